What follows belongs to an exercise in optimizing a design on an open flow for small area, a short achievable clock period and few clock cycles; a production flow would make more cautious choices.
Where RTL was checked, it was by simulation tests only, not by an equivalence proof against the original.
Runs are listed by start time; runs that overlapped did not see each other's results, and the first one shown may already differ from the original design.
Not every run is shown, and edits may drop behaviour that the tests do not exercise.
The RTL of runs 3 to 7, 11, 18 and 19 was laid out without a check of its function.

==> design/flow/design.v <==
module fwdkm_seq #(
  parameter int unsigned NJ    = 3,
  parameter int unsigned ANG_W = 32,
  parameter int unsigned COS_W = 32,
  parameter int unsigned LEN_W = 16,
  parameter int unsigned ACC_W = 64
) (
  input  logic                 clk,
  input  logic                reset,
  input  logic                in_valid,
  output logic                in_ready,
  input  logic [ANG_W-1:0]    yaw_ang,
  input  logic [NJ*ANG_W-1:0] jnt_ang,
  input  logic [NJ*ANG_W-1:0] jnt_off,
  input  logic [NJ*LEN_W-1:0] link_len,
  input  logic [LEN_W-1:0]    base_h,
  output logic                cos_req_valid,
  input  logic                cos_req_ready,
  output logic [ANG_W-1:0]    cos_req_angle,
  input  logic                cos_rsp_valid,
  input  logic [COS_W-1:0]    cos_rsp_data,
  output logic                out_valid,
  input  logic                out_ready,
  output logic [ACC_W-1:0]    pos_x,
  output logic [ACC_W-1:0]    pos_y,
  output logic [ACC_W-1:0]    pos_z,
  output logic                busy
);
  localparam int unsigned F    = COS_W - 2;
  localparam int unsigned NOPS = 2 * NJ + 2;
  localparam int unsigned OP_W = $clog2(NOPS);
  localparam logic [ANG_W-1:0] QTR = ANG_W'(1) << (ANG_W - 2);
  typedef enum logic [1:0] {StIdle, StReq, StWait, StDone} state_e;
  state_e                state_q, state_d;
  logic [OP_W-1:0]       op_q, op_d;
  logic [ANG_W-1:0]      yaw_q;
  logic [NJ*ANG_W-1:0]   ang_q, off_q;
  logic [NJ*LEN_W-1:0]   len_q;
  logic [LEN_W-1:0]      base_q;
  logic [ACC_W-1:0]      r_q, r_d, h_q, h_d;
  logic [ACC_W-1:0]      pos_x_q, pos_x_d, pos_y_q, pos_y_d, pos_z_q, pos_z_d;
  logic                  out_valid_q, out_valid_d;
  logic                  capture;
  logic [ANG_W-1:0]      theta [NJ];
  logic [ANG_W-1:0]      op_ang;
  logic [LEN_W-1:0]      op_len;
  logic                  is_yaw;
  logic [ACC_W-1:0]      c_ext, l_ext, lin_prod, base_term, yaw_res;
  logic [ACC_W+F-1:0]    r_wide, c_wide;
  always_comb begin : theta_gen
    logic [ANG_W-1:0] sum;
    sum = '0;
    for (int unsigned k = 0; k < NJ; k++) begin
      sum      = sum + off_q[k*ANG_W +: ANG_W] + ang_q[k*ANG_W +: ANG_W];
      theta[k] = sum;
    end
  end
  assign is_yaw = (op_q >= OP_W'(2 * NJ));
  always_comb begin
    op_ang = yaw_q;
    op_len = '0;
    for (int unsigned k = 0; k < NJ; k++) begin
      if (32'(op_q >> 1) == k) begin
        op_ang = theta[k];
        op_len = len_q[k*LEN_W +: LEN_W];
      end
    end
  end
  assign cos_req_angle = op_ang - (op_q[0] ? QTR : '0);
  assign c_ext     = {{(ACC_W-COS_W){cos_rsp_data[COS_W-1]}}, cos_rsp_data};
  assign l_ext     = {{(ACC_W-LEN_W){1'b0}}, op_len};
  assign lin_prod  = l_ext * c_ext;
  assign base_term = {{(ACC_W-LEN_W){1'b0}}, base_q} << F;
  assign r_wide  = {{F{r_q[ACC_W-1]}}, r_q};
  assign c_wide  = {{F{c_ext[ACC_W-1]}}, c_ext};
  assign yaw_res = ACC_W'((r_wide * c_wide) >> F);
  always_comb begin
    state_d       = state_q;
    op_d          = op_q;
    r_d           = r_q;
    h_d           = h_q;
    pos_x_d       = pos_x_q;
    pos_y_d       = pos_y_q;
    pos_z_d       = pos_z_q;
    out_valid_d   = out_valid_q;
    capture       = 1'b0;
    in_ready      = 1'b0;
    cos_req_valid = 1'b0;
    unique case (state_q)
      StIdle: begin
        in_ready = 1'b1;
        if (in_valid) begin
          capture = 1'b1;
          op_d    = '0;
          r_d     = '0;
          h_d     = '0;
          state_d = StReq;
        end
      end
      StReq: begin
        cos_req_valid = 1'b1;
        if (cos_req_ready) state_d = StWait;
      end
      StWait: begin
        if (cos_rsp_valid) begin
          op_d    = op_q + 1'b1;
          state_d = StReq;
          if (!is_yaw) begin
            if (op_q[0]) h_d = h_q + lin_prod;
            else         r_d = r_q + lin_prod;
          end else if (!op_q[0]) begin
            pos_z_d = yaw_res;
          end else begin
            pos_x_d     = yaw_res;
            pos_y_d     = base_term + h_q;
            out_valid_d = 1'b1;
            state_d     = StDone;
          end
        end
      end
      StDone: begin
        if (out_ready) begin
          out_valid_d = 1'b0;
          state_d     = StIdle;
        end
      end
      default: state_d = StIdle;
    endcase
  end
  always_ff @(posedge clk or posedge reset) begin
    if (reset) begin
      state_q     <= StIdle;
      op_q        <= '0;
      r_q         <= '0;
      h_q         <= '0;
      pos_x_q     <= '0;
      pos_y_q     <= '0;
      pos_z_q     <= '0;
      out_valid_q <= 1'b0;
    end else begin
      state_q     <= state_d;
      op_q        <= op_d;
      r_q         <= r_d;
      h_q         <= h_d;
      pos_x_q     <= pos_x_d;
      pos_y_q     <= pos_y_d;
      pos_z_q     <= pos_z_d;
      out_valid_q <= out_valid_d;
    end
  end
  always_ff @(posedge clk or posedge reset) begin
    if (reset) begin
      yaw_q  <= '0;
      ang_q  <= '0;
      off_q  <= '0;
      len_q  <= '0;
      base_q <= '0;
    end else if (capture) begin
      yaw_q  <= yaw_ang;
      ang_q  <= jnt_ang;
      off_q  <= jnt_off;
      len_q  <= link_len;
      base_q <= base_h;
    end
  end
  assign out_valid = out_valid_q;
  assign pos_x     = pos_x_q;
  assign pos_y     = pos_y_q;
  assign pos_z     = pos_z_q;
  assign busy      = (state_q != StIdle);
endmodule
==> design/flow/run.sh <==
#!/bin/bash
# synth_recipe.tcl (not shown) runs the flow's synth.tcl, then flattens the netlist and writes it again
# the make line also repeats each setting of config.mk as NAME=value (left out here)
make -C /OpenROAD-flow-scripts/flow DESIGN_CONFIG=/design/flow/config.mk WORK_HOME=/design/flow/orfs CLKGATE_MAP_FILE= SYNTH_SCRIPT=/design/flow/synth_recipe.tcl finish
==> design/flow/config.mk <==
export PLATFORM = sky130hd
export DESIGN_NAME = fwdkm_seq
export DESIGN_NICKNAME = fwdkm_seq
export VERILOG_FILES = /design/flow/design.v
export SDC_FILE = /design/flow/constraint.sdc
export NUM_CORES = 4
export LEC_CHECK = 0
export CAP_MARGIN = 20
export CORE_MARGIN = 2
export CORE_UTILIZATION = 40
export SLEW_MARGIN = 20
==> design/flow/constraint.sdc <==
create_clock -name core_clock -period 13.0 [get_ports {clk}]
set_input_delay 2.6000 -clock core_clock [delete_from_list [all_inputs] [get_ports {clk}]]
set_output_delay 2.6000 -clock core_clock [all_outputs]
set_load 0.01 [all_outputs]
==> flow_summary.toml, run 1 <==
[setup_path]
crit_required_ns = 10.40
criticalPathCategory = "reg -> out"
max_stage_delay_ns = 0.71
endpoint_kind = "output pin"
crit_path_frequent_cell = "a21oi_1"
path_max_fanout = 7
cp.buffers_inverters = 5
cp-start-kind = "flop"
crit_start = "ang_q[0]$_DFFE_PP0P_"
critical-path-top-delay-family = "compound AO/OA/AOI/OAI gates"
slowest_stage = "a221oi_1"
critPathArrivalTime_ns = 9.75
r2r_start = "op_q[1]$_DFFE_PP0P_"

[sta]
timing.final.crit_share_pct = 95.01
finalCriticalPeriod_ns = 12.35
setup_viol = 0
max_freq_mhz = 80.96
setup_tns_ns = 0
fin_skew_ns = 0.04725
hold_violations = 0
rsz0062_at_grt = "no"
tightest_slew_ns = 1.072
hold_ws_ns = 0.4705
setup_ws_ns = 0.6488
relSlewSlack_pct = 28.42
maxSlewViolCount = 0

[logic_synthesis]
synthTopCellsByCount = "2943 x inv_1, 2580 x nand2_1, 2578 x fa_1"
synth_top_area_cell = "fa_1"
avgSynthCellArea_um2 = 9.000
ys_ff_latch = 614
postSynthNetCount = 16919
ys_seq_area_share_pct = 12.73
synth.most_common_cell = "inv_1"
synthCells = 13407
ys.warnings.count = 2
synth_async_sr_flop_share_pct = 100.0
synth_edf_count = 0
synth_area_leaders = "fa_1 43%, dfrtp_1 13%, inv_1 9.2%"
yosys.area.top_type_share_pct = 42.77
ys_types = 90
synth_area_um2 = 120700
synthFlopType = "dfrtp_1"

[clocking]
cts_tree = "done"
max-clock-path-buffers = 3
clockRootBuffer = "clkbuf_16"
cts_buffers = 76
clk_pin_slew_ns = 0.06
insertion_delay_ns = 0.71
clock-sinks = 614
hold_buffers = 0
h-tree-depth = 3

[routing]
top_layer_used = "met5"
vias_per_cell = 5.179
wl_met2_um = 177000
num_vias = 91354
wl_um = 377100
wl_met1_um = 158700
wl_met3_um = 27630
drt_drc_violations_left = 0
drt_pass1_iterations = 6
drt_iter0_markers = 6111
ant_nets = 0
wire_per_inst_um = 21.38

[global_route]
grt_max_degree = 182
grt_pass1_vias = 95503
antenna_found_initial = 26
grt_pass1_wl_um = 585600
globalRouteTotalUtil_pct = 25.00
grt_overflow = 0

[worst_hold_path]
hold_start = "pos_y_q[30]$_DFFE_PP0P_"
hp-class = "reg -> reg"

[die]
start_util_pct = 40.22
die_h_um = 553.2
dieArea_um2 = 306100
num_rows = 201
io_pins = 554
core_region_area_um2 = 300000
die_x_um = 553.2

[layout]
layout-drive-gt1-share_pct = 5.531
nets = 17121
final_area_um2 = 133600
area_delta_synth_final_pct = 10.72
multiInputGateArea_um2 = 91800
fill_cells = 29466
regArea_um2 = 15370

[outcome]
status = "no timing/DRC/antenna violations"

[flow_run]
drv_cap = 0

[place]
place_ws_ns = 0.2696
io_buffers = 553
hpwl_um = 309000
gp_congestion = 0.9994
postPlaceCellArea_um2 = 130800
flip-flops by register name, summed over array words and instances, names as in the netlist:
| register | count |
|---|---|
| pos_y_q | 64 |
| yaw_q | 32 |
| pos_x_q | 64 |
| out_valid_q | 1 |
| ang_q | 96 |
| state_q | 2 |
| r_q | 64 |
| off_q | 96 |
| base_q | 16 |
| pos_z_q | 64 |
| op_q | 3 |
| len_q | 48 |
| h_q | 64 |
cells in the final DEF, fill, tap and decap left out, types with 50 or more instances in the layout:
cell type / instances
a211oi_1: 51
a21o_1: 181
a21oi_1: 361
and2_1: 678
buf_4: 263
clkbuf_16: 77
clkdlybuf4s50_1: 520
dfrtp_1: 611
fa_1: 2578
ha_1: 608
inv_1: 2942
mux2_2: 241
nand2_1: 2579
nand2b_1: 108
nand3_1: 61
nand4_1: 50
nor2_1: 232
o21ai_0: 445
xnor2_1: 217
xor2_1: 129
worst paths after layout:
check                                          end  slack [ns]  cells after the start
max in group asynchronous      h_q[26]$_DFFE_PP0P_        8.27                      4
setup / recovery                 cos_req_angle[30]        0.65                     38
hold reg to reg            pos_y_q[30]$_DFFE_PP0P_        0.47                      2
min in group asynchronous  pos_x_q[53]$_DFFE_PP0P_        2.42                      2
setup reg to reg               r_q[63]$_DFFE_PP0P_        1.15                     43
hold / removal             pos_y_q[30]$_DFFE_PP0P_        0.47                      2
kinds of logic (layout without fill, tap and decap cells):
| logic type | count (synthesis) | in the layout | synth area share (%) |
|---|---|---|---|
| flops | 614 | 614 | 12.73 |
| fa+ha+maj | 3186 | 3186 | 49.07 |
| other cells | 0 | 15 | 0 |
| mux | 270 | 270 | 2.531 |
| compound gates | 1427 | 1427 | 7.334 |
| buf+inv | 3645 | 3906 | 11.36 |
| xor+xnor | 349 | 349 | 2.545 |
| simple gates | 3916 | 3916 | 14.43 |
per-stage QoR:
stage,cells,utilization (%)
5_1_grt,17634,44.52
3_3_place_gp,17489,43.59
4_1_cts,17626,44.51
3_5_place_dp,17489,43.59
6_report,17641,44.53
2_1_floorplan,13407,-
layer usage:
layer	vias to the layer above	GRT usage, %
met5	-	0
met4	16	7.791
met3	578	4.685
met2	2919	40.57
met1	47463	33.81
li1	40378	-
worst min-delay path, delay by kind of cell, from the launching register on:
kind             cells  cell delay [ns]
AND/OR/NAND/NOR      2             0.10
flip-flops           1             0.33
what timing repair did:
| item | 4_1_cts | 5_1_grt |
|---|---|---|
| pin swaps | 0 | 0 |
| hold endpoints to repair | 0 | 0 |
| setup buffers | 0 | 0 |
| setup endpoints to repair | 1 | 3 |
| gates resized for setup | 1 | 6 |
cell type report:
cell class | count | area share [%]
Clock buffer | 97 | 1.558
Multi-Input combinational cell | 9148 | 68.72
Timing Repair Buffer | 825 | 5.705
Inverter | 2944 | 8.274
Tap cell | 3958 | 3.707
Antenna cell | 15 | 0.02810
Clock inverter | 40 | 0.5048
Sequential cell | 614 | 11.51
Testbench counts, summed over its fixed seeds: cycles 6,912.
Power of run 1 is left out: the tool's default activity adds up to more than one toggle a clock period on the data nets, which glitch-free logic cannot reach.
==> run 2: changes to the inputs <==
==> design/flow/design.v (replaced) <==
module fwdkm_seq #(
  parameter int unsigned NJ    = 3,
  parameter int unsigned ANG_W = 32,
  parameter int unsigned COS_W = 32,
  parameter int unsigned LEN_W = 16,
  parameter int unsigned ACC_W = 64
) (
  input  logic                 clk,
  input  logic                reset,
  input  logic                in_valid,
  output logic                in_ready,
  input  logic [ANG_W-1:0]    yaw_ang,
  input  logic [NJ*ANG_W-1:0] jnt_ang,
  input  logic [NJ*ANG_W-1:0] jnt_off,
  input  logic [NJ*LEN_W-1:0] link_len,
  input  logic [LEN_W-1:0]    base_h,
  output logic                cos_req_valid,
  input  logic                cos_req_ready,
  output logic [ANG_W-1:0]    cos_req_angle,
  input  logic                cos_rsp_valid,
  input  logic [COS_W-1:0]    cos_rsp_data,
  output logic                out_valid,
  input  logic                out_ready,
  output logic [ACC_W-1:0]    pos_x,
  output logic [ACC_W-1:0]    pos_y,
  output logic [ACC_W-1:0]    pos_z,
  output logic                busy
);
  localparam int unsigned RW = 50;
  localparam int unsigned PW = 51;
  localparam int unsigned SW = PW + 5;
  logic       occ_q;       
  logic       act_q;       
  logic       pend_q;      
  logic [2:0] q_q;         
  logic       outst_q;     
  logic       mac_v_q;     
  logic [2:0] mac_k_q;
  logic       bpend_q;     
  logic       bbusy_q;     
  logic [2:0] bcnt_q;      
  logic       ov_q;        
  logic [31:0] f0_q, s1_q, s2_q, yw_q, ra_q;
  logic [15:0] l0_q, l1_q, l2_q, bh_q;
  logic [31:0] creg_q, c6_q, c7_q;
  logic [RW-1:0] r_q, h_q, ry_q, py_q;
  logic [PW-1:0] pz_q, px_q;
  logic accept, req_fire, ans;
  logic [2:0] rsp_k;
  logic gate;
  logic [31:0] abase;
  assign in_ready = !occ_q;
  assign busy     = occ_q;
  assign accept   = in_valid && !occ_q;
  assign abase         = (q_q[2:1] == 2'd0) ? f0_q : ra_q;
  assign cos_req_angle = {abase[31:30] - {1'b0, q_q[0]}, abase[29:0]};
  always_comb begin
    gate = 1'b1;
    if (q_q == 3'd1) gate = !bpend_q;
    else if (q_q[2:1] == 2'b11) gate = !bpend_q && (!bbusy_q || bcnt_q >= 3'd5);
  end
  assign cos_req_valid = act_q && gate && (!outst_q || cos_rsp_valid);
  assign req_fire      = cos_req_valid && cos_req_ready;
  assign ans           = cos_rsp_valid && outst_q;
  assign rsp_k         = q_q - 3'd1;
  always_ff @(posedge clk or posedge reset) begin
    if (reset) begin
      occ_q   <= 1'b0;
      act_q   <= 1'b0;
      pend_q  <= 1'b0;
      q_q     <= '0;
      outst_q <= 1'b0;
      mac_v_q <= 1'b0;
      mac_k_q <= '0;
    end else begin
      if (accept) occ_q <= 1'b1;
      else if (ans && rsp_k == 3'd5) occ_q <= 1'b0;
      if (req_fire) q_q <= q_q + 3'd1;
      if (req_fire && q_q == 3'd7) begin
        act_q  <= pend_q || accept;
        pend_q <= 1'b0;
      end else if (accept) begin
        if (act_q) pend_q <= 1'b1;
        else       act_q  <= 1'b1;
      end
      if (req_fire)  outst_q <= 1'b1;
      else if (ans)  outst_q <= 1'b0;
      mac_v_q <= ans && (rsp_k <= 3'd5);
      if (ans) mac_k_q <= rsp_k;
    end
  end
  always_ff @(posedge clk) begin
    if (accept) begin
      f0_q <= jnt_off[31:0]  + jnt_ang[31:0];
      s1_q <= jnt_off[63:32] + jnt_ang[63:32];
      s2_q <= jnt_off[95:64] + jnt_ang[95:64];
      yw_q <= yaw_ang;
      l0_q <= link_len[15:0];
      l1_q <= link_len[31:16];
      l2_q <= link_len[47:32];
      bh_q <= base_h;
    end
    if (req_fire && q_q[0] && q_q != 3'd7)
      ra_q <= (q_q == 3'd5) ? yw_q : abase + (q_q[1] ? s2_q : s1_q);
    if (ans) creg_q <= cos_rsp_data;
    if (ans && rsp_k == 3'd6) c6_q <= cos_rsp_data;
    if (ans && rsp_k == 3'd7) begin
      c7_q <= cos_rsp_data;
      ry_q <= r_q;
    end
  end
  logic [15:0]   lsel;
  logic [RW-1:0] acc_in, mac_sum;
  always_comb begin
    case (mac_k_q[2:1])
      2'd0:    lsel = l0_q;
      2'd1:    lsel = l1_q;
      default: lsel = l2_q;
    endcase
    if (mac_k_q == 3'd0)      acc_in = '0;
    else if (mac_k_q == 3'd1) acc_in = {4'd0, bh_q, 30'd0};
    else if (mac_k_q[0])      acc_in = h_q;
    else                      acc_in = r_q;
  end
  logic signed [16:0] lsel_s;
  logic signed [31:0] creg_s;
  logic signed [48:0] lprod;
  assign lsel_s  = {1'b0, lsel};
  assign creg_s  = creg_q;
  assign lprod   = lsel_s * creg_s;
  assign mac_sum = acc_in + RW'(lprod);
  always_ff @(posedge clk) begin
    if (mac_v_q) begin
      if (mac_k_q[0]) h_q <= mac_sum;
      else            r_q <= mac_sum;
    end
  end
  logic ans7, pos_free, bstart, blast;
  assign ans7     = ans && rsp_k == 3'd7;
  assign pos_free = !bbusy_q && (!ov_q || out_ready);
  assign bstart   = (ans7 || bpend_q) && pos_free;
  assign blast    = (bcnt_q == 3'd6);
  logic signed [5:0] dz, dx;
  always_comb begin
    dz = {1'b0, 5'(c6_q >> (5 * bcnt_q))};
    dx = {1'b0, 5'(c7_q >> (5 * bcnt_q))};
    if (blast) begin
      dz = {{4{c6_q[31]}}, c6_q[31:30]};
      dx = {{4{c7_q[31]}}, c7_q[31:30]};
    end
  end
  logic signed [SW-1:0] sz, sx, pz_in, px_in, ry_s;
  logic signed [PW-1:0] pz_sq, px_sq;
  logic signed [RW-1:0] ry_sq;
  logic                 first;
  assign first = (bcnt_q == 3'd0);
  assign pz_sq = pz_q;
  assign px_sq = px_q;
  assign ry_sq = ry_q;
  assign pz_in = first ? '0 : SW'(pz_sq);
  assign px_in = first ? '0 : SW'(px_sq);
  assign ry_s  = SW'(ry_sq);
  assign sz = pz_in + ry_s * SW'(dz);
  assign sx = px_in + ry_s * SW'(dx);
  always_ff @(posedge clk or posedge reset) begin
    if (reset) begin
      bpend_q <= 1'b0;
      bbusy_q <= 1'b0;
      bcnt_q  <= '0;
      ov_q    <= 1'b0;
    end else begin
      if (bstart)    bpend_q <= 1'b0;
      else if (ans7) bpend_q <= 1'b1;
      if (bstart) begin
        bbusy_q <= 1'b1;
        bcnt_q  <= '0;
      end else if (bbusy_q) begin
        bcnt_q <= bcnt_q + 3'd1;
        if (blast) bbusy_q <= 1'b0;
      end
      if (bbusy_q && blast)      ov_q <= 1'b1;
      else if (ov_q && out_ready) ov_q <= 1'b0;
    end
  end
  always_ff @(posedge clk) begin
    if (bstart) py_q <= h_q;
    if (bbusy_q) begin
      pz_q <= blast ? sz[PW-1:0] : sz[SW-1:5];
      px_q <= blast ? sx[PW-1:0] : sx[SW-1:5];
    end
  end
  assign out_valid = ov_q;
  assign pos_x = {{(ACC_W-PW){px_q[PW-1]}}, px_q};
  assign pos_z = {{(ACC_W-PW){pz_q[PW-1]}}, pz_q};
  assign pos_y = {{(ACC_W-RW){py_q[RW-1]}}, py_q};
endmodule
==> run 2 against run 1 <==
Synthesized area decreased by 39%. Sequential share of layout area increased by 11 points. Largest cell class unchanged. Clock-buffer cell count decreased by 6. First-iteration DRC count decreased by 44%. Critical path depth unchanged.
==> flow_summary.toml, run 2 <==
[sta]
fin_skew_ns = 0.05715
setup_viol = 0
setup_tns_ns = 0
hold_violations = 0
max_freq_mhz = 90.90
rsz0062_at_grt = "no"
tightest_slew_ns = 1.056
timing.final.crit_share_pct = 84.62
relSlewSlack_pct = 29.60
setup_ws_ns = 1.999
maxSlewViolCount = 0
finalCriticalPeriod_ns = 11.00

[setup_path]
max_stage_delay_ns = 0.77
critPathArrivalTime_ns = 11.47
endpoint_kind = "flop"
cp-start-kind = "flop"
slowest_stage = "a21oi_2"
criticalPathCategory = "reg -> reg"
crit_required_ns = 13.47
path_max_fanout = 15
crit_path_frequent_cell = "fa_1"

[logic_synthesis]
synth.most_common_cell = "inv_1"
ys_seq_area_share_pct = 26.03
synth_compound_area_share_pct = 9.237
synthMuxAreaShare_pct = 2.566
synth_area_leaders = "fa_1 27%, edfxtp_1 25%, ha_1 9.0%"
ys_ff_latch = 639
ys_types = 87
synth_edf_count = 622
synth_top_area_cell = "fa_1"
synth_async_sr_flop_share_pct = 2.660
synthAdderAreaFrac_pct = 36.37
postSynthNetCount = 9144
synth_simple_gate_area_share_pct = 14.55
ys.warnings.count = 1
avgSynthCellArea_um2 = 10.07
synth-xor-area-share_pct = 3.700
synth_area_um2 = 73390
synthCells = 7286
yosys.area.top_type_share_pct = 27.33
synth_comb_area_leader = "adder cells"
synthFlopType = "edfxtp_1"
synthTopCellsByCount = "1102 x inv_1, 1002 x fa_1, 858 x nand2_1"

[clocking]
postCtsResizedCells = 0
h-tree-depth = 3
cts_tree = "done"
insertion_delay_ns = 0.75
max-clock-path-buffers = 3
clockRootBuffer = "clkbuf_16"
cts_buffers = 82
cts_setup_buffers = 0
hold_buffers = 0
clk_pin_slew_ns = 0.06
clock-sinks = 639

[routing]
wl_um = 221700
vias_per_cell = 5.268
num_vias = 53214
ant_nets = 0
wire_per_inst_um = 21.94
drt_pass1_iterations = 6
drt_iter0_markers = 3396
drt_drc_violations_left = 0

[global_route]
grt_pass1_vias = 57183
grt_pass1_wl_um = 342200
grt_max_degree = 79
antenna_found_initial = 21
globalRouteTotalUtil_pct = 24.04
grt_overflow = 0

[layout]
layout_common_cells = "1102 x inv_1, 1002 x fa_1, 857 x nand2_1, 622 x edfxtp_1, 553 x clkdlybuf4s50_1"
final_common_cell = "inv_1"
layout-drive-gt1-share_pct = 5.847
nets = 9505
reg_top3 = "px_q: 51 flops, pz_q: 51 flops"
area_delta_synth_final_pct = 14.41

[die]
die_x_um = 432.3
start_util_pct = 40.17
io_pins = 554
num_rows = 157
die_h_um = 432.3
core_region_area_um2 = 182700
dieArea_um2 = 186900

[place]
place_ws_ns = 2.119
io_buffers = 553
hpwl_um = 175000
gp_congestion = 0.9129

[worst_hold_path]
hp-class = "reg -> reg"

[outcome]
status = "no timing/DRC/antenna violations"

[flow_run]
drv_cap = 0
[run 2: changes by cell type after synthesis, moves of 248 or more]
cell	before	now
clkbuf_1	682	279
nand2_1	2580	858
and2_1	679	384
edfxtp_1	0	622
nor2b_1	38	286
fa_1	2578	1002
inv_1	2943	1102
dfrtp_1	614	17
[run 2: final cells by class]
class / instances / area (µm²)
multi-input combinational: 5211 / 48900
timing repair buffer: 611 / 5978
clock buffer: 91 / 2086
fill: 17269 / 98720
antenna: 4 / 10.01
inverter: 1102 / 4136
tap: 2385 / 2984
sequential: 639 / 19110
clock inverter: 59 / 757.0
[run 2: kinds of logic (layout without fill, tap and decap cells)]
family          after synthesis  in the layout
simple gates               2158           2158
mux                         166            166
other cells                   0              4
fa+ha+maj                  1532           1532
buf+inv                    1436           1863
xor+xnor                    310            310
flops                       639            639
compound gates             1045           1045
[run 2: stage by stage]
stage	util (%)	hold slack, ns	instance area, µm²	cells
4_1_cts	45.95	0.4488	83940	10097
5_1_grt	45.96	0.4529	83960	10100
6_report	45.96	0.4478	83970	10102
2_1_floorplan	-	0.4257	73390	7286
3_3_place_gp	44.39	0.4302	81090	9947
3_5_place_dp	44.39	0.4324	81100	9947
[run 2: critical path: cells and delay by family, from the launching register on]
family | cells | cell delay [ns]
AND/OR/NAND/NOR | 6 | 0.84
XOR/XNOR | 2 | 0.19
flip-flops | 1 | 0.58
adder cells (fa/ha/maj) | 8 | 3.71
buffers and inverters | 5 | 0.52
AO/OA/AOI/OAI | 16 | 4.67
multiplexers | 1 | 0.22
[run 2: path summary, 6_finish.rpt]
kind                                              from                endpoint  slack, ns  depth (start not counted)
worst max-delay path            mac_k_q[1]$_DFFE_PP0P_       h_q[47]$_DFFE_PP_       2.00                         38
worst min-delay path                  r_q[9]$_DFFE_PP_       ry_q[9]$_DFFE_PP_       0.45                          0
worst max register to register  mac_k_q[1]$_DFFE_PP0P_       h_q[47]$_DFFE_PP_       2.00                         38
worst min register to register        r_q[9]$_DFFE_PP_       ry_q[9]$_DFFE_PP_       0.45                          0
max in group asynchronous                        reset       bbusy_q$_DFF_PP0_      10.41                          3
min in group asynchronous                        reset  mac_k_q[1]$_DFFE_PP0P_       2.14                          2
[run 2: per-layer routing]
| layer | routed length [µm] | global-route usage (%) | up-vias | part of all wire (%) |
|---|---|---|---|---|
| met1 | 90670 | 29.90 | 26958 | 41 |
| met5 | 154 | 0 | - | 0.069 |
| li1 | - | - | 24336 | - |
| met3 | 11680 | 3.983 | 395 | 5.3 |
| met2 | 110200 | 41.98 | 1501 | 50 |
| met4 | 8947 | 8.604 | 24 | 4.0 |
Testbench counts for the RTL of run 2, summed over its fixed seeds: cycles 3,152.
Power of run 2 is left out for the same reason.
==> run 3: too many edits to list; what changed since run 2 <==
design/flow/design.v: 196 -> 5561 lines; modules unchanged: 0
  fwdkm_seq: edited, 196 -> 5542 lines, shown in part
  fwd_fa: new, 10 lines
  fwd_ha: new, 9 lines
==> module fwdkm_seq, changes in run 3, first 52 of 5529 lines <==
@@ -28,7 +28,7 @@
 );
   localparam int unsigned RW = 50;
   localparam int unsigned PW = 51;
-  localparam int unsigned SW = PW + 5;
+  localparam int unsigned ZW = 56;
   logic       occ_q;       
   logic       act_q;       
   logic       pend_q;      
@@ -40,11 +40,12 @@
   logic       bbusy_q;     
   logic [2:0] bcnt_q;      
   logic       ov_q;        
-  logic [31:0] f0_q, s1_q, s2_q, yw_q, ra_q;
-  logic [15:0] l0_q, l1_q, l2_q, bh_q;
-  logic [31:0] creg_q, c6_q, c7_q;
-  logic [RW-1:0] r_q, h_q, ry_q, py_q;
-  logic [PW-1:0] pz_q, px_q;
+  logic [31:0]   f0_q, s1_q, s2_q, yw_q, ra_q;
+  logic [15:0]   l0_q, l1_q, l2_q, bh_q;
+  logic [31:0]   creg_q, c6_q, c7_q;
+  logic          c6p_q, c7p_q;
+  logic [RW-1:0] x_q, y_q, ry_q, py_q;
+  logic [ZW-1:0] pz_q, px_q;
   logic accept, req_fire, ans;
   logic [2:0] rsp_k;
   logic gate;
@@ -56,8 +57,8 @@
   assign cos_req_angle = {abase[31:30] - {1'b0, q_q[0]}, abase[29:0]};
   always_comb begin
     gate = 1'b1;
-    if (q_q == 3'd1) gate = !bpend_q;
-    else if (q_q[2:1] == 2'b11) gate = !bpend_q && (!bbusy_q || bcnt_q >= 3'd5);
+    if (q_q == 3'd0) gate = !bpend_q;
+    else if (q_q[2:1] == 2'b11) gate = !bpend_q && (!bbusy_q || bcnt_q >= 3'd4);
   end
   assign cos_req_valid = act_q && gate && (!outst_q || cos_rsp_valid);
   assign req_fire      = cos_req_valid && cos_req_ready;
@@ -95,73 +96,64 @@
       s1_q <= jnt_off[63:32] + jnt_ang[63:32];
       s2_q <= jnt_off[95:64] + jnt_ang[95:64];
       yw_q <= yaw_ang;
+      bh_q <= base_h;
+    end
+    if (accept) begin
       l0_q <= link_len[15:0];
       l1_q <= link_len[31:16];
       l2_q <= link_len[47:32];
-      bh_q <= base_h;
+    end else if (mac_v_q && (mac_k_q == 3'd1 || mac_k_q == 3'd3)) begin
+      l0_q <= l1_q;
+      l1_q <= l2_q;
==> module fwd_fa as of run 3 <==
module fwd_fa (
  input  logic a,
  input  logic b,
  input  logic c,
  output logic s,
  output logic co
);
  assign s  = a ^ b ^ c;
  assign co = (a & b) | (c & (a ^ b));
endmodule
==> module fwd_ha as of run 3 <==
module fwd_ha (
  input  logic a,
  input  logic b,
  output logic s,
  output logic co
);
  assign s  = a ^ b;
  assign co = a & b;
endmodule
--- a/design/flow/config.mk
+++ b/design/flow/config.mk
@@ -9,3 +9,4 @@
 export CORE_MARGIN = 2
 export CORE_UTILIZATION = 40
 export SLEW_MARGIN = 20
+export SYNTH_HIERARCHICAL = 1
==> run 3 against run 2 <==
Sequential cell count is 12 higher. Synthesized cell count is 29% lower. Via count is 22% lower. Highest routed layer unchanged. Register-to-register slack better by 3.0 ns. Non-clock buffer count is 17 higher. Critical endpoint is now x_q[45]$_DFFE_PP_.
==> flow_summary.toml, run 3 <==
[clocking]
insertion_delay_ns = 0.71
clock-sinks = 651
h-tree-depth = 3
postCtsResizedCells = 0
clk_pin_slew_ns = 0.06
hold_buffers = 0
cts_setup_buffers = 0
cts_buffers = 79
cts_tree = "done"
max-clock-path-buffers = 3
clockRootBuffer = "clkbuf_16"

[routing]
wl_um = 180200
drt_drc_violations_left = 0
num_vias = 41697
wire_per_inst_um = 24.35
vias_per_cell = 5.635
ant_nets = 0
drt_iter0_markers = 3602
drt_pass1_iterations = 6

[sta]
tightest_slew_ns = 1.083
relSlewSlack_pct = 27.79
rsz0062_at_grt = "no"
timing.final.crit_share_pct = 61.66
finalCriticalPeriod_ns = 8.015
hold_violations = 0
max_freq_mhz = 124.8
setup_tns_ns = 0
maxSlewViolCount = 0
setup_viol = 0
fin_skew_ns = 0.04942

[logic_synthesis]
ys.warnings.count = 10
avgSynthCellArea_um2 = 11.27
synth_async_sr_flop_share_pct = 2.611
synth_edf_count = 600
yosys.area.top_type_share_pct = 30.83
synthCells = 5186
synthTopCellsByCount = "633 x xnor2_1, 600 x edfxtp_1, 536 x fa_1"
synth_top_area_cell = "edfxtp_1"
synth_area_um2 = 58440
ys_seq_area_share_pct = 32.73
ys_ff_latch = 651
synthFlopType = "edfxtp_1"
synth_area_leaders = "edfxtp_1 31%, fa_1 18%, xnor2_1 9.5%"
synth.most_common_cell = "xnor2_1"
ys_types = 74
postSynthNetCount = 6483

[place]
hpwl_um = 134300
gp_congestion = 0.9048
io_buffers = 553

[setup_path]
rrSetupSlack_ns = 4.98
cp.buffers_inverters = 2
r2r_cells = 23
criticalPathCategory = "reg -> reg"
max_stage_delay_ns = 0.62
slowest_stage = "o21ai_2"
crit_path_frequent_cell = "fa_1"
r2r_start = "l0_q[1]$_DFFE_PP_"
critical-path-top-delay-family = "adder cells"
r2r-end = "x_q[45]$_DFFE_PP_"
crit_cells = 23
path_max_fanout = 42
cp-start-kind = "flop"
crit_required_ns = 13.43
critPathArrivalTime_ns = 8.44
crit_chain = "buf_4 -> nand2_1 -> o21ai_2 -> buf_4 -> a22oi_1 -> xnor2_1 -> fa_1 -> fa_1 -> fa_1 -> fa_1 -> fa_1 -> ha_1 -> a21o_1 -> a21o_1 -> a21oi_1 -> nor2_1 -> a211oi_1 -> a211oi_1 -> o211a_1 -> a41oi_1 -> o21ai_0 -> fa_1 -> xor2_1"
endpoint_kind = "flop"

[layout]
layout-drive-gt1-share_pct = 6.498
final_common_cell = "xnor2_1"
layout_common_cells = "633 x xnor2_1, 600 x edfxtp_1, 553 x clkdlybuf4s50_1, 536 x fa_1, 515 x a22oi_1"
nets = 6699
reg_top3 = "px_q: 56 flops, pz_q: 56 flops"
area_delta_synth_final_pct = 15.33

[die]
io_pins = 554
die_h_um = 386.2
core_region_area_um2 = 145400
start_util_pct = 40.19
die_x_um = 386.2
dieArea_um2 = 149200
num_rows = 140

[global_route]
grt_overflow = 0
grt_max_degree = 73
grt_pass1_wl_um = 269300
globalRouteTotalUtil_pct = 23.98
grt_pass1_vias = 42254
antenna_found_initial = 33

[worst_hold_path]
hp-class = "reg -> reg"
whs_endpoint = "py_q[21]$_DFFE_PP_"
hold_start = "x_q[21]$_DFFE_PP_"
whs_path_depth = 0

[outcome]
status = "no timing/DRC/antenna violations"

[flow_run]
drv_cap = 0
## run 3: cell type report
class / count / area, µm²
clock buffers: 97 / 2086
multi-input cells: 3832 / 36320
diodes: 19 / 47.55
flip-flops and latches: 651 / 19130
well taps: 1917 / 2399
repair buffers: 628 / 6098
clock inverters: 45 / 524.3
inverters: 210 / 789.5
fillers: 13435 / 77990
## run 3: how the worst max path moves through the flow
stage	from	to	slack (ns)
2_1_floorplan	in_valid	l0_q[0]$_DFFE_PP_	4.07
3_3_place_gp	l0_q[1]$_DFFE_PP_	x_q[39]$_DFFE_PP_	5.17
3_5_place_dp	l0_q[1]$_DFFE_PP_	x_q[39]$_DFFE_PP_	5.13
4_1_cts	l0_q[1]$_DFFE_PP_	x_q[45]$_DFFE_PP_	5.10
5_1_grt	l0_q[1]$_DFFE_PP_	x_q[45]$_DFFE_PP_	4.79
6_report	l0_q[1]$_DFFE_PP_	x_q[45]$_DFFE_PP_	4.98
## run 3: stage by stage
stage               instances  setup slack [ns]  cell area (µm²)  util, %  hold slack (ns)
finish                   7399             4.985            67400    46.36           0.4456
global placement         7238             5.171            64740    44.53           0.4288
detailed placement       7238             5.130            64740    44.53           0.4354
floorplan                5186             4.072            58440        -           0.4174
global route             7396             4.790            67390    46.35           0.4589
CTS                      7380             5.098            67350    46.32           0.4494
## run 3: cell families (layout without fill, tap and decap cells)
logic type | Yosys count | count (layout) | share of synthesized area [%]
muxes | 103 | 103 | 1.970
AOI/OAI and AO/OA | 1160 | 1160 | 13.81
xor gates and xnor gates | 753 | 753 | 11.29
DFF | 651 | 651 | 32.73
adders and majority gates | 971 | 971 | 27.68
buffers and inverters | 703 | 980 | 5.430
other | 0 | 19 | 0
and+or+nand+nor | 845 | 845 | 7.106
## run 3: per-module statistics from Yosys, one instance, submodules excluded
module	copies in the design	area, µm²
fwd_ha	123	12.51
fwd_fa	451	20.02
fwdkm_seq	1	47870
## run 3: worst register-to-register path: stages, from the launching register on
cell      delay, ns
edfxtp_1       0.32
buf_4          0.48
nand2_1        0.13
o21ai_2        0.62
buf_4          0.37
a22oi_1        0.13
xnor2_1        0.20
fa_1           0.45
fa_1           0.46
fa_1           0.40
fa_1           0.53
fa_1           0.42
ha_1           0.34
a21o_1         0.19
a21o_1         0.17
a21oi_1        0.18
nor2_1         0.10
a211oi_1       0.51
a211oi_1       0.20
o211a_1        0.40
a41oi_1        0.35
o21ai_0        0.19
fa_1           0.41
xor2_1         0.17
## run 3: layer usage
metal	vias to the layer above	wire length (µm)	global-route usage [%]
met4	8	6568	8.685
met5	-	54	0
met1	21021	79080	33.34
met3	316	13100	4.559
li1	18688	-	-
met2	1664	81400	37.26
Power of run 3 is left out for the same reason.
==> run 4: too many edits to list; what changed since run 3 <==
design/flow/design.v: 5561 -> 6153 lines; modules unchanged: 2
  fwdkm_seq: edited, 5542 -> 6134 lines, shown in part
==> module fwdkm_seq, changes in run 4, first 93 of 1820 lines <==
@@ -1405,6 +1405,90 @@
   logic m_1203;
   logic m_1204;
   logic m_1205;
+  logic m_1206;
+  logic m_1207;
+  logic m_1208;
+  logic m_1209;
+  logic m_1210;
+  logic m_1211;
+  logic m_1212;
+  logic m_1213;
+  logic m_1214;
+  logic m_1215;
+  logic m_1216;
+  logic m_1217;
+  logic m_1218;
+  logic m_1219;
+  logic m_1220;
+  logic m_1221;
+  logic m_1222;
+  logic m_1223;
+  logic m_1224;
+  logic m_1225;
+  logic m_1226;
+  logic m_1227;
+  logic m_1228;
+  logic m_1229;
+  logic m_1230;
+  logic m_1231;
+  logic m_1232;
+  logic m_1233;
+  logic m_1234;
+  logic m_1235;
+  logic m_1236;
+  logic m_1237;
+  logic m_1238;
+  logic m_1239;
+  logic m_1240;
+  logic m_1241;
+  logic m_1242;
+  logic m_1243;
+  logic m_1244;
+  logic m_1245;
+  logic m_1246;
+  logic m_1247;
+  logic m_1248;
+  logic m_1249;
+  logic m_1250;
+  logic m_1251;
+  logic m_1252;
+  logic m_1253;
+  logic m_1254;
+  logic m_1255;
+  logic m_1256;
+  logic m_1257;
+  logic m_1258;
+  logic m_1259;
+  logic m_1260;
+  logic m_1261;
+  logic m_1262;
+  logic m_1263;
+  logic m_1264;
+  logic m_1265;
+  logic m_1266;
+  logic m_1267;
+  logic m_1268;
+  logic m_1269;
+  logic m_1270;
+  logic m_1271;
+  logic m_1272;
+  logic m_1273;
+  logic m_1274;
+  logic m_1275;
+  logic m_1276;
+  logic m_1277;
+  logic m_1278;
+  logic m_1279;
+  logic m_1280;
+  logic m_1281;
+  logic m_1282;
+  logic m_1283;
+  logic m_1284;
+  logic m_1285;
+  logic m_1286;
+  logic m_1287;
+  logic m_1288;
+  logic m_1289;
   assign m_1 = ((bm_one[0] & creg_q[0]) ^ bm_neg[0]);
   assign m_2 = (((bm_one[0] & creg_q[1]) | (bm_two[0] & creg_q[0])) ^ bm_neg[0]);
   assign m_3 = (((bm_one[0] & creg_q[2]) | (bm_two[0] & creg_q[1])) ^ bm_neg[0]);
@@ -2149,188 +2233,272 @@
   assign m_1022 = m_972 & m_971;
==> run 4 against run 3 <==
Still clean. First-iteration DRC count fell by 3.0%. Clock-buffer cell count unchanged. Clock skew is 0.0078 ns lower. Synthesized cell count rose by 2.6%. Critical path depth decreased by 1. Sequential cell count is the same. Global-route usage shrank 0.55 points. Utilization is essentially flat. Synthesized area shrank 0.16%. Critical path type unchanged. Critical endpoint is now x_q[49]$_DFFE_PP_.
==> flow_summary.toml, run 4 <==
[layout]
area_delta_synth_final_pct = 15.36
layout-drive-gt1-share_pct = 6.486
multiInputGateArea_um2 = 36380
final_common_cell = "xnor2_1"
nets = 6769
fill_cells = 13361
stdcell_count = 7529
final_area_um2 = 67300
layout_common_cells = "676 x xnor2_1, 600 x edfxtp_1, 553 x clkdlybuf4s50_1, 509 x a22oi_1, 473 x fa_1"
fin_util_pct = 46.35
reg_top3 = "px_q: 56 flops, pz_q: 56 flops"
regArea_um2 = 19130

[logic_synthesis]
synthCells = 5323
yosys.area.top_type_share_pct = 30.88
synthTopCellsByCount = "676 x xnor2_1, 600 x edfxtp_1, 509 x a22oi_1"
synth_async_sr_flop_share_pct = 2.611
avgSynthCellArea_um2 = 10.96
synthFlopType = "edfxtp_1"
synth_edf_count = 600
synth_area_leaders = "edfxtp_1 31%, fa_1 16%, xnor2_1 10%"
synth_top_area_cell = "edfxtp_1"
ys_seq_area_share_pct = 32.78
ys_ff_latch = 651
synth_area_um2 = 58340
postSynthNetCount = 6560
ys.warnings.count = 10
synth.most_common_cell = "xnor2_1"
ys_types = 77

[global_route]
antenna_found_initial = 23
globalRouteTotalUtil_pct = 23.42
grt_pass1_vias = 41944
grt_max_degree = 71
grt_overflow = 0
grt_pass1_wl_um = 263900

[die]
die_h_um = 385.9
core_region_area_um2 = 145200
num_rows = 140
dieArea_um2 = 148900
start_util_pct = 40.18
die_x_um = 385.9
io_pins = 554

[sta]
timing.final.crit_share_pct = 58.88
tightest_slew_ns = 1.143
relSlewSlack_pct = 23.81
max_freq_mhz = 130.7
fin_skew_ns = 0.04159
rsz0062_at_grt = "no"
maxSlewViolCount = 0
setup_tns_ns = 0
hold_violations = 0
setup_viol = 0
finalCriticalPeriod_ns = 7.654

[setup_path]
path_max_fanout = 42
critPathArrivalTime_ns = 8.09
endpoint_kind = "flop"
criticalPathCategory = "reg -> reg"
crit_required_ns = 13.43
cp-start-kind = "flop"

[clocking]
h-tree-depth = 3
cts_tree = "done"
clock-sinks = 651
hold_buffers = 0
cts_setup_buffers = 0
postCtsResizedCells = 0
max-clock-path-buffers = 3
insertion_delay_ns = 0.71
cts_buffers = 77
clockRootBuffer = "clkbuf_16"
clk_pin_slew_ns = 0.07

[outcome]
status = "no timing/DRC/antenna violations"

[routing]
drt_drc_violations_left = 0
num_vias = 41774
vias_per_cell = 5.548
drt_pass1_iterations = 6
ant_nets = 0
wire_per_inst_um = 23.38
drt_iter0_markers = 3494
wl_um = 176000

[place]
postPlaceCellArea_um2 = 64590
hpwl_um = 133900
gp_congestion = 0.9432
io_buffers = 553
place_inst = 7369

[worst_hold_path]
hp-class = "reg -> reg"

[flow_run]
drv_cap = 0
run 4: cell types whose count changed after synthesis, moves of 15 or more:
cell,delta
xnor2_1,+43
nand2_1,+32
a21oi_1,+42
o21bai_1,+16
inv_1,-54
nor2_1,+73
o21a_1,+15
a21o_1,-31
fa_1,-63
run 4: modules after synthesis (local to each module, per instance):
module	copies in the design	cell area, µm²
fwd_fa	451	20.02
fwdkm_seq	1	47780
fwd_ha	123	12.51
run 4: final timing paths:
| kind | startpoint | endpoint | slack, ns | cells after the start |
|---|---|---|---|---|
| worst max register to register | l0_q[1]$_DFFE_PP_ | x_q[49]$_DFFE_PP_ | 5.35 | 22 |
| min in group asynchronous | reset | mac_k_q[2]$_DFFE_PP0P_ | 2.31 | 2 |
| worst min-delay path | y_q[25]$_DFFE_PP_ | ry_q[25]$_DFFE_PP_ | 0.40 | 0 |
| worst max-delay path | l0_q[1]$_DFFE_PP_ | x_q[49]$_DFFE_PP_ | 5.35 | 22 |
| max in group asynchronous | reset | mac_v_q$_DFF_PP0_ | 10.20 | 2 |
| worst min register to register | y_q[25]$_DFFE_PP_ | ry_q[25]$_DFFE_PP_ | 0.40 | 0 |
run 4: metrics by stage:
step                      setup slack (ns)  hold WS, ns
after floorplan                      3.709       0.4174
after global placement               5.537       0.4236
after detailed placement             5.407       0.4284
after CTS                            5.383       0.3933
after global routing                 4.859       0.4131
final                                5.346       0.4006
run 4: critical path, cell delays in order, from the launching register on:
cell and delay (ns):
edfxtp_1 0.32, buf_4 0.52, nand2_1 0.13, o21ai_2 0.56, buf_4 0.38, a22oi_1 0.12, xnor2_1 0.24, fa_1 0.48
fa_1 0.47, fa_1 0.40, fa_1 0.53, fa_1 0.42, ha_1 0.36, and4_1 0.22, nor3b_1 0.48, nand2_1 0.14
a211o_1 0.30, a31oi_1 0.46, o2111ai_1 0.24, a21oi_2 0.25, nor3_1 0.11, o21bai_1 0.17, xnor2_1 0.08
run 4: cell type report:
class	count	area share [%]
diodes	15	0.05577
multi-input cells	4017	54.06
well taps	1917	3.564
clock buffers	97	3.160
clock inverters	47	0.7789
repair buffers	626	9.068
inverters	159	0.8886
flip-flops and latches	651	28.43
run 4: layer usage:
| layer | vias up | global-route usage, % | part of all wire, % | wire length, µm |
|---|---|---|---|---|
| met1 | 20753 | 32.28 | 44 | 77430 |
| li1 | 19233 | - | - | - |
| met4 | 4 | 7.285 | 2.8 | 4989 |
| met2 | 1544 | 36.62 | 45 | 79540 |
| met5 | - | 0 | 0.015 | 26 |
| met3 | 240 | 5.208 | 8.0 | 14030 |
run 4: cells by family after synthesis:
| family | share of synthesized area (%) |
|---|---|
| XOR/XNOR | 11.84 |
| buffers and inverters | 5.128 |
| AO/OA/AOI/OAI | 14.34 |
| adder cells (fa/ha/maj) | 25.62 |
| flip-flops | 32.78 |
| multiplexers | 1.937 |
| AND/OR/NAND/NOR | 8.355 |
Power of run 4 is left out for the same reason.
==> run 5: changes to the inputs <==
==> design/flow/flow/run.sh (new file) <==
#!/bin/bash
set -euo pipefail
bash standard.sh SETUP_SLACK_MARGIN=7 finish > standard_flow.log 2>&1
==> design/flow/standard.sh (new file) <==
#!/bin/bash
# synth_recipe.tcl (not shown) runs the flow's synth.tcl, then flattens the netlist and writes it again
# the make line also repeats each setting of config.mk as NAME=value (left out here)
make -C /OpenROAD-flow-scripts/flow DESIGN_CONFIG=/design/flow/config.mk WORK_HOME=/design/flow/orfs CLKGATE_MAP_FILE= SYNTH_SCRIPT=/design/flow/synth_recipe.tcl "${@:-finish}"
removed: design/flow/run.sh
==> run 5 against run 4 <==
Still clean. Worst setup slack gained 1.5 ns. Synthesized cell count is the same. Hold slack gained 0.0088 ns. Utilization increased by 1.3 points. Clock skew increased by 0.013 ns. Clock-buffer cell count rose by 4. Cell area is 2.8% higher. Global-route usage grew 0.41 points. Wire length grew 2.9%. Sequential cell count unchanged. Fmax up 25%. Critical path type unchanged. Critical endpoint is now x_q[45]$_DFFE_PP_. Highest routed layer unchanged.
==> flow_summary.toml, run 5 <==
[die]
core_region_area_um2 = 145200
io_pins = 554
dieArea_um2 = 148900
start_util_pct = 40.18
num_rows = 140
die_h_um = 385.9
die_x_um = 385.9

[global_route]
busiest_layer = "met2"
grt_pass1_wl_um = 268700
grt_pass1_vias = 42511
met1_usage_pct = 32.57
globalRouteTotalUtil_pct = 23.83
use_met2_pct = 37.20
grt_overflow = 0
grtUsageMet3_pct = 5.081
grt_max_degree = 76
antenna_found_initial = 18

[sta]
hold_ws_ns = 0.4094
setup_tns_ns = 0
tightest_slew_ns = 1.028
finalCriticalPeriod_ns = 6.128
maxSlewViolCount = 0
relSlewSlack_pct = 31.38
setup_viol = 0
timing.final.crit_share_pct = 47.14
rsz0062_at_grt = "yes"
max_freq_mhz = 163.2
hold_violations = 0
fin_skew_ns = 0.05458

[routing]
ant_nets = 0
drt_pass1_iterations = 7
wire_per_inst_um = 23.87
vias_per_cell = 5.611
num_vias = 42588
drt_iter0_markers = 3564
wl_um = 181200
drt_drc_violations_left = 0

[flow_run]
drv_cap = 0

[logic_synthesis]
ys_ff_latch = 651
synth.most_common_cell = "xnor2_1"
yosys.area.top_type_share_pct = 30.88
ys_seq_area_share_pct = 32.78
synth_comb_area_leader = "adder cells"
synthAdderAreaFrac_pct = 25.62
synthCells = 5323
ys_types = 77
synthMuxAreaShare_pct = 1.937
synthTopCellsByCount = "676 x xnor2_1, 600 x edfxtp_1, 509 x a22oi_1"
synth_area_um2 = 58340
avgSynthCellArea_um2 = 10.96
synth_top_area_cell = "edfxtp_1"
synth_compound_area_share_pct = 14.34
synth-xor-area-share_pct = 11.84
ys.warnings.count = 10
synth_async_sr_flop_share_pct = 2.611
synth_area_leaders = "edfxtp_1 31%, fa_1 16%, xnor2_1 10%"
synth_edf_count = 600
synthFlopType = "edfxtp_1"
synth_simple_gate_area_share_pct = 8.355
postSynthNetCount = 6560

[setup_path]
crit_path_frequent_cell = "fa_2"
crit_required_ns = 13.46
cp-start-kind = "flop"
max_stage_delay_ns = 0.65
path_max_fanout = 8
crit_start = "l0_q[1]$_DFFE_PP_"
r2r_cells = 25
r2r_start = "l0_q[1]$_DFFE_PP_"
crit_end = "x_q[45]$_DFFE_PP_"
rrSetupSlack_ns = 6.87
criticalPathCategory = "reg -> reg"
r2r-end = "x_q[45]$_DFFE_PP_"
endpoint_kind = "flop"
critPathArrivalTime_ns = 6.59
slowest_stage = "fa_2"

[clocking]
cts_buffers = 78
clock-sinks = 651
insertion_delay_ns = 0.72
cts_tree = "done"
max-clock-path-buffers = 3
h-tree-depth = 3
clockRootBuffer = "clkbuf_16"
clk_pin_slew_ns = 0.06

[layout]
fill_cells = 13156
layout_common_cells = "670 x xnor2_1, 600 x edfxtp_1, 551 x clkdlybuf4s50_1, 503 x a22oi_1, 428 x fa_1"
fin_util_pct = 47.63
nets = 6839
reg_top3 = "px_q: 56 flops, pz_q: 56 flops"
final_common_cell = "xnor2_1"
area_delta_synth_final_pct = 18.54
layout-drive-gt1-share_pct = 9.871

[place]
hpwl_um = 133100
io_buffers = 553
gp_congestion = 0.9094

[outcome]
status = "no timing/DRC/antenna violations"

[worst_hold_path]
hp-class = "reg -> reg"
-- run 5: critical path, delay by kind of cell (launching register included) --
family          cells  cell delay (ns)
flops               1             0.44
fa+ha+maj           6             2.69
xor+xnor            1             0.26
simple gates        6             0.52
compound gates      8             1.34
buf+inv             4             0.63
-- run 5: modules after synthesis (local to each module, per instance) --
module | cells | flip-flops and latches | times used
fwdkm_seq | 4749 | 651 | 1
fwd_ha | 1 | 0 | 123
fwd_fa | 1 | 0 | 451
-- run 5: logic make-up (layout without fill, tap and decap cells) --
family / after synthesis / in the layout
simple gates: 1004 / 1006
xor+xnor: 789 / 789
other cells: 0 / 10
compound gates: 1212 / 1213
buf+inv: 655 / 992
mux: 101 / 101
flops: 651 / 651
fa+ha+maj: 911 / 911
-- run 5: final cells by class --
cell class | count | area [µm²] | area share [%]
clock inverter | 40 | 411.6 | 0.5952
inverter | 159 | 691.9 | 1.000
antenna | 10 | 25.02 | 0.03618
sequential | 651 | 19140 | 27.67
timing repair inverter | 2 | 17.52 | 0.02533
multi-input combinational | 4020 | 37200 | 53.78
tap | 1917 | 2399 | 3.468
clock buffer | 101 | 2141 | 3.095
timing repair buffer | 690 | 7142 | 10.33
-- run 5: through the flow --
step / instances / cell area [µm²] / setup WS, ns
final: 7590 / 69160 / 6.872
after global routing: 7585 / 69150 / 6.640
after CTS: 7568 / 68540 / 6.942
after detailed placement: 7364 / 64600 / 5.580
after global placement: 7364 / 64600 / 5.367
after floorplan: 5323 / 58400 / 5.864
-- run 5: metal layers --
metal	vias up	wire [µm]	part of all wire [%]
li1	19352	-	-
met1	21162	77850	43
met2	1748	82070	45
met3	316	14390	7.9
met4	10	6823	3.8
met5	-	63	0.035
-- run 5: timing repair --
item / 4_1_cts / 5_1_grt
setup endpoints to repair: 63 / 38
cloned: 10 / 4
pin swaps: 61 / 48
hold buffers: 0 / 0
setup buffers: 53 / 8
gates resized for setup: 171 / 108
hold endpoints to repair: 0 / 0
-- run 5: worst min path at each step --
stage                            startpoint  cells past startpoint                 end  slack [ns]
final                     y_q[19]$_DFFE_PP_                      0  ry_q[19]$_DFFE_PP_        0.41
after CTS                 y_q[19]$_DFFE_PP_                      0  ry_q[19]$_DFFE_PP_        0.41
after floorplan            y_q[0]$_DFFE_PP_                      0   ry_q[0]$_DFFE_PP_        0.42
after detailed placement  y_q[19]$_DFFE_PP_                      0  ry_q[19]$_DFFE_PP_        0.43
after global routing      y_q[19]$_DFFE_PP_                      0  ry_q[19]$_DFFE_PP_        0.42
after global placement     y_q[1]$_DFFE_PP_                      0   ry_q[1]$_DFFE_PP_        0.43
Power of run 5 is left out for the same reason.
==> run 6: changes to the inputs <==
--- a/design/flow/design.v
+++ b/design/flow/design.v
@@ -41,9 +41,8 @@
   logic [2:0] bcnt_q;      
   logic       ov_q;        
   logic [31:0]   f0_q, s1_q, s2_q, yw_q, ra_q;
-  logic [15:0]   l0_q, l1_q, l2_q, bh_q;
+  logic [15:0]   l1_q, l2_q, bh_q;
   logic [31:0]   creg_q, c6_q, c7_q;
-  logic          c6p_q, c7p_q;
   logic [RW-1:0] x_q, y_q, ry_q, py_q;
   logic [ZW-1:0] pz_q, px_q;
   logic accept, req_fire, ans;
@@ -99,25 +98,34 @@
       bh_q <= base_h;
     end
     if (accept) begin
-      l0_q <= link_len[15:0];
       l1_q <= link_len[31:16];
       l2_q <= link_len[47:32];
     end else if (mac_v_q && (mac_k_q == 3'd1 || mac_k_q == 3'd3)) begin
-      l0_q <= l1_q;
       l1_q <= l2_q;
     end
     if (req_fire && q_q[0] && q_q != 3'd7)
       ra_q <= (q_q == 3'd5) ? yw_q : abase + (q_q[1] ? s2_q : s1_q);
     creg_q <= cos_rsp_data;
   end
-  logic [8:0]    bm_one, bm_two, bm_neg;
-  logic [17:0]   lx;
-  assign lx = {1'b0, l0_q, 1'b0};
+  logic [8:0]  bm_one;
+  logic [7:0]  bm_two, bm_neg;
+  logic [15:0] lnext;
+  logic [8:0]  bn_one, bn_two, bn_neg;
+  assign lnext = accept ? link_len[15:0] : l1_q;
   always_comb begin
+    logic [17:0] lx;
+    lx = {1'b0, lnext, 1'b0};
     for (int j = 0; j < 9; j++) begin
-      bm_one[j] = lx[2*j+1] ^ lx[2*j];
-      bm_two[j] = (lx[2*j+2] & ~lx[2*j+1] & ~lx[2*j]) | (~lx[2*j+2] & lx[2*j+1] & lx[2*j]);
-      bm_neg[j] = lx[2*j+2] & ~(lx[2*j+1] & lx[2*j]);
+      bn_one[j] = lx[2*j+1] ^ lx[2*j];
+      bn_two[j] = (lx[2*j+2] & ~lx[2*j+1] & ~lx[2*j]) | (~lx[2*j+2] & lx[2*j+1] & lx[2*j]);
+      bn_neg[j] = lx[2*j+2] & ~(lx[2*j+1] & lx[2*j]);
+    end
+  end
+  always_ff @(posedge clk) begin
+    if (accept || (mac_v_q && (mac_k_q == 3'd1 || mac_k_q == 3'd3))) begin
+      bm_one <= bn_one;
+      bm_two <= bn_two[7:0];
+      bm_neg <= bn_neg[7:0];
     end
   end
   logic [RW-1:0] acc_in, mac_sum;
@@ -141,16 +149,17 @@
   assign first    = (bcnt_q == 3'd0);
   logic [2:0] yz_one, yz_two, yz_neg, yx_one, yx_two, yx_neg;
   logic [6:0] wz, wx;
-  assign wz = {c6_q[5:0], c6p_q};
-  assign wx = {c7_q[5:0], c7p_q};
+  logic [2:0] nz_one, nz_two, nz_neg, nx_one, nx_two, nx_neg;
+  assign wz = ans6 ? {cos_rsp_data[5:0], 1'b0} : c6_q[11:5];
+  assign wx = ans7 ? {cos_rsp_data[5:0], 1'b0} : c7_q[11:5];
   always_comb begin
     for (int j = 0; j < 3; j++) begin
-      yz_one[j] = wz[2*j+1] ^ wz[2*j];
-      yz_two[j] = (wz[2*j+2] & ~wz[2*j+1] & ~wz[2*j]) | (~wz[2*j+2] & wz[2*j+1] & wz[2*j]);
-      yz_neg[j] = wz[2*j+2] & ~(wz[2*j+1] & wz[2*j]);
-      yx_one[j] = wx[2*j+1] ^ wx[2*j];
-      yx_two[j] = (wx[2*j+2] & ~wx[2*j+1] & ~wx[2*j]) | (~wx[2*j+2] & wx[2*j+1] & wx[2*j]);
-      yx_neg[j] = wx[2*j+2] & ~(wx[2*j+1] & wx[2*j]);
+      nz_one[j] = wz[2*j+1] ^ wz[2*j];
+      nz_two[j] = (wz[2*j+2] & ~wz[2*j+1] & ~wz[2*j]) | (~wz[2*j+2] & wz[2*j+1] & wz[2*j]);
+      nz_neg[j] = wz[2*j+2] & ~(wz[2*j+1] & wz[2*j]);
+      nx_one[j] = wx[2*j+1] ^ wx[2*j];
+      nx_two[j] = (wx[2*j+2] & ~wx[2*j+1] & ~wx[2*j]) | (~wx[2*j+2] & wx[2*j+1] & wx[2*j]);
+      nx_neg[j] = wx[2*j+2] & ~(wx[2*j+1] & wx[2*j]);
     end
   end
   logic [ZW-1:0] yz_sum, yx_sum;
@@ -175,21 +184,19 @@
     end
   end
   always_ff @(posedge clk) begin
-    if (ans6) begin
-      c6_q  <= cos_rsp_data;
-      c6p_q <= 1'b0;
-    end else if (bbusy_q) begin
-      c6_q  <= {{6{c6_q[31]}}, c6_q[31:6]};
-      c6p_q <= c6_q[5];
-    end
-    if (ans7) begin
-      c7_q  <= cos_rsp_data;
-      c7p_q <= 1'b0;
-      ry_q  <= y_q;
-    end else if (bbusy_q) begin
-      c7_q  <= {{6{c7_q[31]}}, c7_q[31:6]};
-      c7p_q <= c7_q[5];
+    if (ans6 || bbusy_q) begin
+      c6_q   <= ans6 ? cos_rsp_data : {{6{c6_q[31]}}, c6_q[31:6]};
+      yz_one <= nz_one;
+      yz_two <= nz_two;
+      yz_neg <= nz_neg;
+    end
+    if (ans7 || bbusy_q) begin
+      c7_q   <= ans7 ? cos_rsp_data : {{6{c7_q[31]}}, c7_q[31:6]};
+      yx_one <= nx_one;
+      yx_two <= nx_two;
+      yx_neg <= nx_neg;
     end
+    if (ans7) ry_q <= y_q;
     if (bstart) py_q <= x_q;
     if (bbusy_q) begin
       pz_q <= yz_sum;
==> design/flow/run.sh (new file) <==
#!/bin/bash
# synth_recipe.tcl (not shown) runs the flow's synth.tcl, then flattens the netlist and writes it again
# the make line also repeats each setting of config.mk as NAME=value (left out here)
make -C /OpenROAD-flow-scripts/flow DESIGN_CONFIG=/design/flow/config.mk WORK_HOME=/design/flow/orfs CLKGATE_MAP_FILE= SYNTH_SCRIPT=/design/flow/synth_recipe.tcl finish
removed: design/flow/flow/run.sh
removed: design/flow/standard.sh
==> run 6 against run 5 <==
Still clean on timing, DRC and antenna. Die area rose by 0.35%. Synthesized cell count fell by 0.68%. Non-clock buffer count fell by 58. Register-to-register slack got worse by 0.95 ns. Hold slack improved by 0.028 ns.
==> flow_summary.toml, run 6 <==
[logic_synthesis]
synth_area_um2 = 58550
synth_top_area_cell = "edfxtp_1"
yosys.area.top_type_share_pct = 31.65
synthTopCellsByCount = "715 x xnor2_1, 617 x edfxtp_1, 545 x a22oi_1"
ys_seq_area_share_pct = 33.47
ys.warnings.count = 10
synthFlopType = "edfxtp_1"
ys_types = 74
postSynthNetCount = 6521
synth_edf_count = 617
synth_async_sr_flop_share_pct = 2.553
avgSynthCellArea_um2 = 11.07
synth_area_leaders = "edfxtp_1 32%, fa_1 16%, xnor2_1 11%"
synth.most_common_cell = "xnor2_1"
synthCells = 5287
ys_ff_latch = 666

[clocking]
hold_buffers = 0
cts_tree = "done"
max-clock-path-buffers = 3
h-tree-depth = 3
cts_buffers = 82
clk_pin_slew_ns = 0.06
cts_setup_buffers = 0
clock-sinks = 666
clockRootBuffer = "clkbuf_16"
postCtsResizedCells = 0
insertion_delay_ns = 0.73

[setup_path]
criticalPathCategory = "reg -> reg"
slowest_stage = "edfxtp_1"
cp-start-kind = "flop"
crit_required_ns = 13.46
endpoint_kind = "flop"
crit_chain = "buf_4 -> o21ai_0 -> xor2_1 -> fa_1 -> fa_1 -> fa_1 -> fa_1 -> fa_1 -> ha_1 -> a21o_1 -> a21o_1 -> a2111oi_0 -> nor3_1 -> a21o_1 -> a21oi_1 -> o21ai_0 -> or3_1 -> a31o_2 -> a32o_1 -> o31ai_2 -> xnor2_1"
path_max_fanout = 17
crit_path_frequent_cell = "fa_1"
critPathArrivalTime_ns = 7.53
max_stage_delay_ns = 0.66

[global_route]
grtUsageMet3_pct = 4.391
grt_overflow = 0
busiest_layer = "met2"
globalRouteTotalUtil_pct = 22.99
use_met2_pct = 38.02
grt_pass1_wl_um = 264300
antenna_found_initial = 32
grt_pass1_vias = 42282
met1_usage_pct = 30.47
grt_max_degree = 143

[layout]
final_area_um2 = 67550
fin_util_pct = 46.41
final_common_cell = "xnor2_1"
layout-drive-gt1-share_pct = 5.899
nets = 6728
layout_common_cells = "715 x xnor2_1, 617 x edfxtp_1, 553 x clkdlybuf4s50_1, 545 x a22oi_1, 473 x fa_1"
area_delta_synth_final_pct = 15.38
reg_top3 = "px_q: 56 flops, pz_q: 56 flops"

[sta]
finalCriticalPeriod_ns = 7.074
relSlewSlack_pct = 27.23
timing.final.crit_share_pct = 54.41
rsz0062_at_grt = "no"
tightest_slew_ns = 1.064
hold_violations = 0
setup_viol = 0
maxSlewViolCount = 0
fin_skew_ns = 0.04109
setup_tns_ns = 0
max_freq_mhz = 141.4

[routing]
ant_nets = 0
drt_drc_violations_left = 0
vias_per_cell = 5.583
wire_per_inst_um = 23.17
wl_um = 173600
drt_iter0_markers = 3432
drt_pass1_iterations = 7
num_vias = 41830

[place]
gp_congestion = 0.9001
postPlaceCellArea_um2 = 64700
io_buffers = 553
hpwl_um = 129200

[die]
core_region_area_um2 = 145600
num_rows = 140
die_x_um = 386.6
io_pins = 554
dieArea_um2 = 149400
die_h_um = 386.6
start_util_pct = 40.22

[flow_run]
drv_cap = 0

[worst_hold_path]
hp-class = "reg -> reg"

[outcome]
status = "no timing/DRC/antenna violations"
## run 6: Yosys stat by module, one instance, submodules excluded
| module | copies in the design | cell area [µm²] |
|---|---|---|
| fwd_ha | 123 | 12.51 |
| fwdkm_seq | 1 | 47980 |
| fwd_fa | 451 | 20.02 |
## run 6: layout make-up
| type | instances | area, µm² |
|---|---|---|
| diodes | 15 | 37.54 |
| fillers | 13296 | 78010 |
| multi-input cells | 3955 | 35970 |
| clock buffers | 99 | 2156 |
| inverters | 157 | 590.6 |
| clock inverters | 51 | 658.1 |
| flip-flops and latches | 666 | 19600 |
| well taps | 1917 | 2399 |
| repair buffers | 632 | 6141 |
## run 6: final timing paths
check | startpoint | end | slack (ns) | cells after the start
worst min register to register | y_q[48]$_DFFE_PP_ | ry_q[48]$_DFFE_PP_ | 0.44 | 0
min in group asynchronous | reset | outst_q$_DFFE_PP0P_ | 2.36 | 2
max in group asynchronous | reset | bbusy_q$_DFF_PP0_ | 10.03 | 2
worst max-delay path | bm_two[0]$_DFFE_PP_ | x_q[49]$_DFFE_PP_ | 5.93 | 21
worst max register to register | bm_two[0]$_DFFE_PP_ | x_q[49]$_DFFE_PP_ | 5.93 | 21
worst min-delay path | y_q[48]$_DFFE_PP_ | ry_q[48]$_DFFE_PP_ | 0.44 | 0
## run 6: through the flow
| stage | hold WS, ns | instances | setup slack, ns |
|---|---|---|---|
| 6_report | 0.4372 | 7492 | 5.926 |
| 5_1_grt | 0.4509 | 7489 | 5.543 |
| 2_1_floorplan | 0.4174 | 5287 | 3.383 |
| 3_3_place_gp | 0.4295 | 7327 | 6.048 |
| 3_5_place_dp | 0.4254 | 7327 | 6.019 |
| 4_1_cts | 0.4362 | 7477 | 5.965 |
## run 6: worst max-delay path: cells and delay by family (launching register included)
kind | cells | cell delay (ns)
simple gates | 2 | 0.48
xor+xnor | 2 | 0.30
fa+ha+maj | 6 | 2.77
flops | 1 | 0.66
compound gates | 10 | 2.28
buf+inv | 1 | 0.32
## run 6: kinds of logic (layout without fill, tap and decap cells)
| group | count (synthesis) | count (layout) | synth area share (%) |
|---|---|---|---|
| buf+inv | 666 | 939 | 5.184 |
| mux | 121 | 121 | 2.248 |
| flops | 666 | 666 | 33.47 |
| other cells | 0 | 15 | 0 |
| compound gates | 1163 | 1163 | 13.68 |
| simple gates | 949 | 949 | 7.772 |
| fa+ha+maj | 910 | 910 | 25.50 |
| xor+xnor | 812 | 812 | 12.15 |
## run 6: layer usage
| layer | wire, µm | vias to the layer above | share of wire, % |
|---|---|---|---|
| met5 | 71 | - | 0.041 |
| met4 | 4897 | 10 | 2.8 |
| met3 | 12080 | 272 | 7.0 |
| met2 | 82540 | 1549 | 48 |
| met1 | 73970 | 20974 | 43 |
| li1 | - | 19025 | - |
Power of run 6 is left out for the same reason.
==> run 7: changes to the inputs <==
==> design/flow/flow/run.sh (new file) <==
#!/bin/bash
set -euo pipefail
bash standard.sh SETUP_SLACK_MARGIN=7.5 finish > standard_flow.log 2>&1
==> design/flow/standard.sh (new file) <==
#!/bin/bash
# synth_recipe.tcl (not shown) runs the flow's synth.tcl, then flattens the netlist and writes it again
# the make line also repeats each setting of config.mk as NAME=value (left out here)
make -C /OpenROAD-flow-scripts/flow DESIGN_CONFIG=/design/flow/config.mk WORK_HOME=/design/flow/orfs CLKGATE_MAP_FILE= SYNTH_SCRIPT=/design/flow/synth_recipe.tcl "${@:-finish}"
removed: design/flow/run.sh
==> run 7 against run 6 <==
Non-clock buffer count grew 88. Final cell count grew 1.2%. Synthesized area stayed put. Sequential share of layout area is 1.1 points lower. Clock skew up 0.0091 ns. Global-route usage rose by 1.0 points. Fmax increased by 14%. Critical path type unchanged. Utilization rose by 1.9 points. Die area unchanged. Hold slack improved by 0.0076 ns. Synthesized cell count unchanged. Critical path depth rose by 1. Still clean on timing, DRC and antenna.
==> flow_summary.toml, run 7 <==
[outcome]
status = "no timing/DRC/antenna violations"

[routing]
drt_iter0_markers = 2926
wire_per_inst_um = 24.11
ant_nets = 0
num_vias = 42694
wl_um = 182800
drt_drc_violations_left = 0
vias_per_cell = 5.630
drt_pass1_iterations = 6

[sta]
max_freq_mhz = 160.5
setup_viol = 0
rsz0062_at_grt = "yes"
fin_skew_ns = 0.05022
tightest_slew_ns = 0.9940
finalCriticalPeriod_ns = 6.230
hold_violations = 0
setup_ws_ns = 6.770
maxSlewViolCount = 0
timing.final.crit_share_pct = 47.92
setup_tns_ns = 0
relSlewSlack_pct = 33.73

[global_route]
grt_pass1_wl_um = 274700
grt_overflow = 0
antenna_found_initial = 33
grt_pass1_vias = 44048
globalRouteTotalUtil_pct = 23.99
grt_max_degree = 74

[setup_path]
r2r_cells = 22
crit_end = "x_q[48]$_DFFE_PP_"
crit_start = "mac_k_q[2]$_DFFE_PP0P_"
r2r-end = "x_q[48]$_DFFE_PP_"
path_max_fanout = 6
r2r_start = "mac_k_q[2]$_DFFE_PP0P_"
endpoint_kind = "flop"
crit_required_ns = 13.45
cp-start-kind = "flop"
criticalPathCategory = "reg -> reg"
rrSetupSlack_ns = 6.77
critPathArrivalTime_ns = 6.68

[logic_synthesis]
synth.most_common_cell = "xnor2_1"
yosys.area.top_type_share_pct = 31.65
synth_top_area_cell = "edfxtp_1"
synthTopCellsByCount = "715 x xnor2_1, 617 x edfxtp_1, 545 x a22oi_1"
synth_compound_area_share_pct = 13.68
synth_edf_count = 617
avgSynthCellArea_um2 = 11.07
ys.warnings.count = 10
synth_comb_area_leader = "adder cells"
synthMuxAreaShare_pct = 2.248
synth_area_um2 = 58550
postSynthNetCount = 6521
synthFlopType = "edfxtp_1"
ys_seq_area_share_pct = 33.47
synth_async_sr_flop_share_pct = 2.553
synth_area_leaders = "edfxtp_1 32%, fa_1 16%, xnor2_1 11%"
synth-xor-area-share_pct = 12.15
ys_ff_latch = 666
synthAdderAreaFrac_pct = 25.50
synthCells = 5287
synth_simple_gate_area_share_pct = 7.772
ys_types = 74

[clocking]
h-tree-depth = 3
hold_buffers = 0
clk_pin_slew_ns = 0.06
cts_tree = "done"
max-clock-path-buffers = 3
clock-sinks = 666
cts_buffers = 82
insertion_delay_ns = 0.71
clockRootBuffer = "clkbuf_16"

[layout]
reg_top3 = "px_q: 56 flops, pz_q: 56 flops"
regArea_um2 = 19620
layout_common_cells = "712 x xnor2_1, 617 x edfxtp_1, 546 x clkdlybuf4s50_1, 531 x a22oi_1, 429 x fa_1"
fill_cells = 13138
final_common_cell = "xnor2_1"
layout-drive-gt1-share_pct = 11.58
area_delta_synth_final_pct = 19.98
nets = 6820
multiInputGateArea_um2 = 37420

[place]
gp_congestion = 0.9014
hpwl_um = 130000
place_ws_ns = 6.209
io_buffers = 553

[worst_hold_path]
whs_path_depth = 0
hp-class = "reg -> reg"

[die]
die_x_um = 386.6
dieArea_um2 = 149400
core_region_area_um2 = 145600
num_rows = 140
io_pins = 554
start_util_pct = 40.22
die_h_um = 386.6

[flow_run]
drv_cap = 0
[run 7: final cells by class]
class	instances	share of cell area, %
Multi-Input combinational cell	3959	53.28
Tap cell	1917	3.414
Clock inverter	44	0.8211
Inverter	157	0.8407
Timing Repair Buffer	720	10.51
Sequential cell	666	27.93
Antenna cell	12	0.04275
Clock buffer	108	3.162
[run 7: cell families (layout without fill, tap and decap cells)]
logic type,after synthesis,after routing
other,0,12
DFF,666,666
and+or+nand+nor,949,953
buffers and inverters,666,1029
AOI/OAI and AO/OA,1163,1163
xor gates and xnor gates,812,812
adders and majority gates,910,910
muxes,121,121
[run 7: modules after synthesis, one instance, submodules excluded]
module     area (µm²)  cells  flops+latches  times used
fwd_fa          20.02      1              0         451
fwd_ha          12.51      1              0         123
fwdkm_seq       47980   4713            666           1
[run 7: per-layer routing]
layer	wire [µm]	vias to the layer above	GRT usage (%)
met5	120	-	0
li1	-	19213	-
met4	6464	18	8.335
met2	87050	1691	39.98
met1	74920	21392	30.58
met3	14240	380	5.462
[run 7: what timing repair did]
item / in CTS / in global routing
endpoints found under the setup margin: 181 / 122
cloned: 12 / 1
pin swaps: 56 / 67
setup buffers: 44 / 28
resized for setup: 217 / 158
[run 7: per-stage QoR]
step	hold WS [ns]	instances	utilization (%)	cell area (µm²)
after floorplan	0.4174	5287	-	58890
after global placement	0.4275	7333	44.59	64900
after detailed placement	0.4316	7333	44.59	64900
after CTS	0.4467	7541	47.59	69270
after global routing	0.4600	7581	48.26	70240
final	0.4448	7583	48.26	70250
[run 7: worst min-delay path by stage]
| stage | end | from | slack, ns |
|---|---|---|---|
| floorplan | ry_q[0]$_DFFE_PP_ | y_q[0]$_DFFE_PP_ | 0.42 |
| global placement | y_q[16]$_DFFE_PP_ | x_q[16]$_DFFE_PP_ | 0.43 |
| detailed placement | py_q[15]$_DFFE_PP_ | x_q[15]$_DFFE_PP_ | 0.43 |
| CTS | py_q[15]$_DFFE_PP_ | x_q[15]$_DFFE_PP_ | 0.45 |
| global route | y_q[18]$_DFFE_PP_ | x_q[18]$_DFFE_PP_ | 0.46 |
| finish | ry_q[47]$_DFFE_PP_ | y_q[47]$_DFFE_PP_ | 0.44 |
[run 7: critical path: stages, from the launching register on]
cell and delay (ns):
dfrtp_2 0.46, buf_12 0.15, or2_4 0.32, nand2_2 0.08, nand2_2 0.05, fa_2 0.54, fa_2 0.44, fa_2 0.35
fa_2 0.56, fa_2 0.47, ha_4 0.18, a21o_1 0.15, a21o_1 0.19, a2111oi_4 0.30, nor3_2 0.09, a21o_1 0.18
a21oi_2 0.13, o21ai_1 0.10, or3_1 0.33, a31o_4 0.24, a32o_2 0.33, o22a_1 0.19, xor2_1 0.14
Power of run 7 is left out for the same reason.
--- run 8: outline of the changes from run 7 ---
design/flow/design.v: 6160 -> 7716 lines; modules unchanged: 2
  fwdkm_seq: edited, 6141 -> 7697 lines, shown in part
==> module fwdkm_seq, changes in run 8, first 46 of 5700 lines <==
@@ -46,54 +46,94 @@
   logic [RW-1:0] x_q, y_q, ry_q, py_q;
   logic [ZW-1:0] pz_q, px_q;
   logic accept, req_fire, ans;
+  logic [31:0] in_s0, in_s1, in_s2;    
   logic [2:0] rsp_k;
-  logic gate;
   logic [31:0] abase;
   assign in_ready = !occ_q;
   assign busy     = occ_q;
   assign accept   = in_valid && !occ_q;
-  assign abase         = (q_q[2:1] == 2'd0) ? f0_q : ra_q;
-  assign cos_req_angle = {abase[31:30] - {1'b0, q_q[0]}, abase[29:0]};
-  always_comb begin
-    gate = 1'b1;
-    if (q_q == 3'd0) gate = !bpend_q;
-    else if (q_q[2:1] == 2'b11) gate = !bpend_q && (!bbusy_q || bcnt_q >= 3'd4);
-  end
-  assign cos_req_valid = act_q && gate && (!outst_q || cos_rsp_valid);
+  logic en_q, asel_q;
+  assign abase         = asel_q ? f0_q : ra_q;
+  assign cos_req_angle = {abase[31] ^ (q_q[0] & ~abase[30]), abase[30] ^ q_q[0], abase[29:0]};
+  assign cos_req_valid = en_q && (!outst_q || cos_rsp_valid);
   assign req_fire      = cos_req_valid && cos_req_ready;
   assign ans           = cos_rsp_valid && outst_q;
   assign rsp_k         = q_q - 3'd1;
+  logic ans6, ans7, pos_free, bstart, blast, first;
+  assign ans6     = ans && rsp_k == 3'd6;
+  assign ans7     = ans && rsp_k == 3'd7;
+  assign pos_free = !bbusy_q && (!ov_q || out_ready);
+  assign bstart   = (ans7 || bpend_q) && pos_free;
+  assign blast    = (bcnt_q == 3'd5);
+  assign first    = (bcnt_q == 3'd0);
+  logic       act_d, pend_d, bpend_d, bbusy_d, ov_d, gate_d;
+  logic [2:0] q_d, bcnt_d;
+  always_comb begin
+    q_d    = req_fire ? q_q + 3'd1 : q_q;
+    act_d  = act_q;
+    pend_d = pend_q;
+    if (req_fire && q_q == 3'd7) begin
+      act_d  = pend_q || accept;
+      pend_d = 1'b0;
+    end else if (accept) begin
+      if (act_q) pend_d = 1'b1;
+      else       act_d  = 1'b1;
+    end
==> run 8 against run 7 <==
Utilization is essentially flat. Sequential cell count grew 2. Critical endpoint is now x_q[49]$_DFFE_PP_. Final cell count shrank 1.9%.
==> flow_summary.toml, run 8 <==
[layout]
layout_common_cells = "670 x xnor2_1, 617 x edfxtp_1, 550 x clkdlybuf4s50_1, 501 x a22oi_1, 413 x fa_1"
layout-drive-gt1-share_pct = 12.04
reg_top3 = "px_q: 56 flops, pz_q: 56 flops"
area_delta_synth_final_pct = 19.63
final_common_cell = "xnor2_1"
fin_util_pct = 48.28
nets = 6703

[logic_synthesis]
synth.most_common_cell = "xnor2_1"
synth_top_area_cell = "edfxtp_1"
synth_async_sr_flop_share_pct = 2.844
ys_ff_latch = 668
ys_seq_area_share_pct = 33.89
synth_comb_area_leader = "adder cells"
postSynthNetCount = 6434
synthTopCellsByCount = "675 x xnor2_1, 617 x edfxtp_1, 544 x a22oi_1"
synth-xor-area-share_pct = 11.89
yosys.area.top_type_share_pct = 31.96
synthFlopType = "edfxtp_1"
synth_area_leaders = "edfxtp_1 32%, fa_1 17%, xnor2_1 10%"
synthCells = 5185
synth_simple_gate_area_share_pct = 7.802
avgSynthCellArea_um2 = 11.18
synthMuxAreaShare_pct = 1.630
ys_types = 86
synth_edf_count = 617
synth_area_um2 = 57970
synthAdderAreaFrac_pct = 26.18
ys.warnings.count = 10
synth_compound_area_share_pct = 13.23

[routing]
ant_nets = 0
drt_pass1_iterations = 6
num_vias = 41410
wl_met2_um = 81360
wl_met1_um = 75810
wire_per_inst_um = 23.61
wl_um = 175700
drt_drc_violations_left = 0
top_layer_used = "met5"
vias_per_cell = 5.565
drt_iter0_markers = 3411
wl_met3_um = 12890

[sta]
maxSlewViolCount = 0
setup_viol = 0
fin_skew_ns = 0.04023
setup_ws_ns = 7.113
relSlewSlack_pct = 28.47
max_freq_mhz = 169.9
tightest_slew_ns = 1.073
timing.final.crit_share_pct = 45.29
rsz0062_at_grt = "yes"
hold_violations = 0
hold_ws_ns = 0.4145
finalCriticalPeriod_ns = 5.887
setup_tns_ns = 0

[die]
die_x_um = 384.7
dieArea_um2 = 148000
start_util_pct = 40.35
io_pins = 554
die_h_um = 384.7
core_region_area_um2 = 143700
num_rows = 139

[clocking]
clock-sinks = 668
max-clock-path-buffers = 3
clockRootBuffer = "clkbuf_16"
insertion_delay_ns = 0.71
clk_pin_slew_ns = 0.06
cts_tree = "done"
h-tree-depth = 3
cts_buffers = 83

[global_route]
grt_overflow = 0
grt_pass1_vias = 42056
grt_pass1_wl_um = 263200
grt_max_degree = 107
antenna_found_initial = 23
globalRouteTotalUtil_pct = 23.42

[setup_path]
cp-start-kind = "flop"
critical-path-top-delay-family = "adder cells"
max_stage_delay_ns = 0.51
criticalPathCategory = "reg -> reg"
crit_required_ns = 13.45
slowest_stage = "fa_1"
crit_path_frequent_cell = "fa_1"
path_max_fanout = 6
crit_chain = "buf_12 -> or2_4 -> and2_4 -> fa_1 -> fa_2 -> fa_2 -> fa_1 -> fa_1 -> ha_4 -> nand2_4 -> or3_4 -> or4_4 -> a211oi_4 -> o31a_2 -> a31o_4 -> o21ai_4 -> o2111ai_4 -> a21oi_2 -> xnor2_1"
critPathArrivalTime_ns = 6.34
cp.buffers_inverters = 1
endpoint_kind = "flop"

[place]
hpwl_um = 126200
io_buffers = 553
gp_congestion = 0.9249
place_ws_ns = 6.411

[worst_hold_path]
hp-class = "reg -> reg"

[flow_run]
drv_cap = 0

[outcome]
status = "no timing/DRC/antenna violations"
-- run 8: logic make-up (layout without fill, tap and decap cells) --
logic type,count (synthesis),count (layout)
fa+ha+maj,923,923
other cells,0,15
buf+inv,690,1024
mux,87,87
simple gates,939,943
xor+xnor,787,787
compound gates,1091,1091
flops,668,668
-- run 8: worst register-to-register path, stage by stage, from the launching register on --
cell       delay (ns)
dfrtp_2          0.44
buf_12           0.15
or2_4            0.33
and2_4           0.20
fa_1             0.46
fa_2             0.36
fa_2             0.39
fa_1             0.46
fa_1             0.51
ha_4             0.32
nand2_4          0.05
or3_4            0.38
or4_4            0.49
a211oi_4         0.20
o31a_2           0.19
a31o_4           0.18
o21ai_4          0.08
o2111ai_4        0.22
a21oi_2          0.08
xnor2_1          0.13
-- run 8: timing repair --
item / in CTS / in global routing
gates resized for setup: 224 / 135
cloned: 7 / 3
hold endpoints to repair: 0 / 0
pin swaps: 62 / 42
hold buffers: 0 / 0
setup buffers: 51 / 25
endpoints found under the setup margin: 187 / 67
-- run 8: layout make-up --
class                      instances  area [µm²]
multi-input combinational       3831       36580
clock buffer                     108        2380
fill                           12946       74300
antenna                           15       37.54
timing repair buffer             696        7128
inverter                         174       661.9
clock inverter                    46       481.7
tap                             1903        2381
sequential                       668       19710
-- run 8: routing by layer --
metal  up-vias  track usage [%]
li1      18762                -
met1     20702            32.00
met2      1648            37.04
met3       290            4.690
met4         8            8.152
met5         -                0
-- run 8: final timing paths --
path | cells after the start | end | start | slack (ns)
min in group asynchronous | 2 | outst_q$_DFFE_PP0P_ | reset | 2.36
hold / removal | 0 | py_q[8]$_DFFE_PP_ | x_q[8]$_DFFE_PP_ | 0.41
hold reg to reg | 0 | py_q[8]$_DFFE_PP_ | x_q[8]$_DFFE_PP_ | 0.41
max in group asynchronous | 2 | bbusy_q$_DFF_PP0_ | reset | 10.02
setup / recovery | 19 | x_q[49]$_DFFE_PP_ | mac_k_q[1]$_DFFE_PP0P_ | 7.11
setup reg to reg | 19 | x_q[49]$_DFFE_PP_ | mac_k_q[1]$_DFFE_PP0P_ | 7.11
-- run 8: modules after synthesis (local to each module, per instance) --
module / flip-flops and latches / copies in the design / area (µm²) / cells inside
fwd_fa: 0 / 449 / 20.02 / 1
fwdkm_seq: 668 / 1 / 47420 / 4611
fwd_ha: 0 / 125 / 12.51 / 1
-- run 8: per-stage QoR --
| stage | cell area (µm²) | instances |
|---|---|---|
| after detailed placement | 64190 | 7185 |
| after global placement | 64190 | 7185 |
| after CTS | 68460 | 7397 |
| after global routing | 69340 | 7437 |
| after floorplan | 58420 | 5185 |
| final | 69350 | 7441 |
Testbench counts for the RTL of run 8, summed over its fixed seeds: cycles 3,144.
Power of run 8 is left out for the same reason.
==> run 9: changes to the inputs <==
--- a/design/flow/design.v
+++ b/design/flow/design.v
@@ -35,7 +35,9 @@
   logic [2:0] q_q;         
   logic       outst_q;     
   logic       mac_v_q;     
-  logic [2:0] mac_k_q;
+  logic       mac_z_q;     
+  logic       mac_b_q;     
+  logic       mac_a_q;     
   logic       bpend_q;     
   logic       bbusy_q;     
   logic [2:0] bcnt_q;      
@@ -106,7 +108,9 @@
       asel_q  <= 1'b1;
       outst_q <= 1'b0;
       mac_v_q <= 1'b0;
-      mac_k_q <= '0;
+      mac_z_q <= 1'b0;
+      mac_b_q <= 1'b0;
+      mac_a_q <= 1'b0;
       bpend_q <= 1'b0;
       bbusy_q <= 1'b0;
       bcnt_q  <= '0;
@@ -122,7 +126,11 @@
       if (req_fire)  outst_q <= 1'b1;
       else if (ans)  outst_q <= 1'b0;
       mac_v_q <= ans && (rsp_k <= 3'd5);
-      if (ans) mac_k_q <= rsp_k;
+      if (ans) begin
+        mac_z_q <= (rsp_k == 3'd0);
+        mac_b_q <= (rsp_k == 3'd1);
+        mac_a_q <= (rsp_k == 3'd1 || rsp_k == 3'd3);
+      end
       bpend_q <= bpend_d;
       bbusy_q <= bbusy_d;
       bcnt_q  <= bcnt_d;
@@ -140,7 +148,7 @@
     if (accept) begin
       l1_q <= link_len[31:16];
       l2_q <= link_len[47:32];
-    end else if (mac_v_q && (mac_k_q == 3'd1 || mac_k_q == 3'd3)) begin
+    end else if (mac_v_q && mac_a_q) begin
       l1_q <= l2_q;
     end
     if (req_fire && q_q[0] && q_q != 3'd7)
@@ -162,7 +170,7 @@
     end
   end
   always_ff @(posedge clk) begin
-    if (accept || (mac_v_q && (mac_k_q == 3'd1 || mac_k_q == 3'd3))) begin
+    if (accept || (mac_v_q && mac_a_q)) begin
       bm_one <= bn_one;
       bm_two <= bn_two[7:0];
       bm_neg <= bn_neg[7:0];
@@ -170,8 +178,8 @@
   end
   logic [RW-1:0] acc_in, mac_sum;
   always_comb begin
-    if (mac_k_q == 3'd0)      acc_in = '0;
-    else if (mac_k_q == 3'd1) acc_in = {4'd0, bh_q, 30'd0};
+    if (mac_z_q)      acc_in = '0;
+    else if (mac_b_q) acc_in = {4'd0, bh_q, 30'd0};
     else                      acc_in = y_q;
   end
   always_ff @(posedge clk) begin
==> run 9 against run 8 <==
Hold slack better by 0.031 ns. Global-route usage shrank 0.25 points. First-iteration DRC count is 11% lower. Critical path type unchanged. Critical endpoint is now x_q[37]$_DFFE_PP_. Largest cell class unchanged.
==> flow_summary.toml, run 9 <==
[outcome]
status = "no timing/DRC/antenna violations"

[layout]
layout_common_cells = "656 x xnor2_1, 617 x edfxtp_1, 541 x clkdlybuf4s50_1, 504 x a22oi_1, 434 x fa_1"
layout-drive-gt1-share_pct = 13.12
fin_util_pct = 48.72
area_delta_synth_final_pct = 20.86
final_common_cell = "xnor2_1"
reg_top3 = "px_q: 56 flops, pz_q: 56 flops"
final_area_um2 = 70000
nets = 6655

[sta]
setup_viol = 0
hold_violations = 0
fin_skew_ns = 0.02193
hold_ws_ns = 0.4456
tightest_slew_ns = 1.071
max_freq_mhz = 169.7
maxSlewViolCount = 0
finalCriticalPeriod_ns = 5.894
rsz0062_at_grt = "yes"
relSlewSlack_pct = 28.62
setup_tns_ns = 0
timing.final.crit_share_pct = 45.33

[logic_synthesis]
synth.most_common_cell = "xnor2_1"
ys_seq_area_share_pct = 33.92
synth_async_sr_flop_share_pct = 2.844
synth_area_leaders = "edfxtp_1 32%, fa_1 17%, xnor2_1 10%"
synth_top_area_cell = "edfxtp_1"
ys_ff_latch = 668
postSynthNetCount = 6334
ys_types = 77
ys.warnings.count = 10
synthCells = 5084
synth_edf_count = 617
synthTopCellsByCount = "673 x xnor2_1, 617 x edfxtp_1, 544 x a22oi_1"
synth_area_um2 = 57920
yosys.area.top_type_share_pct = 31.99
avgSynthCellArea_um2 = 11.39
synthFlopType = "edfxtp_1"

[clocking]
clock-sinks = 668
cts_tree = "done"
insertion_delay_ns = 0.71
max-clock-path-buffers = 3
cts_buffers = 82
clk_pin_slew_ns = 0.06
h-tree-depth = 3
clockRootBuffer = "clkbuf_16"
hold_buffers = 0

[routing]
drt_drc_violations_left = 0
vias_per_cell = 5.538
wire_per_inst_um = 23.64
drt_iter0_markers = 3045
drt_pass1_iterations = 21
wl_um = 174500
ant_nets = 0
num_vias = 40878

[setup_path]
r2r-end = "x_q[37]$_DFFE_PP_"
max_stage_delay_ns = 0.66
criticalPathCategory = "reg -> reg"
critPathArrivalTime_ns = 6.34
r2r_start = "bm_one[1]$_DFFE_PP_"
crit_path_frequent_cell = "fa_1"
crit_chain = "buf_4 -> bufbuf_16 -> a22oi_1 -> xnor2_1 -> fa_1 -> fa_1 -> fa_1 -> fa_1 -> ha_4 -> and4_4 -> a221oi_4 -> o32ai_2 -> or2_4 -> a21o_4 -> buf_6 -> and2_4 -> a211o_1 -> a21oi_2 -> xnor2_1"
path_max_fanout = 16
rrSetupSlack_ns = 7.11
r2r_cells = 19
cp-start-kind = "flop"
endpoint_kind = "flop"
slowest_stage = "fa_1"
crit_required_ns = 13.45

[place]
io_buffers = 553
postPlaceCellArea_um2 = 64210
hpwl_um = 122200
gp_congestion = 0.8927

[die]
die_h_um = 384.5
dieArea_um2 = 147800
io_pins = 554
core_region_area_um2 = 143700
start_util_pct = 40.32
num_rows = 139
die_x_um = 384.5

[worst_hold_path]
whs_endpoint = "py_q[14]$_DFFE_PP_"
hold_start = "x_q[14]$_DFFE_PP_"
whs_path_depth = 0
hp-class = "reg -> reg"

[flow_run]
drv_cap = 0

[global_route]
grt_overflow = 0
grt_max_degree = 153
met1_usage_pct = 31.23
antenna_found_initial = 28
grt_pass1_vias = 41784
grt_pass1_wl_um = 260700
globalRouteTotalUtil_pct = 23.18
use_met2_pct = 36.81
busiest_layer = "met2"
grtUsageMet3_pct = 4.754
## run 9: worst max-delay path by stage
stage / startpoint / end / slack [ns] / depth (start not counted)
2_1_floorplan: mac_b_q$_DFFE_PP0P_ / x_q[49]$_DFFE_PP_ / 7.35 / 23
6_report: bm_one[1]$_DFFE_PP_ / x_q[37]$_DFFE_PP_ / 7.11 / 19
5_1_grt: bm_one[0]$_DFFE_PP_ / x_q[49]$_DFFE_PP_ / 6.94 / 20
4_1_cts: bm_one[1]$_DFFE_PP_ / x_q[49]$_DFFE_PP_ / 7.22 / 21
3_3_place_gp: mac_z_q$_DFFE_PP0P_ / x_q[49]$_DFFE_PP_ / 6.32 / 19
3_5_place_dp: bcnt_q[0]$_DFF_PP0_ / px_q[45]$_DFFE_PP_ / 6.21 / 20
## run 9: stage by stage
step                      setup WS, ns  std cells
after global placement           6.320       7099
final                            7.106       7381
after CTS                        7.219       7324
after detailed placement         6.211       7099
after floorplan                  7.351       5084
after global routing             6.942       7381
## run 9: per-layer routing
metal | up-vias | part of all wire [%]
met3 | 322 | 7.5
li1 | 18554 | -
met2 | 1505 | 46
met5 | - | 0.084
met4 | 24 | 3.8
met1 | 20473 | 42
## run 9: critical path: cells and delay by family, from the launching register on
kind,cells,cell delay (ns)
AO/OA/AOI/OAI,6,1.32
XOR/XNOR,2,0.20
adder cells (fa/ha/maj),5,2.42
buffers and inverters,3,0.61
flip-flops,1,0.42
AND/OR/NAND/NOR,3,0.65
## run 9: layout make-up
class	count	area, µm²
multi-input combinational	3731	36730
tap	1903	2381
antenna	6	15.01
timing repair buffer	736	7689
clock inverter	51	539.3
inverter	186	699.4
clock buffer	100	2211
sequential	668	19730
fill	12959	73660
## run 9: cell families after synthesis
group | Yosys count | share of synthesized area, %
AO/OA/AOI/OAI | 1098 | 13.39
adder cells (fa/ha/maj) | 924 | 26.22
XOR/XNOR | 794 | 12.01
AND/OR/NAND/NOR | 783 | 6.704
buffers and inverters | 690 | 5.392
flip-flops | 668 | 33.92
multiplexers | 127 | 2.359
## run 9: Yosys stat by module, one instance, submodules excluded
| module | cells inside | flip-flops and latches |
|---|---|---|
| fwdkm_seq | 4510 | 668 |
| fwd_fa | 1 | 0 |
| fwd_ha | 1 | 0 |
## run 9: repair_timing
item	in CTS	in global routing
setup buffers	60	48
cloned	14	3
gates resized for setup	252	156
pin swaps	90	87
endpoints found under the setup margin	127	77
Testbench counts for the RTL of run 9, summed over its fixed seeds: cycles 3,144.
Power of run 9 is left out for the same reason.
==> run 10: changes to the inputs <==
==> design/flow/flow/run.sh (replaced) <==
#!/bin/bash
set -euo pipefail
bash standard.sh SETUP_SLACK_MARGIN=7.5 'BUFFER_PORTS_ARGS=-buffer_cell sky130_fd_sc_hd__buf_1' finish > standard_flow.log 2>&1
--- a/design/flow/config.mk
+++ b/design/flow/config.mk
@@ -8,5 +8,7 @@
 export CAP_MARGIN = 20
 export CORE_MARGIN = 2
 export CORE_UTILIZATION = 40
+export CTS_BUF_LIST = sky130_fd_sc_hd__clkbuf_8
+export CTS_CLUSTER_SIZE = 20
 export SLEW_MARGIN = 20
 export SYNTH_HIERARCHICAL = 1
==> run 10 against run 9 <==
Still clean on timing, DRC and antenna. Cell area is 7.1% lower. Sequential cell count stayed put. Final cell count is 0.15% higher. Synthesized area stayed put. Utilization is 3.5 points lower. Die area stayed put. Synthesized cell count stayed put. Non-clock buffer count is 71 lower. First-iteration DRC count is 7.9% higher.
==> flow_summary.toml, run 10 <==
[outcome]
status = "no timing/DRC/antenna violations"

[routing]
drt_drc_violations_left = 0
wl_um = 169300
drt_iter0_markers = 3286
drt_pass1_iterations = 23
vias_per_cell = 5.508
ant_nets = 0
wire_per_inst_um = 22.91
num_vias = 40715

[sta]
timing.final.crit_share_pct = 45.39
relSlewSlack_pct = 31.42
maxSlewViolCount = 0
setup_tns_ns = 0
rsz0062_at_grt = "yes"
setup_viol = 0
tightest_slew_ns = 1.029
setup_ws_ns = 7.099
max_freq_mhz = 169.5
hold_violations = 0
fin_skew_ns = 0.07396
finalCriticalPeriod_ns = 5.901

[die]
start_util_pct = 40.32
core_region_area_um2 = 143700
die_x_um = 384.5
num_rows = 139
io_pins = 554
dieArea_um2 = 147800
die_h_um = 384.5

[clocking]
h-tree-depth = 3
clk_pin_slew_ns = 0.06
cts_tree = "done"
clockRootBuffer = "clkbuf_8"
insertion_delay_ns = 0.91
cts_buffers = 119
hold_buffers = 0
clock-sinks = 668
max-clock-path-buffers = 3

[layout]
final_common_cell = "xnor2_1"
fill_cells = 13403
layout_common_cells = "671 x xnor2_1, 617 x edfxtp_1, 551 x buf_1, 516 x a22oi_1, 458 x fa_1"
final_area_um2 = 65040
reg_top3 = "px_q: 56 flops, pz_q: 56 flops"
area_delta_synth_final_pct = 12.30
layout-drive-gt1-share_pct = 10.86
nets = 6620

[setup_path]
critPathArrivalTime_ns = 6.51
path_max_fanout = 11
cp-start-kind = "flop"
endpoint_kind = "flop"
criticalPathCategory = "reg -> reg"
crit_required_ns = 13.61

[logic_synthesis]
yosys.area.top_type_share_pct = 31.99
avgSynthCellArea_um2 = 11.39
synth_area_leaders = "edfxtp_1 32%, fa_1 17%, xnor2_1 10%"
postSynthNetCount = 6334
synth.most_common_cell = "xnor2_1"
ys_seq_area_share_pct = 33.92
ys.warnings.count = 10
synthFlopType = "edfxtp_1"
synthCells = 5084
synthTopCellsByCount = "673 x xnor2_1, 617 x edfxtp_1, 544 x a22oi_1"
synth_top_area_cell = "edfxtp_1"
ys_types = 77
synth_edf_count = 617
ys_ff_latch = 668
synth_async_sr_flop_share_pct = 2.844
synth_area_um2 = 57920

[global_route]
grt_pass1_vias = 41074
grt_pass1_wl_um = 253900
grt_overflow = 0
antenna_found_initial = 37
globalRouteTotalUtil_pct = 22.52
grt_max_degree = 126

[place]
io_buffers = 553
place_ws_ns = 6.187
gp_congestion = 0.9014
hpwl_um = 119800
postPlaceCellArea_um2 = 60730

[worst_hold_path]
hp-class = "reg -> reg"

[flow_run]
drv_cap = 0
-- run 10: per-layer routing --
metal,part of all wire (%),vias up,track usage [%]
met5,0.10,-,0
met4,3.7,30,8.167
met3,7.9,328,4.925
met2,45,1641,35.08
met1,43,20223,30.79
li1,-,18493,-
-- run 10: kinds of logic (layout without fill, tap and decap cells) --
group                    count (synthesis)  count (layout)  synth area share, %
adder cells (fa/ha/maj)                924             924                26.22
flip-flops                             668             668                33.92
multiplexers                           127             127                2.359
buffers and inverters                  690            1074                5.392
XOR/XNOR                               794             794                12.01
AND/OR/NAND/NOR                        783             787                6.704
other                                    0              17                    0
AO/OA/AOI/OAI                         1098            1098                13.39
-- run 10: cell type report --
cell class / count / area (µm²) / share of cell area (%)
multi-input combinational: 3730 / 36130 / 55.56
sequential: 668 / 19740 / 30.34
timing repair buffer: 665 / 3356 / 5.160
tap: 1903 / 2381 / 3.661
clock buffer: 130 / 1789 / 2.751
clock inverter: 93 / 900.9 / 1.385
inverter: 186 / 699.4 / 1.075
antenna: 17 / 42.54 / 0.06541
-- run 10: worst max-delay path, cell delays in order (launching register included) --
cell	delay [ns]
edfxtp_1	0.46
buf_4	0.20
clkbuf_16	0.18
a22oi_2	0.13
xnor2_1	0.16
fa_1	0.48
fa_1	0.44
fa_1	0.51
fa_1	0.42
ha_1	0.33
ha_4	0.25
a21o_1	0.17
a21o_1	0.18
a21oi_2	0.19
o32ai_1	0.11
or2_4	0.28
a21o_4	0.26
a31oi_4	0.21
a21oi_4	0.12
a211oi_2	0.27
o21bai_1	0.11
xnor2_1	0.13
-- run 10: path summary, 6_finish.rpt --
| kind | start | to | slack [ns] | cells after the start |
|---|---|---|---|---|
| max | bm_two[0]$_DFFE_PP_ | x_q[49]$_DFFE_PP_ | 7.10 | 21 |
| min | y_q[48]$_DFFE_PP_ | ry_q[48]$_DFFE_PP_ | 0.45 | 0 |
| max reg2reg | bm_two[0]$_DFFE_PP_ | x_q[49]$_DFFE_PP_ | 7.10 | 21 |
| min reg2reg | y_q[48]$_DFFE_PP_ | ry_q[48]$_DFFE_PP_ | 0.45 | 0 |
| max in group asynchronous | reset | mac_z_q$_DFFE_PP0P_ | 10.35 | 2 |
| min in group asynchronous | reset | bcnt_q[1]$_DFF_PP0_ | 1.90 | 2 |
-- run 10: Yosys stat by module (local to each module, per instance) --
module | times used | cells inside | flops+latches
fwd_fa | 449 | 1 | 0
fwd_ha | 125 | 1 | 0
fwdkm_seq | 1 | 4510 | 668
-- run 10: stage by stage --
stage          hold WS (ns)  cells  utilization (%)
2_1_floorplan        0.4174   5084                -
3_3_place_gp         0.4253   7097            42.28
5_1_grt              0.4469   7386            45.26
3_5_place_dp         0.4290   7097            42.28
6_report             0.4468   7392            45.27
4_1_cts              0.4358   7349            44.68
-- run 10: what timing repair did --
| item | in CTS | in global routing |
|---|---|---|
| setup buffers | 24 | 23 |
| resized for setup | 137 | 118 |
| pin swaps | 17 | 43 |
| endpoints found under the setup margin | 101 | 75 |
| gates cloned | 5 | 3 |
Power of run 10 is left out for the same reason.
==> run 11: changes to the inputs <==
--- a/design/flow/design.v
+++ b/design/flow/design.v
@@ -3053,6 +3053,214 @@
   logic m_1290;
   logic m_1291;
   logic m_1292;
+  logic m_1293;
+  logic m_1294;
+  logic m_1295;
+  logic m_1296;
+  logic m_1297;
+  logic m_1298;
+  logic m_1299;
+  logic m_1300;
+  logic m_1301;
+  logic m_1302;
+  logic m_1303;
+  logic m_1304;
+  logic m_1305;
+  logic m_1306;
+  logic m_1307;
+  logic m_1308;
+  logic m_1309;
+  logic m_1310;
+  logic m_1311;
+  logic m_1312;
+  logic m_1313;
+  logic m_1314;
+  logic m_1315;
+  logic m_1316;
+  logic m_1317;
+  logic m_1318;
+  logic m_1319;
+  logic m_1320;
+  logic m_1321;
+  logic m_1322;
+  logic m_1323;
+  logic m_1324;
+  logic m_1325;
+  logic m_1326;
+  logic m_1327;
+  logic m_1328;
+  logic m_1329;
+  logic m_1330;
+  logic m_1331;
+  logic m_1332;
+  logic m_1333;
+  logic m_1334;
+  logic m_1335;
+  logic m_1336;
+  logic m_1337;
+  logic m_1338;
+  logic m_1339;
+  logic m_1340;
+  logic m_1341;
+  logic m_1342;
+  logic m_1343;
+  logic m_1344;
+  logic m_1345;
+  logic m_1346;
+  logic m_1347;
+  logic m_1348;
+  logic m_1349;
+  logic m_1350;
+  logic m_1351;
+  logic m_1352;
+  logic m_1353;
+  logic m_1354;
+  logic m_1355;
+  logic m_1356;
+  logic m_1357;
+  logic m_1358;
+  logic m_1359;
+  logic m_1360;
+  logic m_1361;
+  logic m_1362;
+  logic m_1363;
+  logic m_1364;
+  logic m_1365;
+  logic m_1366;
+  logic m_1367;
+  logic m_1368;
+  logic m_1369;
+  logic m_1370;
+  logic m_1371;
+  logic m_1372;
+  logic m_1373;
+  logic m_1374;
+  logic m_1375;
+  logic m_1376;
+  logic m_1377;
+  logic m_1378;
+  logic m_1379;
+  logic m_1380;
+  logic m_1381;
+  logic m_1382;
+  logic m_1383;
+  logic m_1384;
+  logic m_1385;
+  logic m_1386;
+  logic m_1387;
+  logic m_1388;
+  logic m_1389;
+  logic m_1390;
+  logic m_1391;
+  logic m_1392;
+  logic m_1393;
+  logic m_1394;
+  logic m_1395;
+  logic m_1396;
+  logic m_1397;
+  logic m_1398;
+  logic m_1399;
+  logic m_1400;
+  logic m_1401;
+  logic m_1402;
+  logic m_1403;
+  logic m_1404;
+  logic m_1405;
+  logic m_1406;
+  logic m_1407;
+  logic m_1408;
+  logic m_1409;
+  logic m_1410;
+  logic m_1411;
+  logic m_1412;
+  logic m_1413;
+  logic m_1414;
+  logic m_1415;
+  logic m_1416;
+  logic m_1417;
+  logic m_1418;
+  logic m_1419;
+  logic m_1420;
+  logic m_1421;
+  logic m_1422;
+  logic m_1423;
+  logic m_1424;
+  logic m_1425;
+  logic m_1426;
+  logic m_1427;
+  logic m_1428;
+  logic m_1429;
+  logic m_1430;
+  logic m_1431;
+  logic m_1432;
+  logic m_1433;
+  logic m_1434;
+  logic m_1435;
+  logic m_1436;
+  logic m_1437;
+  logic m_1438;
+  logic m_1439;
+  logic m_1440;
+  logic m_1441;
+  logic m_1442;
+  logic m_1443;
+  logic m_1444;
+  logic m_1445;
+  logic m_1446;
+  logic m_1447;
+  logic m_1448;
+  logic m_1449;
+  logic m_1450;
+  logic m_1451;
+  logic m_1452;
+  logic m_1453;
+  logic m_1454;
+  logic m_1455;
+  logic m_1456;
+  logic m_1457;
+  logic m_1458;
+  logic m_1459;
+  logic m_1460;
+  logic m_1461;
+  logic m_1462;
+  logic m_1463;
+  logic m_1464;
+  logic m_1465;
+  logic m_1466;
+  logic m_1467;
+  logic m_1468;
+  logic m_1469;
+  logic m_1470;
+  logic m_1471;
+  logic m_1472;
+  logic m_1473;
+  logic m_1474;
+  logic m_1475;
+  logic m_1476;
+  logic m_1477;
+  logic m_1478;
+  logic m_1479;
+  logic m_1480;
+  logic m_1481;
+  logic m_1482;
+  logic m_1483;
+  logic m_1484;
+  logic m_1485;
+  logic m_1486;
+  logic m_1487;
+  logic m_1488;
+  logic m_1489;
+  logic m_1490;
+  logic m_1491;
+  logic m_1492;
+  logic m_1493;
+  logic m_1494;
+  logic m_1495;
+  logic m_1496;
+  logic m_1497;
+  logic m_1498;
+  logic m_1499;
+  logic m_1500;
   assign m_1 = ((bm_one[0] & creg_q[0]) ^ bm_neg[0]);
   assign m_2 = (((bm_one[0] & creg_q[1]) | (bm_two[0] & creg_q[0])) ^ bm_neg[0]);
   assign m_3 = (((bm_one[0] & creg_q[2]) | (bm_two[0] & creg_q[1])) ^ bm_neg[0]);
@@ -3752,320 +3960,528 @@
   assign m_977 = m_876 ^ 1'b0;
   assign m_978 = m_879 | (m_929 & m_878);
   assign m_979 = m_929 & m_928;
-  assign m_980 = m_881 | (m_931 & m_880);
-  assign m_981 = m_931 & m_930;
-  assign m_982 = m_883 | (m_933 & m_882);
-  assign m_983 = m_933 & m_932;
-  assign m_984 = m_885 | (m_935 & m_884);
-  assign m_985 = m_935 & m_934;
-  assign m_986 = m_887 | (m_937 & m_886);
-  assign m_987 = m_937 & m_936;
-  assign m_988 = m_889 | (m_939 & m_888);
-  assign m_989 = m_939 & m_938;
-  assign m_990 = m_891 | (m_941 & m_890);
-  assign m_991 = m_941 & m_940;
-  assign m_992 = m_893 | (m_943 & m_892);
-  assign m_993 = m_943 & m_942;
-  assign m_994 = m_895 | (m_945 & m_894);
-  assign m_995 = m_945 & m_944;
-  assign m_996 = m_897 | (m_947 & m_896);
-  assign m_997 = m_947 & m_946;
-  assign m_998 = m_899 | (m_949 & m_898);
-  assign m_999 = m_949 & m_948;
-  assign m_1000 = m_901 | (m_951 & m_900);
-  assign m_1001 = m_951 & m_950;
-  assign m_1002 = m_903 | (m_953 & m_902);
-  assign m_1003 = m_953 & m_952;
-  assign m_1004 = m_905 | (m_955 & m_904);
-  assign m_1005 = m_955 & m_954;
-  assign m_1006 = m_907 | (m_957 & m_906);
-  assign m_1007 = m_957 & m_956;
-  assign m_1008 = m_909 | (m_959 & m_908);
-  assign m_1009 = m_959 & m_958;
-  assign m_1010 = m_911 | (m_961 & m_910);
-  assign m_1011 = m_961 & m_960;
-  assign m_1012 = m_913 | (m_963 & m_912);
-  assign m_1013 = m_963 & m_962;
-  assign m_1014 = m_915 | (m_965 & m_914);
-  assign m_1015 = m_965 & m_964;
-  assign m_1016 = m_917 | (m_967 & m_916);
-  assign m_1017 = m_967 & m_966;
-  assign m_1018 = m_919 | (m_969 & m_918);
-  assign m_1019 = m_969 & m_968;
-  assign m_1020 = m_921 | (m_971 & m_920);
-  assign m_1021 = m_971 & m_970;
-  assign m_1022 = m_923 | (m_973 & m_922);
-  assign m_1023 = m_973 & m_972;
-  assign m_1024 = m_925 | (m_975 & m_924);
-  assign m_1025 = m_975 & m_974;
-  assign m_1026 = m_927 | (m_977 & m_926);
-  assign m_1027 = m_977 & m_976;
-  assign m_1028 = m_880 | (m_930 & m_978);
-  assign m_1029 = m_930 & m_979;
-  assign m_1030 = m_980 | (m_981 & m_978);
-  assign m_1031 = m_981 & m_979;
-  assign m_1032 = m_884 | (m_934 & m_982);
-  assign m_1033 = m_934 & m_983;
-  assign m_1034 = m_984 | (m_985 & m_982);
-  assign m_1035 = m_985 & m_983;
-  assign m_1036 = m_888 | (m_938 & m_986);
-  assign m_1037 = m_938 & m_987;
-  assign m_1038 = m_988 | (m_989 & m_986);
-  assign m_1039 = m_989 & m_987;
-  assign m_1040 = m_892 | (m_942 & m_990);
-  assign m_1041 = m_942 & m_991;
-  assign m_1042 = m_992 | (m_993 & m_990);
-  assign m_1043 = m_993 & m_991;
-  assign m_1044 = m_896 | (m_946 & m_994);
-  assign m_1045 = m_946 & m_995;
-  assign m_1046 = m_996 | (m_997 & m_994);
-  assign m_1047 = m_997 & m_995;
-  assign m_1048 = m_900 | (m_950 & m_998);
-  assign m_1049 = m_950 & m_999;
-  assign m_1050 = m_1000 | (m_1001 & m_998);
-  assign m_1051 = m_1001 & m_999;
-  assign m_1052 = m_904 | (m_954 & m_1002);
-  assign m_1053 = m_954 & m_1003;
-  assign m_1054 = m_1004 | (m_1005 & m_1002);
-  assign m_1055 = m_1005 & m_1003;
-  assign m_1056 = m_908 | (m_958 & m_1006);
-  assign m_1057 = m_958 & m_1007;
-  assign m_1058 = m_1008 | (m_1009 & m_1006);
-  assign m_1059 = m_1009 & m_1007;
-  assign m_1060 = m_912 | (m_962 & m_1010);
-  assign m_1061 = m_962 & m_1011;
-  assign m_1062 = m_1012 | (m_1013 & m_1010);
-  assign m_1063 = m_1013 & m_1011;
-  assign m_1064 = m_916 | (m_966 & m_1014);
-  assign m_1065 = m_966 & m_1015;
-  assign m_1066 = m_1016 | (m_1017 & m_1014);
-  assign m_1067 = m_1017 & m_1015;
-  assign m_1068 = m_920 | (m_970 & m_1018);
-  assign m_1069 = m_970 & m_1019;
-  assign m_1070 = m_1020 | (m_1021 & m_1018);
-  assign m_1071 = m_1021 & m_1019;
-  assign m_1072 = m_924 | (m_974 & m_1022);
-  assign m_1073 = m_974 & m_1023;
-  assign m_1074 = m_1024 | (m_1025 & m_1022);
-  assign m_1075 = m_1025 & m_1023;
-  assign m_1076 = m_882 | (m_932 & m_1030);
-  assign m_1077 = m_932 & m_1031;
-  assign m_1078 = m_982 | (m_983 & m_1030);
-  assign m_1079 = m_983 & m_1031;
-  assign m_1080 = m_1032 | (m_1033 & m_1030);
-  assign m_1081 = m_1033 & m_1031;
-  assign m_1082 = m_1034 | (m_1035 & m_1030);
-  assign m_1083 = m_1035 & m_1031;
-  assign m_1084 = m_890 | (m_940 & m_1038);
-  assign m_1085 = m_940 & m_1039;
-  assign m_1086 = m_990 | (m_991 & m_1038);
-  assign m_1087 = m_991 & m_1039;
-  assign m_1088 = m_1040 | (m_1041 & m_1038);
-  assign m_1089 = m_1041 & m_1039;
-  assign m_1090 = m_1042 | (m_1043 & m_1038);
-  assign m_1091 = m_1043 & m_1039;
-  assign m_1092 = m_898 | (m_948 & m_1046);
-  assign m_1093 = m_948 & m_1047;
-  assign m_1094 = m_998 | (m_999 & m_1046);
-  assign m_1095 = m_999 & m_1047;
-  assign m_1096 = m_1048 | (m_1049 & m_1046);
-  assign m_1097 = m_1049 & m_1047;
-  assign m_1098 = m_1050 | (m_1051 & m_1046);
-  assign m_1099 = m_1051 & m_1047;
-  assign m_1100 = m_906 | (m_956 & m_1054);
-  assign m_1101 = m_956 & m_1055;
-  assign m_1102 = m_1006 | (m_1007 & m_1054);
-  assign m_1103 = m_1007 & m_1055;
-  assign m_1104 = m_1056 | (m_1057 & m_1054);
-  assign m_1105 = m_1057 & m_1055;
-  assign m_1106 = m_1058 | (m_1059 & m_1054);
-  assign m_1107 = m_1059 & m_1055;
-  assign m_1108 = m_914 | (m_964 & m_1062);
-  assign m_1109 = m_964 & m_1063;
-  assign m_1110 = m_1014 | (m_1015 & m_1062);
-  assign m_1111 = m_1015 & m_1063;
-  assign m_1112 = m_1064 | (m_1065 & m_1062);
-  assign m_1113 = m_1065 & m_1063;
-  assign m_1114 = m_1066 | (m_1067 & m_1062);
-  assign m_1115 = m_1067 & m_1063;
-  assign m_1116 = m_922 | (m_972 & m_1070);
-  assign m_1117 = m_972 & m_1071;
-  assign m_1118 = m_1022 | (m_1023 & m_1070);
-  assign m_1119 = m_1023 & m_1071;
-  assign m_1120 = m_1072 | (m_1073 & m_1070);
-  assign m_1121 = m_1073 & m_1071;
-  assign m_1122 = m_1074 | (m_1075 & m_1070);
-  assign m_1123 = m_1075 & m_1071;
-  assign m_1124 = m_886 | (m_936 & m_1082);
-  assign m_1125 = m_936 & m_1083;
-  assign m_1126 = m_986 | (m_987 & m_1082);
-  assign m_1127 = m_987 & m_1083;
-  assign m_1128 = m_1036 | (m_1037 & m_1082);
-  assign m_1129 = m_1037 & m_1083;
-  assign m_1130 = m_1038 | (m_1039 & m_1082);
-  assign m_1131 = m_1039 & m_1083;
-  assign m_1132 = m_1084 | (m_1085 & m_1082);
-  assign m_1133 = m_1085 & m_1083;
-  assign m_1134 = m_1086 | (m_1087 & m_1082);
-  assign m_1135 = m_1087 & m_1083;
-  assign m_1136 = m_1088 | (m_1089 & m_1082);
-  assign m_1137 = m_1089 & m_1083;
-  assign m_1138 = m_1090 | (m_1091 & m_1082);
-  assign m_1139 = m_1091 & m_1083;
-  assign m_1140 = m_902 | (m_952 & m_1098);
-  assign m_1141 = m_952 & m_1099;
-  assign m_1142 = m_1002 | (m_1003 & m_1098);
-  assign m_1143 = m_1003 & m_1099;
-  assign m_1144 = m_1052 | (m_1053 & m_1098);
-  assign m_1145 = m_1053 & m_1099;
-  assign m_1146 = m_1054 | (m_1055 & m_1098);
-  assign m_1147 = m_1055 & m_1099;
-  assign m_1148 = m_1100 | (m_1101 & m_1098);
-  assign m_1149 = m_1101 & m_1099;
-  assign m_1150 = m_1102 | (m_1103 & m_1098);
-  assign m_1151 = m_1103 & m_1099;
-  assign m_1152 = m_1104 | (m_1105 & m_1098);
-  assign m_1153 = m_1105 & m_1099;
-  assign m_1154 = m_1106 | (m_1107 & m_1098);
-  assign m_1155 = m_1107 & m_1099;
-  assign m_1156 = m_918 | (m_968 & m_1114);
-  assign m_1157 = m_968 & m_1115;
-  assign m_1158 = m_1018 | (m_1019 & m_1114);
-  assign m_1159 = m_1019 & m_1115;
-  assign m_1160 = m_1068 | (m_1069 & m_1114);
-  assign m_1161 = m_1069 & m_1115;
-  assign m_1162 = m_1070 | (m_1071 & m_1114);
-  assign m_1163 = m_1071 & m_1115;
-  assign m_1164 = m_1116 | (m_1117 & m_1114);
-  assign m_1165 = m_1117 & m_1115;
-  assign m_1166 = m_1118 | (m_1119 & m_1114);
-  assign m_1167 = m_1119 & m_1115;
-  assign m_1168 = m_1120 | (m_1121 & m_1114);
-  assign m_1169 = m_1121 & m_1115;
-  assign m_1170 = m_1122 | (m_1123 & m_1114);
-  assign m_1171 = m_1123 & m_1115;
-  assign m_1172 = m_894 | (m_944 & m_1138);
-  assign m_1173 = m_944 & m_1139;
-  assign m_1174 = m_994 | (m_995 & m_1138);
-  assign m_1175 = m_995 & m_1139;
-  assign m_1176 = m_1044 | (m_1045 & m_1138);
-  assign m_1177 = m_1045 & m_1139;
-  assign m_1178 = m_1046 | (m_1047 & m_1138);
-  assign m_1179 = m_1047 & m_1139;
-  assign m_1180 = m_1092 | (m_1093 & m_1138);
-  assign m_1181 = m_1093 & m_1139;
-  assign m_1182 = m_1094 | (m_1095 & m_1138);
-  assign m_1183 = m_1095 & m_1139;
-  assign m_1184 = m_1096 | (m_1097 & m_1138);
-  assign m_1185 = m_1097 & m_1139;
-  assign m_1186 = m_1098 | (m_1099 & m_1138);
-  assign m_1187 = m_1099 & m_1139;
-  assign m_1188 = m_1140 | (m_1141 & m_1138);
-  assign m_1189 = m_1141 & m_1139;
-  assign m_1190 = m_1142 | (m_1143 & m_1138);
-  assign m_1191 = m_1143 & m_1139;
-  assign m_1192 = m_1144 | (m_1145 & m_1138);
-  assign m_1193 = m_1145 & m_1139;
-  assign m_1194 = m_1146 | (m_1147 & m_1138);
-  assign m_1195 = m_1147 & m_1139;
-  assign m_1196 = m_1148 | (m_1149 & m_1138);
-  assign m_1197 = m_1149 & m_1139;
-  assign m_1198 = m_1150 | (m_1151 & m_1138);
-  assign m_1199 = m_1151 & m_1139;
-  assign m_1200 = m_1152 | (m_1153 & m_1138);
-  assign m_1201 = m_1153 & m_1139;
-  assign m_1202 = m_1154 | (m_1155 & m_1138);
-  assign m_1203 = m_1155 & m_1139;
-  assign m_1204 = m_926 | (m_976 & m_1170);
-  assign m_1205 = m_976 & m_1171;
-  assign m_1206 = m_1026 | (m_1027 & m_1170);
-  assign m_1207 = m_1027 & m_1171;
-  assign m_1208 = m_910 | (m_960 & m_1202);
-  assign m_1209 = m_960 & m_1203;
-  assign m_1210 = m_1010 | (m_1011 & m_1202);
-  assign m_1211 = m_1011 & m_1203;
-  assign m_1212 = m_1060 | (m_1061 & m_1202);
-  assign m_1213 = m_1061 & m_1203;
-  assign m_1214 = m_1062 | (m_1063 & m_1202);
-  assign m_1215 = m_1063 & m_1203;
-  assign m_1216 = m_1108 | (m_1109 & m_1202);
-  assign m_1217 = m_1109 & m_1203;
-  assign m_1218 = m_1110 | (m_1111 & m_1202);
-  assign m_1219 = m_1111 & m_1203;
-  assign m_1220 = m_1112 | (m_1113 & m_1202);
-  assign m_1221 = m_1113 & m_1203;
-  assign m_1222 = m_1114 | (m_1115 & m_1202);
-  assign m_1223 = m_1115 & m_1203;
-  assign m_1224 = m_1156 | (m_1157 & m_1202);
-  assign m_1225 = m_1157 & m_1203;
-  assign m_1226 = m_1158 | (m_1159 & m_1202);
-  assign m_1227 = m_1159 & m_1203;
-  assign m_1228 = m_1160 | (m_1161 & m_1202);
-  assign m_1229 = m_1161 & m_1203;
-  assign m_1230 = m_1162 | (m_1163 & m_1202);
-  assign m_1231 = m_1163 & m_1203;
-  assign m_1232 = m_1164 | (m_1165 & m_1202);
-  assign m_1233 = m_1165 & m_1203;
-  assign m_1234 = m_1166 | (m_1167 & m_1202);
-  assign m_1235 = m_1167 & m_1203;
-  assign m_1236 = m_1168 | (m_1169 & m_1202);
-  assign m_1237 = m_1169 & m_1203;
-  assign m_1238 = m_1170 | (m_1171 & m_1202);
-  assign m_1239 = m_1171 & m_1203;
-  assign m_1240 = m_1204 | (m_1205 & m_1202);
-  assign m_1241 = m_1205 & m_1203;
-  assign m_1242 = m_1206 | (m_1207 & m_1202);
-  assign m_1243 = m_1207 & m_1203;
-  assign m_1244 = m_929 ^ m_878;
-  assign m_1245 = m_930 ^ m_978;
-  assign m_1246 = m_931 ^ m_1028;
-  assign m_1247 = m_932 ^ m_1030;
-  assign m_1248 = m_933 ^ m_1076;
-  assign m_1249 = m_934 ^ m_1078;
-  assign m_1250 = m_935 ^ m_1080;
-  assign m_1251 = m_936 ^ m_1082;
-  assign m_1252 = m_937 ^ m_1124;
-  assign m_1253 = m_938 ^ m_1126;
-  assign m_1254 = m_939 ^ m_1128;
-  assign m_1255 = m_940 ^ m_1130;
-  assign m_1256 = m_941 ^ m_1132;
-  assign m_1257 = m_942 ^ m_1134;
-  assign m_1258 = m_943 ^ m_1136;
-  assign m_1259 = m_944 ^ m_1138;
-  assign m_1260 = m_945 ^ m_1172;
-  assign m_1261 = m_946 ^ m_1174;
-  assign m_1262 = m_947 ^ m_1176;
-  assign m_1263 = m_948 ^ m_1178;
-  assign m_1264 = m_949 ^ m_1180;
-  assign m_1265 = m_950 ^ m_1182;
-  assign m_1266 = m_951 ^ m_1184;
-  assign m_1267 = m_952 ^ m_1186;
-  assign m_1268 = m_953 ^ m_1188;
-  assign m_1269 = m_954 ^ m_1190;
-  assign m_1270 = m_955 ^ m_1192;
-  assign m_1271 = m_956 ^ m_1194;
-  assign m_1272 = m_957 ^ m_1196;
-  assign m_1273 = m_958 ^ m_1198;
-  assign m_1274 = m_959 ^ m_1200;
-  assign m_1275 = m_960 ^ m_1202;
-  assign m_1276 = m_961 ^ m_1208;
-  assign m_1277 = m_962 ^ m_1210;
-  assign m_1278 = m_963 ^ m_1212;
-  assign m_1279 = m_964 ^ m_1214;
-  assign m_1280 = m_965 ^ m_1216;
-  assign m_1281 = m_966 ^ m_1218;
-  assign m_1282 = m_967 ^ m_1220;
-  assign m_1283 = m_968 ^ m_1222;
-  assign m_1284 = m_969 ^ m_1224;
-  assign m_1285 = m_970 ^ m_1226;
-  assign m_1286 = m_971 ^ m_1228;
-  assign m_1287 = m_972 ^ m_1230;
-  assign m_1288 = m_973 ^ m_1232;
-  assign m_1289 = m_974 ^ m_1234;
-  assign m_1290 = m_975 ^ m_1236;
-  assign m_1291 = m_976 ^ m_1238;
-  assign m_1292 = m_977 ^ m_1240;
-  assign mac_sum = {m_1292, m_1291, m_1290, m_1289, m_1288, m_1287, m_1286, m_1285, m_1284, m_1283, m_1282, m_1281, m_1280, m_1279, m_1278, m_1277, m_1276, m_1275, m_1274, m_1273, m_1272, m_1271, m_1270, m_1269, m_1268, m_1267, m_1266, m_1265, m_1264, m_1263, m_1262, m_1261, m_1260, m_1259, m_1258, m_1257, m_1256, m_1255, m_1254, m_1253, m_1252, m_1251, m_1250, m_1249, m_1248, m_1247, m_1246, m_1245, m_1244, m_928};
+  assign m_980 = m_880 | (m_930 & m_879);
+  assign m_981 = m_930 & m_929;
+  assign m_982 = m_881 | (m_931 & m_880);
+  assign m_983 = m_931 & m_930;
+  assign m_984 = m_882 | (m_932 & m_881);
+  assign m_985 = m_932 & m_931;
+  assign m_986 = m_883 | (m_933 & m_882);
+  assign m_987 = m_933 & m_932;
+  assign m_988 = m_884 | (m_934 & m_883);
+  assign m_989 = m_934 & m_933;
+  assign m_990 = m_885 | (m_935 & m_884);
+  assign m_991 = m_935 & m_934;
+  assign m_992 = m_886 | (m_936 & m_885);
+  assign m_993 = m_936 & m_935;
+  assign m_994 = m_887 | (m_937 & m_886);
+  assign m_995 = m_937 & m_936;
+  assign m_996 = m_888 | (m_938 & m_887);
+  assign m_997 = m_938 & m_937;
+  assign m_998 = m_889 | (m_939 & m_888);
+  assign m_999 = m_939 & m_938;
+  assign m_1000 = m_890 | (m_940 & m_889);
+  assign m_1001 = m_940 & m_939;
+  assign m_1002 = m_891 | (m_941 & m_890);
+  assign m_1003 = m_941 & m_940;
+  assign m_1004 = m_892 | (m_942 & m_891);
+  assign m_1005 = m_942 & m_941;
+  assign m_1006 = m_893 | (m_943 & m_892);
+  assign m_1007 = m_943 & m_942;
+  assign m_1008 = m_894 | (m_944 & m_893);
+  assign m_1009 = m_944 & m_943;
+  assign m_1010 = m_895 | (m_945 & m_894);
+  assign m_1011 = m_945 & m_944;
+  assign m_1012 = m_896 | (m_946 & m_895);
+  assign m_1013 = m_946 & m_945;
+  assign m_1014 = m_897 | (m_947 & m_896);
+  assign m_1015 = m_947 & m_946;
+  assign m_1016 = m_898 | (m_948 & m_897);
+  assign m_1017 = m_948 & m_947;
+  assign m_1018 = m_899 | (m_949 & m_898);
+  assign m_1019 = m_949 & m_948;
+  assign m_1020 = m_900 | (m_950 & m_899);
+  assign m_1021 = m_950 & m_949;
+  assign m_1022 = m_901 | (m_951 & m_900);
+  assign m_1023 = m_951 & m_950;
+  assign m_1024 = m_902 | (m_952 & m_901);
+  assign m_1025 = m_952 & m_951;
+  assign m_1026 = m_903 | (m_953 & m_902);
+  assign m_1027 = m_953 & m_952;
+  assign m_1028 = m_904 | (m_954 & m_903);
+  assign m_1029 = m_954 & m_953;
+  assign m_1030 = m_905 | (m_955 & m_904);
+  assign m_1031 = m_955 & m_954;
+  assign m_1032 = m_906 | (m_956 & m_905);
+  assign m_1033 = m_956 & m_955;
+  assign m_1034 = m_907 | (m_957 & m_906);
+  assign m_1035 = m_957 & m_956;
+  assign m_1036 = m_908 | (m_958 & m_907);
+  assign m_1037 = m_958 & m_957;
+  assign m_1038 = m_909 | (m_959 & m_908);
+  assign m_1039 = m_959 & m_958;
+  assign m_1040 = m_910 | (m_960 & m_909);
+  assign m_1041 = m_960 & m_959;
+  assign m_1042 = m_911 | (m_961 & m_910);
+  assign m_1043 = m_961 & m_960;
+  assign m_1044 = m_912 | (m_962 & m_911);
+  assign m_1045 = m_962 & m_961;
+  assign m_1046 = m_913 | (m_963 & m_912);
+  assign m_1047 = m_963 & m_962;
+  assign m_1048 = m_914 | (m_964 & m_913);
+  assign m_1049 = m_964 & m_963;
+  assign m_1050 = m_915 | (m_965 & m_914);
+  assign m_1051 = m_965 & m_964;
+  assign m_1052 = m_916 | (m_966 & m_915);
+  assign m_1053 = m_966 & m_965;
+  assign m_1054 = m_917 | (m_967 & m_916);
+  assign m_1055 = m_967 & m_966;
+  assign m_1056 = m_918 | (m_968 & m_917);
+  assign m_1057 = m_968 & m_967;
+  assign m_1058 = m_919 | (m_969 & m_918);
+  assign m_1059 = m_969 & m_968;
+  assign m_1060 = m_920 | (m_970 & m_919);
+  assign m_1061 = m_970 & m_969;
+  assign m_1062 = m_921 | (m_971 & m_920);
+  assign m_1063 = m_971 & m_970;
+  assign m_1064 = m_922 | (m_972 & m_921);
+  assign m_1065 = m_972 & m_971;
+  assign m_1066 = m_923 | (m_973 & m_922);
+  assign m_1067 = m_973 & m_972;
+  assign m_1068 = m_924 | (m_974 & m_923);
+  assign m_1069 = m_974 & m_973;
+  assign m_1070 = m_925 | (m_975 & m_924);
+  assign m_1071 = m_975 & m_974;
+  assign m_1072 = m_926 | (m_976 & m_925);
+  assign m_1073 = m_976 & m_975;
+  assign m_1074 = m_927 | (m_977 & m_926);
+  assign m_1075 = m_977 & m_976;
+  assign m_1076 = m_980 | (m_981 & m_878);
+  assign m_1077 = m_981 & m_928;
+  assign m_1078 = m_982 | (m_983 & m_978);
+  assign m_1079 = m_983 & m_979;
+  assign m_1080 = m_984 | (m_985 & m_980);
+  assign m_1081 = m_985 & m_981;
+  assign m_1082 = m_986 | (m_987 & m_982);
+  assign m_1083 = m_987 & m_983;
+  assign m_1084 = m_988 | (m_989 & m_984);
+  assign m_1085 = m_989 & m_985;
+  assign m_1086 = m_990 | (m_991 & m_986);
+  assign m_1087 = m_991 & m_987;
+  assign m_1088 = m_992 | (m_993 & m_988);
+  assign m_1089 = m_993 & m_989;
+  assign m_1090 = m_994 | (m_995 & m_990);
+  assign m_1091 = m_995 & m_991;
+  assign m_1092 = m_996 | (m_997 & m_992);
+  assign m_1093 = m_997 & m_993;
+  assign m_1094 = m_998 | (m_999 & m_994);
+  assign m_1095 = m_999 & m_995;
+  assign m_1096 = m_1000 | (m_1001 & m_996);
+  assign m_1097 = m_1001 & m_997;
+  assign m_1098 = m_1002 | (m_1003 & m_998);
+  assign m_1099 = m_1003 & m_999;
+  assign m_1100 = m_1004 | (m_1005 & m_1000);
+  assign m_1101 = m_1005 & m_1001;
+  assign m_1102 = m_1006 | (m_1007 & m_1002);
+  assign m_1103 = m_1007 & m_1003;
+  assign m_1104 = m_1008 | (m_1009 & m_1004);
+  assign m_1105 = m_1009 & m_1005;
+  assign m_1106 = m_1010 | (m_1011 & m_1006);
+  assign m_1107 = m_1011 & m_1007;
+  assign m_1108 = m_1012 | (m_1013 & m_1008);
+  assign m_1109 = m_1013 & m_1009;
+  assign m_1110 = m_1014 | (m_1015 & m_1010);
+  assign m_1111 = m_1015 & m_1011;
+  assign m_1112 = m_1016 | (m_1017 & m_1012);
+  assign m_1113 = m_1017 & m_1013;
+  assign m_1114 = m_1018 | (m_1019 & m_1014);
+  assign m_1115 = m_1019 & m_1015;
+  assign m_1116 = m_1020 | (m_1021 & m_1016);
+  assign m_1117 = m_1021 & m_1017;
+  assign m_1118 = m_1022 | (m_1023 & m_1018);
+  assign m_1119 = m_1023 & m_1019;
+  assign m_1120 = m_1024 | (m_1025 & m_1020);
+  assign m_1121 = m_1025 & m_1021;
+  assign m_1122 = m_1026 | (m_1027 & m_1022);
+  assign m_1123 = m_1027 & m_1023;
+  assign m_1124 = m_1028 | (m_1029 & m_1024);
+  assign m_1125 = m_1029 & m_1025;
+  assign m_1126 = m_1030 | (m_1031 & m_1026);
+  assign m_1127 = m_1031 & m_1027;
+  assign m_1128 = m_1032 | (m_1033 & m_1028);
+  assign m_1129 = m_1033 & m_1029;
+  assign m_1130 = m_1034 | (m_1035 & m_1030);
+  assign m_1131 = m_1035 & m_1031;
+  assign m_1132 = m_1036 | (m_1037 & m_1032);
+  assign m_1133 = m_1037 & m_1033;
+  assign m_1134 = m_1038 | (m_1039 & m_1034);
+  assign m_1135 = m_1039 & m_1035;
+  assign m_1136 = m_1040 | (m_1041 & m_1036);
+  assign m_1137 = m_1041 & m_1037;
+  assign m_1138 = m_1042 | (m_1043 & m_1038);
+  assign m_1139 = m_1043 & m_1039;
+  assign m_1140 = m_1044 | (m_1045 & m_1040);
+  assign m_1141 = m_1045 & m_1041;
+  assign m_1142 = m_1046 | (m_1047 & m_1042);
+  assign m_1143 = m_1047 & m_1043;
+  assign m_1144 = m_1048 | (m_1049 & m_1044);
+  assign m_1145 = m_1049 & m_1045;
+  assign m_1146 = m_1050 | (m_1051 & m_1046);
+  assign m_1147 = m_1051 & m_1047;
+  assign m_1148 = m_1052 | (m_1053 & m_1048);
+  assign m_1149 = m_1053 & m_1049;
+  assign m_1150 = m_1054 | (m_1055 & m_1050);
+  assign m_1151 = m_1055 & m_1051;
+  assign m_1152 = m_1056 | (m_1057 & m_1052);
+  assign m_1153 = m_1057 & m_1053;
+  assign m_1154 = m_1058 | (m_1059 & m_1054);
+  assign m_1155 = m_1059 & m_1055;
+  assign m_1156 = m_1060 | (m_1061 & m_1056);
+  assign m_1157 = m_1061 & m_1057;
+  assign m_1158 = m_1062 | (m_1063 & m_1058);
+  assign m_1159 = m_1063 & m_1059;
+  assign m_1160 = m_1064 | (m_1065 & m_1060);
+  assign m_1161 = m_1065 & m_1061;
+  assign m_1162 = m_1066 | (m_1067 & m_1062);
+  assign m_1163 = m_1067 & m_1063;
+  assign m_1164 = m_1068 | (m_1069 & m_1064);
+  assign m_1165 = m_1069 & m_1065;
+  assign m_1166 = m_1070 | (m_1071 & m_1066);
+  assign m_1167 = m_1071 & m_1067;
+  assign m_1168 = m_1072 | (m_1073 & m_1068);
+  assign m_1169 = m_1073 & m_1069;
+  assign m_1170 = m_1074 | (m_1075 & m_1070);
+  assign m_1171 = m_1075 & m_1071;
+  assign m_1172 = m_1080 | (m_1081 & m_878);
+  assign m_1173 = m_1081 & m_928;
+  assign m_1174 = m_1082 | (m_1083 & m_978);
+  assign m_1175 = m_1083 & m_979;
+  assign m_1176 = m_1084 | (m_1085 & m_1076);
+  assign m_1177 = m_1085 & m_1077;
+  assign m_1178 = m_1086 | (m_1087 & m_1078);
+  assign m_1179 = m_1087 & m_1079;
+  assign m_1180 = m_1088 | (m_1089 & m_1080);
+  assign m_1181 = m_1089 & m_1081;
+  assign m_1182 = m_1090 | (m_1091 & m_1082);
+  assign m_1183 = m_1091 & m_1083;
+  assign m_1184 = m_1092 | (m_1093 & m_1084);
+  assign m_1185 = m_1093 & m_1085;
+  assign m_1186 = m_1094 | (m_1095 & m_1086);
+  assign m_1187 = m_1095 & m_1087;
+  assign m_1188 = m_1096 | (m_1097 & m_1088);
+  assign m_1189 = m_1097 & m_1089;
+  assign m_1190 = m_1098 | (m_1099 & m_1090);
+  assign m_1191 = m_1099 & m_1091;
+  assign m_1192 = m_1100 | (m_1101 & m_1092);
+  assign m_1193 = m_1101 & m_1093;
+  assign m_1194 = m_1102 | (m_1103 & m_1094);
+  assign m_1195 = m_1103 & m_1095;
+  assign m_1196 = m_1104 | (m_1105 & m_1096);
+  assign m_1197 = m_1105 & m_1097;
+  assign m_1198 = m_1106 | (m_1107 & m_1098);
+  assign m_1199 = m_1107 & m_1099;
+  assign m_1200 = m_1108 | (m_1109 & m_1100);
+  assign m_1201 = m_1109 & m_1101;
+  assign m_1202 = m_1110 | (m_1111 & m_1102);
+  assign m_1203 = m_1111 & m_1103;
+  assign m_1204 = m_1112 | (m_1113 & m_1104);
+  assign m_1205 = m_1113 & m_1105;
+  assign m_1206 = m_1114 | (m_1115 & m_1106);
+  assign m_1207 = m_1115 & m_1107;
+  assign m_1208 = m_1116 | (m_1117 & m_1108);
+  assign m_1209 = m_1117 & m_1109;
+  assign m_1210 = m_1118 | (m_1119 & m_1110);
+  assign m_1211 = m_1119 & m_1111;
+  assign m_1212 = m_1120 | (m_1121 & m_1112);
+  assign m_1213 = m_1121 & m_1113;
+  assign m_1214 = m_1122 | (m_1123 & m_1114);
+  assign m_1215 = m_1123 & m_1115;
+  assign m_1216 = m_1124 | (m_1125 & m_1116);
+  assign m_1217 = m_1125 & m_1117;
+  assign m_1218 = m_1126 | (m_1127 & m_1118);
+  assign m_1219 = m_1127 & m_1119;
+  assign m_1220 = m_1128 | (m_1129 & m_1120);
+  assign m_1221 = m_1129 & m_1121;
+  assign m_1222 = m_1130 | (m_1131 & m_1122);
+  assign m_1223 = m_1131 & m_1123;
+  assign m_1224 = m_1132 | (m_1133 & m_1124);
+  assign m_1225 = m_1133 & m_1125;
+  assign m_1226 = m_1134 | (m_1135 & m_1126);
+  assign m_1227 = m_1135 & m_1127;
+  assign m_1228 = m_1136 | (m_1137 & m_1128);
+  assign m_1229 = m_1137 & m_1129;
+  assign m_1230 = m_1138 | (m_1139 & m_1130);
+  assign m_1231 = m_1139 & m_1131;
+  assign m_1232 = m_1140 | (m_1141 & m_1132);
+  assign m_1233 = m_1141 & m_1133;
+  assign m_1234 = m_1142 | (m_1143 & m_1134);
+  assign m_1235 = m_1143 & m_1135;
+  assign m_1236 = m_1144 | (m_1145 & m_1136);
+  assign m_1237 = m_1145 & m_1137;
+  assign m_1238 = m_1146 | (m_1147 & m_1138);
+  assign m_1239 = m_1147 & m_1139;
+  assign m_1240 = m_1148 | (m_1149 & m_1140);
+  assign m_1241 = m_1149 & m_1141;
+  assign m_1242 = m_1150 | (m_1151 & m_1142);
+  assign m_1243 = m_1151 & m_1143;
+  assign m_1244 = m_1152 | (m_1153 & m_1144);
+  assign m_1245 = m_1153 & m_1145;
+  assign m_1246 = m_1154 | (m_1155 & m_1146);
+  assign m_1247 = m_1155 & m_1147;
+  assign m_1248 = m_1156 | (m_1157 & m_1148);
+  assign m_1249 = m_1157 & m_1149;
+  assign m_1250 = m_1158 | (m_1159 & m_1150);
+  assign m_1251 = m_1159 & m_1151;
+  assign m_1252 = m_1160 | (m_1161 & m_1152);
+  assign m_1253 = m_1161 & m_1153;
+  assign m_1254 = m_1162 | (m_1163 & m_1154);
+  assign m_1255 = m_1163 & m_1155;
+  assign m_1256 = m_1164 | (m_1165 & m_1156);
+  assign m_1257 = m_1165 & m_1157;
+  assign m_1258 = m_1166 | (m_1167 & m_1158);
+  assign m_1259 = m_1167 & m_1159;
+  assign m_1260 = m_1168 | (m_1169 & m_1160);
+  assign m_1261 = m_1169 & m_1161;
+  assign m_1262 = m_1170 | (m_1171 & m_1162);
+  assign m_1263 = m_1171 & m_1163;
+  assign m_1264 = m_1180 | (m_1181 & m_878);
+  assign m_1265 = m_1181 & m_928;
+  assign m_1266 = m_1182 | (m_1183 & m_978);
+  assign m_1267 = m_1183 & m_979;
+  assign m_1268 = m_1184 | (m_1185 & m_1076);
+  assign m_1269 = m_1185 & m_1077;
+  assign m_1270 = m_1186 | (m_1187 & m_1078);
+  assign m_1271 = m_1187 & m_1079;
+  assign m_1272 = m_1188 | (m_1189 & m_1172);
+  assign m_1273 = m_1189 & m_1173;
+  assign m_1274 = m_1190 | (m_1191 & m_1174);
+  assign m_1275 = m_1191 & m_1175;
+  assign m_1276 = m_1192 | (m_1193 & m_1176);
+  assign m_1277 = m_1193 & m_1177;
+  assign m_1278 = m_1194 | (m_1195 & m_1178);
+  assign m_1279 = m_1195 & m_1179;
+  assign m_1280 = m_1196 | (m_1197 & m_1180);
+  assign m_1281 = m_1197 & m_1181;
+  assign m_1282 = m_1198 | (m_1199 & m_1182);
+  assign m_1283 = m_1199 & m_1183;
+  assign m_1284 = m_1200 | (m_1201 & m_1184);
+  assign m_1285 = m_1201 & m_1185;
+  assign m_1286 = m_1202 | (m_1203 & m_1186);
+  assign m_1287 = m_1203 & m_1187;
+  assign m_1288 = m_1204 | (m_1205 & m_1188);
+  assign m_1289 = m_1205 & m_1189;
+  assign m_1290 = m_1206 | (m_1207 & m_1190);
+  assign m_1291 = m_1207 & m_1191;
+  assign m_1292 = m_1208 | (m_1209 & m_1192);
+  assign m_1293 = m_1209 & m_1193;
+  assign m_1294 = m_1210 | (m_1211 & m_1194);
+  assign m_1295 = m_1211 & m_1195;
+  assign m_1296 = m_1212 | (m_1213 & m_1196);
+  assign m_1297 = m_1213 & m_1197;
+  assign m_1298 = m_1214 | (m_1215 & m_1198);
+  assign m_1299 = m_1215 & m_1199;
+  assign m_1300 = m_1216 | (m_1217 & m_1200);
+  assign m_1301 = m_1217 & m_1201;
+  assign m_1302 = m_1218 | (m_1219 & m_1202);
+  assign m_1303 = m_1219 & m_1203;
+  assign m_1304 = m_1220 | (m_1221 & m_1204);
+  assign m_1305 = m_1221 & m_1205;
+  assign m_1306 = m_1222 | (m_1223 & m_1206);
+  assign m_1307 = m_1223 & m_1207;
+  assign m_1308 = m_1224 | (m_1225 & m_1208);
+  assign m_1309 = m_1225 & m_1209;
+  assign m_1310 = m_1226 | (m_1227 & m_1210);
+  assign m_1311 = m_1227 & m_1211;
+  assign m_1312 = m_1228 | (m_1229 & m_1212);
+  assign m_1313 = m_1229 & m_1213;
+  assign m_1314 = m_1230 | (m_1231 & m_1214);
+  assign m_1315 = m_1231 & m_1215;
+  assign m_1316 = m_1232 | (m_1233 & m_1216);
+  assign m_1317 = m_1233 & m_1217;
+  assign m_1318 = m_1234 | (m_1235 & m_1218);
+  assign m_1319 = m_1235 & m_1219;
+  assign m_1320 = m_1236 | (m_1237 & m_1220);
+  assign m_1321 = m_1237 & m_1221;
+  assign m_1322 = m_1238 | (m_1239 & m_1222);
+  assign m_1323 = m_1239 & m_1223;
+  assign m_1324 = m_1240 | (m_1241 & m_1224);
+  assign m_1325 = m_1241 & m_1225;
+  assign m_1326 = m_1242 | (m_1243 & m_1226);
+  assign m_1327 = m_1243 & m_1227;
+  assign m_1328 = m_1244 | (m_1245 & m_1228);
+  assign m_1329 = m_1245 & m_1229;
+  assign m_1330 = m_1246 | (m_1247 & m_1230);
+  assign m_1331 = m_1247 & m_1231;
+  assign m_1332 = m_1248 | (m_1249 & m_1232);
+  assign m_1333 = m_1249 & m_1233;
+  assign m_1334 = m_1250 | (m_1251 & m_1234);
+  assign m_1335 = m_1251 & m_1235;
+  assign m_1336 = m_1252 | (m_1253 & m_1236);
+  assign m_1337 = m_1253 & m_1237;
+  assign m_1338 = m_1254 | (m_1255 & m_1238);
+  assign m_1339 = m_1255 & m_1239;
+  assign m_1340 = m_1256 | (m_1257 & m_1240);
+  assign m_1341 = m_1257 & m_1241;
+  assign m_1342 = m_1258 | (m_1259 & m_1242);
+  assign m_1343 = m_1259 & m_1243;
+  assign m_1344 = m_1260 | (m_1261 & m_1244);
+  assign m_1345 = m_1261 & m_1245;
+  assign m_1346 = m_1262 | (m_1263 & m_1246);
+  assign m_1347 = m_1263 & m_1247;
+  assign m_1348 = m_1280 | (m_1281 & m_878);
+  assign m_1349 = m_1281 & m_928;
+  assign m_1350 = m_1282 | (m_1283 & m_978);
+  assign m_1351 = m_1283 & m_979;
+  assign m_1352 = m_1284 | (m_1285 & m_1076);
+  assign m_1353 = m_1285 & m_1077;
+  assign m_1354 = m_1286 | (m_1287 & m_1078);
+  assign m_1355 = m_1287 & m_1079;
+  assign m_1356 = m_1288 | (m_1289 & m_1172);
+  assign m_1357 = m_1289 & m_1173;
+  assign m_1358 = m_1290 | (m_1291 & m_1174);
+  assign m_1359 = m_1291 & m_1175;
+  assign m_1360 = m_1292 | (m_1293 & m_1176);
+  assign m_1361 = m_1293 & m_1177;
+  assign m_1362 = m_1294 | (m_1295 & m_1178);
+  assign m_1363 = m_1295 & m_1179;
+  assign m_1364 = m_1296 | (m_1297 & m_1264);
+  assign m_1365 = m_1297 & m_1265;
+  assign m_1366 = m_1298 | (m_1299 & m_1266);
+  assign m_1367 = m_1299 & m_1267;
+  assign m_1368 = m_1300 | (m_1301 & m_1268);
+  assign m_1369 = m_1301 & m_1269;
+  assign m_1370 = m_1302 | (m_1303 & m_1270);
+  assign m_1371 = m_1303 & m_1271;
+  assign m_1372 = m_1304 | (m_1305 & m_1272);
+  assign m_1373 = m_1305 & m_1273;
+  assign m_1374 = m_1306 | (m_1307 & m_1274);
+  assign m_1375 = m_1307 & m_1275;
+  assign m_1376 = m_1308 | (m_1309 & m_1276);
+  assign m_1377 = m_1309 & m_1277;
+  assign m_1378 = m_1310 | (m_1311 & m_1278);
+  assign m_1379 = m_1311 & m_1279;
+  assign m_1380 = m_1312 | (m_1313 & m_1280);
+  assign m_1381 = m_1313 & m_1281;
+  assign m_1382 = m_1314 | (m_1315 & m_1282);
+  assign m_1383 = m_1315 & m_1283;
+  assign m_1384 = m_1316 | (m_1317 & m_1284);
+  assign m_1385 = m_1317 & m_1285;
+  assign m_1386 = m_1318 | (m_1319 & m_1286);
+  assign m_1387 = m_1319 & m_1287;
+  assign m_1388 = m_1320 | (m_1321 & m_1288);
+  assign m_1389 = m_1321 & m_1289;
+  assign m_1390 = m_1322 | (m_1323 & m_1290);
+  assign m_1391 = m_1323 & m_1291;
+  assign m_1392 = m_1324 | (m_1325 & m_1292);
+  assign m_1393 = m_1325 & m_1293;
+  assign m_1394 = m_1326 | (m_1327 & m_1294);
+  assign m_1395 = m_1327 & m_1295;
+  assign m_1396 = m_1328 | (m_1329 & m_1296);
+  assign m_1397 = m_1329 & m_1297;
+  assign m_1398 = m_1330 | (m_1331 & m_1298);
+  assign m_1399 = m_1331 & m_1299;
+  assign m_1400 = m_1332 | (m_1333 & m_1300);
+  assign m_1401 = m_1333 & m_1301;
+  assign m_1402 = m_1334 | (m_1335 & m_1302);
+  assign m_1403 = m_1335 & m_1303;
+  assign m_1404 = m_1336 | (m_1337 & m_1304);
+  assign m_1405 = m_1337 & m_1305;
+  assign m_1406 = m_1338 | (m_1339 & m_1306);
+  assign m_1407 = m_1339 & m_1307;
+  assign m_1408 = m_1340 | (m_1341 & m_1308);
+  assign m_1409 = m_1341 & m_1309;
+  assign m_1410 = m_1342 | (m_1343 & m_1310);
+  assign m_1411 = m_1343 & m_1311;
+  assign m_1412 = m_1344 | (m_1345 & m_1312);
+  assign m_1413 = m_1345 & m_1313;
+  assign m_1414 = m_1346 | (m_1347 & m_1314);
+  assign m_1415 = m_1347 & m_1315;
+  assign m_1416 = m_1380 | (m_1381 & m_878);
+  assign m_1417 = m_1381 & m_928;
+  assign m_1418 = m_1382 | (m_1383 & m_978);
+  assign m_1419 = m_1383 & m_979;
+  assign m_1420 = m_1384 | (m_1385 & m_1076);
+  assign m_1421 = m_1385 & m_1077;
+  assign m_1422 = m_1386 | (m_1387 & m_1078);
+  assign m_1423 = m_1387 & m_1079;
+  assign m_1424 = m_1388 | (m_1389 & m_1172);
+  assign m_1425 = m_1389 & m_1173;
+  assign m_1426 = m_1390 | (m_1391 & m_1174);
+  assign m_1427 = m_1391 & m_1175;
+  assign m_1428 = m_1392 | (m_1393 & m_1176);
+  assign m_1429 = m_1393 & m_1177;
+  assign m_1430 = m_1394 | (m_1395 & m_1178);
+  assign m_1431 = m_1395 & m_1179;
+  assign m_1432 = m_1396 | (m_1397 & m_1264);
+  assign m_1433 = m_1397 & m_1265;
+  assign m_1434 = m_1398 | (m_1399 & m_1266);
+  assign m_1435 = m_1399 & m_1267;
+  assign m_1436 = m_1400 | (m_1401 & m_1268);
+  assign m_1437 = m_1401 & m_1269;
+  assign m_1438 = m_1402 | (m_1403 & m_1270);
+  assign m_1439 = m_1403 & m_1271;
+  assign m_1440 = m_1404 | (m_1405 & m_1272);
+  assign m_1441 = m_1405 & m_1273;
+  assign m_1442 = m_1406 | (m_1407 & m_1274);
+  assign m_1443 = m_1407 & m_1275;
+  assign m_1444 = m_1408 | (m_1409 & m_1276);
+  assign m_1445 = m_1409 & m_1277;
+  assign m_1446 = m_1410 | (m_1411 & m_1278);
+  assign m_1447 = m_1411 & m_1279;
+  assign m_1448 = m_1412 | (m_1413 & m_1348);
+  assign m_1449 = m_1413 & m_1349;
+  assign m_1450 = m_1414 | (m_1415 & m_1350);
+  assign m_1451 = m_1415 & m_1351;
+  assign m_1452 = m_929 ^ m_878;
+  assign m_1453 = m_930 ^ m_978;
+  assign m_1454 = m_931 ^ m_1076;
+  assign m_1455 = m_932 ^ m_1078;
+  assign m_1456 = m_933 ^ m_1172;
+  assign m_1457 = m_934 ^ m_1174;
+  assign m_1458 = m_935 ^ m_1176;
+  assign m_1459 = m_936 ^ m_1178;
+  assign m_1460 = m_937 ^ m_1264;
+  assign m_1461 = m_938 ^ m_1266;
+  assign m_1462 = m_939 ^ m_1268;
+  assign m_1463 = m_940 ^ m_1270;
+  assign m_1464 = m_941 ^ m_1272;
+  assign m_1465 = m_942 ^ m_1274;
+  assign m_1466 = m_943 ^ m_1276;
+  assign m_1467 = m_944 ^ m_1278;
+  assign m_1468 = m_945 ^ m_1348;
+  assign m_1469 = m_946 ^ m_1350;
+  assign m_1470 = m_947 ^ m_1352;
+  assign m_1471 = m_948 ^ m_1354;
+  assign m_1472 = m_949 ^ m_1356;
+  assign m_1473 = m_950 ^ m_1358;
+  assign m_1474 = m_951 ^ m_1360;
+  assign m_1475 = m_952 ^ m_1362;
+  assign m_1476 = m_953 ^ m_1364;
+  assign m_1477 = m_954 ^ m_1366;
+  assign m_1478 = m_955 ^ m_1368;
+  assign m_1479 = m_956 ^ m_1370;
+  assign m_1480 = m_957 ^ m_1372;
+  assign m_1481 = m_958 ^ m_1374;
+  assign m_1482 = m_959 ^ m_1376;
+  assign m_1483 = m_960 ^ m_1378;
+  assign m_1484 = m_961 ^ m_1416;
+  assign m_1485 = m_962 ^ m_1418;
+  assign m_1486 = m_963 ^ m_1420;
+  assign m_1487 = m_964 ^ m_1422;
+  assign m_1488 = m_965 ^ m_1424;
+  assign m_1489 = m_966 ^ m_1426;
+  assign m_1490 = m_967 ^ m_1428;
+  assign m_1491 = m_968 ^ m_1430;
+  assign m_1492 = m_969 ^ m_1432;
+  assign m_1493 = m_970 ^ m_1434;
+  assign m_1494 = m_971 ^ m_1436;
+  assign m_1495 = m_972 ^ m_1438;
+  assign m_1496 = m_973 ^ m_1440;
+  assign m_1497 = m_974 ^ m_1442;
+  assign m_1498 = m_975 ^ m_1444;
+  assign m_1499 = m_976 ^ m_1446;
+  assign m_1500 = m_977 ^ m_1448;
+  assign mac_sum = {m_1500, m_1499, m_1498, m_1497, m_1496, m_1495, m_1494, m_1493, m_1492, m_1491, m_1490, m_1489, m_1488, m_1487, m_1486, m_1485, m_1484, m_1483, m_1482, m_1481, m_1480, m_1479, m_1478, m_1477, m_1476, m_1475, m_1474, m_1473, m_1472, m_1471, m_1470, m_1469, m_1468, m_1467, m_1466, m_1465, m_1464, m_1463, m_1462, m_1461, m_1460, m_1459, m_1458, m_1457, m_1456, m_1455, m_1454, m_1453, m_1452, m_928};
   logic yz_1;
   logic yz_2;
   logic yz_3;
--- a/design/flow/config.mk
+++ b/design/flow/config.mk
@@ -6,9 +6,11 @@
 export NUM_CORES = 4
 export LEC_CHECK = 0
 export CAP_MARGIN = 20
-export CORE_MARGIN = 2
+export CORE_MARGIN = 5
 export CORE_UTILIZATION = 40
 export CTS_BUF_LIST = sky130_fd_sc_hd__clkbuf_8
-export CTS_CLUSTER_SIZE = 20
+export CTS_CLUSTER_DIAMETER = 80
+export CTS_CLUSTER_SIZE = 15
 export SLEW_MARGIN = 20
 export SYNTH_HIERARCHICAL = 1
+export TNS_END_PERCENT = 0
==> run 11 against run 10 <==
Still clean on timing, DRC and antenna. Register-to-register slack lost 0.05 ns. First-iteration DRC count grew 4.9%. Clock skew is 0.039 ns lower. Wire length grew 1.5%. Cell area is 2.3% lower.
==> flow_summary.toml, run 11 <==
[logic_synthesis]
synth_simple_gate_area_share_pct = 7.459
synth_compound_area_share_pct = 13.85
synthTopCellsByCount = "676 x xnor2_1, 617 x edfxtp_1, 542 x a22oi_1"
avgSynthCellArea_um2 = 11.17
synth_comb_area_leader = "adder cells"
synth_area_um2 = 58660
synthFlopType = "edfxtp_1"
synth_top_area_cell = "edfxtp_1"
synthAdderAreaFrac_pct = 25.74
synthCells = 5252
synth_edf_count = 617
synth_area_leaders = "edfxtp_1 32%, fa_1 16%, xnor2_1 10%"
synthMuxAreaShare_pct = 2.329
ys_types = 86
ys_ff_latch = 668
synth.most_common_cell = "xnor2_1"
ys_seq_area_share_pct = 33.49
yosys.area.top_type_share_pct = 31.58
synth-xor-area-share_pct = 11.79
postSynthNetCount = 6498
ys.warnings.count = 10
synth_async_sr_flop_share_pct = 2.844

[clocking]
max-clock-path-buffers = 3
clockRootBuffer = "clkbuf_8"
clock-sinks = 668
cts_tree = "done"
clk_pin_slew_ns = 0.10
insertion_delay_ns = 0.80
h-tree-depth = 3
hold_buffers = 0
cts_buffers = 67

[sta]
setup_viol = 0
hold_violations = 0
fin_skew_ns = 0.03511
relSlewSlack_pct = 28.67
tightest_slew_ns = 1.070
maxSlewViolCount = 0
setup_tns_ns = 0
rsz0062_at_grt = "yes"
hold_ws_ns = 0.4441
max_freq_mhz = 168.1
finalCriticalPeriod_ns = 5.949
setup_ws_ns = 7.051
timing.final.crit_share_pct = 45.76

[routing]
ant_nets = 0
num_vias = 41448
vias_per_cell = 5.591
wl_met3_um = 14010
drt_iter0_markers = 3447
top_layer_used = "met5"
wire_per_inst_um = 23.19
drt_pass1_iterations = 6
wl_met2_um = 77170
drt_drc_violations_left = 0
wl_um = 172000
wl_met1_um = 75380

[setup_path]
cp.buffers_inverters = 2
crit_required_ns = 13.54
endpoint_kind = "flop"
rrSetupSlack_ns = 7.05
critPathArrivalTime_ns = 6.48
path_max_fanout = 16
slowest_stage = "fa_1"
max_stage_delay_ns = 0.57
cp-start-kind = "flop"
crit_path_frequent_cell = "fa_1"
crit_chain = "buf_4 -> bufbuf_16 -> a22oi_1 -> xnor2_1 -> fa_1 -> fa_1 -> fa_1 -> fa_1 -> fa_1 -> ha_4 -> and2_4 -> nand4_1 -> or3b_4 -> nor4_4 -> o311ai_2 -> a211oi_1 -> o22ai_1 -> xnor2_1"
critical-path-top-delay-family = "adder cells"
criticalPathCategory = "reg -> reg"

[global_route]
grt_overflow = 0
grt_pass1_wl_um = 257800
grt_pass1_vias = 41168
grt_max_degree = 153
antenna_found_initial = 37
globalRouteTotalUtil_pct = 21.74

[die]
start_util_pct = 40.25
core_region_area_um2 = 145700
dieArea_um2 = 154400
io_pins = 554
num_rows = 140
die_x_um = 393.0
die_h_um = 393.0

[layout]
final_common_cell = "xnor2_1"
nets = 6690
fin_util_pct = 43.60
layout_common_cells = "673 x xnor2_1, 617 x edfxtp_1, 553 x buf_1, 514 x a22oi_1, 450 x fa_1"
fill_cells = 13845
reg_top3 = "px_q: 56 flops, pz_q: 56 flops"
layout-drive-gt1-share_pct = 8.095
area_delta_synth_final_pct = 8.310

[place]
io_buffers = 553
hpwl_um = 126600
place_ws_ns = 6.213
gp_congestion = 0.8999

[outcome]
status = "no timing/DRC/antenna violations"

[flow_run]
drv_cap = 0

[worst_hold_path]
hp-class = "reg -> reg"
## run 11: changes by cell type after synthesis, sizes merged, moves of 6 or more
cell,delta
a211oi,+9
a21oi,+35
clkbuf,+13
inv,-6
nand2,+31
nand4,+10
nor2,+43
nor2b,+7
nor3,+14
o21ai,+20
xor2,-7
## run 11: what timing repair did
item,in CTS,in global routing
endpoints found under the setup margin,95,90
gates resized for setup,130,74
pin swaps,19,38
setup buffers,16,6
gates cloned,1,0
## run 11: metrics by stage
| step | area, µm² | cells |
|---|---|---|
| after CTS | 63150 | 7395 |
| after global routing | 63520 | 7407 |
| after detailed placement | 61210 | 7268 |
| after floorplan | 58790 | 5252 |
| final | 63540 | 7414 |
| after global placement | 61210 | 7268 |
## run 11: layout make-up
class | count | area [µm²] | area share [%]
timing repair buffer | 636 | 2958 | 4.655
tap | 1917 | 2399 | 3.775
clock inverter | 43 | 361.6 | 0.5691
antenna | 12 | 30.03 | 0.04726
sequential | 668 | 19710 | 31.02
multi-input combinational | 3891 | 36480 | 57.42
clock buffer | 67 | 922.1 | 1.451
inverter | 180 | 676.9 | 1.065
## run 11: path summary, 6_finish.rpt
path                                     startpoint             endpoint  cells past startpoint
worst max-delay path            bm_one[2]$_DFFE_PP_    x_q[47]$_DFFE_PP_                     18
worst min-delay path              x_q[14]$_DFFE_PP_   py_q[14]$_DFFE_PP_                      0
worst min register to register    x_q[14]$_DFFE_PP_   py_q[14]$_DFFE_PP_                      0
min in group asynchronous                     reset  bcnt_q[2]$_DFF_PP0_                      2
worst max register to register  bm_one[2]$_DFFE_PP_    x_q[47]$_DFFE_PP_                     18
max in group asynchronous                     reset  mac_b_q$_DFFE_PP0P_                      2
## run 11: Yosys stat by module (local to each module, per instance)
| module | times used | cells inside | cell area, µm² |
|---|---|---|---|
| fwd_ha | 125 | 1 | 12.51 |
| fwd_fa | 449 | 1 | 20.02 |
| fwdkm_seq | 1 | 4678 | 48110 |
## run 11: layer usage
metal  vias up  global-route usage (%)
li1      18851                       -
met2      1658                   33.67
met4        18                   6.365
met5         -                       0
met3       281                   4.429
met1     20640                   30.92
## run 11: cells by family (layout without fill, tap and decap cells)
family	Yosys count	count (layout)
AO/OA/AOI/OAI	1161	1161
adder cells (fa/ha/maj)	920	920
flip-flops	668	668
buffers and inverters	693	926
other	0	12
multiplexers	127	127
XOR/XNOR	790	790
AND/OR/NAND/NOR	893	893
Power of run 11 is left out for the same reason.
==> run 12: changes to the inputs <==
==> design/flow/design.v: back to that of run 9 <==
==> run 12 against run 11 <==
Still clean. Non-clock buffer count is the same. Fmax grew 0.68%. First-iteration DRC count decreased by 2.8%. Synthesized cell count fell by 3.2%. Wire length is 2.6% lower. Sequential share of layout area increased by 0.34 points. Critical path depth is 2 higher. Register-to-register slack improved by 0.04 ns. Sequential cell count stayed put. Final cell count fell by 2.3%. Worst setup slack better by 0.040 ns. Die area is 1.2% lower. Critical path type unchanged. Critical endpoint is now x_q[49]$_DFFE_PP_. Highest routed layer unchanged.
==> flow_summary.toml, run 12 <==
[outcome]
status = "no timing/DRC/antenna violations"

[setup_path]
criticalPathCategory = "reg -> reg"
critPathArrivalTime_ns = 6.45
cp-start-kind = "flop"
endpoint_kind = "flop"
path_max_fanout = 17
crit_required_ns = 13.54

[routing]
wire_per_inst_um = 23.12
ant_nets = 0
drt_iter0_markers = 3349
drt_drc_violations_left = 0
num_vias = 40098
vias_per_cell = 5.534
drt_pass1_iterations = 8
wl_um = 167500

[logic_synthesis]
synth_comb_area_leader = "adder cells"
ys.warnings.count = 10
avgSynthCellArea_um2 = 11.39
synth.most_common_cell = "xnor2_1"
yosys.area.top_type_share_pct = 31.99
synth_edf_count = 617
synthCells = 5084
postSynthNetCount = 6334
synth_compound_area_share_pct = 13.39
synthTopCellsByCount = "673 x xnor2_1, 617 x edfxtp_1, 544 x a22oi_1"
synthMuxAreaShare_pct = 2.359
synth_simple_gate_area_share_pct = 6.704
synth_area_leaders = "edfxtp_1 32%, fa_1 17%, xnor2_1 10%"
synth_area_um2 = 57920
ys_seq_area_share_pct = 33.92
synth-xor-area-share_pct = 12.01
synthAdderAreaFrac_pct = 26.22
ys_types = 77
synthFlopType = "edfxtp_1"
synth_async_sr_flop_share_pct = 2.844
synth_top_area_cell = "edfxtp_1"
ys_ff_latch = 668

[sta]
maxSlewViolCount = 0
tightest_slew_ns = 1.069
timing.final.crit_share_pct = 45.45
finalCriticalPeriod_ns = 5.909
setup_viol = 0
hold_violations = 0
setup_tns_ns = 0
relSlewSlack_pct = 28.73
rsz0062_at_grt = "yes"
max_freq_mhz = 169.2
fin_skew_ns = 0.06450

[die]
dieArea_um2 = 152500
num_rows = 139
io_pins = 554
die_x_um = 390.5
core_region_area_um2 = 143800
start_util_pct = 40.27
die_h_um = 390.5

[clocking]
clockRootBuffer = "clkbuf_8"
max-clock-path-buffers = 3
clock-sinks = 668
insertion_delay_ns = 0.80
h-tree-depth = 2
clk_pin_slew_ns = 0.10
cts_buffers = 61
hold_buffers = 0
cts_tree = "done"

[layout]
fill_cells = 13506
nets = 6531
area_delta_synth_final_pct = 8.594
stdcell_count = 7246
layout-drive-gt1-share_pct = 8.227
final_area_um2 = 62890
final_common_cell = "xnor2_1"
reg_top3 = "px_q: 56 flops, pz_q: 56 flops"
multiInputGateArea_um2 = 35770
regArea_um2 = 19730
layout_common_cells = "665 x xnor2_1, 617 x edfxtp_1, 552 x buf_1, 513 x a22oi_1, 458 x fa_1"

[flow_run]
drv_cap = 0

[place]
postPlaceCellArea_um2 = 60510
io_buffers = 553
place_inst = 7098
gp_congestion = 0.9104
hpwl_um = 122000

[global_route]
antenna_found_initial = 35
globalRouteTotalUtil_pct = 21.28
grt_pass1_wl_um = 251800
grt_pass1_vias = 40070
grt_max_degree = 77
grt_overflow = 0

[worst_hold_path]
hp-class = "reg -> reg"
[run 12: repair_timing]
item | 4_1_cts | 5_1_grt
setup buffers | 12 | 4
gates resized for setup | 116 | 108
pin swaps | 14 | 27
cloned | 3 | 3
setup endpoints to repair | 98 | 87
[run 12: metrics by stage]
step / setup WS, ns / util (%) / hold slack [ns]
2_1_floorplan: 7.209 / - / 0.4174
3_3_place_gp: 6.293 / 42.07 / 0.4236
3_5_place_dp: 6.156 / 42.07 / 0.4330
4_1_cts: 7.089 / 43.29 / 0.4454
5_1_grt: 6.919 / 43.71 / 0.4721
6_report: 7.091 / 43.73 / 0.4483
[run 12: metal layers]
layer | part of all wire (%) | vias up | routed length (µm) | global-route usage, %
li1 | - | 18259 | - | -
met1 | 44 | 20034 | 73260 | 30.06
met2 | 45 | 1535 | 75820 | 33.24
met3 | 7.7 | 250 | 12830 | 4.037
met4 | 3.3 | 20 | 5482 | 6.701
met5 | 0.076 | - | 128 | 0
[run 12: cell type report]
cell class / count / area share, %
Timing Repair Buffer: 636 / 4.856
Multi-Input combinational cell: 3728 / 56.88
Sequential cell: 668 / 31.37
Inverter: 186 / 1.112
Clock buffer: 63 / 1.379
Clock inverter: 43 / 0.5511
Tap cell: 1903 / 3.786
Antenna cell: 19 / 0.07560
[run 12: per-module statistics from Yosys (local to each module, per instance)]
module | cell area (µm²) | cells inside
fwdkm_seq | 47360 | 4510
fwd_fa | 20.02 | 1
fwd_ha | 12.51 | 1
[run 12: kinds of logic (layout without fill, tap and decap cells)]
| logic type | count (synthesis) | in the layout |
|---|---|---|
| mux | 127 | 127 |
| fa+ha+maj | 924 | 924 |
| simple gates | 783 | 785 |
| buf+inv | 690 | 928 |
| xor+xnor | 794 | 794 |
| compound gates | 1098 | 1098 |
| other cells | 0 | 19 |
| flops | 668 | 668 |
[run 12: worst max-delay path, stage by stage (launching register included)]
cell,delay [ns]
edfxtp_1,0.46
buf_12,0.19
a22oi_2,0.24
xnor2_2,0.12
fa_1,0.52
fa_2,0.39
fa_2,0.36
fa_1,0.45
fa_1,0.54
ha_4,0.23
a21oi_1,0.18
nand2_1,0.13
a221oi_2,0.34
o32ai_2,0.12
or2_4,0.29
a21o_4,0.26
a31oi_4,0.21
a21oi_4,0.10
a211oi_2,0.29
o21bai_1,0.11
xnor2_1,0.13
[run 12: path summary, 6_finish.rpt]
| path | from | endpoint | slack (ns) | cells after the start |
|---|---|---|---|---|
| worst max-delay path | bm_one[0]$_DFFE_PP_ | x_q[49]$_DFFE_PP_ | 7.09 | 20 |
| worst min-delay path | x_q[15]$_DFFE_PP_ | y_q[15]$_DFFE_PP_ | 0.45 | 0 |
| worst max register to register | bm_one[0]$_DFFE_PP_ | x_q[49]$_DFFE_PP_ | 7.09 | 20 |
| worst min register to register | x_q[15]$_DFFE_PP_ | y_q[15]$_DFFE_PP_ | 0.45 | 0 |
| max in group asynchronous | reset | mac_z_q$_DFFE_PP0P_ | 10.73 | 3 |
| min in group asynchronous | reset | q_q[1]$_DFF_PP0_ | 1.76 | 2 |
Testbench counts for the RTL of run 12, summed over its fixed seeds: cycles 3,144.
Power of run 12 is left out for the same reason.
==> run 13: changes to the inputs <==
==> design/flow/flow/run.sh (replaced) <==
#!/bin/bash
set -euo pipefail
bash standard.sh SETUP_SLACK_MARGIN=7.0 'BUFFER_PORTS_ARGS=-buffer_cell sky130_fd_sc_hd__buf_1' finish > standard_flow.log 2>&1
==> run 13 against run 12 <==
Still clean on timing, DRC and antenna. Final cell count up 0.12%. Via count shrank 0.78%. Critical path depth did not move. First-iteration DRC count decreased by 1.6%. Clock-buffer cell count increased by 8. Clock skew decreased by 0.019 ns. Utilization is 0.17 points lower. Hold slack improved by 0.0065 ns. Synthesized area stayed put. Cell area decreased by 0.39%. Sequential cell count stayed put. Synthesized cell count is the same. Critical endpoint unchanged. Largest cell class unchanged.
==> flow_summary.toml, run 13 <==
[outcome]
status = "no timing/DRC/antenna violations"

[global_route]
grt_pass1_wl_um = 247000
antenna_found_initial = 31
grt_max_degree = 99
grt_overflow = 0
globalRouteTotalUtil_pct = 20.91
grt_pass1_vias = 40326

[sta]
tightest_slew_ns = 1.080
setup_viol = 0
finalCriticalPeriod_ns = 5.923
fin_skew_ns = 0.04502
timing.final.crit_share_pct = 45.56
maxSlewViolCount = 0
rsz0062_at_grt = "yes"
setup_tns_ns = 0
hold_ws_ns = 0.4548
max_freq_mhz = 168.8
hold_violations = 0
relSlewSlack_pct = 28.01

[logic_synthesis]
synth_area_um2 = 57920
postSynthNetCount = 6334
ys_ff_latch = 668
synth_top_area_cell = "edfxtp_1"
synth_area_leaders = "edfxtp_1 32%, fa_1 17%, xnor2_1 10%"
ys_seq_area_share_pct = 33.92
yosys.area.top_type_share_pct = 31.99
synthTopCellsByCount = "673 x xnor2_1, 617 x edfxtp_1, 544 x a22oi_1"
synth.most_common_cell = "xnor2_1"
synth_async_sr_flop_share_pct = 2.844
ys_types = 77
synthFlopType = "edfxtp_1"
avgSynthCellArea_um2 = 11.39
ys.warnings.count = 10
synthCells = 5084
synth_edf_count = 617

[clocking]
clock-sinks = 668
insertion_delay_ns = 0.81
clockRootBuffer = "clkbuf_8"
clk_pin_slew_ns = 0.09
cts_tree = "done"
hold_buffers = 0
max-clock-path-buffers = 3
cts_buffers = 69
h-tree-depth = 3

[routing]
vias_per_cell = 5.484
drt_iter0_markers = 3296
num_vias = 39785
top_layer_used = "met5"
wl_met3_um = 13050
wl_met2_um = 73590
wl_met1_um = 70790
wire_per_inst_um = 22.55
drt_drc_violations_left = 0
ant_nets = 0
wl_um = 163600
drt_pass1_iterations = 8

[die]
num_rows = 139
die_x_um = 390.5
die_h_um = 390.5
dieArea_um2 = 152500
core_region_area_um2 = 143800
start_util_pct = 40.27
io_pins = 554

[layout]
layout-drive-gt1-share_pct = 7.321
final_common_cell = "xnor2_1"
layout_common_cells = "670 x xnor2_1, 617 x edfxtp_1, 553 x buf_1, 529 x a22oi_1, 476 x fa_1"
reg_top3 = "px_q: 56 flops, pz_q: 56 flops"
nets = 6531
area_delta_synth_final_pct = 8.175

[setup_path]
endpoint_kind = "flop"
crit_required_ns = 13.55
criticalPathCategory = "reg -> reg"
cp-start-kind = "flop"
critPathArrivalTime_ns = 6.47
path_max_fanout = 17
rrSetupSlack_ns = 7.08

[place]
gp_congestion = 0.8787
hpwl_um = 120000
io_buffers = 553

[worst_hold_path]
hp-class = "reg -> reg"

[flow_run]
drv_cap = 0
==> run 13: cell types whose count changed in the layout (fill, tap and decap cells not counted), sizes merged <==
cell | previous run | this run
clkinv | 13 | 18
inv | 214 | 210
clkinvlp | 1 | 2
nand2b | 36 | 34
clkbuf | 68 | 75
bufinv | 1 | 2
diode | 19 | 25
bufbuf | 1 | 0
buf | 630 | 626
==> run 13: cells by family after synthesis <==
logic type / share of synthesized area, %
AOI/OAI and AO/OA: 13.39
xor gates and xnor gates: 12.01
adders and majority gates: 26.22
buffers and inverters: 5.392
DFF: 33.92
muxes: 2.359
and+or+nand+nor: 6.704
==> run 13: through the flow <==
step / cell area [µm²] / instances / setup WS [ns] / utilization [%]
3_3_place_gp: 60450 / 7098 / 6.031 / 42.03
4_1_cts: 62110 / 7220 / 6.950 / 43.18
3_5_place_dp: 60450 / 7098 / 5.964 / 42.03
2_1_floorplan: 57920 / 5084 / 5.861 / -
6_report: 62650 / 7255 / 7.077 / 43.56
5_1_grt: 62630 / 7246 / 6.882 / 43.54
==> run 13: final timing paths <==
path	depth (start not counted)	from	to
max in group asynchronous	2	reset	mac_b_q$_DFFE_PP0P_
max reg2reg	20	bm_one[0]$_DFFE_PP_	x_q[49]$_DFFE_PP_
max	20	bm_one[0]$_DFFE_PP_	x_q[49]$_DFFE_PP_
min	0	x_q[13]$_DFFE_PP_	y_q[13]$_DFFE_PP_
min in group asynchronous	2	reset	bcnt_q[0]$_DFF_PP0_
min reg2reg	0	x_q[13]$_DFFE_PP_	y_q[13]$_DFFE_PP_
==> run 13: cell type report <==
| class | count | area (µm²) |
|---|---|---|
| antenna | 25 | 62.56 |
| clock buffer | 71 | 977.2 |
| clock inverter | 46 | 390.4 |
| fill | 13449 | 81180 |
| inverter | 186 | 699.4 |
| multi-input combinational | 3726 | 35500 |
| sequential | 668 | 19710 |
| tap | 1903 | 2381 |
| timing repair buffer | 630 | 2932 |
==> run 13: timing repair <==
action / 4_1_cts / 5_1_grt
setup buffers: 5 / 7
gates cloned: 0 / 3
pin swaps: 1 / 14
resized for setup: 83 / 85
setup endpoints to repair: 72 / 44
==> run 13: per-module statistics from Yosys, one instance, submodules excluded <==
module / cells / area, µm² / times used
fwd_ha: 1 / 12.51 / 125
fwd_fa: 1 / 20.02 / 449
fwdkm_seq: 4510 / 47360 / 1
==> run 13: metal layers <==
layer | up-vias | GRT usage [%]
li1 | 18272 | -
met1 | 19746 | 28.97
met2 | 1494 | 32.60
met3 | 259 | 4.512
met4 | 14 | 7.257
met5 | - | 0
==> run 13: critical path: stages (launching register included) <==
cell and delay, ns:
edfxtp_1 0.44, buf_12 0.19, a22oi_2 0.21, xnor2_1 0.17
fa_1 0.47, fa_1 0.42, fa_1 0.39, fa_1 0.46
fa_1 0.55, ha_2 0.32, a21oi_1 0.16, nand2_1 0.11
a221oi_2 0.32, o32ai_1 0.13, or2_4 0.28, a21o_4 0.26
a31oi_4 0.18, a21oi_4 0.10, a211oi_2 0.26, o21bai_1 0.11
xnor2_1 0.12
Power of run 13 is left out for the same reason.
==> run 14: changes to the inputs <==
--- a/design/flow/design.v
+++ b/design/flow/design.v
@@ -153,7 +153,7 @@
     end
     if (req_fire && q_q[0] && q_q != 3'd7)
       ra_q <= (q_q == 3'd5) ? yw_q : abase + (q_q[1] ? s2_q : s1_q);
-    creg_q <= cos_rsp_data;
+    creg_q <= (ans && rsp_k <= 3'd5) ? cos_rsp_data : '0;
   end
   logic [8:0]  bm_one;
   logic [7:0]  bm_two, bm_neg;
@@ -178,15 +178,14 @@
   end
   logic [RW-1:0] acc_in, mac_sum;
   always_comb begin
-    if (mac_z_q)      acc_in = '0;
+    if (!mac_v_q)     acc_in = x_q;
+    else if (mac_z_q) acc_in = '0;
     else if (mac_b_q) acc_in = {4'd0, bh_q, 30'd0};
-    else                      acc_in = y_q;
+    else              acc_in = y_q;
   end
   always_ff @(posedge clk) begin
-    if (mac_v_q) begin
-      x_q <= mac_sum;
-      y_q <= x_q;
-    end
+    x_q <= mac_sum;
+    if (mac_v_q) y_q <= x_q;
   end
   logic [2:0] yz_one, yz_two, yz_neg, yx_one, yx_two, yx_neg;
   logic [6:0] wz, wx;
==> design/flow/flow/run.sh (replaced) <==
#!/bin/bash
set -euo pipefail
bash standard.sh SETUP_SLACK_MARGIN=7.5 'BUFFER_PORTS_ARGS=-buffer_cell sky130_fd_sc_hd__buf_1' finish > standard_flow.log 2>&1
--- a/design/flow/config.mk
+++ b/design/flow/config.mk
@@ -11,6 +11,7 @@
 export CTS_BUF_LIST = sky130_fd_sc_hd__clkbuf_8
 export CTS_CLUSTER_DIAMETER = 80
 export CTS_CLUSTER_SIZE = 15
+export PLACE_DENSITY = 0.75
 export SLEW_MARGIN = 20
 export SYNTH_HIERARCHICAL = 1
 export TNS_END_PERCENT = 0
==> run 14 against run 13 <==
Critical path type unchanged. Die area decreased by 0.71%. Clock-buffer cell count decreased by 8. Hold slack improved by 0.0041 ns. Final cell count increased by 0.11%. Still clean on timing, DRC and antenna. Global-route usage decreased by 0.57 points. Wire length decreased by 3.3%.
==> flow_summary.toml, run 14 <==
[setup_path]
r2r_start = "mac_v_q$_DFF_PP0_"
endpoint_kind = "flop"
r2r-end = "x_q[48]$_DFF_P_"
r2r_cells = 22
path_max_fanout = 7
crit_required_ns = 13.71
critPathArrivalTime_ns = 6.62
criticalPathCategory = "reg -> reg"
rrSetupSlack_ns = 7.08
cp-start-kind = "flop"

[logic_synthesis]
synth_area_leaders = "edfxtp_1 30%, fa_1 17%, xnor2_1 10%"
ys_types = 72
synth_edf_count = 567
synthTopCellsByCount = "682 x xnor2_1, 567 x edfxtp_1, 544 x a22oi_1"
synthCells = 5113
avgSynthCellArea_um2 = 11.25
ys.warnings.count = 10
synthFlopType = "edfxtp_1"
synth.most_common_cell = "xnor2_1"
yosys.area.top_type_share_pct = 29.61
postSynthNetCount = 6363
ys_ff_latch = 668
ys_seq_area_share_pct = 33.30
synth_area_um2 = 57500
synth_async_sr_flop_share_pct = 2.844
synth_top_area_cell = "edfxtp_1"

[global_route]
antenna_found_initial = 11
grt_overflow = 0
globalRouteTotalUtil_pct = 20.34
grt_max_degree = 121
grt_pass1_wl_um = 244600
grt_pass1_vias = 41193

[sta]
finalCriticalPeriod_ns = 5.917
setup_tns_ns = 0
setup_viol = 0
rsz0062_at_grt = "yes"
maxSlewViolCount = 0
relSlewSlack_pct = 26.14
timing.final.crit_share_pct = 45.52
hold_violations = 0
fin_skew_ns = 0.07319
tightest_slew_ns = 1.108
max_freq_mhz = 169.0

[routing]
drt_iter0_markers = 3247
vias_per_cell = 5.560
num_vias = 40385
drt_drc_violations_left = 0
wire_per_inst_um = 21.78
ant_nets = 0
drt_pass1_iterations = 8
wl_um = 158200

[layout]
area_delta_synth_final_pct = 8.037
fill_cells = 13395
final_common_cell = "xnor2_1"
layout_common_cells = "682 x xnor2_1, 567 x edfxtp_1, 552 x buf_1, 544 x a22oi_1, 460 x fa_1"
reg_top3 = "px_q: 56 flops, pz_q: 56 flops"
layout-drive-gt1-share_pct = 6.973
nets = 6548

[place]
io_buffers = 553
gp_congestion = 0.9352
hpwl_um = 118300

[worst_hold_path]
whs_endpoint = "ry_q[42]$_DFFE_PP_"
hold_start = "y_q[42]$_DFFE_PP_"
hp-class = "reg -> reg"
whs_path_depth = 0

[die]
start_util_pct = 40.12
num_rows = 139
core_region_area_um2 = 143300
dieArea_um2 = 151400
die_x_um = 389.1
die_h_um = 389.1
io_pins = 554

[clocking]
cts_tree = "done"
clock-sinks = 668
clockRootBuffer = "clkbuf_8"
insertion_delay_ns = 0.77
cts_buffers = 60
clk_pin_slew_ns = 0.11
max-clock-path-buffers = 3
h-tree-depth = 2

[flow_run]
drv_cap = 0

[outcome]
status = "no timing/DRC/antenna violations"
-- run 14: cell types whose count changed in the layout (fill, tap and decap cells not counted), sizes merged, moves of 14 or more --
cell | before | now
diode | 25 | 11
edfxtp | 617 | 567
a21o | 101 | 84
nor2 | 146 | 161
dfxtp | 32 | 82
a22o | 0 | 34
a21oi | 152 | 170
nor3 | 27 | 50
-- run 14: metal layers --
layer	track usage [%]	vias up	wire length (µm)
met1	26.74	20048	63620
li1	-	18263	-
met3	3.486	266	12740
met5	0	-	13
met4	6.420	2	5445
met2	34.32	1806	76340
-- run 14: worst max path at each step --
| stage | slack, ns | from | cells past startpoint | end |
|---|---|---|---|---|
| global route | 6.89 | mac_b_q$_DFFE_PP0P_ | 22 | x_q[48]$_DFF_P_ |
| CTS | 7.13 | mac_b_q$_DFFE_PP0P_ | 22 | x_q[48]$_DFF_P_ |
| finish | 7.08 | mac_v_q$_DFF_PP0_ | 22 | x_q[48]$_DFF_P_ |
| global placement | 6.31 | mac_v_q$_DFF_PP0_ | 19 | x_q[49]$_DFF_P_ |
| detailed placement | 6.25 | mac_v_q$_DFF_PP0_ | 19 | x_q[49]$_DFF_P_ |
| floorplan | 7.19 | mac_v_q$_DFF_PP0_ | 21 | x_q[27]$_DFF_P_ |
-- run 14: per-stage QoR --
step,instances,utilization (%),worst slack [ns],hold WS (ns),cell area [µm²]
6_report,7263,43.35,7.083,0.4588,62120
5_1_grt,7262,43.34,6.891,0.4677,62110
4_1_cts,7249,43.26,7.127,0.4619,61990
3_5_place_dp,7112,42.00,6.249,0.4370,60190
3_3_place_gp,7112,42.00,6.312,0.4308,60190
2_1_floorplan,5113,-,7.193,0.4257,57760
-- run 14: timing repair --
item | in CTS | in global routing
hold buffers | 0 | 0
resized for setup | 78 | 19
pin swaps | 22 | 6
setup endpoints to repair | 93 | 75
cloned | 3 | 0
setup buffers | 21 | 3
-- run 14: cell type report --
| class | count | area (µm²) | area share, % |
|---|---|---|---|
| antenna | 11 | 27.53 | 0.04431 |
| clock buffer | 63 | 867.1 | 1.396 |
| clock inverter | 50 | 415.4 | 0.6687 |
| inverter | 182 | 709.4 | 1.142 |
| multi-input combinational | 3747 | 35650 | 57.39 |
| sequential | 668 | 19190 | 30.90 |
| tap | 1903 | 2381 | 3.833 |
| timing repair buffer | 637 | 2843 | 4.576 |
| timing repair inverter | 2 | 32.53 | 0.05237 |
-- run 14: kinds of logic after synthesis --
family,after synthesis,share of synthesized area (%)
fa+ha+maj,924,26.41
mux,128,2.394
compound gates,1110,13.60
buf+inv,698,5.484
flops,668,33.30
xor+xnor,791,12.05
simple gates,794,6.761
-- run 14: worst max-delay path, stage by stage, from the launching register on --
cell,delay [ns]
dfrtp_4,0.57
clkinv_16,0.07
nor3_4,0.04
buf_12,0.15
buf_6,0.13
buf_4,0.15
a22o_1,0.21
fa_1,0.51
fa_1,0.43
fa_1,0.41
fa_1,0.53
fa_1,0.46
ha_4,0.32
nand4_1,0.14
buf_4,0.17
nor3_4,0.15
a311oi_4,0.09
a211o_1,0.38
a211o_1,0.31
o21ai_2,0.18
a21o_1,0.19
buf_4,0.12
xor2_1,0.14
-- run 14: per-module statistics from Yosys, one instance, submodules excluded --
module | times used | area (µm²) | flip-flops and latches
fwd_ha | 125 | 12.51 | 0
fwd_fa | 449 | 20.02 | 0
fwdkm_seq | 1 | 46940 | 668
Testbench counts for the RTL of run 14, summed over its fixed seeds: cycles 3,144.
Power of run 14 is left out for the same reason.
==> run 15: changes to the inputs <==
--- a/design/flow/config.mk
+++ b/design/flow/config.mk
@@ -7,11 +7,10 @@
 export LEC_CHECK = 0
 export CAP_MARGIN = 20
 export CORE_MARGIN = 5
-export CORE_UTILIZATION = 40
+export CORE_UTILIZATION = 55
 export CTS_BUF_LIST = sky130_fd_sc_hd__clkbuf_8
 export CTS_CLUSTER_DIAMETER = 80
 export CTS_CLUSTER_SIZE = 15
-export PLACE_DENSITY = 0.75
 export SLEW_MARGIN = 20
 export SYNTH_HIERARCHICAL = 1
 export TNS_END_PERCENT = 0
==> run 15 against run 14 <==
Die area fell by 27%. Via count fell by 0.97%. Register-to-register slack improved by 0.02 ns. Non-clock buffer count rose by 12. Synthesized area did not move. Wire length rose by 1.2%. First-iteration DRC count rose by 9.0%. Highest routed layer unchanged.
==> flow_summary.toml, run 15 <==
[clocking]
h-tree-depth = 2
cts_tree = "done"
hold_buffers = 0
cts_buffers = 56
max-clock-path-buffers = 3
clk_pin_slew_ns = 0.11
insertion_delay_ns = 0.78
clock-sinks = 668
clockRootBuffer = "clkbuf_8"

[logic_synthesis]
ys_ff_latch = 668
ys_seq_area_share_pct = 33.30
synth_comb_area_leader = "adder cells"
synth_area_um2 = 57500
ys.warnings.count = 10
yosys.area.top_type_share_pct = 29.61
synthFlopType = "edfxtp_1"
synth_area_leaders = "edfxtp_1 30%, fa_1 17%, xnor2_1 10%"
synthAdderAreaFrac_pct = 26.41
postSynthNetCount = 6363
avgSynthCellArea_um2 = 11.25
synth-xor-area-share_pct = 12.05
synth.most_common_cell = "xnor2_1"
synth_compound_area_share_pct = 13.60
synth_top_area_cell = "edfxtp_1"
synthCells = 5113
ys_types = 72
synth_edf_count = 567
synth_simple_gate_area_share_pct = 6.761
synth_async_sr_flop_share_pct = 2.844
synthMuxAreaShare_pct = 2.394
synthTopCellsByCount = "682 x xnor2_1, 567 x edfxtp_1, 544 x a22oi_1"

[layout]
fin_util_pct = 59.51
reg_top3 = "px_q: 56 flops, pz_q: 56 flops"
fill_cells = 8830
layout_common_cells = "682 x xnor2_1, 567 x edfxtp_1, 553 x buf_1, 544 x a22oi_1, 455 x fa_1"
area_delta_synth_final_pct = 7.273
nets = 6558
layout-drive-gt1-share_pct = 7.674
final_common_cell = "xnor2_1"

[sta]
setup_ws_ns = 7.105
maxSlewViolCount = 0
setup_tns_ns = 0
tightest_slew_ns = 1.112
hold_violations = 0
timing.final.crit_share_pct = 45.35
setup_viol = 0
relSlewSlack_pct = 25.88
rsz0062_at_grt = "yes"
max_freq_mhz = 169.6
finalCriticalPeriod_ns = 5.895
fin_skew_ns = 0.06787

[setup_path]
r2r_start = "mac_v_q$_DFF_PP0_"
endpoint_kind = "flop"
r2r_cells = 21
rrSetupSlack_ns = 7.10
crit_path_frequent_cell = "fa_1"
criticalPathCategory = "reg -> reg"
path_max_fanout = 7
max_stage_delay_ns = 0.56
cp.buffers_inverters = 4
slowest_stage = "dfrtp_4"
critical-path-top-delay-family = "adder cells"
r2r-end = "x_q[49]$_DFF_P_"
cp-start-kind = "flop"
critPathArrivalTime_ns = 6.53
crit_required_ns = 13.63
crit_chain = "clkinv_16 -> nor3_4 -> buf_12 -> buf_12 -> buf_4 -> a22o_4 -> fa_1 -> fa_1 -> fa_1 -> fa_1 -> fa_1 -> ha_4 -> nand4_1 -> nor2_2 -> nand4_1 -> a211o_1 -> a211o_1 -> o21ai_2 -> a21o_1 -> a21oi_2 -> xnor2_1"

[global_route]
grt_overflow = 0
globalRouteTotalUtil_pct = 28.17
grt_pass1_wl_um = 244800
grt_pass1_vias = 40166
grt_max_degree = 119
antenna_found_initial = 17

[die]
num_rows = 118
dieArea_um2 = 111100
start_util_pct = 55.47
core_region_area_um2 = 103600
die_x_um = 333.3
die_h_um = 333.3
io_pins = 554

[outcome]
status = "no timing/DRC/antenna violations"

[worst_hold_path]
hold_start = "y_q[30]$_DFFE_PP_"
whs_path_depth = 0
whs_endpoint = "ry_q[30]$_DFFE_PP_"
hp-class = "reg -> reg"

[routing]
drt_iter0_markers = 3539
drt_drc_violations_left = 0
num_vias = 39995
ant_nets = 0
wl_um = 160100
drt_pass1_iterations = 7
wire_per_inst_um = 23.72
vias_per_cell = 5.928

[flow_run]
drv_cap = 0

[place]
io_buffers = 553
place_ws_ns = 6.354
hpwl_um = 118800
gp_congestion = 0.9052
## run 15: cell counts after synthesis
No cell type changed its count.
## run 15: final cells by class
type,count,area (µm²),share of cell area (%)
Antenna cell,11,27.53,0.04463
Clock buffer,57,784.5,1.272
Clock inverter,49,345.3,0.5599
Inverter,182,709.4,1.150
Multi-Input combinational cell,3749,35890,58.20
Sequential cell,668,19190,31.11
Tap cell,1380,1727,2.799
Timing Repair Buffer,649,2967,4.810
Timing Repair inverter,2,32.53,0.05274
## run 15: repair_timing
item,CTS,global route
resized for setup,82,37
pin swaps,28,34
setup buffers,24,8
hold endpoints to repair,0,0
setup endpoints to repair,106,73
cloned,6,0
## run 15: per-module statistics from Yosys, one instance, submodules excluded
module,copies in the design,area (µm²),cells inside,flip-flops and latches
fwdkm_seq,1,46940,4539,668
fwd_fa,449,20.02,1,0
fwd_ha,125,12.51,1,0
## run 15: cell families after synthesis
logic type                 after synthesis
buffers and inverters                  698
DFF                                    668
AOI/OAI and AO/OA                     1110
muxes                                  128
and+or+nand+nor                        794
xor gates and xnor gates               791
adders and majority gates              924
## run 15: metrics by stage
| stage | cell area [µm²] | hold slack [ns] | std cells |
|---|---|---|---|
| after global placement | 59550 | 0.4343 | 6591 |
| final | 61680 | 0.4068 | 6747 |
| after global routing | 61670 | 0.4327 | 6745 |
| after floorplan | 57760 | 0.4257 | 5113 |
| after CTS | 61390 | 0.3956 | 6728 |
| after detailed placement | 59580 | 0.4378 | 6592 |
## run 15: how the worst max path moves through the flow
stage,from,end,slack [ns],cells after the start
after detailed placement,mac_v_q$_DFF_PP0_,x_q[49]$_DFF_P_,6.35,19
after global routing,creg_q[25]$_SDFF_PN0_,x_q[49]$_DFF_P_,6.92,17
after floorplan,mac_v_q$_DFF_PP0_,x_q[27]$_DFF_P_,7.19,21
after global placement,mac_v_q$_DFF_PP0_,x_q[49]$_DFF_P_,6.49,19
final,mac_v_q$_DFF_PP0_,x_q[49]$_DFF_P_,7.10,21
after CTS,mac_v_q$_DFF_PP0_,x_q[49]$_DFF_P_,7.14,21
## run 15: per-layer routing
layer  share of wire [%]  track usage, %
met5               0.021               0
met4                 3.4           9.057
met3                 7.4           5.122
met2                  46           44.60
met1                  43           39.76
Power of run 15 is left out for the same reason.
==> run 16: changes to the inputs <==
--- a/design/flow/config.mk
+++ b/design/flow/config.mk
@@ -7,7 +7,7 @@
 export LEC_CHECK = 0
 export CAP_MARGIN = 20
 export CORE_MARGIN = 5
-export CORE_UTILIZATION = 55
+export CORE_UTILIZATION = 40
 export CTS_BUF_LIST = sky130_fd_sc_hd__clkbuf_8
 export CTS_CLUSTER_DIAMETER = 80
 export CTS_CLUSTER_SIZE = 15
==> run 16 against run 15 <==
Sequential share of layout area down 0.22 points. Worst setup slack gained 0.019 ns. Via count about the same. First-iteration DRC count is 15% lower. Sequential cell count is the same. Non-clock buffer count decreased by 11.
==> flow_summary.toml, run 16 <==
[outcome]
status = "no timing/DRC/antenna violations"

[global_route]
grt_pass1_wl_um = 252000
antenna_found_initial = 27
grt_pass1_vias = 40985
grt_overflow = 0
grt_max_degree = 77
globalRouteTotalUtil_pct = 21.32

[setup_path]
endpoint_kind = "flop"
cp-start-kind = "flop"
path_max_fanout = 7
crit_required_ns = 13.70
crit_chain = "clkinv_16 -> nor3_4 -> buf_12 -> a22o_1 -> fa_1 -> fa_2 -> fa_1 -> fa_1 -> ha_4 -> ha_4 -> and4_1 -> a221o_1 -> a31o_4 -> nand4_1 -> a211o_1 -> a211o_1 -> o21ai_2 -> a21o_1 -> a21oi_2 -> xnor2_1"
cp.buffers_inverters = 2
max_stage_delay_ns = 0.56
slowest_stage = "fa_2"
critPathArrivalTime_ns = 6.58
critical-path-top-delay-family = "adder cells"
criticalPathCategory = "reg -> reg"
crit_path_frequent_cell = "fa_1"

[sta]
maxSlewViolCount = 0
relSlewSlack_pct = 31.22
hold_ws_ns = 0.4225
fin_skew_ns = 0.09351
rsz0062_at_grt = "yes"
hold_violations = 0
tightest_slew_ns = 1.031
timing.final.crit_share_pct = 45.21
max_freq_mhz = 170.2
setup_ws_ns = 7.123
setup_tns_ns = 0
setup_viol = 0
finalCriticalPeriod_ns = 5.877

[layout]
layout_common_cells = "682 x xnor2_1, 567 x edfxtp_1, 553 x buf_1, 544 x a22oi_1, 470 x fa_1"
stdcell_count = 7262
nets = 6550
reg_top3 = "px_q: 56 flops, pz_q: 56 flops"
final_common_cell = "xnor2_1"
layout-drive-gt1-share_pct = 7.083
fill_cells = 13614
area_delta_synth_final_pct = 8.021

[routing]
vias_per_cell = 5.504
drt_iter0_markers = 3004
drt_pass1_iterations = 6
ant_nets = 0
wl_um = 165200
num_vias = 39973
drt_drc_violations_left = 0
wl_met1_um = 71610
wl_met2_um = 76330
wl_met3_um = 11530
wire_per_inst_um = 22.75
top_layer_used = "met5"

[logic_synthesis]
synth_area_leaders = "edfxtp_1 30%, fa_1 17%, xnor2_1 10%"
synth_edf_count = 567
synthCells = 5113
ys_types = 72
synth_area_um2 = 57500
ys_seq_area_share_pct = 33.30
postSynthNetCount = 6363
yosys.area.top_type_share_pct = 29.61
synth.most_common_cell = "xnor2_1"
synthFlopType = "edfxtp_1"
ys.warnings.count = 10
avgSynthCellArea_um2 = 11.25
synth_async_sr_flop_share_pct = 2.844
ys_ff_latch = 668
synthTopCellsByCount = "682 x xnor2_1, 567 x edfxtp_1, 544 x a22oi_1"
synth_top_area_cell = "edfxtp_1"

[worst_hold_path]
hp-class = "reg -> reg"

[place]
io_buffers = 553
gp_congestion = 0.8878
place_inst = 7117
place_ws_ns = 6.283
hpwl_um = 121300

[clocking]
hold_buffers = 0
clockRootBuffer = "clkbuf_8"
h-tree-depth = 2
clock-sinks = 668
cts_buffers = 59
max-clock-path-buffers = 3
cts_tree = "done"
clk_pin_slew_ns = 0.11
insertion_delay_ns = 0.83

[die]
num_rows = 139
die_h_um = 389.1
dieArea_um2 = 151400
io_pins = 554
core_region_area_um2 = 143300
start_util_pct = 40.12
die_x_um = 389.1

[flow_run]
drv_cap = 0
==> run 16: cell type report <==
type	instances	area, µm²	share of cell area [%]
Clock inverter	52	419.2	0.6749
Inverter	182	710.7	1.144
Tap cell	1903	2381	3.834
Sequential cell	668	19190	30.90
Multi-Input combinational cell	3749	35680	57.45
Timing Repair inverter	2	32.53	0.05238
Clock buffer	60	825.8	1.330
Antenna cell	8	20.02	0.03223
Timing Repair Buffer	638	2844	4.579
==> run 16: per-module statistics from Yosys (local to each module, per instance) <==
module / flops+latches / cell area, µm² / copies in the design
fwd_ha: 0 / 12.51 / 125
fwd_fa: 0 / 20.02 / 449
fwdkm_seq: 668 / 46940 / 1
==> run 16: cells by family (layout without fill, tap and decap cells) <==
family                   count (synthesis)  after routing  share of synthesized area [%]
AO/OA/AOI/OAI                         1110           1110                          13.60
XOR/XNOR                               791            791                          12.05
adder cells (fa/ha/maj)                924            924                          26.41
buffers and inverters                  698            934                          5.484
flip-flops                             668            668                          33.30
multiplexers                           128            128                          2.394
other                                    0              8                              0
AND/OR/NAND/NOR                        794            796                          6.761
==> run 16: worst paths after layout <==
path                       slack [ns]               from  cells past startpoint             endpoint
max reg2reg                      7.12  mac_v_q$_DFF_PP0_                     20      x_q[49]$_DFF_P_
min reg2reg                      0.42  y_q[36]$_DFFE_PP_                      0   ry_q[36]$_DFFE_PP_
min in group asynchronous        1.87              reset                      2  bcnt_q[1]$_DFF_PP0_
max                              7.12  mac_v_q$_DFF_PP0_                     20      x_q[49]$_DFF_P_
max in group asynchronous       10.56              reset                      2    mac_v_q$_DFF_PP0_
min                              0.42  y_q[36]$_DFFE_PP_                      0   ry_q[36]$_DFFE_PP_
==> run 16: through the flow <==
stage	utilization [%]	cell area, µm²
3_5_place_dp	42.02	60210
4_1_cts	43.18	61880
2_1_floorplan	-	57760
3_3_place_gp	42.02	60210
5_1_grt	43.34	62110
6_report	43.34	62110
==> run 16: timing repair <==
action,CTS,global route
setup buffers,12,7
pin swaps,12,18
setup endpoints to repair,100,84
resized for setup,68,32
gates cloned,6,0
==> run 16: routing by layer <==
layer,vias up,global-route usage (%)
li1,18288,-
met1,19898,29.39
met2,1474,34.29
met3,293,3.703
met4,20,6.822
met5,-,0
Power of run 16 is left out for the same reason.
==> run 17: changes to the inputs <==
==> design/flow/flow/run.sh (replaced) <==
#!/bin/bash
set -euo pipefail
bash standard.sh SETUP_SLACK_MARGIN=8.5 'BUFFER_PORTS_ARGS=-buffer_cell sky130_fd_sc_hd__buf_1' finish > standard_flow.log 2>&1
==> run 17 against run 16 <==
Utilization did not move. Clock skew did not move. Non-clock buffer count did not move. Sequential cell count did not move. Synthesized cell count did not move. First-iteration DRC count did not move. Die area did not move. Global-route usage did not move. Cell area did not move. Still clean on timing, DRC and antenna. Synthesized area did not move. Wire length did not move.
==> flow_summary.toml, run 17 <==
[outcome]
status = "no timing/DRC/antenna violations"

[place]
hpwl_um = 121300
gp_congestion = 0.8878
io_buffers = 553
postPlaceCellArea_um2 = 60210
place_inst = 7117

[layout]
nets = 6550
regArea_um2 = 19190
layout-drive-gt1-share_pct = 7.083
final_common_cell = "xnor2_1"
reg_top3 = "px_q: 56 flops, pz_q: 56 flops"
layout_common_cells = "682 x xnor2_1, 567 x edfxtp_1, 553 x buf_1, 544 x a22oi_1, 470 x fa_1"
area_delta_synth_final_pct = 8.021
multiInputGateArea_um2 = 35680
fill_cells = 13614
stdcell_count = 7262
final_area_um2 = 62110

[die]
io_pins = 554
core_region_area_um2 = 143300
die_h_um = 389.1
die_x_um = 389.1
dieArea_um2 = 151400
num_rows = 139
start_util_pct = 40.12

[flow_run]
drv_cap = 0

[sta]
max_freq_mhz = 170.2
relSlewSlack_pct = 31.22
timing.final.crit_share_pct = 45.21
hold_violations = 0
rsz0062_at_grt = "yes"
setup_viol = 0
setup_tns_ns = 0
fin_skew_ns = 0.09351
maxSlewViolCount = 0
finalCriticalPeriod_ns = 5.877
tightest_slew_ns = 1.031

[setup_path]
cp.buffers_inverters = 2
rrSetupSlack_ns = 7.12
crit_chain = "clkinv_16 -> nor3_4 -> buf_12 -> a22o_1 -> fa_1 -> fa_2 -> fa_1 -> fa_1 -> ha_4 -> ha_4 -> and4_1 -> a221o_1 -> a31o_4 -> nand4_1 -> a211o_1 -> a211o_1 -> o21ai_2 -> a21o_1 -> a21oi_2 -> xnor2_1"
endpoint_kind = "flop"
crit_required_ns = 13.70
path_max_fanout = 7
critical-path-top-delay-family = "adder cells"
cp-start-kind = "flop"
crit_path_frequent_cell = "fa_1"
criticalPathCategory = "reg -> reg"
slowest_stage = "fa_2"
max_stage_delay_ns = 0.56
critPathArrivalTime_ns = 6.58

[logic_synthesis]
ys_ff_latch = 668
synth_edf_count = 567
yosys.area.top_type_share_pct = 29.61
synth.most_common_cell = "xnor2_1"
avgSynthCellArea_um2 = 11.25
synthFlopType = "edfxtp_1"
ys_seq_area_share_pct = 33.30
ys.warnings.count = 10
synth_top_area_cell = "edfxtp_1"
synth_area_leaders = "edfxtp_1 30%, fa_1 17%, xnor2_1 10%"
synth_area_um2 = 57500
ys_types = 72
synthCells = 5113
synth_async_sr_flop_share_pct = 2.844
synthTopCellsByCount = "682 x xnor2_1, 567 x edfxtp_1, 544 x a22oi_1"
postSynthNetCount = 6363

[clocking]
cts_tree = "done"
clock-sinks = 668
h-tree-depth = 2
insertion_delay_ns = 0.83
clk_pin_slew_ns = 0.11
max-clock-path-buffers = 3
hold_buffers = 0
cts_buffers = 59
clockRootBuffer = "clkbuf_8"

[global_route]
grtUsageMet3_pct = 3.703
grt_pass1_vias = 40985
grt_max_degree = 77
grt_overflow = 0
globalRouteTotalUtil_pct = 21.32
use_met2_pct = 34.29
met1_usage_pct = 29.39
antenna_found_initial = 27
grt_pass1_wl_um = 252000
busiest_layer = "met2"

[routing]
vias_per_cell = 5.504
wire_per_inst_um = 22.75
ant_nets = 0
num_vias = 39973
drt_pass1_iterations = 6
wl_um = 165200
drt_drc_violations_left = 0
drt_iter0_markers = 3004

[worst_hold_path]
hp-class = "reg -> reg"
==> run 17: cell counts after synthesis <==
No cell type changed its count.
==> run 17: area by class of cell <==
type / count / area share, %
Antenna cell: 8 / 0.03223
Clock buffer: 60 / 1.330
Clock inverter: 52 / 0.6749
Inverter: 182 / 1.144
Multi-Input combinational cell: 3749 / 57.45
Sequential cell: 668 / 30.90
Tap cell: 1903 / 3.834
Timing Repair Buffer: 638 / 4.579
Timing Repair inverter: 2 / 0.05238
==> run 17: repair_timing <==
action	4_1_cts	5_1_grt
gates resized for setup	68	32
endpoints found under the setup margin	353	373
pin swaps	12	18
cloned	6	0
setup buffers	12	7
==> run 17: kinds of logic (layout without fill, tap and decap cells) <==
logic type	after synthesis	in the layout	share of synthesized area, %
other	0	8	0
flip-flops	668	668	33.30
XOR/XNOR	791	791	12.05
AO/OA/AOI/OAI	1110	1110	13.60
AND/OR/NAND/NOR	794	796	6.761
adder cells (fa/ha/maj)	924	924	26.41
multiplexers	128	128	2.394
buffers and inverters	698	934	5.484
==> run 17: per-module statistics from Yosys (local to each module, per instance) <==
module     area [µm²]  times used  flip-flops and latches
fwd_fa          20.02         449                       0
fwd_ha          12.51         125                       0
fwdkm_seq       46940           1                     668
==> run 17: path summary, 6_finish.rpt <==
path / start / endpoint / cells past startpoint
hold reg to reg: y_q[36]$_DFFE_PP_ / ry_q[36]$_DFFE_PP_ / 0
setup reg to reg: mac_v_q$_DFF_PP0_ / x_q[49]$_DFF_P_ / 20
hold / removal: y_q[36]$_DFFE_PP_ / ry_q[36]$_DFFE_PP_ / 0
max in group asynchronous: reset / mac_v_q$_DFF_PP0_ / 2
min in group asynchronous: reset / bcnt_q[1]$_DFF_PP0_ / 2
setup / recovery: mac_v_q$_DFF_PP0_ / x_q[49]$_DFF_P_ / 20
==> run 17: through the flow <==
step / worst slack (ns) / hold slack (ns) / utilization [%]
floorplan: 7.193 / 0.4257 / -
global placement: 6.421 / 0.4333 / 42.02
detailed placement: 6.283 / 0.4426 / 42.02
CTS: 7.115 / 0.4302 / 43.18
global route: 6.873 / 0.4443 / 43.34
finish: 7.123 / 0.4225 / 43.34
==> run 17: per-layer routing <==
| layer | routed length, µm | share of wire (%) | vias to the layer above |
|---|---|---|---|
| met5 | 123 | 0.074 | - |
| met1 | 71610 | 43 | 19898 |
| met3 | 11530 | 7.0 | 293 |
| met4 | 5608 | 3.4 | 20 |
| li1 | - | - | 18288 |
| met2 | 76330 | 46 | 1474 |
Power of run 17 is left out for the same reason.
==> run 18: changes to the inputs <==
--- a/design/flow/design.v
+++ b/design/flow/design.v
@@ -155,8 +155,8 @@
       ra_q <= (q_q == 3'd5) ? yw_q : abase + (q_q[1] ? s2_q : s1_q);
     creg_q <= (ans && rsp_k <= 3'd5) ? cos_rsp_data : '0;
   end
-  logic [8:0]  bm_one;
-  logic [7:0]  bm_two, bm_neg;
+  logic [8:0]  bm_one, bmn_one;      
+  logic [7:0]  bm_two, bm_neg, bmn_two, bmn_neg;
   logic [15:0] lnext;
   logic [8:0]  bn_one, bn_two, bn_neg;
   assign lnext = accept ? link_len[15:0] : l1_q;
@@ -171,9 +171,12 @@
   end
   always_ff @(posedge clk) begin
     if (accept || (mac_v_q && mac_a_q)) begin
-      bm_one <= bn_one;
-      bm_two <= bn_two[7:0];
-      bm_neg <= bn_neg[7:0];
+      bm_one  <= bn_one;
+      bm_two  <= bn_two[7:0];
+      bm_neg  <= bn_neg[7:0];
+      bmn_one <= ~bn_one;
+      bmn_two <= ~bn_two[7:0];
+      bmn_neg <= ~bn_neg[7:0];
     end
   end
   logic [RW-1:0] acc_in, mac_sum;
@@ -188,6 +191,7 @@
     if (mac_v_q) y_q <= x_q;
   end
   logic [2:0] yz_one, yz_two, yz_neg, yx_one, yx_two, yx_neg;
+  logic [2:0] yzn_one, yzn_two, yzn_neg, yxn_one, yxn_two, yxn_neg;   
   logic [6:0] wz, wx;
   logic [2:0] nz_one, nz_two, nz_neg, nx_one, nx_two, nx_neg;
   assign wz = ans6 ? {cos_rsp_data[5:0], 1'b0} : c6_q[11:5];
@@ -206,15 +210,21 @@
   always_ff @(posedge clk) begin
     if (ans6 || bbusy_q) begin
       c6_q   <= ans6 ? cos_rsp_data : {{6{c6_q[31]}}, c6_q[31:6]};
-      yz_one <= nz_one;
-      yz_two <= nz_two;
-      yz_neg <= nz_neg;
+      yz_one  <= nz_one;
+      yz_two  <= nz_two;
+      yz_neg  <= nz_neg;
+      yzn_one <= ~nz_one;
+      yzn_two <= ~nz_two;
+      yzn_neg <= ~nz_neg;
     end
     if (ans7 || bbusy_q) begin
       c7_q   <= ans7 ? cos_rsp_data : {{6{c7_q[31]}}, c7_q[31:6]};
-      yx_one <= nx_one;
-      yx_two <= nx_two;
-      yx_neg <= nx_neg;
+      yx_one  <= nx_one;
+      yx_two  <= nx_two;
+      yx_neg  <= nx_neg;
+      yxn_one <= ~nx_one;
+      yxn_two <= ~nx_two;
+      yxn_neg <= ~nx_neg;
     end
     if (ans7) ry_q <= y_q;
     if (bstart) py_q <= x_q;
@@ -3069,22 +3079,22 @@
   assign m_15 = (((bm_one[0] & creg_q[14]) | (bm_two[0] & creg_q[13])) ^ bm_neg[0]);
   assign m_16 = (((bm_one[0] & creg_q[15]) | (bm_two[0] & creg_q[14])) ^ bm_neg[0]);
   assign m_17 = (((bm_one[0] & creg_q[16]) | (bm_two[0] & creg_q[15])) ^ bm_neg[0]);
-  assign m_18 = (((bm_one[0] & creg_q[17]) | (bm_two[0] & creg_q[16])) ^ bm_neg[0]);
-  assign m_19 = (((bm_one[0] & creg_q[18]) | (bm_two[0] & creg_q[17])) ^ bm_neg[0]);
-  assign m_20 = (((bm_one[0] & creg_q[19]) | (bm_two[0] & creg_q[18])) ^ bm_neg[0]);
-  assign m_21 = (((bm_one[0] & creg_q[20]) | (bm_two[0] & creg_q[19])) ^ bm_neg[0]);
-  assign m_22 = (((bm_one[0] & creg_q[21]) | (bm_two[0] & creg_q[20])) ^ bm_neg[0]);
-  assign m_23 = (((bm_one[0] & creg_q[22]) | (bm_two[0] & creg_q[21])) ^ bm_neg[0]);
-  assign m_24 = (((bm_one[0] & creg_q[23]) | (bm_two[0] & creg_q[22])) ^ bm_neg[0]);
-  assign m_25 = (((bm_one[0] & creg_q[24]) | (bm_two[0] & creg_q[23])) ^ bm_neg[0]);
-  assign m_26 = (((bm_one[0] & creg_q[25]) | (bm_two[0] & creg_q[24])) ^ bm_neg[0]);
-  assign m_27 = (((bm_one[0] & creg_q[26]) | (bm_two[0] & creg_q[25])) ^ bm_neg[0]);
-  assign m_28 = (((bm_one[0] & creg_q[27]) | (bm_two[0] & creg_q[26])) ^ bm_neg[0]);
-  assign m_29 = (((bm_one[0] & creg_q[28]) | (bm_two[0] & creg_q[27])) ^ bm_neg[0]);
-  assign m_30 = (((bm_one[0] & creg_q[29]) | (bm_two[0] & creg_q[28])) ^ bm_neg[0]);
-  assign m_31 = (((bm_one[0] & creg_q[30]) | (bm_two[0] & creg_q[29])) ^ bm_neg[0]);
-  assign m_32 = (((bm_one[0] & creg_q[31]) | (bm_two[0] & creg_q[30])) ^ bm_neg[0]);
-  assign m_33 = ~(((bm_one[0] & creg_q[31]) | (bm_two[0] & creg_q[31])) ^ bm_neg[0]);
+  assign m_18 = (((~bmn_one[0] & creg_q[17]) | (~bmn_two[0] & creg_q[16])) ^ ~bmn_neg[0]);
+  assign m_19 = (((~bmn_one[0] & creg_q[18]) | (~bmn_two[0] & creg_q[17])) ^ ~bmn_neg[0]);
+  assign m_20 = (((~bmn_one[0] & creg_q[19]) | (~bmn_two[0] & creg_q[18])) ^ ~bmn_neg[0]);
+  assign m_21 = (((~bmn_one[0] & creg_q[20]) | (~bmn_two[0] & creg_q[19])) ^ ~bmn_neg[0]);
+  assign m_22 = (((~bmn_one[0] & creg_q[21]) | (~bmn_two[0] & creg_q[20])) ^ ~bmn_neg[0]);
+  assign m_23 = (((~bmn_one[0] & creg_q[22]) | (~bmn_two[0] & creg_q[21])) ^ ~bmn_neg[0]);
+  assign m_24 = (((~bmn_one[0] & creg_q[23]) | (~bmn_two[0] & creg_q[22])) ^ ~bmn_neg[0]);
+  assign m_25 = (((~bmn_one[0] & creg_q[24]) | (~bmn_two[0] & creg_q[23])) ^ ~bmn_neg[0]);
+  assign m_26 = (((~bmn_one[0] & creg_q[25]) | (~bmn_two[0] & creg_q[24])) ^ ~bmn_neg[0]);
+  assign m_27 = (((~bmn_one[0] & creg_q[26]) | (~bmn_two[0] & creg_q[25])) ^ ~bmn_neg[0]);
+  assign m_28 = (((~bmn_one[0] & creg_q[27]) | (~bmn_two[0] & creg_q[26])) ^ ~bmn_neg[0]);
+  assign m_29 = (((~bmn_one[0] & creg_q[28]) | (~bmn_two[0] & creg_q[27])) ^ ~bmn_neg[0]);
+  assign m_30 = (((~bmn_one[0] & creg_q[29]) | (~bmn_two[0] & creg_q[28])) ^ ~bmn_neg[0]);
+  assign m_31 = (((~bmn_one[0] & creg_q[30]) | (~bmn_two[0] & creg_q[29])) ^ ~bmn_neg[0]);
+  assign m_32 = (((~bmn_one[0] & creg_q[31]) | (~bmn_two[0] & creg_q[30])) ^ ~bmn_neg[0]);
+  assign m_33 = ~(((~bmn_one[0] & creg_q[31]) | (~bmn_two[0] & creg_q[31])) ^ ~bmn_neg[0]);
   assign m_34 = ((bm_one[1] & creg_q[0]) ^ bm_neg[1]);
   assign m_35 = (((bm_one[1] & creg_q[1]) | (bm_two[1] & creg_q[0])) ^ bm_neg[1]);
   assign m_36 = (((bm_one[1] & creg_q[2]) | (bm_two[1] & creg_q[1])) ^ bm_neg[1]);
@@ -3102,22 +3112,22 @@
   assign m_48 = (((bm_one[1] & creg_q[14]) | (bm_two[1] & creg_q[13])) ^ bm_neg[1]);
   assign m_49 = (((bm_one[1] & creg_q[15]) | (bm_two[1] & creg_q[14])) ^ bm_neg[1]);
   assign m_50 = (((bm_one[1] & creg_q[16]) | (bm_two[1] & creg_q[15])) ^ bm_neg[1]);
-  assign m_51 = (((bm_one[1] & creg_q[17]) | (bm_two[1] & creg_q[16])) ^ bm_neg[1]);
-  assign m_52 = (((bm_one[1] & creg_q[18]) | (bm_two[1] & creg_q[17])) ^ bm_neg[1]);
-  assign m_53 = (((bm_one[1] & creg_q[19]) | (bm_two[1] & creg_q[18])) ^ bm_neg[1]);
-  assign m_54 = (((bm_one[1] & creg_q[20]) | (bm_two[1] & creg_q[19])) ^ bm_neg[1]);
-  assign m_55 = (((bm_one[1] & creg_q[21]) | (bm_two[1] & creg_q[20])) ^ bm_neg[1]);
-  assign m_56 = (((bm_one[1] & creg_q[22]) | (bm_two[1] & creg_q[21])) ^ bm_neg[1]);
-  assign m_57 = (((bm_one[1] & creg_q[23]) | (bm_two[1] & creg_q[22])) ^ bm_neg[1]);
-  assign m_58 = (((bm_one[1] & creg_q[24]) | (bm_two[1] & creg_q[23])) ^ bm_neg[1]);
-  assign m_59 = (((bm_one[1] & creg_q[25]) | (bm_two[1] & creg_q[24])) ^ bm_neg[1]);
-  assign m_60 = (((bm_one[1] & creg_q[26]) | (bm_two[1] & creg_q[25])) ^ bm_neg[1]);
-  assign m_61 = (((bm_one[1] & creg_q[27]) | (bm_two[1] & creg_q[26])) ^ bm_neg[1]);
-  assign m_62 = (((bm_one[1] & creg_q[28]) | (bm_two[1] & creg_q[27])) ^ bm_neg[1]);
-  assign m_63 = (((bm_one[1] & creg_q[29]) | (bm_two[1] & creg_q[28])) ^ bm_neg[1]);
-  assign m_64 = (((bm_one[1] & creg_q[30]) | (bm_two[1] & creg_q[29])) ^ bm_neg[1]);
-  assign m_65 = (((bm_one[1] & creg_q[31]) | (bm_two[1] & creg_q[30])) ^ bm_neg[1]);
-  assign m_66 = ~(((bm_one[1] & creg_q[31]) | (bm_two[1] & creg_q[31])) ^ bm_neg[1]);
+  assign m_51 = (((~bmn_one[1] & creg_q[17]) | (~bmn_two[1] & creg_q[16])) ^ ~bmn_neg[1]);
+  assign m_52 = (((~bmn_one[1] & creg_q[18]) | (~bmn_two[1] & creg_q[17])) ^ ~bmn_neg[1]);
+  assign m_53 = (((~bmn_one[1] & creg_q[19]) | (~bmn_two[1] & creg_q[18])) ^ ~bmn_neg[1]);
+  assign m_54 = (((~bmn_one[1] & creg_q[20]) | (~bmn_two[1] & creg_q[19])) ^ ~bmn_neg[1]);
+  assign m_55 = (((~bmn_one[1] & creg_q[21]) | (~bmn_two[1] & creg_q[20])) ^ ~bmn_neg[1]);
+  assign m_56 = (((~bmn_one[1] & creg_q[22]) | (~bmn_two[1] & creg_q[21])) ^ ~bmn_neg[1]);
+  assign m_57 = (((~bmn_one[1] & creg_q[23]) | (~bmn_two[1] & creg_q[22])) ^ ~bmn_neg[1]);
+  assign m_58 = (((~bmn_one[1] & creg_q[24]) | (~bmn_two[1] & creg_q[23])) ^ ~bmn_neg[1]);
+  assign m_59 = (((~bmn_one[1] & creg_q[25]) | (~bmn_two[1] & creg_q[24])) ^ ~bmn_neg[1]);
+  assign m_60 = (((~bmn_one[1] & creg_q[26]) | (~bmn_two[1] & creg_q[25])) ^ ~bmn_neg[1]);
+  assign m_61 = (((~bmn_one[1] & creg_q[27]) | (~bmn_two[1] & creg_q[26])) ^ ~bmn_neg[1]);
+  assign m_62 = (((~bmn_one[1] & creg_q[28]) | (~bmn_two[1] & creg_q[27])) ^ ~bmn_neg[1]);
+  assign m_63 = (((~bmn_one[1] & creg_q[29]) | (~bmn_two[1] & creg_q[28])) ^ ~bmn_neg[1]);
+  assign m_64 = (((~bmn_one[1] & creg_q[30]) | (~bmn_two[1] & creg_q[29])) ^ ~bmn_neg[1]);
+  assign m_65 = (((~bmn_one[1] & creg_q[31]) | (~bmn_two[1] & creg_q[30])) ^ ~bmn_neg[1]);
+  assign m_66 = ~(((~bmn_one[1] & creg_q[31]) | (~bmn_two[1] & creg_q[31])) ^ ~bmn_neg[1]);
   assign m_67 = ((bm_one[2] & creg_q[0]) ^ bm_neg[2]);
   assign m_68 = (((bm_one[2] & creg_q[1]) | (bm_two[2] & creg_q[0])) ^ bm_neg[2]);
   assign m_69 = (((bm_one[2] & creg_q[2]) | (bm_two[2] & creg_q[1])) ^ bm_neg[2]);
@@ -3135,22 +3145,22 @@
   assign m_81 = (((bm_one[2] & creg_q[14]) | (bm_two[2] & creg_q[13])) ^ bm_neg[2]);
   assign m_82 = (((bm_one[2] & creg_q[15]) | (bm_two[2] & creg_q[14])) ^ bm_neg[2]);
   assign m_83 = (((bm_one[2] & creg_q[16]) | (bm_two[2] & creg_q[15])) ^ bm_neg[2]);
-  assign m_84 = (((bm_one[2] & creg_q[17]) | (bm_two[2] & creg_q[16])) ^ bm_neg[2]);
-  assign m_85 = (((bm_one[2] & creg_q[18]) | (bm_two[2] & creg_q[17])) ^ bm_neg[2]);
-  assign m_86 = (((bm_one[2] & creg_q[19]) | (bm_two[2] & creg_q[18])) ^ bm_neg[2]);
-  assign m_87 = (((bm_one[2] & creg_q[20]) | (bm_two[2] & creg_q[19])) ^ bm_neg[2]);
-  assign m_88 = (((bm_one[2] & creg_q[21]) | (bm_two[2] & creg_q[20])) ^ bm_neg[2]);
-  assign m_89 = (((bm_one[2] & creg_q[22]) | (bm_two[2] & creg_q[21])) ^ bm_neg[2]);
-  assign m_90 = (((bm_one[2] & creg_q[23]) | (bm_two[2] & creg_q[22])) ^ bm_neg[2]);
-  assign m_91 = (((bm_one[2] & creg_q[24]) | (bm_two[2] & creg_q[23])) ^ bm_neg[2]);
-  assign m_92 = (((bm_one[2] & creg_q[25]) | (bm_two[2] & creg_q[24])) ^ bm_neg[2]);
-  assign m_93 = (((bm_one[2] & creg_q[26]) | (bm_two[2] & creg_q[25])) ^ bm_neg[2]);
-  assign m_94 = (((bm_one[2] & creg_q[27]) | (bm_two[2] & creg_q[26])) ^ bm_neg[2]);
-  assign m_95 = (((bm_one[2] & creg_q[28]) | (bm_two[2] & creg_q[27])) ^ bm_neg[2]);
-  assign m_96 = (((bm_one[2] & creg_q[29]) | (bm_two[2] & creg_q[28])) ^ bm_neg[2]);
-  assign m_97 = (((bm_one[2] & creg_q[30]) | (bm_two[2] & creg_q[29])) ^ bm_neg[2]);
-  assign m_98 = (((bm_one[2] & creg_q[31]) | (bm_two[2] & creg_q[30])) ^ bm_neg[2]);
-  assign m_99 = ~(((bm_one[2] & creg_q[31]) | (bm_two[2] & creg_q[31])) ^ bm_neg[2]);
+  assign m_84 = (((~bmn_one[2] & creg_q[17]) | (~bmn_two[2] & creg_q[16])) ^ ~bmn_neg[2]);
+  assign m_85 = (((~bmn_one[2] & creg_q[18]) | (~bmn_two[2] & creg_q[17])) ^ ~bmn_neg[2]);
+  assign m_86 = (((~bmn_one[2] & creg_q[19]) | (~bmn_two[2] & creg_q[18])) ^ ~bmn_neg[2]);
+  assign m_87 = (((~bmn_one[2] & creg_q[20]) | (~bmn_two[2] & creg_q[19])) ^ ~bmn_neg[2]);
+  assign m_88 = (((~bmn_one[2] & creg_q[21]) | (~bmn_two[2] & creg_q[20])) ^ ~bmn_neg[2]);
+  assign m_89 = (((~bmn_one[2] & creg_q[22]) | (~bmn_two[2] & creg_q[21])) ^ ~bmn_neg[2]);
+  assign m_90 = (((~bmn_one[2] & creg_q[23]) | (~bmn_two[2] & creg_q[22])) ^ ~bmn_neg[2]);
+  assign m_91 = (((~bmn_one[2] & creg_q[24]) | (~bmn_two[2] & creg_q[23])) ^ ~bmn_neg[2]);
+  assign m_92 = (((~bmn_one[2] & creg_q[25]) | (~bmn_two[2] & creg_q[24])) ^ ~bmn_neg[2]);
+  assign m_93 = (((~bmn_one[2] & creg_q[26]) | (~bmn_two[2] & creg_q[25])) ^ ~bmn_neg[2]);
+  assign m_94 = (((~bmn_one[2] & creg_q[27]) | (~bmn_two[2] & creg_q[26])) ^ ~bmn_neg[2]);
+  assign m_95 = (((~bmn_one[2] & creg_q[28]) | (~bmn_two[2] & creg_q[27])) ^ ~bmn_neg[2]);
+  assign m_96 = (((~bmn_one[2] & creg_q[29]) | (~bmn_two[2] & creg_q[28])) ^ ~bmn_neg[2]);
+  assign m_97 = (((~bmn_one[2] & creg_q[30]) | (~bmn_two[2] & creg_q[29])) ^ ~bmn_neg[2]);
+  assign m_98 = (((~bmn_one[2] & creg_q[31]) | (~bmn_two[2] & creg_q[30])) ^ ~bmn_neg[2]);
+  assign m_99 = ~(((~bmn_one[2] & creg_q[31]) | (~bmn_two[2] & creg_q[31])) ^ ~bmn_neg[2]);
   assign m_100 = ((bm_one[3] & creg_q[0]) ^ bm_neg[3]);
   assign m_101 = (((bm_one[3] & creg_q[1]) | (bm_two[3] & creg_q[0])) ^ bm_neg[3]);
   assign m_102 = (((bm_one[3] & creg_q[2]) | (bm_two[3] & creg_q[1])) ^ bm_neg[3]);
@@ -3168,22 +3178,22 @@
   assign m_114 = (((bm_one[3] & creg_q[14]) | (bm_two[3] & creg_q[13])) ^ bm_neg[3]);
   assign m_115 = (((bm_one[3] & creg_q[15]) | (bm_two[3] & creg_q[14])) ^ bm_neg[3]);
   assign m_116 = (((bm_one[3] & creg_q[16]) | (bm_two[3] & creg_q[15])) ^ bm_neg[3]);
-  assign m_117 = (((bm_one[3] & creg_q[17]) | (bm_two[3] & creg_q[16])) ^ bm_neg[3]);
-  assign m_118 = (((bm_one[3] & creg_q[18]) | (bm_two[3] & creg_q[17])) ^ bm_neg[3]);
-  assign m_119 = (((bm_one[3] & creg_q[19]) | (bm_two[3] & creg_q[18])) ^ bm_neg[3]);
-  assign m_120 = (((bm_one[3] & creg_q[20]) | (bm_two[3] & creg_q[19])) ^ bm_neg[3]);
-  assign m_121 = (((bm_one[3] & creg_q[21]) | (bm_two[3] & creg_q[20])) ^ bm_neg[3]);
-  assign m_122 = (((bm_one[3] & creg_q[22]) | (bm_two[3] & creg_q[21])) ^ bm_neg[3]);
-  assign m_123 = (((bm_one[3] & creg_q[23]) | (bm_two[3] & creg_q[22])) ^ bm_neg[3]);
-  assign m_124 = (((bm_one[3] & creg_q[24]) | (bm_two[3] & creg_q[23])) ^ bm_neg[3]);
-  assign m_125 = (((bm_one[3] & creg_q[25]) | (bm_two[3] & creg_q[24])) ^ bm_neg[3]);
-  assign m_126 = (((bm_one[3] & creg_q[26]) | (bm_two[3] & creg_q[25])) ^ bm_neg[3]);
-  assign m_127 = (((bm_one[3] & creg_q[27]) | (bm_two[3] & creg_q[26])) ^ bm_neg[3]);
-  assign m_128 = (((bm_one[3] & creg_q[28]) | (bm_two[3] & creg_q[27])) ^ bm_neg[3]);
-  assign m_129 = (((bm_one[3] & creg_q[29]) | (bm_two[3] & creg_q[28])) ^ bm_neg[3]);
-  assign m_130 = (((bm_one[3] & creg_q[30]) | (bm_two[3] & creg_q[29])) ^ bm_neg[3]);
-  assign m_131 = (((bm_one[3] & creg_q[31]) | (bm_two[3] & creg_q[30])) ^ bm_neg[3]);
-  assign m_132 = ~(((bm_one[3] & creg_q[31]) | (bm_two[3] & creg_q[31])) ^ bm_neg[3]);
+  assign m_117 = (((~bmn_one[3] & creg_q[17]) | (~bmn_two[3] & creg_q[16])) ^ ~bmn_neg[3]);
+  assign m_118 = (((~bmn_one[3] & creg_q[18]) | (~bmn_two[3] & creg_q[17])) ^ ~bmn_neg[3]);
+  assign m_119 = (((~bmn_one[3] & creg_q[19]) | (~bmn_two[3] & creg_q[18])) ^ ~bmn_neg[3]);
+  assign m_120 = (((~bmn_one[3] & creg_q[20]) | (~bmn_two[3] & creg_q[19])) ^ ~bmn_neg[3]);
+  assign m_121 = (((~bmn_one[3] & creg_q[21]) | (~bmn_two[3] & creg_q[20])) ^ ~bmn_neg[3]);
+  assign m_122 = (((~bmn_one[3] & creg_q[22]) | (~bmn_two[3] & creg_q[21])) ^ ~bmn_neg[3]);
+  assign m_123 = (((~bmn_one[3] & creg_q[23]) | (~bmn_two[3] & creg_q[22])) ^ ~bmn_neg[3]);
+  assign m_124 = (((~bmn_one[3] & creg_q[24]) | (~bmn_two[3] & creg_q[23])) ^ ~bmn_neg[3]);
+  assign m_125 = (((~bmn_one[3] & creg_q[25]) | (~bmn_two[3] & creg_q[24])) ^ ~bmn_neg[3]);
+  assign m_126 = (((~bmn_one[3] & creg_q[26]) | (~bmn_two[3] & creg_q[25])) ^ ~bmn_neg[3]);
+  assign m_127 = (((~bmn_one[3] & creg_q[27]) | (~bmn_two[3] & creg_q[26])) ^ ~bmn_neg[3]);
+  assign m_128 = (((~bmn_one[3] & creg_q[28]) | (~bmn_two[3] & creg_q[27])) ^ ~bmn_neg[3]);
+  assign m_129 = (((~bmn_one[3] & creg_q[29]) | (~bmn_two[3] & creg_q[28])) ^ ~bmn_neg[3]);
+  assign m_130 = (((~bmn_one[3] & creg_q[30]) | (~bmn_two[3] & creg_q[29])) ^ ~bmn_neg[3]);
+  assign m_131 = (((~bmn_one[3] & creg_q[31]) | (~bmn_two[3] & creg_q[30])) ^ ~bmn_neg[3]);
+  assign m_132 = ~(((~bmn_one[3] & creg_q[31]) | (~bmn_two[3] & creg_q[31])) ^ ~bmn_neg[3]);
   assign m_133 = ((bm_one[4] & creg_q[0]) ^ bm_neg[4]);
   assign m_134 = (((bm_one[4] & creg_q[1]) | (bm_two[4] & creg_q[0])) ^ bm_neg[4]);
   assign m_135 = (((bm_one[4] & creg_q[2]) | (bm_two[4] & creg_q[1])) ^ bm_neg[4]);
@@ -3201,22 +3211,22 @@
   assign m_147 = (((bm_one[4] & creg_q[14]) | (bm_two[4] & creg_q[13])) ^ bm_neg[4]);
   assign m_148 = (((bm_one[4] & creg_q[15]) | (bm_two[4] & creg_q[14])) ^ bm_neg[4]);
   assign m_149 = (((bm_one[4] & creg_q[16]) | (bm_two[4] & creg_q[15])) ^ bm_neg[4]);
-  assign m_150 = (((bm_one[4] & creg_q[17]) | (bm_two[4] & creg_q[16])) ^ bm_neg[4]);
-  assign m_151 = (((bm_one[4] & creg_q[18]) | (bm_two[4] & creg_q[17])) ^ bm_neg[4]);
-  assign m_152 = (((bm_one[4] & creg_q[19]) | (bm_two[4] & creg_q[18])) ^ bm_neg[4]);
-  assign m_153 = (((bm_one[4] & creg_q[20]) | (bm_two[4] & creg_q[19])) ^ bm_neg[4]);
-  assign m_154 = (((bm_one[4] & creg_q[21]) | (bm_two[4] & creg_q[20])) ^ bm_neg[4]);
-  assign m_155 = (((bm_one[4] & creg_q[22]) | (bm_two[4] & creg_q[21])) ^ bm_neg[4]);
-  assign m_156 = (((bm_one[4] & creg_q[23]) | (bm_two[4] & creg_q[22])) ^ bm_neg[4]);
-  assign m_157 = (((bm_one[4] & creg_q[24]) | (bm_two[4] & creg_q[23])) ^ bm_neg[4]);
-  assign m_158 = (((bm_one[4] & creg_q[25]) | (bm_two[4] & creg_q[24])) ^ bm_neg[4]);
-  assign m_159 = (((bm_one[4] & creg_q[26]) | (bm_two[4] & creg_q[25])) ^ bm_neg[4]);
-  assign m_160 = (((bm_one[4] & creg_q[27]) | (bm_two[4] & creg_q[26])) ^ bm_neg[4]);
-  assign m_161 = (((bm_one[4] & creg_q[28]) | (bm_two[4] & creg_q[27])) ^ bm_neg[4]);
-  assign m_162 = (((bm_one[4] & creg_q[29]) | (bm_two[4] & creg_q[28])) ^ bm_neg[4]);
-  assign m_163 = (((bm_one[4] & creg_q[30]) | (bm_two[4] & creg_q[29])) ^ bm_neg[4]);
-  assign m_164 = (((bm_one[4] & creg_q[31]) | (bm_two[4] & creg_q[30])) ^ bm_neg[4]);
-  assign m_165 = ~(((bm_one[4] & creg_q[31]) | (bm_two[4] & creg_q[31])) ^ bm_neg[4]);
+  assign m_150 = (((~bmn_one[4] & creg_q[17]) | (~bmn_two[4] & creg_q[16])) ^ ~bmn_neg[4]);
+  assign m_151 = (((~bmn_one[4] & creg_q[18]) | (~bmn_two[4] & creg_q[17])) ^ ~bmn_neg[4]);
+  assign m_152 = (((~bmn_one[4] & creg_q[19]) | (~bmn_two[4] & creg_q[18])) ^ ~bmn_neg[4]);
+  assign m_153 = (((~bmn_one[4] & creg_q[20]) | (~bmn_two[4] & creg_q[19])) ^ ~bmn_neg[4]);
+  assign m_154 = (((~bmn_one[4] & creg_q[21]) | (~bmn_two[4] & creg_q[20])) ^ ~bmn_neg[4]);
+  assign m_155 = (((~bmn_one[4] & creg_q[22]) | (~bmn_two[4] & creg_q[21])) ^ ~bmn_neg[4]);
+  assign m_156 = (((~bmn_one[4] & creg_q[23]) | (~bmn_two[4] & creg_q[22])) ^ ~bmn_neg[4]);
+  assign m_157 = (((~bmn_one[4] & creg_q[24]) | (~bmn_two[4] & creg_q[23])) ^ ~bmn_neg[4]);
+  assign m_158 = (((~bmn_one[4] & creg_q[25]) | (~bmn_two[4] & creg_q[24])) ^ ~bmn_neg[4]);
+  assign m_159 = (((~bmn_one[4] & creg_q[26]) | (~bmn_two[4] & creg_q[25])) ^ ~bmn_neg[4]);
+  assign m_160 = (((~bmn_one[4] & creg_q[27]) | (~bmn_two[4] & creg_q[26])) ^ ~bmn_neg[4]);
+  assign m_161 = (((~bmn_one[4] & creg_q[28]) | (~bmn_two[4] & creg_q[27])) ^ ~bmn_neg[4]);
+  assign m_162 = (((~bmn_one[4] & creg_q[29]) | (~bmn_two[4] & creg_q[28])) ^ ~bmn_neg[4]);
+  assign m_163 = (((~bmn_one[4] & creg_q[30]) | (~bmn_two[4] & creg_q[29])) ^ ~bmn_neg[4]);
+  assign m_164 = (((~bmn_one[4] & creg_q[31]) | (~bmn_two[4] & creg_q[30])) ^ ~bmn_neg[4]);
+  assign m_165 = ~(((~bmn_one[4] & creg_q[31]) | (~bmn_two[4] & creg_q[31])) ^ ~bmn_neg[4]);
   assign m_166 = ((bm_one[5] & creg_q[0]) ^ bm_neg[5]);
   assign m_167 = (((bm_one[5] & creg_q[1]) | (bm_two[5] & creg_q[0])) ^ bm_neg[5]);
   assign m_168 = (((bm_one[5] & creg_q[2]) | (bm_two[5] & creg_q[1])) ^ bm_neg[5]);
@@ -3234,22 +3244,22 @@
   assign m_180 = (((bm_one[5] & creg_q[14]) | (bm_two[5] & creg_q[13])) ^ bm_neg[5]);
   assign m_181 = (((bm_one[5] & creg_q[15]) | (bm_two[5] & creg_q[14])) ^ bm_neg[5]);
   assign m_182 = (((bm_one[5] & creg_q[16]) | (bm_two[5] & creg_q[15])) ^ bm_neg[5]);
-  assign m_183 = (((bm_one[5] & creg_q[17]) | (bm_two[5] & creg_q[16])) ^ bm_neg[5]);
-  assign m_184 = (((bm_one[5] & creg_q[18]) | (bm_two[5] & creg_q[17])) ^ bm_neg[5]);
-  assign m_185 = (((bm_one[5] & creg_q[19]) | (bm_two[5] & creg_q[18])) ^ bm_neg[5]);
-  assign m_186 = (((bm_one[5] & creg_q[20]) | (bm_two[5] & creg_q[19])) ^ bm_neg[5]);
-  assign m_187 = (((bm_one[5] & creg_q[21]) | (bm_two[5] & creg_q[20])) ^ bm_neg[5]);
-  assign m_188 = (((bm_one[5] & creg_q[22]) | (bm_two[5] & creg_q[21])) ^ bm_neg[5]);
-  assign m_189 = (((bm_one[5] & creg_q[23]) | (bm_two[5] & creg_q[22])) ^ bm_neg[5]);
-  assign m_190 = (((bm_one[5] & creg_q[24]) | (bm_two[5] & creg_q[23])) ^ bm_neg[5]);
-  assign m_191 = (((bm_one[5] & creg_q[25]) | (bm_two[5] & creg_q[24])) ^ bm_neg[5]);
-  assign m_192 = (((bm_one[5] & creg_q[26]) | (bm_two[5] & creg_q[25])) ^ bm_neg[5]);
-  assign m_193 = (((bm_one[5] & creg_q[27]) | (bm_two[5] & creg_q[26])) ^ bm_neg[5]);
-  assign m_194 = (((bm_one[5] & creg_q[28]) | (bm_two[5] & creg_q[27])) ^ bm_neg[5]);
-  assign m_195 = (((bm_one[5] & creg_q[29]) | (bm_two[5] & creg_q[28])) ^ bm_neg[5]);
-  assign m_196 = (((bm_one[5] & creg_q[30]) | (bm_two[5] & creg_q[29])) ^ bm_neg[5]);
-  assign m_197 = (((bm_one[5] & creg_q[31]) | (bm_two[5] & creg_q[30])) ^ bm_neg[5]);
-  assign m_198 = ~(((bm_one[5] & creg_q[31]) | (bm_two[5] & creg_q[31])) ^ bm_neg[5]);
+  assign m_183 = (((~bmn_one[5] & creg_q[17]) | (~bmn_two[5] & creg_q[16])) ^ ~bmn_neg[5]);
+  assign m_184 = (((~bmn_one[5] & creg_q[18]) | (~bmn_two[5] & creg_q[17])) ^ ~bmn_neg[5]);
+  assign m_185 = (((~bmn_one[5] & creg_q[19]) | (~bmn_two[5] & creg_q[18])) ^ ~bmn_neg[5]);
+  assign m_186 = (((~bmn_one[5] & creg_q[20]) | (~bmn_two[5] & creg_q[19])) ^ ~bmn_neg[5]);
+  assign m_187 = (((~bmn_one[5] & creg_q[21]) | (~bmn_two[5] & creg_q[20])) ^ ~bmn_neg[5]);
+  assign m_188 = (((~bmn_one[5] & creg_q[22]) | (~bmn_two[5] & creg_q[21])) ^ ~bmn_neg[5]);
+  assign m_189 = (((~bmn_one[5] & creg_q[23]) | (~bmn_two[5] & creg_q[22])) ^ ~bmn_neg[5]);
+  assign m_190 = (((~bmn_one[5] & creg_q[24]) | (~bmn_two[5] & creg_q[23])) ^ ~bmn_neg[5]);
+  assign m_191 = (((~bmn_one[5] & creg_q[25]) | (~bmn_two[5] & creg_q[24])) ^ ~bmn_neg[5]);
+  assign m_192 = (((~bmn_one[5] & creg_q[26]) | (~bmn_two[5] & creg_q[25])) ^ ~bmn_neg[5]);
+  assign m_193 = (((~bmn_one[5] & creg_q[27]) | (~bmn_two[5] & creg_q[26])) ^ ~bmn_neg[5]);
+  assign m_194 = (((~bmn_one[5] & creg_q[28]) | (~bmn_two[5] & creg_q[27])) ^ ~bmn_neg[5]);
+  assign m_195 = (((~bmn_one[5] & creg_q[29]) | (~bmn_two[5] & creg_q[28])) ^ ~bmn_neg[5]);
+  assign m_196 = (((~bmn_one[5] & creg_q[30]) | (~bmn_two[5] & creg_q[29])) ^ ~bmn_neg[5]);
+  assign m_197 = (((~bmn_one[5] & creg_q[31]) | (~bmn_two[5] & creg_q[30])) ^ ~bmn_neg[5]);
+  assign m_198 = ~(((~bmn_one[5] & creg_q[31]) | (~bmn_two[5] & creg_q[31])) ^ ~bmn_neg[5]);
   assign m_199 = ((bm_one[6] & creg_q[0]) ^ bm_neg[6]);
   assign m_200 = (((bm_one[6] & creg_q[1]) | (bm_two[6] & creg_q[0])) ^ bm_neg[6]);
   assign m_201 = (((bm_one[6] & creg_q[2]) | (bm_two[6] & creg_q[1])) ^ bm_neg[6]);
@@ -3267,22 +3277,22 @@
   assign m_213 = (((bm_one[6] & creg_q[14]) | (bm_two[6] & creg_q[13])) ^ bm_neg[6]);
   assign m_214 = (((bm_one[6] & creg_q[15]) | (bm_two[6] & creg_q[14])) ^ bm_neg[6]);
   assign m_215 = (((bm_one[6] & creg_q[16]) | (bm_two[6] & creg_q[15])) ^ bm_neg[6]);
-  assign m_216 = (((bm_one[6] & creg_q[17]) | (bm_two[6] & creg_q[16])) ^ bm_neg[6]);
-  assign m_217 = (((bm_one[6] & creg_q[18]) | (bm_two[6] & creg_q[17])) ^ bm_neg[6]);
-  assign m_218 = (((bm_one[6] & creg_q[19]) | (bm_two[6] & creg_q[18])) ^ bm_neg[6]);
-  assign m_219 = (((bm_one[6] & creg_q[20]) | (bm_two[6] & creg_q[19])) ^ bm_neg[6]);
-  assign m_220 = (((bm_one[6] & creg_q[21]) | (bm_two[6] & creg_q[20])) ^ bm_neg[6]);
-  assign m_221 = (((bm_one[6] & creg_q[22]) | (bm_two[6] & creg_q[21])) ^ bm_neg[6]);
-  assign m_222 = (((bm_one[6] & creg_q[23]) | (bm_two[6] & creg_q[22])) ^ bm_neg[6]);
-  assign m_223 = (((bm_one[6] & creg_q[24]) | (bm_two[6] & creg_q[23])) ^ bm_neg[6]);
-  assign m_224 = (((bm_one[6] & creg_q[25]) | (bm_two[6] & creg_q[24])) ^ bm_neg[6]);
-  assign m_225 = (((bm_one[6] & creg_q[26]) | (bm_two[6] & creg_q[25])) ^ bm_neg[6]);
-  assign m_226 = (((bm_one[6] & creg_q[27]) | (bm_two[6] & creg_q[26])) ^ bm_neg[6]);
-  assign m_227 = (((bm_one[6] & creg_q[28]) | (bm_two[6] & creg_q[27])) ^ bm_neg[6]);
-  assign m_228 = (((bm_one[6] & creg_q[29]) | (bm_two[6] & creg_q[28])) ^ bm_neg[6]);
-  assign m_229 = (((bm_one[6] & creg_q[30]) | (bm_two[6] & creg_q[29])) ^ bm_neg[6]);
-  assign m_230 = (((bm_one[6] & creg_q[31]) | (bm_two[6] & creg_q[30])) ^ bm_neg[6]);
-  assign m_231 = ~(((bm_one[6] & creg_q[31]) | (bm_two[6] & creg_q[31])) ^ bm_neg[6]);
+  assign m_216 = (((~bmn_one[6] & creg_q[17]) | (~bmn_two[6] & creg_q[16])) ^ ~bmn_neg[6]);
+  assign m_217 = (((~bmn_one[6] & creg_q[18]) | (~bmn_two[6] & creg_q[17])) ^ ~bmn_neg[6]);
+  assign m_218 = (((~bmn_one[6] & creg_q[19]) | (~bmn_two[6] & creg_q[18])) ^ ~bmn_neg[6]);
+  assign m_219 = (((~bmn_one[6] & creg_q[20]) | (~bmn_two[6] & creg_q[19])) ^ ~bmn_neg[6]);
+  assign m_220 = (((~bmn_one[6] & creg_q[21]) | (~bmn_two[6] & creg_q[20])) ^ ~bmn_neg[6]);
+  assign m_221 = (((~bmn_one[6] & creg_q[22]) | (~bmn_two[6] & creg_q[21])) ^ ~bmn_neg[6]);
+  assign m_222 = (((~bmn_one[6] & creg_q[23]) | (~bmn_two[6] & creg_q[22])) ^ ~bmn_neg[6]);
+  assign m_223 = (((~bmn_one[6] & creg_q[24]) | (~bmn_two[6] & creg_q[23])) ^ ~bmn_neg[6]);
+  assign m_224 = (((~bmn_one[6] & creg_q[25]) | (~bmn_two[6] & creg_q[24])) ^ ~bmn_neg[6]);
+  assign m_225 = (((~bmn_one[6] & creg_q[26]) | (~bmn_two[6] & creg_q[25])) ^ ~bmn_neg[6]);
+  assign m_226 = (((~bmn_one[6] & creg_q[27]) | (~bmn_two[6] & creg_q[26])) ^ ~bmn_neg[6]);
+  assign m_227 = (((~bmn_one[6] & creg_q[28]) | (~bmn_two[6] & creg_q[27])) ^ ~bmn_neg[6]);
+  assign m_228 = (((~bmn_one[6] & creg_q[29]) | (~bmn_two[6] & creg_q[28])) ^ ~bmn_neg[6]);
+  assign m_229 = (((~bmn_one[6] & creg_q[30]) | (~bmn_two[6] & creg_q[29])) ^ ~bmn_neg[6]);
+  assign m_230 = (((~bmn_one[6] & creg_q[31]) | (~bmn_two[6] & creg_q[30])) ^ ~bmn_neg[6]);
+  assign m_231 = ~(((~bmn_one[6] & creg_q[31]) | (~bmn_two[6] & creg_q[31])) ^ ~bmn_neg[6]);
   assign m_232 = ((bm_one[7] & creg_q[0]) ^ bm_neg[7]);
   assign m_233 = (((bm_one[7] & creg_q[1]) | (bm_two[7] & creg_q[0])) ^ bm_neg[7]);
   assign m_234 = (((bm_one[7] & creg_q[2]) | (bm_two[7] & creg_q[1])) ^ bm_neg[7]);
@@ -3300,22 +3310,22 @@
   assign m_246 = (((bm_one[7] & creg_q[14]) | (bm_two[7] & creg_q[13])) ^ bm_neg[7]);
   assign m_247 = (((bm_one[7] & creg_q[15]) | (bm_two[7] & creg_q[14])) ^ bm_neg[7]);
   assign m_248 = (((bm_one[7] & creg_q[16]) | (bm_two[7] & creg_q[15])) ^ bm_neg[7]);
-  assign m_249 = (((bm_one[7] & creg_q[17]) | (bm_two[7] & creg_q[16])) ^ bm_neg[7]);
-  assign m_250 = (((bm_one[7] & creg_q[18]) | (bm_two[7] & creg_q[17])) ^ bm_neg[7]);
-  assign m_251 = (((bm_one[7] & creg_q[19]) | (bm_two[7] & creg_q[18])) ^ bm_neg[7]);
-  assign m_252 = (((bm_one[7] & creg_q[20]) | (bm_two[7] & creg_q[19])) ^ bm_neg[7]);
-  assign m_253 = (((bm_one[7] & creg_q[21]) | (bm_two[7] & creg_q[20])) ^ bm_neg[7]);
-  assign m_254 = (((bm_one[7] & creg_q[22]) | (bm_two[7] & creg_q[21])) ^ bm_neg[7]);
-  assign m_255 = (((bm_one[7] & creg_q[23]) | (bm_two[7] & creg_q[22])) ^ bm_neg[7]);
-  assign m_256 = (((bm_one[7] & creg_q[24]) | (bm_two[7] & creg_q[23])) ^ bm_neg[7]);
-  assign m_257 = (((bm_one[7] & creg_q[25]) | (bm_two[7] & creg_q[24])) ^ bm_neg[7]);
-  assign m_258 = (((bm_one[7] & creg_q[26]) | (bm_two[7] & creg_q[25])) ^ bm_neg[7]);
-  assign m_259 = (((bm_one[7] & creg_q[27]) | (bm_two[7] & creg_q[26])) ^ bm_neg[7]);
-  assign m_260 = (((bm_one[7] & creg_q[28]) | (bm_two[7] & creg_q[27])) ^ bm_neg[7]);
-  assign m_261 = (((bm_one[7] & creg_q[29]) | (bm_two[7] & creg_q[28])) ^ bm_neg[7]);
-  assign m_262 = (((bm_one[7] & creg_q[30]) | (bm_two[7] & creg_q[29])) ^ bm_neg[7]);
-  assign m_263 = (((bm_one[7] & creg_q[31]) | (bm_two[7] & creg_q[30])) ^ bm_neg[7]);
-  assign m_264 = ~(((bm_one[7] & creg_q[31]) | (bm_two[7] & creg_q[31])) ^ bm_neg[7]);
+  assign m_249 = (((~bmn_one[7] & creg_q[17]) | (~bmn_two[7] & creg_q[16])) ^ ~bmn_neg[7]);
+  assign m_250 = (((~bmn_one[7] & creg_q[18]) | (~bmn_two[7] & creg_q[17])) ^ ~bmn_neg[7]);
+  assign m_251 = (((~bmn_one[7] & creg_q[19]) | (~bmn_two[7] & creg_q[18])) ^ ~bmn_neg[7]);
+  assign m_252 = (((~bmn_one[7] & creg_q[20]) | (~bmn_two[7] & creg_q[19])) ^ ~bmn_neg[7]);
+  assign m_253 = (((~bmn_one[7] & creg_q[21]) | (~bmn_two[7] & creg_q[20])) ^ ~bmn_neg[7]);
+  assign m_254 = (((~bmn_one[7] & creg_q[22]) | (~bmn_two[7] & creg_q[21])) ^ ~bmn_neg[7]);
+  assign m_255 = (((~bmn_one[7] & creg_q[23]) | (~bmn_two[7] & creg_q[22])) ^ ~bmn_neg[7]);
+  assign m_256 = (((~bmn_one[7] & creg_q[24]) | (~bmn_two[7] & creg_q[23])) ^ ~bmn_neg[7]);
+  assign m_257 = (((~bmn_one[7] & creg_q[25]) | (~bmn_two[7] & creg_q[24])) ^ ~bmn_neg[7]);
+  assign m_258 = (((~bmn_one[7] & creg_q[26]) | (~bmn_two[7] & creg_q[25])) ^ ~bmn_neg[7]);
+  assign m_259 = (((~bmn_one[7] & creg_q[27]) | (~bmn_two[7] & creg_q[26])) ^ ~bmn_neg[7]);
+  assign m_260 = (((~bmn_one[7] & creg_q[28]) | (~bmn_two[7] & creg_q[27])) ^ ~bmn_neg[7]);
+  assign m_261 = (((~bmn_one[7] & creg_q[29]) | (~bmn_two[7] & creg_q[28])) ^ ~bmn_neg[7]);
+  assign m_262 = (((~bmn_one[7] & creg_q[30]) | (~bmn_two[7] & creg_q[29])) ^ ~bmn_neg[7]);
+  assign m_263 = (((~bmn_one[7] & creg_q[31]) | (~bmn_two[7] & creg_q[30])) ^ ~bmn_neg[7]);
+  assign m_264 = ~(((~bmn_one[7] & creg_q[31]) | (~bmn_two[7] & creg_q[31])) ^ ~bmn_neg[7]);
   assign m_265 = (bm_one[8] & creg_q[0]);
   assign m_266 = (bm_one[8] & creg_q[1]);
   assign m_267 = (bm_one[8] & creg_q[2]);
@@ -3333,22 +3343,22 @@
   assign m_279 = (bm_one[8] & creg_q[14]);
   assign m_280 = (bm_one[8] & creg_q[15]);
   assign m_281 = (bm_one[8] & creg_q[16]);
-  assign m_282 = (bm_one[8] & creg_q[17]);
-  assign m_283 = (bm_one[8] & creg_q[18]);
-  assign m_284 = (bm_one[8] & creg_q[19]);
-  assign m_285 = (bm_one[8] & creg_q[20]);
-  assign m_286 = (bm_one[8] & creg_q[21]);
-  assign m_287 = (bm_one[8] & creg_q[22]);
-  assign m_288 = (bm_one[8] & creg_q[23]);
-  assign m_289 = (bm_one[8] & creg_q[24]);
-  assign m_290 = (bm_one[8] & creg_q[25]);
-  assign m_291 = (bm_one[8] & creg_q[26]);
-  assign m_292 = (bm_one[8] & creg_q[27]);
-  assign m_293 = (bm_one[8] & creg_q[28]);
-  assign m_294 = (bm_one[8] & creg_q[29]);
-  assign m_295 = (bm_one[8] & creg_q[30]);
-  assign m_296 = (bm_one[8] & creg_q[31]);
-  assign m_297 = ~(bm_one[8] & creg_q[31]);
+  assign m_282 = (~bmn_one[8] & creg_q[17]);
+  assign m_283 = (~bmn_one[8] & creg_q[18]);
+  assign m_284 = (~bmn_one[8] & creg_q[19]);
+  assign m_285 = (~bmn_one[8] & creg_q[20]);
+  assign m_286 = (~bmn_one[8] & creg_q[21]);
+  assign m_287 = (~bmn_one[8] & creg_q[22]);
+  assign m_288 = (~bmn_one[8] & creg_q[23]);
+  assign m_289 = (~bmn_one[8] & creg_q[24]);
+  assign m_290 = (~bmn_one[8] & creg_q[25]);
+  assign m_291 = (~bmn_one[8] & creg_q[26]);
+  assign m_292 = (~bmn_one[8] & creg_q[27]);
+  assign m_293 = (~bmn_one[8] & creg_q[28]);
+  assign m_294 = (~bmn_one[8] & creg_q[29]);
+  assign m_295 = (~bmn_one[8] & creg_q[30]);
+  assign m_296 = (~bmn_one[8] & creg_q[31]);
+  assign m_297 = ~(~bmn_one[8] & creg_q[31]);
   fwd_ha u_m_298 (.a(bm_neg[0]), .b(acc_in[0]), .s(m_298), .co(m_299));
   fwd_ha u_m_300 (.a(acc_in[1]), .b(m_299), .s(m_300), .co(m_301));
   fwd_fa u_m_302 (.a(bm_neg[1]), .b(acc_in[2]), .c(m_3), .s(m_302), .co(m_303));
@@ -5123,31 +5133,31 @@
   assign yz_74 = (((yz_one[0] & ry_q[23]) | (yz_two[0] & ry_q[22])) ^ yz_neg[0]);
   assign yz_75 = (((yz_one[0] & ry_q[24]) | (yz_two[0] & ry_q[23])) ^ yz_neg[0]);
   assign yz_76 = (((yz_one[0] & ry_q[25]) | (yz_two[0] & ry_q[24])) ^ yz_neg[0]);
-  assign yz_77 = (((yz_one[0] & ry_q[26]) | (yz_two[0] & ry_q[25])) ^ yz_neg[0]);
-  assign yz_78 = (((yz_one[0] & ry_q[27]) | (yz_two[0] & ry_q[26])) ^ yz_neg[0]);
-  assign yz_79 = (((yz_one[0] & ry_q[28]) | (yz_two[0] & ry_q[27])) ^ yz_neg[0]);
-  assign yz_80 = (((yz_one[0] & ry_q[29]) | (yz_two[0] & ry_q[28])) ^ yz_neg[0]);
-  assign yz_81 = (((yz_one[0] & ry_q[30]) | (yz_two[0] & ry_q[29])) ^ yz_neg[0]);
-  assign yz_82 = (((yz_one[0] & ry_q[31]) | (yz_two[0] & ry_q[30])) ^ yz_neg[0]);
-  assign yz_83 = (((yz_one[0] & ry_q[32]) | (yz_two[0] & ry_q[31])) ^ yz_neg[0]);
-  assign yz_84 = (((yz_one[0] & ry_q[33]) | (yz_two[0] & ry_q[32])) ^ yz_neg[0]);
-  assign yz_85 = (((yz_one[0] & ry_q[34]) | (yz_two[0] & ry_q[33])) ^ yz_neg[0]);
-  assign yz_86 = (((yz_one[0] & ry_q[35]) | (yz_two[0] & ry_q[34])) ^ yz_neg[0]);
-  assign yz_87 = (((yz_one[0] & ry_q[36]) | (yz_two[0] & ry_q[35])) ^ yz_neg[0]);
-  assign yz_88 = (((yz_one[0] & ry_q[37]) | (yz_two[0] & ry_q[36])) ^ yz_neg[0]);
-  assign yz_89 = (((yz_one[0] & ry_q[38]) | (yz_two[0] & ry_q[37])) ^ yz_neg[0]);
-  assign yz_90 = (((yz_one[0] & ry_q[39]) | (yz_two[0] & ry_q[38])) ^ yz_neg[0]);
-  assign yz_91 = (((yz_one[0] & ry_q[40]) | (yz_two[0] & ry_q[39])) ^ yz_neg[0]);
-  assign yz_92 = (((yz_one[0] & ry_q[41]) | (yz_two[0] & ry_q[40])) ^ yz_neg[0]);
-  assign yz_93 = (((yz_one[0] & ry_q[42]) | (yz_two[0] & ry_q[41])) ^ yz_neg[0]);
-  assign yz_94 = (((yz_one[0] & ry_q[43]) | (yz_two[0] & ry_q[42])) ^ yz_neg[0]);
-  assign yz_95 = (((yz_one[0] & ry_q[44]) | (yz_two[0] & ry_q[43])) ^ yz_neg[0]);
-  assign yz_96 = (((yz_one[0] & ry_q[45]) | (yz_two[0] & ry_q[44])) ^ yz_neg[0]);
-  assign yz_97 = (((yz_one[0] & ry_q[46]) | (yz_two[0] & ry_q[45])) ^ yz_neg[0]);
-  assign yz_98 = (((yz_one[0] & ry_q[47]) | (yz_two[0] & ry_q[46])) ^ yz_neg[0]);
-  assign yz_99 = (((yz_one[0] & ry_q[48]) | (yz_two[0] & ry_q[47])) ^ yz_neg[0]);
-  assign yz_100 = (((yz_one[0] & ry_q[49]) | (yz_two[0] & ry_q[48])) ^ yz_neg[0]);
-  assign yz_101 = ~(((yz_one[0] & ry_q[49]) | (yz_two[0] & ry_q[49])) ^ yz_neg[0]);
+  assign yz_77 = (((~yzn_one[0] & ry_q[26]) | (~yzn_two[0] & ry_q[25])) ^ ~yzn_neg[0]);
+  assign yz_78 = (((~yzn_one[0] & ry_q[27]) | (~yzn_two[0] & ry_q[26])) ^ ~yzn_neg[0]);
+  assign yz_79 = (((~yzn_one[0] & ry_q[28]) | (~yzn_two[0] & ry_q[27])) ^ ~yzn_neg[0]);
+  assign yz_80 = (((~yzn_one[0] & ry_q[29]) | (~yzn_two[0] & ry_q[28])) ^ ~yzn_neg[0]);
+  assign yz_81 = (((~yzn_one[0] & ry_q[30]) | (~yzn_two[0] & ry_q[29])) ^ ~yzn_neg[0]);
+  assign yz_82 = (((~yzn_one[0] & ry_q[31]) | (~yzn_two[0] & ry_q[30])) ^ ~yzn_neg[0]);
+  assign yz_83 = (((~yzn_one[0] & ry_q[32]) | (~yzn_two[0] & ry_q[31])) ^ ~yzn_neg[0]);
+  assign yz_84 = (((~yzn_one[0] & ry_q[33]) | (~yzn_two[0] & ry_q[32])) ^ ~yzn_neg[0]);
+  assign yz_85 = (((~yzn_one[0] & ry_q[34]) | (~yzn_two[0] & ry_q[33])) ^ ~yzn_neg[0]);
+  assign yz_86 = (((~yzn_one[0] & ry_q[35]) | (~yzn_two[0] & ry_q[34])) ^ ~yzn_neg[0]);
+  assign yz_87 = (((~yzn_one[0] & ry_q[36]) | (~yzn_two[0] & ry_q[35])) ^ ~yzn_neg[0]);
+  assign yz_88 = (((~yzn_one[0] & ry_q[37]) | (~yzn_two[0] & ry_q[36])) ^ ~yzn_neg[0]);
+  assign yz_89 = (((~yzn_one[0] & ry_q[38]) | (~yzn_two[0] & ry_q[37])) ^ ~yzn_neg[0]);
+  assign yz_90 = (((~yzn_one[0] & ry_q[39]) | (~yzn_two[0] & ry_q[38])) ^ ~yzn_neg[0]);
+  assign yz_91 = (((~yzn_one[0] & ry_q[40]) | (~yzn_two[0] & ry_q[39])) ^ ~yzn_neg[0]);
+  assign yz_92 = (((~yzn_one[0] & ry_q[41]) | (~yzn_two[0] & ry_q[40])) ^ ~yzn_neg[0]);
+  assign yz_93 = (((~yzn_one[0] & ry_q[42]) | (~yzn_two[0] & ry_q[41])) ^ ~yzn_neg[0]);
+  assign yz_94 = (((~yzn_one[0] & ry_q[43]) | (~yzn_two[0] & ry_q[42])) ^ ~yzn_neg[0]);
+  assign yz_95 = (((~yzn_one[0] & ry_q[44]) | (~yzn_two[0] & ry_q[43])) ^ ~yzn_neg[0]);
+  assign yz_96 = (((~yzn_one[0] & ry_q[45]) | (~yzn_two[0] & ry_q[44])) ^ ~yzn_neg[0]);
+  assign yz_97 = (((~yzn_one[0] & ry_q[46]) | (~yzn_two[0] & ry_q[45])) ^ ~yzn_neg[0]);
+  assign yz_98 = (((~yzn_one[0] & ry_q[47]) | (~yzn_two[0] & ry_q[46])) ^ ~yzn_neg[0]);
+  assign yz_99 = (((~yzn_one[0] & ry_q[48]) | (~yzn_two[0] & ry_q[47])) ^ ~yzn_neg[0]);
+  assign yz_100 = (((~yzn_one[0] & ry_q[49]) | (~yzn_two[0] & ry_q[48])) ^ ~yzn_neg[0]);
+  assign yz_101 = ~(((~yzn_one[0] & ry_q[49]) | (~yzn_two[0] & ry_q[49])) ^ ~yzn_neg[0]);
   assign yz_102 = ((yz_one[1] & ry_q[0]) ^ yz_neg[1]);
   assign yz_103 = (((yz_one[1] & ry_q[1]) | (yz_two[1] & ry_q[0])) ^ yz_neg[1]);
   assign yz_104 = (((yz_one[1] & ry_q[2]) | (yz_two[1] & ry_q[1])) ^ yz_neg[1]);
@@ -5174,31 +5184,31 @@
   assign yz_125 = (((yz_one[1] & ry_q[23]) | (yz_two[1] & ry_q[22])) ^ yz_neg[1]);
   assign yz_126 = (((yz_one[1] & ry_q[24]) | (yz_two[1] & ry_q[23])) ^ yz_neg[1]);
   assign yz_127 = (((yz_one[1] & ry_q[25]) | (yz_two[1] & ry_q[24])) ^ yz_neg[1]);
-  assign yz_128 = (((yz_one[1] & ry_q[26]) | (yz_two[1] & ry_q[25])) ^ yz_neg[1]);
-  assign yz_129 = (((yz_one[1] & ry_q[27]) | (yz_two[1] & ry_q[26])) ^ yz_neg[1]);
-  assign yz_130 = (((yz_one[1] & ry_q[28]) | (yz_two[1] & ry_q[27])) ^ yz_neg[1]);
-  assign yz_131 = (((yz_one[1] & ry_q[29]) | (yz_two[1] & ry_q[28])) ^ yz_neg[1]);
-  assign yz_132 = (((yz_one[1] & ry_q[30]) | (yz_two[1] & ry_q[29])) ^ yz_neg[1]);
-  assign yz_133 = (((yz_one[1] & ry_q[31]) | (yz_two[1] & ry_q[30])) ^ yz_neg[1]);
-  assign yz_134 = (((yz_one[1] & ry_q[32]) | (yz_two[1] & ry_q[31])) ^ yz_neg[1]);
-  assign yz_135 = (((yz_one[1] & ry_q[33]) | (yz_two[1] & ry_q[32])) ^ yz_neg[1]);
-  assign yz_136 = (((yz_one[1] & ry_q[34]) | (yz_two[1] & ry_q[33])) ^ yz_neg[1]);
-  assign yz_137 = (((yz_one[1] & ry_q[35]) | (yz_two[1] & ry_q[34])) ^ yz_neg[1]);
-  assign yz_138 = (((yz_one[1] & ry_q[36]) | (yz_two[1] & ry_q[35])) ^ yz_neg[1]);
-  assign yz_139 = (((yz_one[1] & ry_q[37]) | (yz_two[1] & ry_q[36])) ^ yz_neg[1]);
-  assign yz_140 = (((yz_one[1] & ry_q[38]) | (yz_two[1] & ry_q[37])) ^ yz_neg[1]);
-  assign yz_141 = (((yz_one[1] & ry_q[39]) | (yz_two[1] & ry_q[38])) ^ yz_neg[1]);
-  assign yz_142 = (((yz_one[1] & ry_q[40]) | (yz_two[1] & ry_q[39])) ^ yz_neg[1]);
-  assign yz_143 = (((yz_one[1] & ry_q[41]) | (yz_two[1] & ry_q[40])) ^ yz_neg[1]);
-  assign yz_144 = (((yz_one[1] & ry_q[42]) | (yz_two[1] & ry_q[41])) ^ yz_neg[1]);
-  assign yz_145 = (((yz_one[1] & ry_q[43]) | (yz_two[1] & ry_q[42])) ^ yz_neg[1]);
-  assign yz_146 = (((yz_one[1] & ry_q[44]) | (yz_two[1] & ry_q[43])) ^ yz_neg[1]);
-  assign yz_147 = (((yz_one[1] & ry_q[45]) | (yz_two[1] & ry_q[44])) ^ yz_neg[1]);
-  assign yz_148 = (((yz_one[1] & ry_q[46]) | (yz_two[1] & ry_q[45])) ^ yz_neg[1]);
-  assign yz_149 = (((yz_one[1] & ry_q[47]) | (yz_two[1] & ry_q[46])) ^ yz_neg[1]);
-  assign yz_150 = (((yz_one[1] & ry_q[48]) | (yz_two[1] & ry_q[47])) ^ yz_neg[1]);
-  assign yz_151 = (((yz_one[1] & ry_q[49]) | (yz_two[1] & ry_q[48])) ^ yz_neg[1]);
-  assign yz_152 = ~(((yz_one[1] & ry_q[49]) | (yz_two[1] & ry_q[49])) ^ yz_neg[1]);
+  assign yz_128 = (((~yzn_one[1] & ry_q[26]) | (~yzn_two[1] & ry_q[25])) ^ ~yzn_neg[1]);
+  assign yz_129 = (((~yzn_one[1] & ry_q[27]) | (~yzn_two[1] & ry_q[26])) ^ ~yzn_neg[1]);
+  assign yz_130 = (((~yzn_one[1] & ry_q[28]) | (~yzn_two[1] & ry_q[27])) ^ ~yzn_neg[1]);
+  assign yz_131 = (((~yzn_one[1] & ry_q[29]) | (~yzn_two[1] & ry_q[28])) ^ ~yzn_neg[1]);
+  assign yz_132 = (((~yzn_one[1] & ry_q[30]) | (~yzn_two[1] & ry_q[29])) ^ ~yzn_neg[1]);
+  assign yz_133 = (((~yzn_one[1] & ry_q[31]) | (~yzn_two[1] & ry_q[30])) ^ ~yzn_neg[1]);
+  assign yz_134 = (((~yzn_one[1] & ry_q[32]) | (~yzn_two[1] & ry_q[31])) ^ ~yzn_neg[1]);
+  assign yz_135 = (((~yzn_one[1] & ry_q[33]) | (~yzn_two[1] & ry_q[32])) ^ ~yzn_neg[1]);
+  assign yz_136 = (((~yzn_one[1] & ry_q[34]) | (~yzn_two[1] & ry_q[33])) ^ ~yzn_neg[1]);
+  assign yz_137 = (((~yzn_one[1] & ry_q[35]) | (~yzn_two[1] & ry_q[34])) ^ ~yzn_neg[1]);
+  assign yz_138 = (((~yzn_one[1] & ry_q[36]) | (~yzn_two[1] & ry_q[35])) ^ ~yzn_neg[1]);
+  assign yz_139 = (((~yzn_one[1] & ry_q[37]) | (~yzn_two[1] & ry_q[36])) ^ ~yzn_neg[1]);
+  assign yz_140 = (((~yzn_one[1] & ry_q[38]) | (~yzn_two[1] & ry_q[37])) ^ ~yzn_neg[1]);
+  assign yz_141 = (((~yzn_one[1] & ry_q[39]) | (~yzn_two[1] & ry_q[38])) ^ ~yzn_neg[1]);
+  assign yz_142 = (((~yzn_one[1] & ry_q[40]) | (~yzn_two[1] & ry_q[39])) ^ ~yzn_neg[1]);
+  assign yz_143 = (((~yzn_one[1] & ry_q[41]) | (~yzn_two[1] & ry_q[40])) ^ ~yzn_neg[1]);
+  assign yz_144 = (((~yzn_one[1] & ry_q[42]) | (~yzn_two[1] & ry_q[41])) ^ ~yzn_neg[1]);
+  assign yz_145 = (((~yzn_one[1] & ry_q[43]) | (~yzn_two[1] & ry_q[42])) ^ ~yzn_neg[1]);
+  assign yz_146 = (((~yzn_one[1] & ry_q[44]) | (~yzn_two[1] & ry_q[43])) ^ ~yzn_neg[1]);
+  assign yz_147 = (((~yzn_one[1] & ry_q[45]) | (~yzn_two[1] & ry_q[44])) ^ ~yzn_neg[1]);
+  assign yz_148 = (((~yzn_one[1] & ry_q[46]) | (~yzn_two[1] & ry_q[45])) ^ ~yzn_neg[1]);
+  assign yz_149 = (((~yzn_one[1] & ry_q[47]) | (~yzn_two[1] & ry_q[46])) ^ ~yzn_neg[1]);
+  assign yz_150 = (((~yzn_one[1] & ry_q[48]) | (~yzn_two[1] & ry_q[47])) ^ ~yzn_neg[1]);
+  assign yz_151 = (((~yzn_one[1] & ry_q[49]) | (~yzn_two[1] & ry_q[48])) ^ ~yzn_neg[1]);
+  assign yz_152 = ~(((~yzn_one[1] & ry_q[49]) | (~yzn_two[1] & ry_q[49])) ^ ~yzn_neg[1]);
   assign yz_153 = ((yz_one[2] & ry_q[0]) ^ yz_neg[2]);
   assign yz_154 = (((yz_one[2] & ry_q[1]) | (yz_two[2] & ry_q[0])) ^ yz_neg[2]);
   assign yz_155 = (((yz_one[2] & ry_q[2]) | (yz_two[2] & ry_q[1])) ^ yz_neg[2]);
@@ -5225,31 +5235,31 @@
   assign yz_176 = (((yz_one[2] & ry_q[23]) | (yz_two[2] & ry_q[22])) ^ yz_neg[2]);
   assign yz_177 = (((yz_one[2] & ry_q[24]) | (yz_two[2] & ry_q[23])) ^ yz_neg[2]);
   assign yz_178 = (((yz_one[2] & ry_q[25]) | (yz_two[2] & ry_q[24])) ^ yz_neg[2]);
-  assign yz_179 = (((yz_one[2] & ry_q[26]) | (yz_two[2] & ry_q[25])) ^ yz_neg[2]);
-  assign yz_180 = (((yz_one[2] & ry_q[27]) | (yz_two[2] & ry_q[26])) ^ yz_neg[2]);
-  assign yz_181 = (((yz_one[2] & ry_q[28]) | (yz_two[2] & ry_q[27])) ^ yz_neg[2]);
-  assign yz_182 = (((yz_one[2] & ry_q[29]) | (yz_two[2] & ry_q[28])) ^ yz_neg[2]);
-  assign yz_183 = (((yz_one[2] & ry_q[30]) | (yz_two[2] & ry_q[29])) ^ yz_neg[2]);
-  assign yz_184 = (((yz_one[2] & ry_q[31]) | (yz_two[2] & ry_q[30])) ^ yz_neg[2]);
-  assign yz_185 = (((yz_one[2] & ry_q[32]) | (yz_two[2] & ry_q[31])) ^ yz_neg[2]);
-  assign yz_186 = (((yz_one[2] & ry_q[33]) | (yz_two[2] & ry_q[32])) ^ yz_neg[2]);
-  assign yz_187 = (((yz_one[2] & ry_q[34]) | (yz_two[2] & ry_q[33])) ^ yz_neg[2]);
-  assign yz_188 = (((yz_one[2] & ry_q[35]) | (yz_two[2] & ry_q[34])) ^ yz_neg[2]);
-  assign yz_189 = (((yz_one[2] & ry_q[36]) | (yz_two[2] & ry_q[35])) ^ yz_neg[2]);
-  assign yz_190 = (((yz_one[2] & ry_q[37]) | (yz_two[2] & ry_q[36])) ^ yz_neg[2]);
-  assign yz_191 = (((yz_one[2] & ry_q[38]) | (yz_two[2] & ry_q[37])) ^ yz_neg[2]);
-  assign yz_192 = (((yz_one[2] & ry_q[39]) | (yz_two[2] & ry_q[38])) ^ yz_neg[2]);
-  assign yz_193 = (((yz_one[2] & ry_q[40]) | (yz_two[2] & ry_q[39])) ^ yz_neg[2]);
-  assign yz_194 = (((yz_one[2] & ry_q[41]) | (yz_two[2] & ry_q[40])) ^ yz_neg[2]);
-  assign yz_195 = (((yz_one[2] & ry_q[42]) | (yz_two[2] & ry_q[41])) ^ yz_neg[2]);
-  assign yz_196 = (((yz_one[2] & ry_q[43]) | (yz_two[2] & ry_q[42])) ^ yz_neg[2]);
-  assign yz_197 = (((yz_one[2] & ry_q[44]) | (yz_two[2] & ry_q[43])) ^ yz_neg[2]);
-  assign yz_198 = (((yz_one[2] & ry_q[45]) | (yz_two[2] & ry_q[44])) ^ yz_neg[2]);
-  assign yz_199 = (((yz_one[2] & ry_q[46]) | (yz_two[2] & ry_q[45])) ^ yz_neg[2]);
-  assign yz_200 = (((yz_one[2] & ry_q[47]) | (yz_two[2] & ry_q[46])) ^ yz_neg[2]);
-  assign yz_201 = (((yz_one[2] & ry_q[48]) | (yz_two[2] & ry_q[47])) ^ yz_neg[2]);
-  assign yz_202 = (((yz_one[2] & ry_q[49]) | (yz_two[2] & ry_q[48])) ^ yz_neg[2]);
-  assign yz_203 = ~(((yz_one[2] & ry_q[49]) | (yz_two[2] & ry_q[49])) ^ yz_neg[2]);
+  assign yz_179 = (((~yzn_one[2] & ry_q[26]) | (~yzn_two[2] & ry_q[25])) ^ ~yzn_neg[2]);
+  assign yz_180 = (((~yzn_one[2] & ry_q[27]) | (~yzn_two[2] & ry_q[26])) ^ ~yzn_neg[2]);
+  assign yz_181 = (((~yzn_one[2] & ry_q[28]) | (~yzn_two[2] & ry_q[27])) ^ ~yzn_neg[2]);
+  assign yz_182 = (((~yzn_one[2] & ry_q[29]) | (~yzn_two[2] & ry_q[28])) ^ ~yzn_neg[2]);
+  assign yz_183 = (((~yzn_one[2] & ry_q[30]) | (~yzn_two[2] & ry_q[29])) ^ ~yzn_neg[2]);
+  assign yz_184 = (((~yzn_one[2] & ry_q[31]) | (~yzn_two[2] & ry_q[30])) ^ ~yzn_neg[2]);
+  assign yz_185 = (((~yzn_one[2] & ry_q[32]) | (~yzn_two[2] & ry_q[31])) ^ ~yzn_neg[2]);
+  assign yz_186 = (((~yzn_one[2] & ry_q[33]) | (~yzn_two[2] & ry_q[32])) ^ ~yzn_neg[2]);
+  assign yz_187 = (((~yzn_one[2] & ry_q[34]) | (~yzn_two[2] & ry_q[33])) ^ ~yzn_neg[2]);
+  assign yz_188 = (((~yzn_one[2] & ry_q[35]) | (~yzn_two[2] & ry_q[34])) ^ ~yzn_neg[2]);
+  assign yz_189 = (((~yzn_one[2] & ry_q[36]) | (~yzn_two[2] & ry_q[35])) ^ ~yzn_neg[2]);
+  assign yz_190 = (((~yzn_one[2] & ry_q[37]) | (~yzn_two[2] & ry_q[36])) ^ ~yzn_neg[2]);
+  assign yz_191 = (((~yzn_one[2] & ry_q[38]) | (~yzn_two[2] & ry_q[37])) ^ ~yzn_neg[2]);
+  assign yz_192 = (((~yzn_one[2] & ry_q[39]) | (~yzn_two[2] & ry_q[38])) ^ ~yzn_neg[2]);
+  assign yz_193 = (((~yzn_one[2] & ry_q[40]) | (~yzn_two[2] & ry_q[39])) ^ ~yzn_neg[2]);
+  assign yz_194 = (((~yzn_one[2] & ry_q[41]) | (~yzn_two[2] & ry_q[40])) ^ ~yzn_neg[2]);
+  assign yz_195 = (((~yzn_one[2] & ry_q[42]) | (~yzn_two[2] & ry_q[41])) ^ ~yzn_neg[2]);
+  assign yz_196 = (((~yzn_one[2] & ry_q[43]) | (~yzn_two[2] & ry_q[42])) ^ ~yzn_neg[2]);
+  assign yz_197 = (((~yzn_one[2] & ry_q[44]) | (~yzn_two[2] & ry_q[43])) ^ ~yzn_neg[2]);
+  assign yz_198 = (((~yzn_one[2] & ry_q[45]) | (~yzn_two[2] & ry_q[44])) ^ ~yzn_neg[2]);
+  assign yz_199 = (((~yzn_one[2] & ry_q[46]) | (~yzn_two[2] & ry_q[45])) ^ ~yzn_neg[2]);
+  assign yz_200 = (((~yzn_one[2] & ry_q[47]) | (~yzn_two[2] & ry_q[46])) ^ ~yzn_neg[2]);
+  assign yz_201 = (((~yzn_one[2] & ry_q[48]) | (~yzn_two[2] & ry_q[47])) ^ ~yzn_neg[2]);
+  assign yz_202 = (((~yzn_one[2] & ry_q[49]) | (~yzn_two[2] & ry_q[48])) ^ ~yzn_neg[2]);
+  assign yz_203 = ~(((~yzn_one[2] & ry_q[49]) | (~yzn_two[2] & ry_q[49])) ^ ~yzn_neg[2]);
   fwd_ha u_yz_204 (.a(yz_neg[0]), .b(yz_1), .s(yz_204), .co(yz_205));
   fwd_ha u_yz_206 (.a(yz_2), .b(yz_205), .s(yz_206), .co(yz_207));
   fwd_fa u_yz_208 (.a(yz_neg[1]), .b(yz_3), .c(yz_53), .s(yz_208), .co(yz_209));
@@ -6941,31 +6951,31 @@
   assign yx_74 = (((yx_one[0] & ry_q[23]) | (yx_two[0] & ry_q[22])) ^ yx_neg[0]);
   assign yx_75 = (((yx_one[0] & ry_q[24]) | (yx_two[0] & ry_q[23])) ^ yx_neg[0]);
   assign yx_76 = (((yx_one[0] & ry_q[25]) | (yx_two[0] & ry_q[24])) ^ yx_neg[0]);
-  assign yx_77 = (((yx_one[0] & ry_q[26]) | (yx_two[0] & ry_q[25])) ^ yx_neg[0]);
-  assign yx_78 = (((yx_one[0] & ry_q[27]) | (yx_two[0] & ry_q[26])) ^ yx_neg[0]);
-  assign yx_79 = (((yx_one[0] & ry_q[28]) | (yx_two[0] & ry_q[27])) ^ yx_neg[0]);
-  assign yx_80 = (((yx_one[0] & ry_q[29]) | (yx_two[0] & ry_q[28])) ^ yx_neg[0]);
-  assign yx_81 = (((yx_one[0] & ry_q[30]) | (yx_two[0] & ry_q[29])) ^ yx_neg[0]);
-  assign yx_82 = (((yx_one[0] & ry_q[31]) | (yx_two[0] & ry_q[30])) ^ yx_neg[0]);
-  assign yx_83 = (((yx_one[0] & ry_q[32]) | (yx_two[0] & ry_q[31])) ^ yx_neg[0]);
-  assign yx_84 = (((yx_one[0] & ry_q[33]) | (yx_two[0] & ry_q[32])) ^ yx_neg[0]);
-  assign yx_85 = (((yx_one[0] & ry_q[34]) | (yx_two[0] & ry_q[33])) ^ yx_neg[0]);
-  assign yx_86 = (((yx_one[0] & ry_q[35]) | (yx_two[0] & ry_q[34])) ^ yx_neg[0]);
-  assign yx_87 = (((yx_one[0] & ry_q[36]) | (yx_two[0] & ry_q[35])) ^ yx_neg[0]);
-  assign yx_88 = (((yx_one[0] & ry_q[37]) | (yx_two[0] & ry_q[36])) ^ yx_neg[0]);
-  assign yx_89 = (((yx_one[0] & ry_q[38]) | (yx_two[0] & ry_q[37])) ^ yx_neg[0]);
-  assign yx_90 = (((yx_one[0] & ry_q[39]) | (yx_two[0] & ry_q[38])) ^ yx_neg[0]);
-  assign yx_91 = (((yx_one[0] & ry_q[40]) | (yx_two[0] & ry_q[39])) ^ yx_neg[0]);
-  assign yx_92 = (((yx_one[0] & ry_q[41]) | (yx_two[0] & ry_q[40])) ^ yx_neg[0]);
-  assign yx_93 = (((yx_one[0] & ry_q[42]) | (yx_two[0] & ry_q[41])) ^ yx_neg[0]);
-  assign yx_94 = (((yx_one[0] & ry_q[43]) | (yx_two[0] & ry_q[42])) ^ yx_neg[0]);
-  assign yx_95 = (((yx_one[0] & ry_q[44]) | (yx_two[0] & ry_q[43])) ^ yx_neg[0]);
-  assign yx_96 = (((yx_one[0] & ry_q[45]) | (yx_two[0] & ry_q[44])) ^ yx_neg[0]);
-  assign yx_97 = (((yx_one[0] & ry_q[46]) | (yx_two[0] & ry_q[45])) ^ yx_neg[0]);
-  assign yx_98 = (((yx_one[0] & ry_q[47]) | (yx_two[0] & ry_q[46])) ^ yx_neg[0]);
-  assign yx_99 = (((yx_one[0] & ry_q[48]) | (yx_two[0] & ry_q[47])) ^ yx_neg[0]);
-  assign yx_100 = (((yx_one[0] & ry_q[49]) | (yx_two[0] & ry_q[48])) ^ yx_neg[0]);
-  assign yx_101 = ~(((yx_one[0] & ry_q[49]) | (yx_two[0] & ry_q[49])) ^ yx_neg[0]);
+  assign yx_77 = (((~yxn_one[0] & ry_q[26]) | (~yxn_two[0] & ry_q[25])) ^ ~yxn_neg[0]);
+  assign yx_78 = (((~yxn_one[0] & ry_q[27]) | (~yxn_two[0] & ry_q[26])) ^ ~yxn_neg[0]);
+  assign yx_79 = (((~yxn_one[0] & ry_q[28]) | (~yxn_two[0] & ry_q[27])) ^ ~yxn_neg[0]);
+  assign yx_80 = (((~yxn_one[0] & ry_q[29]) | (~yxn_two[0] & ry_q[28])) ^ ~yxn_neg[0]);
+  assign yx_81 = (((~yxn_one[0] & ry_q[30]) | (~yxn_two[0] & ry_q[29])) ^ ~yxn_neg[0]);
+  assign yx_82 = (((~yxn_one[0] & ry_q[31]) | (~yxn_two[0] & ry_q[30])) ^ ~yxn_neg[0]);
+  assign yx_83 = (((~yxn_one[0] & ry_q[32]) | (~yxn_two[0] & ry_q[31])) ^ ~yxn_neg[0]);
+  assign yx_84 = (((~yxn_one[0] & ry_q[33]) | (~yxn_two[0] & ry_q[32])) ^ ~yxn_neg[0]);
+  assign yx_85 = (((~yxn_one[0] & ry_q[34]) | (~yxn_two[0] & ry_q[33])) ^ ~yxn_neg[0]);
+  assign yx_86 = (((~yxn_one[0] & ry_q[35]) | (~yxn_two[0] & ry_q[34])) ^ ~yxn_neg[0]);
+  assign yx_87 = (((~yxn_one[0] & ry_q[36]) | (~yxn_two[0] & ry_q[35])) ^ ~yxn_neg[0]);
+  assign yx_88 = (((~yxn_one[0] & ry_q[37]) | (~yxn_two[0] & ry_q[36])) ^ ~yxn_neg[0]);
+  assign yx_89 = (((~yxn_one[0] & ry_q[38]) | (~yxn_two[0] & ry_q[37])) ^ ~yxn_neg[0]);
+  assign yx_90 = (((~yxn_one[0] & ry_q[39]) | (~yxn_two[0] & ry_q[38])) ^ ~yxn_neg[0]);
+  assign yx_91 = (((~yxn_one[0] & ry_q[40]) | (~yxn_two[0] & ry_q[39])) ^ ~yxn_neg[0]);
+  assign yx_92 = (((~yxn_one[0] & ry_q[41]) | (~yxn_two[0] & ry_q[40])) ^ ~yxn_neg[0]);
+  assign yx_93 = (((~yxn_one[0] & ry_q[42]) | (~yxn_two[0] & ry_q[41])) ^ ~yxn_neg[0]);
+  assign yx_94 = (((~yxn_one[0] & ry_q[43]) | (~yxn_two[0] & ry_q[42])) ^ ~yxn_neg[0]);
+  assign yx_95 = (((~yxn_one[0] & ry_q[44]) | (~yxn_two[0] & ry_q[43])) ^ ~yxn_neg[0]);
+  assign yx_96 = (((~yxn_one[0] & ry_q[45]) | (~yxn_two[0] & ry_q[44])) ^ ~yxn_neg[0]);
+  assign yx_97 = (((~yxn_one[0] & ry_q[46]) | (~yxn_two[0] & ry_q[45])) ^ ~yxn_neg[0]);
+  assign yx_98 = (((~yxn_one[0] & ry_q[47]) | (~yxn_two[0] & ry_q[46])) ^ ~yxn_neg[0]);
+  assign yx_99 = (((~yxn_one[0] & ry_q[48]) | (~yxn_two[0] & ry_q[47])) ^ ~yxn_neg[0]);
+  assign yx_100 = (((~yxn_one[0] & ry_q[49]) | (~yxn_two[0] & ry_q[48])) ^ ~yxn_neg[0]);
+  assign yx_101 = ~(((~yxn_one[0] & ry_q[49]) | (~yxn_two[0] & ry_q[49])) ^ ~yxn_neg[0]);
   assign yx_102 = ((yx_one[1] & ry_q[0]) ^ yx_neg[1]);
   assign yx_103 = (((yx_one[1] & ry_q[1]) | (yx_two[1] & ry_q[0])) ^ yx_neg[1]);
   assign yx_104 = (((yx_one[1] & ry_q[2]) | (yx_two[1] & ry_q[1])) ^ yx_neg[1]);
@@ -6992,31 +7002,31 @@
   assign yx_125 = (((yx_one[1] & ry_q[23]) | (yx_two[1] & ry_q[22])) ^ yx_neg[1]);
   assign yx_126 = (((yx_one[1] & ry_q[24]) | (yx_two[1] & ry_q[23])) ^ yx_neg[1]);
   assign yx_127 = (((yx_one[1] & ry_q[25]) | (yx_two[1] & ry_q[24])) ^ yx_neg[1]);
-  assign yx_128 = (((yx_one[1] & ry_q[26]) | (yx_two[1] & ry_q[25])) ^ yx_neg[1]);
-  assign yx_129 = (((yx_one[1] & ry_q[27]) | (yx_two[1] & ry_q[26])) ^ yx_neg[1]);
-  assign yx_130 = (((yx_one[1] & ry_q[28]) | (yx_two[1] & ry_q[27])) ^ yx_neg[1]);
-  assign yx_131 = (((yx_one[1] & ry_q[29]) | (yx_two[1] & ry_q[28])) ^ yx_neg[1]);
-  assign yx_132 = (((yx_one[1] & ry_q[30]) | (yx_two[1] & ry_q[29])) ^ yx_neg[1]);
-  assign yx_133 = (((yx_one[1] & ry_q[31]) | (yx_two[1] & ry_q[30])) ^ yx_neg[1]);
-  assign yx_134 = (((yx_one[1] & ry_q[32]) | (yx_two[1] & ry_q[31])) ^ yx_neg[1]);
-  assign yx_135 = (((yx_one[1] & ry_q[33]) | (yx_two[1] & ry_q[32])) ^ yx_neg[1]);
-  assign yx_136 = (((yx_one[1] & ry_q[34]) | (yx_two[1] & ry_q[33])) ^ yx_neg[1]);
-  assign yx_137 = (((yx_one[1] & ry_q[35]) | (yx_two[1] & ry_q[34])) ^ yx_neg[1]);
-  assign yx_138 = (((yx_one[1] & ry_q[36]) | (yx_two[1] & ry_q[35])) ^ yx_neg[1]);
-  assign yx_139 = (((yx_one[1] & ry_q[37]) | (yx_two[1] & ry_q[36])) ^ yx_neg[1]);
-  assign yx_140 = (((yx_one[1] & ry_q[38]) | (yx_two[1] & ry_q[37])) ^ yx_neg[1]);
-  assign yx_141 = (((yx_one[1] & ry_q[39]) | (yx_two[1] & ry_q[38])) ^ yx_neg[1]);
-  assign yx_142 = (((yx_one[1] & ry_q[40]) | (yx_two[1] & ry_q[39])) ^ yx_neg[1]);
-  assign yx_143 = (((yx_one[1] & ry_q[41]) | (yx_two[1] & ry_q[40])) ^ yx_neg[1]);
-  assign yx_144 = (((yx_one[1] & ry_q[42]) | (yx_two[1] & ry_q[41])) ^ yx_neg[1]);
-  assign yx_145 = (((yx_one[1] & ry_q[43]) | (yx_two[1] & ry_q[42])) ^ yx_neg[1]);
-  assign yx_146 = (((yx_one[1] & ry_q[44]) | (yx_two[1] & ry_q[43])) ^ yx_neg[1]);
-  assign yx_147 = (((yx_one[1] & ry_q[45]) | (yx_two[1] & ry_q[44])) ^ yx_neg[1]);
-  assign yx_148 = (((yx_one[1] & ry_q[46]) | (yx_two[1] & ry_q[45])) ^ yx_neg[1]);
-  assign yx_149 = (((yx_one[1] & ry_q[47]) | (yx_two[1] & ry_q[46])) ^ yx_neg[1]);
-  assign yx_150 = (((yx_one[1] & ry_q[48]) | (yx_two[1] & ry_q[47])) ^ yx_neg[1]);
-  assign yx_151 = (((yx_one[1] & ry_q[49]) | (yx_two[1] & ry_q[48])) ^ yx_neg[1]);
-  assign yx_152 = ~(((yx_one[1] & ry_q[49]) | (yx_two[1] & ry_q[49])) ^ yx_neg[1]);
+  assign yx_128 = (((~yxn_one[1] & ry_q[26]) | (~yxn_two[1] & ry_q[25])) ^ ~yxn_neg[1]);
+  assign yx_129 = (((~yxn_one[1] & ry_q[27]) | (~yxn_two[1] & ry_q[26])) ^ ~yxn_neg[1]);
+  assign yx_130 = (((~yxn_one[1] & ry_q[28]) | (~yxn_two[1] & ry_q[27])) ^ ~yxn_neg[1]);
+  assign yx_131 = (((~yxn_one[1] & ry_q[29]) | (~yxn_two[1] & ry_q[28])) ^ ~yxn_neg[1]);
+  assign yx_132 = (((~yxn_one[1] & ry_q[30]) | (~yxn_two[1] & ry_q[29])) ^ ~yxn_neg[1]);
+  assign yx_133 = (((~yxn_one[1] & ry_q[31]) | (~yxn_two[1] & ry_q[30])) ^ ~yxn_neg[1]);
+  assign yx_134 = (((~yxn_one[1] & ry_q[32]) | (~yxn_two[1] & ry_q[31])) ^ ~yxn_neg[1]);
+  assign yx_135 = (((~yxn_one[1] & ry_q[33]) | (~yxn_two[1] & ry_q[32])) ^ ~yxn_neg[1]);
+  assign yx_136 = (((~yxn_one[1] & ry_q[34]) | (~yxn_two[1] & ry_q[33])) ^ ~yxn_neg[1]);
+  assign yx_137 = (((~yxn_one[1] & ry_q[35]) | (~yxn_two[1] & ry_q[34])) ^ ~yxn_neg[1]);
+  assign yx_138 = (((~yxn_one[1] & ry_q[36]) | (~yxn_two[1] & ry_q[35])) ^ ~yxn_neg[1]);
+  assign yx_139 = (((~yxn_one[1] & ry_q[37]) | (~yxn_two[1] & ry_q[36])) ^ ~yxn_neg[1]);
+  assign yx_140 = (((~yxn_one[1] & ry_q[38]) | (~yxn_two[1] & ry_q[37])) ^ ~yxn_neg[1]);
+  assign yx_141 = (((~yxn_one[1] & ry_q[39]) | (~yxn_two[1] & ry_q[38])) ^ ~yxn_neg[1]);
+  assign yx_142 = (((~yxn_one[1] & ry_q[40]) | (~yxn_two[1] & ry_q[39])) ^ ~yxn_neg[1]);
+  assign yx_143 = (((~yxn_one[1] & ry_q[41]) | (~yxn_two[1] & ry_q[40])) ^ ~yxn_neg[1]);
+  assign yx_144 = (((~yxn_one[1] & ry_q[42]) | (~yxn_two[1] & ry_q[41])) ^ ~yxn_neg[1]);
+  assign yx_145 = (((~yxn_one[1] & ry_q[43]) | (~yxn_two[1] & ry_q[42])) ^ ~yxn_neg[1]);
+  assign yx_146 = (((~yxn_one[1] & ry_q[44]) | (~yxn_two[1] & ry_q[43])) ^ ~yxn_neg[1]);
+  assign yx_147 = (((~yxn_one[1] & ry_q[45]) | (~yxn_two[1] & ry_q[44])) ^ ~yxn_neg[1]);
+  assign yx_148 = (((~yxn_one[1] & ry_q[46]) | (~yxn_two[1] & ry_q[45])) ^ ~yxn_neg[1]);
+  assign yx_149 = (((~yxn_one[1] & ry_q[47]) | (~yxn_two[1] & ry_q[46])) ^ ~yxn_neg[1]);
+  assign yx_150 = (((~yxn_one[1] & ry_q[48]) | (~yxn_two[1] & ry_q[47])) ^ ~yxn_neg[1]);
+  assign yx_151 = (((~yxn_one[1] & ry_q[49]) | (~yxn_two[1] & ry_q[48])) ^ ~yxn_neg[1]);
+  assign yx_152 = ~(((~yxn_one[1] & ry_q[49]) | (~yxn_two[1] & ry_q[49])) ^ ~yxn_neg[1]);
   assign yx_153 = ((yx_one[2] & ry_q[0]) ^ yx_neg[2]);
   assign yx_154 = (((yx_one[2] & ry_q[1]) | (yx_two[2] & ry_q[0])) ^ yx_neg[2]);
   assign yx_155 = (((yx_one[2] & ry_q[2]) | (yx_two[2] & ry_q[1])) ^ yx_neg[2]);
@@ -7043,31 +7053,31 @@
   assign yx_176 = (((yx_one[2] & ry_q[23]) | (yx_two[2] & ry_q[22])) ^ yx_neg[2]);
   assign yx_177 = (((yx_one[2] & ry_q[24]) | (yx_two[2] & ry_q[23])) ^ yx_neg[2]);
   assign yx_178 = (((yx_one[2] & ry_q[25]) | (yx_two[2] & ry_q[24])) ^ yx_neg[2]);
-  assign yx_179 = (((yx_one[2] & ry_q[26]) | (yx_two[2] & ry_q[25])) ^ yx_neg[2]);
-  assign yx_180 = (((yx_one[2] & ry_q[27]) | (yx_two[2] & ry_q[26])) ^ yx_neg[2]);
-  assign yx_181 = (((yx_one[2] & ry_q[28]) | (yx_two[2] & ry_q[27])) ^ yx_neg[2]);
-  assign yx_182 = (((yx_one[2] & ry_q[29]) | (yx_two[2] & ry_q[28])) ^ yx_neg[2]);
-  assign yx_183 = (((yx_one[2] & ry_q[30]) | (yx_two[2] & ry_q[29])) ^ yx_neg[2]);
-  assign yx_184 = (((yx_one[2] & ry_q[31]) | (yx_two[2] & ry_q[30])) ^ yx_neg[2]);
-  assign yx_185 = (((yx_one[2] & ry_q[32]) | (yx_two[2] & ry_q[31])) ^ yx_neg[2]);
-  assign yx_186 = (((yx_one[2] & ry_q[33]) | (yx_two[2] & ry_q[32])) ^ yx_neg[2]);
-  assign yx_187 = (((yx_one[2] & ry_q[34]) | (yx_two[2] & ry_q[33])) ^ yx_neg[2]);
-  assign yx_188 = (((yx_one[2] & ry_q[35]) | (yx_two[2] & ry_q[34])) ^ yx_neg[2]);
-  assign yx_189 = (((yx_one[2] & ry_q[36]) | (yx_two[2] & ry_q[35])) ^ yx_neg[2]);
-  assign yx_190 = (((yx_one[2] & ry_q[37]) | (yx_two[2] & ry_q[36])) ^ yx_neg[2]);
-  assign yx_191 = (((yx_one[2] & ry_q[38]) | (yx_two[2] & ry_q[37])) ^ yx_neg[2]);
-  assign yx_192 = (((yx_one[2] & ry_q[39]) | (yx_two[2] & ry_q[38])) ^ yx_neg[2]);
-  assign yx_193 = (((yx_one[2] & ry_q[40]) | (yx_two[2] & ry_q[39])) ^ yx_neg[2]);
-  assign yx_194 = (((yx_one[2] & ry_q[41]) | (yx_two[2] & ry_q[40])) ^ yx_neg[2]);
-  assign yx_195 = (((yx_one[2] & ry_q[42]) | (yx_two[2] & ry_q[41])) ^ yx_neg[2]);
-  assign yx_196 = (((yx_one[2] & ry_q[43]) | (yx_two[2] & ry_q[42])) ^ yx_neg[2]);
-  assign yx_197 = (((yx_one[2] & ry_q[44]) | (yx_two[2] & ry_q[43])) ^ yx_neg[2]);
-  assign yx_198 = (((yx_one[2] & ry_q[45]) | (yx_two[2] & ry_q[44])) ^ yx_neg[2]);
-  assign yx_199 = (((yx_one[2] & ry_q[46]) | (yx_two[2] & ry_q[45])) ^ yx_neg[2]);
-  assign yx_200 = (((yx_one[2] & ry_q[47]) | (yx_two[2] & ry_q[46])) ^ yx_neg[2]);
-  assign yx_201 = (((yx_one[2] & ry_q[48]) | (yx_two[2] & ry_q[47])) ^ yx_neg[2]);
-  assign yx_202 = (((yx_one[2] & ry_q[49]) | (yx_two[2] & ry_q[48])) ^ yx_neg[2]);
-  assign yx_203 = ~(((yx_one[2] & ry_q[49]) | (yx_two[2] & ry_q[49])) ^ yx_neg[2]);
+  assign yx_179 = (((~yxn_one[2] & ry_q[26]) | (~yxn_two[2] & ry_q[25])) ^ ~yxn_neg[2]);
+  assign yx_180 = (((~yxn_one[2] & ry_q[27]) | (~yxn_two[2] & ry_q[26])) ^ ~yxn_neg[2]);
+  assign yx_181 = (((~yxn_one[2] & ry_q[28]) | (~yxn_two[2] & ry_q[27])) ^ ~yxn_neg[2]);
+  assign yx_182 = (((~yxn_one[2] & ry_q[29]) | (~yxn_two[2] & ry_q[28])) ^ ~yxn_neg[2]);
+  assign yx_183 = (((~yxn_one[2] & ry_q[30]) | (~yxn_two[2] & ry_q[29])) ^ ~yxn_neg[2]);
+  assign yx_184 = (((~yxn_one[2] & ry_q[31]) | (~yxn_two[2] & ry_q[30])) ^ ~yxn_neg[2]);
+  assign yx_185 = (((~yxn_one[2] & ry_q[32]) | (~yxn_two[2] & ry_q[31])) ^ ~yxn_neg[2]);
+  assign yx_186 = (((~yxn_one[2] & ry_q[33]) | (~yxn_two[2] & ry_q[32])) ^ ~yxn_neg[2]);
+  assign yx_187 = (((~yxn_one[2] & ry_q[34]) | (~yxn_two[2] & ry_q[33])) ^ ~yxn_neg[2]);
+  assign yx_188 = (((~yxn_one[2] & ry_q[35]) | (~yxn_two[2] & ry_q[34])) ^ ~yxn_neg[2]);
+  assign yx_189 = (((~yxn_one[2] & ry_q[36]) | (~yxn_two[2] & ry_q[35])) ^ ~yxn_neg[2]);
+  assign yx_190 = (((~yxn_one[2] & ry_q[37]) | (~yxn_two[2] & ry_q[36])) ^ ~yxn_neg[2]);
+  assign yx_191 = (((~yxn_one[2] & ry_q[38]) | (~yxn_two[2] & ry_q[37])) ^ ~yxn_neg[2]);
+  assign yx_192 = (((~yxn_one[2] & ry_q[39]) | (~yxn_two[2] & ry_q[38])) ^ ~yxn_neg[2]);
+  assign yx_193 = (((~yxn_one[2] & ry_q[40]) | (~yxn_two[2] & ry_q[39])) ^ ~yxn_neg[2]);
+  assign yx_194 = (((~yxn_one[2] & ry_q[41]) | (~yxn_two[2] & ry_q[40])) ^ ~yxn_neg[2]);
+  assign yx_195 = (((~yxn_one[2] & ry_q[42]) | (~yxn_two[2] & ry_q[41])) ^ ~yxn_neg[2]);
+  assign yx_196 = (((~yxn_one[2] & ry_q[43]) | (~yxn_two[2] & ry_q[42])) ^ ~yxn_neg[2]);
+  assign yx_197 = (((~yxn_one[2] & ry_q[44]) | (~yxn_two[2] & ry_q[43])) ^ ~yxn_neg[2]);
+  assign yx_198 = (((~yxn_one[2] & ry_q[45]) | (~yxn_two[2] & ry_q[44])) ^ ~yxn_neg[2]);
+  assign yx_199 = (((~yxn_one[2] & ry_q[46]) | (~yxn_two[2] & ry_q[45])) ^ ~yxn_neg[2]);
+  assign yx_200 = (((~yxn_one[2] & ry_q[47]) | (~yxn_two[2] & ry_q[46])) ^ ~yxn_neg[2]);
+  assign yx_201 = (((~yxn_one[2] & ry_q[48]) | (~yxn_two[2] & ry_q[47])) ^ ~yxn_neg[2]);
+  assign yx_202 = (((~yxn_one[2] & ry_q[49]) | (~yxn_two[2] & ry_q[48])) ^ ~yxn_neg[2]);
+  assign yx_203 = ~(((~yxn_one[2] & ry_q[49]) | (~yxn_two[2] & ry_q[49])) ^ ~yxn_neg[2]);
   fwd_ha u_yx_204 (.a(yx_neg[0]), .b(yx_1), .s(yx_204), .co(yx_205));
   fwd_ha u_yx_206 (.a(yx_2), .b(yx_205), .s(yx_206), .co(yx_207));
   fwd_fa u_yx_208 (.a(yx_neg[1]), .b(yx_3), .c(yx_53), .s(yx_208), .co(yx_209));
==> design/flow/flow/run.sh (replaced) <==
#!/bin/bash
set -euo pipefail
bash standard.sh SETUP_SLACK_MARGIN=7.5 'BUFFER_PORTS_ARGS=-buffer_cell sky130_fd_sc_hd__buf_1' finish > standard_flow.log 2>&1
==> run 18 against run 17 <==
Via count increased by 3.9%. Synthesized area up 2.5%. Global-route usage grew 0.12 points. Critical path depth up 2. Critical endpoint is now x_q[38]$_DFF_P_. Still clean. Largest cell class unchanged. Clock-buffer cell count increased by 11. Die area rose by 2.4%. Synthesized cell count is 2.8% higher. Critical path type unchanged. Fmax grew 1.4%. Clock skew is 0.051 ns lower. First-iteration DRC count grew 4.8%. Utilization rose by 1.5 points.
==> flow_summary.toml, run 18 <==
[setup_path]
crit_path_frequent_cell = "fa_1"
critPathArrivalTime_ns = 6.47
critical-path-top-delay-family = "adder cells"
path_max_fanout = 7
rrSetupSlack_ns = 7.21
criticalPathCategory = "reg -> reg"
cp-start-kind = "flop"
crit_required_ns = 13.68
max_stage_delay_ns = 0.52
endpoint_kind = "flop"
crit_chain = "nand2b_4 -> nor2_4 -> buf_12 -> buf_8 -> a22o_1 -> fa_1 -> fa_2 -> fa_2 -> fa_1 -> fa_1 -> ha_4 -> a21oi_4 -> o21ai_2 -> o41ai_4 -> o221ai_2 -> o21a_1 -> a31o_4 -> a311oi_2 -> nor2b_1 -> o21a_1 -> nor2_2 -> xnor2_1"
cp.buffers_inverters = 2
slowest_stage = "fa_1"

[die]
io_pins = 554
start_util_pct = 40.34
die_h_um = 393.8
num_rows = 140
dieArea_um2 = 155100
die_x_um = 393.8
core_region_area_um2 = 146100

[sta]
finalCriticalPeriod_ns = 5.793
rsz0062_at_grt = "yes"
setup_viol = 0
fin_skew_ns = 0.04236
timing.final.crit_share_pct = 44.56
maxSlewViolCount = 0
max_freq_mhz = 172.6
setup_tns_ns = 0
hold_violations = 0
relSlewSlack_pct = 26.46
tightest_slew_ns = 1.103

[logic_synthesis]
ys.warnings.count = 10
ys_ff_latch = 711
synth_top_area_cell = "edfxtp_1"
synthCells = 5254
synth_async_sr_flop_share_pct = 2.672
yosys.area.top_type_share_pct = 31.08
ys_seq_area_share_pct = 34.68
ys_types = 81
synth_edf_count = 610
synth.most_common_cell = "xnor2_1"
postSynthNetCount = 6504
synth_area_leaders = "edfxtp_1 31%, fa_1 16%, xnor2_1 10%"
synthFlopType = "edfxtp_1"
synthTopCellsByCount = "686 x xnor2_1, 610 x edfxtp_1, 483 x fa_1"
avgSynthCellArea_um2 = 11.22
synth_area_um2 = 58930

[layout]
final_common_cell = "xnor2_1"
nets = 6860
layout_common_cells = "683 x xnor2_1, 610 x edfxtp_1, 551 x buf_1, 439 x fa_1, 432 x ha_1"
layout-drive-gt1-share_pct = 10.74
area_delta_synth_final_pct = 11.05
reg_top3 = "px_q: 56 flops, pz_q: 56 flops"

[routing]
drt_drc_violations_left = 0
wire_per_inst_um = 22.55
wl_um = 171500
vias_per_cell = 5.457
drt_pass1_iterations = 6
num_vias = 41513
drt_iter0_markers = 3148
ant_nets = 0

[worst_hold_path]
hp-class = "reg -> reg"

[global_route]
use_met2_pct = 33.80
grt_overflow = 0
grt_pass1_vias = 42366
grtUsageMet3_pct = 5.176
met1_usage_pct = 29.54
globalRouteTotalUtil_pct = 21.44
busiest_layer = "met2"
grt_max_degree = 84
grt_pass1_wl_um = 260200
antenna_found_initial = 43

[clocking]
clk_pin_slew_ns = 0.09
cts_buffers = 69
cts_tree = "done"
hold_buffers = 0
max-clock-path-buffers = 3
clock-sinks = 711
clockRootBuffer = "clkbuf_8"
insertion_delay_ns = 0.77
h-tree-depth = 3

[outcome]
status = "no timing/DRC/antenna violations"

[place]
gp_congestion = 0.9230
io_buffers = 553
hpwl_um = 128000

[flow_run]
drv_cap = 0
[run 18: routing by layer]
| metal | share of wire, % | vias up |
|---|---|---|
| li1 | - | 19087 |
| met1 | 43 | 20514 |
| met2 | 46 | 1640 |
| met3 | 8.3 | 252 |
| met4 | 2.9 | 20 |
| met5 | 0.078 | - |
[run 18: cell type report]
class                   instances  area, µm²
well taps                    1917       2399
clock inverters                49      467.9
clock buffers                  71      977.2
multi-input cells            3795      35690
flip-flops and latches        711      20500
inverters                     247      980.9
repair buffers                786       4357
fillers                     13720      80640
diodes                         31      77.57
[run 18: repair_timing]
item                       in CTS  in global routing
cloned                          3                  1
setup buffers                 154                 30
gates resized for setup       110                 51
pin swaps                      29                 34
setup endpoints to repair     104                 80
[run 18: worst paths after layout]
kind	from	endpoint	depth (start not counted)
min in group asynchronous	reset	outst_q$_DFFE_PP0P_	2
worst min register to register	y_q[40]$_DFFE_PP_	ry_q[40]$_DFFE_PP_	0
worst min-delay path	y_q[40]$_DFFE_PP_	ry_q[40]$_DFFE_PP_	0
max in group asynchronous	reset	mac_v_q$_DFF_PP0_	2
worst max-delay path	mac_v_q$_DFF_PP0_	x_q[38]$_DFF_P_	22
worst max register to register	mac_v_q$_DFF_PP0_	x_q[38]$_DFF_P_	22
[run 18: stage by stage]
step	setup slack [ns]	util, %	cell area [µm²]	cells	hold WS [ns]
CTS	7.262	44.42	64900	7545	0.4605
global placement	6.142	42.11	61520	7268	0.4380
global route	7.012	44.77	65410	7592	0.4687
finish	7.207	44.80	65450	7607	0.4607
detailed placement	5.927	42.11	61520	7268	0.4384
floorplan	7.176	-	59120	5254	0.4257
[run 18: cell families after synthesis]
| group | count (synthesis) | synth area share, % |
|---|---|---|
| AO/OA/AOI/OAI | 1094 | 12.82 |
| adder cells (fa/ha/maj) | 924 | 25.77 |
| AND/OR/NAND/NOR | 858 | 6.976 |
| XOR/XNOR | 792 | 11.77 |
| buffers and inverters | 749 | 5.675 |
| flip-flops | 711 | 34.68 |
| multiplexers | 126 | 2.314 |
[run 18: per-module statistics from Yosys, one instance, submodules excluded]
module / times used / flip-flops and latches / area (µm²)
fwdkm_seq: 1 / 711 / 48380
fwd_fa: 449 / 0 / 20.02
fwd_ha: 125 / 0 / 12.51
Power of run 18 is left out for the same reason.
==> run 19: changes to the inputs <==
--- a/design/flow/design.v
+++ b/design/flow/design.v
@@ -864,144 +864,6 @@
   logic ia_625;
   logic ia_626;
   logic ia_627;
-  logic ia_628;
-  logic ia_629;
-  logic ia_630;
-  logic ia_631;
-  logic ia_632;
-  logic ia_633;
-  logic ia_634;
-  logic ia_635;
-  logic ia_636;
-  logic ia_637;
-  logic ia_638;
-  logic ia_639;
-  logic ia_640;
-  logic ia_641;
-  logic ia_642;
-  logic ia_643;
-  logic ia_644;
-  logic ia_645;
-  logic ia_646;
-  logic ia_647;
-  logic ia_648;
-  logic ia_649;
-  logic ia_650;
-  logic ia_651;
-  logic ia_652;
-  logic ia_653;
-  logic ia_654;
-  logic ia_655;
-  logic ia_656;
-  logic ia_657;
-  logic ia_658;
-  logic ia_659;
-  logic ia_660;
-  logic ia_661;
-  logic ia_662;
-  logic ia_663;
-  logic ia_664;
-  logic ia_665;
-  logic ia_666;
-  logic ia_667;
-  logic ia_668;
-  logic ia_669;
-  logic ia_670;
-  logic ia_671;
-  logic ia_672;
-  logic ia_673;
-  logic ia_674;
-  logic ia_675;
-  logic ia_676;
-  logic ia_677;
-  logic ia_678;
-  logic ia_679;
-  logic ia_680;
-  logic ia_681;
-  logic ia_682;
-  logic ia_683;
-  logic ia_684;
-  logic ia_685;
-  logic ia_686;
-  logic ia_687;
-  logic ia_688;
-  logic ia_689;
-  logic ia_690;
-  logic ia_691;
-  logic ia_692;
-  logic ia_693;
-  logic ia_694;
-  logic ia_695;
-  logic ia_696;
-  logic ia_697;
-  logic ia_698;
-  logic ia_699;
-  logic ia_700;
-  logic ia_701;
-  logic ia_702;
-  logic ia_703;
-  logic ia_704;
-  logic ia_705;
-  logic ia_706;
-  logic ia_707;
-  logic ia_708;
-  logic ia_709;
-  logic ia_710;
-  logic ia_711;
-  logic ia_712;
-  logic ia_713;
-  logic ia_714;
-  logic ia_715;
-  logic ia_716;
-  logic ia_717;
-  logic ia_718;
-  logic ia_719;
-  logic ia_720;
-  logic ia_721;
-  logic ia_722;
-  logic ia_723;
-  logic ia_724;
-  logic ia_725;
-  logic ia_726;
-  logic ia_727;
-  logic ia_728;
-  logic ia_729;
-  logic ia_730;
-  logic ia_731;
-  logic ia_732;
-  logic ia_733;
-  logic ia_734;
-  logic ia_735;
-  logic ia_736;
-  logic ia_737;
-  logic ia_738;
-  logic ia_739;
-  logic ia_740;
-  logic ia_741;
-  logic ia_742;
-  logic ia_743;
-  logic ia_744;
-  logic ia_745;
-  logic ia_746;
-  logic ia_747;
-  logic ia_748;
-  logic ia_749;
-  logic ia_750;
-  logic ia_751;
-  logic ia_752;
-  logic ia_753;
-  logic ia_754;
-  logic ia_755;
-  logic ia_756;
-  logic ia_757;
-  logic ia_758;
-  logic ia_759;
-  logic ia_760;
-  logic ia_761;
-  logic ia_762;
-  logic ia_763;
-  logic ia_764;
-  logic ia_765;
   assign ia_1 = jnt_off[0] & jnt_ang[0];
   assign ia_2 = jnt_off[1] & jnt_ang[1];
   assign ia_3 = jnt_off[2] & jnt_ang[2];
@@ -1098,678 +960,540 @@
   assign ia_94 = ia_62 & ia_61;
   assign ia_95 = ia_32 | (ia_64 & ia_31);
   assign ia_96 = ia_64 & ia_63;
-  assign ia_97 = ia_3 | (ia_35 & ia_65);
-  assign ia_98 = ia_35 & ia_66;
-  assign ia_99 = ia_67 | (ia_68 & ia_65);
-  assign ia_100 = ia_68 & ia_66;
-  assign ia_101 = ia_7 | (ia_39 & ia_69);
-  assign ia_102 = ia_39 & ia_70;
-  assign ia_103 = ia_71 | (ia_72 & ia_69);
-  assign ia_104 = ia_72 & ia_70;
-  assign ia_105 = ia_11 | (ia_43 & ia_73);
-  assign ia_106 = ia_43 & ia_74;
-  assign ia_107 = ia_75 | (ia_76 & ia_73);
-  assign ia_108 = ia_76 & ia_74;
-  assign ia_109 = ia_15 | (ia_47 & ia_77);
-  assign ia_110 = ia_47 & ia_78;
-  assign ia_111 = ia_79 | (ia_80 & ia_77);
-  assign ia_112 = ia_80 & ia_78;
-  assign ia_113 = ia_19 | (ia_51 & ia_81);
-  assign ia_114 = ia_51 & ia_82;
-  assign ia_115 = ia_83 | (ia_84 & ia_81);
-  assign ia_116 = ia_84 & ia_82;
-  assign ia_117 = ia_23 | (ia_55 & ia_85);
-  assign ia_118 = ia_55 & ia_86;
-  assign ia_119 = ia_87 | (ia_88 & ia_85);
-  assign ia_120 = ia_88 & ia_86;
-  assign ia_121 = ia_27 | (ia_59 & ia_89);
-  assign ia_122 = ia_59 & ia_90;
-  assign ia_123 = ia_91 | (ia_92 & ia_89);
-  assign ia_124 = ia_92 & ia_90;
-  assign ia_125 = ia_31 | (ia_63 & ia_93);
-  assign ia_126 = ia_63 & ia_94;
-  assign ia_127 = ia_95 | (ia_96 & ia_93);
-  assign ia_128 = ia_96 & ia_94;
-  assign ia_129 = ia_5 | (ia_37 & ia_99);
-  assign ia_130 = ia_37 & ia_100;
-  assign ia_131 = ia_69 | (ia_70 & ia_99);
-  assign ia_132 = ia_70 & ia_100;
-  assign ia_133 = ia_101 | (ia_102 & ia_99);
-  assign ia_134 = ia_102 & ia_100;
-  assign ia_135 = ia_103 | (ia_104 & ia_99);
-  assign ia_136 = ia_104 & ia_100;
-  assign ia_137 = ia_13 | (ia_45 & ia_107);
-  assign ia_138 = ia_45 & ia_108;
-  assign ia_139 = ia_77 | (ia_78 & ia_107);
-  assign ia_140 = ia_78 & ia_108;
-  assign ia_141 = ia_109 | (ia_110 & ia_107);
-  assign ia_142 = ia_110 & ia_108;
-  assign ia_143 = ia_111 | (ia_112 & ia_107);
-  assign ia_144 = ia_112 & ia_108;
-  assign ia_145 = ia_21 | (ia_53 & ia_115);
-  assign ia_146 = ia_53 & ia_116;
-  assign ia_147 = ia_85 | (ia_86 & ia_115);
-  assign ia_148 = ia_86 & ia_116;
-  assign ia_149 = ia_117 | (ia_118 & ia_115);
-  assign ia_150 = ia_118 & ia_116;
-  assign ia_151 = ia_119 | (ia_120 & ia_115);
-  assign ia_152 = ia_120 & ia_116;
-  assign ia_153 = ia_29 | (ia_61 & ia_123);
-  assign ia_154 = ia_61 & ia_124;
-  assign ia_155 = ia_93 | (ia_94 & ia_123);
-  assign ia_156 = ia_94 & ia_124;
-  assign ia_157 = ia_125 | (ia_126 & ia_123);
-  assign ia_158 = ia_126 & ia_124;
-  assign ia_159 = ia_127 | (ia_128 & ia_123);
-  assign ia_160 = ia_128 & ia_124;
-  assign ia_161 = ia_9 | (ia_41 & ia_135);
-  assign ia_162 = ia_41 & ia_136;
-  assign ia_163 = ia_73 | (ia_74 & ia_135);
-  assign ia_164 = ia_74 & ia_136;
-  assign ia_165 = ia_105 | (ia_106 & ia_135);
-  assign ia_166 = ia_106 & ia_136;
-  assign ia_167 = ia_107 | (ia_108 & ia_135);
-  assign ia_168 = ia_108 & ia_136;
-  assign ia_169 = ia_137 | (ia_138 & ia_135);
-  assign ia_170 = ia_138 & ia_136;
-  assign ia_171 = ia_139 | (ia_140 & ia_135);
-  assign ia_172 = ia_140 & ia_136;
-  assign ia_173 = ia_141 | (ia_142 & ia_135);
-  assign ia_174 = ia_142 & ia_136;
-  assign ia_175 = ia_143 | (ia_144 & ia_135);
-  assign ia_176 = ia_144 & ia_136;
-  assign ia_177 = ia_25 | (ia_57 & ia_151);
-  assign ia_178 = ia_57 & ia_152;
-  assign ia_179 = ia_89 | (ia_90 & ia_151);
-  assign ia_180 = ia_90 & ia_152;
-  assign ia_181 = ia_121 | (ia_122 & ia_151);
-  assign ia_182 = ia_122 & ia_152;
-  assign ia_183 = ia_123 | (ia_124 & ia_151);
-  assign ia_184 = ia_124 & ia_152;
-  assign ia_185 = ia_153 | (ia_154 & ia_151);
-  assign ia_186 = ia_154 & ia_152;
-  assign ia_187 = ia_155 | (ia_156 & ia_151);
-  assign ia_188 = ia_156 & ia_152;
-  assign ia_189 = ia_157 | (ia_158 & ia_151);
-  assign ia_190 = ia_158 & ia_152;
-  assign ia_191 = ia_159 | (ia_160 & ia_151);
-  assign ia_192 = ia_160 & ia_152;
-  assign ia_193 = ia_17 | (ia_49 & ia_175);
-  assign ia_194 = ia_49 & ia_176;
-  assign ia_195 = ia_81 | (ia_82 & ia_175);
-  assign ia_196 = ia_82 & ia_176;
-  assign ia_197 = ia_113 | (ia_114 & ia_175);
-  assign ia_198 = ia_114 & ia_176;
-  assign ia_199 = ia_115 | (ia_116 & ia_175);
-  assign ia_200 = ia_116 & ia_176;
-  assign ia_201 = ia_145 | (ia_146 & ia_175);
-  assign ia_202 = ia_146 & ia_176;
-  assign ia_203 = ia_147 | (ia_148 & ia_175);
-  assign ia_204 = ia_148 & ia_176;
-  assign ia_205 = ia_149 | (ia_150 & ia_175);
-  assign ia_206 = ia_150 & ia_176;
-  assign ia_207 = ia_151 | (ia_152 & ia_175);
-  assign ia_208 = ia_152 & ia_176;
-  assign ia_209 = ia_177 | (ia_178 & ia_175);
-  assign ia_210 = ia_178 & ia_176;
-  assign ia_211 = ia_179 | (ia_180 & ia_175);
-  assign ia_212 = ia_180 & ia_176;
-  assign ia_213 = ia_181 | (ia_182 & ia_175);
-  assign ia_214 = ia_182 & ia_176;
-  assign ia_215 = ia_183 | (ia_184 & ia_175);
-  assign ia_216 = ia_184 & ia_176;
-  assign ia_217 = ia_185 | (ia_186 & ia_175);
-  assign ia_218 = ia_186 & ia_176;
-  assign ia_219 = ia_187 | (ia_188 & ia_175);
-  assign ia_220 = ia_188 & ia_176;
-  assign ia_221 = ia_189 | (ia_190 & ia_175);
-  assign ia_222 = ia_190 & ia_176;
-  assign ia_223 = ia_191 | (ia_192 & ia_175);
-  assign ia_224 = ia_192 & ia_176;
-  assign ia_225 = ia_34 ^ ia_1;
-  assign ia_226 = ia_35 ^ ia_65;
-  assign ia_227 = ia_36 ^ ia_97;
-  assign ia_228 = ia_37 ^ ia_99;
-  assign ia_229 = ia_38 ^ ia_129;
-  assign ia_230 = ia_39 ^ ia_131;
-  assign ia_231 = ia_40 ^ ia_133;
-  assign ia_232 = ia_41 ^ ia_135;
-  assign ia_233 = ia_42 ^ ia_161;
-  assign ia_234 = ia_43 ^ ia_163;
-  assign ia_235 = ia_44 ^ ia_165;
-  assign ia_236 = ia_45 ^ ia_167;
-  assign ia_237 = ia_46 ^ ia_169;
-  assign ia_238 = ia_47 ^ ia_171;
-  assign ia_239 = ia_48 ^ ia_173;
-  assign ia_240 = ia_49 ^ ia_175;
-  assign ia_241 = ia_50 ^ ia_193;
-  assign ia_242 = ia_51 ^ ia_195;
-  assign ia_243 = ia_52 ^ ia_197;
-  assign ia_244 = ia_53 ^ ia_199;
-  assign ia_245 = ia_54 ^ ia_201;
-  assign ia_246 = ia_55 ^ ia_203;
-  assign ia_247 = ia_56 ^ ia_205;
-  assign ia_248 = ia_57 ^ ia_207;
-  assign ia_249 = ia_58 ^ ia_209;
-  assign ia_250 = ia_59 ^ ia_211;
-  assign ia_251 = ia_60 ^ ia_213;
-  assign ia_252 = ia_61 ^ ia_215;
-  assign ia_253 = ia_62 ^ ia_217;
-  assign ia_254 = ia_63 ^ ia_219;
-  assign ia_255 = ia_64 ^ ia_221;
-  assign in_s0 = {ia_255, ia_254, ia_253, ia_252, ia_251, ia_250, ia_249, ia_248, ia_247, ia_246, ia_245, ia_244, ia_243, ia_242, ia_241, ia_240, ia_239, ia_238, ia_237, ia_236, ia_235, ia_234, ia_233, ia_232, ia_231, ia_230, ia_229, ia_228, ia_227, ia_226, ia_225, ia_33};
-  assign ia_256 = jnt_off[32] & jnt_ang[32];
-  assign ia_257 = jnt_off[33] & jnt_ang[33];
-  assign ia_258 = jnt_off[34] & jnt_ang[34];
-  assign ia_259 = jnt_off[35] & jnt_ang[35];
-  assign ia_260 = jnt_off[36] & jnt_ang[36];
-  assign ia_261 = jnt_off[37] & jnt_ang[37];
-  assign ia_262 = jnt_off[38] & jnt_ang[38];
-  assign ia_263 = jnt_off[39] & jnt_ang[39];
-  assign ia_264 = jnt_off[40] & jnt_ang[40];
-  assign ia_265 = jnt_off[41] & jnt_ang[41];
-  assign ia_266 = jnt_off[42] & jnt_ang[42];
-  assign ia_267 = jnt_off[43] & jnt_ang[43];
-  assign ia_268 = jnt_off[44] & jnt_ang[44];
-  assign ia_269 = jnt_off[45] & jnt_ang[45];
-  assign ia_270 = jnt_off[46] & jnt_ang[46];
-  assign ia_271 = jnt_off[47] & jnt_ang[47];
-  assign ia_272 = jnt_off[48] & jnt_ang[48];
-  assign ia_273 = jnt_off[49] & jnt_ang[49];
-  assign ia_274 = jnt_off[50] & jnt_ang[50];
-  assign ia_275 = jnt_off[51] & jnt_ang[51];
-  assign ia_276 = jnt_off[52] & jnt_ang[52];
-  assign ia_277 = jnt_off[53] & jnt_ang[53];
-  assign ia_278 = jnt_off[54] & jnt_ang[54];
-  assign ia_279 = jnt_off[55] & jnt_ang[55];
-  assign ia_280 = jnt_off[56] & jnt_ang[56];
-  assign ia_281 = jnt_off[57] & jnt_ang[57];
-  assign ia_282 = jnt_off[58] & jnt_ang[58];
-  assign ia_283 = jnt_off[59] & jnt_ang[59];
-  assign ia_284 = jnt_off[60] & jnt_ang[60];
-  assign ia_285 = jnt_off[61] & jnt_ang[61];
-  assign ia_286 = jnt_off[62] & jnt_ang[62];
-  assign ia_287 = jnt_off[63] & jnt_ang[63];
-  assign ia_288 = jnt_off[32] ^ jnt_ang[32];
-  assign ia_289 = jnt_off[33] ^ jnt_ang[33];
-  assign ia_290 = jnt_off[34] ^ jnt_ang[34];
-  assign ia_291 = jnt_off[35] ^ jnt_ang[35];
-  assign ia_292 = jnt_off[36] ^ jnt_ang[36];
-  assign ia_293 = jnt_off[37] ^ jnt_ang[37];
-  assign ia_294 = jnt_off[38] ^ jnt_ang[38];
-  assign ia_295 = jnt_off[39] ^ jnt_ang[39];
-  assign ia_296 = jnt_off[40] ^ jnt_ang[40];
-  assign ia_297 = jnt_off[41] ^ jnt_ang[41];
-  assign ia_298 = jnt_off[42] ^ jnt_ang[42];
-  assign ia_299 = jnt_off[43] ^ jnt_ang[43];
-  assign ia_300 = jnt_off[44] ^ jnt_ang[44];
-  assign ia_301 = jnt_off[45] ^ jnt_ang[45];
-  assign ia_302 = jnt_off[46] ^ jnt_ang[46];
-  assign ia_303 = jnt_off[47] ^ jnt_ang[47];
-  assign ia_304 = jnt_off[48] ^ jnt_ang[48];
-  assign ia_305 = jnt_off[49] ^ jnt_ang[49];
-  assign ia_306 = jnt_off[50] ^ jnt_ang[50];
-  assign ia_307 = jnt_off[51] ^ jnt_ang[51];
-  assign ia_308 = jnt_off[52] ^ jnt_ang[52];
-  assign ia_309 = jnt_off[53] ^ jnt_ang[53];
-  assign ia_310 = jnt_off[54] ^ jnt_ang[54];
-  assign ia_311 = jnt_off[55] ^ jnt_ang[55];
-  assign ia_312 = jnt_off[56] ^ jnt_ang[56];
-  assign ia_313 = jnt_off[57] ^ jnt_ang[57];
-  assign ia_314 = jnt_off[58] ^ jnt_ang[58];
-  assign ia_315 = jnt_off[59] ^ jnt_ang[59];
-  assign ia_316 = jnt_off[60] ^ jnt_ang[60];
-  assign ia_317 = jnt_off[61] ^ jnt_ang[61];
-  assign ia_318 = jnt_off[62] ^ jnt_ang[62];
-  assign ia_319 = jnt_off[63] ^ jnt_ang[63];
-  assign ia_320 = ia_257 | (ia_289 & ia_256);
-  assign ia_321 = ia_289 & ia_288;
-  assign ia_322 = ia_259 | (ia_291 & ia_258);
-  assign ia_323 = ia_291 & ia_290;
-  assign ia_324 = ia_261 | (ia_293 & ia_260);
-  assign ia_325 = ia_293 & ia_292;
-  assign ia_326 = ia_263 | (ia_295 & ia_262);
-  assign ia_327 = ia_295 & ia_294;
-  assign ia_328 = ia_265 | (ia_297 & ia_264);
-  assign ia_329 = ia_297 & ia_296;
-  assign ia_330 = ia_267 | (ia_299 & ia_266);
-  assign ia_331 = ia_299 & ia_298;
-  assign ia_332 = ia_269 | (ia_301 & ia_268);
-  assign ia_333 = ia_301 & ia_300;
-  assign ia_334 = ia_271 | (ia_303 & ia_270);
-  assign ia_335 = ia_303 & ia_302;
-  assign ia_336 = ia_273 | (ia_305 & ia_272);
-  assign ia_337 = ia_305 & ia_304;
-  assign ia_338 = ia_275 | (ia_307 & ia_274);
-  assign ia_339 = ia_307 & ia_306;
-  assign ia_340 = ia_277 | (ia_309 & ia_276);
-  assign ia_341 = ia_309 & ia_308;
-  assign ia_342 = ia_279 | (ia_311 & ia_278);
-  assign ia_343 = ia_311 & ia_310;
-  assign ia_344 = ia_281 | (ia_313 & ia_280);
-  assign ia_345 = ia_313 & ia_312;
-  assign ia_346 = ia_283 | (ia_315 & ia_282);
-  assign ia_347 = ia_315 & ia_314;
-  assign ia_348 = ia_285 | (ia_317 & ia_284);
-  assign ia_349 = ia_317 & ia_316;
-  assign ia_350 = ia_287 | (ia_319 & ia_286);
-  assign ia_351 = ia_319 & ia_318;
-  assign ia_352 = ia_258 | (ia_290 & ia_320);
-  assign ia_353 = ia_290 & ia_321;
-  assign ia_354 = ia_322 | (ia_323 & ia_320);
-  assign ia_355 = ia_323 & ia_321;
-  assign ia_356 = ia_262 | (ia_294 & ia_324);
-  assign ia_357 = ia_294 & ia_325;
-  assign ia_358 = ia_326 | (ia_327 & ia_324);
-  assign ia_359 = ia_327 & ia_325;
-  assign ia_360 = ia_266 | (ia_298 & ia_328);
-  assign ia_361 = ia_298 & ia_329;
-  assign ia_362 = ia_330 | (ia_331 & ia_328);
-  assign ia_363 = ia_331 & ia_329;
-  assign ia_364 = ia_270 | (ia_302 & ia_332);
-  assign ia_365 = ia_302 & ia_333;
-  assign ia_366 = ia_334 | (ia_335 & ia_332);
-  assign ia_367 = ia_335 & ia_333;
-  assign ia_368 = ia_274 | (ia_306 & ia_336);
-  assign ia_369 = ia_306 & ia_337;
-  assign ia_370 = ia_338 | (ia_339 & ia_336);
-  assign ia_371 = ia_339 & ia_337;
-  assign ia_372 = ia_278 | (ia_310 & ia_340);
-  assign ia_373 = ia_310 & ia_341;
-  assign ia_374 = ia_342 | (ia_343 & ia_340);
-  assign ia_375 = ia_343 & ia_341;
-  assign ia_376 = ia_282 | (ia_314 & ia_344);
-  assign ia_377 = ia_314 & ia_345;
-  assign ia_378 = ia_346 | (ia_347 & ia_344);
-  assign ia_379 = ia_347 & ia_345;
-  assign ia_380 = ia_286 | (ia_318 & ia_348);
-  assign ia_381 = ia_318 & ia_349;
-  assign ia_382 = ia_350 | (ia_351 & ia_348);
-  assign ia_383 = ia_351 & ia_349;
-  assign ia_384 = ia_260 | (ia_292 & ia_354);
-  assign ia_385 = ia_292 & ia_355;
-  assign ia_386 = ia_324 | (ia_325 & ia_354);
-  assign ia_387 = ia_325 & ia_355;
-  assign ia_388 = ia_356 | (ia_357 & ia_354);
-  assign ia_389 = ia_357 & ia_355;
-  assign ia_390 = ia_358 | (ia_359 & ia_354);
-  assign ia_391 = ia_359 & ia_355;
-  assign ia_392 = ia_268 | (ia_300 & ia_362);
-  assign ia_393 = ia_300 & ia_363;
-  assign ia_394 = ia_332 | (ia_333 & ia_362);
-  assign ia_395 = ia_333 & ia_363;
-  assign ia_396 = ia_364 | (ia_365 & ia_362);
-  assign ia_397 = ia_365 & ia_363;
-  assign ia_398 = ia_366 | (ia_367 & ia_362);
-  assign ia_399 = ia_367 & ia_363;
-  assign ia_400 = ia_276 | (ia_308 & ia_370);
-  assign ia_401 = ia_308 & ia_371;
-  assign ia_402 = ia_340 | (ia_341 & ia_370);
-  assign ia_403 = ia_341 & ia_371;
-  assign ia_404 = ia_372 | (ia_373 & ia_370);
-  assign ia_405 = ia_373 & ia_371;
-  assign ia_406 = ia_374 | (ia_375 & ia_370);
-  assign ia_407 = ia_375 & ia_371;
-  assign ia_408 = ia_284 | (ia_316 & ia_378);
-  assign ia_409 = ia_316 & ia_379;
-  assign ia_410 = ia_348 | (ia_349 & ia_378);
-  assign ia_411 = ia_349 & ia_379;
-  assign ia_412 = ia_380 | (ia_381 & ia_378);
-  assign ia_413 = ia_381 & ia_379;
-  assign ia_414 = ia_382 | (ia_383 & ia_378);
-  assign ia_415 = ia_383 & ia_379;
-  assign ia_416 = ia_264 | (ia_296 & ia_390);
-  assign ia_417 = ia_296 & ia_391;
-  assign ia_418 = ia_328 | (ia_329 & ia_390);
-  assign ia_419 = ia_329 & ia_391;
-  assign ia_420 = ia_360 | (ia_361 & ia_390);
-  assign ia_421 = ia_361 & ia_391;
-  assign ia_422 = ia_362 | (ia_363 & ia_390);
-  assign ia_423 = ia_363 & ia_391;
-  assign ia_424 = ia_392 | (ia_393 & ia_390);
-  assign ia_425 = ia_393 & ia_391;
-  assign ia_426 = ia_394 | (ia_395 & ia_390);
-  assign ia_427 = ia_395 & ia_391;
-  assign ia_428 = ia_396 | (ia_397 & ia_390);
-  assign ia_429 = ia_397 & ia_391;
-  assign ia_430 = ia_398 | (ia_399 & ia_390);
-  assign ia_431 = ia_399 & ia_391;
-  assign ia_432 = ia_280 | (ia_312 & ia_406);
-  assign ia_433 = ia_312 & ia_407;
-  assign ia_434 = ia_344 | (ia_345 & ia_406);
-  assign ia_435 = ia_345 & ia_407;
-  assign ia_436 = ia_376 | (ia_377 & ia_406);
-  assign ia_437 = ia_377 & ia_407;
-  assign ia_438 = ia_378 | (ia_379 & ia_406);
-  assign ia_439 = ia_379 & ia_407;
-  assign ia_440 = ia_408 | (ia_409 & ia_406);
-  assign ia_441 = ia_409 & ia_407;
-  assign ia_442 = ia_410 | (ia_411 & ia_406);
-  assign ia_443 = ia_411 & ia_407;
-  assign ia_444 = ia_412 | (ia_413 & ia_406);
-  assign ia_445 = ia_413 & ia_407;
-  assign ia_446 = ia_414 | (ia_415 & ia_406);
-  assign ia_447 = ia_415 & ia_407;
-  assign ia_448 = ia_272 | (ia_304 & ia_430);
-  assign ia_449 = ia_304 & ia_431;
-  assign ia_450 = ia_336 | (ia_337 & ia_430);
-  assign ia_451 = ia_337 & ia_431;
-  assign ia_452 = ia_368 | (ia_369 & ia_430);
-  assign ia_453 = ia_369 & ia_431;
-  assign ia_454 = ia_370 | (ia_371 & ia_430);
-  assign ia_455 = ia_371 & ia_431;
-  assign ia_456 = ia_400 | (ia_401 & ia_430);
-  assign ia_457 = ia_401 & ia_431;
-  assign ia_458 = ia_402 | (ia_403 & ia_430);
-  assign ia_459 = ia_403 & ia_431;
-  assign ia_460 = ia_404 | (ia_405 & ia_430);
-  assign ia_461 = ia_405 & ia_431;
-  assign ia_462 = ia_406 | (ia_407 & ia_430);
-  assign ia_463 = ia_407 & ia_431;
-  assign ia_464 = ia_432 | (ia_433 & ia_430);
-  assign ia_465 = ia_433 & ia_431;
-  assign ia_466 = ia_434 | (ia_435 & ia_430);
-  assign ia_467 = ia_435 & ia_431;
-  assign ia_468 = ia_436 | (ia_437 & ia_430);
-  assign ia_469 = ia_437 & ia_431;
-  assign ia_470 = ia_438 | (ia_439 & ia_430);
-  assign ia_471 = ia_439 & ia_431;
-  assign ia_472 = ia_440 | (ia_441 & ia_430);
-  assign ia_473 = ia_441 & ia_431;
-  assign ia_474 = ia_442 | (ia_443 & ia_430);
-  assign ia_475 = ia_443 & ia_431;
-  assign ia_476 = ia_444 | (ia_445 & ia_430);
-  assign ia_477 = ia_445 & ia_431;
-  assign ia_478 = ia_446 | (ia_447 & ia_430);
-  assign ia_479 = ia_447 & ia_431;
-  assign ia_480 = ia_289 ^ ia_256;
-  assign ia_481 = ia_290 ^ ia_320;
-  assign ia_482 = ia_291 ^ ia_352;
-  assign ia_483 = ia_292 ^ ia_354;
-  assign ia_484 = ia_293 ^ ia_384;
-  assign ia_485 = ia_294 ^ ia_386;
-  assign ia_486 = ia_295 ^ ia_388;
-  assign ia_487 = ia_296 ^ ia_390;
-  assign ia_488 = ia_297 ^ ia_416;
-  assign ia_489 = ia_298 ^ ia_418;
-  assign ia_490 = ia_299 ^ ia_420;
-  assign ia_491 = ia_300 ^ ia_422;
-  assign ia_492 = ia_301 ^ ia_424;
-  assign ia_493 = ia_302 ^ ia_426;
-  assign ia_494 = ia_303 ^ ia_428;
-  assign ia_495 = ia_304 ^ ia_430;
-  assign ia_496 = ia_305 ^ ia_448;
-  assign ia_497 = ia_306 ^ ia_450;
-  assign ia_498 = ia_307 ^ ia_452;
-  assign ia_499 = ia_308 ^ ia_454;
-  assign ia_500 = ia_309 ^ ia_456;
-  assign ia_501 = ia_310 ^ ia_458;
-  assign ia_502 = ia_311 ^ ia_460;
-  assign ia_503 = ia_312 ^ ia_462;
-  assign ia_504 = ia_313 ^ ia_464;
-  assign ia_505 = ia_314 ^ ia_466;
-  assign ia_506 = ia_315 ^ ia_468;
-  assign ia_507 = ia_316 ^ ia_470;
-  assign ia_508 = ia_317 ^ ia_472;
-  assign ia_509 = ia_318 ^ ia_474;
-  assign ia_510 = ia_319 ^ ia_476;
-  assign in_s1 = {ia_510, ia_509, ia_508, ia_507, ia_506, ia_505, ia_504, ia_503, ia_502, ia_501, ia_500, ia_499, ia_498, ia_497, ia_496, ia_495, ia_494, ia_493, ia_492, ia_491, ia_490, ia_489, ia_488, ia_487, ia_486, ia_485, ia_484, ia_483, ia_482, ia_481, ia_480, ia_288};
-  assign ia_511 = jnt_off[64] & jnt_ang[64];
-  assign ia_512 = jnt_off[65] & jnt_ang[65];
-  assign ia_513 = jnt_off[66] & jnt_ang[66];
-  assign ia_514 = jnt_off[67] & jnt_ang[67];
-  assign ia_515 = jnt_off[68] & jnt_ang[68];
-  assign ia_516 = jnt_off[69] & jnt_ang[69];
-  assign ia_517 = jnt_off[70] & jnt_ang[70];
-  assign ia_518 = jnt_off[71] & jnt_ang[71];
-  assign ia_519 = jnt_off[72] & jnt_ang[72];
-  assign ia_520 = jnt_off[73] & jnt_ang[73];
-  assign ia_521 = jnt_off[74] & jnt_ang[74];
-  assign ia_522 = jnt_off[75] & jnt_ang[75];
-  assign ia_523 = jnt_off[76] & jnt_ang[76];
-  assign ia_524 = jnt_off[77] & jnt_ang[77];
-  assign ia_525 = jnt_off[78] & jnt_ang[78];
-  assign ia_526 = jnt_off[79] & jnt_ang[79];
-  assign ia_527 = jnt_off[80] & jnt_ang[80];
-  assign ia_528 = jnt_off[81] & jnt_ang[81];
-  assign ia_529 = jnt_off[82] & jnt_ang[82];
-  assign ia_530 = jnt_off[83] & jnt_ang[83];
-  assign ia_531 = jnt_off[84] & jnt_ang[84];
-  assign ia_532 = jnt_off[85] & jnt_ang[85];
-  assign ia_533 = jnt_off[86] & jnt_ang[86];
-  assign ia_534 = jnt_off[87] & jnt_ang[87];
-  assign ia_535 = jnt_off[88] & jnt_ang[88];
-  assign ia_536 = jnt_off[89] & jnt_ang[89];
-  assign ia_537 = jnt_off[90] & jnt_ang[90];
-  assign ia_538 = jnt_off[91] & jnt_ang[91];
-  assign ia_539 = jnt_off[92] & jnt_ang[92];
-  assign ia_540 = jnt_off[93] & jnt_ang[93];
-  assign ia_541 = jnt_off[94] & jnt_ang[94];
-  assign ia_542 = jnt_off[95] & jnt_ang[95];
-  assign ia_543 = jnt_off[64] ^ jnt_ang[64];
-  assign ia_544 = jnt_off[65] ^ jnt_ang[65];
-  assign ia_545 = jnt_off[66] ^ jnt_ang[66];
-  assign ia_546 = jnt_off[67] ^ jnt_ang[67];
-  assign ia_547 = jnt_off[68] ^ jnt_ang[68];
-  assign ia_548 = jnt_off[69] ^ jnt_ang[69];
-  assign ia_549 = jnt_off[70] ^ jnt_ang[70];
-  assign ia_550 = jnt_off[71] ^ jnt_ang[71];
-  assign ia_551 = jnt_off[72] ^ jnt_ang[72];
-  assign ia_552 = jnt_off[73] ^ jnt_ang[73];
-  assign ia_553 = jnt_off[74] ^ jnt_ang[74];
-  assign ia_554 = jnt_off[75] ^ jnt_ang[75];
-  assign ia_555 = jnt_off[76] ^ jnt_ang[76];
-  assign ia_556 = jnt_off[77] ^ jnt_ang[77];
-  assign ia_557 = jnt_off[78] ^ jnt_ang[78];
-  assign ia_558 = jnt_off[79] ^ jnt_ang[79];
-  assign ia_559 = jnt_off[80] ^ jnt_ang[80];
-  assign ia_560 = jnt_off[81] ^ jnt_ang[81];
-  assign ia_561 = jnt_off[82] ^ jnt_ang[82];
-  assign ia_562 = jnt_off[83] ^ jnt_ang[83];
-  assign ia_563 = jnt_off[84] ^ jnt_ang[84];
-  assign ia_564 = jnt_off[85] ^ jnt_ang[85];
-  assign ia_565 = jnt_off[86] ^ jnt_ang[86];
-  assign ia_566 = jnt_off[87] ^ jnt_ang[87];
-  assign ia_567 = jnt_off[88] ^ jnt_ang[88];
-  assign ia_568 = jnt_off[89] ^ jnt_ang[89];
-  assign ia_569 = jnt_off[90] ^ jnt_ang[90];
-  assign ia_570 = jnt_off[91] ^ jnt_ang[91];
-  assign ia_571 = jnt_off[92] ^ jnt_ang[92];
-  assign ia_572 = jnt_off[93] ^ jnt_ang[93];
-  assign ia_573 = jnt_off[94] ^ jnt_ang[94];
-  assign ia_574 = jnt_off[95] ^ jnt_ang[95];
-  assign ia_575 = ia_512 | (ia_544 & ia_511);
-  assign ia_576 = ia_544 & ia_543;
-  assign ia_577 = ia_514 | (ia_546 & ia_513);
-  assign ia_578 = ia_546 & ia_545;
-  assign ia_579 = ia_516 | (ia_548 & ia_515);
-  assign ia_580 = ia_548 & ia_547;
-  assign ia_581 = ia_518 | (ia_550 & ia_517);
-  assign ia_582 = ia_550 & ia_549;
-  assign ia_583 = ia_520 | (ia_552 & ia_519);
-  assign ia_584 = ia_552 & ia_551;
-  assign ia_585 = ia_522 | (ia_554 & ia_521);
-  assign ia_586 = ia_554 & ia_553;
-  assign ia_587 = ia_524 | (ia_556 & ia_523);
-  assign ia_588 = ia_556 & ia_555;
-  assign ia_589 = ia_526 | (ia_558 & ia_525);
-  assign ia_590 = ia_558 & ia_557;
-  assign ia_591 = ia_528 | (ia_560 & ia_527);
-  assign ia_592 = ia_560 & ia_559;
-  assign ia_593 = ia_530 | (ia_562 & ia_529);
-  assign ia_594 = ia_562 & ia_561;
-  assign ia_595 = ia_532 | (ia_564 & ia_531);
-  assign ia_596 = ia_564 & ia_563;
-  assign ia_597 = ia_534 | (ia_566 & ia_533);
-  assign ia_598 = ia_566 & ia_565;
-  assign ia_599 = ia_536 | (ia_568 & ia_535);
-  assign ia_600 = ia_568 & ia_567;
-  assign ia_601 = ia_538 | (ia_570 & ia_537);
-  assign ia_602 = ia_570 & ia_569;
-  assign ia_603 = ia_540 | (ia_572 & ia_539);
-  assign ia_604 = ia_572 & ia_571;
-  assign ia_605 = ia_542 | (ia_574 & ia_541);
-  assign ia_606 = ia_574 & ia_573;
-  assign ia_607 = ia_513 | (ia_545 & ia_575);
-  assign ia_608 = ia_545 & ia_576;
-  assign ia_609 = ia_577 | (ia_578 & ia_575);
-  assign ia_610 = ia_578 & ia_576;
-  assign ia_611 = ia_517 | (ia_549 & ia_579);
-  assign ia_612 = ia_549 & ia_580;
-  assign ia_613 = ia_581 | (ia_582 & ia_579);
-  assign ia_614 = ia_582 & ia_580;
-  assign ia_615 = ia_521 | (ia_553 & ia_583);
-  assign ia_616 = ia_553 & ia_584;
-  assign ia_617 = ia_585 | (ia_586 & ia_583);
-  assign ia_618 = ia_586 & ia_584;
-  assign ia_619 = ia_525 | (ia_557 & ia_587);
-  assign ia_620 = ia_557 & ia_588;
-  assign ia_621 = ia_589 | (ia_590 & ia_587);
-  assign ia_622 = ia_590 & ia_588;
-  assign ia_623 = ia_529 | (ia_561 & ia_591);
-  assign ia_624 = ia_561 & ia_592;
-  assign ia_625 = ia_593 | (ia_594 & ia_591);
-  assign ia_626 = ia_594 & ia_592;
-  assign ia_627 = ia_533 | (ia_565 & ia_595);
-  assign ia_628 = ia_565 & ia_596;
-  assign ia_629 = ia_597 | (ia_598 & ia_595);
-  assign ia_630 = ia_598 & ia_596;
-  assign ia_631 = ia_537 | (ia_569 & ia_599);
-  assign ia_632 = ia_569 & ia_600;
-  assign ia_633 = ia_601 | (ia_602 & ia_599);
-  assign ia_634 = ia_602 & ia_600;
-  assign ia_635 = ia_541 | (ia_573 & ia_603);
-  assign ia_636 = ia_573 & ia_604;
-  assign ia_637 = ia_605 | (ia_606 & ia_603);
-  assign ia_638 = ia_606 & ia_604;
-  assign ia_639 = ia_515 | (ia_547 & ia_609);
-  assign ia_640 = ia_547 & ia_610;
-  assign ia_641 = ia_579 | (ia_580 & ia_609);
-  assign ia_642 = ia_580 & ia_610;
-  assign ia_643 = ia_611 | (ia_612 & ia_609);
-  assign ia_644 = ia_612 & ia_610;
-  assign ia_645 = ia_613 | (ia_614 & ia_609);
-  assign ia_646 = ia_614 & ia_610;
-  assign ia_647 = ia_523 | (ia_555 & ia_617);
-  assign ia_648 = ia_555 & ia_618;
-  assign ia_649 = ia_587 | (ia_588 & ia_617);
-  assign ia_650 = ia_588 & ia_618;
-  assign ia_651 = ia_619 | (ia_620 & ia_617);
-  assign ia_652 = ia_620 & ia_618;
-  assign ia_653 = ia_621 | (ia_622 & ia_617);
-  assign ia_654 = ia_622 & ia_618;
-  assign ia_655 = ia_531 | (ia_563 & ia_625);
-  assign ia_656 = ia_563 & ia_626;
-  assign ia_657 = ia_595 | (ia_596 & ia_625);
-  assign ia_658 = ia_596 & ia_626;
-  assign ia_659 = ia_627 | (ia_628 & ia_625);
-  assign ia_660 = ia_628 & ia_626;
-  assign ia_661 = ia_629 | (ia_630 & ia_625);
-  assign ia_662 = ia_630 & ia_626;
-  assign ia_663 = ia_539 | (ia_571 & ia_633);
-  assign ia_664 = ia_571 & ia_634;
-  assign ia_665 = ia_603 | (ia_604 & ia_633);
-  assign ia_666 = ia_604 & ia_634;
-  assign ia_667 = ia_635 | (ia_636 & ia_633);
-  assign ia_668 = ia_636 & ia_634;
-  assign ia_669 = ia_637 | (ia_638 & ia_633);
-  assign ia_670 = ia_638 & ia_634;
-  assign ia_671 = ia_519 | (ia_551 & ia_645);
-  assign ia_672 = ia_551 & ia_646;
-  assign ia_673 = ia_583 | (ia_584 & ia_645);
-  assign ia_674 = ia_584 & ia_646;
-  assign ia_675 = ia_615 | (ia_616 & ia_645);
-  assign ia_676 = ia_616 & ia_646;
-  assign ia_677 = ia_617 | (ia_618 & ia_645);
-  assign ia_678 = ia_618 & ia_646;
-  assign ia_679 = ia_647 | (ia_648 & ia_645);
-  assign ia_680 = ia_648 & ia_646;
-  assign ia_681 = ia_649 | (ia_650 & ia_645);
-  assign ia_682 = ia_650 & ia_646;
-  assign ia_683 = ia_651 | (ia_652 & ia_645);
-  assign ia_684 = ia_652 & ia_646;
-  assign ia_685 = ia_653 | (ia_654 & ia_645);
-  assign ia_686 = ia_654 & ia_646;
-  assign ia_687 = ia_535 | (ia_567 & ia_661);
-  assign ia_688 = ia_567 & ia_662;
-  assign ia_689 = ia_599 | (ia_600 & ia_661);
-  assign ia_690 = ia_600 & ia_662;
-  assign ia_691 = ia_631 | (ia_632 & ia_661);
-  assign ia_692 = ia_632 & ia_662;
-  assign ia_693 = ia_633 | (ia_634 & ia_661);
-  assign ia_694 = ia_634 & ia_662;
-  assign ia_695 = ia_663 | (ia_664 & ia_661);
-  assign ia_696 = ia_664 & ia_662;
-  assign ia_697 = ia_665 | (ia_666 & ia_661);
-  assign ia_698 = ia_666 & ia_662;
-  assign ia_699 = ia_667 | (ia_668 & ia_661);
-  assign ia_700 = ia_668 & ia_662;
-  assign ia_701 = ia_669 | (ia_670 & ia_661);
-  assign ia_702 = ia_670 & ia_662;
-  assign ia_703 = ia_527 | (ia_559 & ia_685);
-  assign ia_704 = ia_559 & ia_686;
-  assign ia_705 = ia_591 | (ia_592 & ia_685);
-  assign ia_706 = ia_592 & ia_686;
-  assign ia_707 = ia_623 | (ia_624 & ia_685);
-  assign ia_708 = ia_624 & ia_686;
-  assign ia_709 = ia_625 | (ia_626 & ia_685);
-  assign ia_710 = ia_626 & ia_686;
-  assign ia_711 = ia_655 | (ia_656 & ia_685);
-  assign ia_712 = ia_656 & ia_686;
-  assign ia_713 = ia_657 | (ia_658 & ia_685);
-  assign ia_714 = ia_658 & ia_686;
-  assign ia_715 = ia_659 | (ia_660 & ia_685);
-  assign ia_716 = ia_660 & ia_686;
-  assign ia_717 = ia_661 | (ia_662 & ia_685);
-  assign ia_718 = ia_662 & ia_686;
-  assign ia_719 = ia_687 | (ia_688 & ia_685);
-  assign ia_720 = ia_688 & ia_686;
-  assign ia_721 = ia_689 | (ia_690 & ia_685);
-  assign ia_722 = ia_690 & ia_686;
-  assign ia_723 = ia_691 | (ia_692 & ia_685);
-  assign ia_724 = ia_692 & ia_686;
-  assign ia_725 = ia_693 | (ia_694 & ia_685);
-  assign ia_726 = ia_694 & ia_686;
-  assign ia_727 = ia_695 | (ia_696 & ia_685);
-  assign ia_728 = ia_696 & ia_686;
-  assign ia_729 = ia_697 | (ia_698 & ia_685);
-  assign ia_730 = ia_698 & ia_686;
-  assign ia_731 = ia_699 | (ia_700 & ia_685);
-  assign ia_732 = ia_700 & ia_686;
-  assign ia_733 = ia_701 | (ia_702 & ia_685);
-  assign ia_734 = ia_702 & ia_686;
-  assign ia_735 = ia_544 ^ ia_511;
-  assign ia_736 = ia_545 ^ ia_575;
-  assign ia_737 = ia_546 ^ ia_607;
-  assign ia_738 = ia_547 ^ ia_609;
-  assign ia_739 = ia_548 ^ ia_639;
-  assign ia_740 = ia_549 ^ ia_641;
-  assign ia_741 = ia_550 ^ ia_643;
-  assign ia_742 = ia_551 ^ ia_645;
-  assign ia_743 = ia_552 ^ ia_671;
-  assign ia_744 = ia_553 ^ ia_673;
-  assign ia_745 = ia_554 ^ ia_675;
-  assign ia_746 = ia_555 ^ ia_677;
-  assign ia_747 = ia_556 ^ ia_679;
-  assign ia_748 = ia_557 ^ ia_681;
-  assign ia_749 = ia_558 ^ ia_683;
-  assign ia_750 = ia_559 ^ ia_685;
-  assign ia_751 = ia_560 ^ ia_703;
-  assign ia_752 = ia_561 ^ ia_705;
-  assign ia_753 = ia_562 ^ ia_707;
-  assign ia_754 = ia_563 ^ ia_709;
-  assign ia_755 = ia_564 ^ ia_711;
-  assign ia_756 = ia_565 ^ ia_713;
-  assign ia_757 = ia_566 ^ ia_715;
-  assign ia_758 = ia_567 ^ ia_717;
-  assign ia_759 = ia_568 ^ ia_719;
-  assign ia_760 = ia_569 ^ ia_721;
-  assign ia_761 = ia_570 ^ ia_723;
-  assign ia_762 = ia_571 ^ ia_725;
-  assign ia_763 = ia_572 ^ ia_727;
-  assign ia_764 = ia_573 ^ ia_729;
-  assign ia_765 = ia_574 ^ ia_731;
-  assign in_s2 = {ia_765, ia_764, ia_763, ia_762, ia_761, ia_760, ia_759, ia_758, ia_757, ia_756, ia_755, ia_754, ia_753, ia_752, ia_751, ia_750, ia_749, ia_748, ia_747, ia_746, ia_745, ia_744, ia_743, ia_742, ia_741, ia_740, ia_739, ia_738, ia_737, ia_736, ia_735, ia_543};
+  assign ia_97 = ia_67 | (ia_68 & ia_65);
+  assign ia_98 = ia_68 & ia_66;
+  assign ia_99 = ia_71 | (ia_72 & ia_69);
+  assign ia_100 = ia_72 & ia_70;
+  assign ia_101 = ia_75 | (ia_76 & ia_73);
+  assign ia_102 = ia_76 & ia_74;
+  assign ia_103 = ia_79 | (ia_80 & ia_77);
+  assign ia_104 = ia_80 & ia_78;
+  assign ia_105 = ia_83 | (ia_84 & ia_81);
+  assign ia_106 = ia_84 & ia_82;
+  assign ia_107 = ia_87 | (ia_88 & ia_85);
+  assign ia_108 = ia_88 & ia_86;
+  assign ia_109 = ia_91 | (ia_92 & ia_89);
+  assign ia_110 = ia_92 & ia_90;
+  assign ia_111 = ia_95 | (ia_96 & ia_93);
+  assign ia_112 = ia_96 & ia_94;
+  assign ia_113 = ia_99 | (ia_100 & ia_97);
+  assign ia_114 = ia_100 & ia_98;
+  assign ia_115 = ia_103 | (ia_104 & ia_101);
+  assign ia_116 = ia_104 & ia_102;
+  assign ia_117 = ia_107 | (ia_108 & ia_105);
+  assign ia_118 = ia_108 & ia_106;
+  assign ia_119 = ia_111 | (ia_112 & ia_109);
+  assign ia_120 = ia_112 & ia_110;
+  assign ia_121 = ia_115 | (ia_116 & ia_113);
+  assign ia_122 = ia_116 & ia_114;
+  assign ia_123 = ia_119 | (ia_120 & ia_117);
+  assign ia_124 = ia_120 & ia_118;
+  assign ia_125 = ia_123 | (ia_124 & ia_121);
+  assign ia_126 = ia_124 & ia_122;
+  assign ia_127 = ia_117 | (ia_118 & ia_121);
+  assign ia_128 = ia_118 & ia_122;
+  assign ia_129 = ia_101 | (ia_102 & ia_113);
+  assign ia_130 = ia_102 & ia_114;
+  assign ia_131 = ia_105 | (ia_106 & ia_121);
+  assign ia_132 = ia_106 & ia_122;
+  assign ia_133 = ia_109 | (ia_110 & ia_127);
+  assign ia_134 = ia_110 & ia_128;
+  assign ia_135 = ia_69 | (ia_70 & ia_97);
+  assign ia_136 = ia_70 & ia_98;
+  assign ia_137 = ia_73 | (ia_74 & ia_113);
+  assign ia_138 = ia_74 & ia_114;
+  assign ia_139 = ia_77 | (ia_78 & ia_129);
+  assign ia_140 = ia_78 & ia_130;
+  assign ia_141 = ia_81 | (ia_82 & ia_121);
+  assign ia_142 = ia_82 & ia_122;
+  assign ia_143 = ia_85 | (ia_86 & ia_131);
+  assign ia_144 = ia_86 & ia_132;
+  assign ia_145 = ia_89 | (ia_90 & ia_127);
+  assign ia_146 = ia_90 & ia_128;
+  assign ia_147 = ia_93 | (ia_94 & ia_133);
+  assign ia_148 = ia_94 & ia_134;
+  assign ia_149 = ia_3 | (ia_35 & ia_65);
+  assign ia_150 = ia_35 & ia_66;
+  assign ia_151 = ia_5 | (ia_37 & ia_97);
+  assign ia_152 = ia_37 & ia_98;
+  assign ia_153 = ia_7 | (ia_39 & ia_135);
+  assign ia_154 = ia_39 & ia_136;
+  assign ia_155 = ia_9 | (ia_41 & ia_113);
+  assign ia_156 = ia_41 & ia_114;
+  assign ia_157 = ia_11 | (ia_43 & ia_137);
+  assign ia_158 = ia_43 & ia_138;
+  assign ia_159 = ia_13 | (ia_45 & ia_129);
+  assign ia_160 = ia_45 & ia_130;
+  assign ia_161 = ia_15 | (ia_47 & ia_139);
+  assign ia_162 = ia_47 & ia_140;
+  assign ia_163 = ia_17 | (ia_49 & ia_121);
+  assign ia_164 = ia_49 & ia_122;
+  assign ia_165 = ia_19 | (ia_51 & ia_141);
+  assign ia_166 = ia_51 & ia_142;
+  assign ia_167 = ia_21 | (ia_53 & ia_131);
+  assign ia_168 = ia_53 & ia_132;
+  assign ia_169 = ia_23 | (ia_55 & ia_143);
+  assign ia_170 = ia_55 & ia_144;
+  assign ia_171 = ia_25 | (ia_57 & ia_127);
+  assign ia_172 = ia_57 & ia_128;
+  assign ia_173 = ia_27 | (ia_59 & ia_145);
+  assign ia_174 = ia_59 & ia_146;
+  assign ia_175 = ia_29 | (ia_61 & ia_133);
+  assign ia_176 = ia_61 & ia_134;
+  assign ia_177 = ia_31 | (ia_63 & ia_147);
+  assign ia_178 = ia_63 & ia_148;
+  assign ia_179 = ia_34 ^ ia_1;
+  assign ia_180 = ia_35 ^ ia_65;
+  assign ia_181 = ia_36 ^ ia_149;
+  assign ia_182 = ia_37 ^ ia_97;
+  assign ia_183 = ia_38 ^ ia_151;
+  assign ia_184 = ia_39 ^ ia_135;
+  assign ia_185 = ia_40 ^ ia_153;
+  assign ia_186 = ia_41 ^ ia_113;
+  assign ia_187 = ia_42 ^ ia_155;
+  assign ia_188 = ia_43 ^ ia_137;
+  assign ia_189 = ia_44 ^ ia_157;
+  assign ia_190 = ia_45 ^ ia_129;
+  assign ia_191 = ia_46 ^ ia_159;
+  assign ia_192 = ia_47 ^ ia_139;
+  assign ia_193 = ia_48 ^ ia_161;
+  assign ia_194 = ia_49 ^ ia_121;
+  assign ia_195 = ia_50 ^ ia_163;
+  assign ia_196 = ia_51 ^ ia_141;
+  assign ia_197 = ia_52 ^ ia_165;
+  assign ia_198 = ia_53 ^ ia_131;
+  assign ia_199 = ia_54 ^ ia_167;
+  assign ia_200 = ia_55 ^ ia_143;
+  assign ia_201 = ia_56 ^ ia_169;
+  assign ia_202 = ia_57 ^ ia_127;
+  assign ia_203 = ia_58 ^ ia_171;
+  assign ia_204 = ia_59 ^ ia_145;
+  assign ia_205 = ia_60 ^ ia_173;
+  assign ia_206 = ia_61 ^ ia_133;
+  assign ia_207 = ia_62 ^ ia_175;
+  assign ia_208 = ia_63 ^ ia_147;
+  assign ia_209 = ia_64 ^ ia_177;
+  assign in_s0 = {ia_209, ia_208, ia_207, ia_206, ia_205, ia_204, ia_203, ia_202, ia_201, ia_200, ia_199, ia_198, ia_197, ia_196, ia_195, ia_194, ia_193, ia_192, ia_191, ia_190, ia_189, ia_188, ia_187, ia_186, ia_185, ia_184, ia_183, ia_182, ia_181, ia_180, ia_179, ia_33};
+  assign ia_210 = jnt_off[32] & jnt_ang[32];
+  assign ia_211 = jnt_off[33] & jnt_ang[33];
+  assign ia_212 = jnt_off[34] & jnt_ang[34];
+  assign ia_213 = jnt_off[35] & jnt_ang[35];
+  assign ia_214 = jnt_off[36] & jnt_ang[36];
+  assign ia_215 = jnt_off[37] & jnt_ang[37];
+  assign ia_216 = jnt_off[38] & jnt_ang[38];
+  assign ia_217 = jnt_off[39] & jnt_ang[39];
+  assign ia_218 = jnt_off[40] & jnt_ang[40];
+  assign ia_219 = jnt_off[41] & jnt_ang[41];
+  assign ia_220 = jnt_off[42] & jnt_ang[42];
+  assign ia_221 = jnt_off[43] & jnt_ang[43];
+  assign ia_222 = jnt_off[44] & jnt_ang[44];
+  assign ia_223 = jnt_off[45] & jnt_ang[45];
+  assign ia_224 = jnt_off[46] & jnt_ang[46];
+  assign ia_225 = jnt_off[47] & jnt_ang[47];
+  assign ia_226 = jnt_off[48] & jnt_ang[48];
+  assign ia_227 = jnt_off[49] & jnt_ang[49];
+  assign ia_228 = jnt_off[50] & jnt_ang[50];
+  assign ia_229 = jnt_off[51] & jnt_ang[51];
+  assign ia_230 = jnt_off[52] & jnt_ang[52];
+  assign ia_231 = jnt_off[53] & jnt_ang[53];
+  assign ia_232 = jnt_off[54] & jnt_ang[54];
+  assign ia_233 = jnt_off[55] & jnt_ang[55];
+  assign ia_234 = jnt_off[56] & jnt_ang[56];
+  assign ia_235 = jnt_off[57] & jnt_ang[57];
+  assign ia_236 = jnt_off[58] & jnt_ang[58];
+  assign ia_237 = jnt_off[59] & jnt_ang[59];
+  assign ia_238 = jnt_off[60] & jnt_ang[60];
+  assign ia_239 = jnt_off[61] & jnt_ang[61];
+  assign ia_240 = jnt_off[62] & jnt_ang[62];
+  assign ia_241 = jnt_off[63] & jnt_ang[63];
+  assign ia_242 = jnt_off[32] ^ jnt_ang[32];
+  assign ia_243 = jnt_off[33] ^ jnt_ang[33];
+  assign ia_244 = jnt_off[34] ^ jnt_ang[34];
+  assign ia_245 = jnt_off[35] ^ jnt_ang[35];
+  assign ia_246 = jnt_off[36] ^ jnt_ang[36];
+  assign ia_247 = jnt_off[37] ^ jnt_ang[37];
+  assign ia_248 = jnt_off[38] ^ jnt_ang[38];
+  assign ia_249 = jnt_off[39] ^ jnt_ang[39];
+  assign ia_250 = jnt_off[40] ^ jnt_ang[40];
+  assign ia_251 = jnt_off[41] ^ jnt_ang[41];
+  assign ia_252 = jnt_off[42] ^ jnt_ang[42];
+  assign ia_253 = jnt_off[43] ^ jnt_ang[43];
+  assign ia_254 = jnt_off[44] ^ jnt_ang[44];
+  assign ia_255 = jnt_off[45] ^ jnt_ang[45];
+  assign ia_256 = jnt_off[46] ^ jnt_ang[46];
+  assign ia_257 = jnt_off[47] ^ jnt_ang[47];
+  assign ia_258 = jnt_off[48] ^ jnt_ang[48];
+  assign ia_259 = jnt_off[49] ^ jnt_ang[49];
+  assign ia_260 = jnt_off[50] ^ jnt_ang[50];
+  assign ia_261 = jnt_off[51] ^ jnt_ang[51];
+  assign ia_262 = jnt_off[52] ^ jnt_ang[52];
+  assign ia_263 = jnt_off[53] ^ jnt_ang[53];
+  assign ia_264 = jnt_off[54] ^ jnt_ang[54];
+  assign ia_265 = jnt_off[55] ^ jnt_ang[55];
+  assign ia_266 = jnt_off[56] ^ jnt_ang[56];
+  assign ia_267 = jnt_off[57] ^ jnt_ang[57];
+  assign ia_268 = jnt_off[58] ^ jnt_ang[58];
+  assign ia_269 = jnt_off[59] ^ jnt_ang[59];
+  assign ia_270 = jnt_off[60] ^ jnt_ang[60];
+  assign ia_271 = jnt_off[61] ^ jnt_ang[61];
+  assign ia_272 = jnt_off[62] ^ jnt_ang[62];
+  assign ia_273 = jnt_off[63] ^ jnt_ang[63];
+  assign ia_274 = ia_211 | (ia_243 & ia_210);
+  assign ia_275 = ia_243 & ia_242;
+  assign ia_276 = ia_213 | (ia_245 & ia_212);
+  assign ia_277 = ia_245 & ia_244;
+  assign ia_278 = ia_215 | (ia_247 & ia_214);
+  assign ia_279 = ia_247 & ia_246;
+  assign ia_280 = ia_217 | (ia_249 & ia_216);
+  assign ia_281 = ia_249 & ia_248;
+  assign ia_282 = ia_219 | (ia_251 & ia_218);
+  assign ia_283 = ia_251 & ia_250;
+  assign ia_284 = ia_221 | (ia_253 & ia_220);
+  assign ia_285 = ia_253 & ia_252;
+  assign ia_286 = ia_223 | (ia_255 & ia_222);
+  assign ia_287 = ia_255 & ia_254;
+  assign ia_288 = ia_225 | (ia_257 & ia_224);
+  assign ia_289 = ia_257 & ia_256;
+  assign ia_290 = ia_227 | (ia_259 & ia_226);
+  assign ia_291 = ia_259 & ia_258;
+  assign ia_292 = ia_229 | (ia_261 & ia_228);
+  assign ia_293 = ia_261 & ia_260;
+  assign ia_294 = ia_231 | (ia_263 & ia_230);
+  assign ia_295 = ia_263 & ia_262;
+  assign ia_296 = ia_233 | (ia_265 & ia_232);
+  assign ia_297 = ia_265 & ia_264;
+  assign ia_298 = ia_235 | (ia_267 & ia_234);
+  assign ia_299 = ia_267 & ia_266;
+  assign ia_300 = ia_237 | (ia_269 & ia_236);
+  assign ia_301 = ia_269 & ia_268;
+  assign ia_302 = ia_239 | (ia_271 & ia_238);
+  assign ia_303 = ia_271 & ia_270;
+  assign ia_304 = ia_241 | (ia_273 & ia_240);
+  assign ia_305 = ia_273 & ia_272;
+  assign ia_306 = ia_276 | (ia_277 & ia_274);
+  assign ia_307 = ia_277 & ia_275;
+  assign ia_308 = ia_280 | (ia_281 & ia_278);
+  assign ia_309 = ia_281 & ia_279;
+  assign ia_310 = ia_284 | (ia_285 & ia_282);
+  assign ia_311 = ia_285 & ia_283;
+  assign ia_312 = ia_288 | (ia_289 & ia_286);
+  assign ia_313 = ia_289 & ia_287;
+  assign ia_314 = ia_292 | (ia_293 & ia_290);
+  assign ia_315 = ia_293 & ia_291;
+  assign ia_316 = ia_296 | (ia_297 & ia_294);
+  assign ia_317 = ia_297 & ia_295;
+  assign ia_318 = ia_300 | (ia_301 & ia_298);
+  assign ia_319 = ia_301 & ia_299;
+  assign ia_320 = ia_304 | (ia_305 & ia_302);
+  assign ia_321 = ia_305 & ia_303;
+  assign ia_322 = ia_308 | (ia_309 & ia_306);
+  assign ia_323 = ia_309 & ia_307;
+  assign ia_324 = ia_312 | (ia_313 & ia_310);
+  assign ia_325 = ia_313 & ia_311;
+  assign ia_326 = ia_316 | (ia_317 & ia_314);
+  assign ia_327 = ia_317 & ia_315;
+  assign ia_328 = ia_320 | (ia_321 & ia_318);
+  assign ia_329 = ia_321 & ia_319;
+  assign ia_330 = ia_324 | (ia_325 & ia_322);
+  assign ia_331 = ia_325 & ia_323;
+  assign ia_332 = ia_328 | (ia_329 & ia_326);
+  assign ia_333 = ia_329 & ia_327;
+  assign ia_334 = ia_332 | (ia_333 & ia_330);
+  assign ia_335 = ia_333 & ia_331;
+  assign ia_336 = ia_326 | (ia_327 & ia_330);
+  assign ia_337 = ia_327 & ia_331;
+  assign ia_338 = ia_310 | (ia_311 & ia_322);
+  assign ia_339 = ia_311 & ia_323;
+  assign ia_340 = ia_314 | (ia_315 & ia_330);
+  assign ia_341 = ia_315 & ia_331;
+  assign ia_342 = ia_318 | (ia_319 & ia_336);
+  assign ia_343 = ia_319 & ia_337;
+  assign ia_344 = ia_278 | (ia_279 & ia_306);
+  assign ia_345 = ia_279 & ia_307;
+  assign ia_346 = ia_282 | (ia_283 & ia_322);
+  assign ia_347 = ia_283 & ia_323;
+  assign ia_348 = ia_286 | (ia_287 & ia_338);
+  assign ia_349 = ia_287 & ia_339;
+  assign ia_350 = ia_290 | (ia_291 & ia_330);
+  assign ia_351 = ia_291 & ia_331;
+  assign ia_352 = ia_294 | (ia_295 & ia_340);
+  assign ia_353 = ia_295 & ia_341;
+  assign ia_354 = ia_298 | (ia_299 & ia_336);
+  assign ia_355 = ia_299 & ia_337;
+  assign ia_356 = ia_302 | (ia_303 & ia_342);
+  assign ia_357 = ia_303 & ia_343;
+  assign ia_358 = ia_212 | (ia_244 & ia_274);
+  assign ia_359 = ia_244 & ia_275;
+  assign ia_360 = ia_214 | (ia_246 & ia_306);
+  assign ia_361 = ia_246 & ia_307;
+  assign ia_362 = ia_216 | (ia_248 & ia_344);
+  assign ia_363 = ia_248 & ia_345;
+  assign ia_364 = ia_218 | (ia_250 & ia_322);
+  assign ia_365 = ia_250 & ia_323;
+  assign ia_366 = ia_220 | (ia_252 & ia_346);
+  assign ia_367 = ia_252 & ia_347;
+  assign ia_368 = ia_222 | (ia_254 & ia_338);
+  assign ia_369 = ia_254 & ia_339;
+  assign ia_370 = ia_224 | (ia_256 & ia_348);
+  assign ia_371 = ia_256 & ia_349;
+  assign ia_372 = ia_226 | (ia_258 & ia_330);
+  assign ia_373 = ia_258 & ia_331;
+  assign ia_374 = ia_228 | (ia_260 & ia_350);
+  assign ia_375 = ia_260 & ia_351;
+  assign ia_376 = ia_230 | (ia_262 & ia_340);
+  assign ia_377 = ia_262 & ia_341;
+  assign ia_378 = ia_232 | (ia_264 & ia_352);
+  assign ia_379 = ia_264 & ia_353;
+  assign ia_380 = ia_234 | (ia_266 & ia_336);
+  assign ia_381 = ia_266 & ia_337;
+  assign ia_382 = ia_236 | (ia_268 & ia_354);
+  assign ia_383 = ia_268 & ia_355;
+  assign ia_384 = ia_238 | (ia_270 & ia_342);
+  assign ia_385 = ia_270 & ia_343;
+  assign ia_386 = ia_240 | (ia_272 & ia_356);
+  assign ia_387 = ia_272 & ia_357;
+  assign ia_388 = ia_243 ^ ia_210;
+  assign ia_389 = ia_244 ^ ia_274;
+  assign ia_390 = ia_245 ^ ia_358;
+  assign ia_391 = ia_246 ^ ia_306;
+  assign ia_392 = ia_247 ^ ia_360;
+  assign ia_393 = ia_248 ^ ia_344;
+  assign ia_394 = ia_249 ^ ia_362;
+  assign ia_395 = ia_250 ^ ia_322;
+  assign ia_396 = ia_251 ^ ia_364;
+  assign ia_397 = ia_252 ^ ia_346;
+  assign ia_398 = ia_253 ^ ia_366;
+  assign ia_399 = ia_254 ^ ia_338;
+  assign ia_400 = ia_255 ^ ia_368;
+  assign ia_401 = ia_256 ^ ia_348;
+  assign ia_402 = ia_257 ^ ia_370;
+  assign ia_403 = ia_258 ^ ia_330;
+  assign ia_404 = ia_259 ^ ia_372;
+  assign ia_405 = ia_260 ^ ia_350;
+  assign ia_406 = ia_261 ^ ia_374;
+  assign ia_407 = ia_262 ^ ia_340;
+  assign ia_408 = ia_263 ^ ia_376;
+  assign ia_409 = ia_264 ^ ia_352;
+  assign ia_410 = ia_265 ^ ia_378;
+  assign ia_411 = ia_266 ^ ia_336;
+  assign ia_412 = ia_267 ^ ia_380;
+  assign ia_413 = ia_268 ^ ia_354;
+  assign ia_414 = ia_269 ^ ia_382;
+  assign ia_415 = ia_270 ^ ia_342;
+  assign ia_416 = ia_271 ^ ia_384;
+  assign ia_417 = ia_272 ^ ia_356;
+  assign ia_418 = ia_273 ^ ia_386;
+  assign in_s1 = {ia_418, ia_417, ia_416, ia_415, ia_414, ia_413, ia_412, ia_411, ia_410, ia_409, ia_408, ia_407, ia_406, ia_405, ia_404, ia_403, ia_402, ia_401, ia_400, ia_399, ia_398, ia_397, ia_396, ia_395, ia_394, ia_393, ia_392, ia_391, ia_390, ia_389, ia_388, ia_242};
+  assign ia_419 = jnt_off[64] & jnt_ang[64];
+  assign ia_420 = jnt_off[65] & jnt_ang[65];
+  assign ia_421 = jnt_off[66] & jnt_ang[66];
+  assign ia_422 = jnt_off[67] & jnt_ang[67];
+  assign ia_423 = jnt_off[68] & jnt_ang[68];
+  assign ia_424 = jnt_off[69] & jnt_ang[69];
+  assign ia_425 = jnt_off[70] & jnt_ang[70];
+  assign ia_426 = jnt_off[71] & jnt_ang[71];
+  assign ia_427 = jnt_off[72] & jnt_ang[72];
+  assign ia_428 = jnt_off[73] & jnt_ang[73];
+  assign ia_429 = jnt_off[74] & jnt_ang[74];
+  assign ia_430 = jnt_off[75] & jnt_ang[75];
+  assign ia_431 = jnt_off[76] & jnt_ang[76];
+  assign ia_432 = jnt_off[77] & jnt_ang[77];
+  assign ia_433 = jnt_off[78] & jnt_ang[78];
+  assign ia_434 = jnt_off[79] & jnt_ang[79];
+  assign ia_435 = jnt_off[80] & jnt_ang[80];
+  assign ia_436 = jnt_off[81] & jnt_ang[81];
+  assign ia_437 = jnt_off[82] & jnt_ang[82];
+  assign ia_438 = jnt_off[83] & jnt_ang[83];
+  assign ia_439 = jnt_off[84] & jnt_ang[84];
+  assign ia_440 = jnt_off[85] & jnt_ang[85];
+  assign ia_441 = jnt_off[86] & jnt_ang[86];
+  assign ia_442 = jnt_off[87] & jnt_ang[87];
+  assign ia_443 = jnt_off[88] & jnt_ang[88];
+  assign ia_444 = jnt_off[89] & jnt_ang[89];
+  assign ia_445 = jnt_off[90] & jnt_ang[90];
+  assign ia_446 = jnt_off[91] & jnt_ang[91];
+  assign ia_447 = jnt_off[92] & jnt_ang[92];
+  assign ia_448 = jnt_off[93] & jnt_ang[93];
+  assign ia_449 = jnt_off[94] & jnt_ang[94];
+  assign ia_450 = jnt_off[95] & jnt_ang[95];
+  assign ia_451 = jnt_off[64] ^ jnt_ang[64];
+  assign ia_452 = jnt_off[65] ^ jnt_ang[65];
+  assign ia_453 = jnt_off[66] ^ jnt_ang[66];
+  assign ia_454 = jnt_off[67] ^ jnt_ang[67];
+  assign ia_455 = jnt_off[68] ^ jnt_ang[68];
+  assign ia_456 = jnt_off[69] ^ jnt_ang[69];
+  assign ia_457 = jnt_off[70] ^ jnt_ang[70];
+  assign ia_458 = jnt_off[71] ^ jnt_ang[71];
+  assign ia_459 = jnt_off[72] ^ jnt_ang[72];
+  assign ia_460 = jnt_off[73] ^ jnt_ang[73];
+  assign ia_461 = jnt_off[74] ^ jnt_ang[74];
+  assign ia_462 = jnt_off[75] ^ jnt_ang[75];
+  assign ia_463 = jnt_off[76] ^ jnt_ang[76];
+  assign ia_464 = jnt_off[77] ^ jnt_ang[77];
+  assign ia_465 = jnt_off[78] ^ jnt_ang[78];
+  assign ia_466 = jnt_off[79] ^ jnt_ang[79];
+  assign ia_467 = jnt_off[80] ^ jnt_ang[80];
+  assign ia_468 = jnt_off[81] ^ jnt_ang[81];
+  assign ia_469 = jnt_off[82] ^ jnt_ang[82];
+  assign ia_470 = jnt_off[83] ^ jnt_ang[83];
+  assign ia_471 = jnt_off[84] ^ jnt_ang[84];
+  assign ia_472 = jnt_off[85] ^ jnt_ang[85];
+  assign ia_473 = jnt_off[86] ^ jnt_ang[86];
+  assign ia_474 = jnt_off[87] ^ jnt_ang[87];
+  assign ia_475 = jnt_off[88] ^ jnt_ang[88];
+  assign ia_476 = jnt_off[89] ^ jnt_ang[89];
+  assign ia_477 = jnt_off[90] ^ jnt_ang[90];
+  assign ia_478 = jnt_off[91] ^ jnt_ang[91];
+  assign ia_479 = jnt_off[92] ^ jnt_ang[92];
+  assign ia_480 = jnt_off[93] ^ jnt_ang[93];
+  assign ia_481 = jnt_off[94] ^ jnt_ang[94];
+  assign ia_482 = jnt_off[95] ^ jnt_ang[95];
+  assign ia_483 = ia_420 | (ia_452 & ia_419);
+  assign ia_484 = ia_452 & ia_451;
+  assign ia_485 = ia_422 | (ia_454 & ia_421);
+  assign ia_486 = ia_454 & ia_453;
+  assign ia_487 = ia_424 | (ia_456 & ia_423);
+  assign ia_488 = ia_456 & ia_455;
+  assign ia_489 = ia_426 | (ia_458 & ia_425);
+  assign ia_490 = ia_458 & ia_457;
+  assign ia_491 = ia_428 | (ia_460 & ia_427);
+  assign ia_492 = ia_460 & ia_459;
+  assign ia_493 = ia_430 | (ia_462 & ia_429);
+  assign ia_494 = ia_462 & ia_461;
+  assign ia_495 = ia_432 | (ia_464 & ia_431);
+  assign ia_496 = ia_464 & ia_463;
+  assign ia_497 = ia_434 | (ia_466 & ia_433);
+  assign ia_498 = ia_466 & ia_465;
+  assign ia_499 = ia_436 | (ia_468 & ia_435);
+  assign ia_500 = ia_468 & ia_467;
+  assign ia_501 = ia_438 | (ia_470 & ia_437);
+  assign ia_502 = ia_470 & ia_469;
+  assign ia_503 = ia_440 | (ia_472 & ia_439);
+  assign ia_504 = ia_472 & ia_471;
+  assign ia_505 = ia_442 | (ia_474 & ia_441);
+  assign ia_506 = ia_474 & ia_473;
+  assign ia_507 = ia_444 | (ia_476 & ia_443);
+  assign ia_508 = ia_476 & ia_475;
+  assign ia_509 = ia_446 | (ia_478 & ia_445);
+  assign ia_510 = ia_478 & ia_477;
+  assign ia_511 = ia_448 | (ia_480 & ia_447);
+  assign ia_512 = ia_480 & ia_479;
+  assign ia_513 = ia_450 | (ia_482 & ia_449);
+  assign ia_514 = ia_482 & ia_481;
+  assign ia_515 = ia_485 | (ia_486 & ia_483);
+  assign ia_516 = ia_486 & ia_484;
+  assign ia_517 = ia_489 | (ia_490 & ia_487);
+  assign ia_518 = ia_490 & ia_488;
+  assign ia_519 = ia_493 | (ia_494 & ia_491);
+  assign ia_520 = ia_494 & ia_492;
+  assign ia_521 = ia_497 | (ia_498 & ia_495);
+  assign ia_522 = ia_498 & ia_496;
+  assign ia_523 = ia_501 | (ia_502 & ia_499);
+  assign ia_524 = ia_502 & ia_500;
+  assign ia_525 = ia_505 | (ia_506 & ia_503);
+  assign ia_526 = ia_506 & ia_504;
+  assign ia_527 = ia_509 | (ia_510 & ia_507);
+  assign ia_528 = ia_510 & ia_508;
+  assign ia_529 = ia_513 | (ia_514 & ia_511);
+  assign ia_530 = ia_514 & ia_512;
+  assign ia_531 = ia_517 | (ia_518 & ia_515);
+  assign ia_532 = ia_518 & ia_516;
+  assign ia_533 = ia_521 | (ia_522 & ia_519);
+  assign ia_534 = ia_522 & ia_520;
+  assign ia_535 = ia_525 | (ia_526 & ia_523);
+  assign ia_536 = ia_526 & ia_524;
+  assign ia_537 = ia_529 | (ia_530 & ia_527);
+  assign ia_538 = ia_530 & ia_528;
+  assign ia_539 = ia_533 | (ia_534 & ia_531);
+  assign ia_540 = ia_534 & ia_532;
+  assign ia_541 = ia_537 | (ia_538 & ia_535);
+  assign ia_542 = ia_538 & ia_536;
+  assign ia_543 = ia_541 | (ia_542 & ia_539);
+  assign ia_544 = ia_542 & ia_540;
+  assign ia_545 = ia_535 | (ia_536 & ia_539);
+  assign ia_546 = ia_536 & ia_540;
+  assign ia_547 = ia_519 | (ia_520 & ia_531);
+  assign ia_548 = ia_520 & ia_532;
+  assign ia_549 = ia_523 | (ia_524 & ia_539);
+  assign ia_550 = ia_524 & ia_540;
+  assign ia_551 = ia_527 | (ia_528 & ia_545);
+  assign ia_552 = ia_528 & ia_546;
+  assign ia_553 = ia_487 | (ia_488 & ia_515);
+  assign ia_554 = ia_488 & ia_516;
+  assign ia_555 = ia_491 | (ia_492 & ia_531);
+  assign ia_556 = ia_492 & ia_532;
+  assign ia_557 = ia_495 | (ia_496 & ia_547);
+  assign ia_558 = ia_496 & ia_548;
+  assign ia_559 = ia_499 | (ia_500 & ia_539);
+  assign ia_560 = ia_500 & ia_540;
+  assign ia_561 = ia_503 | (ia_504 & ia_549);
+  assign ia_562 = ia_504 & ia_550;
+  assign ia_563 = ia_507 | (ia_508 & ia_545);
+  assign ia_564 = ia_508 & ia_546;
+  assign ia_565 = ia_511 | (ia_512 & ia_551);
+  assign ia_566 = ia_512 & ia_552;
+  assign ia_567 = ia_421 | (ia_453 & ia_483);
+  assign ia_568 = ia_453 & ia_484;
+  assign ia_569 = ia_423 | (ia_455 & ia_515);
+  assign ia_570 = ia_455 & ia_516;
+  assign ia_571 = ia_425 | (ia_457 & ia_553);
+  assign ia_572 = ia_457 & ia_554;
+  assign ia_573 = ia_427 | (ia_459 & ia_531);
+  assign ia_574 = ia_459 & ia_532;
+  assign ia_575 = ia_429 | (ia_461 & ia_555);
+  assign ia_576 = ia_461 & ia_556;
+  assign ia_577 = ia_431 | (ia_463 & ia_547);
+  assign ia_578 = ia_463 & ia_548;
+  assign ia_579 = ia_433 | (ia_465 & ia_557);
+  assign ia_580 = ia_465 & ia_558;
+  assign ia_581 = ia_435 | (ia_467 & ia_539);
+  assign ia_582 = ia_467 & ia_540;
+  assign ia_583 = ia_437 | (ia_469 & ia_559);
+  assign ia_584 = ia_469 & ia_560;
+  assign ia_585 = ia_439 | (ia_471 & ia_549);
+  assign ia_586 = ia_471 & ia_550;
+  assign ia_587 = ia_441 | (ia_473 & ia_561);
+  assign ia_588 = ia_473 & ia_562;
+  assign ia_589 = ia_443 | (ia_475 & ia_545);
+  assign ia_590 = ia_475 & ia_546;
+  assign ia_591 = ia_445 | (ia_477 & ia_563);
+  assign ia_592 = ia_477 & ia_564;
+  assign ia_593 = ia_447 | (ia_479 & ia_551);
+  assign ia_594 = ia_479 & ia_552;
+  assign ia_595 = ia_449 | (ia_481 & ia_565);
+  assign ia_596 = ia_481 & ia_566;
+  assign ia_597 = ia_452 ^ ia_419;
+  assign ia_598 = ia_453 ^ ia_483;
+  assign ia_599 = ia_454 ^ ia_567;
+  assign ia_600 = ia_455 ^ ia_515;
+  assign ia_601 = ia_456 ^ ia_569;
+  assign ia_602 = ia_457 ^ ia_553;
+  assign ia_603 = ia_458 ^ ia_571;
+  assign ia_604 = ia_459 ^ ia_531;
+  assign ia_605 = ia_460 ^ ia_573;
+  assign ia_606 = ia_461 ^ ia_555;
+  assign ia_607 = ia_462 ^ ia_575;
+  assign ia_608 = ia_463 ^ ia_547;
+  assign ia_609 = ia_464 ^ ia_577;
+  assign ia_610 = ia_465 ^ ia_557;
+  assign ia_611 = ia_466 ^ ia_579;
+  assign ia_612 = ia_467 ^ ia_539;
+  assign ia_613 = ia_468 ^ ia_581;
+  assign ia_614 = ia_469 ^ ia_559;
+  assign ia_615 = ia_470 ^ ia_583;
+  assign ia_616 = ia_471 ^ ia_549;
+  assign ia_617 = ia_472 ^ ia_585;
+  assign ia_618 = ia_473 ^ ia_561;
+  assign ia_619 = ia_474 ^ ia_587;
+  assign ia_620 = ia_475 ^ ia_545;
+  assign ia_621 = ia_476 ^ ia_589;
+  assign ia_622 = ia_477 ^ ia_563;
+  assign ia_623 = ia_478 ^ ia_591;
+  assign ia_624 = ia_479 ^ ia_551;
+  assign ia_625 = ia_480 ^ ia_593;
+  assign ia_626 = ia_481 ^ ia_565;
+  assign ia_627 = ia_482 ^ ia_595;
+  assign in_s2 = {ia_627, ia_626, ia_625, ia_624, ia_623, ia_622, ia_621, ia_620, ia_619, ia_618, ia_617, ia_616, ia_615, ia_614, ia_613, ia_612, ia_611, ia_610, ia_609, ia_608, ia_607, ia_606, ia_605, ia_604, ia_603, ia_602, ia_601, ia_600, ia_599, ia_598, ia_597, ia_451};
   logic m_1;
   logic m_2;
   logic m_3;
==> run 19 against run 18 <==
Clock skew is 0.012 ns higher. Via count rose by 0.12%. Fmax decreased by 1.7%. Highest routed layer unchanged. Utilization fell by 0.77 points. Synthesized area is 0.94% higher. First-iteration DRC count grew 15%. Largest cell class unchanged. Sequential cell count stayed put. Synthesized cell count is 0.69% higher.
==> flow_summary.toml, run 19 <==
[die]
num_rows = 141
dieArea_um2 = 156500
die_x_um = 395.7
start_util_pct = 40.24
core_region_area_um2 = 147800
die_h_um = 395.7
io_pins = 554

[logic_synthesis]
synthTopCellsByCount = "662 x xnor2_1, 610 x edfxtp_1, 516 x fa_1"
avgSynthCellArea_um2 = 11.25
synth_top_area_cell = "edfxtp_1"
ys_seq_area_share_pct = 34.35
synth_area_leaders = "edfxtp_1 31%, fa_1 17%, xnor2_1 9.7%"
synthCells = 5290
yosys.area.top_type_share_pct = 30.79
synthFlopType = "edfxtp_1"
ys_types = 79
ys_ff_latch = 711
synth_edf_count = 610
synth_area_um2 = 59490
ys.warnings.count = 10
synth_async_sr_flop_share_pct = 2.672
postSynthNetCount = 6570
synth.most_common_cell = "xnor2_1"

[routing]
top_layer_used = "met5"
drt_drc_violations_left = 0
wl_um = 172100
drt_pass1_iterations = 7
vias_per_cell = 5.487
wl_met2_um = 79410
wl_met3_um = 13820
wire_per_inst_um = 22.72
drt_iter0_markers = 3615
ant_nets = 0
num_vias = 41563
wl_met1_um = 73400

[setup_path]
crit_chain = "a22oi_1 -> xnor2_1 -> fa_1 -> fa_1 -> fa_1 -> fa_1 -> ha_1 -> ha_4 -> nand4_1 -> or3_4 -> o22a_4 -> a211oi_4 -> o31ai_4 -> o21ai_1 -> o211ai_1 -> o21ai_2 -> buf_4 -> nor2_1 -> xnor2_1"
path_max_fanout = 17
crit_path_frequent_cell = "fa_1"
cp.buffers_inverters = 1
critPathArrivalTime_ns = 6.54
crit_cells = 19
cp-start-kind = "flop"
criticalPathCategory = "reg -> reg"
critical-path-top-delay-family = "adder cells"
max_stage_delay_ns = 0.80
endpoint_kind = "flop"
r2r_cells = 19
slowest_stage = "dfxtp_1"
crit_required_ns = 13.65

[layout]
nets = 6844
fill_cells = 14037
multiInputGateArea_um2 = 35910
layout_common_cells = "662 x xnor2_1, 610 x edfxtp_1, 552 x buf_1, 508 x fa_1, 426 x ha_1"
area_delta_synth_final_pct = 9.429
regArea_um2 = 20470
stdcell_count = 7575
final_common_cell = "xnor2_1"
reg_top3 = "px_q: 56 flops, pz_q: 56 flops"
layout-drive-gt1-share_pct = 8.455

[clocking]
hold_buffers = 0
clock-sinks = 711
h-tree-depth = 3
clockRootBuffer = "clkbuf_8"
clk_pin_slew_ns = 0.10
insertion_delay_ns = 0.80
cts_tree = "done"
max-clock-path-buffers = 3
cts_buffers = 69

[place]
io_buffers = 553
gp_congestion = 0.9109
hpwl_um = 129900
place_inst = 7313

[sta]
timing.final.crit_share_pct = 45.31
finalCriticalPeriod_ns = 5.891
fin_skew_ns = 0.05400
tightest_slew_ns = 1.086
maxSlewViolCount = 0
setup_tns_ns = 0
max_freq_mhz = 169.8
hold_violations = 0
setup_viol = 0
relSlewSlack_pct = 27.59
rsz0062_at_grt = "yes"

[flow_run]
drv_cap = 0

[outcome]
status = "no timing/DRC/antenna violations"

[global_route]
grt_pass1_vias = 42433
grt_pass1_wl_um = 260300
grt_overflow = 0
globalRouteTotalUtil_pct = 21.41
antenna_found_initial = 43
grt_max_degree = 68

[worst_hold_path]
hp-class = "reg -> reg"
whs_path_depth = 0
## run 19: changes by cell type after synthesis, sizes merged, moves of 8 or more
cell	before	now
xnor2	686	662
nand3	38	47
o21a	46	32
and2	170	158
a21o	89	112
inv	231	280
nor2	173	132
fa	483	516
a21oi	159	149
nand2	301	293
## run 19: per-layer routing
layer / GRT usage, % / vias up
li1: - / 19035
met1: 29.04 / 20659
met2: 34.44 / 1585
met3: 4.699 / 266
met4: 6.563 / 18
met5: 0 / -
## run 19: per-module statistics from Yosys, one instance, submodules excluded
module / flops+latches / cells / times used
fwd_fa: 0 / 1 / 449
fwd_ha: 0 / 1 / 125
fwdkm_seq: 711 / 4716 / 1
## run 19: cell families (layout without fill, tap and decap cells)
group                    Yosys count  in the layout  synth area share, %
other                              0             27                    0
AO/OA/AOI/OAI                   1099           1099                12.70
adder cells (fa/ha/maj)          954            954                26.58
buffers and inverters            802           1130                5.956
AND/OR/NAND/NOR                  837            837                6.919
flip-flops                       711            711                34.35
XOR/XNOR                         761            761                11.20
multiplexers                     126            126                2.292
## run 19: worst paths after layout
check | startpoint | end | slack (ns)
hold reg to reg | y_q[38]$_DFFE_PP_ | ry_q[38]$_DFFE_PP_ | 0.46
hold / removal | y_q[38]$_DFFE_PP_ | ry_q[38]$_DFFE_PP_ | 0.46
max in group asynchronous | reset | bbusy_q$_DFF_PP0_ | 10.54
min in group asynchronous | reset | q_q[0]$_DFF_PP0_ | 1.92
setup reg to reg | creg_q[1]$_SDFF_PN0_ | x_q[48]$_DFF_P_ | 7.11
setup / recovery | creg_q[1]$_SDFF_PN0_ | x_q[48]$_DFF_P_ | 7.11
## run 19: timing repair
item                                    in CTS  in global routing
cloned                                       4                  0
pin swaps                                   23                  7
endpoints found under the setup margin      99                109
resized for setup                           75                 10
setup buffers                               88                 18
## run 19: per-stage QoR
stage / worst slack (ns) / hold WS (ns) / cell area (µm²) / util (%)
2_1_floorplan: 7.296 / 0.4257 / 59680 / -
3_3_place_gp: 5.943 / 0.4341 / 62080 / 41.99
3_5_place_dp: 5.829 / 0.4343 / 62080 / 41.99
4_1_cts: 7.129 / 0.4539 / 64810 / 43.84
5_1_grt: 6.908 / 0.4726 / 65070 / 44.01
6_report: 7.109 / 0.4625 / 65100 / 44.03
## run 19: cell type report
| class | count | area share [%] |
|---|---|---|
| diodes | 27 | 0.1038 |
| clock buffers | 69 | 1.459 |
| inverters | 297 | 1.782 |
| repair buffers | 706 | 5.597 |
| flip-flops and latches | 711 | 31.44 |
| repair inverters | 2 | 0.04997 |
| multi-input cells | 3777 | 55.16 |
| well taps | 1930 | 3.709 |
| clock inverters | 56 | 0.7015 |
Power of run 19 is left out for the same reason.
==> run 20: too many edits to list; what changed since run 19 <==
design/flow/design.v: 7457 -> 7723 lines; modules unchanged: 2
  fwdkm_seq: edited, 7438 -> 7704 lines, shown in part
==> module fwdkm_seq, changes in run 20, first 49 of 2144 lines <==
@@ -68,7 +68,7 @@
   assign bstart   = (ans7 || bpend_q) && pos_free;
   assign blast    = (bcnt_q == 3'd5);
   assign first    = (bcnt_q == 3'd0);
-  logic       act_d, pend_d, bpend_d, bbusy_d, ov_d, gate_d;
+  logic       act_d, pend_d, bpend_d, bbusy_d, ov_d, gate_d, outst_d;
   logic [2:0] q_d, bcnt_d;
   always_comb begin
     q_d    = req_fire ? q_q + 3'd1 : q_q;
@@ -94,8 +94,9 @@
     ov_d = ov_q;
     if (bbusy_q && blast)       ov_d = 1'b1;
     else if (ov_q && out_ready) ov_d = 1'b0;
+    outst_d = req_fire ? 1'b1 : (ans ? 1'b0 : outst_q);
     gate_d = 1'b1;
-    if (q_d == 3'd0) gate_d = !bpend_d;
+    if (q_d == 3'd0) gate_d = !bpend_d && (!outst_d || (!bbusy_d && !ov_d));
     else if (q_d[2:1] == 2'b11) gate_d = !bpend_d && (!bbusy_d || bcnt_d >= 3'd4);
   end
   always_ff @(posedge clk or posedge reset) begin
@@ -123,8 +124,7 @@
       q_q     <= q_d;
       en_q    <= act_d && gate_d;
       asel_q  <= (q_d[2:1] == 2'd0);
-      if (req_fire)  outst_q <= 1'b1;
-      else if (ans)  outst_q <= 1'b0;
+      outst_q <= outst_d;
       mac_v_q <= ans && (rsp_k <= 3'd5);
       if (ans) begin
         mac_z_q <= (rsp_k == 3'd0);
@@ -155,8 +155,8 @@
       ra_q <= (q_q == 3'd5) ? yw_q : abase + (q_q[1] ? s2_q : s1_q);
     creg_q <= (ans && rsp_k <= 3'd5) ? cos_rsp_data : '0;
   end
-  logic [8:0]  bm_one, bmn_one;      
-  logic [7:0]  bm_two, bm_neg, bmn_two, bmn_neg;
+  logic [8:0]  bm_one;
+  logic [7:0]  bm_two, bm_neg;
   logic [15:0] lnext;
   logic [8:0]  bn_one, bn_two, bn_neg;
   assign lnext = accept ? link_len[15:0] : l1_q;
@@ -171,12 +171,9 @@
   end
   always_ff @(posedge clk) begin
     if (accept || (mac_v_q && mac_a_q)) begin
-      bm_one  <= bn_one;
-      bm_two  <= bn_two[7:0];
-      bm_neg  <= bn_neg[7:0];
-      bmn_one <= ~bn_one;
==> run 20 against run 19 <==
Register-to-register slack better by 0.20 ns. Cell area down 3.7%. Critical path type is now in -> out. Largest cell class unchanged. Via count down 1.8%. Critical path depth down 15.
==> flow_summary.toml, run 20 <==
[routing]
drt_pass1_iterations = 6
wl_um = 168000
num_vias = 40810
drt_drc_violations_left = 0
wl_met1_um = 73390
top_layer_used = "met5"
vias_per_cell = 5.566
wl_met2_um = 78090
drt_iter0_markers = 3515
ant_nets = 0
wire_per_inst_um = 22.91
wl_met3_um = 11560

[logic_synthesis]
synth_top_area_cell = "edfxtp_1"
ys_ff_latch = 668
avgSynthCellArea_um2 = 11.20
synth_async_sr_flop_share_pct = 2.844
ys_types = 79
synth.most_common_cell = "xnor2_1"
ys_seq_area_share_pct = 33.21
synthFlopType = "edfxtp_1"
synthTopCellsByCount = "679 x xnor2_1, 567 x edfxtp_1, 546 x a22oi_1"
synthCells = 5146
synth_area_leaders = "edfxtp_1 30%, fa_1 17%, xnor2_1 10%"
ys.warnings.count = 10
synth_area_um2 = 57640
yosys.area.top_type_share_pct = 29.54
synth_edf_count = 567
postSynthNetCount = 6396

[setup_path]
path_max_fanout = 3
rrSetupSlack_ns = 7.31
cp-start-kind = "primary input"
r2r_start = "bm_two[5]$_DFFE_PP_"
r2r_cells = 19
critPathArrivalTime_ns = 3.15
criticalPathCategory = "in -> out"
cp.buffers_inverters = 2
r2r-end = "x_q[49]$_DFF_P_"
endpoint_kind = "output pin"
max_stage_delay_ns = 0.16
crit_required_ns = 10.40
crit_chain = "buf_1 -> nand2b_4 -> and2_4 -> buf_6"
critical-path-top-delay-family = "simple AND/OR/NAND/NOR gates"
slowest_stage = "and2_4"

[layout]
layout-drive-gt1-share_pct = 7.749
reg_top3 = "px_q: 56 flops, pz_q: 56 flops"
nets = 6603
layout_common_cells = "676 x xnor2_1, 567 x edfxtp_1, 552 x buf_1, 538 x a22oi_1, 474 x fa_1"
area_delta_synth_final_pct = 8.787
final_common_cell = "xnor2_1"

[global_route]
grt_max_degree = 100
antenna_found_initial = 26
grt_overflow = 0
grt_pass1_wl_um = 254000
grt_pass1_vias = 41373
globalRouteTotalUtil_pct = 21.49

[die]
die_x_um = 389.6
dieArea_um2 = 151800
num_rows = 139
core_region_area_um2 = 143500
die_h_um = 389.6
start_util_pct = 40.17
io_pins = 554

[worst_hold_path]
whs_endpoint = "ry_q[45]$_DFFE_PP_"
hp-class = "reg -> reg"
whs_path_depth = 0
hold_start = "y_q[45]$_DFFE_PP_"

[clocking]
clockRootBuffer = "clkbuf_8"
insertion_delay_ns = 0.81
cts_tree = "done"
cts_buffers = 66
max-clock-path-buffers = 3
h-tree-depth = 3
clk_pin_slew_ns = 0.10
clock-sinks = 668

[place]
io_buffers = 553
gp_congestion = 0.9051
hpwl_um = 121800

[outcome]
status = "no timing/DRC/antenna violations"

[sta]
timing.final.crit_share_pct = 44.24
fin_skew_ns = 0.06008
hold_violations = 0
rsz0062_at_grt = "yes"
maxSlewViolCount = 0
setup_tns_ns = 0
tightest_slew_ns = 1.082
relSlewSlack_pct = 27.85
finalCriticalPeriod_ns = 5.751
setup_viol = 0
max_freq_mhz = 173.9

[flow_run]
drv_cap = 0
run 20: final cells by class:
| type | count | area [µm²] |
|---|---|---|
| Timing Repair inverter | 2 | 32.53 |
| Antenna cell | 22 | 55.05 |
| Sequential cell | 668 | 19190 |
| Tap cell | 1903 | 2381 |
| Inverter | 180 | 703.2 |
| Fill cell | 13506 | 80780 |
| Multi-Input combinational cell | 3781 | 35900 |
| Timing Repair Buffer | 654 | 3115 |
| Clock buffer | 68 | 935.9 |
| Clock inverter | 54 | 396.6 |
run 20: worst max-delay path by stage:
| stage | start | end | depth (start not counted) |
|---|---|---|---|
| 6_report | cos_rsp_valid | cos_req_valid | 4 |
| 5_1_grt | bm_one[0]$_DFFE_PP_ | x_q[49]$_DFF_P_ | 20 |
| 4_1_cts | mac_v_q$_DFF_PP0_ | x_q[49]$_DFF_P_ | 22 |
| 3_5_place_dp | mac_v_q$_DFF_PP0_ | x_q[39]$_DFF_P_ | 18 |
| 3_3_place_gp | mac_v_q$_DFF_PP0_ | x_q[39]$_DFF_P_ | 18 |
| 2_1_floorplan | mac_v_q$_DFF_PP0_ | x_q[49]$_DFF_P_ | 22 |
run 20: routing by layer:
metal	vias to the layer above	track usage [%]
met4	10	5.863
li1	18496	-
met3	285	3.550
met1	20435	30.01
met5	-	0
met2	1584	34.74
run 20: metrics by stage:
step	std cells	hold WS [ns]	setup WS [ns]	util [%]	cell area [µm²]
final	7332	0.4583	7.249	43.70	62710
after CTS	7302	0.4518	7.254	43.40	62270
after global routing	7325	0.4637	7.097	43.69	62690
after floorplan	5146	0.4257	7.141	-	57770
after detailed placement	7150	0.4354	6.014	41.97	60210
after global placement	7150	0.4320	6.094	41.97	60210
run 20: worst reg2reg max path: cells and delay by family, from the launching register on:
family          cells  cell delay (ns)
buf+inv             1             0.43
flops               1             0.33
compound gates      7             1.29
fa+ha+maj           6             2.69
xor+xnor            2             0.36
simple gates        3             0.50
run 20: cells by family (layout without fill, tap and decap cells):
logic type               Yosys count  in the layout  share of synthesized area (%)
AO/OA/AOI/OAI                   1125           1125                          13.73
flip-flops                       668            668                          33.21
other                              0             22                              0
XOR/XNOR                         794            794                          12.06
AND/OR/NAND/NOR                  811            811                          6.805
buffers and inverters            697            958                          5.466
adder cells (fa/ha/maj)          924            924                          26.35
multiplexers                     127            127                          2.373
run 20: repair_timing:
| action | 4_1_cts | 5_1_grt |
|---|---|---|
| setup endpoints to repair | 104 | 81 |
| pin swaps | 22 | 27 |
| hold buffers | 0 | 0 |
| gates cloned | 4 | 2 |
| gates resized for setup | 112 | 56 |
| setup buffers | 26 | 6 |
run 20: Yosys stat by module, one instance, submodules excluded:
module     flops+latches  copies in the design  cells
fwdkm_seq            668                     1   4572
fwd_fa                 0                   449      1
fwd_ha                 0                   125      1
Testbench counts for the RTL of run 20, summed over its fixed seeds: cycles 3,144.
Power of run 20 is left out for the same reason.

## static timing again, ports no longer ideal
Ports are ideal in the flow. The routed layouts listed here were re-timed in OpenROAD. Step 1: set_driving_cell puts a clkbuf_16 on clk and a buf_2 on each other input, an assumption about the parent block. Step 2 moves the port delays by t, midway between the first and last clock arrival at a register: inputs arrive t later, outputs are due t later. That takes back most of the time a late clock gives input paths. Three values: no drivers, after step 1, after step 2; two values: the first two.
| run | shift t [ns] | setup WS [ns] | hold slack, ns | worst slew at a driven data input, ns |
|---|---|---|---|---|
| run 1 | 0.794 | 0.649 / 0.542 / 0.188 | 0.470 / 0.470 / 0.470 | 0.22 |
| run 2 | 0.803 | 1.999 / 1.999 / 1.999 | 0.448 / 0.448 / 0.448 | 0.17 |
| run 3 | 0.775 | 4.985 / 4.985 / 4.985 | 0.446 / 0.446 / 0.446 | 0.15 |
| run 4 | 0.770 | 5.346 / 5.346 / 5.346 | 0.401 / 0.401 / 0.401 | 0.16 |
| run 5 | 0.768 | 6.872 / 6.872 / 6.582 | 0.409 / 0.409 / 0.409 | 0.18 |
| run 6 | 0.776 | 5.926 / 5.926 / 5.926 | 0.437 / 0.437 / 0.437 | 0.17 |
| run 7 | 0.769 | 6.770 / 6.770 / 6.770 | 0.445 / 0.445 / 0.445 | 0.16 |
| run 8 | 0.780 | 7.113 / 7.113 / 6.913 | 0.415 / 0.415 / 0.415 | 0.15 |
| run 9 | 0.784 | 7.106 / 7.106 / 6.820 | 0.446 / 0.446 / 0.446 | 0.22 |
| run 10 | 0.955 | 7.099 / 7.099 / 6.952 | 0.447 / 0.447 / 0.447 | 0.22 |
| run 11 | 0.853 | 7.051 / 7.051 / 6.956 | 0.444 / 0.444 / 0.444 | 0.22 |
| run 12 | 0.846 | 7.091 / 7.014 / 6.913 | 0.448 / 0.448 / 0.448 | 0.23 |
| run 13 | 0.860 | 7.077 / 7.052 / 6.747 | 0.455 / 0.455 / 0.455 | 0.22 |
| run 14 | 0.796 | 7.083 / 7.081 / 6.696 | 0.459 / 0.459 / 0.459 | 0.15 |
| run 15 | 0.815 | 7.105 / 7.078 / 7.001 | 0.407 / 0.407 / 0.407 | 0.13 |
| run 16 | 0.861 | 7.123 / 7.055 / 6.882 | 0.423 / 0.423 / 0.423 | 0.17 |
| run 17 | 0.861 | 7.123 / 7.055 / 6.882 | 0.423 / 0.423 / 0.423 | 0.17 |
| run 18 | 0.829 | 7.207 / 7.190 / 6.668 | 0.461 / 0.461 / 0.461 | 0.16 |
| run 19 | 0.849 | 7.109 / 7.047 / 6.422 | 0.462 / 0.462 / 0.462 | 0.15 |
| run 20 | 0.859 | 7.249 / 7.137 / 6.755 | 0.458 / 0.458 / 0.458 | 0.18 |
After both steps every run listed still meets setup and hold. For run 19, which loses most, drivers alone change the setup slack by -0.062 ns; drivers and shift together by -0.687 ns.
